What follows belongs to an exercise in optimizing a design on an open flow for small area and a short achievable clock period; a production flow would make more cautious choices. Only simulation tests tie the RTL to the original design; equivalence was not proved. Runs are listed by start time; runs that overlapped did not see each other's results, and the first one shown may already differ from the original design. The series may have gaps, and a smaller design here may also do less where the tests do not look. Power figures rest on the tool's default switching activity, not on a simulated workload.

File: flow/design.v
`timescale 1ns/1ns
package fetch_pkg;
    typedef logic [31:0] word_t;
    typedef enum logic [1:0] {
        strong_nt = 2'b00,
        weak_nt   = 2'b01,
        weak_t    = 2'b10,
        strong_t  = 2'b11
    } pred_state_e;
    typedef struct packed {
        logic  branch;
        logic  taken;
        logic  mispredict;
        word_t branch_pc;
        word_t dest;
    } resolve_t;
    typedef struct packed {
        word_t pc;
        word_t npc;
        word_t instr;
    } fetch_t;
endpackage
`timescale 1ns/1ns
module instruction_rom #(
    parameter int DEPTH = 32
) (
    input  fetch_pkg::word_t fetch_addr,
    output fetch_pkg::word_t instr_word
);
    localparam int IDX_W = $clog2(DEPTH);
    fetch_pkg::word_t rom [DEPTH];
    logic [IDX_W-1:0] rd_idx;
    initial begin
        $readmemh("program.hex", rom);
    end
    assign rd_idx = fetch_addr[IDX_W-1:0];
    assign instr_word = rom[rd_idx];
endmodule
`timescale 1ns/1ns
module target_buffer #(
    parameter int DEPTH = 32
) (
    input  logic                     clk,
    input  logic                     rst,
    input  logic                     target_we,
    input  logic [$clog2(DEPTH)-1:0] target_idx,
    input  fetch_pkg::word_t                    target_data,
    input  fetch_pkg::word_t                    fetch_addr,
    output fetch_pkg::word_t                    pred_next
);
    localparam int IDX_W = $clog2(DEPTH);
    fetch_pkg::word_t next_addr [DEPTH];
    logic [IDX_W-1:0] rd_idx;
    assign rd_idx = fetch_addr[IDX_W-1:0];
    assign pred_next = next_addr[rd_idx];
    always_ff @(posedge clk or posedge rst) begin
        if (rst) begin
            for (int i = 0; i < DEPTH; i++) begin
                next_addr[i] <= fetch_pkg::word_t'(i + 1);
            end
        end else if (target_we) begin
            next_addr[target_idx] <= target_data;
        end
    end
endmodule
`timescale 1ns/1ns
module predictor_table #(
    parameter int DEPTH = 32
) (
    input  logic                     clk,
    input  logic                     rst,
    input  logic                     mem_stall,
    input  fetch_pkg::resolve_t                 resolve,
    output logic                     target_we,
    output logic [$clog2(DEPTH)-1:0] target_idx,
    output fetch_pkg::word_t                    target_data
);
    localparam int IDX_W = $clog2(DEPTH);
    fetch_pkg::pred_state_e counter [DEPTH];
    logic [IDX_W-1:0] upd_idx;
    fetch_pkg::pred_state_e      cur_state;
    fetch_pkg::pred_state_e      nxt_state;
    logic             step_en;
    logic             crosses;
    function automatic logic [1:0] step_state(input logic [1:0] s, input logic tkn);
        logic [1:0] r;
        r = s;
        if (tkn) begin
            case (s)
                fetch_pkg::strong_nt: r = fetch_pkg::weak_nt;
                fetch_pkg::weak_nt:   r = fetch_pkg::weak_t;
                fetch_pkg::weak_t:    r = fetch_pkg::strong_t;
                default:   r = fetch_pkg::strong_t;
            endcase
        end else begin
            case (s)
                fetch_pkg::strong_t:  r = fetch_pkg::weak_t;
                fetch_pkg::weak_t:    r = fetch_pkg::weak_nt;
                fetch_pkg::weak_nt:   r = fetch_pkg::strong_nt;
                default:   r = fetch_pkg::strong_nt;
            endcase
        end
        step_state = r;
    endfunction
    assign upd_idx   = resolve.branch_pc[IDX_W-1:0];
    assign cur_state = counter[upd_idx];
    assign nxt_state = fetch_pkg::pred_state_e'(step_state(cur_state, resolve.taken));
    assign step_en = resolve.branch && !mem_stall;
    assign crosses = (resolve.taken && (cur_state == fetch_pkg::weak_nt)) ||
                     (!resolve.taken && (cur_state == fetch_pkg::weak_t));
    assign target_we   = step_en && crosses;
    assign target_idx  = upd_idx;
    assign target_data = resolve.dest;
    always_ff @(posedge clk or posedge rst) begin
        if (rst) begin
            for (int i = 0; i < DEPTH; i++) begin
                counter[i] <= fetch_pkg::weak_nt;
            end
        end else if (step_en) begin
            counter[upd_idx] <= nxt_state;
        end
    end
endmodule
`timescale 1ns/1ns
module fetch_sequencer (
    input  logic     clk,
    input  logic     rst,
    input  logic     stall,
    input  logic     mem_stall,
    input  fetch_pkg::resolve_t resolve,
    input  fetch_pkg::word_t    instr_word,
    input  fetch_pkg::word_t    pred_next,
    output fetch_pkg::word_t    fetch_addr,
    output fetch_pkg::fetch_t   fetch
);
    logic   load_en;
    fetch_pkg::fetch_t fetch_nxt;
    always_comb begin
        if (resolve.mispredict) begin
            fetch_addr = resolve.dest;
        end else begin
            fetch_addr = fetch.npc;
        end
    end
    always_comb begin
        fetch_nxt.pc    = fetch_addr;
        fetch_nxt.npc   = pred_next;
        fetch_nxt.instr = instr_word;
    end
    always_comb begin
        if (mem_stall) begin
            load_en = 1'b0;
        end else if (resolve.mispredict) begin
            load_en = 1'b1;
        end else if (stall) begin
            load_en = 1'b0;
        end else begin
            load_en = 1'b1;
        end
    end
    always_ff @(posedge clk or posedge rst) begin
        if (rst) begin
            fetch.pc    <= '0;
            fetch.npc   <= '0;
            fetch.instr <= '0;
        end else if (load_en) begin
            fetch <= fetch_nxt;
        end
    end
endmodule
`timescale 1ns/1ns
module fetch_unit #(
    parameter int DEPTH = 32
) (
    input  logic        clk,
    input  logic        rst,
    input  logic        stall,
    input  logic        mem_stall,
    input  logic        resolve_branch,
    input  logic        resolve_taken,
    input  logic        resolve_mispredict,
    input  logic [31:0] resolve_branch_pc,
    input  logic [31:0] resolve_dest,
    output logic [31:0] fetch_pc,
    output logic [31:0] fetch_npc,
    output logic [31:0] fetch_instr
);
    fetch_pkg::resolve_t resolve;
    fetch_pkg::fetch_t   fetch;
    assign resolve.branch     = resolve_branch;
    assign resolve.taken      = resolve_taken;
    assign resolve.mispredict = resolve_mispredict;
    assign resolve.branch_pc  = resolve_branch_pc;
    assign resolve.dest       = resolve_dest;
    assign fetch_pc    = fetch.pc;
    assign fetch_npc   = fetch.npc;
    assign fetch_instr = fetch.instr;
    localparam int IDX_W = $clog2(DEPTH);
    fetch_pkg::word_t fetch_addr;
    fetch_pkg::word_t instr_word;
    fetch_pkg::word_t pred_next;
    logic             target_we;
    logic [IDX_W-1:0] target_idx;
    fetch_pkg::word_t            target_data;
    fetch_sequencer u_seq (
        .clk        (clk),
        .rst        (rst),
        .stall      (stall),
        .mem_stall  (mem_stall),
        .resolve    (resolve),
        .instr_word (instr_word),
        .pred_next  (pred_next),
        .fetch_addr (fetch_addr),
        .fetch      (fetch)
    );
    instruction_rom #(
        .DEPTH (DEPTH)
    ) u_rom (
        .fetch_addr (fetch_addr),
        .instr_word (instr_word)
    );
    target_buffer #(
        .DEPTH (DEPTH)
    ) u_tgt (
        .clk         (clk),
        .rst         (rst),
        .target_we   (target_we),
        .target_idx  (target_idx),
        .target_data (target_data),
        .fetch_addr  (fetch_addr),
        .pred_next   (pred_next)
    );
    predictor_table #(
        .DEPTH (DEPTH)
    ) u_pred (
        .clk         (clk),
        .rst         (rst),
        .mem_stall   (mem_stall),
        .resolve     (resolve),
        .target_we   (target_we),
        .target_idx  (target_idx),
        .target_data (target_data)
    );
endmodule
File: flow/program.hex
// One 32-bit instruction word per line, hex, word index 0 upward
00000013
00100093
00200113
002081b3
40110233
0041f2b3
0052e333
005343b3
00739413
0033d493
00a00513
00b50593
fea58ee3
00c58633
0062a6b3
00d68733
00e707b3
00f78833
010808b3
01188933
c0ffee01
012909b3
01398a33
014a0ab3
015a8b33
016b0bb3
017b8c33
018c0cb3
019c8d33
01ad0db3
01bd8e33
00008067
File: flow/run.sh
#!/bin/bash
# synth_recipe.tcl (not shown) runs the flow's synth.tcl, then flattens the netlist and writes it again
# the make line also repeats each setting of config.mk as NAME=value (left out here)
make -C /OpenROAD-flow-scripts/flow DESIGN_CONFIG=/design/flow/config.mk WORK_HOME=/design/flow/orfs CLKGATE_MAP_FILE= SYNTH_SCRIPT=/design/flow/synth_recipe.tcl finish
File: flow/config.mk
export PLATFORM = sky130hd
export DESIGN_NAME = fetch_unit
export DESIGN_NICKNAME = fetch_unit
export VERILOG_FILES = /design/flow/design.v
export SDC_FILE = /design/flow/constraint.sdc
export NUM_CORES = 4
export LEC_CHECK = 0
export CAP_MARGIN = 20
export CORE_MARGIN = 2
export CORE_UTILIZATION = 40
export SLEW_MARGIN = 20
File: flow/constraint.sdc
create_clock -name core_clock -period 5.0 [get_ports {clk}]
set_input_delay 1.0000 -clock core_clock [delete_from_list [all_inputs] [get_ports {clk}]]
set_output_delay 1.0000 -clock core_clock [all_outputs]
set_load 0.01 [all_outputs]
==> results of run 1 <==
## Yosys cell counts, types with 4 or more instances
cell type  count  area, µm²
nor2b_1        5      31.28
o22ai_1       28      175.2
nand4_1       42      262.8
a21o_1         4      30.03
mux2_2        38      427.9
mux2i_1       48      480.5
o21ai_2       25      219.0
nand2_1      330       1239
ha_1          12      150.1
and3_1         8      50.05
buf_4         12      90.09
inv_1         11      41.29
and2_1        13      81.33
a211oi_1       9      67.56
buf_1         24      90.09
and3b_1        6      52.55
a221o_1        6      60.06
nand3_1       50      250.2
a2111oi_0     23      201.4
a222oi_1      19      190.2
nor3_1        26      130.1
dfstp_2      113       2969
a22o_1        32      280.3
o2bb2ai_1    578       5062
a41oi_1        9      78.83
a32oi_1        5      43.79
a221oi_1      32      280.3
o21ai_0      637       3188
buf_6         55      619.3
clkbuf_1     332       1246
a31oi_1       28      175.2
a22oi_1      301       2260
nor2_1       122      457.9
buf_2        134      670.6
and4_1         5      43.79
a21oi_1      136      680.7
nand3b_1       6      45.04
dfrtp_1     1066      26680
o21ai_1      373       1867
nor4_1         9      56.30
nand2b_1       4      25.02
o211ai_1       9      67.56
or2_1         18      112.6
## state kept, by name (all words and copies together), names as in the netlist
register	count
u_tgt.next_addr	1024
u_pred.counter	64
u_seq.fetch	91
## worst min path at each step
stage | depth (start not counted) | endpoint | from | slack, ns
global placement | 1 | u_seq.fetch[0]$_DFFE_PP0P_ | u_seq.fetch[0]$_DFFE_PP0P_ | 0.45
floorplan | 1 | u_tgt.next_addr[0][31]$_DFFE_PP0P_ | u_tgt.next_addr[0][31]$_DFFE_PP0P_ | 0.45
detailed placement | 1 | u_seq.fetch[0]$_DFFE_PP0P_ | u_seq.fetch[0]$_DFFE_PP0P_ | 0.45
CTS | 1 | u_seq.fetch[0]$_DFFE_PP0P_ | u_seq.fetch[0]$_DFFE_PP0P_ | 0.47
global route | 1 | u_tgt.next_addr[15][4]$_DFFE_PP1P_ | u_tgt.next_addr[15][4]$_DFFE_PP1P_ | 0.49
finish | 1 | u_seq.fetch[0]$_DFFE_PP0P_ | u_seq.fetch[0]$_DFFE_PP0P_ | 0.46
## cell type report
type                    instances  share of cell area [%]
diodes                          5                 0.02068
clock buffers                 201                   6.414
clock inverters                29                  0.6224
inverters                      11                 0.07444
multi-input cells            3060                   32.73
flip-flops and latches       1179                   48.99
well taps                    1742                   3.602
repair buffers                472                   7.539
## placed cells by master (no fill, tap or decap), types with 132 or more instances in the layout
| cell type | instances |
|---|---|
| dfrtp_1 | 1066 |
| o21ai_0 | 636 |
| o2bb2ai_1 | 578 |
| o21ai_1 | 366 |
| a22oi_1 | 301 |
| nand2_1 | 298 |
| buf_4 | 281 |
| clkbuf_16 | 139 |
| clkdlybuf4s50_1 | 137 |
| a21oi_1 | 132 |
## per-layer routing
metal / vias to the layer above / global-route usage, % / share of wire, %
met4: 6 / 17.43 / 5.7
met5: - / 0 / 0.016
met1: 23170 / 47.19 / 39
met3: 742 / 11.13 / 13
met2: 3458 / 49.28 / 42
li1: 18180 / - / -
## power groups by stage
stage | Combinational (mW) | Clock, mW | Sequential (mW)
floorplan | 1.40 | 0 | 10.7
global placement | 2.67 | 0 | 10.7
detailed placement | 2.71 | 0 | 10.7
CTS | 2.71 | 9.81 | 10.6
global route | 2.93 | 10.2 | 10.6
finish | 2.79 | 9.76 | 10.6
## logic make-up (layout without fill, tap and decap cells)
family | count (synthesis) | count (layout) | synth area share, %
flops | 1179 | 1179 | 57.19
xor+xnor | 1 | 1 | 0.01690
buf+inv | 568 | 713 | 5.320
compound gates | 2286 | 2286 | 29.38
fa+ha+maj | 12 | 12 | 0.2897
mux | 89 | 89 | 1.844
other cells | 1 | 6 | 0.007235
simple gates | 671 | 671 | 5.950
## worst max-delay path, cell delays in order
cell             delay (ns)
clkdlybuf4s50_1        0.82
nor3b_2                0.58
a221oi_1               0.20
a21oi_1                0.37
nor4_4                 0.08
o31ai_4                0.13
mux2i_4                0.33
buf_12                 0.24
buf_12                 0.53
o21ai_0                0.22
o21ai_1                0.13
## metrics by stage
step                      utilization [%]  hold slack (ns)  cell area (µm²)  worst slack, ns
final                               46.91           0.4602            60510           0.6191
after global routing                46.90           0.4906            60500           0.5436
after CTS                           46.88           0.4694            60470           0.8371
after detailed placement            43.58           0.4524            56220          0.07828
after global placement              43.58           0.4478            56220           0.1687
after floorplan                         -           0.4481            51840           -12.19
==> run summary, run 1 <==
Status:
- The run finished with no timing, DRC or antenna violations.

Clocking:
- In this run, post-CTS repair resized a total of 0 instances.
- The number of buffers inserted by hold repair at cts is 0.
- The clock latency of the later-clocked register in the worst-skew pair is 0.76 ns.
- Clock-pin slew was measured on the worst setup and hold paths at 0.05 ns.
- TritonCTS built the clock tree.
- The maximum level of the CTS H-tree is 4.
- The clock passes through at most 3 buffers.
- The buffer cell driving the clock tree root is clkbuf_16.
- Buffers inserted during clock tree synthesis total 131.
- The number of sinks handled by clock tree synthesis is 1179.
- The post-CTS setup buffer count is 0.

Place:
- The weighted congestion at the end of routability-driven global placement is 0.9462.
- After legalization and detailed placement, the total HPWL measured 133000 µm.
- The total instance count after detailed placement is 6463.
- Port buffering added 138 buffers.

Global route:
- For this run, the total global-route usage over all layers was measured as 34.60%.
- The first-pass GRT wire length is 328900 µm.
- The largest net degree at the start of global routing is 195.
- The initial antenna violation count is 5.
- After global routing the overflow that remains totals 0.
- The via count of the first global-routing pass is 43160.

Worst setup path:
- In this run the worst setup path begins at resolve_branch_pc[1].
- The required time at the worst-slack endpoint is 5.63 ns.
- The destination of the critical timing path is u_tgt.next_addr[27][18]$_DFFE_PP0P_.
- STA classifies the critical path endpoint as a register.
- The worst setup path is of the primary input to register kind.
- The origin of the critical flop-to-flop path is u_seq.fetch[32]$_DFFE_PP0P_.
- The worst reg-to-reg path cell count is 13.
- STA classifies the critical path startpoint as a primary input.
- In this run the worst path has a maximum fanout of 194.
- Data on the critical path arrives at its endpoint at 5.01 ns.
- The setup check on the worst reg-to-reg path leaves a slack of 1.09 ns.
- In this run the critical register-to-register path is captured at u_seq.fetch[58]$_DFFE_PP0P_.

Yosys:
- In the synthesized netlist the async set-or-reset flop fraction comes to 100.0%.
- The average footprint of a synthesized cell is 10.78 µm².
- Yosys mapped the design onto 84 distinct sky130hd cell types.
- After technology mapping, the gate count stands at 4807.
- In the synthesized netlist the dominant register cell turns out to be dfrtp_1.
- The register area share after synthesis is 57.19%.
- The synthesized design contains 0 enable-type register cells.
- During synthesis, Yosys emitted a total of 6 warnings.
- Counting flops and latches in the post-synthesis netlist gives 1179.
- Summing every instance area after synthesis gives 51830 µm².

Pwr:
- The portion of total power attributed to combinational logic is 12.1%.
- Internal power comes to 16.92 mW.
- In this run the power density over the cells is 382.4 nW/µm².
- The static leakage is 24.64 nW.
- Net switching is 26.89% of the power.
- In this run the power spent charging and discharging nets is 6.221 mW.
- The design draws 23.14 mW.
- The share of total power in the clock network is 42.2%.
- The peak supply drop is 0.2577 mV.
- The part of the power in registers is 45.7%.

Worst hold path:
- The min-delay analysis places its worst path in the category register to register.

Final layout:
- The multi-input combinational cells in the finished layout cover a total of 19810 µm².
- At the end of the flow, the number of nets in the layout was 4938.
- The filler cell count is 11900.
- The filler-free cell count of the finished design is 6699.
- The post-route netlist has 16.34% of its cells at a drive strength greater than 1.
- The synthesis-to-layout area growth is 16.74%.
- In the final layout, flip-flops and latches occupy 29640 µm².

Route:
- After detailed routing, the number of remaining DRC violations is 0.
- The starting DRC count in detailed routing is 7529.
- Once detail routing completed, the nets flagged for antenna violations numbered 0.
- The number of detailed-route iterations in the first pass is 6.
- The final layout contains routed wiring with a total length of 230800 µm.
- The detailed router placed 45550 vias in this run.
- The via-per-instance ratio is 6.800.
- The per-cell routed wire length is 34.45 µm.

Die:
- The floorplan row count is 132.
- The starting density of the core is 40.18%.
- The core region is 129000 µm².
- The number of I/O pins is 167.
- The die outline height is 364.0 µm.
- The width of the chip is 364.0 µm.
- The floorplan step defined a die boundary enclosing 132500 µm².

Timing:
- Dividing the final minimum period by the clock period gives 87.62%.
- The number of max-slew violations in the final report was 0.
- Setup repair after global routing left no endpoint under its margin.
- The worst slew margin relative to its limit is 28.04%.
- Across the routed clock network, the largest skew measured is 0.03298 ns.
- Setup violations remaining at the end of the flow were counted as 0.
- The achievable clock frequency is 0.2283 GHz.
- The summed negative setup slack over all endpoints is 0 ns.
- At the pin with the least slew margin, the transition time is 1.079 ns.
- The final count of hold timing violations was 0.
- The smallest clock period supported by the final layout is computed as 4.381 ns.

Flow run:
- Across the run, the number of max-cap violations was 0.
==> run 2: changes to the inputs <==
==> flow/design.v (replaced) <==
`timescale 1ns/1ns
package fetch_pkg;
    typedef logic [31:0] word_t;
    typedef enum logic [1:0] {
        strong_nt = 2'b00,
        weak_nt   = 2'b01,
        weak_t    = 2'b10,
        strong_t  = 2'b11
    } pred_state_e;
    typedef struct packed {
        logic  branch;
        logic  taken;
        logic  mispredict;
        word_t branch_pc;
        word_t dest;
    } resolve_t;
    typedef struct packed {
        word_t pc;
        word_t npc;
        word_t instr;
    } fetch_t;
endpackage
`timescale 1ns/1ns
module instruction_rom #(
    parameter int DEPTH = 32
) (
    input  fetch_pkg::word_t fetch_addr,
    output fetch_pkg::word_t instr_word
);
    localparam int IDX_W = $clog2(DEPTH);
    fetch_pkg::word_t rom [DEPTH];
    logic [IDX_W-1:0] rd_idx;
    initial begin
        $readmemh("program.hex", rom);
    end
    assign rd_idx = fetch_addr[IDX_W-1:0];
    assign instr_word = rom[rd_idx];
endmodule
`timescale 1ns/1ns
module target_buffer #(
    parameter int DEPTH = 32
) (
    input  logic                     clk,
    input  logic                     rst,
    input  logic [DEPTH-1:0]         target_we,
    input  fetch_pkg::word_t         target_data,
    input  logic [$clog2(DEPTH)-1:0] rd_idx,
    output fetch_pkg::word_t         pred_next
);
    localparam int IDX_W = $clog2(DEPTH);
    logic [DEPTH-1:0][31:0] next_addr;
    logic [DEPTH-1:0]       valid;
    always_ff @(posedge clk) begin
        for (int i = 0; i < DEPTH; i++) begin
            if (target_we[i]) begin
                next_addr[i] <= target_data;
            end
        end
    end
    always_ff @(posedge clk or posedge rst) begin
        if (rst) begin
            valid <= '0;
        end else begin
            valid <= valid | target_we;
        end
    end
    logic [DEPTH-1:0] rd_sel;
    fetch_pkg::word_t stored;
    logic             hit;
    always_comb begin
        stored = '0;
        hit    = 1'b0;
        for (int i = 0; i < DEPTH; i++) begin
            rd_sel[i] = (rd_idx == IDX_W'(i));
            stored    = stored | (next_addr[i] & {32{rd_sel[i]}});
            hit       = hit | (valid[i] & rd_sel[i]);
        end
    end
    assign pred_next = hit ? stored : 32'(rd_idx) + 32'd1;
endmodule
`timescale 1ns/1ns
module predictor_table #(
    parameter int DEPTH = 32
) (
    input  logic                     clk,
    input  logic                     rst,
    input  logic                     step_en,
    input  logic                     taken,
    input  logic [$clog2(DEPTH)-1:0] upd_idx,
    output logic [DEPTH-1:0]         target_we
);
    localparam int IDX_W = $clog2(DEPTH);
    logic [DEPTH-1:0] dir;
    logic [DEPTH-1:0] sat;
    logic [DEPTH-1:0] hit;
    always_comb begin
        for (int i = 0; i < DEPTH; i++) begin
            hit[i] = step_en && (upd_idx == IDX_W'(i));
            target_we[i] = hit[i] && !sat[i] && (dir[i] != taken);
        end
    end
    always_ff @(posedge clk or posedge rst) begin
        if (rst) begin
            dir    <= '0;
            sat    <= '0;
        end else begin
            for (int i = 0; i < DEPTH; i++) begin
                if (hit[i]) begin
                    dir[i]    <= sat[i] ? dir[i] : taken;
                    sat[i] <= (dir[i] == taken);
                end
            end
        end
    end
endmodule
`timescale 1ns/1ns
module fetch_sequencer (
    input  logic             clk,
    input  logic             rst,
    input  logic             stall,
    input  logic             mem_stall,
    input  logic             mispredict,
    input  fetch_pkg::word_t dest,
    input  fetch_pkg::word_t instr_word,
    input  fetch_pkg::word_t pred_next,
    output fetch_pkg::word_t fetch_addr,
    output fetch_pkg::word_t fetch_pc,
    output fetch_pkg::word_t fetch_npc,
    output fetch_pkg::word_t fetch_instr
);
    logic load_en;
    logic loaded;
    assign fetch_addr = mispredict ? dest : fetch_npc;
    assign load_en = !mem_stall && (mispredict || !stall);
    always_ff @(posedge clk or posedge rst) begin
        if (rst) begin
            fetch_pc  <= '0;
            fetch_npc <= '0;
            loaded    <= 1'b0;
        end else if (load_en) begin
            fetch_pc  <= fetch_addr;
            fetch_npc <= pred_next;
            loaded    <= 1'b1;
        end
    end
    assign fetch_instr = loaded ? instr_word : '0;
endmodule
`timescale 1ns/1ns
module fetch_unit #(
    parameter int DEPTH = 32
) (
    input  logic        clk,
    input  logic        rst,
    input  logic        stall,
    input  logic        mem_stall,
    input  logic        resolve_branch,
    input  logic        resolve_taken,
    input  logic        resolve_mispredict,
    input  logic [31:0] resolve_branch_pc,
    input  logic [31:0] resolve_dest,
    output logic [31:0] fetch_pc,
    output logic [31:0] fetch_npc,
    output logic [31:0] fetch_instr
);
    localparam int IDX_W = $clog2(DEPTH);
    fetch_pkg::word_t fetch_addr;
    fetch_pkg::word_t instr_word;
    fetch_pkg::word_t pred_next;
    logic [DEPTH-1:0] target_we;
    fetch_sequencer u_seq (
        .clk        (clk),
        .rst        (rst),
        .stall      (stall),
        .mem_stall  (mem_stall),
        .mispredict (resolve_mispredict),
        .dest       (resolve_dest),
        .instr_word (instr_word),
        .pred_next  (pred_next),
        .fetch_addr (fetch_addr),
        .fetch_pc   (fetch_pc),
        .fetch_npc  (fetch_npc),
        .fetch_instr(fetch_instr)
    );
    instruction_rom #(
        .DEPTH (DEPTH)
    ) u_rom (
        .fetch_addr (fetch_pc),
        .instr_word (instr_word)
    );
    target_buffer #(
        .DEPTH (DEPTH)
    ) u_tgt (
        .clk         (clk),
        .rst         (rst),
        .target_we   (target_we),
        .target_data (resolve_dest),
        .rd_idx      (fetch_addr[IDX_W-1:0]),
        .pred_next   (pred_next)
    );
    predictor_table #(
        .DEPTH (DEPTH)
    ) u_pred (
        .clk        (clk),
        .rst        (rst),
        .step_en    (resolve_branch && !mem_stall),
        .taken      (resolve_taken),
        .upd_idx    (resolve_branch_pc[IDX_W-1:0]),
        .target_we  (target_we)
    );
endmodule
==> run summary, run 2 <==
Final layout:
- The most flop-heavy register is u_tgt.next_addr (unchanged).
- The filler-free cell count of the finished design was 4902 (was 6699).
- The fraction of layout instances using a drive strength above 1 is 18.84% (was 16.34%).
- The share of the core filled with cells is 48.35% (was 46.91%).
- The final standard cell area without fillers is 56030 µm² (was 60510 µm²).
- The synthesis-to-layout area growth was 20.22% (was 16.74%).
- Commonest non-fill, non-tap cells in the layout: edfxtp_1, a22oi_1, buf_4 (was dfrtp_1, o21ai_0, o2bb2ai_1).
- The most common cell after layout, fill and taps aside is edfxtp_1 (was dfrtp_1).
- The number of flip-flops under the largest register name is 1024 (unchanged).
- The total number of nets in the final design is 3363 (was 4938).

Global route:
- The first-pass GRT wire length is 240200 µm (was 328900 µm).
- The remaining global-route overflow is 0 (unchanged).
- The via count of the first global-routing pass came to 29900 (was 43160).
- The initial antenna violation count is 5 (unchanged).
- The total global-route track usage is 28.63% (was 34.60%).
- The largest net degree at the start of global routing is 86 (was 195).

Timing:
- The largest clock skew in the final design is 0.05298 ns (was 0.03298 ns).
- The final count of hold timing violations is 0 (unchanged).
- RSZ-0062 raised after global routing: false (unchanged).
- The worst slew margin relative to its limit is 16.71% (was 28.04%).
- The actual slew at the worst max-slew pin was 1.249 ns (was 1.079 ns).
- The post-route clock period utilization was 91.45% (was 87.62%).
- The number of max-slew violations in the final report is 0 (unchanged).
- The final worst hold slack is 0.4651 ns (was 0.4602 ns).
- The final critical-path setup slack is 0.4276 ns (was 0.6191 ns).
- The final setup violation count came to 0 (unchanged).
- The summed negative setup slack over all endpoints is 0 ns (unchanged).
- The minimum period implied by the final worst setup slack is 4.572 ns (was 4.381 ns).
- The achievable clock frequency is 0.2187 GHz (was 0.2283 GHz).

Route:
- The DRC violations left was 0 (unchanged).
- The number of antenna-violating nets in the routed design is 0 (unchanged).
- The via count is 31890 (was 45550).
- The starting DRC count in detailed routing is 5498 (was 7529).
- The per-cell routed wire length is 35.67 µm (was 34.45 µm).
- The final wirelength came to 174800 µm (was 230800 µm).
- The number of detailed-route iterations in the first pass came to 7 (was 6).
- The via-per-instance ratio was 6.505 (was 6.800).

Die:
- The area inside the core boundary was 115900 µm² (was 129000 µm²).
- The die outline height is 345.4 µm (was 364.0 µm).
- The overall die area is 119300 µm² (was 132500 µm²).
- The width of the chip is 345.4 µm (was 364.0 µm).
- The floorplan row count came to 125 (was 132).
- The number of I/O pins is 167 (unchanged).
- The starting density of the core came to 40.22% (was 40.18%).

Yosys:
- The average footprint of a synthesized cell is 15.75 µm² (was 10.78 µm²).
- The most used flip-flop cell after synthesis was edfxtp_1 (was dfrtp_1).
- The area fraction of the dominant cell type after synthesis is 65.97% (was 51.46%).
- The register area share after synthesis is 74.61% (was 57.19%).
- The share of flip-flops with an asynchronous set or reset is 13.59% (was 100.0%).
- The number of flops mapped to enable cells by yosys is 1024 (was 0).
- The cell taking the most area after synthesis was edfxtp_1 (was dfrtp_1).
- Most instantiated cells after synthesis: edfxtp_1, a22oi_1, nand2_1 (was dfrtp_1, o21ai_0, o2bb2ai_1).
- The dominant cell by count in the synthesized netlist is edfxtp_1 (was dfrtp_1).
- The number of warnings issued by yosys is 4 (was 6).
- The post-synthesis cell type count is 88 (was 84).
- The post-synth design cell area was 46610 µm² (was 51830 µm²).
- The synthesized instance count was 2959 (was 4807).
- The post-synthesis register bit count was 1185 (was 1179).
- Cell types with the largest area share after synthesis: edfxtp_1, dfrtp_1, a22oi_1 (was dfrtp_1, o2bb2ai_1, o21ai_0).

Worst setup path:
- The largest stage delay on the critical path is 0.56 ns (was 0.82 ns).
- The family with the most delay on the worst path was buffers and inverters (unchanged).
- The required time at the worst-slack endpoint was 4.00 ns (was 5.63 ns).
- Cells traversed along the worst timing path: inv_1, ha_1, ha_1, inv_1, nor3_1, or2_2, clkdlybuf4s50_1 (was clkdlybuf4s50_1, nor3b_2, a221oi_1, a21oi_1, nor4_4, o31ai_4, mux2i_4, buf_12, buf_12, o21ai_0, o21ai_1).
- The type of the setup path with the least slack is register to primary output (was primary input to register).
- The worst reg-to-reg path cell count is 13 (unchanged).
- The count of buffering cells on the critical path with inverters included is 3 (unchanged).
- The origin of the critical flop-to-flop path is u_seq.fetch_npc[2]$_DFFE_PP0P_ (was u_seq.fetch[32]$_DFFE_PP0P_).
- The element type at the critical path start was a register (was primary input).
- The register-to-register setup slack is 1.07 ns (was 1.09 ns).
- The worst-path maximum fanout is 13 (was 194).
- The cell type of the slowest stage on the worst timing path is dfrtp_1 (was clkdlybuf4s50_1).
- The destination of the critical timing path is fetch_instr[6] (was u_tgt.next_addr[27][18]$_DFFE_PP0P_).
- The launch point of the worst path is u_seq.fetch_pc[1]$_DFFE_PP0P_ (was resolve_branch_pc[1]).
- The capturing element type of the critical path is a primary output (was register).
- The total stage count of the critical path is 7 (was 11).
- The worst path arrival time is 3.57 ns (was 5.01 ns).
- The endpoint of the lowest-slack register-to-register path is u_seq.fetch_npc[7]$_DFFE_PP0P_ (was u_seq.fetch[58]$_DFFE_PP0P_).

Clocking:
- The maximum buffer depth of the clock tree is 3 (unchanged).
- The maximum level of the CTS H-tree is 3 (was 4).
- The clock transition at the register clock pins on the worst setup and hold paths after CTS is 0.06 ns (was 0.05 ns).
- The number of buffers inserted by hold repair at cts is 0 (unchanged).
- The clock latency of the later-clocked register in the worst-skew pair was 0.74 ns (was 0.76 ns).
- The number of sinks handled by clock tree synthesis came to 1185 (was 1179).
- The clock tree from TritonCTS is built (unchanged).
- The post-CTS setup buffer count is 0 (unchanged).
- The count of instances resized after the clock tree is built was 0 (unchanged).
- The buffer cell driving the clock tree root is clkbuf_16 (unchanged).
- The TritonCTS buffer count came to 117 (was 131).

Place:
- The HPWL after detailed placement is 102200 µm (was 133000 µm).
- The worst slack at placement came to 0.05982 ns (was 0.07828 ns).
- The post-placement cell area was 52230 µm² (was 56220 µm²).
- The weighted congestion at the end of routability-driven global placement is 0.8925 (was 0.9462).
- The total instance count after detailed placement is 4675 (was 6463).
- The count of input and output buffers is 138 (unchanged).

Pwr:
- The power per cell area is 456.7 nW/µm² (was 382.4 nW/µm²).
- The static leakage came to 18.72 nW (was 24.64 nW).
- The post-route total power came to 25.59 mW (was 23.14 mW).
- The peak supply drop is 0.3640 mV (was 0.2577 mV).

Worst hold path:
- The cell depth of the worst min-delay path is 1 (unchanged).
- The class of the worst hold path is register to register (unchanged).

Status:
- Run status: complete, no violations (unchanged).

Flow run:
- The number of max-cap violations was 0 (unchanged).
run 2: cell types whose count changed after synthesis, sizes merged, moves of 33 or more:
cell | previous run | this run
buf | 225 | 80
mux2 | 39 | 81
edfxtp | 0 | 1024
xnor2 | 1 | 34
nand2 | 330 | 190
o21ai | 1035 | 89
nor4 | 10 | 45
clkbuf | 332 | 113
dfstp | 113 | 0
o2bb2ai | 578 | 6
a21oi | 136 | 92
a22oi | 301 | 195
dfrtp | 1066 | 161
a22o | 32 | 92
run 2: report_power, final:
group	internal [mW]	switching, mW
Combinational	1.85	3.59
Sequential	11.0	0.284
Clock	4.97	3.87
run 2: routing by layer:
metal / global-route usage [%] / vias up / share of wire, %
met3: 7.686 / 417 / 13
met5: 0 / - / 0.016
met4: 10.26 / 4 / 4.1
met2: 43.82 / 2437 / 44
li1: - / 12590 / -
met1: 39.34 / 16440 / 38
run 2: worst min path at each step:
stage                              startpoint                         to  slack (ns)
floorplan           u_tgt.valid[27]$_DFF_PP0_  u_tgt.valid[27]$_DFF_PP0_        0.43
global route         u_tgt.valid[7]$_DFF_PP0_   u_tgt.valid[7]$_DFF_PP0_        0.48
CTS                 u_tgt.valid[11]$_DFF_PP0_  u_tgt.valid[11]$_DFF_PP0_        0.47
global placement    u_tgt.valid[13]$_DFF_PP0_  u_tgt.valid[13]$_DFF_PP0_        0.45
finish              u_tgt.valid[11]$_DFF_PP0_  u_tgt.valid[11]$_DFF_PP0_        0.47
detailed placement  u_tgt.valid[16]$_DFF_PP0_  u_tgt.valid[16]$_DFF_PP0_        0.45
run 2: area by class of cell:
type,instances,area [µm²]
sequential,1185,34780
antenna,3,7.507
clock buffer,160,3209
clock inverter,63,638.1
timing repair buffer,386,3847
inverter,19,80.08
multi-input combinational,1562,11570
fill,9786,59860
tap,1524,1907
run 2: cells by family after synthesis:
kind of cell | synth area share, %
XOR/XNOR | 0.6577
other | 0.008045
AND/OR/NAND/NOR | 6.590
multiplexers | 3.294
AO/OA/AOI/OAI | 12.28
buffers and inverters | 1.989
adder cells (fa/ha/maj) | 0.5637
flip-flops | 74.61
==> run 3: changes to the inputs <==
==> flow/design.v (replaced) <==
`timescale 1ns/1ns
package fetch_pkg;
    typedef logic [31:0] word_t;
    typedef enum logic [1:0] {
        strong_nt = 2'b00,
        weak_nt   = 2'b01,
        weak_t    = 2'b10,
        strong_t  = 2'b11
    } pred_state_e;
    typedef struct packed {
        logic  branch;
        logic  taken;
        logic  mispredict;
        word_t branch_pc;
        word_t dest;
    } resolve_t;
    typedef struct packed {
        word_t pc;
        word_t npc;
        word_t instr;
    } fetch_t;
endpackage
`timescale 1ns/1ns
module instruction_rom #(
    parameter int DEPTH = 32
) (
    input  logic [$clog2(DEPTH)-1:0] rd_idx,
    output fetch_pkg::word_t         instr_word
);
    fetch_pkg::word_t rom [DEPTH];
    initial begin
        $readmemh("program.hex", rom);
    end
    assign instr_word = rom[rd_idx];
endmodule
`timescale 1ns/1ns
module target_buffer #(
    parameter int DEPTH = 32
) (
    input  logic             clk,
    input  logic             rst,
    input  logic [DEPTH-1:0] target_we,
    input  fetch_pkg::word_t target_data,
    input  logic [DEPTH-1:0] rd_sel,
    output fetch_pkg::word_t stored,
    output logic [DEPTH-1:0] valid
);
    logic [DEPTH-1:0][31:0] next_addr;
    always_ff @(posedge clk) begin
        for (int i = 0; i < DEPTH; i++) begin
            if (target_we[i]) begin
                next_addr[i] <= target_data;
            end
        end
    end
    always_ff @(posedge clk or posedge rst) begin
        if (rst) begin
            valid <= '0;
        end else begin
            valid <= valid | target_we;
        end
    end
    always_comb begin
        stored = '0;
        for (int i = 0; i < DEPTH; i++) begin
            stored = stored | (next_addr[i] & {32{rd_sel[i]}});
        end
    end
endmodule
`timescale 1ns/1ns
module predictor_table #(
    parameter int DEPTH = 32
) (
    input  logic                     clk,
    input  logic                     rst,
    input  logic                     step_en,
    input  logic                     taken,
    input  logic [$clog2(DEPTH)-1:0] upd_idx,
    output logic [DEPTH-1:0]         target_we
);
    localparam int IDX_W = $clog2(DEPTH);
    logic [DEPTH-1:0] dir;
    logic [DEPTH-1:0] sat;
    logic [DEPTH-1:0] hit;
    always_comb begin
        for (int i = 0; i < DEPTH; i++) begin
            hit[i] = step_en && (upd_idx == IDX_W'(i));
            target_we[i] = hit[i] && !sat[i] && (dir[i] != taken);
        end
    end
    always_ff @(posedge clk or posedge rst) begin
        if (rst) begin
            dir    <= '0;
            sat    <= '0;
        end else begin
            for (int i = 0; i < DEPTH; i++) begin
                if (hit[i]) begin
                    dir[i]    <= sat[i] ? dir[i] : taken;
                    sat[i] <= (dir[i] == taken);
                end
            end
        end
    end
endmodule
`timescale 1ns/1ns
module fetch_sequencer #(
    parameter int DEPTH = 32
) (
    input  logic                     clk,
    input  logic                     rst,
    input  logic                     stall,
    input  logic                     mem_stall,
    input  logic                     mispredict,
    input  fetch_pkg::word_t         dest,
    output logic [$clog2(DEPTH)-1:0] fetch_idx,
    input  fetch_pkg::word_t         instr_word,
    input  logic [DEPTH-1:0]         valid,
    output logic [DEPTH-1:0]         rd_sel,
    input  fetch_pkg::word_t         stored,
    output fetch_pkg::word_t         fetch_pc,
    output fetch_pkg::word_t         fetch_npc,
    output fetch_pkg::word_t         fetch_instr
);
    localparam int IDX_W = $clog2(DEPTH);
    fetch_pkg::word_t fetch_addr;
    fetch_pkg::word_t pred_next;
    logic [IDX_W:0]   seq_next;
    logic             unwritten;
    logic             load_en;
    assign fetch_addr = mispredict ? dest : fetch_npc;
    assign fetch_idx  = fetch_addr[IDX_W-1:0];
    always_comb begin
        unwritten = 1'b0;
        for (int i = 0; i < DEPTH; i++) begin
            rd_sel[i] = valid[i] && (fetch_idx == IDX_W'(i));
            unwritten = unwritten | (!valid[i] && (fetch_idx == IDX_W'(i)));
        end
    end
    assign seq_next  = {1'b0, fetch_idx} + 1'b1;
    assign pred_next = stored | (unwritten ? 32'(seq_next) : 32'd0);
    assign load_en = !mem_stall && (mispredict || !stall);
    always_ff @(posedge clk or posedge rst) begin
        if (rst) begin
            fetch_pc    <= '0;
            fetch_npc   <= '0;
            fetch_instr <= '0;
        end else if (load_en) begin
            fetch_pc    <= fetch_addr;
            fetch_npc   <= pred_next;
            fetch_instr <= instr_word;
        end
    end
endmodule
`timescale 1ns/1ns
module fetch_unit #(
    parameter int DEPTH = 32
) (
    input  logic        clk,
    input  logic        rst,
    input  logic        stall,
    input  logic        mem_stall,
    input  logic        resolve_branch,
    input  logic        resolve_taken,
    input  logic        resolve_mispredict,
    input  logic [31:0] resolve_branch_pc,
    input  logic [31:0] resolve_dest,
    output logic [31:0] fetch_pc,
    output logic [31:0] fetch_npc,
    output logic [31:0] fetch_instr
);
    localparam int IDX_W = $clog2(DEPTH);
    logic [IDX_W-1:0] fetch_idx;
    fetch_pkg::word_t instr_word;
    logic [DEPTH-1:0] rd_sel;
    fetch_pkg::word_t stored;
    logic [DEPTH-1:0] valid;
    logic [DEPTH-1:0] target_we;
    fetch_sequencer #(
        .DEPTH (DEPTH)
    ) u_seq (
        .clk          (clk),
        .rst          (rst),
        .stall        (stall),
        .mem_stall    (mem_stall),
        .mispredict   (resolve_mispredict),
        .dest         (resolve_dest),
        .fetch_idx    (fetch_idx),
        .instr_word   (instr_word),
        .valid        (valid),
        .rd_sel       (rd_sel),
        .stored       (stored),
        .fetch_pc     (fetch_pc),
        .fetch_npc    (fetch_npc),
        .fetch_instr  (fetch_instr)
    );
    instruction_rom #(
        .DEPTH (DEPTH)
    ) u_rom (
        .rd_idx     (fetch_idx),
        .instr_word (instr_word)
    );
    target_buffer #(
        .DEPTH (DEPTH)
    ) u_tgt (
        .clk          (clk),
        .rst          (rst),
        .target_we    (target_we),
        .target_data  (resolve_dest),
        .rd_sel       (rd_sel),
        .stored       (stored),
        .valid        (valid)
    );
    predictor_table #(
        .DEPTH (DEPTH)
    ) u_pred (
        .clk        (clk),
        .rst        (rst),
        .step_en    (resolve_branch && !mem_stall),
        .taken      (resolve_taken),
        .upd_idx    (resolve_branch_pc[IDX_W-1:0]),
        .target_we  (target_we)
    );
endmodule
--- a/flow/config.mk
+++ b/flow/config.mk
@@ -7,5 +7,7 @@
 export LEC_CHECK = 0
 export CAP_MARGIN = 20
 export CORE_MARGIN = 2
-export CORE_UTILIZATION = 40
+export CORE_UTILIZATION = 60
 export SLEW_MARGIN = 20
+export SYNTH_HIERARCHICAL = 1
+export SYNTH_MINIMUM_KEEP_SIZE = 0
==> run summary, run 3 <==
Status:
- Run status: complete, no violations (unchanged).

Yosys:
- The post-synthesis cell type count is 77 (was 88).
- Cell types with the largest area share after synthesis: edfxtp_1, dfrtp_1, a22oi_1 (unchanged).
- The post-synth design cell area is 46220 µm² (was 46610 µm²).
- Most instantiated cells after synthesis: edfxtp_1, a22oi_1, dfrtp_1 (was edfxtp_1, a22oi_1, nand2_1).
- The share of flip-flops with an asynchronous set or reset is 15.79% (was 13.59%).
- The number of warnings issued by yosys is 10 (was 4).
- The average footprint of a synthesized cell was 16.98 µm² (was 15.75 µm²).
- The post-synthesis register bit count is 1216 (was 1185).
- The number of flops mapped to enable cells by yosys is 1024 (unchanged).
- The area fraction of the dominant cell type after synthesis is 66.52% (was 65.97%).
- The register area share after synthesis was 76.92% (was 74.61%).
- The dominant cell by count in the synthesized netlist is edfxtp_1 (unchanged).
- The synthesized instance count was 2723 (was 2959).
- The cell taking the most area after synthesis is edfxtp_1 (unchanged).
- The most used flip-flop cell after synthesis is edfxtp_1 (unchanged).

Worst setup path:
- The worst-path maximum fanout was 23 (was 13).
- The worst path arrival time is 4.70 ns (was 3.57 ns).
- The capturing element type of the critical path is a register (was primary output).
- The type of the setup path with the least slack is primary input to register (was register to primary output).
- The required time at the worst-slack endpoint was 5.56 ns (was 4.00 ns).
- The element type at the critical path start is a primary input (was register).
- The origin of the critical flop-to-flop path was u_seq.fetch_npc[2]$_DFFE_PP0P_ (unchanged).
- The launch point of the worst path is resolve_dest[3] (was u_seq.fetch_pc[1]$_DFFE_PP0P_).

Global route:
- The remaining global-route overflow is 0 (unchanged).
- The total global-route track usage is 30.80% (was 28.63%).
- The routing usage on met1 is 43.47% (was 39.34%).
- The largest net degree at the start of global routing is 63 (was 86).
- The via count of the first global-routing pass is 26510 (was 29900).
- The first-pass GRT wire length is 175400 µm (was 240200 µm).
- The met2 track utilization from global routing is 50.24% (was 43.82%).
- The global-route layer with the greatest usage is met2 (unchanged).
- The initial antenna violation count is 6 (was 5).
- The met3 layer usage reported by global route was 4.790% (was 7.686%).

Clocking:
- The clock tree from TritonCTS is built (unchanged).
- The number of sinks handled by clock tree synthesis is 1216 (was 1185).
- The clock transition at the register clock pins on the worst setup and hold paths after CTS is 0.06 ns (about the same).
- The maximum level of the CTS H-tree came to 3 (unchanged).
- The number of buffers inserted by hold repair at cts is 0 (unchanged).
- The maximum buffer depth of the clock tree is 3 (unchanged).
- The count of instances resized after the clock tree is built is 0 (unchanged).
- The clock latency of the later-clocked register in the worst-skew pair came to 0.70 ns (was 0.74 ns).
- The post-CTS setup buffer count is 0 (unchanged).
- The TritonCTS buffer count was 117 (unchanged).
- The buffer cell driving the clock tree root is clkbuf_16 (unchanged).

Final layout:
- The multi-input combinational cell area is 10070 µm² (was 11570 µm²).
- The number of flip-flops under the largest register name is 1024 (unchanged).
- The most flop-heavy register is u_tgt.next_addr (unchanged).
- The final standard cell area without fillers was 53280 µm² (was 56030 µm²).
- The synthesis-to-layout area growth came to 15.26% (was 20.22%).
- The total number of nets in the final design was 3015 (was 3363).
- The fraction of layout instances using a drive strength above 1 is 17.26% (was 18.84%).
- The most common cell after layout, fill and taps aside is edfxtp_1 (unchanged).
- The footprint of the flip-flops and latches was 35550 µm² (was 34780 µm²).
- Commonest non-fill, non-tap cells in the layout: edfxtp_1, a22oi_1, dfrtp_1 (was edfxtp_1, a22oi_1, buf_4).
- The filler cell count came to 5060 (was 9786).

Route:
- The per-cell routed wire length is 29.84 µm (was 35.67 µm).
- The starting DRC count in detailed routing was 3362 (was 5498).
- The via count came to 26900 (was 31890).
- The DRC violations left is 0 (unchanged).
- The number of antenna-violating nets in the routed design is 0 (unchanged).
- The final wirelength was 121000 µm (was 174800 µm).
- The via-per-instance ratio is 6.633 (was 6.505).
- The number of detailed-route iterations in the first pass is 7 (unchanged).

Place:
- The count of input and output buffers came to 139 (was 138).
- The weighted congestion at the end of routability-driven global placement is 0.8716 (was 0.8925).
- The HPWL after detailed placement is 67790 µm (was 102200 µm).
- The post-placement cell area is 49320 µm² (was 52230 µm²).

Die:
- The die outline height is 281.6 µm (was 345.4 µm).
- The floorplan row count is 101 (was 125).
- The starting density of the core is 60.76% (was 40.22%).
- The area inside the core boundary was 76080 µm² (was 115900 µm²).
- The number of I/O pins is 167 (unchanged).
- The overall die area is 79280 µm² (was 119300 µm²).
- The width of the chip is 281.6 µm (was 345.4 µm).

Pwr:
- The net load switching power is 5.307 mW (was 7.743 mW).
- The part of the power in registers is 50.3% (was 44.2%).
- The share of total power in the clock network was 39.3% (was 34.6%).
- The switching portion of total power is 22.96% (was 30.26%).
- The static leakage is 18.06 nW (was 18.72 nW).
- The design internal power is 17.81 mW (was 17.85 mW).
- The power per cell area came to 433.9 nW/µm² (was 456.7 nW/µm²).
- The portion of total power attributed to combinational logic is 10.4% (was 21.3%).
- The peak supply drop is 0.3692 mV (was 0.3640 mV).
- The post-route total power came to 23.12 mW (was 25.59 mW).

Timing:
- RSZ-0062 raised after global routing: false (unchanged).
- The final count of hold timing violations came to 0 (unchanged).
- The final worst hold slack was 0.4746 ns (was 0.4651 ns).
- The achievable clock frequency is 0.2418 GHz (was 0.2187 GHz).
- The final setup violation count was 0 (unchanged).
- The post-route clock period utilization is 82.71% (was 91.45%).
- The worst slew margin relative to its limit is 18.62% (was 16.71%).
- The number of max-slew violations in the final report was 0 (unchanged).
- The minimum period implied by the final worst setup slack is 4.136 ns (was 4.572 ns).
- The actual slew at the worst max-slew pin is 1.221 ns (was 1.249 ns).
- The largest clock skew in the final design is 0.02890 ns (was 0.05298 ns).

Worst hold path:
- The class of the worst hold path is register to register (unchanged).
- The origin of the worst min-delay path was u_tgt.valid[30]$_DFF_PP0_ (was u_tgt.valid[11]$_DFF_PP0_).

Flow run:
- The number of max-cap violations was 0 (unchanged).
==> run 3: cell count changes in the layout (fill, tap and decap cells not counted), sizes merged, moves of 75 or more <==
cell,change
o21ai,-75
nand2,-161
a22oi,+318
a22o,-91
buf,-145
nand4,+100
==> run 3: logic make-up (layout without fill, tap and decap cells) <==
kind of cell             after synthesis  count (layout)  share of synthesized area (%)
multiplexers                         158             158                          3.752
XOR/XNOR                              35              35                         0.6632
other                                  2               3                        0.01625
adder cells (fa/ha/maj)               21              21                         0.5684
AND/OR/NAND/NOR                      480             480                          6.047
buffers and inverters                189             491                          2.128
flip-flops                          1216            1216                          76.92
AO/OA/AOI/OAI                        622             622                          9.910
==> run 3: power by group through the flow <==
stage	sequential, mW	combinational, mW	clock [mW]
6_report	11.6	2.41	9.09
5_1_grt	11.7	2.61	9.57
4_1_cts	11.6	2.42	9.20
3_5_place_dp	11.8	2.41	0
3_3_place_gp	11.8	2.36	0
2_1_floorplan	11.9	1.26	0
==> run 3: final cells by class <==
cell class,instances,share of cell area (%)
antenna,1,0.004697
clock buffer,145,5.789
clock inverter,76,1.743
inverter,24,0.1738
multi-input combinational,1318,18.89
sequential,1216,66.73
tap,1030,2.419
timing repair buffer,246,4.246
==> run 3: layer usage <==
metal	wire length [µm]	part of all wire [%]
met1	48460	40
met2	58840	49
met3	10570	8.7
met4	3169	2.6
met5	0	0
==> run 3: final timing paths <==
check / end / slack (ns) / cells after the start
setup / recovery: u_seq.fetch_npc[30]$_DFFE_PP0P_ / 0.86 / 9
hold / removal: u_tgt.valid[30]$_DFF_PP0_ / 0.47 / 1
setup reg to reg: u_seq.fetch_npc[1]$_DFFE_PP0P_ / 1.38 / 8
hold reg to reg: u_tgt.valid[30]$_DFF_PP0_ / 0.47 / 1
max in group asynchronous: u_pred.dir[2]$_DFFE_PP0P_ / 3.16 / 3
min in group asynchronous: u_seq.fetch_pc[12]$_DFFE_PP0P_ / 0.81 / 2
==> run 3: worst max-delay path: stages <==
cell	delay, ns
clkdlybuf4s50_1	0.75
nand3b_1	0.32
nand2_1	0.30
and3_1	0.58
buf_4	0.42
a22oi_1	0.22
nand4_1	0.12
or4_1	0.64
mux2_2	0.32
==> run 3: per-stage QoR <==
stage / setup TNS (ns) / setup slack [ns] / util, % / cells
global route: 0 / 0.7853 / 70.03 / 4055
floorplan: -60.60 / -0.4682 / - / 2723
CTS: 0 / 1.015 / 70.11 / 4055
detailed placement: 0 / 0.2833 / 64.84 / 3834
global placement: 0 / 0.2475 / 64.84 / 3834
finish: 0 / 0.8644 / 70.03 / 4056
==> run 4: changes to the inputs <==
--- a/flow/config.mk
+++ b/flow/config.mk
@@ -8,6 +8,7 @@
 export CAP_MARGIN = 20
 export CORE_MARGIN = 2
 export CORE_UTILIZATION = 60
+export SETUP_SLACK_MARGIN = 2.5
 export SLEW_MARGIN = 20
 export SYNTH_HIERARCHICAL = 1
 export SYNTH_MINIMUM_KEEP_SIZE = 0
==> run summary, run 4 <==
Worst hold path:
- The class of the worst hold path is register to register (unchanged).

Final layout:
- Commonest non-fill, non-tap cells in the layout: edfxtp_1, a22oi_1, dfrtp_1 (unchanged).
- The final standard cell area without fillers is 56170 µm² (was 53280 µm²).
- The filler-free cell count of the finished design is 4221 (was 4056).
- The most flop-heavy register is u_tgt.next_addr (unchanged).
- The number of flip-flops under the largest register name is 1024 (unchanged).
- The fraction of layout instances using a drive strength above 1 was 27.64% (was 17.26%).
- The filler cell count is 4742 (was 5060).
- The most common cell after layout, fill and taps aside is edfxtp_1 (unchanged).
- The share of the core filled with cells is 73.84% (was 70.03%).
- The synthesis-to-layout area growth was 21.52% (was 15.26%).
- The total number of nets in the final design is 3171 (was 3015).

Worst setup path:
- The capturing element type of the critical path is a register (unchanged).
- The required time at the worst-slack endpoint is 5.57 ns (was 5.56 ns).
- The type of the setup path with the least slack is primary input to register (unchanged).
- The worst-path maximum fanout is 8 (was 23).
- The element type at the critical path start is a primary input (unchanged).
- The register-to-register setup slack is 2.03 ns (was 1.38 ns).
- The worst path arrival time was 3.64 ns (was 4.70 ns).

Yosys:
- The average footprint of a synthesized cell is 16.98 µm² (unchanged).
- The synthesized instance count came to 2723 (unchanged).
- The post-synthesis cell type count is 77 (unchanged).
- The most used flip-flop cell after synthesis is edfxtp_1 (unchanged).
- Cell types with the largest area share after synthesis: edfxtp_1, dfrtp_1, a22oi_1 (unchanged).
- The multiplexer share of the synthesized area is 3.752% (unchanged).
- Most instantiated cells after synthesis: edfxtp_1, a22oi_1, dfrtp_1 (unchanged).
- The number of warnings issued by yosys is 10 (unchanged).
- The post-synthesis register bit count was 1216 (unchanged).
- The fraction of the mapped netlist area in adder cells is 0.5684% (unchanged).
- The area fraction of the dominant cell type after synthesis is 66.52% (unchanged).
- The share of the synthesized netlist area taken by xor and xnor gates is 0.6632% (unchanged).
- The cell taking the most area after synthesis is edfxtp_1 (unchanged).
- The register area share after synthesis was 76.92% (unchanged).
- The share of the synthesized area in compound gates (AO/OA/AOI/OAI) is 9.910% (unchanged).
- The share of flip-flops with an asynchronous set or reset is 15.79% (unchanged).
- The dominant cell by count in the synthesized netlist is edfxtp_1 (unchanged).
- The post-synth design cell area came to 46220 µm² (unchanged).
- The dominant combinational cell family by area after synthesis is compound AO/OA/AOI/OAI gates (unchanged).
- The simple-gate area share of the yosys netlist was 6.047% (unchanged).
- The number of flops mapped to enable cells by yosys came to 1024 (unchanged).

Pwr:
- The portion of total power attributed to combinational logic came to 12.3% (was 10.4%).
- The power per cell area was 413.5 nW/µm² (was 433.9 nW/µm²).
- The switching portion of total power is 24.96% (was 22.96%).
- The static leakage is 19.33 nW (was 18.06 nW).
- The part of the power in registers came to 50.4% (was 50.3%).
- The design internal power was 17.43 mW (was 17.81 mW).
- The peak supply drop is 0.3357 mV (was 0.3692 mV).
- The net load switching power is 5.798 mW (was 5.307 mW).
- The share of total power in the clock network is 37.3% (was 39.3%).

Timing:
- The worst slew margin relative to its limit is 28.36% (was 18.62%).
- The final setup violation count is 0 (unchanged).
- The summed negative setup slack over all endpoints was 0 ns (unchanged).
- RSZ-0062 raised after global routing: true (was false).
- The minimum period implied by the final worst setup slack is 3.065 ns (was 4.136 ns).
- The largest clock skew in the final design came to 0.02324 ns (was 0.02890 ns).
- The actual slew at the worst max-slew pin is 1.071 ns (was 1.221 ns).
- The achievable clock frequency is 0.3263 GHz (was 0.2418 GHz).
- The post-route clock period utilization came to 61.29% (was 82.71%).
- The final count of hold timing violations is 0 (unchanged).
- The final critical-path setup slack is 1.935 ns (was 0.8644 ns).
- The number of max-slew violations in the final report was 0 (unchanged).

Clocking:
- The clock tree from TritonCTS is built (unchanged).
- The maximum level of the CTS H-tree is 3 (unchanged).
- The clock transition at the register clock pins on the worst setup and hold paths after CTS came to 0.06 ns (about the same).
- The buffer cell driving the clock tree root is clkbuf_16 (unchanged).
- The number of sinks handled by clock tree synthesis is 1216 (unchanged).
- The TritonCTS buffer count was 117 (unchanged).
- The clock latency of the later-clocked register in the worst-skew pair came to 0.71 ns (was 0.70 ns).
- The maximum buffer depth of the clock tree is 3 (unchanged).

Die:
- The starting density of the core is 60.76% (unchanged).
- The number of I/O pins is 167 (unchanged).
- The width of the chip is 281.6 µm (unchanged).
- The die outline height came to 281.6 µm (unchanged).
- The overall die area is 79280 µm² (unchanged).
- The floorplan row count is 101 (unchanged).
- The area inside the core boundary is 76080 µm² (unchanged).

Route:
- The per-cell routed wire length is 35.22 µm (was 29.84 µm).
- The DRC violations left is 0 (unchanged).
- The number of detailed-route iterations in the first pass was 8 (was 7).
- The final wirelength is 148700 µm (was 121000 µm).
- The via count is 29480 (was 26900).
- The via-per-instance ratio is 6.985 (was 6.633).
- The starting DRC count in detailed routing is 4099 (was 3362).
- The number of antenna-violating nets in the routed design is 0 (unchanged).

Global route:
- The via count of the first global-routing pass was 28420 (was 26510).
- The remaining global-route overflow is 0 (unchanged).
- The largest net degree at the start of global routing is 60 (was 63).
- The first-pass GRT wire length is 206400 µm (was 175400 µm).
- The initial antenna violation count is 8 (was 6).
- The total global-route track usage came to 37.59% (was 30.80%).

Place:
- The HPWL after detailed placement came to 68250 µm (was 67790 µm).
- The total instance count after detailed placement is 3823 (was 3834).
- The weighted congestion at the end of routability-driven global placement is 0.8807 (was 0.8716).
- The count of input and output buffers is 139 (unchanged).
- The worst slack at placement is 0.2431 ns (was 0.2833 ns).
- The post-placement cell area is 49360 µm² (was 49320 µm²).

Status:
- Run status: complete, no violations (unchanged).

Flow run:
- The number of max-cap violations came to 0 (unchanged).
[run 4: critical path, cell delays in order]
cell and delay [ns]:
buf_16 0.12, mux2i_4 0.27, inv_2 0.11, ha_4 0.19, and2_4 0.21, and3_4 0.27, buf_12 0.19, buf_4 0.15
a22oi_2 0.15, nand4_1 0.12, or4_4 0.57, mux2_4 0.29
[run 4: metal layers]
layer | global-route usage (%) | vias to the layer above | share of wire, %
li1 | - | 11860 | -
met1 | 50.65 | 15060 | 36
met2 | 57.72 | 2091 | 45
met3 | 9.562 | 463 | 12
met4 | 18.66 | 10 | 6.1
met5 | 0 | - | 0.076
[run 4: final cells by class]
type	count	area [µm²]	share of cell area (%)
flip-flops and latches	1216	35560	63.31
multi-input cells	1347	11460	20.40
repair buffers	373	3940	7.014
clock buffers	151	3146	5.600
well taps	1030	1289	2.294
clock inverters	73	654.4	1.165
inverters	24	107.6	0.1916
diodes	7	17.52	0.03118
[run 4: worst paths after layout]
check,start,endpoint,cells after the start
min in group asynchronous,rst,u_seq.fetch_npc[9]$_DFFE_PP0P_,2
setup / recovery,resolve_mispredict,u_seq.fetch_npc[30]$_DFFE_PP0P_,12
hold reg to reg,u_seq.fetch_instr[3]$_DFFE_PP0P_,u_seq.fetch_instr[3]$_DFFE_PP0P_,1
max in group asynchronous,rst,u_pred.dir[30]$_DFFE_PP0P_,3
setup reg to reg,u_seq.fetch_npc[0]$_DFFE_PP0P_,u_seq.fetch_npc[30]$_DFFE_PP0P_,11
hold / removal,u_seq.fetch_instr[3]$_DFFE_PP0P_,u_seq.fetch_instr[3]$_DFFE_PP0P_,1
[run 4: power by group through the flow]
| stage | Clock [mW] | Combinational, mW | Sequential, mW |
|---|---|---|---|
| floorplan | 0 | 1.31 | 11.9 |
| global placement | 0 | 2.36 | 11.8 |
| detailed placement | 0 | 2.40 | 11.9 |
| CTS | 8.70 | 2.71 | 11.7 |
| global route | 9.09 | 3.02 | 11.7 |
| finish | 8.67 | 2.85 | 11.7 |
[run 4: cells by family after synthesis]
kind of cell	Yosys count
muxes	158
adders and majority gates	21
and+or+nand+nor	480
xor gates and xnor gates	35
DFF	1216
other	2
AOI/OAI and AO/OA	622
buffers and inverters	189
[run 4: per-stage QoR]
step / hold WS (ns) / total power [mW]
after global routing: 0.5201 / 23.84
after global placement: 0.4655 / 14.19
final: 0.4987 / 23.23
after detailed placement: 0.4704 / 14.25
after floorplan: 0.4422 / 13.18
after CTS: 0.5043 / 23.12
[run 4: timing repair]
item / 4_1_cts / 5_1_grt
setup endpoints to repair: 1221 / 413
setup buffers: 108 / 17
hold buffers: 0 / 0
cloned: 38 / 4
pin swaps: 146 / 55
resized for setup: 429 / 80
==> run 5: changes to the inputs <==
==> flow/flow/run.sh (new file) <==
#!/bin/bash
# Standard layout, run whole; each tool's output lands in standard.log
bash standard.sh > standard.log 2>&1
==> flow/standard.sh (new file) <==
#!/bin/bash
# synth_recipe.tcl (not shown) runs the flow's synth.tcl, then flattens the netlist and writes it again
# the make line also repeats each setting of config.mk as NAME=value (left out here)
make -C /OpenROAD-flow-scripts/flow DESIGN_CONFIG=/design/flow/config.mk WORK_HOME=/design/flow/orfs CLKGATE_MAP_FILE= SYNTH_SCRIPT=/design/flow/synth_recipe.tcl "${@:-finish}"
--- a/flow/config.mk
+++ b/flow/config.mk
@@ -8,7 +8,6 @@
 export CAP_MARGIN = 20
 export CORE_MARGIN = 2
 export CORE_UTILIZATION = 60
-export SETUP_SLACK_MARGIN = 2.5
 export SLEW_MARGIN = 20
 export SYNTH_HIERARCHICAL = 1
 export SYNTH_MINIMUM_KEEP_SIZE = 0
removed: flow/run.sh
==> run summary, run 5 <==
Status:
- Run status: complete, no violations (unchanged).

Clocking:
- The clock latency of the later-clocked register in the worst-skew pair was 0.70 ns (was 0.71 ns).
- The clock transition at the register clock pins on the worst setup and hold paths after CTS is 0.06 ns (about the same).
- The count of instances resized after the clock tree is built is 0 (was 429).
- The clock tree from TritonCTS is built (unchanged).
- The number of buffers inserted by hold repair at cts is 0 (unchanged).
- The maximum buffer depth of the clock tree is 3 (unchanged).
- The maximum level of the CTS H-tree is 3 (unchanged).
- The buffer cell driving the clock tree root is clkbuf_16 (unchanged).
- The post-CTS setup buffer count is 0 (was 108).
- The number of sinks handled by clock tree synthesis came to 1216 (unchanged).
- The TritonCTS buffer count is 117 (unchanged).

Final layout:
- The share of the core filled with cells is 70.03% (was 73.84%).
- The most common cell after layout, fill and taps aside is edfxtp_1 (unchanged).
- The filler-free cell count of the finished design came to 4056 (was 4221).
- Commonest non-fill, non-tap cells in the layout: edfxtp_1, a22oi_1, dfrtp_1 (unchanged).
- The number of flip-flops under the largest register name was 1024 (unchanged).
- The synthesis-to-layout area growth is 15.26% (was 21.52%).
- The total number of nets in the final design is 3015 (was 3171).
- The most flop-heavy register is u_tgt.next_addr (unchanged).
- The fraction of layout instances using a drive strength above 1 is 17.26% (was 27.64%).

Route:
- The final wirelength is 121000 µm (was 148700 µm).
- The number of detailed-route iterations in the first pass is 7 (was 8).
- The starting DRC count in detailed routing is 3362 (was 4099).
- The via count is 26900 (was 29480).
- The number of antenna-violating nets in the routed design came to 0 (unchanged).
- The DRC violations left is 0 (unchanged).
- The per-cell routed wire length was 29.84 µm (was 35.22 µm).
- The via-per-instance ratio is 6.633 (was 6.985).

Flow run:
- The number of max-cap violations was 0 (unchanged).

Global route:
- The initial antenna violation count is 6 (was 8).
- The via count of the first global-routing pass is 26510 (was 28420).
- The largest net degree at the start of global routing came to 63 (was 60).
- The total global-route track usage is 30.80% (was 37.59%).
- The first-pass GRT wire length came to 175400 µm (was 206400 µm).
- The remaining global-route overflow is 0 (unchanged).

Yosys:
- The most used flip-flop cell after synthesis was edfxtp_1 (unchanged).
- The number of flops mapped to enable cells by yosys is 1024 (unchanged).
- Most instantiated cells after synthesis: edfxtp_1, a22oi_1, dfrtp_1 (unchanged).
- The multiplexer share of the synthesized area is 3.752% (unchanged).
- The number of warnings issued by yosys is 10 (unchanged).
- The dominant combinational cell family by area after synthesis is compound AO/OA/AOI/OAI gates (unchanged).
- The register area share after synthesis is 76.92% (unchanged).
- The share of the synthesized area in compound gates (AO/OA/AOI/OAI) is 9.910% (unchanged).
- The post-synthesis register bit count came to 1216 (unchanged).
- Cell types with the largest area share after synthesis: edfxtp_1, dfrtp_1, a22oi_1 (unchanged).
- The dominant cell by count in the synthesized netlist is edfxtp_1 (unchanged).
- The fraction of the mapped netlist area in adder cells is 0.5684% (unchanged).
- The cell taking the most area after synthesis is edfxtp_1 (unchanged).
- The post-synthesis cell type count is 77 (unchanged).
- The share of the synthesized netlist area taken by xor and xnor gates is 0.6632% (unchanged).
- The simple-gate area share of the yosys netlist was 6.047% (unchanged).
- The post-synth design cell area is 46220 µm² (unchanged).
- The share of flip-flops with an asynchronous set or reset is 15.79% (unchanged).
- The average footprint of a synthesized cell is 16.98 µm² (unchanged).
- The area fraction of the dominant cell type after synthesis was 66.52% (unchanged).
- The synthesized instance count is 2723 (unchanged).

Die:
- The floorplan row count was 101 (unchanged).
- The die outline height is 281.6 µm (unchanged).
- The width of the chip came to 281.6 µm (unchanged).
- The overall die area is 79280 µm² (unchanged).
- The area inside the core boundary is 76080 µm² (unchanged).
- The number of I/O pins was 167 (unchanged).
- The starting density of the core is 60.76% (unchanged).

Place:
- The HPWL after detailed placement came to 67790 µm (was 68250 µm).
- The weighted congestion at the end of routability-driven global placement is 0.8716 (was 0.8807).
- The count of input and output buffers was 139 (unchanged).
- The total instance count after detailed placement is 3834 (was 3823).

Pwr:
- The static leakage is 18.06 nW (was 19.33 nW).
- The power per cell area is 433.9 nW/µm² (was 413.5 nW/µm²).
- The post-route total power is 23.12 mW (was 23.23 mW).
- The peak supply drop is 0.3692 mV (was 0.3357 mV).

Timing:
- The minimum period implied by the final worst setup slack is 4.136 ns (was 3.065 ns).
- The number of max-slew violations in the final report is 0 (unchanged).
- The worst slew margin relative to its limit was 18.62% (was 28.36%).
- The actual slew at the worst max-slew pin is 1.221 ns (was 1.071 ns).
- The final setup violation count is 0 (unchanged).
- The final worst hold slack is 0.4746 ns (was 0.4987 ns).
- The post-route clock period utilization is 82.71% (was 61.29%).
- The final count of hold timing violations is 0 (unchanged).
- RSZ-0062 raised after global routing: false (was true).
- The achievable clock frequency was 0.2418 GHz (was 0.3263 GHz).
- The largest clock skew in the final design is 0.02890 ns (was 0.02324 ns).

Worst setup path:
- The type of the setup path with the least slack is primary input to register (unchanged).
- The worst-path maximum fanout is 23 (was 8).
- The required time at the worst-slack endpoint is 5.56 ns (was 5.57 ns).
- The worst path arrival time is 4.70 ns (was 3.64 ns).
- The capturing element type of the critical path is a register (unchanged).
- The element type at the critical path start is a primary input (unchanged).

Worst hold path:
- The class of the worst hold path is register to register (unchanged).
[run 5: layer usage]
| metal | routed length (µm) | global-route usage (%) |
|---|---|---|
| met5 | 0 | 0 |
| met4 | 3169 | 9.261 |
| met3 | 10570 | 4.790 |
| met2 | 58840 | 50.24 |
| met1 | 48460 | 43.47 |
[run 5: cell type report]
cell class | instances | area [µm²]
Sequential cell | 1216 | 35550
Fill cell | 5060 | 22800
Multi-Input combinational cell | 1318 | 10070
Clock buffer | 145 | 3084
Timing Repair Buffer | 246 | 2262
Tap cell | 1030 | 1289
Clock inverter | 76 | 928.4
Inverter | 24 | 92.59
Antenna cell | 1 | 2.502
[run 5: worst max-delay path, stage by stage]
cell and delay, ns:
clkdlybuf4s50_1 0.75, nand3b_1 0.32, nand2_1 0.30, and3_1 0.58, buf_4 0.42, a22oi_1 0.22, nand4_1 0.12, or4_1 0.64
mux2_2 0.32
[run 5: logic make-up (layout without fill, tap and decap cells)]
logic type                 after synthesis  in the layout
and+or+nand+nor                        480            480
DFF                                   1216           1216
muxes                                  158            158
buffers and inverters                  189            491
xor gates and xnor gates                35             35
AOI/OAI and AO/OA                      622            622
other                                    2              3
adders and majority gates               21             21
[run 5: path summary, 6_finish.rpt]
path                                                start                              end  slack, ns  cells past startpoint
setup / recovery                          resolve_dest[3]  u_seq.fetch_npc[30]$_DFFE_PP0P_       0.86                      9
hold / removal                  u_tgt.valid[30]$_DFF_PP0_        u_tgt.valid[30]$_DFF_PP0_       0.47                      1
setup reg to reg           u_seq.fetch_npc[2]$_DFFE_PP0P_   u_seq.fetch_npc[1]$_DFFE_PP0P_       1.38                      8
hold reg to reg                 u_tgt.valid[30]$_DFF_PP0_        u_tgt.valid[30]$_DFF_PP0_       0.47                      1
max in group asynchronous                             rst        u_pred.dir[2]$_DFFE_PP0P_       3.16                      3
min in group asynchronous                             rst   u_seq.fetch_pc[12]$_DFFE_PP0P_       0.81                      2
[run 5: power by group]
part | internal [mW] | switching (mW)
clock | 5.37 | 3.72
sequential | 11.4 | 0.260
combinational | 1.08 | 1.32
[run 5: through the flow]
step                      setup WS [ns]  cell area, µm²  setup TNS, ns
final                            0.8644           53280              0
after global routing             0.7853           53280              0
after CTS                         1.015           53340              0
after detailed placement         0.2833           49320              0
after global placement           0.2475           49320              0
after floorplan                 -0.4682           46320         -60.60
==> run 6: changes to the inputs <==
--- a/flow/design.v
+++ b/flow/design.v
@@ -42,9 +42,10 @@
     input  logic [DEPTH-1:0] target_we,
     input  fetch_pkg::word_t target_data,
     input  logic [DEPTH-1:0] rd_sel,
-    output fetch_pkg::word_t stored,
+    output logic [3:0][31:0] stored_part,
     output logic [DEPTH-1:0] valid
 );
+    localparam int PART = DEPTH / 4;
     logic [DEPTH-1:0][31:0] next_addr;
     always_ff @(posedge clk) begin
         for (int i = 0; i < DEPTH; i++) begin
@@ -61,9 +62,12 @@
         end
     end
     always_comb begin
-        stored = '0;
-        for (int i = 0; i < DEPTH; i++) begin
-            stored = stored | (next_addr[i] & {32{rd_sel[i]}});
+        for (int p = 0; p < 4; p++) begin
+            stored_part[p] = '0;
+            for (int i = 0; i < PART; i++) begin
+                stored_part[p] = stored_part[p] |
+                                 (next_addr[p * PART + i] & {32{rd_sel[p * PART + i]}});
+            end
         end
     end
 endmodule
@@ -85,17 +89,17 @@
     always_comb begin
         for (int i = 0; i < DEPTH; i++) begin
             hit[i] = step_en && (upd_idx == IDX_W'(i));
-            target_we[i] = hit[i] && !sat[i] && (dir[i] != taken);
+            target_we[i] = hit[i] && (taken ? (!sat[i] && !dir[i]) : (!sat[i] && dir[i]));
         end
     end
     always_ff @(posedge clk or posedge rst) begin
         if (rst) begin
-            dir    <= '0;
-            sat    <= '0;
+            dir <= '0;
+            sat <= '0;
         end else begin
             for (int i = 0; i < DEPTH; i++) begin
+                dir[i] <= dir[i] ^ target_we[i];
                 if (hit[i]) begin
-                    dir[i]    <= sat[i] ? dir[i] : taken;
                     sat[i] <= (dir[i] == taken);
                 end
             end
@@ -116,7 +120,7 @@
     input  fetch_pkg::word_t         instr_word,
     input  logic [DEPTH-1:0]         valid,
     output logic [DEPTH-1:0]         rd_sel,
-    input  fetch_pkg::word_t         stored,
+    input  logic [3:0][31:0]         stored_part,
     output fetch_pkg::word_t         fetch_pc,
     output fetch_pkg::word_t         fetch_npc,
     output fetch_pkg::word_t         fetch_instr
@@ -124,20 +128,29 @@
     localparam int IDX_W = $clog2(DEPTH);
     fetch_pkg::word_t fetch_addr;
     fetch_pkg::word_t pred_next;
-    logic [IDX_W:0]   seq_next;
-    logic             unwritten;
+    fetch_pkg::word_t seq_next;
+    logic [3:0]       dec_lo;
+    logic [7:0]       dec_hi;
     logic             load_en;
     assign fetch_addr = mispredict ? dest : fetch_npc;
     assign fetch_idx  = fetch_addr[IDX_W-1:0];
     always_comb begin
-        unwritten = 1'b0;
+        for (int i = 0; i < 4; i++) begin
+            dec_lo[i] = (fetch_idx[1:0] == 2'(i));
+        end
+        for (int i = 0; i < 8; i++) begin
+            dec_hi[i] = (fetch_idx[4:2] == 3'(i));
+        end
+        seq_next = '0;
         for (int i = 0; i < DEPTH; i++) begin
-            rd_sel[i] = valid[i] && (fetch_idx == IDX_W'(i));
-            unwritten = unwritten | (!valid[i] && (fetch_idx == IDX_W'(i)));
-        end
-    end
-    assign seq_next  = {1'b0, fetch_idx} + 1'b1;
-    assign pred_next = stored | (unwritten ? 32'(seq_next) : 32'd0);
+            rd_sel[i] = valid[i] && dec_lo[i % 4] && dec_hi[i / 4];
+            if (!valid[i] && dec_lo[i % 4] && dec_hi[i / 4]) begin
+                seq_next = seq_next | 32'(i + 1);
+            end
+        end
+    end
+    assign pred_next = stored_part[0] | stored_part[1] | stored_part[2] |
+                       stored_part[3] | seq_next;
     assign load_en = !mem_stall && (mispredict || !stall);
     always_ff @(posedge clk or posedge rst) begin
         if (rst) begin
@@ -171,9 +184,9 @@
     localparam int IDX_W = $clog2(DEPTH);
     logic [IDX_W-1:0] fetch_idx;
     fetch_pkg::word_t instr_word;
-    logic [DEPTH-1:0] rd_sel;
-    fetch_pkg::word_t stored;
-    logic [DEPTH-1:0] valid;
+    logic [DEPTH-1:0]      rd_sel;
+    logic [3:0][31:0]      stored_part;
+    logic [DEPTH-1:0]      valid;
     logic [DEPTH-1:0] target_we;
     fetch_sequencer #(
         .DEPTH (DEPTH)
@@ -188,7 +201,7 @@
         .instr_word   (instr_word),
         .valid        (valid),
         .rd_sel       (rd_sel),
-        .stored       (stored),
+        .stored_part  (stored_part),
         .fetch_pc     (fetch_pc),
         .fetch_npc    (fetch_npc),
         .fetch_instr  (fetch_instr)
@@ -207,7 +220,7 @@
         .target_we    (target_we),
         .target_data  (resolve_dest),
         .rd_sel       (rd_sel),
-        .stored       (stored),
+        .stored_part  (stored_part),
         .valid        (valid)
     );
     predictor_table #(
==> flow/run.sh (new file) <==
#!/bin/bash
# synth_recipe.tcl (not shown) runs the flow's synth.tcl, then flattens the netlist and writes it again
# the make line also repeats each setting of config.mk as NAME=value (left out here)
make -C /OpenROAD-flow-scripts/flow DESIGN_CONFIG=/design/flow/config.mk WORK_HOME=/design/flow/orfs CLKGATE_MAP_FILE= SYNTH_SCRIPT=/design/flow/synth_recipe.tcl finish
--- a/flow/config.mk
+++ b/flow/config.mk
@@ -8,6 +8,7 @@
 export CAP_MARGIN = 20
 export CORE_MARGIN = 2
 export CORE_UTILIZATION = 60
+export SETUP_SLACK_MARGIN = 2.5
 export SLEW_MARGIN = 20
 export SYNTH_HIERARCHICAL = 1
 export SYNTH_MINIMUM_KEEP_SIZE = 0
removed: flow/flow/run.sh
removed: flow/standard.sh
==> run summary, run 6 <==
Clocking:
- The clock transition at the register clock pins on the worst setup and hold paths after CTS was 0.06 ns (about the same).
- The TritonCTS buffer count is 119 (was 117).
- The maximum buffer depth of the clock tree is 3 (unchanged).
- The number of buffers inserted by hold repair at cts is 0 (unchanged).
- The maximum level of the CTS H-tree is 3 (unchanged).
- The buffer cell driving the clock tree root is clkbuf_16 (unchanged).
- The clock tree from TritonCTS is built (unchanged).
- The number of sinks handled by clock tree synthesis was 1216 (unchanged).
- The clock latency of the later-clocked register in the worst-skew pair came to 0.70 ns (about the same).

Final layout:
- The total number of nets in the final design was 3209 (was 3015).
- The share of the core filled with cells is 73.57% (was 70.03%).
- The filler cell count is 4787 (was 5060).
- Commonest non-fill, non-tap cells in the layout: edfxtp_1, a22oi_1, dfrtp_1 (unchanged).
- The number of flip-flops under the largest register name is 1024 (unchanged).
- The most common cell after layout, fill and taps aside was edfxtp_1 (unchanged).
- The final standard cell area without fillers was 56710 µm² (was 53280 µm²).
- The most flop-heavy register is u_tgt.next_addr (unchanged).
- The fraction of layout instances using a drive strength above 1 is 27.04% (was 17.26%).
- The synthesis-to-layout area growth was 22.04% (was 15.26%).
- The filler-free cell count of the finished design was 4266 (was 4056).

Timing:
- The final critical-path setup slack was 2.069 ns (was 0.8644 ns).
- The minimum period implied by the final worst setup slack came to 2.931 ns (was 4.136 ns).
- The actual slew at the worst max-slew pin was 1.078 ns (was 1.221 ns).
- The final worst hold slack is 0.4854 ns (was 0.4746 ns).
- The summed negative setup slack over all endpoints is 0 ns (unchanged).
- The largest clock skew in the final design is 0.02499 ns (was 0.02890 ns).
- The worst slew margin relative to its limit is 27.90% (was 18.62%).
- The final setup violation count came to 0 (unchanged).
- RSZ-0062 raised after global routing: true (was false).
- The number of max-slew violations in the final report is 0 (unchanged).
- The achievable clock frequency is 0.3412 GHz (was 0.2418 GHz).
- The post-route clock period utilization was 58.61% (was 82.71%).
- The final count of hold timing violations is 0 (unchanged).

Pwr:
- The net load switching power came to 5.504 mW (was 5.307 mW).
- The static leakage is 19.29 nW (was 18.06 nW).
- The power per cell area is 405.5 nW/µm² (was 433.9 nW/µm²).
- The share of total power in the clock network is 38.1% (was 39.3%).
- The design internal power came to 17.49 mW (was 17.81 mW).
- The portion of total power attributed to combinational logic is 11.5% (was 10.4%).
- The switching portion of total power is 23.93% (was 22.96%).
- The post-route total power came to 23.00 mW (was 23.12 mW).
- The peak supply drop came to 0.3402 mV (was 0.3692 mV).
- The part of the power in registers is 50.4% (was 50.3%).

Yosys:
- The cell taking the most area after synthesis is edfxtp_1 (unchanged).
- The area fraction of the dominant cell type after synthesis is 66.17% (was 66.52%).
- The most used flip-flop cell after synthesis is edfxtp_1 (unchanged).
- The synthesized instance count was 2762 (was 2723).
- The register area share after synthesis came to 76.50% (was 76.92%).
- The average footprint of a synthesized cell is 16.83 µm² (was 16.98 µm²).
- Cell types with the largest area share after synthesis: edfxtp_1, dfrtp_1, a22oi_1 (unchanged).
- The number of warnings issued by yosys is 10 (unchanged).
- The post-synth design cell area is 46470 µm² (was 46220 µm²).
- The post-synthesis register bit count is 1216 (unchanged).
- Most instantiated cells after synthesis: edfxtp_1, a22oi_1, dfrtp_1 (unchanged).
- The dominant cell by count in the synthesized netlist is edfxtp_1 (unchanged).
- The number of flops mapped to enable cells by yosys is 1024 (unchanged).
- The share of flip-flops with an asynchronous set or reset is 15.79% (unchanged).
- The post-synthesis cell type count is 88 (was 77).

Global route:
- The remaining global-route overflow is 0 (unchanged).
- The via count of the first global-routing pass is 27930 (was 26510).
- The largest net degree at the start of global routing is 150 (was 63).
- The initial antenna violation count came to 1 (was 6).
- The first-pass GRT wire length is 190000 µm (was 175400 µm).
- The total global-route track usage is 33.46% (was 30.80%).

Worst setup path:
- The type of the setup path with the least slack is register to register (was primary input to register).
- The required time at the worst-slack endpoint is 5.55 ns (was 5.56 ns).
- The worst path arrival time is 3.49 ns (was 4.70 ns).
- The cell type of the slowest stage on the worst timing path is or4_4 (was clkdlybuf4s50_1).
- The capturing element type of the critical path is a register (unchanged).
- The element type at the critical path start is a register (was primary input).
- The worst-path maximum fanout came to 6 (was 23).
- Cells traversed along the worst timing path: and3b_2, or2_4, and3_4, a22oi_2, nand4_1, or4_4, a311oi_2, o2111ai_1, o32a_1 (was clkdlybuf4s50_1, nand3b_1, nand2_1, and3_1, buf_4, a22oi_1, nand4_1, or4_1, mux2_2).
- The largest stage delay on the critical path is 0.53 ns (was 0.75 ns).

Flow run:
- The number of max-cap violations is 0 (unchanged).

Die:
- The die outline height was 282.3 µm (was 281.6 µm).
- The overall die area is 79700 µm² (was 79280 µm²).
- The starting density of the core is 60.29% (was 60.76%).
- The floorplan row count is 102 (was 101).
- The number of I/O pins is 167 (unchanged).
- The area inside the core boundary is 77080 µm² (was 76080 µm²).
- The width of the chip is 282.3 µm (was 281.6 µm).

Route:
- The starting DRC count in detailed routing is 3394 (was 3362).
- The via count is 28630 (was 26900).
- The number of detailed-route iterations in the first pass is 5 (was 7).
- The number of antenna-violating nets in the routed design is 0 (unchanged).
- The via-per-instance ratio was 6.711 (was 6.633).
- The DRC violations left is 0 (unchanged).
- The per-cell routed wire length is 31.27 µm (was 29.84 µm).
- The final wirelength is 133400 µm (was 121000 µm).

Status:
- Run status: complete, no violations (unchanged).

Worst hold path:
- The class of the worst hold path is register to register (unchanged).

Place:
- The weighted congestion at the end of routability-driven global placement was 0.9006 (was 0.8716).
- The worst slack at placement came to 0.2725 ns (was 0.2833 ns).
- The total instance count after detailed placement was 3892 (was 3834).
- The count of input and output buffers is 139 (unchanged).
- The post-placement cell area is 49600 µm² (was 49320 µm²).
- The HPWL after detailed placement is 72480 µm (was 67790 µm).
run 6: per-layer routing:
metal  share of wire (%)  GRT usage (%)
met5                   0              0
met4                 3.6          11.12
met1                  38          45.69
met2                  50          56.08
met3                 8.4          4.683
run 6: path summary, 6_finish.rpt:
path | start | end | slack [ns] | cells past startpoint
min reg2reg | u_tgt.valid[18]$_DFF_PP0_ | u_tgt.valid[18]$_DFF_PP0_ | 0.49 | 1
min | u_tgt.valid[18]$_DFF_PP0_ | u_tgt.valid[18]$_DFF_PP0_ | 0.49 | 1
min in group asynchronous | rst | u_pred.sat[11]$_DFFE_PP0P_ | 1.10 | 2
max in group asynchronous | rst | u_seq.fetch_instr[6]$_DFFE_PP0P_ | 2.91 | 3
max reg2reg | u_seq.fetch_npc[1]$_DFFE_PP0P_ | u_seq.fetch_npc[0]$_DFFE_PP0P_ | 2.07 | 9
max | u_seq.fetch_npc[1]$_DFFE_PP0P_ | u_seq.fetch_npc[0]$_DFFE_PP0P_ | 2.07 | 9
run 6: worst max-delay path: cells and delay by family, from the launching register on:
family / cells / cell delay [ns]
AOI/OAI and AO/OA: 4 / 0.88
DFF: 1 / 0.44
and+or+nand+nor: 5 / 1.49
run 6: timing repair:
action,in CTS,in global routing
cloned,22,2
resized for setup,495,80
pin swaps,131,85
setup buffers,100,25
endpoints found under the setup margin,1238,625
run 6: layout make-up:
cell class | instances | area, µm² | area share, %
sequential | 1216 | 35560 | 62.71
timing repair inverter | 1 | 7.507 | 0.01324
clock buffer | 165 | 3303 | 5.824
tap | 1040 | 1301 | 2.294
multi-input combinational | 1362 | 11460 | 20.21
clock inverter | 58 | 540.5 | 0.9531
inverter | 16 | 71.32 | 0.1258
antenna | 1 | 2.502 | 0.004412
timing repair buffer | 407 | 4463 | 7.869
run 6: cell families (layout without fill, tap and decap cells):
family,Yosys count,in the layout,share of synthesized area [%]
other,2,3,0.01616
xor gates and xnor gates,33,33,0.6219
buffers and inverters,186,647,2.490
adders and majority gates,15,15,0.4038
AOI/OAI and AO/OA,668,668,10.52
muxes,134,134,3.163
DFF,1216,1216,76.50
and+or+nand+nor,508,510,6.278
run 6: power by group through the flow:
| stage | Sequential (mW) | Clock [mW] | Combinational (mW) |
|---|---|---|---|
| final | 11.6 | 8.76 | 2.64 |
| after global placement | 11.8 | 0 | 2.23 |
| after global routing | 11.6 | 9.22 | 2.83 |
| after CTS | 11.6 | 8.82 | 2.55 |
| after detailed placement | 11.8 | 0 | 2.26 |
| after floorplan | 11.8 | 0 | 1.25 |
==> run 7: changes to the inputs <==
==> flow/flow/run.sh (new file) <==
#!/bin/bash
# The standard layout (standard.sh, standard synthesis unchanged) with
# two changes made through ORFS's own environment hooks:
#  - port buffers are buf_2 cells rather than the slow delay cells that
#    buffer_ports picks by default;
#  - clock tree: larger sink clusters and no dummy loads.
# ORFS's per-step logs go to orfs/logs/; make's whole output to standard.log.
set -euo pipefail
export BUFFER_PORTS_ARGS="-buffer_cell sky130_fd_sc_hd__buf_2"
export CTS_ARGS="-sink_clustering_enable -repair_clock_nets -dont_use_dummy_load -sink_clustering_size 24 -sink_clustering_max_diameter 80"
bash standard.sh > standard.log 2>&1
==> flow/standard.sh (new file) <==
#!/bin/bash
# synth_recipe.tcl (not shown) runs the flow's synth.tcl, then flattens the netlist and writes it again
# the make line also repeats each setting of config.mk as NAME=value (left out here)
make -C /OpenROAD-flow-scripts/flow DESIGN_CONFIG=/design/flow/config.mk WORK_HOME=/design/flow/orfs CLKGATE_MAP_FILE= SYNTH_SCRIPT=/design/flow/synth_recipe.tcl "${@:-finish}"
removed: flow/run.sh
==> run summary, run 7 <==
Die:
- The number of I/O pins was 167 (unchanged).
- The die outline height is 282.3 µm (unchanged).
- The overall die area is 79700 µm² (unchanged).
- The width of the chip was 282.3 µm (unchanged).
- The starting density of the core is 60.29% (unchanged).
- The floorplan row count was 102 (unchanged).
- The area inside the core boundary is 77080 µm² (unchanged).

Route:
- The number of detailed-route iterations in the first pass is 6 (was 5).
- The per-cell routed wire length is 32.36 µm (was 31.27 µm).
- The final wirelength is 133600 µm (was 133400 µm).
- The via count is 28280 (was 28630).
- The via-per-instance ratio is 6.851 (was 6.711).
- The starting DRC count in detailed routing is 3157 (was 3394).
- The DRC violations left is 0 (unchanged).
- The number of antenna-violating nets in the routed design is 0 (unchanged).

Final layout:
- The filler-free cell count of the finished design is 4128 (was 4266).
- The footprint of the flip-flops and latches is 35560 µm² (about the same).
- The most flop-heavy register is u_tgt.next_addr (unchanged).
- The most common cell after layout, fill and taps aside is edfxtp_1 (unchanged).
- The share of the core filled with cells is 69.95% (was 73.57%).
- The multi-input combinational cell area came to 11490 µm² (was 11460 µm²).
- The number of flip-flops under the largest register name is 1024 (unchanged).
- The total number of nets in the final design was 3176 (was 3209).
- Commonest non-fill, non-tap cells in the layout: edfxtp_1, a22oi_1, dfrtp_1 (unchanged).
- The fraction of layout instances using a drive strength above 1 was 28.69% (was 27.04%).
- The filler cell count came to 5167 (was 4787).
- The synthesis-to-layout area growth was 16.02% (was 22.04%).
- The antenna cell count was 0 (was 1).

Pwr:
- The net load switching power came to 4.758 mW (was 5.504 mW).
- The power per cell area is 357.2 nW/µm² (was 405.5 nW/µm²).
- The static leakage was 18.06 nW (was 19.29 nW).
- The portion of total power attributed to combinational logic is 13.9% (was 11.5%).
- The share of total power in the clock network is 26.0% (was 38.1%).
- The switching portion of total power is 24.70% (was 23.93%).
- The peak supply drop is 0.4074 mV (was 0.3402 mV).
- The part of the power in registers came to 60.2% (was 50.4%).
- The design internal power is 14.50 mW (was 17.49 mW).
- The post-route total power is 19.26 mW (was 23.00 mW).

Global route:
- The total global-route track usage is 33.55% (was 33.46%).
- The first-pass GRT wire length is 190500 µm (was 190000 µm).
- The largest net degree at the start of global routing is 146 (was 150).
- The initial antenna violation count is 2 (was 1).
- The via count of the first global-routing pass is 27360 (was 27930).
- The remaining global-route overflow was 0 (unchanged).

Clocking:
- The clock tree from TritonCTS is built (unchanged).
- The number of buffers inserted by hold repair at cts is 0 (unchanged).
- The number of sinks handled by clock tree synthesis is 1216 (unchanged).
- The maximum level of the CTS H-tree came to 2 (was 3).
- The clock latency of the later-clocked register in the worst-skew pair came to 0.68 ns (was 0.70 ns).
- The clock transition at the register clock pins on the worst setup and hold paths after CTS is 0.09 ns (was 0.06 ns).
- The TritonCTS buffer count is 58 (was 119).
- The buffer cell driving the clock tree root is clkbuf_16 (unchanged).
- The maximum buffer depth of the clock tree is 3 (unchanged).

Yosys:
- The most used flip-flop cell after synthesis is edfxtp_1 (unchanged).
- The register area share after synthesis is 76.50% (unchanged).
- The number of flops mapped to enable cells by yosys is 1024 (unchanged).
- The share of flip-flops with an asynchronous set or reset was 15.79% (unchanged).
- The post-synth design cell area is 46470 µm² (unchanged).
- The average footprint of a synthesized cell is 16.83 µm² (unchanged).
- Cell types with the largest area share after synthesis: edfxtp_1, dfrtp_1, a22oi_1 (unchanged).
- The number of warnings issued by yosys is 10 (unchanged).
- The cell taking the most area after synthesis was edfxtp_1 (unchanged).
- The area fraction of the dominant cell type after synthesis was 66.17% (unchanged).
- Most instantiated cells after synthesis: edfxtp_1, a22oi_1, dfrtp_1 (unchanged).
- The post-synthesis register bit count is 1216 (unchanged).
- The post-synthesis cell type count is 88 (unchanged).
- The dominant cell by count in the synthesized netlist is edfxtp_1 (unchanged).
- The synthesized instance count came to 2762 (unchanged).

Timing:
- The final setup violation count is 0 (unchanged).
- The summed negative setup slack over all endpoints is 0 ns (unchanged).
- The post-route clock period utilization was 59.44% (was 58.61%).
- The worst slew margin relative to its limit is 42.06% (was 27.90%).
- The largest clock skew in the final design is 0.06662 ns (was 0.02499 ns).
- RSZ-0062 raised after global routing: true (unchanged).
- The final count of hold timing violations is 0 (unchanged).
- The minimum period implied by the final worst setup slack is 2.972 ns (was 2.931 ns).
- The achievable clock frequency is 0.3365 GHz (was 0.3412 GHz).
- The actual slew at the worst max-slew pin is 0.8691 ns (was 1.078 ns).
- The number of max-slew violations in the final report is 0 (unchanged).

Worst setup path:
- The worst-path maximum fanout is 39 (was 6).
- The element type at the critical path start is a primary input (was register).
- The origin of the critical flop-to-flop path is u_seq.fetch_npc[1]$_DFFE_PP0P_ (unchanged).
- The required time at the worst-slack endpoint is 5.53 ns (was 5.55 ns).
- The capturing element type of the critical path was a register (unchanged).
- The worst path arrival time is 3.51 ns (was 3.49 ns).
- The launch point of the worst path is resolve_dest[4] (was u_seq.fetch_npc[1]$_DFFE_PP0P_).
- The type of the setup path with the least slack is primary input to register (was register to register).

Place:
- The HPWL after detailed placement was 74570 µm (was 72480 µm).
- The weighted congestion at the end of routability-driven global placement is 0.8678 (was 0.9006).
- The total instance count after detailed placement is 3874 (was 3892).
- The count of input and output buffers came to 139 (unchanged).

Worst hold path:
- The origin of the worst min-delay path is u_seq.fetch_instr[15]$_DFFE_PP0P_ (was u_tgt.valid[18]$_DFF_PP0_).
- The class of the worst hold path is register to register (unchanged).

Flow run:
- The number of max-cap violations came to 0 (unchanged).

Status:
- Run status: complete, no violations (unchanged).
[run 7: changes by cell type in the layout (fill, tap and decap cells not counted), moves of 9 or more]
cell / previous run / this run
buf_6: 62 / 53
clkbuf_16: 123 / 58
clkbuf_1: 33 / 0
clkinv_2: 26 / 0
clkinv_1: 16 / 0
buf_2: 26 / 130
buf_4: 137 / 181
dlygate4sd2_1: 94 / 0
[run 7: timing repair]
item	4_1_cts	5_1_grt
setup endpoints to repair	956	327
pin swaps	149	65
cloned	16	0
resized for setup	321	77
setup buffers	155	25
[run 7: worst max-delay path, stage by stage]
cell,delay (ns)
buf_12,0.19
nand2b_4,0.20
o22ai_2,0.14
and3_4,0.29
a22oi_1,0.20
nand4_1,0.17
or4_1,0.56
a311oi_2,0.25
o2111ai_1,0.17
o32a_1,0.33
[run 7: routing by layer]
layer / GRT usage (%) / wire, µm / part of all wire (%) / up-vias
met3: 5.096 / 11770 / 8.8 / 254
li1: - / - / - / 11800
met4: 12.05 / 4788 / 3.6 / 2
met1: 46.35 / 51780 / 39 / 14690
met2: 54.91 / 65230 / 49 / 1542
met5: 0 / 13 / 0.0097 / -
[run 7: kinds of logic after synthesis]
family | Yosys count | share of synthesized area (%)
AOI/OAI and AO/OA | 668 | 10.52
adders and majority gates | 15 | 0.4038
muxes | 134 | 3.163
and+or+nand+nor | 508 | 6.278
xor gates and xnor gates | 33 | 0.6219
other | 2 | 0.01616
DFF | 1216 | 76.50
buffers and inverters | 186 | 2.490
[run 7: worst paths after layout]
check	to	slack [ns]	depth (start not counted)
setup / recovery	u_seq.fetch_npc[0]$_DFFE_PP0P_	2.03	10
min in group asynchronous	u_seq.fetch_pc[31]$_DFFE_PP0P_	0.52	2
hold / removal	u_seq.fetch_instr[15]$_DFFE_PP0P_	0.51	1
setup reg to reg	u_seq.fetch_npc[0]$_DFFE_PP0P_	2.04	9
hold reg to reg	u_seq.fetch_instr[15]$_DFFE_PP0P_	0.51	1
max in group asynchronous	u_pred.dir[19]$_DFF_PP0_	3.50	3
[run 7: power groups by stage]
| stage | combinational, mW | sequential (mW) | clock, mW |
|---|---|---|---|
| floorplan | 1.25 | 11.8 | 0 |
| global placement | 2.05 | 11.8 | 0 |
| detailed placement | 2.08 | 11.8 | 0 |
| CTS | 2.55 | 11.6 | 5.07 |
| global route | 2.86 | 11.6 | 5.38 |
| finish | 2.68 | 11.6 | 5.00 |
[run 7: final cells by class]
type                       count  area share (%)
clock buffer                  58           2.692
timing repair buffer         433           7.479
timing repair inverter         1         0.01392
tap                         1040           2.413
inverter                      16          0.1323
sequential                  1216           65.95
multi-input combinational   1364           21.31
[run 7: per-stage QoR]
step	worst slack (ns)	area [µm²]	hold slack (ns)
after global placement	0.4458	48820	0.4587
after global routing	1.968	53920	0.5096
after detailed placement	0.4263	48820	0.4703
after floorplan	1.514	47110	0.4368
final	2.028	53920	0.5054
after CTS	2.099	53390	0.4953
==> run 8: changes to the inputs <==
--- a/flow/design.v
+++ b/flow/design.v
@@ -37,16 +37,18 @@
 module target_buffer #(
     parameter int DEPTH = 32
 ) (
-    input  logic             clk,
-    input  logic             rst,
-    input  logic [DEPTH-1:0] target_we,
-    input  fetch_pkg::word_t target_data,
-    input  logic [DEPTH-1:0] rd_sel,
-    output logic [3:0][31:0] stored_part,
-    output logic [DEPTH-1:0] valid
-);
-    localparam int PART = DEPTH / 4;
+    input  logic                     clk,
+    input  logic                     rst,
+    input  logic [DEPTH-1:0]         target_we,
+    input  fetch_pkg::word_t         target_data,
+    input  logic [DEPTH-1:0]         rd_sel,
+    input  logic [DEPTH-1:0]         rst_sel,
+    input  logic                     npc_hold,
+    output logic [DEPTH-1:0]         valid,
+    output fetch_pkg::word_t         fetch_npc
+);
     logic [DEPTH-1:0][31:0] next_addr;
+    fetch_pkg::word_t       npc_nxt;
     always_ff @(posedge clk) begin
         for (int i = 0; i < DEPTH; i++) begin
             if (target_we[i]) begin
@@ -62,12 +64,17 @@
         end
     end
     always_comb begin
-        for (int p = 0; p < 4; p++) begin
-            stored_part[p] = '0;
-            for (int i = 0; i < PART; i++) begin
-                stored_part[p] = stored_part[p] |
-                                 (next_addr[p * PART + i] & {32{rd_sel[p * PART + i]}});
-            end
+        npc_nxt = fetch_npc & {32{npc_hold}};
+        for (int i = 0; i < DEPTH; i++) begin
+            npc_nxt = npc_nxt | (next_addr[i] & {32{rd_sel[i]}}) |
+                      (32'(i + 1) & {32{rst_sel[i]}});
+        end
+    end
+    always_ff @(posedge clk or posedge rst) begin
+        if (rst) begin
+            fetch_npc <= '0;
+        end else begin
+            fetch_npc <= npc_nxt;
         end
     end
 endmodule
@@ -116,50 +123,43 @@
     input  logic                     mem_stall,
     input  logic                     mispredict,
     input  fetch_pkg::word_t         dest,
+    input  fetch_pkg::word_t         fetch_npc,
     output logic [$clog2(DEPTH)-1:0] fetch_idx,
     input  fetch_pkg::word_t         instr_word,
     input  logic [DEPTH-1:0]         valid,
     output logic [DEPTH-1:0]         rd_sel,
-    input  logic [3:0][31:0]         stored_part,
+    output logic [DEPTH-1:0]         rst_sel,
+    output logic                     npc_hold,
     output fetch_pkg::word_t         fetch_pc,
-    output fetch_pkg::word_t         fetch_npc,
     output fetch_pkg::word_t         fetch_instr
 );
     localparam int IDX_W = $clog2(DEPTH);
     fetch_pkg::word_t fetch_addr;
-    fetch_pkg::word_t pred_next;
-    fetch_pkg::word_t seq_next;
     logic [3:0]       dec_lo;
     logic [7:0]       dec_hi;
     logic             load_en;
     assign fetch_addr = mispredict ? dest : fetch_npc;
     assign fetch_idx  = fetch_addr[IDX_W-1:0];
+    assign load_en  = !mem_stall && (mispredict || !stall);
+    assign npc_hold = !load_en;
     always_comb begin
         for (int i = 0; i < 4; i++) begin
             dec_lo[i] = (fetch_idx[1:0] == 2'(i));
         end
         for (int i = 0; i < 8; i++) begin
-            dec_hi[i] = (fetch_idx[4:2] == 3'(i));
-        end
-        seq_next = '0;
-        for (int i = 0; i < DEPTH; i++) begin
-            rd_sel[i] = valid[i] && dec_lo[i % 4] && dec_hi[i / 4];
-            if (!valid[i] && dec_lo[i % 4] && dec_hi[i / 4]) begin
-                seq_next = seq_next | 32'(i + 1);
-            end
-        end
-    end
-    assign pred_next = stored_part[0] | stored_part[1] | stored_part[2] |
-                       stored_part[3] | seq_next;
-    assign load_en = !mem_stall && (mispredict || !stall);
+            dec_hi[i] = load_en && (fetch_idx[4:2] == 3'(i));
+        end
+        for (int i = 0; i < DEPTH; i++) begin
+            rd_sel[i]  = valid[i] && dec_lo[i % 4] && dec_hi[i / 4];
+            rst_sel[i] = !valid[i] && dec_lo[i % 4] && dec_hi[i / 4];
+        end
+    end
     always_ff @(posedge clk or posedge rst) begin
         if (rst) begin
             fetch_pc    <= '0;
-            fetch_npc   <= '0;
             fetch_instr <= '0;
         end else if (load_en) begin
             fetch_pc    <= fetch_addr;
-            fetch_npc   <= pred_next;
             fetch_instr <= instr_word;
         end
     end
@@ -184,9 +184,10 @@
     localparam int IDX_W = $clog2(DEPTH);
     logic [IDX_W-1:0] fetch_idx;
     fetch_pkg::word_t instr_word;
-    logic [DEPTH-1:0]      rd_sel;
-    logic [3:0][31:0]      stored_part;
-    logic [DEPTH-1:0]      valid;
+    logic [DEPTH-1:0] rd_sel;
+    logic [DEPTH-1:0] rst_sel;
+    logic             npc_hold;
+    logic [DEPTH-1:0] valid;
     logic [DEPTH-1:0] target_we;
     fetch_sequencer #(
         .DEPTH (DEPTH)
@@ -197,13 +198,14 @@
         .mem_stall    (mem_stall),
         .mispredict   (resolve_mispredict),
         .dest         (resolve_dest),
+        .fetch_npc    (fetch_npc),
         .fetch_idx    (fetch_idx),
         .instr_word   (instr_word),
         .valid        (valid),
         .rd_sel       (rd_sel),
-        .stored_part  (stored_part),
+        .rst_sel      (rst_sel),
+        .npc_hold     (npc_hold),
         .fetch_pc     (fetch_pc),
-        .fetch_npc    (fetch_npc),
         .fetch_instr  (fetch_instr)
     );
     instruction_rom #(
@@ -220,8 +222,10 @@
         .target_we    (target_we),
         .target_data  (resolve_dest),
         .rd_sel       (rd_sel),
-        .stored_part  (stored_part),
-        .valid        (valid)
+        .rst_sel      (rst_sel),
+        .npc_hold     (npc_hold),
+        .valid        (valid),
+        .fetch_npc    (fetch_npc)
     );
     predictor_table #(
         .DEPTH (DEPTH)
==> run summary, run 8 <==
Pwr:
- The power per cell area is 347.9 nW/µm² (was 357.2 nW/µm²).
- The static leakage is 18.67 nW (was 18.06 nW).
- The post-route total power is 18.99 mW (was 19.26 mW).
- The peak supply drop is 0.3334 mV (was 0.4074 mV).

Final layout:
- The number of flip-flops under the largest register name is 1024 (unchanged).
- The most flop-heavy register is u_tgt.next_addr (unchanged).
- The share of the core filled with cells is 71.76% (was 69.95%).
- The total number of nets in the final design was 3084 (was 3176).
- Commonest non-fill, non-tap cells in the layout: edfxtp_1, a22oi_1, dfrtp_1 (unchanged).
- The filler-free cell count of the finished design came to 4031 (was 4128).
- The fraction of layout instances using a drive strength above 1 is 30.30% (was 28.69%).
- The most common cell after layout, fill and taps aside is edfxtp_1 (unchanged).
- The filler cell count is 4737 (was 5167).
- The synthesis-to-layout area growth came to 18.18% (was 16.02%).

Yosys:
- The post-synth design cell area is 46190 µm² (was 46470 µm²).
- The post-synthesis register bit count is 1216 (unchanged).
- The post-synthesis cell type count is 87 (was 88).
- The synthesized instance count was 2666 (was 2762).
- The number of warnings issued by yosys is 10 (unchanged).
- The dominant cell by count in the synthesized netlist is edfxtp_1 (unchanged).
- The register area share after synthesis is 76.97% (was 76.50%).
- The share of flip-flops with an asynchronous set or reset is 15.79% (unchanged).
- The number of flops mapped to enable cells by yosys is 1024 (unchanged).
- The most used flip-flop cell after synthesis is edfxtp_1 (unchanged).
- The average footprint of a synthesized cell was 17.33 µm² (was 16.83 µm²).
- Cell types with the largest area share after synthesis: edfxtp_1, dfrtp_1, a22oi_1 (unchanged).
- Most instantiated cells after synthesis: edfxtp_1, a22oi_1, dfrtp_1 (unchanged).
- The cell taking the most area after synthesis is edfxtp_1 (unchanged).
- The area fraction of the dominant cell type after synthesis is 66.57% (was 66.17%).

Status:
- Run status: complete, no violations (unchanged).

Place:
- The HPWL after detailed placement was 72670 µm (was 74570 µm).
- The total instance count after detailed placement is 3781 (was 3874).
- The count of input and output buffers was 139 (unchanged).
- The weighted congestion at the end of routability-driven global placement is 0.8692 (was 0.8678).

Clocking:
- The clock latency of the later-clocked register in the worst-skew pair was 0.68 ns (about the same).
- The clock transition at the register clock pins on the worst setup and hold paths after CTS is 0.10 ns (was 0.09 ns).
- The buffer cell driving the clock tree root was clkbuf_16 (unchanged).
- The number of buffers inserted by hold repair at cts is 0 (unchanged).
- The TritonCTS buffer count is 58 (unchanged).
- The number of sinks handled by clock tree synthesis is 1216 (unchanged).
- The maximum buffer depth of the clock tree is 3 (unchanged).
- The maximum level of the CTS H-tree was 2 (unchanged).
- The clock tree from TritonCTS is built (unchanged).

Route:
- The DRC violations left is 0 (unchanged).
- The via-per-instance ratio is 7.286 (was 6.851).
- The number of antenna-violating nets in the routed design is 0 (unchanged).
- The via count is 29370 (was 28280).
- The per-cell routed wire length is 38.18 µm (was 32.36 µm).
- The final wirelength is 153900 µm (was 133600 µm).
- The starting DRC count in detailed routing was 4798 (was 3157).
- The number of detailed-route iterations in the first pass came to 6 (unchanged).

Timing:
- The worst slew margin relative to its limit was 37.39% (was 42.06%).
- The achievable clock frequency was 0.3502 GHz (was 0.3365 GHz).
- The minimum period implied by the final worst setup slack is 2.856 ns (was 2.972 ns).
- The final worst hold slack is 0.3614 ns (was 0.5054 ns).
- The post-route clock period utilization is 57.11% (was 59.44%).
- The largest clock skew in the final design is 0.05115 ns (was 0.06662 ns).
- The final count of hold timing violations came to 0 (unchanged).
- RSZ-0062 raised after global routing: true (unchanged).
- The summed negative setup slack over all endpoints is 0 ns (unchanged).
- The number of max-slew violations in the final report is 0 (unchanged).
- The actual slew at the worst max-slew pin is 0.9261 ns (was 0.8691 ns).
- The final setup violation count came to 0 (unchanged).

Worst setup path:
- The origin of the critical flop-to-flop path is u_tgt.fetch_npc[4]$_DFF_PP0_ (was u_seq.fetch_npc[1]$_DFFE_PP0P_).
- The capturing element type of the critical path is a register (unchanged).
- The worst path arrival time is 3.38 ns (was 3.51 ns).
- The type of the setup path with the least slack is register to register (was primary input to register).
- The element type at the critical path start was a register (was primary input).
- The register-to-register setup slack is 2.14 ns (was 2.04 ns).
- The worst-path maximum fanout is 6 (was 39).
- The required time at the worst-slack endpoint is 5.53 ns (about the same).
- The worst reg-to-reg path cell count was 8 (was 9).
- The endpoint of the lowest-slack register-to-register path is u_tgt.fetch_npc[1]$_DFF_PP0_ (was u_seq.fetch_npc[0]$_DFFE_PP0P_).

Die:
- The overall die area is 79220 µm² (was 79700 µm²).
- The die outline height is 281.5 µm (was 282.3 µm).
- The starting density of the core came to 60.72% (was 60.29%).
- The width of the chip came to 281.5 µm (was 282.3 µm).
- The floorplan row count is 101 (was 102).
- The area inside the core boundary is 76080 µm² (was 77080 µm²).
- The number of I/O pins is 167 (unchanged).

Worst hold path:
- The class of the worst hold path is primary input to asynchronous set/reset pin (was register to register).

Global route:
- The total global-route track usage is 38.38% (was 33.55%).
- The via count of the first global-routing pass is 27760 (was 27360).
- The remaining global-route overflow is 0 (unchanged).
- The initial antenna violation count is 7 (was 2).
- The first-pass GRT wire length was 209600 µm (was 190500 µm).
- The largest net degree at the start of global routing is 65 (was 146).

Flow run:
- The number of max-cap violations is 0 (unchanged).
## run 8: cell count changes after synthesis, moves of 26 or more
cell and delta:
a222oi_1 +31, nor2_1 -61, mux2_2 +38, nand4_1 -39, buf_2 -75, a21oi_1 -63, and3_1 -33, a22oi_1 -97
a22o_1 +26, clkbuf_1 +77, mux2i_1 -30, a221oi_1 +35
## run 8: repair_timing
item / CTS / global route
endpoints found under the hold margin: 0 / 0
setup buffers: 128 / 34
pin swaps: 89 / 63
resized for setup: 258 / 100
gates cloned: 21 / 4
endpoints found under the setup margin: 1107 / 500
## run 8: cell families after synthesis
kind of cell               share of synthesized area, %
DFF                                               76.97
AOI/OAI and AO/OA                                 9.906
and+or+nand+nor                                   6.311
buffers and inverters                             1.850
muxes                                             3.925
xor gates and xnor gates                         0.6447
adders and majority gates                        0.3792
other                                           0.01626
## run 8: worst max path at each step
stage                                      start                             to  slack, ns
floorplan                         resolve_branch   u_tgt.next_addr[0]$_DFFE_PP_       1.56
global placement              resolve_mispredict  u_tgt.fetch_npc[28]$_DFF_PP0_       0.79
detailed placement            resolve_mispredict   u_tgt.fetch_npc[2]$_DFF_PP0_       0.72
CTS                           resolve_mispredict   u_tgt.fetch_npc[0]$_DFF_PP0_       2.25
global route        u_tgt.fetch_npc[3]$_DFF_PP0_   u_tgt.fetch_npc[1]$_DFF_PP0_       2.16
finish              u_tgt.fetch_npc[4]$_DFF_PP0_   u_tgt.fetch_npc[1]$_DFF_PP0_       2.14
## run 8: metrics by stage
stage / instance area (µm²) / worst slack, ns
final: 54590 / 2.144
after global routing: 54580 / 2.156
after CTS: 53670 / 2.250
after detailed placement: 49190 / 0.7212
after global placement: 49190 / 0.7911
after floorplan: 46670 / 1.558
## run 8: layout make-up
class	count	area (µm²)	share of cell area (%)
Multi-Input combinational cell	1267	11400	20.88
Clock buffer	58	1451	2.659
Inverter	17	77.57	0.1421
Antenna cell	4	10.01	0.01834
Tap cell	1030	1289	2.361
Sequential cell	1216	35560	65.14
Timing Repair Buffer	439	4805	8.801
## run 8: critical path, cell delays in order (launching register included)
cell       delay (ns)
dfrtp_2          0.47
or3b_4           0.27
a22o_4           0.14
buf_12           0.13
nor4_1           0.08
or4_4            0.58
a2111oi_4        0.33
nand4_1          0.16
or4_4            0.56
## run 8: per-layer routing
layer  global-route usage [%]  vias up  share of wire, %  wire length [µm]
met5                        0        -             0.016                24
met2                    60.14     2207                46             71550
met3                    8.485      362                13             20640
met4                    14.58        4               4.7              7235
met1                    53.40    15230                35             54450
li1                         -    11570                 -                 -
## run 8: where the power goes
group          internal [mW]  switching [mW]  total, mW
combinational           1.01            1.31       2.32
sequential              11.3           0.285       11.6
clock                   2.06            2.98       5.04
total                   14.4            4.57       19.0
==> run 9: changes to the inputs <==
--- a/flow/design.v
+++ b/flow/design.v
@@ -89,14 +89,25 @@
     input  logic [$clog2(DEPTH)-1:0] upd_idx,
     output logic [DEPTH-1:0]         target_we
 );
-    localparam int IDX_W = $clog2(DEPTH);
     logic [DEPTH-1:0] dir;
     logic [DEPTH-1:0] sat;
     logic [DEPTH-1:0] hit;
-    always_comb begin
-        for (int i = 0; i < DEPTH; i++) begin
-            hit[i] = step_en && (upd_idx == IDX_W'(i));
-            target_we[i] = hit[i] && (taken ? (!sat[i] && !dir[i]) : (!sat[i] && dir[i]));
+    logic [DEPTH-1:0] cross_t;
+    logic [DEPTH-1:0] cross_n;
+    logic [3:0]       dec_lo;
+    logic [7:0]       dec_hi;
+    index_predecode u_dec (
+        .idx (upd_idx),
+        .en  (step_en),
+        .lo  (dec_lo),
+        .hi  (dec_hi)
+    );
+    always_comb begin
+        for (int i = 0; i < DEPTH; i++) begin
+            hit[i]     = dec_lo[i % 4] && dec_hi[i / 4];
+            cross_t[i] = !sat[i] && !dir[i];
+            cross_n[i] = !sat[i] && dir[i];
+            target_we[i] = hit[i] && (taken ? cross_t[i] : cross_n[i]);
         end
     end
     always_ff @(posedge clk or posedge rst) begin
@@ -142,13 +153,13 @@
     assign fetch_idx  = fetch_addr[IDX_W-1:0];
     assign load_en  = !mem_stall && (mispredict || !stall);
     assign npc_hold = !load_en;
-    always_comb begin
-        for (int i = 0; i < 4; i++) begin
-            dec_lo[i] = (fetch_idx[1:0] == 2'(i));
-        end
-        for (int i = 0; i < 8; i++) begin
-            dec_hi[i] = load_en && (fetch_idx[4:2] == 3'(i));
-        end
+    index_predecode u_dec (
+        .idx (fetch_idx),
+        .en  (load_en),
+        .lo  (dec_lo),
+        .hi  (dec_hi)
+    );
+    always_comb begin
         for (int i = 0; i < DEPTH; i++) begin
             rd_sel[i]  = valid[i] && dec_lo[i % 4] && dec_hi[i / 4];
             rst_sel[i] = !valid[i] && dec_lo[i % 4] && dec_hi[i / 4];
@@ -161,6 +172,21 @@
         end else if (load_en) begin
             fetch_pc    <= fetch_addr;
             fetch_instr <= instr_word;
+        end
+    end
+endmodule
+module index_predecode (
+    input  logic [4:0] idx,
+    input  logic       en,
+    output logic [3:0] lo,
+    output logic [7:0] hi
+);
+    always_comb begin
+        for (int i = 0; i < 4; i++) begin
+            lo[i] = (idx[1:0] == 2'(i));
+        end
+        for (int i = 0; i < 8; i++) begin
+            hi[i] = en && (idx[4:2] == 3'(i));
         end
     end
 endmodule
==> run summary, run 9 <==
Yosys:
- The share of the synthesized netlist area taken by xor and xnor gates is 0.6470% (was 0.6447%).
- The average footprint of a synthesized cell is 16.86 µm² (was 17.33 µm²).
- The number of warnings issued by yosys is 11 (was 10).
- The post-synthesis cell type count came to 72 (was 87).
- Cell types with the largest area share after synthesis: edfxtp_1, dfrtp_1, a22oi_1 (unchanged).
- Most instantiated cells after synthesis: edfxtp_1, a22oi_1, dfrtp_1 (unchanged).
- The post-synth design cell area is 46030 µm² (was 46190 µm²).
- The dominant cell by count in the synthesized netlist is edfxtp_1 (unchanged).
- The synthesized instance count was 2730 (was 2666).
- The number of flops mapped to enable cells by yosys came to 1024 (unchanged).
- The area fraction of the dominant cell type after synthesis is 66.81% (was 66.57%).
- The post-synthesis register bit count was 1216 (unchanged).
- The register area share after synthesis came to 77.24% (was 76.97%).
- The dominant combinational cell family by area after synthesis is compound AO/OA/AOI/OAI gates (unchanged).
- The multiplexer share of the synthesized area was 2.699% (was 3.925%).
- The most used flip-flop cell after synthesis was edfxtp_1 (unchanged).
- The share of flip-flops with an asynchronous set or reset came to 15.79% (unchanged).
- The fraction of the mapped netlist area in adder cells is 0.3806% (was 0.3792%).
- The cell taking the most area after synthesis is edfxtp_1 (unchanged).
- The simple-gate area share of the yosys netlist is 6.252% (was 6.311%).
- The share of the synthesized area in compound gates (AO/OA/AOI/OAI) is 10.51% (was 9.905%).

Global route:
- The total global-route track usage is 40.39% (was 38.38%).
- The remaining global-route overflow is 0 (unchanged).
- The met2 track utilization from global routing is 60.71% (was 60.14%).
- The global-route layer with the greatest usage is met2 (unchanged).
- The via count of the first global-routing pass came to 28050 (was 27760).
- The routing usage on met1 is 56.01% (was 53.40%).
- The first-pass GRT wire length is 215900 µm (was 209600 µm).
- The initial antenna violation count was 8 (was 7).
- The largest net degree at the start of global routing is 65 (unchanged).
- The met3 layer usage reported by global route is 10.90% (was 8.485%).

Worst setup path:
- The type of the setup path with the least slack is primary input to register (was register to register).
- The launch point of the worst path is mem_stall (was u_tgt.fetch_npc[4]$_DFF_PP0_).
- The register-to-register setup slack is 2.17 ns (was 2.14 ns).
- The critical path's most frequent cell is buf_12 (was or4_4).
- The cell type of the slowest stage on the worst timing path is or4_4 (unchanged).
- The largest stage delay on the critical path is 0.53 ns (was 0.58 ns).
- The element type at the critical path start is a primary input (was register).
- The worst-path maximum fanout came to 7 (was 6).
- The endpoint of the lowest-slack register-to-register path was u_tgt.fetch_npc[2]$_DFF_PP0_ (was u_tgt.fetch_npc[1]$_DFF_PP0_).
- The required time at the worst-slack endpoint is 5.55 ns (was 5.53 ns).
- The origin of the critical flop-to-flop path was u_tgt.fetch_npc[2]$_DFF_PP0_ (was u_tgt.fetch_npc[4]$_DFF_PP0_).
- The destination of the critical timing path is u_tgt.fetch_npc[1]$_DFF_PP0_ (unchanged).
- Cells traversed along the worst timing path: buf_8, clkinvlp_4, buf_12, and2_4, buf_12, and4b_4, nand2_2, nor2_2, or4_4, a2111oi_4, nand4_1, or4_1 (was or3b_4, a22o_4, buf_12, nor4_1, or4_4, a2111oi_4, nand4_1, or4_4).
- The worst path arrival time is 3.46 ns (was 3.38 ns).
- The capturing element type of the critical path was a register (unchanged).
- The worst reg-to-reg path cell count is 8 (unchanged).

Timing:
- The worst slew margin relative to its limit was 44.30% (was 37.39%).
- The post-route clock period utilization is 58.39% (was 57.11%).
- The actual slew at the worst max-slew pin is 0.8355 ns (was 0.9261 ns).
- The final setup violation count is 0 (unchanged).
- RSZ-0062 raised after global routing: true (unchanged).
- The final count of hold timing violations is 0 (unchanged).
- The achievable clock frequency is 0.3425 GHz (was 0.3502 GHz).
- The number of max-slew violations in the final report came to 0 (unchanged).
- The minimum period implied by the final worst setup slack is 2.920 ns (was 2.856 ns).
- The summed negative setup slack over all endpoints was 0 ns (unchanged).
- The largest clock skew in the final design is 0.04603 ns (was 0.05115 ns).
- The final worst hold slack is 0.3500 ns (was 0.3614 ns).

Final layout:
- The filler cell count is 4911 (was 4737).
- The most common cell after layout, fill and taps aside is edfxtp_1 (unchanged).
- The most flop-heavy register is u_tgt.next_addr (unchanged).
- The synthesis-to-layout area growth is 16.74% (was 18.18%).
- Commonest non-fill, non-tap cells in the layout: edfxtp_1, a22oi_1, dfrtp_1 (unchanged).
- The total number of nets in the final design is 3163 (was 3084).
- The number of flip-flops under the largest register name is 1024 (unchanged).
- The fraction of layout instances using a drive strength above 1 is 28.90% (was 30.30%).

Route:
- The final wirelength is 159000 µm (was 153900 µm).
- The per-cell routed wire length is 38.71 µm (was 38.18 µm).
- The via count is 29710 (was 29370).
- The number of antenna-violating nets in the routed design is 0 (unchanged).
- The number of detailed-route iterations in the first pass is 6 (unchanged).
- The DRC violations left is 0 (unchanged).
- The starting DRC count in detailed routing was 4953 (was 4798).
- The via-per-instance ratio came to 7.232 (was 7.286).

Clocking:
- The buffer cell driving the clock tree root is clkbuf_16 (unchanged).
- The TritonCTS buffer count is 58 (unchanged).
- The clock latency of the later-clocked register in the worst-skew pair was 0.68 ns (about the same).
- The clock tree from TritonCTS is built (unchanged).
- The number of buffers inserted by hold repair at cts is 0 (unchanged).
- The maximum buffer depth of the clock tree is 3 (unchanged).
- The clock transition at the register clock pins on the worst setup and hold paths after CTS is 0.10 ns (about the same).
- The number of sinks handled by clock tree synthesis is 1216 (unchanged).
- The maximum level of the CTS H-tree is 2 (unchanged).

Pwr:
- The power per cell area was 350.4 nW/µm² (was 347.9 nW/µm²).
- The design internal power is 14.29 mW (was 14.42 mW).
- The peak supply drop came to 0.3611 mV (was 0.3334 mV).
- The share of total power in the clock network is 26.7% (was 26.5%).
- The portion of total power attributed to combinational logic is 11.5% (was 12.2%).
- The switching portion of total power is 24.08% (was 24.09%).
- The part of the power in registers is 61.8% (was 61.2%).
- The static leakage is 18.57 nW (was 18.67 nW).
- The net load switching power is 4.533 mW (was 4.575 mW).
- The post-route total power came to 18.83 mW (was 18.99 mW).

Place:
- The count of input and output buffers was 139 (unchanged).
- The HPWL after detailed placement was 83790 µm (was 72670 µm).
- The weighted congestion at the end of routability-driven global placement is 0.8706 (was 0.8692).

Worst hold path:
- The class of the worst hold path is primary input to asynchronous set/reset pin (unchanged).

Die:
- The number of I/O pins is 167 (unchanged).
- The area inside the core boundary came to 75950 µm² (was 76080 µm²).
- The starting density of the core is 60.60% (was 60.72%).
- The overall die area is 78940 µm² (was 79220 µm²).
- The width of the chip is 281.0 µm (was 281.5 µm).
- The floorplan row count is 101 (unchanged).
- The die outline height is 281.0 µm (was 281.5 µm).

Status:
- Run status: complete, no violations (unchanged).

Flow run:
- The number of max-cap violations is 0 (unchanged).
[run 9: cell types whose count changed after synthesis, moves of 16 or more]
cell / change
inv_1: +20
nor2_1: +39
nor4_1: -39
and3_1: +31
nor3_1: -16
nand2_1: +53
o22a_1: +22
a21oi_1: +25
nand3b_1: +31
mux2_2: -51
[run 9: power by group through the flow]
stage	sequential (mW)	clock, mW	combinational (mW)
after CTS	11.6	5.06	2.10
final	11.6	5.03	2.16
after global routing	11.7	5.38	2.31
after detailed placement	11.8	0	1.89
after global placement	11.8	0	1.84
after floorplan	11.8	0	1.13
[run 9: stage by stage]
step	cells	worst slack, ns	area (µm²)	utilization, %
after global routing	4107	2.081	53730	70.74
final	4108	2.080	53730	70.75
after CTS	4088	2.032	53240	70.10
after floorplan	2730	1.582	46600	-
after global placement	3865	0.6780	48880	64.35
after detailed placement	3865	0.6720	48880	64.35
[run 9: Yosys stat by module (local to each module, per instance), a selection]
| module | cells inside | cell area (µm²) | times used |
|---|---|---|---|
| fetch_unit | 1 | 13.76 | 1 |
| index_predecode | 12 | 118.9 | 2 |
[run 9: worst min-delay path by stage]
stage / startpoint / slack [ns] / cells after the start / end
final: rst / 0.35 / 2 / u_tgt.fetch_npc[12]$_DFF_PP0_
after global routing: rst / 0.35 / 2 / u_tgt.fetch_npc[12]$_DFF_PP0_
after CTS: rst / 0.33 / 2 / u_tgt.fetch_npc[12]$_DFF_PP0_
after detailed placement: u_tgt.next_addr[934]$_DFFE_PP_ / 0.45 / 2 / u_tgt.fetch_npc[6]$_DFF_PP0_
after global placement: u_tgt.next_addr[938]$_DFFE_PP_ / 0.45 / 2 / u_tgt.fetch_npc[10]$_DFF_PP0_
after floorplan: u_tgt.next_addr[938]$_DFFE_PP_ / 0.44 / 2 / u_tgt.fetch_npc[10]$_DFF_PP0_
[run 9: repair_timing]
action | 4_1_cts | 5_1_grt
resized for setup | 249 | 74
pin swaps | 121 | 52
setup buffers | 147 | 17
gates cloned | 18 | 0
endpoints found under the setup margin | 1042 | 293
hold endpoints to repair | 0 | 0
[run 9: logic make-up after synthesis]
family                   after synthesis
flip-flops                          1216
AO/OA/AOI/OAI                        628
AND/OR/NAND/NOR                      520
buffers and inverters                209
multiplexers                         107
XOR/XNOR                              34
adder cells (fa/ha/maj)               14
other                                  2
[run 9: layout make-up]
| cell class | instances | area [µm²] | area share (%) |
|---|---|---|---|
| timing repair buffer | 449 | 4429 | 8.243 |
| tap | 1030 | 1289 | 2.398 |
| multi-input combinational | 1317 | 10840 | 20.18 |
| antenna | 2 | 5.005 | 0.009314 |
| sequential | 1216 | 35550 | 66.17 |
| clock buffer | 58 | 1451 | 2.701 |
| inverter | 36 | 158.9 | 0.2957 |
[run 9: metal layers]
layer | vias to the layer above | routed length [µm]
li1 | 11700 | -
met1 | 15240 | 56530
met2 | 2354 | 71490
met3 | 409 | 22900
met4 | 14 | 8013
met5 | - | 92
[run 9: worst max-delay path, delay by kind of cell]
kind,cells,cell delay (ns)
AOI/OAI and AO/OA,1,0.26
and+or+nand+nor,7,1.73
buffers and inverters,4,0.46
==> run 10: changes to the inputs <==
--- a/flow/config.mk
+++ b/flow/config.mk
@@ -8,7 +8,7 @@
 export CAP_MARGIN = 20
 export CORE_MARGIN = 2
 export CORE_UTILIZATION = 60
-export SETUP_SLACK_MARGIN = 2.5
+export SETUP_SLACK_MARGIN = 2.8
 export SLEW_MARGIN = 20
 export SYNTH_HIERARCHICAL = 1
 export SYNTH_MINIMUM_KEEP_SIZE = 0
==> run summary, run 10 <==
Worst setup path:
- The origin of the critical flop-to-flop path is u_tgt.fetch_npc[2]$_DFF_PP0_ (unchanged).
- The destination of the critical timing path is u_tgt.fetch_npc[0]$_DFF_PP0_ (was u_tgt.fetch_npc[1]$_DFF_PP0_).
- The count of buffering cells on the critical path with inverters included is 3 (was 4).
- The endpoint of the lowest-slack register-to-register path is u_tgt.fetch_npc[24]$_DFF_PP0_ (was u_tgt.fetch_npc[2]$_DFF_PP0_).
- The element type at the critical path start is a primary input (unchanged).
- The worst path arrival time is 3.39 ns (was 3.46 ns).
- The total stage count of the critical path was 11 (was 12).
- The largest stage delay on the critical path is 0.60 ns (was 0.53 ns).
- The launch point of the worst path is resolve_mispredict (was mem_stall).
- The capturing element type of the critical path is a register (unchanged).
- The worst reg-to-reg path cell count is 10 (was 8).
- The register-to-register setup slack came to 2.25 ns (was 2.17 ns).
- The required time at the worst-slack endpoint is 5.56 ns (was 5.55 ns).
- The family with the most delay on the worst path is simple AND/OR/NAND/NOR gates (unchanged).
- The type of the setup path with the least slack was primary input to register (unchanged).
- The cell type of the slowest stage on the worst timing path is or4_4 (unchanged).
- Cells traversed along the worst timing path: buf_16, buf_12, mux2_4, and4bb_4, buf_6, nand2_1, nor2_1, or4_4, a221oi_4, nand4_1, or3_1 (was buf_8, clkinvlp_4, buf_12, and2_4, buf_12, and4b_4, nand2_2, nor2_2, or4_4, a2111oi_4, nand4_1, or4_1).
- The worst-path maximum fanout was 7 (unchanged).

Final layout:
- The fraction of layout instances using a drive strength above 1 is 31.33% (was 28.90%).
- The share of the core filled with cells came to 71.84% (was 70.75%).
- Commonest non-fill, non-tap cells in the layout: edfxtp_1, a22oi_1, buf_4 (was edfxtp_1, a22oi_1, dfrtp_1).
- The total number of nets in the final design is 3212 (was 3163).
- The most flop-heavy register is u_tgt.next_addr (unchanged).
- The filler-free cell count of the finished design is 4161 (was 4108).
- The most common cell after layout, fill and taps aside is edfxtp_1 (unchanged).
- The synthesis-to-layout area growth is 18.54% (was 16.74%).
- The number of flip-flops under the largest register name is 1024 (unchanged).

Global route:
- The via count of the first global-routing pass came to 28480 (was 28050).
- The initial antenna violation count is 11 (was 8).
- The total global-route track usage is 40.63% (was 40.39%).
- The remaining global-route overflow was 0 (unchanged).
- The largest net degree at the start of global routing is 65 (unchanged).
- The first-pass GRT wire length is 218900 µm (was 215900 µm).

Timing:
- The worst slew margin relative to its limit was 27.01% (was 44.30%).
- The final worst hold slack is 0.3968 ns (was 0.3500 ns).
- The achievable clock frequency came to 0.3533 GHz (was 0.3425 GHz).
- The final count of hold timing violations was 0 (unchanged).
- The number of max-slew violations in the final report is 0 (unchanged).
- The minimum period implied by the final worst setup slack is 2.831 ns (was 2.920 ns).
- The actual slew at the worst max-slew pin is 1.095 ns (was 0.8355 ns).
- The final setup violation count is 0 (unchanged).
- The post-route clock period utilization is 56.61% (was 58.39%).
- RSZ-0062 raised after global routing: true (unchanged).
- The largest clock skew in the final design was 0.05170 ns (was 0.04603 ns).
- The summed negative setup slack over all endpoints was 0 ns (unchanged).

Flow run:
- The number of max-cap violations is 0 (unchanged).

Worst hold path:
- The class of the worst hold path is primary input to asynchronous set/reset pin (unchanged).

Yosys:
- Most instantiated cells after synthesis: edfxtp_1, a22oi_1, dfrtp_1 (unchanged).
- The post-synthesis cell type count is 72 (unchanged).
- The share of flip-flops with an asynchronous set or reset was 15.79% (unchanged).
- The area fraction of the dominant cell type after synthesis is 66.81% (unchanged).
- The number of flops mapped to enable cells by yosys is 1024 (unchanged).
- The post-synth design cell area is 46030 µm² (unchanged).
- Cell types with the largest area share after synthesis: edfxtp_1, dfrtp_1, a22oi_1 (unchanged).
- The number of warnings issued by yosys is 11 (unchanged).
- The post-synthesis register bit count is 1216 (unchanged).
- The average footprint of a synthesized cell is 16.86 µm² (unchanged).
- The register area share after synthesis is 77.24% (unchanged).
- The most used flip-flop cell after synthesis is edfxtp_1 (unchanged).
- The synthesized instance count is 2730 (unchanged).
- The dominant cell by count in the synthesized netlist is edfxtp_1 (unchanged).
- The cell taking the most area after synthesis is edfxtp_1 (unchanged).

Clocking:
- The number of sinks handled by clock tree synthesis is 1216 (unchanged).
- The maximum level of the CTS H-tree came to 2 (unchanged).
- The clock tree from TritonCTS is built (unchanged).
- The clock latency of the later-clocked register in the worst-skew pair is 0.69 ns (was 0.68 ns).
- The buffer cell driving the clock tree root is clkbuf_16 (unchanged).
- The TritonCTS buffer count was 58 (unchanged).
- The number of buffers inserted by hold repair at cts came to 0 (unchanged).
- The clock transition at the register clock pins on the worst setup and hold paths after CTS is 0.09 ns (was 0.10 ns).
- The maximum buffer depth of the clock tree is 3 (unchanged).

Place:
- The total instance count after detailed placement is 3853 (was 3865).
- The HPWL after detailed placement came to 80470 µm (was 83790 µm).
- The count of input and output buffers is 139 (unchanged).
- The weighted congestion at the end of routability-driven global placement is 0.8991 (was 0.8706).

Die:
- The starting density of the core is 60.60% (unchanged).
- The area inside the core boundary is 75950 µm² (unchanged).
- The width of the chip was 281.0 µm (unchanged).
- The overall die area is 78940 µm² (unchanged).
- The number of I/O pins is 167 (unchanged).
- The die outline height is 281.0 µm (unchanged).
- The floorplan row count was 101 (unchanged).

Pwr:
- The net load switching power is 4.690 mW (was 4.533 mW).
- The part of the power in registers came to 60.4% (was 61.8%).
- The power per cell area was 352.8 nW/µm² (was 350.4 nW/µm²).
- The static leakage was 18.92 nW (was 18.57 nW).
- The design internal power is 14.56 mW (was 14.29 mW).
- The portion of total power attributed to combinational logic came to 13.4% (was 11.5%).
- The post-route total power is 19.25 mW (was 18.83 mW).
- The peak supply drop came to 0.2908 mV (was 0.3611 mV).
- The switching portion of total power is 24.37% (was 24.08%).
- The share of total power in the clock network was 26.2% (was 26.7%).

Status:
- Run status: complete, no violations (unchanged).

Route:
- The DRC violations left is 0 (unchanged).
- The number of antenna-violating nets in the routed design came to 0 (unchanged).
- The per-cell routed wire length is 38.76 µm (was 38.71 µm).
- The number of detailed-route iterations in the first pass is 8 (was 6).
- The final wirelength is 161300 µm (was 159000 µm).
- The via count is 30180 (was 29710).
- The via-per-instance ratio was 7.253 (was 7.232).
- The starting DRC count in detailed routing came to 4876 (was 4953).
## run 10: cell types whose count changed in the layout (fill, tap and decap cells not counted), moves of 8 or more
cell	before	now
buf_4	166	211
buf_6	46	63
buf_2	137	121
dfrtp_1	192	179
dfrtp_2	0	13
buf_12	74	63
mux2_4	15	23
## run 10: worst min-delay path by stage
stage | to | slack, ns | depth (start not counted)
floorplan | u_tgt.fetch_npc[10]$_DFF_PP0_ | 0.44 | 2
global placement | u_tgt.fetch_npc[12]$_DFF_PP0_ | 0.45 | 2
detailed placement | u_tgt.fetch_npc[19]$_DFF_PP0_ | 0.45 | 2
CTS | u_tgt.fetch_npc[30]$_DFF_PP0_ | 0.38 | 2
global route | u_tgt.fetch_npc[30]$_DFF_PP0_ | 0.39 | 2
finish | u_tgt.fetch_npc[31]$_DFF_PP0_ | 0.40 | 2
## run 10: metrics by stage
stage | worst slack (ns) | area, µm²
finish | 2.169 | 54560
global route | 2.148 | 54550
CTS | 2.212 | 53500
detailed placement | 0.4693 | 48780
global placement | 0.5045 | 48780
floorplan | 1.582 | 46600
## run 10: cells by family (layout without fill, tap and decap cells)
logic type      Yosys count  after routing  synth area share, %
flops                  1216           1216                77.24
other cells               2              8              0.01632
mux                     107            109                2.699
simple gates            520            534                6.252
buf+inv                 209            588                2.248
xor+xnor                 34             34               0.6470
fa+ha+maj                14             14               0.3806
compound gates          628            628                10.51
## run 10: power by group through the flow
stage | Clock, mW | Sequential [mW] | Combinational, mW
after floorplan | 0 | 11.8 | 1.13
after global placement | 0 | 11.8 | 1.86
after detailed placement | 0 | 11.8 | 1.90
after CTS | 5.06 | 11.6 | 2.35
after global routing | 5.38 | 11.6 | 2.74
final | 5.05 | 11.6 | 2.58
## run 10: final cells by class
type	instances	area, µm²
flip-flops and latches	1216	35570
fillers	4824	21390
multi-input cells	1321	11150
repair buffers	494	4930
clock buffers	58	1451
well taps	1030	1289
inverters	36	158.9
diodes	6	15.01
## run 10: timing repair
item,CTS,global route
gates resized for setup,282,143
setup buffers,174,39
pin swaps,86,77
setup endpoints to repair,1173,405
gates cloned,27,4
## run 10: per-module statistics from Yosys (local to each module, per instance), excerpt
module           copies in the design  area [µm²]  flops+latches  cells
index_predecode                     2       118.9              0     12
fetch_unit                          1       13.76              0      1
## run 10: per-layer routing
layer	share of wire, %	GRT usage, %	vias to the layer above	wire [µm]
li1	-	-	11800	-
met1	34	55.47	15340	54830
met2	45	61.84	2572	72960
met3	15	10.82	462	24780
met4	5.3	18.28	10	8571
met5	0.092	0.8130	-	149
==> run 11: changes to the inputs <==
--- a/flow/design.v
+++ b/flow/design.v
@@ -41,8 +41,8 @@
     input  logic                     rst,
     input  logic [DEPTH-1:0]         target_we,
     input  fetch_pkg::word_t         target_data,
+    input  logic [DEPTH-1:0]         any_sel,
     input  logic [DEPTH-1:0]         rd_sel,
-    input  logic [DEPTH-1:0]         rst_sel,
     input  logic                     npc_hold,
     output logic [DEPTH-1:0]         valid,
     output fetch_pkg::word_t         fetch_npc
@@ -63,11 +63,20 @@
             valid <= valid | target_we;
         end
     end
+    logic [DEPTH-1:0][31:0] rd_term;
+    for (genvar i = 0; i < DEPTH; i++) begin : g_entry
+        for (genvar b = 0; b < 32; b++) begin : g_bit
+            if (((i + 1) >> b) & 1) begin : g_one
+                assign rd_term[i][b] = any_sel[i] && (next_addr[i][b] || !valid[i]);
+            end else begin : g_zero
+                assign rd_term[i][b] = rd_sel[i] && next_addr[i][b];
+            end
+        end
+    end
     always_comb begin
         npc_nxt = fetch_npc & {32{npc_hold}};
         for (int i = 0; i < DEPTH; i++) begin
-            npc_nxt = npc_nxt | (next_addr[i] & {32{rd_sel[i]}}) |
-                      (32'(i + 1) & {32{rst_sel[i]}});
+            npc_nxt = npc_nxt | rd_term[i];
         end
     end
     always_ff @(posedge clk or posedge rst) begin
@@ -138,8 +147,8 @@
     output logic [$clog2(DEPTH)-1:0] fetch_idx,
     input  fetch_pkg::word_t         instr_word,
     input  logic [DEPTH-1:0]         valid,
+    output logic [DEPTH-1:0]         any_sel,
     output logic [DEPTH-1:0]         rd_sel,
-    output logic [DEPTH-1:0]         rst_sel,
     output logic                     npc_hold,
     output fetch_pkg::word_t         fetch_pc,
     output fetch_pkg::word_t         fetch_instr
@@ -161,8 +170,8 @@
     );
     always_comb begin
         for (int i = 0; i < DEPTH; i++) begin
+            any_sel[i] = dec_lo[i % 4] && dec_hi[i / 4];
             rd_sel[i]  = valid[i] && dec_lo[i % 4] && dec_hi[i / 4];
-            rst_sel[i] = !valid[i] && dec_lo[i % 4] && dec_hi[i / 4];
         end
     end
     always_ff @(posedge clk or posedge rst) begin
@@ -211,7 +220,7 @@
     logic [IDX_W-1:0] fetch_idx;
     fetch_pkg::word_t instr_word;
     logic [DEPTH-1:0] rd_sel;
-    logic [DEPTH-1:0] rst_sel;
+    logic [DEPTH-1:0] any_sel;
     logic             npc_hold;
     logic [DEPTH-1:0] valid;
     logic [DEPTH-1:0] target_we;
@@ -228,8 +237,8 @@
         .fetch_idx    (fetch_idx),
         .instr_word   (instr_word),
         .valid        (valid),
+        .any_sel      (any_sel),
         .rd_sel       (rd_sel),
-        .rst_sel      (rst_sel),
         .npc_hold     (npc_hold),
         .fetch_pc     (fetch_pc),
         .fetch_instr  (fetch_instr)
@@ -247,8 +256,8 @@
         .rst          (rst),
         .target_we    (target_we),
         .target_data  (resolve_dest),
+        .any_sel      (any_sel),
         .rd_sel       (rd_sel),
-        .rst_sel      (rst_sel),
         .npc_hold     (npc_hold),
         .valid        (valid),
         .fetch_npc    (fetch_npc)
--- a/flow/config.mk
+++ b/flow/config.mk
@@ -8,7 +8,7 @@
 export CAP_MARGIN = 20
 export CORE_MARGIN = 2
 export CORE_UTILIZATION = 60
-export SETUP_SLACK_MARGIN = 2.8
+export SETUP_SLACK_MARGIN = 2.5
 export SLEW_MARGIN = 20
 export SYNTH_HIERARCHICAL = 1
 export SYNTH_MINIMUM_KEEP_SIZE = 0
==> run summary, run 11 <==
Route:
- The number of detailed-route iterations in the first pass came to 6 (was 8).
- The DRC violations left is 0 (unchanged).
- The via-per-instance ratio is 7.345 (was 7.253).
- The starting DRC count in detailed routing is 5738 (was 4876).
- The per-cell routed wire length is 39.42 µm (was 38.76 µm).
- The final wirelength is 165200 µm (was 161300 µm).
- The number of antenna-violating nets in the routed design came to 0 (unchanged).
- The via count was 30790 (was 30180).

Die:
- The die outline height was 282.1 µm (was 281.0 µm).
- The starting density of the core is 60.90% (was 60.60%).
- The number of I/O pins was 167 (unchanged).
- The floorplan row count came to 101 (unchanged).
- The overall die area is 79580 µm² (was 78940 µm²).
- The area inside the core boundary was 76200 µm² (was 75950 µm²).
- The width of the chip is 282.1 µm (was 281.0 µm).

Final layout:
- The number of flip-flops under the largest register name is 1024 (unchanged).
- The multi-input combinational cell area is 11450 µm² (was 11150 µm²).
- The filler cell count is 4853 (was 4824).
- The synthesis-to-layout area growth is 18.32% (was 18.54%).
- The final standard cell area without fillers was 54910 µm² (was 54560 µm²).
- The fraction of layout instances using a drive strength above 1 is 31.16% (was 31.33%).
- The total number of nets in the final design came to 3245 (was 3212).
- The most common cell after layout, fill and taps aside is edfxtp_1 (unchanged).
- The filler-free cell count of the finished design is 4192 (was 4161).
- The most flop-heavy register is u_tgt.next_addr (unchanged).
- Commonest non-fill, non-tap cells in the layout: edfxtp_1, a22oi_1, dfrtp_1 (was edfxtp_1, a22oi_1, buf_4).
- The footprint of the flip-flops and latches is 35560 µm² (was 35570 µm²).

Worst setup path:
- The cell type of the slowest stage on the worst timing path is or4_1 (was or4_4).
- The worst path arrival time is 3.53 ns (was 3.39 ns).
- The worst reg-to-reg path cell count was 8 (was 10).
- The required time at the worst-slack endpoint was 5.50 ns (was 5.56 ns).
- The critical path's most frequent cell is buf_6.
- The capturing element type of the critical path was a register (unchanged).
- The family with the most delay on the worst path is simple AND/OR/NAND/NOR gates (unchanged).
- The type of the setup path with the least slack was primary input to register (unchanged).
- The worst-path maximum fanout is 10 (was 7).
- The endpoint of the lowest-slack register-to-register path was u_tgt.fetch_npc[2]$_DFF_PP0_ (was u_tgt.fetch_npc[24]$_DFF_PP0_).
- Cells traversed along the worst timing path: buf_16, mux2_4, nor2b_4, buf_6, and3_4, buf_6, a222oi_1, nand4_1, or4_1 (was buf_16, buf_12, mux2_4, and4bb_4, buf_6, nand2_1, nor2_1, or4_4, a221oi_4, nand4_1, or3_1).
- The origin of the critical flop-to-flop path is u_tgt.fetch_npc[1]$_DFF_PP0_ (was u_tgt.fetch_npc[2]$_DFF_PP0_).
- The largest stage delay on the critical path was 0.55 ns (was 0.60 ns).
- The element type at the critical path start is a primary input (unchanged).
- The count of buffering cells on the critical path with inverters included was 3 (unchanged).
- The register-to-register setup slack was 2.06 ns (was 2.25 ns).

Clocking:
- The number of sinks handled by clock tree synthesis is 1216 (unchanged).
- The clock transition at the register clock pins on the worst setup and hold paths after CTS is 0.09 ns (about the same).
- The number of buffers inserted by hold repair at cts is 0 (unchanged).
- The TritonCTS buffer count came to 58 (unchanged).
- The maximum level of the CTS H-tree is 2 (unchanged).
- The maximum buffer depth of the clock tree is 3 (unchanged).
- The buffer cell driving the clock tree root is clkbuf_16 (unchanged).
- The clock latency of the later-clocked register in the worst-skew pair is 0.70 ns (was 0.69 ns).
- The clock tree from TritonCTS is built (unchanged).

Yosys:
- The number of flops mapped to enable cells by yosys is 1024 (unchanged).
- The dominant cell by count in the synthesized netlist is edfxtp_1 (unchanged).
- The share of flip-flops with an asynchronous set or reset came to 15.79% (unchanged).
- The post-synthesis register bit count came to 1216 (unchanged).
- The cell taking the most area after synthesis is edfxtp_1 (unchanged).
- Most instantiated cells after synthesis: edfxtp_1, a22oi_1, dfrtp_1 (unchanged).
- The average footprint of a synthesized cell is 16.78 µm² (was 16.86 µm²).
- The register area share after synthesis came to 76.62% (was 77.24%).
- The most used flip-flop cell after synthesis is edfxtp_1 (unchanged).
- The area fraction of the dominant cell type after synthesis is 66.27% (was 66.81%).
- The synthesized instance count is 2765 (was 2730).
- The post-synthesis cell type count is 71 (was 72).
- The post-synth design cell area was 46400 µm² (was 46030 µm²).
- The number of warnings issued by yosys was 11 (unchanged).
- Cell types with the largest area share after synthesis: edfxtp_1, dfrtp_1, a22oi_1 (unchanged).

Timing:
- The summed negative setup slack over all endpoints was 0 ns (unchanged).
- The worst slew margin relative to its limit was 39.21% (was 27.01%).
- The final count of hold timing violations is 0 (unchanged).
- The final setup violation count is 0 (unchanged).
- The actual slew at the worst max-slew pin was 0.9119 ns (was 1.095 ns).
- The largest clock skew in the final design is 0.09615 ns (was 0.05170 ns).
- The number of max-slew violations in the final report is 0 (unchanged).
- The achievable clock frequency is 0.3302 GHz (was 0.3533 GHz).
- RSZ-0062 raised after global routing: true (unchanged).
- The post-route clock period utilization was 60.57% (was 56.61%).
- The minimum period implied by the final worst setup slack was 3.028 ns (was 2.831 ns).

Pwr:
- The design internal power was 14.41 mW (was 14.56 mW).
- The net load switching power is 4.754 mW (was 4.690 mW).
- The static leakage was 18.88 nW (was 18.92 nW).
- The peak supply drop is 0.3985 mV (was 0.2908 mV).
- The power per cell area is 349.0 nW/µm² (was 352.8 nW/µm²).
- The share of total power in the clock network is 26.4% (was 26.2%).
- The switching portion of total power is 24.81% (was 24.37%).
- The part of the power in registers came to 60.9% (was 60.4%).
- The portion of total power attributed to combinational logic is 12.7% (was 13.4%).
- The post-route total power was 19.16 mW (was 19.25 mW).

Global route:
- The via count of the first global-routing pass was 29010 (was 28480).
- The largest net degree at the start of global routing is 65 (unchanged).
- The first-pass GRT wire length is 223300 µm (was 218900 µm).
- The remaining global-route overflow is 0 (unchanged).
- The initial antenna violation count is 7 (was 11).
- The total global-route track usage was 41.37% (was 40.63%).

Place:
- The count of input and output buffers is 139 (unchanged).
- The HPWL after detailed placement is 80940 µm (was 80470 µm).
- The weighted congestion at the end of routability-driven global placement is 0.8629 (was 0.8991).
- The total instance count after detailed placement is 3866 (was 3853).
- The post-placement cell area is 49200 µm² (was 48780 µm²).

Status:
- Run status: complete, no violations (unchanged).

Flow run:
- The number of max-cap violations came to 0 (unchanged).

Worst hold path:
- The class of the worst hold path is primary input to asynchronous set/reset pin (unchanged).
[run 11: kinds of logic (layout without fill, tap and decap cells)]
logic type	count (synthesis)	count (layout)	synth area share (%)
simple gates	533	555	6.752
fa+ha+maj	14	14	0.3775
compound gates	633	633	10.44
other cells	2	6	0.01618
xor+xnor	34	34	0.6417
buf+inv	226	595	2.475
mux	107	109	2.678
flops	1216	1216	76.62
[run 11: final cells by class]
class	instances	area share (%)
Clock buffer	58	2.643
Timing Repair Buffer	484	8.967
Antenna cell	4	0.01823
Inverter	53	0.4079
Tap cell	1030	2.347
Multi-Input combinational cell	1347	20.85
Sequential cell	1216	64.76
[run 11: what timing repair did]
action / in CTS / in global routing
setup endpoints to repair: 675 / 196
setup buffers: 191 / 40
gates cloned: 30 / 3
resized for setup: 195 / 121
endpoints found under the hold margin: 0 / 0
pin swaps: 127 / 90
[run 11: metal layers]
layer	part of all wire, %	track usage (%)	vias up
met4	6.8	23.35	10
met1	35	56.17	15700
met3	14	10.05	570
met2	44	62.02	2640
met5	0.036	0	-
li1	-	-	11870
[run 11: per-module statistics from Yosys, one instance, submodules excluded, excerpt]
module           flip-flops and latches  cell area, µm²  copies in the design  cells
index_predecode                       0           118.9                     2     12
fetch_unit                            0           13.76                     1      1
[run 11: worst max path at each step]
stage                             from                       endpoint  slack (ns)  depth (start not counted)
floorplan           resolve_mispredict   u_tgt.fetch_npc[2]$_DFF_PP0_        1.63                         12
global placement    resolve_mispredict  u_tgt.fetch_npc[23]$_DFF_PP0_        0.66                          9
detailed placement  resolve_mispredict  u_tgt.fetch_npc[23]$_DFF_PP0_        0.65                          9
CTS                 resolve_mispredict   u_tgt.fetch_npc[3]$_DFF_PP0_        2.14                          9
global route        resolve_mispredict   u_tgt.fetch_npc[2]$_DFF_PP0_        2.00                          9
finish              resolve_mispredict   u_tgt.fetch_npc[2]$_DFF_PP0_        1.97                          9
[run 11: power groups by stage]
stage	Sequential (mW)	Clock, mW	Combinational, mW
3_3_place_gp	11.8	0	1.89
3_5_place_dp	11.8	0	1.95
4_1_cts	11.6	5.06	2.33
5_1_grt	11.7	5.37	2.57
6_report	11.7	5.07	2.43
2_1_floorplan	11.8	0	1.18
[run 11: stage by stage]
stage          utilization [%]  setup WS (ns)  hold WS [ns]
6_report                 72.05          1.972        0.4475
5_1_grt                  72.04          1.999        0.4471
4_1_cts                  70.72          2.140        0.4412
3_5_place_dp             64.56         0.6502        0.4527
3_3_place_gp             64.54         0.6552        0.4456
2_1_floorplan                -          1.631        0.4372
==> run 12: changes to the inputs <==
--- a/flow/design.v
+++ b/flow/design.v
@@ -37,18 +37,18 @@
 module target_buffer #(
     parameter int DEPTH = 32
 ) (
-    input  logic                     clk,
-    input  logic                     rst,
-    input  logic [DEPTH-1:0]         target_we,
-    input  fetch_pkg::word_t         target_data,
-    input  logic [DEPTH-1:0]         any_sel,
-    input  logic [DEPTH-1:0]         rd_sel,
-    input  logic                     npc_hold,
-    output logic [DEPTH-1:0]         valid,
-    output fetch_pkg::word_t         fetch_npc
-);
+    input  logic                   clk,
+    input  logic                   rst,
+    input  logic [DEPTH-1:0]       target_we,
+    input  fetch_pkg::word_t       target_data,
+    output logic [DEPTH-1:0]       valid,
+    input  logic [DEPTH-1:0]       any_sel,
+    input  logic [DEPTH-1:0]       rd_sel,
+    output logic [1:0][31:0]       rd_half_n
+);
+    localparam int HALF = DEPTH / 2;
     logic [DEPTH-1:0][31:0] next_addr;
-    fetch_pkg::word_t       npc_nxt;
+    logic [DEPTH-1:0][31:0] rd_term;
     always_ff @(posedge clk) begin
         for (int i = 0; i < DEPTH; i++) begin
             if (target_we[i]) begin
@@ -63,7 +63,6 @@
             valid <= valid | target_we;
         end
     end
-    logic [DEPTH-1:0][31:0] rd_term;
     for (genvar i = 0; i < DEPTH; i++) begin : g_entry
         for (genvar b = 0; b < 32; b++) begin : g_bit
             if (((i + 1) >> b) & 1) begin : g_one
@@ -74,16 +73,11 @@
         end
     end
     always_comb begin
-        npc_nxt = fetch_npc & {32{npc_hold}};
-        for (int i = 0; i < DEPTH; i++) begin
-            npc_nxt = npc_nxt | rd_term[i];
-        end
-    end
-    always_ff @(posedge clk or posedge rst) begin
-        if (rst) begin
-            fetch_npc <= '0;
-        end else begin
-            fetch_npc <= npc_nxt;
+        for (int h = 0; h < 2; h++) begin
+            rd_half_n[h] = '1;
+            for (int i = 0; i < HALF; i++) begin
+                rd_half_n[h] = rd_half_n[h] & ~rd_term[h * HALF + i];
+            end
         end
     end
 endmodule
@@ -143,14 +137,14 @@
     input  logic                     mem_stall,
     input  logic                     mispredict,
     input  fetch_pkg::word_t         dest,
-    input  fetch_pkg::word_t         fetch_npc,
     output logic [$clog2(DEPTH)-1:0] fetch_idx,
     input  fetch_pkg::word_t         instr_word,
     input  logic [DEPTH-1:0]         valid,
     output logic [DEPTH-1:0]         any_sel,
     output logic [DEPTH-1:0]         rd_sel,
-    output logic                     npc_hold,
+    input  logic [1:0][31:0]         rd_half_n,
     output fetch_pkg::word_t         fetch_pc,
+    output fetch_pkg::word_t         fetch_npc,
     output fetch_pkg::word_t         fetch_instr
 );
     localparam int IDX_W = $clog2(DEPTH);
@@ -161,7 +155,6 @@
     assign fetch_addr = mispredict ? dest : fetch_npc;
     assign fetch_idx  = fetch_addr[IDX_W-1:0];
     assign load_en  = !mem_stall && (mispredict || !stall);
-    assign npc_hold = !load_en;
     index_predecode u_dec (
         .idx (fetch_idx),
         .en  (load_en),
@@ -181,6 +174,13 @@
         end else if (load_en) begin
             fetch_pc    <= fetch_addr;
             fetch_instr <= instr_word;
+        end
+    end
+    always_ff @(posedge clk or posedge rst) begin
+        if (rst) begin
+            fetch_npc <= '0;
+        end else begin
+            fetch_npc <= ~(rd_half_n[0] & rd_half_n[1] & ~(fetch_npc & {32{!load_en}}));
         end
     end
 endmodule
@@ -221,8 +221,8 @@
     fetch_pkg::word_t instr_word;
     logic [DEPTH-1:0] rd_sel;
     logic [DEPTH-1:0] any_sel;
-    logic             npc_hold;
     logic [DEPTH-1:0] valid;
+    logic [1:0][31:0] rd_half_n;
     logic [DEPTH-1:0] target_we;
     fetch_sequencer #(
         .DEPTH (DEPTH)
@@ -233,14 +233,14 @@
         .mem_stall    (mem_stall),
         .mispredict   (resolve_mispredict),
         .dest         (resolve_dest),
-        .fetch_npc    (fetch_npc),
         .fetch_idx    (fetch_idx),
         .instr_word   (instr_word),
         .valid        (valid),
         .any_sel      (any_sel),
         .rd_sel       (rd_sel),
-        .npc_hold     (npc_hold),
+        .rd_half_n    (rd_half_n),
         .fetch_pc     (fetch_pc),
+        .fetch_npc    (fetch_npc),
         .fetch_instr  (fetch_instr)
     );
     instruction_rom #(
@@ -256,11 +256,10 @@
         .rst          (rst),
         .target_we    (target_we),
         .target_data  (resolve_dest),
+        .valid        (valid),
         .any_sel      (any_sel),
         .rd_sel       (rd_sel),
-        .npc_hold     (npc_hold),
-        .valid        (valid),
-        .fetch_npc    (fetch_npc)
+        .rd_half_n    (rd_half_n)
     );
     predictor_table #(
         .DEPTH (DEPTH)
--- a/flow/config.mk
+++ b/flow/config.mk
@@ -8,7 +8,7 @@
 export CAP_MARGIN = 20
 export CORE_MARGIN = 2
 export CORE_UTILIZATION = 60
-export SETUP_SLACK_MARGIN = 2.5
+export SETUP_SLACK_MARGIN = 2.8
 export SLEW_MARGIN = 20
 export SYNTH_HIERARCHICAL = 1
 export SYNTH_MINIMUM_KEEP_SIZE = 0
==> run summary, run 12 <==
Route:
- The number of antenna-violating nets in the routed design came to 0 (unchanged).
- The via-per-instance ratio came to 7.108 (was 7.345).
- The number of detailed-route iterations in the first pass came to 6 (unchanged).
- The DRC violations left came to 0 (unchanged).
- The via count is 30890 (was 30790).
- The per-cell routed wire length was 37.07 µm (was 39.42 µm).
- The final wirelength is 161100 µm (was 165200 µm).
- The starting DRC count in detailed routing was 5027 (was 5738).

Pwr:
- The static leakage is 20.63 nW (was 18.88 nW).
- The power per cell area is 344.5 nW/µm² (was 349.0 nW/µm²).
- The peak supply drop is 0.2752 mV (was 0.3985 mV).
- The post-route total power is 19.92 mW (was 19.16 mW).

Yosys:
- The post-synth design cell area is 46750 µm² (was 46400 µm²).
- The post-synthesis cell type count is 71 (unchanged).
- The register area share after synthesis is 76.04% (was 76.62%).
- Most instantiated cells after synthesis: edfxtp_1, a22oi_1, dfrtp_1 (unchanged).
- The synthesized instance count was 2772 (was 2765).
- The most used flip-flop cell after synthesis was edfxtp_1 (unchanged).
- The area fraction of the dominant cell type after synthesis is 65.77% (was 66.27%).
- Cell types with the largest area share after synthesis: edfxtp_1, dfrtp_1, a22oi_1 (unchanged).
- The number of flops mapped to enable cells by yosys is 1024 (unchanged).
- The cell taking the most area after synthesis is edfxtp_1 (unchanged).
- The number of warnings issued by yosys is 11 (unchanged).
- The average footprint of a synthesized cell was 16.87 µm² (was 16.78 µm²).
- The share of flip-flops with an asynchronous set or reset is 15.79% (unchanged).
- The post-synthesis register bit count is 1216 (unchanged).
- The dominant cell by count in the synthesized netlist was edfxtp_1 (unchanged).

Place:
- The worst slack at placement came to 0.8551 ns (was 0.6502 ns).
- The weighted congestion at the end of routability-driven global placement is 0.8794 (was 0.8629).
- The total instance count after detailed placement is 3866 (unchanged).
- The count of input and output buffers is 139 (unchanged).
- The HPWL after detailed placement is 69710 µm (was 80940 µm).

Die:
- The width of the chip came to 283.2 µm (was 282.1 µm).
- The starting density of the core is 60.45% (was 60.90%).
- The area inside the core boundary is 77340 µm² (was 76200 µm²).
- The overall die area came to 80170 µm² (was 79580 µm²).
- The number of I/O pins came to 167 (unchanged).
- The die outline height is 283.2 µm (was 282.1 µm).
- The floorplan row count was 102 (was 101).

Flow run:
- The number of max-cap violations is 0 (unchanged).

Worst setup path:
- The worst reg-to-reg path cell count is 10 (was 8).
- The type of the setup path with the least slack is primary input to register (unchanged).
- The element type at the critical path start is a primary input (unchanged).
- The worst path arrival time is 3.17 ns (was 3.53 ns).
- The required time at the worst-slack endpoint is 5.51 ns (was 5.50 ns).
- The worst-path maximum fanout is 7 (was 10).
- The capturing element type of the critical path is a register (unchanged).

Timing:
- The number of max-slew violations in the final report was 0 (unchanged).
- The final count of hold timing violations is 0 (unchanged).
- The summed negative setup slack over all endpoints was 0 ns (unchanged).
- RSZ-0062 raised after global routing: true (unchanged).
- The actual slew at the worst max-slew pin is 0.8616 ns (was 0.9119 ns).
- The minimum period implied by the final worst setup slack is 2.666 ns (was 3.028 ns).
- The final setup violation count is 0 (unchanged).
- The worst slew margin relative to its limit is 42.56% (was 39.21%).
- The largest clock skew in the final design is 0.04673 ns (was 0.09615 ns).
- The achievable clock frequency was 0.3751 GHz (was 0.3302 GHz).
- The final critical-path setup slack was 2.334 ns (was 1.972 ns).
- The post-route clock period utilization is 53.32% (was 60.57%).
- The final worst hold slack is 0.3143 ns (was 0.4475 ns).

Final layout:
- The fraction of layout instances using a drive strength above 1 is 36.53% (was 31.16%).
- Commonest non-fill, non-tap cells in the layout: edfxtp_1, buf_4, a22oi_1 (was edfxtp_1, a22oi_1, dfrtp_1).
- The most common cell after layout, fill and taps aside is edfxtp_1 (unchanged).
- The number of flip-flops under the largest register name came to 1024 (unchanged).
- The most flop-heavy register is u_tgt.next_addr (unchanged).
- The total number of nets in the final design came to 3391 (was 3245).
- The synthesis-to-layout area growth came to 23.68% (was 18.32%).
- The filler-free cell count of the finished design is 4346 (was 4192).

Global route:
- The initial antenna violation count is 10 (was 7).
- The first-pass GRT wire length is 211700 µm (was 223300 µm).
- The total global-route track usage came to 37.49% (was 41.37%).
- The via count of the first global-routing pass was 28530 (was 29010).
- The remaining global-route overflow is 0 (unchanged).
- The largest net degree at the start of global routing came to 86 (was 65).

Worst hold path:
- The class of the worst hold path was primary input to asynchronous set/reset pin (unchanged).

Clocking:
- The maximum buffer depth of the clock tree is 3 (unchanged).
- The clock latency of the later-clocked register in the worst-skew pair is 0.67 ns (was 0.70 ns).
- The buffer cell driving the clock tree root is clkbuf_16 (unchanged).
- The clock transition at the register clock pins on the worst setup and hold paths after CTS is 0.09 ns (about the same).
- The number of sinks handled by clock tree synthesis came to 1216 (unchanged).
- The TritonCTS buffer count is 57 (was 58).
- The clock tree from TritonCTS is built (unchanged).
- The maximum level of the CTS H-tree came to 2 (unchanged).

Status:
- Run status: complete, no violations (unchanged).
[run 12: worst max-delay path, stage by stage]
cell      delay, ns
buf_12         0.12
mux2_4         0.36
buf_6          0.14
and2_4         0.23
and3_4         0.30
a22o_1         0.24
a221oi_2       0.18
nand3_1        0.18
nor3_2         0.29
nand3_1        0.11
[run 12: final timing paths]
kind                                                    from                                 to  slack [ns]
worst min-delay path                                     rst     u_seq.fetch_pc[15]$_DFFE_PP0P_        0.31
worst max-delay path                      resolve_mispredict       u_seq.fetch_npc[0]$_DFF_PP0_        2.33
worst max register to register  u_seq.fetch_npc[2]$_DFF_PP0_       u_seq.fetch_npc[0]$_DFF_PP0_        2.36
max in group asynchronous                                rst  u_seq.fetch_instr[18]$_DFFE_PP0P_        3.79
worst min register to register     u_pred.sat[7]$_DFFE_PP0P_          u_pred.sat[7]$_DFFE_PP0P_        0.50
min in group core_clock            u_pred.sat[7]$_DFFE_PP0P_          u_pred.sat[7]$_DFFE_PP0P_        0.50
[run 12: repair_timing]
action,4_1_cts,5_1_grt
setup endpoints to repair,1175,1087
cloned,70,33
setup buffers,226,92
pin swaps,149,126
hold buffers,0,0
gates resized for setup,426,169
[run 12: kinds of logic (layout without fill, tap and decap cells)]
| logic type | Yosys count | count (layout) | synth area share (%) |
|---|---|---|---|
| buffers and inverters | 215 | 699 | 2.754 |
| and+or+nand+nor | 486 | 530 | 5.697 |
| adders and majority gates | 14 | 14 | 0.3747 |
| AOI/OAI and AO/OA | 698 | 698 | 11.76 |
| muxes | 107 | 111 | 2.714 |
| xor gates and xnor gates | 34 | 34 | 0.6369 |
| DFF | 1216 | 1216 | 76.04 |
| other | 2 | 4 | 0.01606 |
[run 12: per-module statistics from Yosys, one instance, submodules excluded, a selection]
module	copies in the design	cell area, µm²
index_predecode	2	118.9
fetch_unit	1	13.76
[run 12: metal layers]
| layer | part of all wire (%) | up-vias | global-route usage, % | wire length, µm |
|---|---|---|---|---|
| li1 | - | 12230 | - | - |
| met1 | 36 | 15670 | 55.12 | 58260 |
| met2 | 44 | 2590 | 54.74 | 70180 |
| met3 | 16 | 391 | 10.65 | 26220 |
| met4 | 3.9 | 10 | 12.14 | 6358 |
| met5 | 0.043 | - | 0 | 69 |
[run 12: area by class of cell]
type / instances / area (µm²)
inverters: 44 / 190.2
clock buffers: 57 / 1426
multi-input cells: 1389 / 12390
well taps: 1040 / 1301
repair buffers: 598 / 6943
fillers: 4587 / 19510
flip-flops and latches: 1216 / 35570
diodes: 2 / 5.005
[run 12: power by group]
group	switching, mW	internal [mW]
clock network	3.02	2.03
logic	1.72	1.48
registers	0.341	11.3
[run 12: through the flow]
stage / instance area (µm²) / util (%)
2_1_floorplan: 47620 / -
3_3_place_gp: 49040 / 63.41
3_5_place_dp: 49040 / 63.41
4_1_cts: 55380 / 71.60
5_1_grt: 57820 / 74.76
6_report: 57830 / 74.77
==> run 13: changes to the inputs <==
--- a/flow/design.v
+++ b/flow/design.v
@@ -24,14 +24,20 @@
 module instruction_rom #(
     parameter int DEPTH = 32
 ) (
-    input  logic [$clog2(DEPTH)-1:0] rd_idx,
-    output fetch_pkg::word_t         instr_word
+    input  logic [3:0]       sel_lo,
+    input  logic [7:0]       sel_hi,
+    output fetch_pkg::word_t instr_word
 );
     fetch_pkg::word_t rom [DEPTH];
     initial begin
         $readmemh("program.hex", rom);
     end
-    assign instr_word = rom[rd_idx];
+    always_comb begin
+        instr_word = '0;
+        for (int w = 0; w < DEPTH; w++) begin
+            instr_word = instr_word | (rom[w] & {32{sel_lo[w % 4] && sel_hi[w / 4]}});
+        end
+    end
 endmodule
 `timescale 1ns/1ns
 module target_buffer #(
@@ -137,7 +143,8 @@
     input  logic                     mem_stall,
     input  logic                     mispredict,
     input  fetch_pkg::word_t         dest,
-    output logic [$clog2(DEPTH)-1:0] fetch_idx,
+    output logic [3:0]               rom_lo,
+    output logic [7:0]               rom_hi,
     input  fetch_pkg::word_t         instr_word,
     input  logic [DEPTH-1:0]         valid,
     output logic [DEPTH-1:0]         any_sel,
@@ -149,6 +156,7 @@
 );
     localparam int IDX_W = $clog2(DEPTH);
     fetch_pkg::word_t fetch_addr;
+    logic [IDX_W-1:0] fetch_idx;
     logic [3:0]       dec_lo;
     logic [7:0]       dec_hi;
     logic             load_en;
@@ -161,6 +169,8 @@
         .lo  (dec_lo),
         .hi  (dec_hi)
     );
+    assign rom_lo = dec_lo;
+    assign rom_hi = dec_hi;
     always_comb begin
         for (int i = 0; i < DEPTH; i++) begin
             any_sel[i] = dec_lo[i % 4] && dec_hi[i / 4];
@@ -169,18 +179,18 @@
     end
     always_ff @(posedge clk or posedge rst) begin
         if (rst) begin
-            fetch_pc    <= '0;
+            fetch_pc <= '0;
+        end else if (load_en) begin
+            fetch_pc <= fetch_addr;
+        end
+    end
+    always_ff @(posedge clk or posedge rst) begin
+        if (rst) begin
+            fetch_npc   <= '0;
             fetch_instr <= '0;
-        end else if (load_en) begin
-            fetch_pc    <= fetch_addr;
-            fetch_instr <= instr_word;
-        end
-    end
-    always_ff @(posedge clk or posedge rst) begin
-        if (rst) begin
-            fetch_npc <= '0;
         end else begin
-            fetch_npc <= ~(rd_half_n[0] & rd_half_n[1] & ~(fetch_npc & {32{!load_en}}));
+            fetch_npc   <= ~(rd_half_n[0] & rd_half_n[1] & ~(fetch_npc & {32{!load_en}}));
+            fetch_instr <= instr_word | (fetch_instr & {32{!load_en}});
         end
     end
 endmodule
@@ -217,7 +227,8 @@
     output logic [31:0] fetch_instr
 );
     localparam int IDX_W = $clog2(DEPTH);
-    logic [IDX_W-1:0] fetch_idx;
+    logic [3:0]       rom_lo;
+    logic [7:0]       rom_hi;
     fetch_pkg::word_t instr_word;
     logic [DEPTH-1:0] rd_sel;
     logic [DEPTH-1:0] any_sel;
@@ -233,7 +244,8 @@
         .mem_stall    (mem_stall),
         .mispredict   (resolve_mispredict),
         .dest         (resolve_dest),
-        .fetch_idx    (fetch_idx),
+        .rom_lo       (rom_lo),
+        .rom_hi       (rom_hi),
         .instr_word   (instr_word),
         .valid        (valid),
         .any_sel      (any_sel),
@@ -246,7 +258,8 @@
     instruction_rom #(
         .DEPTH (DEPTH)
     ) u_rom (
-        .rd_idx     (fetch_idx),
+        .sel_lo     (rom_lo),
+        .sel_hi     (rom_hi),
         .instr_word (instr_word)
     );
     target_buffer #(
--- a/flow/config.mk
+++ b/flow/config.mk
@@ -7,7 +7,7 @@
 export LEC_CHECK = 0
 export CAP_MARGIN = 20
 export CORE_MARGIN = 2
-export CORE_UTILIZATION = 60
+export CORE_UTILIZATION = 70
 export SETUP_SLACK_MARGIN = 2.8
 export SLEW_MARGIN = 20
 export SYNTH_HIERARCHICAL = 1
==> run summary, run 13 <==
Status:
- Run status: complete, no violations (unchanged).

Pwr:
- The peak supply drop is 0.3208 mV (was 0.2752 mV).
- The power per cell area was 348.6 nW/µm² (was 344.5 nW/µm²).
- The static leakage was 20.45 nW (was 20.63 nW).

Clocking:
- The clock latency of the later-clocked register in the worst-skew pair is 0.68 ns (was 0.67 ns).
- The maximum level of the CTS H-tree is 2 (unchanged).
- The clock tree from TritonCTS is built (unchanged).
- The maximum buffer depth of the clock tree is 3 (unchanged).
- The TritonCTS buffer count is 57 (unchanged).
- The number of sinks handled by clock tree synthesis is 1216 (unchanged).
- The clock transition at the register clock pins on the worst setup and hold paths after CTS is 0.10 ns (was 0.09 ns).
- The buffer cell driving the clock tree root is clkbuf_16 (unchanged).

Route:
- The via count is 32100 (was 30890).
- The starting DRC count in detailed routing is 5978 (was 5027).
- The final wirelength is 158000 µm (was 161100 µm).
- The DRC violations left is 0 (unchanged).
- The number of detailed-route iterations in the first pass is 6 (unchanged).
- The per-cell routed wire length came to 37.95 µm (was 37.07 µm).
- The via-per-instance ratio is 7.712 (was 7.108).
- The number of antenna-violating nets in the routed design was 0 (unchanged).

Final layout:
- The synthesis-to-layout area growth is 21.06% (was 23.68%).
- The filler cell count is 2826 (was 4587).
- The multi-input combinational cell area is 12280 µm² (was 12390 µm²).
- The number of flip-flops under the largest register name was 1024 (unchanged).
- Commonest non-fill, non-tap cells in the layout: edfxtp_1, buf_4, a22oi_1 (unchanged).
- The total number of nets in the final design is 3371 (was 3391).
- The most common cell after layout, fill and taps aside is edfxtp_1 (unchanged).
- The most flop-heavy register is u_tgt.next_addr (unchanged).
- The footprint of the flip-flops and latches is 35580 µm² (was 35570 µm²).
- The fraction of layout instances using a drive strength above 1 is 35.23% (was 36.53%).

Yosys:
- The post-synthesis cell type count is 66 (was 71).
- The cell taking the most area after synthesis is edfxtp_1 (unchanged).
- The post-synth design cell area is 46720 µm² (was 46750 µm²).
- The post-synthesis register bit count is 1216 (unchanged).
- The number of flops mapped to enable cells by yosys was 1024 (unchanged).
- The synthesized instance count is 2812 (was 2772).
- The most used flip-flop cell after synthesis was edfxtp_1 (unchanged).
- The average footprint of a synthesized cell is 16.61 µm² (was 16.87 µm²).
- The number of warnings issued by yosys is 11 (unchanged).
- Most instantiated cells after synthesis: edfxtp_1, a22oi_1, dfrtp_1 (unchanged).
- Cell types with the largest area share after synthesis: edfxtp_1, dfrtp_1, a22oi_1 (unchanged).
- The area fraction of the dominant cell type after synthesis came to 65.82% (was 65.77%).
- The share of flip-flops with an asynchronous set or reset is 15.79% (unchanged).
- The register area share after synthesis is 76.10% (was 76.04%).
- The dominant cell by count in the synthesized netlist is edfxtp_1 (unchanged).

Place:
- The HPWL after detailed placement is 71630 µm (was 69710 µm).
- The count of input and output buffers is 139 (unchanged).
- The weighted congestion at the end of routability-driven global placement is 0.9080 (was 0.8794).
- The worst slack at placement is 0.6281 ns (was 0.8551 ns).

Worst setup path:
- The endpoint of the lowest-slack register-to-register path is u_seq.fetch_npc[4]$_DFF_PP0_ (was u_seq.fetch_npc[0]$_DFF_PP0_).
- The cell type of the slowest stage on the worst timing path is a21oi_2 (was mux2_4).
- The required time at the worst-slack endpoint was 5.52 ns (was 5.51 ns).
- The type of the setup path with the least slack is primary input to register (unchanged).
- The capturing element type of the critical path was a register (unchanged).
- The worst path arrival time was 3.30 ns (was 3.17 ns).
- The worst-path maximum fanout is 8 (was 7).
- The launch point of the worst path is resolve_mispredict (unchanged).
- The register-to-register setup slack came to 2.26 ns (was 2.36 ns).
- The critical path's most frequent cell was buf_6 (was nand3_1).
- The element type at the critical path start was a primary input (unchanged).
- The largest stage delay on the critical path was 0.34 ns (was 0.36 ns).
- The origin of the critical flop-to-flop path was u_seq.fetch_npc[3]$_DFF_PP0_ (was u_seq.fetch_npc[2]$_DFF_PP0_).
- Cells traversed along the worst timing path: buf_12, nand2b_4, nand2_4, inv_8, buf_6, and4bb_4, buf_6, and3_4, a22o_1, a221oi_2, nand4_1, a21oi_2, nand3_1 (was buf_12, mux2_4, buf_6, and2_4, and3_4, a22o_1, a221oi_2, nand3_1, nor3_2, nand3_1).
- The worst reg-to-reg path cell count is 9 (was 10).

Global route:
- The via count of the first global-routing pass came to 30400 (was 28530).
- The total global-route track usage is 43.79% (was 37.49%).
- The largest net degree at the start of global routing is 97 (was 86).
- The first-pass GRT wire length is 214400 µm (was 211700 µm).
- The initial antenna violation count is 1 (was 10).
- The remaining global-route overflow came to 0 (unchanged).

Timing:
- The final setup violation count is 0 (unchanged).
- The worst slew margin relative to its limit is 44.81% (was 42.56%).
- The minimum period implied by the final worst setup slack is 2.784 ns (was 2.666 ns).
- The achievable clock frequency is 0.3592 GHz (was 0.3751 GHz).
- The actual slew at the worst max-slew pin is 0.8278 ns (was 0.8616 ns).
- The final critical-path setup slack came to 2.216 ns (was 2.334 ns).
- RSZ-0062 raised after global routing: true (unchanged).
- The largest clock skew in the final design is 0.04937 ns (was 0.04673 ns).
- The summed negative setup slack over all endpoints is 0 ns (unchanged).
- The number of max-slew violations in the final report is 0 (unchanged).
- The final count of hold timing violations is 0 (unchanged).
- The post-route clock period utilization is 55.67% (was 53.32%).

Die:
- The area inside the core boundary is 65860 µm² (was 77340 µm²).
- The die outline height was 262.3 µm (was 283.2 µm).
- The width of the chip is 262.3 µm (was 283.2 µm).
- The overall die area is 68820 µm² (was 80170 µm²).
- The floorplan row count is 94 (was 102).
- The number of I/O pins was 167 (unchanged).
- The starting density of the core is 70.93% (was 60.45%).

Worst hold path:
- Along the worst hold path, the cell count comes to 1.
- The endpoint of the worst hold-timing path is u_seq.fetch_instr[27]$_DFF_PP0_.
- The startpoint identified for the worst hold timing path is u_seq.fetch_instr[27]$_DFF_PP0_.
- The class of the worst hold path is register to register (was primary input to asynchronous set/reset pin).

Flow run:
- The number of max-cap violations is 0 (unchanged).
-- run 13: cell types whose count changed after synthesis, sizes merged, moves of 18 or more --
| cell | previous run | this run |
|---|---|---|
| o21ai | 116 | 134 |
| o32ai | 5 | 33 |
| a2bb2oi | 31 | 0 |
| o22ai | 34 | 4 |
| a21oi | 19 | 42 |
| mux2 | 104 | 69 |
| a21o | 0 | 32 |
| nor2 | 97 | 124 |
-- run 13: per-module statistics from Yosys, one instance, submodules excluded, excerpt --
module | cells | cell area [µm²] | flops+latches
index_predecode | 12 | 118.9 | 0
fetch_unit | 1 | 13.76 | 0
-- run 13: worst max path at each step --
stage | to | slack [ns] | depth (start not counted)
after floorplan | u_seq.fetch_instr[16]$_DFF_PP0_ | 1.99 | 12
after global placement | u_seq.fetch_npc[0]$_DFF_PP0_ | 0.67 | 11
after detailed placement | u_seq.fetch_npc[0]$_DFF_PP0_ | 0.63 | 11
after CTS | u_seq.fetch_npc[31]$_DFF_PP0_ | 2.44 | 14
after global routing | u_seq.fetch_npc[4]$_DFF_PP0_ | 2.22 | 10
final | u_seq.fetch_npc[4]$_DFF_PP0_ | 2.22 | 13
-- run 13: cells by family after synthesis --
family | synth area share, %
compound gates | 12.81
other cells | 0.008027
buf+inv | 2.576
flops | 76.10
simple gates | 6.240
xor+xnor | 0.5999
mux | 1.663
-- run 13: critical path: cells and delay by family --
kind	cells	cell delay, ns
simple gates	6	1.08
compound gates	3	0.76
buf+inv	4	0.44
-- run 13: cell type report --
cell class                 instances  area share [%]
clock buffer                      57           2.522
inverter                          35          0.2588
antenna                            1        0.004424
tap                              864           1.911
sequential                      1216           62.90
timing repair buffer             565           10.68
multi-input combinational       1425           21.72
-- run 13: power by group --
group / switching [mW] / internal (mW)
clock network: 2.98 / 2.03
logic: 1.66 / 1.36
registers: 0.346 / 11.3
-- run 13: stage by stage --
stage / power [mW] / hold slack (ns) / cell area, µm² / std cells / utilization, %
finish: 19.71 / 0.4831 / 56560 / 4163 / 85.87
global route: 20.05 / 0.4994 / 56560 / 4162 / 85.87
CTS: 19.14 / 0.4801 / 55420 / 4092 / 84.15
detailed placement: 13.51 / 0.4615 / 48690 / 3729 / 73.92
global placement: 13.44 / 0.4547 / 48690 / 3729 / 73.92
floorplan: 12.75 / 0.4554 / 47500 / 2812 / -
-- run 13: timing repair --
action	in CTS	in global routing
pin swaps	204	122
endpoints found under the setup margin	1134	697
gates resized for setup	474	120
setup buffers	244	64
hold buffers	0	0
cloned	62	6
-- run 13: per-layer routing --
metal	GRT usage (%)	part of all wire, %	vias to the layer above
met3	14.66	17	681
met2	63.68	44	3295
li1	-	-	12270
met1	60.44	32	15850
met4	21.39	6.3	2
met5	0	0.0070	-
==> run 14: changes to the inputs <==
--- a/flow/config.mk
+++ b/flow/config.mk
@@ -7,8 +7,9 @@
 export LEC_CHECK = 0
 export CAP_MARGIN = 20
 export CORE_MARGIN = 2
-export CORE_UTILIZATION = 70
-export SETUP_SLACK_MARGIN = 2.8
+export CORE_UTILIZATION = 60
+export SETUP_SLACK_MARGIN = 2.9
 export SLEW_MARGIN = 20
 export SYNTH_HIERARCHICAL = 1
 export SYNTH_MINIMUM_KEEP_SIZE = 0
+export TNS_END_PERCENT = 5
==> run summary, run 14 <==
Timing:
- The number of max-slew violations in the final report is 0 (unchanged).
- The achievable clock frequency is 0.3732 GHz (was 0.3592 GHz).
- The post-route clock period utilization was 53.60% (was 55.67%).
- The final count of hold timing violations was 0 (unchanged).
- The actual slew at the worst max-slew pin is 1.113 ns (was 0.8278 ns).
- The worst slew margin relative to its limit was 25.79% (was 44.81%).
- The summed negative setup slack over all endpoints is 0 ns (unchanged).
- The final worst hold slack came to 0.4784 ns (was 0.4831 ns).
- The final setup violation count was 0 (unchanged).
- The largest clock skew in the final design is 0.02485 ns (was 0.04937 ns).
- The minimum period implied by the final worst setup slack is 2.680 ns (was 2.784 ns).
- The final critical-path setup slack is 2.320 ns (was 2.216 ns).
- RSZ-0062 raised after global routing: true (unchanged).

Clocking:
- The TritonCTS buffer count came to 57 (unchanged).
- The clock latency of the later-clocked register in the worst-skew pair is 0.66 ns (was 0.68 ns).
- The maximum buffer depth of the clock tree was 3 (unchanged).
- The buffer cell driving the clock tree root is clkbuf_16 (unchanged).
- The clock tree from TritonCTS is built (unchanged).
- The number of sinks handled by clock tree synthesis came to 1216 (unchanged).
- The clock transition at the register clock pins on the worst setup and hold paths after CTS is 0.09 ns (was 0.10 ns).
- The maximum level of the CTS H-tree is 2 (unchanged).

Global route:
- The first-pass GRT wire length is 201100 µm (was 214400 µm).
- The largest net degree at the start of global routing is 65 (was 97).
- The total global-route track usage was 34.99% (was 43.79%).
- The initial antenna violation count is 7 (was 1).
- The remaining global-route overflow is 0 (unchanged).
- The via count of the first global-routing pass is 28240 (was 30400).

Place:
- The HPWL after detailed placement was 73210 µm (was 71630 µm).
- The post-placement cell area is 48830 µm² (was 48690 µm²).
- The count of input and output buffers is 139 (unchanged).
- The worst slack at placement is 0.7569 ns (was 0.6281 ns).
- The weighted congestion at the end of routability-driven global placement came to 0.8930 (was 0.9080).

Worst setup path:
- The required time at the worst-slack endpoint came to 5.52 ns (about the same).
- The worst-path maximum fanout is 6 (was 8).
- The element type at the critical path start is a primary input (unchanged).
- The capturing element type of the critical path is a register (unchanged).
- The type of the setup path with the least slack is primary input to register (unchanged).
- The worst reg-to-reg path cell count is 10 (was 9).
- The worst path arrival time is 3.20 ns (was 3.30 ns).
- The register-to-register setup slack was 2.35 ns (was 2.26 ns).

Yosys:
- The area fraction of the dominant cell type after synthesis is 65.82% (unchanged).
- Most instantiated cells after synthesis: edfxtp_1, a22oi_1, dfrtp_1 (unchanged).
- The register area share after synthesis came to 76.10% (unchanged).
- The number of flops mapped to enable cells by yosys is 1024 (unchanged).
- The share of flip-flops with an asynchronous set or reset came to 15.79% (unchanged).
- The synthesized instance count came to 2812 (unchanged).
- The average footprint of a synthesized cell is 16.61 µm² (unchanged).
- The post-synthesis cell type count came to 66 (unchanged).
- The most used flip-flop cell after synthesis is edfxtp_1 (unchanged).
- The post-synth design cell area came to 46720 µm² (unchanged).
- The number of warnings issued by yosys came to 11 (unchanged).
- Cell types with the largest area share after synthesis: edfxtp_1, dfrtp_1, a22oi_1 (unchanged).
- The post-synthesis register bit count is 1216 (unchanged).
- The dominant cell by count in the synthesized netlist was edfxtp_1 (unchanged).
- The cell taking the most area after synthesis is edfxtp_1 (unchanged).

Die:
- The overall die area was 80110 µm² (was 68820 µm²).
- The width of the chip is 283.0 µm (was 262.3 µm).
- The floorplan row count is 102 (was 94).
- The die outline height is 283.0 µm (was 262.3 µm).
- The starting density of the core was 60.51% (was 70.93%).
- The area inside the core boundary is 77210 µm² (was 65860 µm²).
- The number of I/O pins is 167 (unchanged).

Route:
- The per-cell routed wire length was 34.49 µm (was 37.95 µm).
- The final wirelength is 145600 µm (was 158000 µm).
- The DRC violations left is 0 (unchanged).
- The number of antenna-violating nets in the routed design is 0 (unchanged).
- The number of detailed-route iterations in the first pass is 7 (was 6).
- The starting DRC count in detailed routing is 4517 (was 5978).
- The via count was 29620 (was 32100).
- The via-per-instance ratio came to 7.014 (was 7.712).

Final layout:
- The total number of nets in the final design is 3255 (was 3371).
- The synthesis-to-layout area growth is 18.02% (was 21.06%).
- The most flop-heavy register is u_tgt.next_addr (unchanged).
- The number of flip-flops under the largest register name is 1024 (unchanged).
- The final standard cell area without fillers is 55140 µm² (was 56560 µm²).
- Commonest non-fill, non-tap cells in the layout: edfxtp_1, a22oi_1, buf_4 (was edfxtp_1, buf_4, a22oi_1).
- The fraction of layout instances using a drive strength above 1 was 31.27% (was 35.23%).
- The most common cell after layout, fill and taps aside is edfxtp_1 (unchanged).

Pwr:
- The static leakage is 19.73 nW (was 20.45 nW).
- The peak supply drop is 0.2855 mV (was 0.3208 mV).
- The power per cell area is 343.1 nW/µm² (was 348.6 nW/µm²).

Flow run:
- The number of max-cap violations is 0 (unchanged).

Worst hold path:
- The cell depth of the worst min-delay path is 1 (unchanged).
- The class of the worst hold path is register to register (unchanged).

Status:
- Run status: complete, no violations (unchanged).
==> run 14: cell counts after synthesis <==
Identical to the previous run, type by type.
==> run 14: kinds of logic (layout without fill, tap and decap cells) <==
| kind of cell | after synthesis | after routing | share of synthesized area (%) |
|---|---|---|---|
| flops | 1216 | 1216 | 76.10 |
| compound gates | 744 | 744 | 12.81 |
| mux | 69 | 72 | 1.663 |
| other cells | 1 | 2 | 0.008027 |
| simple gates | 538 | 559 | 6.240 |
| buf+inv | 212 | 558 | 2.576 |
| xor+xnor | 32 | 32 | 0.5999 |
==> run 14: final timing paths <==
check | startpoint | end
worst max-delay path | resolve_mispredict | u_seq.fetch_npc[4]$_DFF_PP0_
worst min-delay path | u_seq.fetch_instr[22]$_DFF_PP0_ | u_seq.fetch_instr[22]$_DFF_PP0_
worst max register to register | u_seq.fetch_npc[0]$_DFF_PP0_ | u_seq.fetch_npc[4]$_DFF_PP0_
worst min register to register | u_seq.fetch_instr[22]$_DFF_PP0_ | u_seq.fetch_instr[22]$_DFF_PP0_
max in group asynchronous | rst | u_pred.sat[0]$_DFFE_PP0P_
min in group asynchronous | rst | u_tgt.valid[18]$_DFF_PP0_
==> run 14: timing repair <==
action / 4_1_cts / 5_1_grt
pin swaps: 115 / 131
endpoints found under the hold margin: 0 / 0
hold buffers: 0 / 0
gates cloned: 40 / 15
setup buffers: 124 / 66
gates resized for setup: 305 / 153
setup endpoints to repair: 1213 / 1172
==> run 14: metrics by stage <==
step	power (mW)	cells	util (%)
final	18.92	4223	71.41
after global routing	19.42	4222	71.41
after CTS	18.73	4141	69.21
after detailed placement	13.53	3920	63.24
after global placement	13.45	3920	63.24
after floorplan	12.70	2812	-
==> run 14: layout make-up <==
type / count / area, µm²
repair buffers: 466 / 4848
multi-input cells: 1408 / 11860
fillers: 4900 / 22070
flip-flops and latches: 1216 / 35560
diodes: 1 / 2.502
clock buffers: 57 / 1426
inverters: 35 / 140.1
well taps: 1040 / 1301
==> run 14: routing by layer <==
layer	share of wire, %	vias up	track usage, %
met4	3.1	4	8.497
met3	13	266	7.391
met2	45	2109	54.06
met5	0.018	-	0
li1	-	12010	-
met1	39	15230	51.68
==> run 14: worst max-delay path: stages <==
cell and delay (ns):
buf_12 0.12, mux2_4 0.34, and2_4 0.21, buf_12 0.15, and3_4 0.16, buf_12 0.15, a22o_4 0.24, a221oi_4 0.20
nand4_1 0.23, a21oi_2 0.28, nand3_1 0.12
==> run 14: where the power goes <==
| part | internal [mW] | switching (mW) |
|---|---|---|
| clock | 2.03 | 2.97 |
| sequential | 11.3 | 0.327 |
| combinational | 0.932 | 1.33 |
| total | 14.3 | 4.63 |
==> run 14: modules after synthesis, one instance, submodules excluded, excerpt <==
module | cells | times used
fetch_unit | 1 | 1
index_predecode | 12 | 2
==> run 15: changes to the inputs <==
--- a/flow/design.v
+++ b/flow/design.v
@@ -160,7 +160,7 @@
     logic [3:0]       dec_lo;
     logic [7:0]       dec_hi;
     logic             load_en;
-    assign fetch_addr = mispredict ? dest : fetch_npc;
+    assign fetch_addr = mispredict ? dest : npc_q;
     assign fetch_idx  = fetch_addr[IDX_W-1:0];
     assign load_en  = !mem_stall && (mispredict || !stall);
     index_predecode u_dec (
@@ -184,15 +184,24 @@
             fetch_pc <= fetch_addr;
         end
     end
-    always_ff @(posedge clk or posedge rst) begin
-        if (rst) begin
-            fetch_npc   <= '0;
+    fetch_pkg::word_t npc_q;
+    fetch_pkg::word_t npc_nxt;
+    assign npc_nxt = ~(rd_half_n[0] & rd_half_n[1] & ~(npc_q & {32{!load_en}}));
+    always_ff @(posedge clk or posedge rst) begin
+        if (rst) begin
+            npc_q       <= '0;
             fetch_instr <= '0;
         end else begin
-            fetch_npc   <= ~(rd_half_n[0] & rd_half_n[1] & ~(fetch_npc & {32{!load_en}}));
+            npc_q       <= npc_nxt;
             fetch_instr <= instr_word | (fetch_instr & {32{!load_en}});
         end
     end
+    port_reg u_npc_out (
+        .clk (clk),
+        .rst (rst),
+        .d   (npc_nxt),
+        .q   (fetch_npc)
+    );
 endmodule
 module index_predecode (
     input  logic [4:0] idx,
@@ -206,6 +215,20 @@
         end
         for (int i = 0; i < 8; i++) begin
             hi[i] = en && (idx[4:2] == 3'(i));
+        end
+    end
+endmodule
+module port_reg (
+    input  logic             clk,
+    input  logic             rst,
+    input  fetch_pkg::word_t d,
+    output fetch_pkg::word_t q
+);
+    always_ff @(posedge clk or posedge rst) begin
+        if (rst) begin
+            q <= '0;
+        end else begin
+            q <= d;
         end
     end
 endmodule
==> run summary, run 15 <==
Worst setup path:
- The largest stage delay on the critical path is 0.34 ns (about the same).
- The element type at the critical path start is a primary input (unchanged).
- The cell type of the slowest stage on the worst timing path was mux2_4 (unchanged).
- The required time at the worst-slack endpoint is 5.49 ns (was 5.52 ns).
- The critical path's most frequent cell was buf_12 (unchanged).
- The type of the setup path with the least slack is primary input to register (unchanged).
- The capturing element type of the critical path is a register (unchanged).
- Cells traversed along the worst timing path: buf_12, mux2_4, and4bb_4, buf_12, and3_4, buf_12, a22o_1, a221oi_2, nand4_1, a21oi_2, nand3_1 (was buf_12, mux2_4, and2_4, buf_12, and3_4, buf_12, a22o_4, a221oi_4, nand4_1, a21oi_2, nand3_1).
- The worst path arrival time is 3.17 ns (was 3.20 ns).
- The worst-path maximum fanout is 7 (was 6).

Yosys:
- The most used flip-flop cell after synthesis was edfxtp_1 (unchanged).
- The average footprint of a synthesized cell is 16.70 µm² (was 16.61 µm²).
- The post-synthesis cell type count came to 66 (unchanged).
- The area fraction of the dominant cell type after synthesis came to 64.71% (was 65.82%).
- The number of flops mapped to enable cells by yosys is 1024 (unchanged).
- The dominant cell by count in the synthesized netlist was edfxtp_1 (unchanged).
- The synthesized instance count is 2845 (was 2812).
- The share of flip-flops with an asynchronous set or reset is 17.95% (was 15.79%).
- Cell types with the largest area share after synthesis: edfxtp_1, dfrtp_1, a22oi_1 (unchanged).
- The post-synthesis register bit count is 1248 (was 1216).
- The post-synth design cell area is 47520 µm² (was 46720 µm²).
- The register area share after synthesis is 76.50% (was 76.10%).
- The cell taking the most area after synthesis is edfxtp_1 (unchanged).
- The number of warnings issued by yosys was 12 (was 11).
- Most instantiated cells after synthesis: edfxtp_1, a22oi_1, dfrtp_1 (unchanged).

Status:
- Run status: complete, no violations (unchanged).

Final layout:
- The number of flip-flops under the largest register name was 1024 (unchanged).
- The filler cell count was 5142 (was 4900).
- The synthesis-to-layout area growth is 15.93% (was 18.02%).
- The most common cell after layout, fill and taps aside is edfxtp_1 (unchanged).
- The fraction of layout instances using a drive strength above 1 is 28.47% (was 31.27%).
- The total number of nets in the final design was 3248 (was 3255).
- The most flop-heavy register is u_tgt.next_addr (unchanged).
- Commonest non-fill, non-tap cells in the layout: edfxtp_1, a22oi_1, dfrtp_1 (was edfxtp_1, a22oi_1, buf_4).

Timing:
- The summed negative setup slack over all endpoints is 0 ns (unchanged).
- The number of max-slew violations in the final report came to 0 (unchanged).
- The largest clock skew in the final design came to 0.04277 ns (was 0.02485 ns).
- The achievable clock frequency is 0.3732 GHz (about the same).
- The final count of hold timing violations is 0 (unchanged).
- RSZ-0062 raised after global routing: true (unchanged).
- The final setup violation count is 0 (unchanged).
- The post-route clock period utilization is 53.59% (was 53.60%).
- The minimum period implied by the final worst setup slack is 2.679 ns (was 2.680 ns).
- The worst slew margin relative to its limit was 23.42% (was 25.79%).
- The actual slew at the worst max-slew pin came to 1.149 ns (was 1.113 ns).
- The final critical-path setup slack is 2.321 ns (was 2.320 ns).

Global route:
- The largest net degree at the start of global routing is 97 (was 65).
- The total global-route track usage is 35.39% (was 34.99%).
- The first-pass GRT wire length came to 204800 µm (was 201100 µm).
- The remaining global-route overflow is 0 (unchanged).
- The initial antenna violation count is 4 (was 7).
- The via count of the first global-routing pass is 28230 (was 28240).

Worst hold path:
- The class of the worst hold path is register to register (unchanged).

Clocking:
- The clock latency of the later-clocked register in the worst-skew pair is 0.68 ns (was 0.66 ns).
- The maximum buffer depth of the clock tree is 3 (unchanged).
- The clock tree from TritonCTS is built (unchanged).
- The clock transition at the register clock pins on the worst setup and hold paths after CTS was 0.08 ns (was 0.09 ns).
- The maximum level of the CTS H-tree is 2 (unchanged).
- The TritonCTS buffer count is 59 (was 57).
- The number of sinks handled by clock tree synthesis is 1248 (was 1216).
- The buffer cell driving the clock tree root is clkbuf_16 (unchanged).

Die:
- The starting density of the core is 60.35% (was 60.51%).
- The area inside the core boundary is 78740 µm² (was 77210 µm²).
- The die outline height was 285.4 µm (was 283.0 µm).
- The width of the chip is 285.4 µm (was 283.0 µm).
- The overall die area is 81470 µm² (was 80110 µm²).
- The number of I/O pins is 167 (unchanged).
- The floorplan row count is 103 (was 102).

Place:
- The HPWL after detailed placement is 73840 µm (was 73210 µm).
- The weighted congestion at the end of routability-driven global placement is 0.8675 (was 0.8930).
- The worst slack at placement came to 0.7163 ns (was 0.7569 ns).
- The count of input and output buffers came to 139 (unchanged).

Route:
- The number of antenna-violating nets in the routed design is 0 (unchanged).
- The per-cell routed wire length is 34.51 µm (was 34.49 µm).
- The DRC violations left is 0 (unchanged).
- The starting DRC count in detailed routing came to 4437 (was 4517).
- The final wirelength is 145900 µm (was 145600 µm).
- The number of detailed-route iterations in the first pass is 5 (was 7).
- The via count came to 29710 (was 29620).
- The via-per-instance ratio came to 7.026 (was 7.014).

Pwr:
- The peak supply drop is 0.2935 mV (was 0.2855 mV).
- The static leakage is 19.75 nW (was 19.73 nW).
- The power per cell area is 350.5 nW/µm² (was 343.1 nW/µm²).

Flow run:
- The number of max-cap violations was 0 (unchanged).
-- run 15: cell count changes in the layout (fill, tap and decap cells not counted), sizes merged, moves of 2 or more --
cell	before	now
nor2b	8	6
nor2	125	129
dfrtp	192	224
bufbuf	7	12
buf	449	410
clkbuf	67	63
and4b	10	6
and3	45	42
diode	1	4
-- run 15: final timing paths --
check                                                      from                               to  slack (ns)  cells past startpoint
worst max-delay path                         resolve_mispredict         u_seq.npc_q[4]$_DFF_PP0_        2.32                     11
worst min-delay path            u_seq.fetch_instr[22]$_DFF_PP0_  u_seq.fetch_instr[22]$_DFF_PP0_        0.47                      1
worst max register to register         u_seq.npc_q[2]$_DFF_PP0_         u_seq.npc_q[4]$_DFF_PP0_        2.37                     10
worst min register to register  u_seq.fetch_instr[22]$_DFF_PP0_  u_seq.fetch_instr[22]$_DFF_PP0_        0.47                      1
max in group asynchronous                                   rst          u_pred.dir[2]$_DFF_PP0_        3.72                      3
min in group asynchronous                                   rst        u_tgt.valid[24]$_DFF_PP0_        0.60                      3
-- run 15: metal layers --
| layer | part of all wire [%] | vias to the layer above | global-route usage (%) |
|---|---|---|---|
| met5 | 0.016 | - | 0 |
| met4 | 3.2 | 4 | 10.37 |
| met3 | 13 | 254 | 6.715 |
| met2 | 45 | 2032 | 53.33 |
| met1 | 39 | 15400 | 53.42 |
| li1 | - | 12020 | - |
-- run 15: worst max-delay path, delay by kind of cell --
family	cells	cell delay (ns)
and+or+nand+nor	4	0.74
muxes	1	0.34
AOI/OAI and AO/OA	3	0.69
buffers and inverters	3	0.41
-- run 15: kinds of logic (layout without fill, tap and decap cells) --
| logic type | after synthesis | count (layout) | share of synthesized area (%) |
|---|---|---|---|
| buffers and inverters | 213 | 521 | 2.541 |
| DFF | 1248 | 1248 | 76.50 |
| and+or+nand+nor | 538 | 557 | 6.135 |
| muxes | 69 | 72 | 1.635 |
| other | 1 | 5 | 0.007891 |
| xor gates and xnor gates | 32 | 32 | 0.5898 |
| AOI/OAI and AO/OA | 744 | 744 | 12.59 |
-- run 15: repair_timing --
action	in CTS	in global routing
setup buffers	119	37
gates cloned	45	6
endpoints found under the setup margin	1255	1249
hold endpoints to repair	0	0
gates resized for setup	323	32
pin swaps	158	30
hold buffers	0	0
-- run 15: Yosys stat by module (local to each module, per instance), a selection --
module           area [µm²]  cells  copies in the design  flops+latches
fetch_unit            13.76      1                     1              0
port_reg              804.5     33                     1             32
index_predecode       118.9     12                     2              0
-- run 15: power breakdown --
part | internal [mW] | switching (mW) | leakage, nW
logic | 0.890 | 1.28 | 6.91
clock network | 2.10 | 3.04 | 0.727
registers | 11.7 | 0.337 | 12.1
-- run 15: area by class of cell --
| type | instances | area (µm²) | area share (%) |
|---|---|---|---|
| multi-input cells | 1406 | 11420 | 20.74 |
| clock buffers | 59 | 1476 | 2.680 |
| flip-flops and latches | 1248 | 36350 | 65.99 |
| well taps | 1050 | 1314 | 2.385 |
| inverters | 36 | 143.9 | 0.2612 |
| diodes | 4 | 10.01 | 0.01817 |
| repair buffers | 426 | 4367 | 7.926 |
-- run 15: metrics by stage --
step                total power, mW  std cells  instance area [µm²]  hold WS, ns  utilization, %
finish                        19.31       4229                55090       0.4716           69.96
global route                  19.84       4226                55080       0.4853           69.95
CTS                           19.25       4182                54420       0.4760           69.11
detailed placement            13.86       3959                49600       0.4604           63.00
global placement              13.80       3959                49600       0.4548           62.99
floorplan                     13.07       2845                47740       0.4554               -
==> run 16: changes to the inputs <==
--- a/flow/design.v
+++ b/flow/design.v
@@ -46,6 +46,7 @@
     input  logic                   clk,
     input  logic                   rst,
     input  logic [DEPTH-1:0]       target_we,
+    input  logic [DEPTH-1:0]       target_keep,
     input  fetch_pkg::word_t       target_data,
     output logic [DEPTH-1:0]       valid,
     input  logic [DEPTH-1:0]       any_sel,
@@ -54,13 +55,19 @@
 );
     localparam int HALF = DEPTH / 2;
     logic [DEPTH-1:0][31:0] next_addr;
+    logic [DEPTH-1:0][31:0] next_addr_nxt;
     logic [DEPTH-1:0][31:0] rd_term;
+    table_rewrite #(
+        .DEPTH (DEPTH)
+    ) u_rewrite (
+        .target_we   (target_we),
+        .target_keep (target_keep),
+        .target_data (target_data),
+        .cur         (next_addr),
+        .nxt         (next_addr_nxt)
+    );
     always_ff @(posedge clk) begin
-        for (int i = 0; i < DEPTH; i++) begin
-            if (target_we[i]) begin
-                next_addr[i] <= target_data;
-            end
-        end
+        next_addr <= next_addr_nxt;
     end
     always_ff @(posedge clk or posedge rst) begin
         if (rst) begin
@@ -87,6 +94,21 @@
         end
     end
 endmodule
+module table_rewrite #(
+    parameter int DEPTH = 32
+) (
+    input  logic [DEPTH-1:0]       target_we,
+    input  logic [DEPTH-1:0]       target_keep,
+    input  fetch_pkg::word_t       target_data,
+    input  logic [DEPTH-1:0][31:0] cur,
+    output logic [DEPTH-1:0][31:0] nxt
+);
+    always_comb begin
+        for (int i = 0; i < DEPTH; i++) begin
+            nxt[i] = (target_data & {32{target_we[i]}}) | (cur[i] & {32{target_keep[i]}});
+        end
+    end
+endmodule
 `timescale 1ns/1ns
 module predictor_table #(
     parameter int DEPTH = 32
@@ -96,7 +118,8 @@
     input  logic                     step_en,
     input  logic                     taken,
     input  logic [$clog2(DEPTH)-1:0] upd_idx,
-    output logic [DEPTH-1:0]         target_we
+    output logic [DEPTH-1:0]         target_we,
+    output logic [DEPTH-1:0]         target_keep
 );
     logic [DEPTH-1:0] dir;
     logic [DEPTH-1:0] sat;
@@ -117,6 +140,7 @@
             cross_t[i] = !sat[i] && !dir[i];
             cross_n[i] = !sat[i] && dir[i];
             target_we[i] = hit[i] && (taken ? cross_t[i] : cross_n[i]);
+            target_keep[i] = !target_we[i];
         end
     end
     always_ff @(posedge clk or posedge rst) begin
@@ -258,6 +282,7 @@
     logic [DEPTH-1:0] valid;
     logic [1:0][31:0] rd_half_n;
     logic [DEPTH-1:0] target_we;
+    logic [DEPTH-1:0] target_keep;
     fetch_sequencer #(
         .DEPTH (DEPTH)
     ) u_seq (
@@ -291,6 +316,7 @@
         .clk          (clk),
         .rst          (rst),
         .target_we    (target_we),
+        .target_keep  (target_keep),
         .target_data  (resolve_dest),
         .valid        (valid),
         .any_sel      (any_sel),
@@ -305,6 +331,7 @@
         .step_en    (resolve_branch && !mem_stall),
         .taken      (resolve_taken),
         .upd_idx    (resolve_branch_pc[IDX_W-1:0]),
-        .target_we  (target_we)
+        .target_we  (target_we),
+        .target_keep(target_keep)
     );
 endmodule
==> run summary, run 16 <==
Status:
- Run status: complete, no violations (unchanged).

Final layout:
- The most flop-heavy register is u_tgt.next_addr (unchanged).
- The share of the core filled with cells is 67.22% (was 69.96%).
- The number of flip-flops under the largest register name came to 1024 (unchanged).
- The fraction of layout instances using a drive strength above 1 is 23.10% (was 28.47%).
- The most common cell after layout, fill and taps aside is a22o_1 (was edfxtp_1).
- Commonest non-fill, non-tap cells in the layout: a22o_1, dfxtp_1, a22oi_1 (was edfxtp_1, a22oi_1, dfrtp_1).
- The total number of nets in the final design was 4306 (was 3248).
- The filler-free cell count of the finished design is 5304 (was 4229).
- The synthesis-to-layout area growth is 10.73% (was 15.93%).

Yosys:
- The number of warnings issued by yosys came to 13 (was 12).
- The synthesized instance count was 4189 (was 2845).
- The number of flops mapped to enable cells by yosys came to 0 (was 1024).
- Most instantiated cells after synthesis: a22o_1, dfxtp_1, a22oi_1 (was edfxtp_1, a22oi_1, dfrtp_1).
- The dominant cell by count in the synthesized netlist is a22o_1 (was edfxtp_1).
- The post-synthesis cell type count is 65 (was 66).
- The register area share after synthesis is 53.30% (was 76.50%).
- The most used flip-flop cell after synthesis is dfxtp_1 (was edfxtp_1).
- The post-synth design cell area was 48980 µm² (was 47520 µm²).
- The cell taking the most area after synthesis is dfxtp_1 (was edfxtp_1).
- The post-synthesis register bit count came to 1248 (unchanged).
- The average footprint of a synthesized cell is 11.69 µm² (was 16.70 µm²).
- Cell types with the largest area share after synthesis: dfxtp_1, a22o_1, dfrtp_1 (was edfxtp_1, dfrtp_1, a22oi_1).
- The share of flip-flops with an asynchronous set or reset was 17.95% (unchanged).
- The area fraction of the dominant cell type after synthesis is 41.85% (was 64.71%).

Route:
- The wire length on met3 is 23340 µm (was 18730 µm).
- The final wirelength was 195800 µm (was 145900 µm).
- The via-per-instance ratio came to 7.726 (was 7.026).
- The number of antenna-violating nets in the routed design is 0 (unchanged).
- The per-cell routed wire length was 36.91 µm (was 34.51 µm).
- The DRC violations left is 0 (unchanged).
- The number of detailed-route iterations in the first pass was 6 (was 5).
- The routed wire length on met2 was 84610 µm (was 65870 µm).
- The via count is 40980 (was 29710).
- The detailed-route wire length on metal 1 is 71450 µm (was 56670 µm).
- The topmost layer with routed signal wires is met5 (unchanged).
- The starting DRC count in detailed routing is 5788 (was 4437).

Worst setup path:
- The capturing element type of the critical path is a register (unchanged).
- The type of the setup path with the least slack is primary input to register (unchanged).
- The required time at the worst-slack endpoint came to 5.54 ns (was 5.49 ns).
- The element type at the critical path start is a primary input (unchanged).
- The worst-path maximum fanout is 8 (was 7).
- The worst path arrival time is 3.27 ns (was 3.17 ns).

Clocking:
- The clock latency of the later-clocked register in the worst-skew pair is 0.69 ns (was 0.68 ns).
- The clock transition at the register clock pins on the worst setup and hold paths after CTS was 0.09 ns (was 0.08 ns).
- The maximum buffer depth of the clock tree is 3 (unchanged).
- The maximum level of the CTS H-tree is 2 (unchanged).
- The TritonCTS buffer count is 59 (unchanged).
- The number of sinks handled by clock tree synthesis is 1248 (unchanged).
- The number of buffers inserted by hold repair at cts is 0 (unchanged).
- The buffer cell driving the clock tree root is clkbuf_16 (unchanged).
- The clock tree from TritonCTS is built (unchanged).

Timing:
- The summed negative setup slack over all endpoints came to 0 ns (unchanged).
- RSZ-0062 raised after global routing: true (unchanged).
- The achievable clock frequency is 0.3665 GHz (was 0.3732 GHz).
- The final setup violation count was 0 (unchanged).
- The actual slew at the worst max-slew pin came to 1.203 ns (was 1.149 ns).
- The minimum period implied by the final worst setup slack is 2.729 ns (was 2.679 ns).
- The post-route clock period utilization was 54.58% (was 53.59%).
- The final count of hold timing violations is 0 (unchanged).
- The worst slew margin relative to its limit was 19.21% (was 23.42%).
- The number of max-slew violations in the final report came to 0 (unchanged).
- The largest clock skew in the final design came to 0.04549 ns (was 0.04277 ns).

Global route:
- The remaining global-route overflow was 0 (unchanged).
- The first-pass GRT wire length is 277100 µm (was 204800 µm).
- The initial antenna violation count was 12 (was 4).
- The largest net degree at the start of global routing came to 65 (was 97).
- The via count of the first global-routing pass is 39770 (was 28230).
- The total global-route track usage was 45.15% (was 35.39%).

Place:
- The total instance count after detailed placement came to 5035 (was 3959).
- The HPWL after detailed placement is 96790 µm (was 73840 µm).
- The weighted congestion at the end of routability-driven global placement is 0.9044 (was 0.8675).
- The count of input and output buffers was 139 (unchanged).

Pwr:
- The portion of total power attributed to combinational logic is 13.7% (was 11.2%).
- The part of the power in registers is 59.4% (was 62.2%).
- The share of total power in the clock network is 26.9% (was 26.6%).
- The peak supply drop was 0.3343 mV (was 0.2935 mV).
- The static leakage is 22.95 nW (was 19.75 nW).
- The switching portion of total power is 27.08% (was 24.09%).
- The net load switching power is 5.313 mW (was 4.651 mW).
- The design internal power came to 14.31 mW (was 14.66 mW).
- The power per cell area was 361.8 nW/µm² (was 350.5 nW/µm²).

Die:
- The area inside the core boundary is 80680 µm² (was 78740 µm²).
- The starting density of the core is 60.71% (was 60.35%).
- The overall die area is 83930 µm² (was 81470 µm²).
- The floorplan row count was 104 (was 103).
- The width of the chip was 289.7 µm (was 285.4 µm).
- The number of I/O pins is 167 (unchanged).
- The die outline height is 289.7 µm (was 285.4 µm).

Worst hold path:
- The class of the worst hold path is register to register (unchanged).

Flow run:
- The number of max-cap violations is 0 (unchanged).
## run 16: cell count changes after synthesis, moves of 3 or more
cell / previous run / this run
a22o_1: 120 / 1142
buf_12: 3 / 0
buf_2: 74 / 154
edfxtp_1: 1024 / 0
a221oi_2: 37 / 29
or2_1: 1 / 29
dfxtp_1: 0 / 1024
buf_1: 9 / 17
a221oi_1: 83 / 91
or2_2: 34 / 38
clkbuf_1: 42 / 53
buf_6: 24 / 215
## run 16: area by class of cell
| type | instances | area, µm² |
|---|---|---|
| antenna | 11 | 27.53 |
| timing repair buffer | 416 | 4015 |
| fill | 5989 | 26450 |
| tap | 1060 | 1326 |
| multi-input combinational | 2474 | 21140 |
| inverter | 36 | 145.1 |
| clock buffer | 59 | 1476 |
| sequential | 1248 | 26110 |
## run 16: logic make-up (layout without fill, tap and decap cells)
family	after synthesis	count (layout)	synth area share (%)
multiplexers	69	70	1.586
XOR/XNOR	32	32	0.5722
other	1	12	0.007656
flip-flops	1248	1248	53.30
buffers and inverters	501	511	7.753
AND/OR/NAND/NOR	570	603	6.351
AO/OA/AOI/OAI	1768	1768	30.43
## run 16: path summary, 6_finish.rpt
| check | from | slack (ns) | cells after the start | to |
|---|---|---|---|---|
| max | resolve_mispredict | 2.27 | 11 | u_seq.npc_q[0]$_DFF_PP0_ |
| min | u_tgt.next_addr[475]$_DFF_P_ | 0.47 | 1 | u_tgt.next_addr[475]$_DFF_P_ |
| max reg2reg | u_seq.npc_q[2]$_DFF_PP0_ | 2.30 | 10 | u_seq.npc_q[0]$_DFF_PP0_ |
| min reg2reg | u_tgt.next_addr[475]$_DFF_P_ | 0.47 | 1 | u_tgt.next_addr[475]$_DFF_P_ |
| max in group asynchronous | rst | 3.55 | 3 | u_pred.dir[17]$_DFF_PP0_ |
| min in group asynchronous | rst | 0.49 | 2 | u_seq.u_npc_out.q[0]$_DFF_PP0_ |
## run 16: what timing repair did
action,4_1_cts,5_1_grt
setup buffers,126,18
gates resized for setup,344,89
setup endpoints to repair,1327,1275
endpoints found under the hold margin,0,0
pin swaps,138,109
gates cloned,51,3
## run 16: critical path, cell delays in order
cell and delay, ns:
buf_12 0.11, mux2_4 0.35, and4b_2 0.30, buf_12 0.14
and3_4 0.20, buf_12 0.15, a22o_1 0.18, a221oi_2 0.21
nand3_2 0.20, nor3_4 0.29, nand3_2 0.11
## run 16: Yosys stat by module (local to each module, per instance), a selection
| module | cells inside | area (µm²) | times used | flip-flops and latches |
|---|---|---|---|---|
| fetch_unit | 1 | 13.76 | 1 | 0 |
| port_reg | 33 | 804.5 | 1 | 32 |
| index_predecode | 12 | 118.9 | 2 | 0 |
## run 16: power by group through the flow
stage | Clock, mW | Sequential (mW) | Combinational (mW)
floorplan | 0 | 11.7 | 1.50
detailed placement | 0 | 11.8 | 2.14
global route | 5.60 | 11.7 | 2.81
CTS | 5.24 | 11.6 | 2.52
finish | 5.29 | 11.6 | 2.68
global placement | 0 | 11.7 | 2.06
## run 16: through the flow
stage / hold WS (ns) / cell area, µm² / setup WS (ns) / power (mW)
finish: 0.4722 / 54230 / 2.271 / 19.62
global route: 0.4804 / 54230 / 2.287 / 20.13
CTS: 0.4736 / 53530 / 2.393 / 19.35
detailed placement: 0.4498 / 48670 / 0.5265 / 13.91
global placement: 0.4441 / 48650 / 0.6311 / 13.78
floorplan: 0.4302 / 49140 / 1.987 / 13.17
## run 16: layer usage
metal	up-vias	track usage, %
li1	16250	-
met3	888	12.16
met4	2	32.69
met1	20480	56.92
met2	3353	66.88
met5	-	0.9659
==> run 17: changes to the inputs <==
==> flow/design.v: back to that of run 15 <==
--- a/flow/config.mk
+++ b/flow/config.mk
@@ -8,8 +8,8 @@
 export CAP_MARGIN = 20
 export CORE_MARGIN = 2
 export CORE_UTILIZATION = 60
-export SETUP_SLACK_MARGIN = 2.9
+export SETUP_SLACK_MARGIN = 3.1
 export SLEW_MARGIN = 20
 export SYNTH_HIERARCHICAL = 1
 export SYNTH_MINIMUM_KEEP_SIZE = 0
-export TNS_END_PERCENT = 5
+export TNS_END_PERCENT = 0
==> run summary, run 17 <==
Die:
- The die outline height was 285.4 µm (was 289.7 µm).
- The number of I/O pins was 167 (unchanged).
- The floorplan row count is 103 (was 104).
- The starting density of the core was 60.35% (was 60.71%).
- The area inside the core boundary is 78740 µm² (was 80680 µm²).
- The width of the chip was 285.4 µm (was 289.7 µm).
- The overall die area was 81470 µm² (was 83930 µm²).

Timing:
- The minimum period implied by the final worst setup slack is 2.662 ns (was 2.729 ns).
- RSZ-0062 raised after global routing: true (unchanged).
- The achievable clock frequency is 0.3756 GHz (was 0.3665 GHz).
- The number of max-slew violations in the final report is 0 (unchanged).
- The post-route clock period utilization is 53.24% (was 54.58%).
- The largest clock skew in the final design is 0.03726 ns (was 0.04549 ns).
- The final worst hold slack came to 0.4651 ns (was 0.4722 ns).
- The final setup violation count is 0 (unchanged).
- The worst slew margin relative to its limit is 26.77% (was 19.21%).
- The summed negative setup slack over all endpoints is 0 ns (unchanged).
- The actual slew at the worst max-slew pin is 1.091 ns (was 1.203 ns).
- The final count of hold timing violations is 0 (unchanged).

Yosys:
- The post-synthesis register bit count is 1248 (unchanged).
- The average footprint of a synthesized cell is 16.70 µm² (was 11.69 µm²).
- The synthesized instance count is 2845 (was 4189).
- The number of flops mapped to enable cells by yosys was 1024 (was 0).
- Most instantiated cells after synthesis: edfxtp_1, a22oi_1, dfrtp_1 (was a22o_1, dfxtp_1, a22oi_1).
- The dominant cell by count in the synthesized netlist is edfxtp_1 (was a22o_1).
- The post-synth design cell area is 47520 µm² (was 48980 µm²).
- Cell types with the largest area share after synthesis: edfxtp_1, dfrtp_1, a22oi_1 (was dfxtp_1, a22o_1, dfrtp_1).
- The most used flip-flop cell after synthesis is edfxtp_1 (was dfxtp_1).
- The area fraction of the dominant cell type after synthesis is 64.71% (was 41.85%).
- The cell taking the most area after synthesis was edfxtp_1 (was dfxtp_1).
- The share of flip-flops with an asynchronous set or reset is 17.95% (unchanged).
- The post-synthesis cell type count was 66 (was 65).
- The number of warnings issued by yosys is 12 (was 13).
- The register area share after synthesis is 76.50% (was 53.30%).

Clocking:
- The number of sinks handled by clock tree synthesis is 1248 (unchanged).
- The clock transition at the register clock pins on the worst setup and hold paths after CTS came to 0.09 ns (about the same).
- The number of buffers inserted by hold repair at cts was 0 (unchanged).
- The TritonCTS buffer count came to 58 (was 59).
- The clock tree from TritonCTS is built (unchanged).
- The maximum buffer depth of the clock tree is 3 (unchanged).
- The maximum level of the CTS H-tree is 2 (unchanged).
- The clock latency of the later-clocked register in the worst-skew pair is 0.66 ns (was 0.69 ns).
- The buffer cell driving the clock tree root is clkbuf_16 (unchanged).

Worst setup path:
- The register-to-register setup slack is 2.38 ns (was 2.30 ns).
- The worst-path maximum fanout is 6 (was 8).
- The element type at the critical path start is a primary input (unchanged).
- The required time at the worst-slack endpoint came to 5.48 ns (was 5.54 ns).
- The launch point of the worst path was resolve_mispredict (unchanged).
- The capturing element type of the critical path is a register (unchanged).
- The type of the setup path with the least slack is primary input to register (unchanged).
- The worst path arrival time came to 3.14 ns (was 3.27 ns).
- The origin of the critical flop-to-flop path is u_seq.npc_q[0]$_DFF_PP0_ (was u_seq.npc_q[2]$_DFF_PP0_).

Place:
- The count of input and output buffers is 139 (unchanged).
- The HPWL after detailed placement was 75980 µm (was 96790 µm).
- The total instance count after detailed placement came to 3977 (was 5035).
- The weighted congestion at the end of routability-driven global placement is 0.8617 (was 0.9044).

Final layout:
- The most flop-heavy register is u_tgt.next_addr (unchanged).
- The most common cell after layout, fill and taps aside is edfxtp_1 (was a22o_1).
- The number of flip-flops under the largest register name is 1024 (unchanged).
- The total number of nets in the final design is 3185 (was 4306).
- The filler cell count is 5345 (was 5989).
- The synthesis-to-layout area growth is 12.83% (was 10.73%).
- The filler-free cell count of the finished design is 4163 (was 5304).
- The fraction of layout instances using a drive strength above 1 is 25.77% (was 23.10%).
- Commonest non-fill, non-tap cells in the layout: edfxtp_1, a22oi_1, dfrtp_1 (was a22o_1, dfxtp_1, a22oi_1).

Global route:
- The via count of the first global-routing pass came to 27800 (was 39770).
- The first-pass GRT wire length is 197200 µm (was 277100 µm).
- The largest net degree at the start of global routing is 97 (was 65).
- The remaining global-route overflow is 0 (unchanged).
- The initial antenna violation count came to 3 (was 12).
- The total global-route track usage is 33.92% (was 45.15%).

Pwr:
- The power per cell area was 356.0 nW/µm² (was 361.8 nW/µm²).
- The static leakage is 19.07 nW (was 22.95 nW).
- The peak supply drop is 0.3263 mV (was 0.3343 mV).

Flow run:
- The number of max-cap violations is 0 (unchanged).

Route:
- The number of antenna-violating nets in the routed design is 0 (unchanged).
- The final wirelength is 139000 µm (was 195800 µm).
- The number of detailed-route iterations in the first pass is 6 (unchanged).
- The via count is 28810 (was 40980).
- The via-per-instance ratio is 6.920 (was 7.726).
- The DRC violations left is 0 (unchanged).
- The starting DRC count in detailed routing is 3868 (was 5788).
- The per-cell routed wire length came to 33.38 µm (was 36.91 µm).

Worst hold path:
- The class of the worst hold path is primary input to asynchronous set/reset pin (was register to register).

Status:
- Run status: complete, no violations (unchanged).
==> run 17: cell types whose count changed in the layout (fill, tap and decap cells not counted), sizes merged, moves of 2 or more <==
cell,previous run,this run
and4bb,10,7
and3,44,39
edfxtp,0,1024
diode,11,1
bufbuf,9,7
a22o,1144,120
clkbuf,62,59
dfxtp,1024,0
buf,404,361
or2,76,35
==> run 17: final timing paths <==
| kind | end | depth (start not counted) |
|---|---|---|
| max | u_seq.npc_q[4]$_DFF_PP0_ | 10 |
| min | u_seq.fetch_pc[16]$_DFFE_PP0P_ | 3 |
| max reg2reg | u_seq.npc_q[4]$_DFF_PP0_ | 9 |
| min reg2reg | u_seq.fetch_instr[22]$_DFF_PP0_ | 1 |
| max in group asynchronous | u_pred.dir[14]$_DFF_PP0_ | 3 |
| min in group core_clock | u_seq.fetch_instr[22]$_DFF_PP0_ | 1 |
==> run 17: power by group <==
group	switching [mW]	internal, mW	leakage (nW)
sequential	0.312	11.7	12.1
clock	3.01	2.07	0.715
combinational	1.23	0.808	6.24
==> run 17: what timing repair did <==
action / 4_1_cts / 5_1_grt
cloned: 27 / 1
pin swaps: 75 / 13
resized for setup: 225 / 18
setup buffers: 85 / 14
endpoints found under the setup margin: 1286 / 1288
==> run 17: critical path, stage by stage <==
cell and delay, ns:
buf_12 0.11, mux2_4 0.34, and4bb_4 0.25, and3_4 0.20, buf_12 0.15, a22o_1 0.21, a221oi_4 0.20, nand4_1 0.30
a21oi_2 0.24, nand3_1 0.13
==> run 17: modules after synthesis (local to each module, per instance), a selection <==
module           cell area [µm²]  flip-flops and latches  cells inside
fetch_unit                 13.76                       0             1
port_reg                   804.5                      32            33
index_predecode            118.9                       0            12
==> run 17: cell families (layout without fill, tap and decap cells) <==
| logic type | count (synthesis) | count (layout) | synth area share [%] |
|---|---|---|---|
| multiplexers | 69 | 71 | 1.635 |
| buffers and inverters | 213 | 463 | 2.541 |
| AO/OA/AOI/OAI | 744 | 744 | 12.59 |
| other | 1 | 2 | 0.007891 |
| flip-flops | 1248 | 1248 | 76.50 |
| XOR/XNOR | 32 | 32 | 0.5898 |
| AND/OR/NAND/NOR | 538 | 553 | 6.135 |
==> run 17: layout make-up <==
class	instances	area (µm²)	share of cell area (%)
sequential	1248	36350	67.80
multi-input combinational	1401	11170	20.83
timing repair buffer	369	3187	5.943
clock buffer	58	1451	2.707
tap	1050	1314	2.450
inverter	36	141.4	0.2637
antenna	1	2.502	0.004667
==> run 17: per-layer routing <==
metal | vias up | global-route usage (%) | wire, µm
met5 | - | 0 | 0
met3 | 178 | 5.789 | 16410
met4 | 0 | 7.618 | 3295
met1 | 15010 | 51.35 | 54880
li1 | 11880 | - | -
met2 | 1740 | 52.57 | 64380
==> run 17: through the flow <==
step / utilization, % / power [mW] / cell area (µm²) / setup WS (ns)
floorplan: - / 13.07 / 47710 / 1.991
global placement: 63.22 / 13.82 / 49780 / 0.6265
detailed placement: 63.22 / 13.88 / 49780 / 0.6496
CTS: 67.73 / 19.10 / 53330 / 2.424
global route: 68.09 / 19.63 / 53620 / 2.337
finish: 68.10 / 19.09 / 53620 / 2.338
==> run 18: changes to the inputs <==
--- a/flow/design.v
+++ b/flow/design.v
@@ -24,18 +24,20 @@
 module instruction_rom #(
     parameter int DEPTH = 32
 ) (
-    input  logic [3:0]       sel_lo,
-    input  logic [7:0]       sel_hi,
-    output fetch_pkg::word_t instr_word
+    input  logic [DEPTH-1:0] sel,
+    output logic [1:0][31:0] instr_half_n
 );
+    localparam int HALF = DEPTH / 2;
     fetch_pkg::word_t rom [DEPTH];
     initial begin
         $readmemh("program.hex", rom);
     end
     always_comb begin
-        instr_word = '0;
-        for (int w = 0; w < DEPTH; w++) begin
-            instr_word = instr_word | (rom[w] & {32{sel_lo[w % 4] && sel_hi[w / 4]}});
+        for (int h = 0; h < 2; h++) begin
+            instr_half_n[h] = '1;
+            for (int w = 0; w < HALF; w++) begin
+                instr_half_n[h] = instr_half_n[h] & ~(rom[h * HALF + w] & {32{sel[h * HALF + w]}});
+            end
         end
     end
 endmodule
@@ -143,9 +145,7 @@
     input  logic                     mem_stall,
     input  logic                     mispredict,
     input  fetch_pkg::word_t         dest,
-    output logic [3:0]               rom_lo,
-    output logic [7:0]               rom_hi,
-    input  fetch_pkg::word_t         instr_word,
+    input  logic [1:0][31:0]         instr_half_n,
     input  logic [DEPTH-1:0]         valid,
     output logic [DEPTH-1:0]         any_sel,
     output logic [DEPTH-1:0]         rd_sel,
@@ -156,25 +156,32 @@
 );
     localparam int IDX_W = $clog2(DEPTH);
     fetch_pkg::word_t fetch_addr;
-    logic [IDX_W-1:0] fetch_idx;
-    logic [3:0]       dec_lo;
-    logic [7:0]       dec_hi;
+    fetch_pkg::word_t npc_q;
+    fetch_pkg::word_t npc_nxt;
+    logic [3:0]       redir_lo;
+    logic [7:0]       redir_hi;
+    logic [3:0]       adv_lo;
+    logic [7:0]       adv_hi;
     logic             load_en;
     assign fetch_addr = mispredict ? dest : npc_q;
-    assign fetch_idx  = fetch_addr[IDX_W-1:0];
     assign load_en  = !mem_stall && (mispredict || !stall);
-    index_predecode u_dec (
-        .idx (fetch_idx),
-        .en  (load_en),
-        .lo  (dec_lo),
-        .hi  (dec_hi)
+    index_predecode u_dec_redir (
+        .idx (dest[IDX_W-1:0]),
+        .en  (!mem_stall && mispredict),
+        .lo  (redir_lo),
+        .hi  (redir_hi)
+    );
+    index_predecode u_dec_adv (
+        .idx (npc_q[IDX_W-1:0]),
+        .en  (!mem_stall && !mispredict && !stall),
+        .lo  (adv_lo),
+        .hi  (adv_hi)
     );
-    assign rom_lo = dec_lo;
-    assign rom_hi = dec_hi;
     always_comb begin
         for (int i = 0; i < DEPTH; i++) begin
-            any_sel[i] = dec_lo[i % 4] && dec_hi[i / 4];
-            rd_sel[i]  = valid[i] && dec_lo[i % 4] && dec_hi[i / 4];
+            any_sel[i] = (redir_lo[i % 4] && redir_hi[i / 4]) ||
+                         (adv_lo[i % 4] && adv_hi[i / 4]);
+            rd_sel[i]  = valid[i] && any_sel[i];
         end
     end
     always_ff @(posedge clk or posedge rst) begin
@@ -184,8 +191,6 @@
             fetch_pc <= fetch_addr;
         end
     end
-    fetch_pkg::word_t npc_q;
-    fetch_pkg::word_t npc_nxt;
     assign npc_nxt = ~(rd_half_n[0] & rd_half_n[1] & ~(npc_q & {32{!load_en}}));
     always_ff @(posedge clk or posedge rst) begin
         if (rst) begin
@@ -193,7 +198,8 @@
             fetch_instr <= '0;
         end else begin
             npc_q       <= npc_nxt;
-            fetch_instr <= instr_word | (fetch_instr & {32{!load_en}});
+            fetch_instr <= ~(instr_half_n[0] & instr_half_n[1] &
+                             ~(fetch_instr & {32{!load_en}}));
         end
     end
     port_reg u_npc_out (
@@ -250,9 +256,7 @@
     output logic [31:0] fetch_instr
 );
     localparam int IDX_W = $clog2(DEPTH);
-    logic [3:0]       rom_lo;
-    logic [7:0]       rom_hi;
-    fetch_pkg::word_t instr_word;
+    logic [1:0][31:0] instr_half_n;
     logic [DEPTH-1:0] rd_sel;
     logic [DEPTH-1:0] any_sel;
     logic [DEPTH-1:0] valid;
@@ -267,9 +271,7 @@
         .mem_stall    (mem_stall),
         .mispredict   (resolve_mispredict),
         .dest         (resolve_dest),
-        .rom_lo       (rom_lo),
-        .rom_hi       (rom_hi),
-        .instr_word   (instr_word),
+        .instr_half_n (instr_half_n),
         .valid        (valid),
         .any_sel      (any_sel),
         .rd_sel       (rd_sel),
@@ -281,9 +283,8 @@
     instruction_rom #(
         .DEPTH (DEPTH)
     ) u_rom (
-        .sel_lo     (rom_lo),
-        .sel_hi     (rom_hi),
-        .instr_word (instr_word)
+        .sel        (any_sel),
+        .instr_half_n (instr_half_n)
     );
     target_buffer #(
         .DEPTH (DEPTH)
--- a/flow/config.mk
+++ b/flow/config.mk
@@ -8,8 +8,8 @@
 export CAP_MARGIN = 20
 export CORE_MARGIN = 2
 export CORE_UTILIZATION = 60
-export SETUP_SLACK_MARGIN = 3.1
+export SETUP_SLACK_MARGIN = 2.9
 export SLEW_MARGIN = 20
 export SYNTH_HIERARCHICAL = 1
 export SYNTH_MINIMUM_KEEP_SIZE = 0
-export TNS_END_PERCENT = 0
+export TNS_END_PERCENT = 5
==> run summary, run 18 <==
Status:
- Run status: complete, no violations (unchanged).

Pwr:
- The peak supply drop came to 0.2913 mV (was 0.3263 mV).
- The power per cell area is 335.9 nW/µm² (was 356.0 nW/µm²).
- The post-route total power is 18.68 mW (was 19.09 mW).
- The static leakage is 20.13 nW (was 19.07 nW).

Global route:
- The via count of the first global-routing pass came to 27880 (was 27800).
- The remaining global-route overflow is 0 (unchanged).
- The initial antenna violation count is 4 (was 3).
- The largest net degree at the start of global routing was 65 (was 97).
- The total global-route track usage is 34.92% (was 33.92%).
- The first-pass GRT wire length came to 201400 µm (was 197200 µm).

Final layout:
- The most common cell after layout, fill and taps aside is edfxtp_1 (unchanged).
- The fraction of layout instances using a drive strength above 1 is 31.52% (was 25.77%).
- The antenna cell count came to 0 (was 1).
- The most flop-heavy register is u_tgt.next_addr (unchanged).
- The share of the core filled with cells is 71.67% (was 68.10%).
- Commonest non-fill, non-tap cells in the layout: edfxtp_1, dfrtp_1, a22oi_1 (was edfxtp_1, a22oi_1, dfrtp_1).
- The total number of nets in the final design came to 3261 (was 3185).
- The number of flip-flops under the largest register name is 1024 (unchanged).
- The filler-free cell count of the finished design is 4228 (was 4163).
- The synthesis-to-layout area growth is 18.03% (was 12.83%).

Clocking:
- The clock tree from TritonCTS was built (unchanged).
- The clock transition at the register clock pins on the worst setup and hold paths after CTS is 0.07 ns (was 0.09 ns).
- The clock latency of the later-clocked register in the worst-skew pair came to 0.68 ns (was 0.66 ns).
- The maximum buffer depth of the clock tree was 3 (unchanged).
- The TritonCTS buffer count is 59 (was 58).
- The number of buffers inserted by hold repair at cts is 0 (unchanged).
- The buffer cell driving the clock tree root is clkbuf_16 (unchanged).
- The number of sinks handled by clock tree synthesis was 1248 (unchanged).
- The maximum level of the CTS H-tree is 2 (unchanged).

Yosys:
- Most instantiated cells after synthesis: edfxtp_1, a22oi_1, dfrtp_1 (unchanged).
- The cell taking the most area after synthesis is edfxtp_1 (unchanged).
- The average footprint of a synthesized cell was 16.79 µm² (was 16.70 µm²).
- The most used flip-flop cell after synthesis was edfxtp_1 (unchanged).
- The post-synthesis cell type count was 53 (was 66).
- The post-synthesis register bit count was 1248 (unchanged).
- The post-synth design cell area is 47120 µm² (was 47520 µm²).
- The number of warnings issued by yosys came to 12 (unchanged).
- The share of flip-flops with an asynchronous set or reset is 17.95% (unchanged).
- The synthesized instance count was 2806 (was 2845).
- The number of flops mapped to enable cells by yosys is 1024 (unchanged).
- The area fraction of the dominant cell type after synthesis came to 65.26% (was 64.71%).
- The register area share after synthesis is 77.16% (was 76.50%).
- The dominant cell by count in the synthesized netlist is edfxtp_1 (unchanged).
- Cell types with the largest area share after synthesis: edfxtp_1, dfrtp_1, a22oi_1 (unchanged).

Place:
- The total instance count after detailed placement is 3923 (was 3977).
- The HPWL after detailed placement is 75670 µm (was 75980 µm).
- The worst slack at placement is 0.6877 ns (was 0.6496 ns).
- The count of input and output buffers was 139 (unchanged).
- The weighted congestion at the end of routability-driven global placement is 0.9238 (was 0.8617).

Timing:
- The actual slew at the worst max-slew pin is 1.029 ns (was 1.091 ns).
- The post-route clock period utilization is 56.44% (was 53.24%).
- The final count of hold timing violations was 0 (unchanged).
- The minimum period implied by the final worst setup slack was 2.822 ns (was 2.662 ns).
- The largest clock skew in the final design came to 0.04549 ns (was 0.03726 ns).
- The summed negative setup slack over all endpoints is 0 ns (unchanged).
- The final critical-path setup slack is 2.178 ns (was 2.338 ns).
- The final setup violation count came to 0 (unchanged).
- The achievable clock frequency is 0.3543 GHz (was 0.3756 GHz).
- The worst slew margin relative to its limit is 30.98% (was 26.77%).
- RSZ-0062 raised after global routing: true (unchanged).
- The number of max-slew violations in the final report was 0 (unchanged).

Worst setup path:
- The required time at the worst-slack endpoint is 5.48 ns (about the same).
- The type of the setup path with the least slack is primary input to register (unchanged).
- The element type at the critical path start is a primary input (unchanged).
- The worst path arrival time is 3.30 ns (was 3.14 ns).
- The capturing element type of the critical path was a register (unchanged).
- The worst-path maximum fanout is 8 (was 6).

Worst hold path:
- The class of the worst hold path is register to register (was primary input to asynchronous set/reset pin).

Die:
- The overall die area is 80790 µm² (was 81470 µm²).
- The starting density of the core was 60.72% (was 60.35%).
- The number of I/O pins was 167 (unchanged).
- The floorplan row count is 102 (was 103).
- The area inside the core boundary was 77590 µm² (was 78740 µm²).
- The width of the chip is 284.2 µm (was 285.4 µm).
- The die outline height came to 284.2 µm (was 285.4 µm).

Route:
- The starting DRC count in detailed routing was 4403 (was 3868).
- The per-cell routed wire length is 33.82 µm (was 33.38 µm).
- The number of detailed-route iterations in the first pass was 6 (unchanged).
- The DRC violations left came to 0 (unchanged).
- The via-per-instance ratio is 6.940 (was 6.920).
- The number of antenna-violating nets in the routed design is 0 (unchanged).
- The final wirelength was 143000 µm (was 139000 µm).
- The via count is 29340 (was 28810).

Flow run:
- The number of max-cap violations is 0 (unchanged).
-- run 18: worst paths after layout --
path | cells after the start | slack [ns] | from | endpoint
setup / recovery | 13 | 2.18 | mem_stall | u_seq.npc_q[4]$_DFF_PP0_
hold / removal | 1 | 0.50 | u_pred.sat[13]$_DFFE_PP0P_ | u_pred.sat[13]$_DFFE_PP0P_
setup reg to reg | 8 | 2.26 | u_seq.npc_q[2]$_DFF_PP0_ | u_seq.npc_q[4]$_DFF_PP0_
hold reg to reg | 1 | 0.50 | u_pred.sat[13]$_DFFE_PP0P_ | u_pred.sat[13]$_DFFE_PP0P_
max in group asynchronous | 3 | 3.42 | rst | u_seq.npc_q[4]$_DFF_PP0_
min in group asynchronous | 2 | 0.52 | rst | u_seq.npc_q[19]$_DFF_PP0_
-- run 18: where the power goes --
part / leakage (nW) / internal (mW) / switching (mW)
logic: 7.32 / 0.622 / 0.973
clock network: 0.727 / 2.10 / 3.02
registers: 12.1 / 11.6 / 0.324
total: 20.1 / 14.4 / 4.32
-- run 18: repair_timing --
action                     in CTS  in global routing
gates resized for setup       421                 89
gates cloned                   26                  4
setup endpoints to repair    1325               1267
pin swaps                     197                 82
setup buffers                 179                 37
-- run 18: per-stage QoR --
step                hold slack (ns)  instance area [µm²]
floorplan                    0.4541                47310
global placement             0.4676                49260
detailed placement           0.4687                49260
CTS                          0.4910                54720
global route                 0.5169                55610
finish                       0.5000                55610
-- run 18: layer usage --
metal | wire length [µm] | GRT usage, % | vias up
met5 | 7 | 0 | -
met1 | 55430 | 52.52 | 15250
met4 | 4046 | 8.776 | 2
met2 | 65940 | 53.67 | 1928
li1 | - | - | 11930
met3 | 17570 | 6.324 | 242
-- run 18: final cells by class --
cell class,count,area (µm²)
sequential,1248,36360
inverter,42,173.9
tap,1040,1301
timing repair buffer,488,5074
fill,5019,21980
clock buffer,59,1476
multi-input combinational,1351,11230
-- run 18: cells by family (layout without fill, tap and decap cells) --
| family | after synthesis | count (layout) | synth area share (%) |
|---|---|---|---|
| DFF | 1248 | 1248 | 77.16 |
| other | 1 | 11 | 0.007959 |
| buffers and inverters | 223 | 589 | 2.719 |
| and+or+nand+nor | 528 | 534 | 6.217 |
| xor gates and xnor gates | 32 | 32 | 0.5948 |
| muxes | 64 | 64 | 1.530 |
| AOI/OAI and AO/OA | 710 | 710 | 11.77 |
-- run 18: per-module statistics from Yosys (local to each module, per instance), a selection --
module / flip-flops and latches / copies in the design / cell area [µm²] / cells inside
index_predecode: 0 / 3 / 118.9 / 12
fetch_unit: 0 / 1 / 13.76 / 1
port_reg: 32 / 1 / 804.5 / 33
-- run 18: worst max-delay path: stages --
cell and delay (ns):
buf_12 0.11, inv_6 0.04, nand2_8 0.07, inv_8 0.05
and4b_2 0.24, a22o_1 0.23, buf_6 0.13, and2_4 0.18
buf_12 0.16, a222oi_1 0.36, nand4_1 0.29, a21oi_2 0.31
nand3_2 0.12
==> run 19: changes to the inputs <==
--- a/flow/config.mk
+++ b/flow/config.mk
@@ -8,8 +8,8 @@
 export CAP_MARGIN = 20
 export CORE_MARGIN = 2
 export CORE_UTILIZATION = 60
-export SETUP_SLACK_MARGIN = 2.9
+export SETUP_SLACK_MARGIN = 3.1
 export SLEW_MARGIN = 20
 export SYNTH_HIERARCHICAL = 1
 export SYNTH_MINIMUM_KEEP_SIZE = 0
-export TNS_END_PERCENT = 5
+export TNS_END_PERCENT = 0
==> run summary, run 19 <==
Route:
- The DRC violations left is 0 (unchanged).
- The number of detailed-route iterations in the first pass is 6 (unchanged).
- The final wirelength is 133000 µm (was 143000 µm).
- The number of antenna-violating nets in the routed design is 0 (unchanged).
- The via-per-instance ratio is 6.902 (was 6.940).
- The per-cell routed wire length is 32.94 µm (was 33.82 µm).
- The starting DRC count in detailed routing came to 3787 (was 4403).
- The via count is 27880 (was 29340).

Worst setup path:
- The worst path arrival time is 3.26 ns (was 3.30 ns).
- The element type at the critical path start was a primary input (unchanged).
- The worst-path maximum fanout was 13 (was 8).
- The required time at the worst-slack endpoint is 5.48 ns (about the same).
- The cell type of the slowest stage on the worst timing path is a22o_4 (was a222oi_1).
- Cells traversed along the worst timing path: buf_12, inv_6, nand2_4, inv_6, and4bb_2, a22o_4, and2_4, buf_12, a22o_1, a221oi_2, nand3_1, nor3_2, nand3_1 (was buf_12, inv_6, nand2_8, inv_8, and4b_2, a22o_1, buf_6, and2_4, buf_12, a222oi_1, nand4_1, a21oi_2, nand3_2).
- The type of the setup path with the least slack is primary input to register (unchanged).
- The capturing element type of the critical path was a register (unchanged).
- The largest stage delay on the critical path was 0.31 ns (was 0.36 ns).

Final layout:
- The filler-free cell count of the finished design is 4039 (was 4228).
- The fraction of layout instances using a drive strength above 1 was 23.37% (was 31.52%).
- The most flop-heavy register is u_tgt.next_addr (unchanged).
- The synthesis-to-layout area growth is 11.22% (was 18.03%).
- The filler cell count was 5313 (was 5019).
- Commonest non-fill, non-tap cells in the layout: edfxtp_1, a22oi_1, dfrtp_1 (was edfxtp_1, dfrtp_1, a22oi_1).
- The antenna cell count is 0 (unchanged).
- The total number of nets in the final design came to 3072 (was 3261).
- The most common cell after layout, fill and taps aside is edfxtp_1 (unchanged).
- The number of flip-flops under the largest register name is 1024 (unchanged).

Global route:
- The via count of the first global-routing pass is 26910 (was 27880).
- The remaining global-route overflow is 0 (unchanged).
- The total global-route track usage came to 32.87% (was 34.92%).
- The first-pass GRT wire length came to 191200 µm (was 201400 µm).
- The largest net degree at the start of global routing came to 65 (unchanged).
- The initial antenna violation count is 5 (was 4).

Die:
- The die outline height is 284.2 µm (unchanged).
- The area inside the core boundary came to 77590 µm² (unchanged).
- The number of I/O pins is 167 (unchanged).
- The starting density of the core is 60.72% (unchanged).
- The overall die area is 80790 µm² (unchanged).
- The floorplan row count is 102 (unchanged).
- The width of the chip was 284.2 µm (unchanged).

Timing:
- The actual slew at the worst max-slew pin is 0.8834 ns (was 1.029 ns).
- The final setup violation count came to 0 (unchanged).
- The minimum period implied by the final worst setup slack was 2.777 ns (was 2.822 ns).
- The achievable clock frequency is 0.3601 GHz (was 0.3543 GHz).
- The post-route clock period utilization is 55.53% (was 56.44%).
- The largest clock skew in the final design came to 0.07245 ns (was 0.04549 ns).
- The final count of hold timing violations was 0 (unchanged).
- The number of max-slew violations in the final report came to 0 (unchanged).
- RSZ-0062 raised after global routing: true (unchanged).
- The summed negative setup slack over all endpoints was 0 ns (unchanged).
- The worst slew margin relative to its limit is 41.04% (was 30.98%).

Yosys:
- The cell taking the most area after synthesis is edfxtp_1 (unchanged).
- The dominant cell by count in the synthesized netlist is edfxtp_1 (unchanged).
- The number of flops mapped to enable cells by yosys came to 1024 (unchanged).
- The area fraction of the dominant cell type after synthesis is 65.26% (unchanged).
- The average footprint of a synthesized cell was 16.79 µm² (unchanged).
- The post-synth design cell area is 47120 µm² (unchanged).
- Cell types with the largest area share after synthesis: edfxtp_1, dfrtp_1, a22oi_1 (unchanged).
- The post-synthesis cell type count is 53 (unchanged).
- Most instantiated cells after synthesis: edfxtp_1, a22oi_1, dfrtp_1 (unchanged).
- The post-synthesis register bit count was 1248 (unchanged).
- The share of flip-flops with an asynchronous set or reset came to 17.95% (unchanged).
- The most used flip-flop cell after synthesis is edfxtp_1 (unchanged).
- The synthesized instance count is 2806 (unchanged).
- The register area share after synthesis is 77.16% (unchanged).
- The number of warnings issued by yosys is 12 (unchanged).

Place:
- The total instance count after detailed placement is 3929 (was 3923).
- The weighted congestion at the end of routability-driven global placement is 0.9459 (was 0.9238).
- The count of input and output buffers is 139 (unchanged).
- The HPWL after detailed placement came to 75420 µm (was 75670 µm).

Pwr:
- The power per cell area came to 352.4 nW/µm² (was 335.9 nW/µm²).
- The static leakage came to 18.33 nW (was 20.13 nW).
- The peak supply drop was 0.3268 mV (was 0.2913 mV).

Flow run:
- The number of max-cap violations is 0 (unchanged).

Clocking:
- The TritonCTS buffer count is 58 (was 59).
- The clock latency of the later-clocked register in the worst-skew pair was 0.67 ns (was 0.68 ns).
- The number of buffers inserted by hold repair at cts is 0 (unchanged).
- The buffer cell driving the clock tree root is clkbuf_16 (unchanged).
- The maximum level of the CTS H-tree came to 2 (unchanged).
- The clock transition at the register clock pins on the worst setup and hold paths after CTS came to 0.09 ns (was 0.07 ns).
- The number of sinks handled by clock tree synthesis is 1248 (unchanged).
- The maximum buffer depth of the clock tree is 3 (unchanged).
- The clock tree from TritonCTS is built (unchanged).

Worst hold path:
- The class of the worst hold path is primary input to asynchronous set/reset pin (was register to register).

Status:
- Run status: complete, no violations (unchanged).
## run 19: cell counts after synthesis
Identical to the previous run, type by type.
## run 19: per-layer routing
layer	track usage [%]	share of wire, %	vias to the layer above
met1	50.08	41	14600
met3	5.289	10	160
met4	7.395	2.3	4
li1	-	-	11550
met2	50.71	46	1562
met5	0	0.021	-
## run 19: area by class of cell
class | instances | area (µm²) | area share (%)
repair buffers | 303 | 2653 | 5.062
inverters | 42 | 171.4 | 0.3271
flip-flops and latches | 1248 | 36360 | 69.38
multi-input cells | 1348 | 10470 | 19.98
clock buffers | 58 | 1451 | 2.770
well taps | 1040 | 1301 | 2.483
## run 19: per-stage QoR
step	setup WS [ns]	area (µm²)	util, %	total power, mW	hold WS (ns)
after global placement	0.8278	49320	63.56	13.48	0.4665
final	2.223	52400	67.53	18.47	0.3514
after floorplan	1.899	47270	-	12.84	0.4541
after detailed placement	0.8013	49320	63.57	13.53	0.4701
after global routing	2.188	52400	67.53	19.03	0.3309
after CTS	2.300	52240	67.33	18.51	0.3067
## run 19: logic make-up (layout without fill, tap and decap cells)
kind of cell,after synthesis,count (layout),share of synthesized area [%]
simple gates,528,531,6.217
other cells,1,11,0.007959
xor+xnor,32,32,0.5948
mux,64,64,1.530
flops,1248,1248,77.16
buf+inv,223,403,2.719
compound gates,710,710,11.77
## run 19: what timing repair did
item | 4_1_cts | 5_1_grt
hold endpoints to repair | 0 | 0
cloned | 11 | 0
pin swaps | 54 | 15
setup endpoints to repair | 1342 | 1340
setup buffers | 33 | 7
gates resized for setup | 253 | 17
## run 19: modules after synthesis (local to each module, per instance), excerpt
| module | flops+latches | cells inside | cell area, µm² | copies in the design |
|---|---|---|---|---|
| fetch_unit | 0 | 1 | 13.76 | 1 |
| index_predecode | 0 | 12 | 118.9 | 3 |
| port_reg | 32 | 33 | 804.5 | 1 |
## run 19: final timing paths
kind,to,depth (start not counted),slack (ns),startpoint
min in group core_clock,u_tgt.valid[17]$_DFF_PP0_,1,0.49,u_tgt.valid[17]$_DFF_PP0_
min reg2reg,u_tgt.valid[17]$_DFF_PP0_,1,0.49,u_tgt.valid[17]$_DFF_PP0_
max in group asynchronous,u_pred.sat[21]$_DFFE_PP0P_,3,3.55,rst
min,u_seq.u_npc_out.q[26]$_DFF_PP0_,2,0.35,rst
max,u_seq.u_npc_out.q[1]$_DFF_PP0_,13,2.22,mem_stall
max reg2reg,u_seq.u_npc_out.q[9]$_DFF_PP0_,8,2.32,u_seq.npc_q[1]$_DFF_PP0_
## run 19: worst max-delay path, delay by kind of cell
kind,cells,cell delay (ns)
simple gates,6,1.16
compound gates,3,0.70
buf+inv,4,0.37
## run 19: power by group
| part | switching (mW) | internal, mW |
|---|---|---|
| logic | 0.916 | 0.547 |
| registers | 0.309 | 11.6 |
| clock network | 2.99 | 2.07 |
| total | 4.22 | 14.3 |
==> run 20: changes to the inputs <==
--- a/flow/design.v
+++ b/flow/design.v
@@ -48,6 +48,7 @@
     input  logic                   clk,
     input  logic                   rst,
     input  logic [DEPTH-1:0]       target_we,
+    input  logic [DEPTH-1:0]       target_keep,
     input  fetch_pkg::word_t       target_data,
     output logic [DEPTH-1:0]       valid,
     input  logic [DEPTH-1:0]       any_sel,
@@ -56,13 +57,19 @@
 );
     localparam int HALF = DEPTH / 2;
     logic [DEPTH-1:0][31:0] next_addr;
+    logic [DEPTH-1:0][31:0] next_addr_nxt;
     logic [DEPTH-1:0][31:0] rd_term;
+    table_rewrite #(
+        .DEPTH (DEPTH)
+    ) u_rewrite (
+        .target_we   (target_we),
+        .target_keep (target_keep),
+        .target_data (target_data),
+        .cur         (next_addr),
+        .nxt         (next_addr_nxt)
+    );
     always_ff @(posedge clk) begin
-        for (int i = 0; i < DEPTH; i++) begin
-            if (target_we[i]) begin
-                next_addr[i] <= target_data;
-            end
-        end
+        next_addr <= next_addr_nxt;
     end
     always_ff @(posedge clk or posedge rst) begin
         if (rst) begin
@@ -89,6 +96,21 @@
         end
     end
 endmodule
+module table_rewrite #(
+    parameter int DEPTH = 32
+) (
+    input  logic [DEPTH-1:0]       target_we,
+    input  logic [DEPTH-1:0]       target_keep,
+    input  fetch_pkg::word_t       target_data,
+    input  logic [DEPTH-1:0][31:0] cur,
+    output logic [DEPTH-1:0][31:0] nxt
+);
+    always_comb begin
+        for (int i = 0; i < DEPTH; i++) begin
+            nxt[i] = (target_data & {32{target_we[i]}}) | (cur[i] & {32{target_keep[i]}});
+        end
+    end
+endmodule
 `timescale 1ns/1ns
 module predictor_table #(
     parameter int DEPTH = 32
@@ -98,7 +120,8 @@
     input  logic                     step_en,
     input  logic                     taken,
     input  logic [$clog2(DEPTH)-1:0] upd_idx,
-    output logic [DEPTH-1:0]         target_we
+    output logic [DEPTH-1:0]         target_we,
+    output logic [DEPTH-1:0]         target_keep
 );
     logic [DEPTH-1:0] dir;
     logic [DEPTH-1:0] sat;
@@ -119,6 +142,7 @@
             cross_t[i] = !sat[i] && !dir[i];
             cross_n[i] = !sat[i] && dir[i];
             target_we[i] = hit[i] && (taken ? cross_t[i] : cross_n[i]);
+            target_keep[i] = !target_we[i];
         end
     end
     always_ff @(posedge clk or posedge rst) begin
@@ -262,6 +286,7 @@
     logic [DEPTH-1:0] valid;
     logic [1:0][31:0] rd_half_n;
     logic [DEPTH-1:0] target_we;
+    logic [DEPTH-1:0] target_keep;
     fetch_sequencer #(
         .DEPTH (DEPTH)
     ) u_seq (
@@ -292,6 +317,7 @@
         .clk          (clk),
         .rst          (rst),
         .target_we    (target_we),
+        .target_keep  (target_keep),
         .target_data  (resolve_dest),
         .valid        (valid),
         .any_sel      (any_sel),
@@ -306,6 +332,7 @@
         .step_en    (resolve_branch && !mem_stall),
         .taken      (resolve_taken),
         .upd_idx    (resolve_branch_pc[IDX_W-1:0]),
-        .target_we  (target_we)
+        .target_we  (target_we),
+        .target_keep(target_keep)
     );
 endmodule
==> run summary, run 20 <==
Die:
- The width of the chip was 288.5 µm (was 284.2 µm).
- The area inside the core boundary is 80290 µm² (was 77590 µm²).
- The number of I/O pins is 167 (unchanged).
- The floorplan row count is 104 (was 102).
- The die outline height came to 288.5 µm (was 284.2 µm).
- The starting density of the core was 60.50% (was 60.72%).
- The overall die area is 83250 µm² (was 80790 µm²).

Clocking:
- The TritonCTS buffer count is 59 (was 58).
- The number of sinks handled by clock tree synthesis is 1248 (unchanged).
- The clock latency of the later-clocked register in the worst-skew pair is 0.68 ns (was 0.67 ns).
- The buffer cell driving the clock tree root is clkbuf_16 (unchanged).
- The clock tree from TritonCTS is built (unchanged).
- The maximum level of the CTS H-tree was 2 (unchanged).
- The clock transition at the register clock pins on the worst setup and hold paths after CTS is 0.09 ns (about the same).
- The maximum buffer depth of the clock tree is 3 (unchanged).

Status:
- Run status: complete, no violations (unchanged).

Flow run:
- The number of max-cap violations is 0 (unchanged).

Route:
- The DRC violations left is 0 (unchanged).
- The starting DRC count in detailed routing is 6411 (was 3787).
- The via-per-instance ratio is 7.639 (was 6.902).
- The final wirelength is 184600 µm (was 133000 µm).
- The per-cell routed wire length is 35.42 µm (was 32.94 µm).
- The number of detailed-route iterations in the first pass is 11 (was 6).
- The number of antenna-violating nets in the routed design is 0 (unchanged).
- The via count is 39820 (was 27880).

Final layout:
- The most flop-heavy register is u_tgt.next_addr (unchanged).
- The most common cell after layout, fill and taps aside is a22o_1 (was edfxtp_1).
- The fraction of layout instances using a drive strength above 1 is 20.99% (was 23.37%).
- The total number of nets in the final design was 4222 (was 3072).
- The number of flip-flops under the largest register name was 1024 (unchanged).
- The synthesis-to-layout area growth is 8.346% (was 11.22%).
- The share of the core filled with cells was 65.55% (was 67.53%).
- Commonest non-fill, non-tap cells in the layout: a22o_1, dfxtp_1, a22oi_1 (was edfxtp_1, a22oi_1, dfrtp_1).

Timing:
- The number of max-slew violations in the final report was 0 (unchanged).
- The post-route clock period utilization came to 55.91% (was 55.53%).
- The largest clock skew in the final design was 0.05903 ns (was 0.07245 ns).
- The minimum period implied by the final worst setup slack came to 2.795 ns (was 2.777 ns).
- RSZ-0062 raised after global routing: true (unchanged).
- The achievable clock frequency is 0.3577 GHz (was 0.3601 GHz).
- The worst slew margin relative to its limit is 31.36% (was 41.04%).
- The final setup violation count is 0 (unchanged).
- The final count of hold timing violations is 0 (unchanged).
- The actual slew at the worst max-slew pin is 1.028 ns (was 0.8834 ns).
- The summed negative setup slack over all endpoints came to 0 ns (unchanged).

Global route:
- The met3 layer usage reported by global route is 9.708% (was 5.289%).
- The via count of the first global-routing pass is 38350 (was 26910).
- The routing usage on met1 is 55.36% (was 50.08%).
- The remaining global-route overflow is 0 (unchanged).
- The total global-route track usage is 42.50% (was 32.87%).
- The global-route layer with the greatest usage is met2 (unchanged).
- The initial antenna violation count is 9 (was 5).
- The largest net degree at the start of global routing was 97 (was 65).
- The first-pass GRT wire length is 261800 µm (was 191200 µm).
- The met2 track utilization from global routing is 65.11% (was 50.71%).

Yosys:
- Most instantiated cells after synthesis: a22o_1, dfxtp_1, a22oi_1 (was edfxtp_1, a22oi_1, dfrtp_1).
- The cell taking the most area after synthesis is dfxtp_1 (was edfxtp_1).
- Cell types with the largest area share after synthesis: dfxtp_1, a22o_1, dfrtp_1 (was edfxtp_1, dfrtp_1, a22oi_1).
- The share of flip-flops with an asynchronous set or reset is 17.95% (unchanged).
- The synthesized instance count is 4150 (was 2806).
- The post-synthesis cell type count was 52 (was 53).
- The post-synth design cell area is 48570 µm² (was 47120 µm²).
- The post-synthesis register bit count was 1248 (unchanged).
- The average footprint of a synthesized cell was 11.70 µm² (was 16.79 µm²).
- The number of flops mapped to enable cells by yosys is 0 (was 1024).
- The area fraction of the dominant cell type after synthesis is 42.20% (was 65.26%).
- The dominant cell by count in the synthesized netlist is a22o_1 (was edfxtp_1).
- The register area share after synthesis is 53.74% (was 77.16%).
- The most used flip-flop cell after synthesis is dfxtp_1 (was edfxtp_1).
- The number of warnings issued by yosys is 13 (was 12).

Worst setup path:
- The worst path arrival time is 3.40 ns (was 3.26 ns).
- The launch point of the worst path is resolve_dest[0] (was mem_stall).
- The required time at the worst-slack endpoint was 5.60 ns (was 5.48 ns).
- The type of the setup path with the least slack is primary input to register (unchanged).
- The cell type of the slowest stage on the worst timing path was nor2b_2 (was a22o_4).
- The capturing element type of the critical path was a register (unchanged).
- The critical path's most frequent cell is nand3_1.
- Cells traversed along the worst timing path: buf_6, nor2b_2, a22o_4, and2_4, buf_4, bufbuf_16, a22oi_1, nand3_1, nor2_4, nand3_1 (was buf_12, inv_6, nand2_4, inv_6, and4bb_2, a22o_4, and2_4, buf_12, a22o_1, a221oi_2, nand3_1, nor3_2, nand3_1).
- The origin of the critical flop-to-flop path was u_seq.npc_q[0]$_DFF_PP0_ (was u_seq.npc_q[1]$_DFF_PP0_).
- The element type at the critical path start is a primary input (unchanged).
- The worst-path maximum fanout came to 14 (was 13).
- The largest stage delay on the critical path is 0.75 ns (was 0.31 ns).

Pwr:
- The static leakage came to 22.08 nW (was 18.33 nW).
- The peak supply drop is 0.2868 mV (was 0.3268 mV).
- The power per cell area came to 363.8 nW/µm² (was 352.4 nW/µm²).

Place:
- The HPWL after detailed placement is 105700 µm (was 75420 µm).
- The count of input and output buffers is 139 (unchanged).
- The weighted congestion at the end of routability-driven global placement is 0.9443 (was 0.9459).

Worst hold path:
- The class of the worst hold path is primary input to asynchronous set/reset pin (unchanged).
==> run 20: cell types whose count changed after synthesis, moves of 3 or more <==
cell      change
a221oi_2      -8
a221oi_1      +8
buf_6       +191
buf_1         +8
or2_1        +28
buf_2        +80
or2_2         +4
buf_12        -3
edfxtp_1   -1024
a22o_1     +1022
clkbuf_1     +11
dfxtp_1    +1024
==> run 20: layer usage <==
layer,up-vias,wire (µm)
met5,-,25
met4,4,11780
met3,717,21920
met2,3173,81290
met1,19940,69600
li1,15980,-
==> run 20: per-module statistics from Yosys (local to each module, per instance), excerpt <==
module,times used,cells
index_predecode,3,12
port_reg,1,33
fetch_unit,1,1
==> run 20: worst paths after layout <==
| kind | to | cells past startpoint | slack [ns] |
|---|---|---|---|
| min | u_seq.fetch_pc[23]$_DFFE_PP0P_ | 3 | 0.48 |
| min in group core_clock | u_tgt.next_addr[702]$_DFF_P_ | 1 | 0.48 |
| max | u_seq.npc_q[14]$_DFF_PP0_ | 10 | 2.20 |
| max reg2reg | u_seq.u_npc_out.q[0]$_DFF_PP0_ | 9 | 2.33 |
| max in group asynchronous | u_tgt.valid[24]$_DFF_PP0_ | 3 | 3.51 |
| min reg2reg | u_tgt.next_addr[702]$_DFF_P_ | 1 | 0.48 |
==> run 20: final cells by class <==
type,instances,area (µm²)
diodes,3,7.507
clock buffers,59,1476
fillers,6109,27660
repair buffers,393,3436
flip-flops and latches,1248,26110
inverters,42,166.4
multi-input cells,2407,20110
well taps,1060,1326
==> run 20: metrics by stage <==
stage               power (mW)  instance area [µm²]  cells  hold slack, ns  worst slack [ns]
global route             19.63                52620   5210          0.4899             2.248
detailed placement       13.79                48610   5060          0.4494            0.6263
global placement         13.67                48610   5060          0.4431            0.6556
floorplan                13.00                48650   4160          0.4302             1.899
CTS                      18.97                51770   5181          0.4709             2.323
finish                   19.15                52630   5212          0.4757             2.205
==> run 20: what timing repair did <==
item                       4_1_cts  5_1_grt
pin swaps                       84       81
hold buffers                     0        0
setup endpoints to repair     1343     1333
cloned                          11        5
gates resized for setup        285      111
setup buffers                   51       22
==> run 20: worst max-delay path, delay by kind of cell <==
kind / cells / cell delay (ns)
buf+inv: 3 / 0.70
compound gates: 2 / 0.38
simple gates: 5 / 1.28
==> run 20: kinds of logic after synthesis <==
group	Yosys count	synth area share, %
AND/OR/NAND/NOR	560	6.432
other	1	0.007720
AO/OA/AOI/OAI	1734	29.79
buffers and inverters	511	7.970
flip-flops	1248	53.74
XOR/XNOR	32	0.5770
multiplexers	64	1.484
==> run 20: report_power, final <==
part           internal (mW)  total [mW]  leakage [nW]  switching (mW)
clock                   2.10        5.28         0.727            3.18
combinational           1.01        2.16          10.1            1.16
sequential              11.0        11.7          11.3           0.745
total                   14.1        19.1          22.1            5.08
==> run 21: changes to the inputs <==
==> flow/design.v: back to that of run 15 <==
--- a/flow/config.mk
+++ b/flow/config.mk
@@ -8,6 +8,7 @@
 export CAP_MARGIN = 20
 export CORE_MARGIN = 2
 export CORE_UTILIZATION = 60
+export PLACE_DENSITY = 0.72
 export SETUP_SLACK_MARGIN = 3.1
 export SLEW_MARGIN = 20
 export SYNTH_HIERARCHICAL = 1
==> run summary, run 21 <==
Route:
- The number of detailed-route iterations in the first pass is 6 (was 11).
- The final wirelength is 136000 µm (was 184600 µm).
- The starting DRC count in detailed routing is 4747 (was 6411).
- The via count is 29490 (was 39820).
- The DRC violations left is 0 (unchanged).
- The via-per-instance ratio is 7.022 (was 7.639).
- The number of antenna-violating nets in the routed design is 0 (unchanged).
- The per-cell routed wire length came to 32.39 µm (was 35.42 µm).

Timing:
- The achievable clock frequency is 0.3739 GHz (was 0.3577 GHz).
- The number of max-slew violations in the final report is 0 (unchanged).
- The post-route clock period utilization is 53.49% (was 55.91%).
- RSZ-0062 raised after global routing: true (unchanged).
- The final setup violation count is 0 (unchanged).
- The largest clock skew in the final design came to 0.05127 ns (was 0.05903 ns).
- The minimum period implied by the final worst setup slack came to 2.674 ns (was 2.795 ns).
- The worst slew margin relative to its limit was 24.65% (was 31.36%).
- The actual slew at the worst max-slew pin is 1.130 ns (was 1.028 ns).
- The final count of hold timing violations is 0 (unchanged).
- The summed negative setup slack over all endpoints is 0 ns (unchanged).

Global route:
- The largest net degree at the start of global routing is 52 (was 97).
- The total global-route track usage is 32.55% (was 42.50%).
- The first-pass GRT wire length was 192100 µm (was 261800 µm).
- The remaining global-route overflow is 0 (unchanged).
- The initial antenna violation count is 6 (was 9).
- The via count of the first global-routing pass is 27860 (was 38350).

Clocking:
- The TritonCTS buffer count was 59 (unchanged).
- The clock tree from TritonCTS is built (unchanged).
- The maximum buffer depth of the clock tree is 3 (unchanged).
- The clock latency of the later-clocked register in the worst-skew pair is 0.66 ns (was 0.68 ns).
- The maximum level of the CTS H-tree came to 2 (unchanged).
- The clock transition at the register clock pins on the worst setup and hold paths after CTS came to 0.09 ns (about the same).
- The buffer cell driving the clock tree root is clkbuf_16 (unchanged).
- The number of sinks handled by clock tree synthesis is 1248 (unchanged).

Yosys:
- The dominant cell by count in the synthesized netlist is edfxtp_1 (was a22o_1).
- Most instantiated cells after synthesis: edfxtp_1, a22oi_1, dfrtp_1 (was a22o_1, dfxtp_1, a22oi_1).
- The register area share after synthesis is 76.50% (was 53.74%).
- The post-synthesis register bit count came to 1248 (unchanged).
- The average footprint of a synthesized cell was 16.70 µm² (was 11.70 µm²).
- The post-synth design cell area came to 47520 µm² (was 48570 µm²).
- The most used flip-flop cell after synthesis is edfxtp_1 (was dfxtp_1).
- The number of warnings issued by yosys was 12 (was 13).
- The cell taking the most area after synthesis was edfxtp_1 (was dfxtp_1).
- Cell types with the largest area share after synthesis: edfxtp_1, dfrtp_1, a22oi_1 (was dfxtp_1, a22o_1, dfrtp_1).
- The synthesized instance count is 2845 (was 4150).
- The post-synthesis cell type count is 66 (was 52).
- The area fraction of the dominant cell type after synthesis came to 64.71% (was 42.20%).
- The number of flops mapped to enable cells by yosys is 1024 (was 0).
- The share of flip-flops with an asynchronous set or reset is 17.95% (unchanged).

Final layout:
- The fraction of layout instances using a drive strength above 1 is 26.41% (was 20.99%).
- The most flop-heavy register is u_tgt.next_addr (unchanged).
- The most common cell after layout, fill and taps aside is edfxtp_1 (was a22o_1).
- Commonest non-fill, non-tap cells in the layout: edfxtp_1, a22oi_1, dfrtp_1 (was a22o_1, dfxtp_1, a22oi_1).
- The synthesis-to-layout area growth is 13.56% (was 8.346%).
- The number of flip-flops under the largest register name was 1024 (unchanged).
- The total number of nets in the final design is 3220 (was 4222).
- The filler cell count is 5071 (was 6109).

Worst setup path:
- The cell type of the slowest stage on the worst timing path is mux2_4 (was nor2b_2).
- Cells traversed along the worst timing path: buf_12, mux2_4, and2_4, and3_4, buf_12, a22o_1, a221oi_2, nand3_2, nor3_4, nand3_2 (was buf_6, nor2b_2, a22o_4, and2_4, buf_4, bufbuf_16, a22oi_1, nand3_1, nor2_4, nand3_1).
- The required time at the worst-slack endpoint is 5.48 ns (was 5.60 ns).
- The type of the setup path with the least slack is primary input to register (unchanged).
- The largest stage delay on the critical path came to 0.36 ns (was 0.75 ns).
- The worst-path maximum fanout is 16 (was 14).
- The family with the most delay on the worst path is simple AND/OR/NAND/NOR gates (unchanged).
- The element type at the critical path start is a primary input (unchanged).
- The worst path arrival time is 3.16 ns (was 3.40 ns).
- The capturing element type of the critical path is a register (unchanged).
- The count of buffering cells on the critical path with inverters included is 2 (was 3).

Die:
- The area inside the core boundary is 78740 µm² (was 80290 µm²).
- The overall die area came to 81470 µm² (was 83250 µm²).
- The number of I/O pins came to 167 (unchanged).
- The starting density of the core is 60.35% (was 60.50%).
- The floorplan row count is 103 (was 104).
- The width of the chip is 285.4 µm (was 288.5 µm).
- The die outline height was 285.4 µm (was 288.5 µm).

Place:
- The weighted congestion at the end of routability-driven global placement is 0.9234 (was 0.9443).
- The count of input and output buffers was 139 (unchanged).
- The HPWL after detailed placement is 74590 µm (was 105700 µm).

Pwr:
- The static leakage is 19.22 nW (was 22.08 nW).
- The post-route total power is 19.07 mW (was 19.15 mW).
- The peak supply drop is 0.3445 mV (was 0.2868 mV).
- The power per cell area is 353.4 nW/µm² (was 363.8 nW/µm²).

Flow run:
- The number of max-cap violations is 0 (unchanged).

Worst hold path:
- The class of the worst hold path is primary input to asynchronous set/reset pin (unchanged).

Status:
- Run status: complete, no violations (unchanged).
[run 21: final cells by class]
type,count,area [µm²],area share [%]
clock buffers,59,1476,2.736
diodes,2,5.005,0.009274
inverters,36,156.4,0.2898
well taps,1050,1314,2.434
repair inverters,1,8.758,0.01623
repair buffers,398,3426,6.348
flip-flops and latches,1248,36350,67.36
multi-input cells,1405,11230,20.80
[run 21: kinds of logic (layout without fill, tap and decap cells)]
family,Yosys count,after routing,share of synthesized area [%]
flops,1248,1248,76.50
compound gates,744,744,12.59
simple gates,538,556,6.135
buf+inv,213,494,2.541
mux,69,72,1.635
xor+xnor,32,32,0.5898
other cells,1,3,0.007891
[run 21: timing repair]
item,in CTS,in global routing
gates resized for setup,157,105
hold buffers,0,0
setup endpoints to repair,1284,1315
pin swaps,52,73
setup buffers,78,58
cloned,21,7
hold endpoints to repair,0,0
[run 21: final timing paths]
check,startpoint,to,slack (ns),cells past startpoint
worst max-delay path,resolve_mispredict,u_seq.npc_q[0]$_DFF_PP0_,2.33,10
worst min-delay path,rst,u_seq.npc_q[30]$_DFF_PP0_,0.47,2
worst max register to register,u_seq.npc_q[3]$_DFF_PP0_,u_seq.npc_q[0]$_DFF_PP0_,2.33,9
worst min register to register,u_seq.fetch_instr[1]$_DFF_PP0_,u_seq.fetch_instr[1]$_DFF_PP0_,0.47,1
max in group asynchronous,rst,u_pred.dir[3]$_DFF_PP0_,3.53,3
min in group core_clock,u_seq.fetch_instr[1]$_DFF_PP0_,u_seq.fetch_instr[1]$_DFF_PP0_,0.47,1
[run 21: where the power goes]
group / switching [mW] / total, mW / internal [mW]
Clock: 2.98 / 5.08 / 2.10
Combinational: 1.25 / 2.00 / 0.755
Sequential: 0.321 / 12.0 / 11.7
Total: 4.55 / 19.1 / 14.5
[run 21: routing by layer]
layer | routed length, µm | track usage [%] | vias to the layer above
li1 | - | - | 11940
met1 | 51170 | 48.83 | 15130
met2 | 62340 | 50.18 | 2174
met3 | 18760 | 6.515 | 243
met4 | 3715 | 7.435 | 4
met5 | 27 | 0 | -
[run 21: per-stage QoR]
stage | hold slack, ns | worst slack, ns | cell area, µm² | cells | util, %
floorplan | 0.4554 | 1.991 | 47710 | 2845 | -
global placement | 0.4546 | 0.6075 | 49720 | 3974 | 63.14
detailed placement | 0.4600 | 0.5205 | 49720 | 3974 | 63.14
finish | 0.4725 | 2.326 | 53970 | 4199 | 68.54
global route | 0.4813 | 2.345 | 53970 | 4198 | 68.53
CTS | 0.4544 | 2.360 | 52860 | 4132 | 67.13
[run 21: per-module statistics from Yosys (local to each module, per instance), excerpt]
| module | cells | cell area [µm²] |
|---|---|---|
| fetch_unit | 1 | 13.76 |
| index_predecode | 12 | 118.9 |
| port_reg | 33 | 804.5 |
==> run 22: changes to the inputs <==
--- a/flow/design.v
+++ b/flow/design.v
@@ -24,18 +24,20 @@
 module instruction_rom #(
     parameter int DEPTH = 32
 ) (
-    input  logic [3:0]       sel_lo,
-    input  logic [7:0]       sel_hi,
-    output fetch_pkg::word_t instr_word
+    input  logic [DEPTH-1:0] sel,
+    output logic [1:0][31:0] instr_half_n
 );
+    localparam int HALF = DEPTH / 2;
     fetch_pkg::word_t rom [DEPTH];
     initial begin
         $readmemh("program.hex", rom);
     end
     always_comb begin
-        instr_word = '0;
-        for (int w = 0; w < DEPTH; w++) begin
-            instr_word = instr_word | (rom[w] & {32{sel_lo[w % 4] && sel_hi[w / 4]}});
+        for (int h = 0; h < 2; h++) begin
+            instr_half_n[h] = '1;
+            for (int w = 0; w < HALF; w++) begin
+                instr_half_n[h] = instr_half_n[h] & ~(rom[h * HALF + w] & {32{sel[h * HALF + w]}});
+            end
         end
     end
 endmodule
@@ -143,9 +145,7 @@
     input  logic                     mem_stall,
     input  logic                     mispredict,
     input  fetch_pkg::word_t         dest,
-    output logic [3:0]               rom_lo,
-    output logic [7:0]               rom_hi,
-    input  fetch_pkg::word_t         instr_word,
+    input  logic [1:0][31:0]         instr_half_n,
     input  logic [DEPTH-1:0]         valid,
     output logic [DEPTH-1:0]         any_sel,
     output logic [DEPTH-1:0]         rd_sel,
@@ -169,8 +169,6 @@
         .lo  (dec_lo),
         .hi  (dec_hi)
     );
-    assign rom_lo = dec_lo;
-    assign rom_hi = dec_hi;
     always_comb begin
         for (int i = 0; i < DEPTH; i++) begin
             any_sel[i] = dec_lo[i % 4] && dec_hi[i / 4];
@@ -193,7 +191,8 @@
             fetch_instr <= '0;
         end else begin
             npc_q       <= npc_nxt;
-            fetch_instr <= instr_word | (fetch_instr & {32{!load_en}});
+            fetch_instr <= ~(instr_half_n[0] & instr_half_n[1] &
+                             ~(fetch_instr & {32{!load_en}}));
         end
     end
     port_reg u_npc_out (
@@ -250,9 +249,7 @@
     output logic [31:0] fetch_instr
 );
     localparam int IDX_W = $clog2(DEPTH);
-    logic [3:0]       rom_lo;
-    logic [7:0]       rom_hi;
-    fetch_pkg::word_t instr_word;
+    logic [1:0][31:0] instr_half_n;
     logic [DEPTH-1:0] rd_sel;
     logic [DEPTH-1:0] any_sel;
     logic [DEPTH-1:0] valid;
@@ -267,9 +264,7 @@
         .mem_stall    (mem_stall),
         .mispredict   (resolve_mispredict),
         .dest         (resolve_dest),
-        .rom_lo       (rom_lo),
-        .rom_hi       (rom_hi),
-        .instr_word   (instr_word),
+        .instr_half_n (instr_half_n),
         .valid        (valid),
         .any_sel      (any_sel),
         .rd_sel       (rd_sel),
@@ -281,9 +276,8 @@
     instruction_rom #(
         .DEPTH (DEPTH)
     ) u_rom (
-        .sel_lo     (rom_lo),
-        .sel_hi     (rom_hi),
-        .instr_word (instr_word)
+        .sel          (any_sel),
+        .instr_half_n (instr_half_n)
     );
     target_buffer #(
         .DEPTH (DEPTH)
--- a/flow/config.mk
+++ b/flow/config.mk
@@ -8,7 +8,6 @@
 export CAP_MARGIN = 20
 export CORE_MARGIN = 2
 export CORE_UTILIZATION = 60
-export PLACE_DENSITY = 0.72
 export SETUP_SLACK_MARGIN = 3.1
 export SLEW_MARGIN = 20
 export SYNTH_HIERARCHICAL = 1
==> run summary, run 22 <==
Status:
- Run status: complete, no violations (unchanged).

Die:
- The die outline height came to 284.4 µm (was 285.4 µm).
- The starting density of the core is 60.80% (was 60.35%).
- The area inside the core boundary is 77590 µm² (was 78740 µm²).
- The number of I/O pins came to 167 (unchanged).
- The overall die area was 80890 µm² (was 81470 µm²).
- The floorplan row count came to 102 (was 103).
- The width of the chip is 284.4 µm (was 285.4 µm).

Yosys:
- The number of warnings issued by yosys is 12 (unchanged).
- The dominant cell by count in the synthesized netlist is edfxtp_1 (unchanged).
- The post-synth design cell area is 47180 µm² (was 47520 µm²).
- The register area share after synthesis was 77.06% (was 76.50%).
- The number of flops mapped to enable cells by yosys is 1024 (unchanged).
- The post-synthesis cell type count is 53 (was 66).
- The post-synthesis register bit count is 1248 (unchanged).
- The fraction of the mapped netlist area in adder cells is 0% (unchanged).
- The share of the synthesized area in compound gates (AO/OA/AOI/OAI) is 11.57% (was 12.59%).
- The area fraction of the dominant cell type after synthesis is 65.18% (was 64.71%).
- Most instantiated cells after synthesis: edfxtp_1, a22oi_1, dfrtp_1 (unchanged).
- The most used flip-flop cell after synthesis is edfxtp_1 (unchanged).
- The simple-gate area share of the yosys netlist was 6.365% (was 6.135%).
- The synthesized instance count is 2795 (was 2845).
- The average footprint of a synthesized cell is 16.88 µm² (was 16.70 µm²).
- The share of flip-flops with an asynchronous set or reset is 17.95% (unchanged).
- The multiplexer share of the synthesized area is 1.647% (was 1.635%).
- The share of the synthesized netlist area taken by xor and xnor gates is 0.5941% (was 0.5898%).
- The dominant combinational cell family by area after synthesis is compound AO/OA/AOI/OAI gates (unchanged).
- The cell taking the most area after synthesis is edfxtp_1 (unchanged).
- Cell types with the largest area share after synthesis: edfxtp_1, dfrtp_1, a22oi_1 (unchanged).

Worst setup path:
- The type of the setup path with the least slack is primary input to register (unchanged).
- The worst path arrival time is 3.24 ns (was 3.16 ns).
- The worst-path maximum fanout is 8 (was 16).
- The element type at the critical path start is a primary input (unchanged).
- The capturing element type of the critical path is a register (unchanged).
- The required time at the worst-slack endpoint came to 5.51 ns (was 5.48 ns).

Timing:
- The summed negative setup slack over all endpoints is 0 ns (unchanged).
- The number of max-slew violations in the final report is 0 (unchanged).
- The final count of hold timing violations was 0 (unchanged).
- The largest clock skew in the final design is 0.04345 ns (was 0.05127 ns).
- The post-route clock period utilization was 54.70% (was 53.49%).
- The final setup violation count was 0 (unchanged).
- The actual slew at the worst max-slew pin is 1.031 ns (was 1.130 ns).
- The achievable clock frequency is 0.3657 GHz (was 0.3739 GHz).
- RSZ-0062 raised after global routing: true (unchanged).
- The worst slew margin relative to its limit is 31.28% (was 24.65%).
- The final critical-path setup slack came to 2.265 ns (was 2.326 ns).
- The minimum period implied by the final worst setup slack is 2.735 ns (was 2.674 ns).

Place:
- The HPWL after detailed placement is 75310 µm (was 74590 µm).
- The count of input and output buffers is 139 (unchanged).
- The weighted congestion at the end of routability-driven global placement is 0.9742 (was 0.9234).
- The worst slack at placement came to 0.9740 ns (was 0.5205 ns).
- The post-placement cell area came to 49360 µm² (was 49720 µm²).
- The total instance count after detailed placement came to 3915 (was 3974).

Final layout:
- The fraction of layout instances using a drive strength above 1 is 22.52% (was 26.41%).
- The total number of nets in the final design is 3039 (was 3220).
- The filler cell count was 5401 (was 5071).
- The final standard cell area without fillers is 51890 µm² (was 53970 µm²).
- The number of flip-flops under the largest register name came to 1024 (unchanged).
- The footprint of the flip-flops and latches is 36350 µm² (unchanged).
- The antenna cell count came to 0 (was 2).
- The filler-free cell count of the finished design came to 4006 (was 4199).
- The most common cell after layout, fill and taps aside is edfxtp_1 (unchanged).
- Commonest non-fill, non-tap cells in the layout: edfxtp_1, a22oi_1, dfrtp_1 (unchanged).
- The most flop-heavy register is u_tgt.next_addr (unchanged).
- The synthesis-to-layout area growth is 9.996% (was 13.56%).
- The multi-input combinational cell area is 10400 µm² (was 11230 µm²).

Global route:
- The via count of the first global-routing pass is 26810 (was 27860).
- The first-pass GRT wire length came to 186700 µm (was 192100 µm).
- The remaining global-route overflow is 0 (unchanged).
- The initial antenna violation count is 1 (was 6).
- The largest net degree at the start of global routing is 65 (was 52).
- The total global-route track usage was 31.92% (was 32.55%).

Flow run:
- The number of max-cap violations was 0 (unchanged).

Clocking:
- The buffer cell driving the clock tree root was clkbuf_16 (unchanged).
- The maximum buffer depth of the clock tree came to 3 (unchanged).
- The clock latency of the later-clocked register in the worst-skew pair is 0.66 ns (about the same).
- The clock transition at the register clock pins on the worst setup and hold paths after CTS is 0.09 ns (about the same).
- The maximum level of the CTS H-tree was 2 (unchanged).
- The TritonCTS buffer count is 58 (was 59).
- The number of sinks handled by clock tree synthesis is 1248 (unchanged).
- The clock tree from TritonCTS is built (unchanged).

Route:
- The number of antenna-violating nets in the routed design is 0 (unchanged).
- The starting DRC count in detailed routing is 3539 (was 4747).
- The DRC violations left is 0 (unchanged).
- The number of detailed-route iterations in the first pass is 5 (was 6).
- The via-per-instance ratio was 6.848 (was 7.022).
- The per-cell routed wire length is 32.28 µm (was 32.39 µm).
- The via count is 27430 (was 29490).
- The final wirelength was 129300 µm (was 136000 µm).

Pwr:
- The power per cell area is 359.9 nW/µm² (was 353.4 nW/µm²).
- The static leakage is 18.09 nW (was 19.22 nW).
- The peak supply drop is 0.3314 mV (was 0.3445 mV).

Worst hold path:
- The class of the worst hold path is register to register (was primary input to asynchronous set/reset pin).
==> run 22: cell count changes in the layout (fill, tap and decap cells not counted), sizes merged, moves of 14 or more <==
cell / before / now
a21oi: 42 / 3
nand3: 153 / 179
a21o: 32 / 0
nor3: 10 / 24
buf: 393 / 279
o32ai: 33 / 0
nor2: 131 / 104
o22ai: 4 / 31
a2bb2oi: 0 / 31
==> run 22: what timing repair did <==
action,CTS,global route
endpoints found under the setup margin,1286,1278
gates cloned,4,0
setup buffers,29,0
hold buffers,0,0
gates resized for setup,172,11
pin swaps,42,8
==> run 22: cells by family after synthesis <==
logic type / after synthesis
compound gates: 679
xor+xnor: 32
buf+inv: 220
flops: 1248
mux: 69
other cells: 1
simple gates: 546
==> run 22: critical path: stages <==
cell	delay, ns
buf_12	0.12
mux2_4	0.36
and4b_2	0.33
and3_4	0.29
buf_12	0.18
a22o_1	0.19
a221oi_2	0.17
nand4_1	0.28
a21oi_2	0.20
nand3_1	0.11
==> run 22: layout make-up <==
| type | instances | area share, % |
|---|---|---|
| Sequential cell | 1248 | 70.06 |
| Inverter | 42 | 0.3110 |
| Timing Repair Buffer | 280 | 4.294 |
| Tap cell | 1040 | 2.508 |
| Clock buffer | 58 | 2.797 |
| Multi-Input combinational cell | 1338 | 20.03 |
==> run 22: path summary, 6_finish.rpt <==
check                                         start                             end  slack (ns)  cells after the start
setup / recovery                 resolve_mispredict  u_seq.u_npc_out.q[5]$_DFF_PP0_        2.27                     10
hold / removal             u_tgt.valid[0]$_DFF_PP0_        u_tgt.valid[0]$_DFF_PP0_        0.50                      1
setup reg to reg           u_seq.npc_q[3]$_DFF_PP0_  u_seq.u_npc_out.q[5]$_DFF_PP0_        2.34                      9
hold reg to reg            u_tgt.valid[0]$_DFF_PP0_        u_tgt.valid[0]$_DFF_PP0_        0.50                      1
max in group asynchronous                       rst  u_seq.fetch_instr[0]$_DFF_PP0_        3.63                      3
min in group asynchronous                       rst  u_seq.fetch_pc[17]$_DFFE_PP0P_        0.59                      3
==> run 22: metal layers <==
metal | up-vias | GRT usage [%] | wire length, µm
met5 | - | 0 | 13
met4 | 2 | 7.711 | 3358
met3 | 176 | 5.249 | 12480
met2 | 1454 | 50.71 | 61320
met1 | 14390 | 46.92 | 52140
li1 | 11410 | - | -
==> run 22: Yosys stat by module (local to each module, per instance), excerpt <==
module           cells inside  flip-flops and latches  area (µm²)
port_reg                   33                      32       804.5
index_predecode            12                       0       118.9
fetch_unit                  1                       0       13.76
==> run 22: power breakdown <==
group	leakage, nW	switching [mW]	total, mW	internal (mW)
Combinational	5.30	1.05	1.68	0.624
Clock	0.715	2.99	5.05	2.07
Sequential	12.1	0.280	11.9	11.7
==> run 22: stage by stage <==
step / hold slack [ns] / power [mW] / util, %
6_report: 0.4957 / 18.67 / 66.88
5_1_grt: 0.5104 / 19.23 / 66.88
4_1_cts: 0.5008 / 18.72 / 66.81
3_5_place_dp: 0.4776 / 13.74 / 63.62
3_3_place_gp: 0.4704 / 13.68 / 63.62
2_1_floorplan: 0.4554 / 12.96 / -
==> run 23: changes to the inputs <==
==> flow/design.v: back to that of run 16 <==
==> run summary, run 23 <==
Status:
- Run status: complete, no violations (unchanged).

Yosys:
- The most used flip-flop cell after synthesis is dfxtp_1 (was edfxtp_1).
- The cell taking the most area after synthesis was dfxtp_1 (was edfxtp_1).
- The register area share after synthesis is 53.30% (was 77.06%).
- The area fraction of the dominant cell type after synthesis is 41.85% (was 65.18%).
- Cell types with the largest area share after synthesis: dfxtp_1, a22o_1, dfrtp_1 (was edfxtp_1, dfrtp_1, a22oi_1).
- The synthesized instance count is 4189 (was 2795).
- Most instantiated cells after synthesis: a22o_1, dfxtp_1, a22oi_1 (was edfxtp_1, a22oi_1, dfrtp_1).
- The dominant cell by count in the synthesized netlist is a22o_1 (was edfxtp_1).
- The number of warnings issued by yosys was 13 (was 12).
- The post-synthesis cell type count is 65 (was 53).
- The average footprint of a synthesized cell came to 11.69 µm² (was 16.88 µm²).
- The post-synth design cell area came to 48980 µm² (was 47180 µm²).
- The share of flip-flops with an asynchronous set or reset is 17.95% (unchanged).
- The number of flops mapped to enable cells by yosys was 0 (was 1024).
- The post-synthesis register bit count is 1248 (unchanged).

Timing:
- The worst slew margin relative to its limit was 23.85% (was 31.28%).
- The summed negative setup slack over all endpoints came to 0 ns (unchanged).
- The number of max-slew violations in the final report is 0 (unchanged).
- RSZ-0062 raised after global routing: true (unchanged).
- The actual slew at the worst max-slew pin is 1.142 ns (was 1.031 ns).
- The final count of hold timing violations is 0 (unchanged).
- The final worst hold slack is 0.4723 ns (was 0.4957 ns).
- The post-route clock period utilization is 54.66% (was 54.70%).
- The largest clock skew in the final design is 0.05060 ns (was 0.04345 ns).
- The minimum period implied by the final worst setup slack is 2.733 ns (was 2.735 ns).
- The achievable clock frequency is 0.3659 GHz (was 0.3657 GHz).
- The final setup violation count is 0 (unchanged).
- The final critical-path setup slack is 2.267 ns (was 2.265 ns).

Die:
- The die outline height was 289.7 µm (was 284.4 µm).
- The number of I/O pins is 167 (unchanged).
- The starting density of the core is 60.71% (was 60.80%).
- The floorplan row count came to 104 (was 102).
- The overall die area was 83930 µm² (was 80890 µm²).
- The area inside the core boundary was 80680 µm² (was 77590 µm²).
- The width of the chip was 289.7 µm (was 284.4 µm).

Place:
- The weighted congestion at the end of routability-driven global placement is 0.9044 (was 0.9742).
- The total instance count after detailed placement was 5035 (was 3915).
- The worst slack at placement is 0.5265 ns (was 0.9740 ns).
- The count of input and output buffers came to 139 (unchanged).
- The post-placement cell area is 48670 µm² (was 49360 µm²).
- The HPWL after detailed placement is 96790 µm (was 75310 µm).

Worst setup path:
- The worst path arrival time is 3.26 ns (was 3.24 ns).
- The count of buffering cells on the critical path with inverters included is 3 (was 2).
- The cell type of the slowest stage on the worst timing path is mux2_4 (unchanged).
- The family with the most delay on the worst path is simple AND/OR/NAND/NOR gates (unchanged).
- The critical path's most frequent cell was buf_12 (unchanged).
- The type of the setup path with the least slack is primary input to register (unchanged).
- The largest stage delay on the critical path is 0.35 ns (was 0.36 ns).
- The worst-path maximum fanout is 8 (unchanged).
- Cells traversed along the worst timing path: buf_12, mux2_4, and4b_2, buf_12, and3_4, buf_12, a22o_1, a221oi_2, nand3_2, nor3_4, nand3_1 (was buf_12, mux2_4, and4b_2, and3_4, buf_12, a22o_1, a221oi_2, nand4_1, a21oi_2, nand3_1).
- The required time at the worst-slack endpoint is 5.52 ns (was 5.51 ns).
- The capturing element type of the critical path is a register (unchanged).
- The element type at the critical path start is a primary input (unchanged).

Pwr:
- The peak supply drop is 0.3353 mV (was 0.3314 mV).
- The post-route total power is 19.40 mW (was 18.67 mW).
- The static leakage came to 21.98 nW (was 18.09 nW).
- The power per cell area came to 369.9 nW/µm² (was 359.9 nW/µm²).

Final layout:
- The filler cell count was 6183 (was 5401).
- The synthesis-to-layout area growth is 7.084% (was 9.996%).
- The share of the core filled with cells is 65.01% (was 66.88%).
- The most flop-heavy register was u_tgt.next_addr (unchanged).
- The total number of nets in the final design was 4230 (was 3039).
- The final standard cell area without fillers is 52450 µm² (was 51890 µm²).
- The number of flip-flops under the largest register name is 1024 (unchanged).
- The most common cell after layout, fill and taps aside is a22o_1 (was edfxtp_1).
- Commonest non-fill, non-tap cells in the layout: a22o_1, dfxtp_1, a22oi_1 (was edfxtp_1, a22oi_1, dfrtp_1).
- The filler-free cell count of the finished design is 5224 (was 4006).
- The fraction of layout instances using a drive strength above 1 came to 19.32% (was 22.52%).

Clocking:
- The number of sinks handled by clock tree synthesis is 1248 (unchanged).
- The TritonCTS buffer count is 59 (was 58).
- The buffer cell driving the clock tree root is clkbuf_16 (unchanged).
- The number of buffers inserted by hold repair at cts is 0 (unchanged).
- The maximum level of the CTS H-tree is 2 (unchanged).
- The clock latency of the later-clocked register in the worst-skew pair is 0.69 ns (was 0.66 ns).
- The clock tree from TritonCTS is built (unchanged).
- The maximum buffer depth of the clock tree is 3 (unchanged).
- The clock transition at the register clock pins on the worst setup and hold paths after CTS is 0.09 ns (about the same).

Route:
- The number of antenna-violating nets in the routed design is 0 (unchanged).
- The via-per-instance ratio was 7.621 (was 6.848).
- The final wirelength was 186700 µm (was 129300 µm).
- The per-cell routed wire length came to 35.74 µm (was 32.28 µm).
- The DRC violations left is 0 (unchanged).
- The starting DRC count in detailed routing was 5453 (was 3539).
- The via count is 39810 (was 27430).
- The number of detailed-route iterations in the first pass is 6 (was 5).

Global route:
- The via count of the first global-routing pass is 39150 (was 26810).
- The total global-route track usage came to 43.20% (was 31.92%).
- The initial antenna violation count is 10 (was 1).
- The first-pass GRT wire length is 266900 µm (was 186700 µm).
- The remaining global-route overflow was 0 (unchanged).
- The largest net degree at the start of global routing came to 67 (was 65).

Flow run:
- The number of max-cap violations is 0 (unchanged).

Worst hold path:
- The class of the worst hold path is register to register (unchanged).
## run 23: report_power, final
group | switching (mW) | internal, mW | total (mW)
combinational | 1.36 | 1.16 | 2.52
clock | 3.16 | 2.10 | 5.26
sequential | 0.659 | 11.0 | 11.6
## run 23: final timing paths
path	start	endpoint	slack (ns)	cells past startpoint
worst min-delay path	u_tgt.next_addr[475]$_DFF_P_	u_tgt.next_addr[475]$_DFF_P_	0.47	1
max in group asynchronous	rst	u_pred.dir[17]$_DFF_PP0_	3.53	3
worst max-delay path	resolve_mispredict	u_seq.npc_q[0]$_DFF_PP0_	2.27	11
min in group asynchronous	rst	u_seq.u_npc_out.q[0]$_DFF_PP0_	0.48	2
worst max register to register	u_seq.npc_q[2]$_DFF_PP0_	u_seq.npc_q[0]$_DFF_PP0_	2.28	10
worst min register to register	u_tgt.next_addr[475]$_DFF_P_	u_tgt.next_addr[475]$_DFF_P_	0.47	1
## run 23: layer usage
metal / global-route usage, % / vias up / wire length (µm)
li1: - / 16080 / -
met1: 55.87 / 19940 / 69900
met2: 64.94 / 3055 / 82080
met3: 10.34 / 728 / 21510
met4: 27.76 / 6 / 13100
met5: 0.9659 / - / 139
## run 23: final cells by class
class | count | area, µm² | share of cell area, %
repair buffers | 349 | 2943 | 5.611
flip-flops and latches | 1248 | 26110 | 49.77
well taps | 1060 | 1326 | 2.529
inverters | 36 | 142.6 | 0.2720
clock buffers | 59 | 1476 | 2.815
multi-input cells | 2465 | 20440 | 38.97
diodes | 7 | 17.52 | 0.03340
## run 23: worst reg2reg max path: cells and delay by family (launching register included)
kind	cells	cell delay (ns)
AND/OR/NAND/NOR	5	1.10
flip-flops	1	0.43
AO/OA/AOI/OAI	2	0.40
multiplexers	1	0.33
buffers and inverters	2	0.32
## run 23: repair_timing
action | in CTS | in global routing
setup endpoints to repair | 1343 | 1343
pin swaps | 70 | 4
setup buffers | 89 | 1
resized for setup | 237 | 11
cloned | 32 | 0
## run 23: kinds of logic after synthesis
group / count (synthesis) / share of synthesized area (%)
muxes: 69 / 1.586
buffers and inverters: 501 / 7.753
other: 1 / 0.007656
xor gates and xnor gates: 32 / 0.5722
DFF: 1248 / 53.30
and+or+nand+nor: 570 / 6.351
AOI/OAI and AO/OA: 1768 / 30.43
## run 23: Yosys stat by module, one instance, submodules excluded, a selection
module | cells | copies in the design | flip-flops and latches | area (µm²)
fetch_unit | 1 | 1 | 0 | 13.76
index_predecode | 12 | 2 | 0 | 118.9
port_reg | 33 | 1 | 32 | 804.5
==> run 24: changes to the inputs <==
--- a/flow/design.v
+++ b/flow/design.v
@@ -24,18 +24,20 @@
 module instruction_rom #(
     parameter int DEPTH = 32
 ) (
-    input  logic [3:0]       sel_lo,
-    input  logic [7:0]       sel_hi,
-    output fetch_pkg::word_t instr_word
+    input  logic [DEPTH-1:0] sel,
+    output logic [1:0][31:0] instr_half_n
 );
+    localparam int HALF = DEPTH / 2;
     fetch_pkg::word_t rom [DEPTH];
     initial begin
         $readmemh("program.hex", rom);
     end
     always_comb begin
-        instr_word = '0;
-        for (int w = 0; w < DEPTH; w++) begin
-            instr_word = instr_word | (rom[w] & {32{sel_lo[w % 4] && sel_hi[w / 4]}});
+        for (int h = 0; h < 2; h++) begin
+            instr_half_n[h] = '1;
+            for (int w = 0; w < HALF; w++) begin
+                instr_half_n[h] = instr_half_n[h] & ~(rom[h * HALF + w] & {32{sel[h * HALF + w]}});
+            end
         end
     end
 endmodule
@@ -167,9 +169,7 @@
     input  logic                     mem_stall,
     input  logic                     mispredict,
     input  fetch_pkg::word_t         dest,
-    output logic [3:0]               rom_lo,
-    output logic [7:0]               rom_hi,
-    input  fetch_pkg::word_t         instr_word,
+    input  logic [1:0][31:0]         instr_half_n,
     input  logic [DEPTH-1:0]         valid,
     output logic [DEPTH-1:0]         any_sel,
     output logic [DEPTH-1:0]         rd_sel,
@@ -193,8 +193,6 @@
         .lo  (dec_lo),
         .hi  (dec_hi)
     );
-    assign rom_lo = dec_lo;
-    assign rom_hi = dec_hi;
     always_comb begin
         for (int i = 0; i < DEPTH; i++) begin
             any_sel[i] = dec_lo[i % 4] && dec_hi[i / 4];
@@ -217,7 +215,8 @@
             fetch_instr <= '0;
         end else begin
             npc_q       <= npc_nxt;
-            fetch_instr <= instr_word | (fetch_instr & {32{!load_en}});
+            fetch_instr <= ~(instr_half_n[0] & instr_half_n[1] &
+                             ~(fetch_instr & {32{!load_en}}));
         end
     end
     port_reg u_npc_out (
@@ -274,9 +273,7 @@
     output logic [31:0] fetch_instr
 );
     localparam int IDX_W = $clog2(DEPTH);
-    logic [3:0]       rom_lo;
-    logic [7:0]       rom_hi;
-    fetch_pkg::word_t instr_word;
+    logic [1:0][31:0] instr_half_n;
     logic [DEPTH-1:0] rd_sel;
     logic [DEPTH-1:0] any_sel;
     logic [DEPTH-1:0] valid;
@@ -292,9 +289,7 @@
         .mem_stall    (mem_stall),
         .mispredict   (resolve_mispredict),
         .dest         (resolve_dest),
-        .rom_lo       (rom_lo),
-        .rom_hi       (rom_hi),
-        .instr_word   (instr_word),
+        .instr_half_n (instr_half_n),
         .valid        (valid),
         .any_sel      (any_sel),
         .rd_sel       (rd_sel),
@@ -306,9 +301,8 @@
     instruction_rom #(
         .DEPTH (DEPTH)
     ) u_rom (
-        .sel_lo     (rom_lo),
-        .sel_hi     (rom_hi),
-        .instr_word (instr_word)
+        .sel          (any_sel),
+        .instr_half_n (instr_half_n)
     );
     target_buffer #(
         .DEPTH (DEPTH)
==> run summary, run 24 <==
Status:
- Run status: complete, no violations (unchanged).

Route:
- The via count is 39390 (was 39810).
- The number of detailed-route iterations in the first pass came to 8 (was 6).
- The via-per-instance ratio came to 7.630 (was 7.621).
- The per-cell routed wire length is 35.56 µm (was 35.74 µm).
- The final wirelength came to 183600 µm (was 186700 µm).
- The DRC violations left is 0 (unchanged).
- The starting DRC count in detailed routing is 5389 (was 5453).
- The number of antenna-violating nets in the routed design came to 0 (unchanged).

Place:
- The weighted congestion at the end of routability-driven global placement was 0.9514 (was 0.9044).
- The count of input and output buffers is 139 (unchanged).
- The HPWL after detailed placement was 99830 µm (was 96790 µm).

Die:
- The floorplan row count was 104 (unchanged).
- The die outline height is 288.7 µm (was 289.7 µm).
- The number of I/O pins came to 167 (unchanged).
- The starting density of the core is 60.48% (was 60.71%).
- The width of the chip was 288.7 µm (was 289.7 µm).
- The area inside the core boundary is 80420 µm² (was 80680 µm²).
- The overall die area was 83350 µm² (was 83930 µm²).

Clocking:
- The buffer cell driving the clock tree root is clkbuf_16 (unchanged).
- The clock latency of the later-clocked register in the worst-skew pair is 0.69 ns (about the same).
- The clock tree from TritonCTS is built (unchanged).
- The TritonCTS buffer count came to 59 (unchanged).
- The maximum buffer depth of the clock tree came to 3 (unchanged).
- The maximum level of the CTS H-tree is 2 (unchanged).
- The number of sinks handled by clock tree synthesis was 1248 (unchanged).
- The clock transition at the register clock pins on the worst setup and hold paths after CTS was 0.09 ns (about the same).

Yosys:
- The area fraction of the dominant cell type after synthesis was 42.15% (was 41.85%).
- The cell taking the most area after synthesis is dfxtp_1 (unchanged).
- The average footprint of a synthesized cell is 11.75 µm² (was 11.69 µm²).
- The share of flip-flops with an asynchronous set or reset is 17.95% (unchanged).
- Most instantiated cells after synthesis: a22o_1, dfxtp_1, a22oi_1 (unchanged).
- The post-synthesis cell type count is 52 (was 65).
- The register area share after synthesis was 53.68% (was 53.30%).
- The number of flops mapped to enable cells by yosys is 0 (unchanged).
- The post-synth design cell area is 48630 µm² (was 48980 µm²).
- The synthesized instance count is 4139 (was 4189).
- The number of warnings issued by yosys was 13 (unchanged).
- The post-synthesis register bit count was 1248 (unchanged).
- The most used flip-flop cell after synthesis is dfxtp_1 (unchanged).
- Cell types with the largest area share after synthesis: dfxtp_1, a22o_1, dfrtp_1 (unchanged).
- The dominant cell by count in the synthesized netlist is a22o_1 (unchanged).

Global route:
- The first-pass GRT wire length came to 259800 µm (was 266900 µm).
- The remaining global-route overflow is 0 (unchanged).
- The initial antenna violation count was 11 (was 10).
- The total global-route track usage is 42.29% (was 43.20%).
- The via count of the first global-routing pass came to 38080 (was 39150).
- The largest net degree at the start of global routing is 97 (was 67).

Timing:
- The actual slew at the worst max-slew pin came to 1.117 ns (was 1.142 ns).
- The achievable clock frequency is 0.3742 GHz (was 0.3659 GHz).
- The final count of hold timing violations is 0 (unchanged).
- The worst slew margin relative to its limit is 25.51% (was 23.85%).
- The final setup violation count is 0 (unchanged).
- RSZ-0062 raised after global routing: true (unchanged).
- The largest clock skew in the final design is 0.02866 ns (was 0.05060 ns).
- The number of max-slew violations in the final report was 0 (unchanged).
- The summed negative setup slack over all endpoints came to 0 ns (unchanged).
- The post-route clock period utilization is 53.45% (was 54.66%).
- The minimum period implied by the final worst setup slack is 2.672 ns (was 2.733 ns).

Worst setup path:
- The worst-path maximum fanout is 20 (was 8).
- The worst path arrival time is 3.25 ns (was 3.26 ns).
- The family with the most delay on the worst path is simple AND/OR/NAND/NOR gates (unchanged).
- The largest stage delay on the critical path is 0.64 ns (was 0.35 ns).
- Cells traversed along the worst timing path: buf_2, nor2b_4, and4b_2, nand3b_1, or2_2, buf_4, a22o_1 (was buf_12, mux2_4, and4b_2, buf_12, and3_4, buf_12, a22o_1, a221oi_2, nand3_2, nor3_4, nand3_1).
- The cell type of the slowest stage on the worst timing path is or2_2 (was mux2_4).
- The required time at the worst-slack endpoint was 5.58 ns (was 5.52 ns).
- The type of the setup path with the least slack is primary input to register (unchanged).
- The element type at the critical path start is a primary input (unchanged).
- The capturing element type of the critical path is a register (unchanged).
- The count of buffering cells on the critical path with inverters included is 2 (was 3).

Final layout:
- The fraction of layout instances using a drive strength above 1 is 19.60% (was 19.32%).
- The most flop-heavy register is u_tgt.next_addr (unchanged).
- Commonest non-fill, non-tap cells in the layout: a22o_1, dfxtp_1, a22oi_1, dfrtp_1, nand3_1 (was a22o_1, dfxtp_1, a22oi_1).
- The synthesis-to-layout area growth is 7.263% (was 7.084%).
- The number of flip-flops under the largest register name was 1024 (unchanged).
- The total number of nets in the final design is 4169 (was 4230).
- The most common cell after layout, fill and taps aside is a22o_1 (unchanged).
- The share of the core filled with cells is 64.87% (was 65.01%).

Pwr:
- The peak supply drop is 0.2895 mV (was 0.3353 mV).
- The power per cell area came to 368.2 nW/µm² (was 369.9 nW/µm²).
- The static leakage is 21.71 nW (was 21.98 nW).

Flow run:
- The number of max-cap violations is 0 (unchanged).

Worst hold path:
- The class of the worst hold path was register to register (unchanged).
## run 24: cell types whose count changed in the layout (fill, tap and decap cells not counted), moves of 19 or more
cell       change
a21o_1        -32
a21oi_1       -38
a2bb2oi_1     +31
nor2_1        -23
o22ai_2       +29
o32ai_2       -30
or2_4         -19
## run 24: power by group
part | leakage, nW | internal, mW | switching (mW)
combinational | 9.73 | 1.08 | 1.24
sequential | 11.3 | 11.0 | 0.639
clock | 0.727 | 2.10 | 3.19
## run 24: logic make-up (layout without fill, tap and decap cells)
family | count (synthesis) | in the layout | share of synthesized area, %
multiplexers | 69 | 72 | 1.598
other | 1 | 17 | 0.007711
flip-flops | 1248 | 1248 | 53.68
buffers and inverters | 508 | 443 | 8.001
AND/OR/NAND/NOR | 578 | 587 | 6.576
AO/OA/AOI/OAI | 1703 | 1703 | 29.57
XOR/XNOR | 32 | 32 | 0.5763
## run 24: path summary, 6_finish.rpt
kind	from	to	slack, ns	depth (start not counted)
setup / recovery	mem_stall	u_tgt.next_addr[844]$_DFF_P_	2.33	7
setup reg to reg	u_seq.npc_q[4]$_DFF_PP0_	u_seq.u_npc_out.q[13]$_DFF_PP0_	2.36	9
max in group asynchronous	rst	u_pred.sat[10]$_DFFE_PP0P_	3.68	3
hold reg to reg	u_tgt.next_addr[960]$_DFF_P_	u_tgt.next_addr[960]$_DFF_P_	0.48	1
hold / removal	u_tgt.next_addr[960]$_DFF_P_	u_tgt.next_addr[960]$_DFF_P_	0.48	1
min in group asynchronous	rst	u_seq.npc_q[19]$_DFF_PP0_	0.53	3
## run 24: metal layers
| metal | wire [µm] | GRT usage [%] |
|---|---|---|
| met1 | 70060 | 55.18 |
| met2 | 82000 | 66.29 |
| met3 | 20730 | 8.365 |
| met4 | 10750 | 23.32 |
| met5 | 22 | 0 |
## run 24: stage by stage
stage	area [µm²]	hold slack (ns)	setup WS, ns	instances	total power [mW]
floorplan	48720	0.4302	1.839	4149	13.06
global route	52160	0.4897	2.299	5161	19.71
global placement	48450	0.4500	0.9878	5010	13.65
CTS	51770	0.4758	2.437	5147	19.01
detailed placement	48470	0.4493	0.9601	5011	13.78
finish	52170	0.4790	2.328	5162	19.21
## run 24: per-module statistics from Yosys (local to each module, per instance), a selection
module,cell area [µm²],cells inside,copies in the design
port_reg,804.5,33,1
index_predecode,118.9,12,2
fetch_unit,13.76,1,1
## run 24: final cells by class
type	instances	area, µm²
repair buffers	342	3057
diodes	6	15.01
flip-flops and latches	1248	26110
well taps	1060	1326
clock buffers	59	1476
inverters	42	161.4
fillers	6236	28250
multi-input cells	2405	20030
## run 24: timing repair
action                                   CTS  global route
setup buffers                             56             4
endpoints found under the setup margin  1291          1281
pin swaps                                 71            43
hold buffers                               0             0
cloned                                    21             5
resized for setup                        216            58
==> run 25: changes to the inputs <==
==> flow/design.v: back to that of run 22 <==
--- a/flow/config.mk
+++ b/flow/config.mk
@@ -7,8 +7,8 @@
 export LEC_CHECK = 0
 export CAP_MARGIN = 20
 export CORE_MARGIN = 2
-export CORE_UTILIZATION = 60
-export SETUP_SLACK_MARGIN = 3.1
+export CORE_UTILIZATION = 65
+export SETUP_SLACK_MARGIN = 3.0
 export SLEW_MARGIN = 20
 export SYNTH_HIERARCHICAL = 1
 export SYNTH_MINIMUM_KEEP_SIZE = 0
==> run summary, run 25 <==
Global route:
- The met2 track utilization from global routing is 54.50% (was 66.29%).
- The first-pass GRT wire length is 183300 µm (was 259800 µm).
- The via count of the first global-routing pass is 26680 (was 38080).
- The global-route layer with the greatest usage is met2 (unchanged).
- The largest net degree at the start of global routing is 65 (was 97).
- The total global-route track usage is 34.40% (was 42.29%).
- The initial antenna violation count was 3 (was 11).
- The met3 layer usage reported by global route was 5.781% (was 8.365%).
- The remaining global-route overflow is 0 (unchanged).
- The routing usage on met1 is 50.24% (was 55.18%).

Die:
- The number of I/O pins is 167 (unchanged).
- The overall die area was 74750 µm² (was 83350 µm²).
- The floorplan row count is 98 (was 104).
- The die outline height was 273.4 µm (was 288.7 µm).
- The width of the chip is 273.4 µm (was 288.7 µm).
- The area inside the core boundary is 71730 µm² (was 80420 µm²).
- The starting density of the core is 65.77% (was 60.48%).

Clocking:
- The clock latency of the later-clocked register in the worst-skew pair is 0.67 ns (was 0.69 ns).
- The buffer cell driving the clock tree root is clkbuf_16 (unchanged).
- The number of sinks handled by clock tree synthesis is 1248 (unchanged).
- The maximum buffer depth of the clock tree came to 3 (unchanged).
- The TritonCTS buffer count is 58 (was 59).
- The maximum level of the CTS H-tree was 2 (unchanged).
- The clock tree from TritonCTS is built (unchanged).
- The clock transition at the register clock pins on the worst setup and hold paths after CTS is 0.09 ns (about the same).

Route:
- The starting DRC count in detailed routing came to 4074 (was 5389).
- The final wirelength was 127700 µm (was 183600 µm).
- The number of antenna-violating nets in the routed design is 0 (unchanged).
- The DRC violations left is 0 (unchanged).
- The via-per-instance ratio is 7.051 (was 7.630).
- The per-cell routed wire length is 32.66 µm (was 35.56 µm).
- The via count came to 27560 (was 39390).
- The number of detailed-route iterations in the first pass is 6 (was 8).

Timing:
- The achievable clock frequency is 0.3627 GHz (was 0.3742 GHz).
- The minimum period implied by the final worst setup slack was 2.757 ns (was 2.672 ns).
- RSZ-0062 raised after global routing: true (unchanged).
- The final critical-path setup slack is 2.243 ns (was 2.328 ns).
- The summed negative setup slack over all endpoints is 0 ns (unchanged).
- The actual slew at the worst max-slew pin came to 1.040 ns (was 1.117 ns).
- The largest clock skew in the final design is 0.03664 ns (was 0.02866 ns).
- The final setup violation count is 0 (unchanged).
- The worst slew margin relative to its limit is 30.67% (was 25.51%).
- The final count of hold timing violations is 0 (unchanged).
- The number of max-slew violations in the final report was 0 (unchanged).
- The post-route clock period utilization was 55.14% (was 53.45%).

Pwr:
- The part of the power in registers came to 64.1% (was 60.4%).
- The switching portion of total power is 23.05% (was 26.35%).
- The design internal power is 14.36 mW (was 14.15 mW).
- The peak supply drop is 0.4236 mV (was 0.2895 mV).
- The net load switching power was 4.300 mW (was 5.062 mW).
- The power per cell area is 361.6 nW/µm² (was 368.2 nW/µm²).
- The static leakage is 18.04 nW (was 21.71 nW).
- The portion of total power attributed to combinational logic is 9.0% (was 12.1%).
- The share of total power in the clock network came to 26.9% (was 27.5%).

Yosys:
- The average footprint of a synthesized cell is 16.88 µm² (was 11.75 µm²).
- Most instantiated cells after synthesis: edfxtp_1, a22oi_1, dfrtp_1 (was a22o_1, dfxtp_1, a22oi_1).
- The post-synthesis register bit count is 1248 (unchanged).
- The share of flip-flops with an asynchronous set or reset is 17.95% (unchanged).
- The number of warnings issued by yosys is 12 (was 13).
- The dominant cell by count in the synthesized netlist is edfxtp_1 (was a22o_1).
- Cell types with the largest area share after synthesis: edfxtp_1, dfrtp_1, a22oi_1 (was dfxtp_1, a22o_1, dfrtp_1).
- The most used flip-flop cell after synthesis was edfxtp_1 (was dfxtp_1).
- The number of flops mapped to enable cells by yosys was 1024 (was 0).
- The area fraction of the dominant cell type after synthesis came to 65.18% (was 42.15%).
- The post-synthesis cell type count is 53 (was 52).
- The cell taking the most area after synthesis is edfxtp_1 (was dfxtp_1).
- The register area share after synthesis is 77.06% (was 53.68%).
- The synthesized instance count is 2795 (was 4139).
- The post-synth design cell area is 47180 µm² (was 48630 µm²).

Final layout:
- The filler cell count is 4524 (was 6236).
- The number of flip-flops under the largest register name is 1024 (unchanged).
- Commonest non-fill, non-tap cells in the layout: edfxtp_1, a22oi_1, dfrtp_1 (was a22o_1, dfxtp_1, a22oi_1, dfrtp_1, nand3_1).
- The final standard cell area without fillers came to 51600 µm² (was 52170 µm²).
- The fraction of layout instances using a drive strength above 1 was 21.67% (was 19.60%).
- The most common cell after layout, fill and taps aside is edfxtp_1 (was a22o_1).
- The footprint of the flip-flops and latches is 36350 µm² (was 26110 µm²).
- The synthesis-to-layout area growth is 9.370% (was 7.263%).
- The multi-input combinational cell area is 10320 µm² (was 20030 µm²).
- The most flop-heavy register is u_tgt.next_addr (unchanged).
- The total number of nets in the final design is 3031 (was 4169).

Worst setup path:
- Cells traversed along the worst timing path: buf_12, mux2_4, and4bb_4, and3_4, buf_12, a22o_1, a221oi_2, nand4_1, a21oi_2, nand3_1 (was buf_2, nor2b_4, and4b_2, nand3b_1, or2_2, buf_4, a22o_1).
- The origin of the critical flop-to-flop path is u_seq.npc_q[2]$_DFF_PP0_ (was u_seq.npc_q[4]$_DFF_PP0_).
- The largest stage delay on the critical path is 0.36 ns (was 0.64 ns).
- The worst-path maximum fanout came to 8 (was 20).
- The cell type of the slowest stage on the worst timing path is mux2_4 (was or2_2).
- The launch point of the worst path is resolve_mispredict (was mem_stall).
- The worst reg-to-reg path cell count is 9 (unchanged).
- The type of the setup path with the least slack is primary input to register (unchanged).
- The element type at the critical path start is a primary input (unchanged).
- The required time at the worst-slack endpoint is 5.48 ns (was 5.58 ns).
- The critical path's most frequent cell is buf_12.
- The capturing element type of the critical path is a register (unchanged).
- The worst path arrival time is 3.23 ns (was 3.25 ns).

Place:
- The HPWL after detailed placement came to 72440 µm (was 99830 µm).
- The worst slack at placement was 1.040 ns (was 0.9601 ns).
- The post-placement cell area came to 49120 µm² (was 48470 µm²).
- The weighted congestion at the end of routability-driven global placement is 0.9553 (was 0.9514).
- The count of input and output buffers is 139 (unchanged).

Worst hold path:
- The class of the worst hold path is primary input to asynchronous set/reset pin (was register to register).

Status:
- Run status: complete, no violations (unchanged).

Flow run:
- The number of max-cap violations came to 0 (unchanged).
run 25: kinds of logic after synthesis:
family	synth area share [%]
xor+xnor	0.5941
compound gates	11.57
other cells	0.007949
mux	1.647
simple gates	6.365
flops	77.06
buf+inv	2.758
run 25: per-layer routing:
layer	share of wire (%)	vias to the layer above
li1	-	11400
met1	39	14190
met2	47	1768
met3	11	195
met4	2.9	4
met5	0.017	-
run 25: cell type report:
type	instances	share of cell area, %
clock buffer	58	2.813
sequential	1248	70.46
antenna	1	0.004850
timing repair buffer	270	4.110
tap	950	2.304
multi-input combinational	1340	20.00
inverter	42	0.3128
run 25: repair_timing:
action,CTS,global route
cloned,6,0
setup buffers,22,2
resized for setup,127,26
pin swaps,29,13
endpoints found under the setup margin,1276,1277
hold buffers,0,0
run 25: final timing paths:
| kind | to | slack, ns |
|---|---|---|
| setup reg to reg | u_seq.u_npc_out.q[4]$_DFF_PP0_ | 2.32 |
| hold reg to reg | u_tgt.valid[31]$_DFF_PP0_ | 0.50 |
| min in group core_clock | u_tgt.valid[31]$_DFF_PP0_ | 0.50 |
| setup / recovery | u_seq.u_npc_out.q[4]$_DFF_PP0_ | 2.24 |
| hold / removal | u_seq.u_npc_out.q[28]$_DFF_PP0_ | 0.32 |
| max in group asynchronous | u_pred.dir[1]$_DFF_PP0_ | 3.57 |
run 25: metrics by stage:
stage	total power, mW	instances	util [%]	hold slack [ns]
global placement	13.67	3818	68.47	0.4707
global route	19.20	3908	71.93	0.2916
detailed placement	13.74	3819	68.48	0.4733
CTS	18.67	3905	71.73	0.2843
floorplan	12.96	2805	-	0.4554
finish	18.66	3909	71.93	0.3208
run 25: power groups by stage:
| stage | logic (mW) | clock network [mW] | registers [mW] |
|---|---|---|---|
| final | 1.68 | 5.02 | 12.0 |
| after global routing | 1.79 | 5.41 | 12.0 |
| after CTS | 1.65 | 5.08 | 11.9 |
| after detailed placement | 1.57 | 0 | 12.2 |
| after global placement | 1.52 | 0 | 12.1 |
| after floorplan | 0.795 | 0 | 12.2 |
run 25: worst max-delay path: cells and delay by family:
kind / cells / cell delay, ns
AO/OA/AOI/OAI: 3 / 0.70
AND/OR/NAND/NOR: 4 / 0.87
multiplexers: 1 / 0.36
buffers and inverters: 2 / 0.28
run 25: per-module statistics from Yosys, one instance, submodules excluded, a selection:
module           flops+latches  copies in the design
port_reg                    32                     1
index_predecode              0                     2
fetch_unit                   0                     1

## re-timing with driven ports
How much do the figures lean on ideal ports? The routed layouts below were timed once more, with nothing changed but the port constraints. Step 1 (the two cells are an assumption about what drives the block):
set clk [get_ports {clk}]
set_driving_cell -lib_cell sky130_fd_sc_hd__clkbuf_16 $clk
set_driving_cell -lib_cell sky130_fd_sc_hd__buf_2 [delete_from_list [all_inputs] $clk]
Step 2 also shifts input and output timing later by t, the mid clock arrival at the registers, as if the neighbouring blocks saw the same clock. Slacks: ideal / step 1 / step 2; pairs: ideal / step 1.
run | shift t [ns] | slack for setup (ns) | worst setup path at the end | latest minus earliest clock arrival (ns) | slew at the worst register clock pin (ns)
run 1 | 0.809 | 0.619 / 0.653 / -0.156 | input to register | 0.038 / 0.037 | 0.07 / 0.07
run 2 | 0.791 | 0.428 / 0.353 / -0.010 | input to register | 0.057 / 0.057 | 0.07 / 0.07
run 3 | 0.748 | 0.864 / 0.906 / 0.158 | input to register | 0.034 / 0.034 | 0.06 / 0.06
run 4 | 0.770 | 1.935 / 1.911 / 1.140 | input to register | 0.025 / 0.025 | 0.07 / 0.07
run 5 | 0.748 | 0.864 / 0.906 / 0.158 | input to register | 0.034 / 0.034 | 0.06 / 0.06
run 6 | 0.755 | 2.069 / 1.854 / 1.099 | input to register | 0.036 / 0.036 | 0.06 / 0.06
run 7 | 0.715 | 2.028 / 1.806 / 1.092 | input to register | 0.069 / 0.069 | 0.10 / 0.10
run 8 | 0.725 | 2.144 / 1.904 / 1.179 | input to register | 0.051 / 0.052 | 0.10 / 0.10
run 9 | 0.723 | 2.080 / 2.094 / 1.371 | input to register | 0.048 / 0.048 | 0.10 / 0.10
run 10 | 0.722 | 2.169 / 2.148 / 1.426 | input to register | 0.063 / 0.063 | 0.10 / 0.10
run 11 | 0.730 | 1.972 / 1.960 / 1.230 | input to register | 0.096 / 0.097 | 0.10 / 0.10
run 12 | 0.719 | 2.334 / 2.253 / 1.534 | input to register | 0.064 / 0.064 | 0.10 / 0.10
run 13 | 0.724 | 2.216 / 2.150 / 1.427 | input to register | 0.055 / 0.055 | 0.10 / 0.10
run 14 | 0.717 | 2.320 / 2.250 / 1.533 | input to register | 0.025 / 0.026 | 0.10 / 0.10
run 15 | 0.718 | 2.321 / 2.248 / 1.530 | input to register | 0.052 / 0.052 | 0.10 / 0.10
run 16 | 0.746 | 2.271 / 2.219 / 1.473 | input to register | 0.050 / 0.050 | 0.11 / 0.11
run 17 | 0.707 | 2.338 / 2.270 / 1.563 | input to register | 0.038 / 0.038 | 0.10 / 0.10
run 18 | 0.732 | 2.178 / 2.045 / 1.313 | input to register | 0.049 / 0.049 | 0.10 / 0.10
run 19 | 0.710 | 2.223 / 2.147 / 1.437 | input to register | 0.074 / 0.074 | 0.10 / 0.10
run 20 | 0.724 | 2.205 / 2.192 / 1.468 | input to register | 0.064 / 0.064 | 0.10 / 0.10
run 21 | 0.707 | 2.326 / 2.330 / 1.625 | input to register | 0.052 / 0.052 | 0.10 / 0.10
run 22 | 0.714 | 2.265 / 2.262 / 1.548 | input to register | 0.046 / 0.046 | 0.10 / 0.10
run 23 | 0.738 | 2.267 / 2.216 / 1.478 | input to register | 0.053 / 0.053 | 0.10 / 0.10
run 24 | 0.744 | 2.328 / 2.261 / 1.517 | input to register | 0.030 / 0.030 | 0.10 / 0.10
run 25 | 0.716 | 2.243 / 2.232 / 1.516 | input to register | 0.039 / 0.040 | 0.10 / 0.10
With both steps, setup timing fails in run 1 and run 2, where it was met with ideal ports. The setup slack of run 6, which loses most, moves by -0.215 ns with the drivers and by -0.970 ns with both steps.
